Background: an optimization exercise with open tools, aiming at small area, a short achievable clock period and few clock cycles per item. Do not read the settings as production practice. At most, simulation tests tie the RTL to the original design; equivalence was not proved. Runs are listed by start time; runs that overlapped did not see each other's results, and the first one shown may already differ from the original design. The series may have gaps, and a smaller design here may also do less where the tests do not look. The RTL of runs 3 to 7, 11 to 14, 18, 19, 25 and 30 was laid out without a check of its function. Power and IR drop assume default switching activity.

--- flow/run.sh ---
#!/bin/bash
# synth_recipe.tcl (not shown) runs the flow's synth.tcl, then flattens the netlist and writes it again
# the make line also repeats each setting of config.mk as NAME=value (left out here)
make -C /OpenROAD-flow-scripts/flow DESIGN_CONFIG=/design/flow/config.mk WORK_HOME=/design/flow/orfs CLKGATE_MAP_FILE= SYNTH_SCRIPT=/design/flow/synth_recipe.tcl finish
--- flow/config.mk ---
export PLATFORM = sky130hd
export DESIGN_NAME = fp_mul_arbiter
export DESIGN_NICKNAME = fp_mul_arbiter
export VERILOG_FILES = /design/flow/design.v
export SDC_FILE = /design/flow/constraint.sdc
export NUM_CORES = 4
export LEC_CHECK = 0
export CAP_MARGIN = 20
export CORE_MARGIN = 2
export CORE_UTILIZATION = 40
export SLEW_MARGIN = 20
--- flow/constraint.sdc ---
create_clock -name core_clock -period 11.0 [get_ports {clk}]
set_input_delay 2.2000 -clock core_clock [delete_from_list [all_inputs] [get_ports {clk}]]
set_output_delay 2.2000 -clock core_clock [all_outputs]
set_load 0.01 [all_outputs]
--- flow/design.v ---
`default_nettype none
package fp_alu_pkg;
    localparam int FP_W = 32;
    typedef enum logic [1:0] {
        IDLE = 2'd0,
        EXEC = 2'd1,
        RESP = 2'd2
    } state_t;
endpackage
`default_nettype wire
`default_nettype none
module FP_Mul (
    input  logic [fp_alu_pkg::FP_W-1:0] a_i,
    input  logic [fp_alu_pkg::FP_W-1:0] b_i,
    output logic [fp_alu_pkg::FP_W-1:0] p_o
);
    logic        sign;
    logic [7:0]  ea, eb;
    logic [22:0] fa, fb;
    logic        a_zero, b_zero, a_inf, b_inf, a_nan, b_nan;
    logic [47:0] prod;
    logic [22:0] mant;
    logic        guard, sticky, round_up;
    logic [23:0] mant_r;
    logic [9:0]  exp_n, exp_r;
    assign sign   = a_i[31] ^ b_i[31];
    assign ea     = a_i[30:23];
    assign eb     = b_i[30:23];
    assign fa     = a_i[22:0];
    assign fb     = b_i[22:0];
    assign a_zero = (ea == 8'd0);
    assign b_zero = (eb == 8'd0);
    assign a_inf  = (ea == 8'hFF) && (fa == 23'd0);
    assign b_inf  = (eb == 8'hFF) && (fb == 23'd0);
    assign a_nan  = (ea == 8'hFF) && (fa != 23'd0);
    assign b_nan  = (eb == 8'hFF) && (fb != 23'd0);
    assign prod = {24'd0, 1'b1, fa} * {24'd0, 1'b1, fb};
    always_comb begin
        if (prod[47]) begin
            mant   = prod[46:24];
            guard  = prod[23];
            sticky = |prod[22:0];
        end else begin
            mant   = prod[45:23];
            guard  = prod[22];
            sticky = |prod[21:0];
        end
        round_up = guard & (sticky | mant[0]);
        mant_r   = {1'b0, mant} + {23'd0, round_up};
        exp_n    = {2'b00, ea} + {2'b00, eb} + {9'd0, prod[47]} - 10'd127;
        exp_r    = exp_n + {9'd0, mant_r[23]};
        if (a_nan || b_nan || (a_inf && b_zero) || (a_zero && b_inf))
            p_o = 32'h7FC0_0000;
        else if (a_inf || b_inf)
            p_o = {sign, 8'hFF, 23'd0};
        else if (a_zero || b_zero || exp_r[9] || (exp_r == 10'd0))
            p_o = {sign, 31'd0};
        else if (exp_r >= 10'd255)
            p_o = {sign, 8'hFF, 23'd0};
        else
            p_o = {sign, exp_r[7:0], mant_r[22:0]};
    end
endmodule
`default_nettype wire
`default_nettype none
module fp_mul_arbiter #(
    parameter int W = fp_alu_pkg::FP_W
) (
    input  logic         clk,
    input  logic         rst,
    input  logic         req0_valid,
    input  logic [W-1:0] req0_a,
    input  logic [W-1:0] req0_b,
    output logic         req0_ready,
    input  logic         req1_valid,
    input  logic [W-1:0] req1_a,
    input  logic [W-1:0] req1_b,
    output logic         req1_ready,
    output logic         rsp_valid,
    output logic [W-1:0] rsp_data,
    output logic         rsp_id,
    input  logic         rsp_ready
);
    fp_alu_pkg::state_t         state_q, state_d;
    logic           last_q, last_d;
    logic [W-1:0]   op_a_q, op_a_d;
    logic [W-1:0]   op_b_q, op_b_d;
    logic           op_id_q, op_id_d;
    logic           rsp_valid_q, rsp_valid_d;
    logic [W-1:0]   rsp_data_q, rsp_data_d;
    logic           rsp_id_q, rsp_id_d;
    logic           grant;
    logic           accept;
    logic [W-1:0]   mul_p;
    always_comb begin
        if (req0_valid && req1_valid) grant = ~last_q;
        else if (req1_valid)          grant = 1'b1;
        else if (req0_valid)          grant = 1'b0;
        else                          grant = ~last_q;
    end
    assign req0_ready = ~rst & (state_q == fp_alu_pkg::IDLE) & ~grant;
    assign req1_ready = ~rst & (state_q == fp_alu_pkg::IDLE) &  grant;
    assign accept     = grant ? (req1_valid & req1_ready) : (req0_valid & req0_ready);
    FP_Mul u_mul (
        .a_i (op_a_q),
        .b_i (op_b_q),
        .p_o (mul_p)
    );
    always_comb begin
        state_d     = state_q;
        last_d      = last_q;
        op_a_d      = op_a_q;
        op_b_d      = op_b_q;
        op_id_d     = op_id_q;
        rsp_valid_d = rsp_valid_q;
        rsp_data_d  = rsp_data_q;
        rsp_id_d    = rsp_id_q;
        unique case (state_q)
            fp_alu_pkg::IDLE: begin
                if (accept) begin
                    state_d = fp_alu_pkg::EXEC;
                    last_d  = grant;
                    op_id_d = grant;
                    op_a_d  = grant ? req1_a : req0_a;
                    op_b_d  = grant ? req1_b : req0_b;
                end
            end
            fp_alu_pkg::EXEC: begin
                state_d     = fp_alu_pkg::RESP;
                rsp_valid_d = 1'b1;
                rsp_data_d  = mul_p;
                rsp_id_d    = op_id_q;
            end
            fp_alu_pkg::RESP: begin
                if (rsp_ready) begin
                    state_d     = fp_alu_pkg::IDLE;
                    rsp_valid_d = 1'b0;
                end
            end
            default: state_d = fp_alu_pkg::IDLE;
        endcase
    end
    always_ff @(posedge clk) begin
        if (rst) begin
            state_q     <= fp_alu_pkg::IDLE;
            last_q      <= 1'b1;
            op_a_q      <= '0;
            op_b_q      <= '0;
            op_id_q     <= 1'b0;
            rsp_valid_q <= 1'b0;
            rsp_data_q  <= '0;
            rsp_id_q    <= 1'b0;
        end else begin
            state_q     <= state_d;
            last_q      <= last_d;
            op_a_q      <= op_a_d;
            op_b_q      <= op_b_d;
            op_id_q     <= op_id_d;
            rsp_valid_q <= rsp_valid_d;
            rsp_data_q  <= rsp_data_d;
            rsp_id_q    <= rsp_id_d;
        end
    end
    assign rsp_valid = rsp_valid_q;
    assign rsp_data  = rsp_data_q;
    assign rsp_id    = rsp_id_q;
endmodule
`default_nettype wire
==> summary.md, run 1 <==
| Metric | Value |
|---|---|
| Status | `complete, no violations` |
| Syn. warnings | `2` |
| WS Path Type | `flop to flop` |
| Syn Inst Count | `between 2000 and 3000` |
| HP Class | `flop to flop` |
| Period utilization | `between 90% and 100%` |
| Setup TNS | `0 ps` |
| Via-to-Cell Ratio | `approximately 5.3` |
| Router iterations before antenna repair | `5` |
| Tightest Pin Transition | `roughly 1000 ps` |
| Clock power share | `approximately 6.5%` |
| Die Ht | `~260 um` |
| Power Density | `around 200 nW/um2` |
| Final setup viols | `0` |
| Fmax | `~95 MHz` |
| HPWL Detailed | `~66 mm` |
| Via count | `about 21000` |
| Register area share after synthesis | `8.019%` |
| Cell mode on critical path | `fa_1` |
| Overflow after GRT | `0` |
| Crit path max-delay cell type | `fa_1` |
| Yosys reg bits | `~100` |
| Leak | `0.01374 uW` |
| Layout Nets | `3926` |
| Final hold violation count | `0` |
| Htree depth | `3` |
| Post-synth cell types | `97` |
| Net Sw Frac | `between 50% and 60%` |
| Place WS | `283.4 ps` |
| Final min period | `around 10000 ps` |
| Port-buffer cells | `between 150 and 200` |
| CP max stage delay | `between 600 and 700 ps` |
| Mapped Area | `25460 um2` |
| CTS Root Cell | `clkbuf_16` |
| Main synth FF type | `dfxtp_1` |
| Setup slack after layout | `between 500 and 600 ps` |
| Routability cong. | `around 0.93` |
| Sw power | `between 3000 and 4000 uW` |
| Vias in the first global route | `roughly 22000` |
| Gr usage total | `24.75%` |
| Die Wd | `256.3 um` |
| Initial Util | `about two fifths` |
| Post-synth EDFFs | `0` |
| WL final | `79.05 mm` |
| Clock-pin slew on the worst setup and hold paths | `around 80 ps` |
| Clock skew | `between 15 and 20 ps` |
| DRT iter0 DRCs | `roughly 1600` |
| Initial antenna violation count | `1` |
| Critical path fanouts, max | `18` |
| Max Cap Viol | `0` |
| Worst endpoint required time | `11290 ps` |
| FF-to-FF Start | `op_a_q[7]` |
| I/O Pins | `roughly 170` |
| Peak VDD IR | `approximately 0.00019 V` |
| Max_slew headroom | `31.70%` |
| Share of cells above drive strength 1 | `approximately 7%` |
| Worst-Skew Late Latency | `410 ps` |
| Wirelength per Cell | `about 20 um` |
| WP data arrival | `roughly 11000 ps` |
| Rows | `~90` |
| Kind of end point of the critical path | `flop` |
| Startpoint Class | `flop` |
| Number of CTS-inserted buffers | `9` |
| Post-route DRC | `0` |
| Area growth syn-to-layout | `13.47%` |
| Flop2flop setup slack | `between 500 and 600 ps` |
| First-pass GRT wire length | `approximately 130 mm` |
| Largest net degree at the start of global routing | `71` |
| Worst Min Path Start | `rsp_id_q` |
| TritonCTS clock tree | `done` |
| ANT nets after route | `0` |
| Core Region | `roughly 63000 um2` |
| Fraction of registers with async set/reset | `0%` |
| Filler cells | `between 6000 and 7000` |
| Timing startpoint of the critical path | `op_a_q[7]` |
| Setup Fix Bufs, Post-CTS | `0` |
| Post-Syn Area per Cell | `around 8.5 um2` |
| Clk buf depth | `2` |
| Unrepaired setup endpoints after global routing | `no` |
| Sink Count | `a little over 100` |
| Sequential power share | `8.9%` |
| Total die area | `approximately 66000 um2` |
| Max-slew violations | `0` |
| Comb power frac | `between 80% and 90%` |
| Antenna diodes | `0` |
| Int Power | `around 2500 uW` |
-- final timing paths --
| path | end | cells after the start |
|---|---|---|
| setup / recovery | rsp_data_q[17] | 36 |
| hold / removal | rsp_id_q | 2 |
| hold reg to reg | rsp_id_q | 2 |
| setup reg to reg | rsp_data_q[17] | 36 |
-- power by group through the flow --
stage          Combinational (uW)  Clock, uW  Sequential [uW]
3_5_place_dp                 4800          0              521
3_3_place_gp                 4770          0              520
6_report                     4920        378              520
5_1_grt                      5460        403              525
2_1_floorplan                3260          0              450
4_1_cts                      4870        386              513
-- cells in the mapped netlist (all sizes together) (4+ instances only) --
library cell	instances	area, um2
or3	12	75.07
o22ai	4	25.02
or2	4	25.02
nor3b	5	37.54
o211ai	12	103.9
a211o	6	52.55
or4	4	33.78
and4	7	66.31
mux2i	77	770.7
nand3	87	435.4
buf	27	145.1
a221o	4	40.04
nor2	118	471.7
inv	599	2248
and2	245	1533
a31oi	8	50.05
dfxtp	102	2042
nor4	23	183.9
o31ai	6	58.81
nor2b	7	43.79
o21a	11	82.58
a22oi	5	37.54
clkbuf	134	503.0
nand4	34	219.0
o21ai	130	654.4
a211oi	10	85.08
xor2	23	216.5
nor4b	6	58.80
o2111ai	5	73.83
and3	12	80.08
a21oi	77	385.4
nand2b	10	62.56
ha	186	2327
nor3	33	170.2
fa	484	9689
nand2	352	1321
a21o	11	82.58
a2111oi	6	83.84
xnor2	39	341.6
o311ai	4	42.55
o21bai	6	45.04
-- registers in the layout, summed over array words and instances (netlist names) --
signal       cells
op_id_q          1
op_b_q          32
rsp_valid_q      1
last_q           1
rsp_data_q      32
op_a_q          32
rsp_id_q         1
state_q          2
-- metrics by stage --
step	utilization (%)	cell area [um2]	hold WS, ps	instances	total power (uW)
floorplan	-	25460	432.3	2982	3708
global placement	45.25	28490	450.9	3958	5292
detailed placement	45.25	28490	442.6	3958	5316
CTS	45.76	28820	471.3	3974	5767
global route	45.89	28900	493.8	3974	6383
finish	45.89	28900	475.8	3974	5814
-- layout make-up --
| class | count | area, um2 | share of cell area (%) |
|---|---|---|---|
| multi-input combinational | 2117 | 20570 | 71.18 |
| timing repair buffer | 291 | 2605 | 9.015 |
| inverter | 602 | 2260 | 7.820 |
| sequential | 102 | 2083 | 7.210 |
| tap | 846 | 1059 | 3.663 |
| clock buffer | 9 | 225.2 | 0.7794 |
| clock inverter | 7 | 95.09 | 0.3291 |
-- layer usage --
layer / vias up / track usage [%] / wire (um) / share of wire (%)
met4: 0 / 6.384 / 1910 / 2.4
met1: 10630 / 33.13 / 33610 / 43
met2: 733 / 40.14 / 37010 / 47
met5: - / 0 / 0 / 0
met3: 93 / 6.000 / 6522 / 8.3
li1: 9559 / - / - / -
-- cell families (layout without fill, tap and decap cells) --
kind of cell | count (synthesis) | after routing | synth area share, %
buffers and inverters | 763 | 909 | 11.42
xor gates and xnor gates | 63 | 63 | 2.285
DFF | 102 | 102 | 8.019
and+or+nand+nor | 965 | 965 | 19.15
AOI/OAI and AO/OA | 339 | 339 | 8.786
muxes | 79 | 79 | 3.115
adders and majority gates | 671 | 671 | 47.23
-- placed cells by master (no fill, tap or decap), types with 69 or more instances in the layout --
cell             instances
and2_1                 245
nand3_1                 87
ha_1                   186
mux2i_1                 77
dfxtp_1                 69
nand2_1                352
inv_1                  598
clkdlybuf4s50_1        168
o21ai_0                125
a21oi_1                 77
buf_4                  123
nor2_1                 114
fa_1                   484
-- critical path, delay by kind of cell (launching register included) --
family	cells	cell delay, ps
DFF	1	460
xor gates and xnor gates	1	110
and+or+nand+nor	14	3290
muxes	1	230
buffers and inverters	5	550
adders and majority gates	10	4480
AOI/OAI and AO/OA	5	1280
-- what timing repair did --
action / CTS / global route
hold endpoints to repair: 0 / 0
hold buffers: 0 / 0
resized for setup: 0 / 40
setup endpoints to repair: 0 / 25
Testbench counts, summed over its fixed seeds: cycles 19,200, items 6,400.
==> run 2: changes to the inputs <==
==> flow/design.v (replaced) <==
`default_nettype none
package fp_alu_pkg;
    localparam int FP_W = 32;
    typedef enum logic [1:0] {
        IDLE = 2'd0,
        EXEC = 2'd1,
        RESP = 2'd2
    } state_t;
endpackage
`default_nettype wire
`default_nettype none
module FP_Mul_pre (
    input  logic [31:0] a_i,
    input  logic [31:0] b_i,
    output logic        sign_o,
    output logic        nan_o,
    output logic [9:0]  exp_o      
);
    logic [7:0] ea, eb;
    logic       a_zero, b_zero, a_inf, b_inf, a_nan, b_nan, a_fz, b_fz;
    logic [9:0] exp_n;
    assign ea     = a_i[30:23];
    assign eb     = b_i[30:23];
    assign a_fz   = (a_i[22:0] == 23'd0);
    assign b_fz   = (b_i[22:0] == 23'd0);
    assign a_zero = (ea == 8'd0);
    assign b_zero = (eb == 8'd0);
    assign a_inf  = (ea == 8'hFF) &  a_fz;
    assign b_inf  = (eb == 8'hFF) &  b_fz;
    assign a_nan  = (ea == 8'hFF) & ~a_fz;
    assign b_nan  = (eb == 8'hFF) & ~b_fz;
    assign exp_n  = {2'b00, ea} + {2'b00, eb} - 10'd127;
    always_comb begin
        nan_o  = 1'b0;
        sign_o = a_i[31] ^ b_i[31];
        exp_o  = exp_n;
        if (a_nan || b_nan || (a_inf && b_zero) || (a_zero && b_inf)) begin
            nan_o  = 1'b1;
            sign_o = 1'b0;
            exp_o  = 10'd300;           
        end else if (a_inf || b_inf)
            exp_o  = 10'd300;           
        else if (a_zero || b_zero)
            exp_o  = 10'h300;           
    end
endmodule
module FP_Mul_post (
    input  logic        sign_i,
    input  logic        nan_i,
    input  logic [9:0]  exp_i,
    input  logic [24:0] ph_i,       
    input  logic        g_i,        
    input  logic        st_i,       
    output logic [31:0] p_o
);
    logic [22:0] mant;
    logic        guard, sticky, round_up;
    logic [23:0] mant_r;
    logic [9:0]  exp_r;
    always_comb begin
        if (ph_i[24]) begin
            mant   = ph_i[23:1];
            guard  = ph_i[0];
            sticky = g_i | st_i;
        end else begin
            mant   = ph_i[22:0];
            guard  = g_i;
            sticky = st_i;
        end
        round_up = guard & (sticky | mant[0]);
        mant_r   = {1'b0, mant} + {23'd0, round_up};
        exp_r    = exp_i + {9'd0, ph_i[24]} + {9'd0, mant_r[23]};
        if (exp_r[9] || (exp_r == 10'd0))
            p_o = {sign_i, 31'd0};
        else if (exp_r >= 10'd255)
            p_o = {sign_i, 8'hFF, nan_i, 22'd0};
        else
            p_o = {sign_i, exp_r[7:0], mant_r[22:0]};
    end
endmodule
`default_nettype wire
`default_nettype none
module fp_mul_arbiter #(
    parameter int W = fp_alu_pkg::FP_W
) (
    input  logic         clk,
    input  logic         rst,
    input  logic         req0_valid,
    input  logic [W-1:0] req0_a,
    input  logic [W-1:0] req0_b,
    output logic         req0_ready,
    input  logic         req1_valid,
    input  logic [W-1:0] req1_a,
    input  logic [W-1:0] req1_b,
    output logic         req1_ready,
    output logic         rsp_valid,
    output logic [W-1:0] rsp_data,
    output logic         rsp_id,
    input  logic         rsp_ready
);
    logic        turn_q;                  
    logic        stall;
    logic        accept;
    logic [31:0] in_a, in_b;
    logic        s1_v_q, s1_id_q, s1_sign_q, s1_nan_q;
    logic [9:0]  s1_exp_q;
    logic [22:0] s1_fa_q, s1_fb_q;
    logic        pre_sign, pre_nan;
    logic [9:0]  pre_exp;
    logic        s2_v_q, s2_id_q, s2_sign_q, s2_nan_q;
    logic [9:0]  s2_exp_q;
    logic [24:0] s2_ph_q;
    logic        s2_g_q, s2_st_q;
    logic [47:0] prod;
    assign stall      = s2_v_q & ~rsp_ready;
    assign req0_ready = ~rst & ~stall & ~turn_q;
    assign req1_ready = ~rst & ~stall &  turn_q;
    assign accept     = turn_q ? req1_valid : req0_valid;
    assign in_a       = turn_q ? req1_a : req0_a;
    assign in_b       = turn_q ? req1_b : req0_b;
    FP_Mul_pre u_pre (
        .a_i    (in_a),
        .b_i    (in_b),
        .sign_o (pre_sign),
        .nan_o  (pre_nan),
        .exp_o  (pre_exp)
    );
    assign prod = {1'b1, s1_fa_q} * {1'b1, s1_fb_q};
    FP_Mul_post u_post (
        .sign_i (s2_sign_q),
        .nan_i  (s2_nan_q),
        .exp_i  (s2_exp_q),
        .ph_i   (s2_ph_q),
        .g_i    (s2_g_q),
        .st_i   (s2_st_q),
        .p_o    (rsp_data)
    );
    always_ff @(posedge clk) begin
        if (rst) begin
            turn_q <= 1'b0;
            s1_v_q <= 1'b0;
            s2_v_q <= 1'b0;
        end else if (!stall) begin
            if (turn_q ? req0_valid : req1_valid) turn_q <= ~turn_q;
            s1_v_q <= accept;
            s2_v_q <= s1_v_q;
        end
    end
    always_ff @(posedge clk) begin
        if (!stall) begin
            s1_id_q   <= turn_q;
            s1_sign_q <= pre_sign;
            s1_nan_q  <= pre_nan;
            s1_exp_q  <= pre_exp;
            s1_fa_q   <= in_a[22:0];
            s1_fb_q   <= in_b[22:0];
            s2_id_q   <= s1_id_q;
            s2_sign_q <= s1_sign_q;
            s2_nan_q  <= s1_nan_q;
            s2_exp_q  <= s1_exp_q;
            s2_ph_q   <= prod[47:23];
            s2_g_q    <= prod[22];
            s2_st_q   <= |prod[21:0];
        end
    end
    assign rsp_valid = s2_v_q;
    assign rsp_id    = s2_id_q;
endmodule
`default_nettype wire
--- a/flow/config.mk
+++ b/flow/config.mk
@@ -8,4 +8,5 @@
 export CAP_MARGIN = 20
 export CORE_MARGIN = 2
 export CORE_UTILIZATION = 40
+export SETUP_SLACK_MARGIN = 5
 export SLEW_MARGIN = 20
==> run 2 against run 1 <==
  * Still clean
  * Synthesized area is 3.1% lower
  * Register-to-register slack better by 3400 ps
  * Hold slack lost 51 ps
  * Flip-flop and latch count unchanged
  * Synthesized cell count fell by 10%
  * Routed wire length shrank 1.5%
  * Worst setup slack improved by 3400 ps
  * Die area down 3.0%
  * Via count shrank 6.4%
  * Critical path type unchanged
==> summary.md, run 2 <==
| Metric | Value |
|---|---|
| Status | `complete, no violations` |
| Unrepaired setup endpoints after global routing | `yes` |
| Filler cells | `5582 (-9.1%)` |
| Syn Inst Count | `2671 (-10%)` |
| Clock-pin slew on the worst setup and hold paths | `70 ps (about the same)` |
| Post-Syn Area per Cell | `9.240 um2 (+8.2%)` |
| Biggest register | `s2_ph_q` |
| Vias in the first global route | `21240 (-4.2%)` |
| Sink Count | `102 (unchanged)` |
| Overflow after GRT | `0 (unchanged)` |
| Biggest regs | `s2_ph_q x25, s1_fa_q x23, s1_fb_q x23` |
| Tightest Pin Transition | `934.2 ps (-86.42 ps)` |
| Final setup viols | `0 (unchanged)` |
| Hold endpoint | `s2_exp_q[1]` |
| Via count | `19660 (-6.4%)` |
| Port-buffer cells | `168 (unchanged)` |
| Core Region | `61370 um2 (-2.5%)` |
| Routability cong. | `0.9341 (+0.43%)` |
| I/O Pins | `169 (unchanged)` |
| Max reg flops | `25` |
| Post-synth cell types | `66 (-32%)` |
| Number of CTS-inserted buffers | `9 (unchanged)` |
| Post-synth top area share | `39.26% (+1.2 points)` |
| Count leader, synth | `inv_1` |
| CTS Root Cell | `clkbuf_16` |
| Syn. warnings | `3 (+1)` |
| Multi-input combinational cell area | `20240 um2 (-1.6%)` |
| Worst endpoint required time | `11140 ps (-150 ps)` |
| Total die area | `63700 um2 (-3.0%)` |
| HPWL Detailed | `55.51 mm (-16%)` |
| TritonCTS clock tree | `done` |
| Synth top cells by count | `593 x inv_1, 484 x fa_1, 317 x nand2_1` |
| Setup TNS | `0 ps (unchanged)` |
| Reg2Reg Depth | `24 (-33%)` |
| FF-to-FF Start | `s1_fa_q[8]` |
| Via-to-Cell Ratio | `5.242 (-0.86%)` |
| Fmax | `142.1 MHz (+49%)` |
| Final min period | `7035 ps (-3445 ps)` |
| Worst-Skew Late Latency | `400 ps (about the same)` |
| Layout Nets | `3757 (-4.3%)` |
| WL final | `77.87 mm (-1.5%)` |
| Antenna diodes | `0 (unchanged)` |
| Post-route DRC | `0 (unchanged)` |
| Initial antenna violation count | `0 (-1)` |
| Rows | `91 (-1.1%)` |
| Flop2flop setup slack | `3960 ps (+3450 ps)` |
| Reg2reg end | `s2_ph_q[22]` |
| Period utilization | `63.96% (-31 points)` |
| Gr usage total | `24.69% (-0.060 points)` |
| Yosys reg bits | `102 (unchanged)` |
| Register area share after synthesis | `12.29% (+4.3 points)` |
| Commonest non-fill, non-tap cell in the layout | `inv_1` |
| ANT nets after route | `0 (unchanged)` |
| Kind of end point of the critical path | `flop` |
| Startpoint Class | `flop` |
| Max_slew headroom | `37.72% (+6.0 points)` |
| HP Class | `flop to flop` |
| Area growth syn-to-layout | `25.96%` |
| Wirelength per Cell | `20.76 um (+4.4%)` |
| Max Cap Viol | `0 (unchanged)` |
| WS Path Type | `flop to flop` |
| Hold path depth | `0 (-2)` |
| Clk buf depth | `2 (unchanged)` |
| Post-synth EDFFs | `99 (+99)` |
| Main synth FF type | `edfxtp_1` |
| Router iterations before antenna repair | `7 (+2)` |
| Ranking of synthesized cells by area | `fa_1 39%, edfxtp_1 12%, ha_1 9.4%` |
| Commonest non-fill, non-tap cells in the layout | `569 x inv_1, 461 x fa_1, 311 x nand2_1` |
| Critical path fanouts, max | `5 (-13)` |
| Die Wd | `252.4 um (-1.5%)` |
| Largest net degree at the start of global routing | `69 (-2.8%)` |
| DRT iter0 DRCs | `1261 (-23%)` |
| Mapped Area | `24680 um2 (-3.1%)` |
| Fraction of registers with async set/reset | `0% (unchanged)` |
| First-pass GRT wire length | `119.2 mm (-5.7%)` |
| Share of cells above drive strength 1 | `18.45% (+11 points)` |
| Worst Min Path Start | `s1_exp_q[1]` |
| Area leader, netlist | `fa_1` |
| Initial Util | `40.21% (-0.23 points)` |
| Post-CTS Hold Buffers | `0 (unchanged)` |
| Register cell area after layout | `3034 um2 (+46%)` |
| Final hold violation count | `0 (unchanged)` |
| Htree depth | `3 (unchanged)` |
| Die Ht | `252.4 um (-1.5%)` |
| Max-slew violations | `0 (unchanged)` |
| WP data arrival | `7180 ps (-3590 ps)` |
| Clock skew | `26.23 ps (+8.227 ps)` |
run 2: cell types whose count changed in the layout (fill, tap and decap cells not counted), moves of 31 or more:
cell             previous run  this run
o21ai_0                   125        15
edfxtp_1                    0        99
buf_6                       0        73
dfxtp_1                    69         2
nand3_1                    87        27
mux2i_1                    77        23
mux2_2                      2        52
nand2_1                   352       311
nor2_1                    114        79
buf_12                      0        33
dfxtp_2                    33         1
a21oi_1                    77        46
clkdlybuf4s50_1           168       137
run 2: cell families (layout without fill, tap and decap cells):
| logic type | Yosys count | after routing | synth area share [%] |
|---|---|---|---|
| flip-flops | 102 | 102 | 12.29 |
| buffers and inverters | 721 | 1008 | 10.99 |
| AND/OR/NAND/NOR | 791 | 793 | 15.75 |
| XOR/XNOR | 93 | 93 | 3.300 |
| adder cells (fa/ha/maj) | 669 | 669 | 48.64 |
| AO/OA/AOI/OAI | 219 | 219 | 5.683 |
| multiplexers | 76 | 76 | 3.351 |
run 2: how the worst max path moves through the flow:
stage / slack [ps] / from / depth (start not counted) / to
4_1_cts: 3980 / s1_fa_q[8] / 26 / s2_ph_q[20]
3_3_place_gp: 3040 / s1_fb_q[2] / 23 / s2_ph_q[20]
3_5_place_dp: 3080 / s1_fb_q[2] / 23 / s2_ph_q[20]
2_1_floorplan: 4270 / s1_fa_q[9] / 24 / s2_ph_q[22]
5_1_grt: 3810 / s1_fb_q[3] / 25 / s2_ph_q[22]
6_report: 3960 / s1_fa_q[8] / 24 / s2_ph_q[22]
run 2: routing by layer:
layer / GRT usage, % / up-vias / part of all wire (%)
li1: - / 8712 / -
met4: 9.721 / 0 / 3.7
met2: 41.05 / 880 / 47
met3: 3.708 / 159 / 7.6
met5: 0 / - / 0
met1: 32.47 / 9906 / 41
run 2: area by class of cell:
class	instances	share of cell area [%]
repair buffers	395	13.42
multi-input cells	1850	65.11
flip-flops and latches	102	9.760
clock buffers	10	0.7687
clock inverters	6	0.3743
inverters	597	7.385
well taps	790	3.180
run 2: repair_timing:
action                                  4_1_cts  5_1_grt
endpoints found under the setup margin       58       58
setup buffers                               139       47
cloned                                        7        3
pin swaps                                    75      112
resized for setup                           320      120
run 2: critical path, stage by stage, from the launching register on:
cell and delay (ps):
edfxtp_1 450, buf_12 180, clkinvlp_4 160, nor2_1 90, fa_1 530, inv_1 50, fa_1 470, inv_1 50
fa_1 470, fa_1 580, fa_2 450, fa_1 490, inv_1 60, fa_1 480, inv_1 70, ha_4 290
a21oi_4 150, o21ai_2 100, a211oi_2 190, nor2_1 80, a211o_1 350, a311o_1 440, a221oi_4 330, o21ai_1 130
xor2_1 140
run 2: through the flow:
stage | setup WS, ps | instances | cell area (um2) | hold slack [ps] | util, %
floorplan | 4268 | 2671 | 25350 | 400.3 | -
global placement | 3044 | 3538 | 27630 | 404.2 | 45.02
detailed placement | 3078 | 3538 | 27630 | 404.5 | 45.02
CTS | 3976 | 3700 | 30120 | 427.0 | 49.09
global route | 3806 | 3750 | 31090 | 429.2 | 50.66
finish | 3965 | 3750 | 31090 | 424.6 | 50.66
Testbench counts for the RTL of run 2, summed over its fixed seeds: cycles 6,416, items 6,400.
Power of run 2 is not shown: default switching activity piles up to over one toggle a cycle in this logic, so the estimate is an artifact.
==> run 3: changes to the inputs <==
--- a/flow/design.v
+++ b/flow/design.v
@@ -9,6 +9,1124 @@
 endpackage
 `default_nettype wire
 `default_nettype none
+module FP_Mul_tree (
+    input  logic [22:0] fa,
+    input  logic [22:0] fb,
+    output logic [47:0] row_s,
+    output logic [47:0] row_c
+);
+    logic bone0;
+    logic btwo0;
+    logic bneg0;
+    logic [24:0] pprow0;
+    logic ns1;
+    logic bone1;
+    logic btwo1;
+    logic bneg1;
+    logic [24:0] pprow1;
+    logic ns2;
+    logic bone2;
+    logic btwo2;
+    logic bneg2;
+    logic [24:0] pprow2;
+    logic ns3;
+    logic bone3;
+    logic btwo3;
+    logic bneg3;
+    logic [24:0] pprow3;
+    logic ns4;
+    logic bone4;
+    logic btwo4;
+    logic bneg4;
+    logic [24:0] pprow4;
+    logic ns5;
+    logic bone5;
+    logic btwo5;
+    logic bneg5;
+    logic [24:0] pprow5;
+    logic ns6;
+    logic bone6;
+    logic btwo6;
+    logic bneg6;
+    logic [24:0] pprow6;
+    logic ns7;
+    logic bone7;
+    logic btwo7;
+    logic bneg7;
+    logic [24:0] pprow7;
+    logic ns8;
+    logic bone8;
+    logic btwo8;
+    logic bneg8;
+    logic [24:0] pprow8;
+    logic ns9;
+    logic bone9;
+    logic btwo9;
+    logic bneg9;
+    logic [24:0] pprow9;
+    logic ns10;
+    logic bone10;
+    logic btwo10;
+    logic bneg10;
+    logic [24:0] pprow10;
+    logic ns11;
+    logic bone11;
+    logic btwo11;
+    logic [24:0] pprow11;
+    logic hs12;
+    logic hc13;
+    logic hs14;
+    logic hc15;
+    logic fs16;
+    logic fc17;
+    logic hs18;
+    logic hc19;
+    logic fs20;
+    logic fc21;
+    logic hs22;
+    logic hc23;
+    logic fs24;
+    logic fc25;
+    logic fs26;
+    logic fc27;
+    logic hs28;
+    logic hc29;
+    logic fs30;
+    logic fc31;
+    logic fs32;
+    logic fc33;
+    logic hs34;
+    logic hc35;
+    logic fs36;
+    logic fc37;
+    logic fs38;
+    logic fc39;
+    logic fs40;
+    logic fc41;
+    logic hs42;
+    logic hc43;
+    logic fs44;
+    logic fc45;
+    logic fs46;
+    logic fc47;
+    logic fs48;
+    logic fc49;
+    logic hs50;
+    logic hc51;
+    logic fs52;
+    logic fc53;
+    logic fs54;
+    logic fc55;
+    logic fs56;
+    logic fc57;
+    logic fs58;
+    logic fc59;
+    logic fs60;
+    logic fc61;
+    logic fs62;
+    logic fc63;
+    logic fs64;
+    logic fc65;
+    logic fs66;
+    logic fc67;
+    logic fs68;
+    logic fc69;
+    logic fs70;
+    logic fc71;
+    logic fs72;
+    logic fc73;
+    logic fs74;
+    logic fc75;
+    logic fs76;
+    logic fc77;
+    logic fs78;
+    logic fc79;
+    logic fs80;
+    logic fc81;
+    logic fs82;
+    logic fc83;
+    logic fs84;
+    logic fc85;
+    logic fs86;
+    logic fc87;
+    logic fs88;
+    logic fc89;
+    logic hs90;
+    logic hc91;
+    logic fs92;
+    logic fc93;
+    logic fs94;
+    logic fc95;
+    logic fs96;
+    logic fc97;
+    logic fs98;
+    logic fc99;
+    logic fs100;
+    logic fc101;
+    logic hs102;
+    logic hc103;
+    logic fs104;
+    logic fc105;
+    logic fs106;
+    logic fc107;
+    logic fs108;
+    logic fc109;
+    logic hs110;
+    logic hc111;
+    logic fs112;
+    logic fc113;
+    logic hs114;
+    logic hc115;
+    logic hs116;
+    logic hc117;
+    logic hs118;
+    logic hc119;
+    logic fs120;
+    logic fc121;
+    logic hs122;
+    logic hc123;
+    logic fs124;
+    logic fc125;
+    logic hs126;
+    logic hc127;
+    logic fs128;
+    logic fc129;
+    logic fs130;
+    logic fc131;
+    logic hs132;
+    logic hc133;
+    logic fs134;
+    logic fc135;
+    logic fs136;
+    logic fc137;
+    logic hs138;
+    logic hc139;
+    logic fs140;
+    logic fc141;
+    logic fs142;
+    logic fc143;
+    logic fs144;
+    logic fc145;
+    logic fs146;
+    logic fc147;
+    logic fs148;
+    logic fc149;
+    logic fs150;
+    logic fc151;
+    logic fs152;
+    logic fc153;
+    logic fs154;
+    logic fc155;
+    logic fs156;
+    logic fc157;
+    logic fs158;
+    logic fc159;
+    logic fs160;
+    logic fc161;
+    logic fs162;
+    logic fc163;
+    logic fs164;
+    logic fc165;
+    logic fs166;
+    logic fc167;
+    logic fs168;
+    logic fc169;
+    logic fs170;
+    logic fc171;
+    logic fs172;
+    logic fc173;
+    logic fs174;
+    logic fc175;
+    logic fs176;
+    logic fc177;
+    logic fs178;
+    logic fc179;
+    logic fs180;
+    logic fc181;
+    logic fs182;
+    logic fc183;
+    logic fs184;
+    logic fc185;
+    logic fs186;
+    logic fc187;
+    logic fs188;
+    logic fc189;
+    logic fs190;
+    logic fc191;
+    logic fs192;
+    logic fc193;
+    logic fs194;
+    logic fc195;
+    logic fs196;
+    logic fc197;
+    logic fs198;
+    logic fc199;
+    logic fs200;
+    logic fc201;
+    logic fs202;
+    logic fc203;
+    logic fs204;
+    logic fc205;
+    logic fs206;
+    logic fc207;
+    logic fs208;
+    logic fc209;
+    logic fs210;
+    logic fc211;
+    logic fs212;
+    logic fc213;
+    logic fs214;
+    logic fc215;
+    logic fs216;
+    logic fc217;
+    logic fs218;
+    logic fc219;
+    logic fs220;
+    logic fc221;
+    logic fs222;
+    logic fc223;
+    logic fs224;
+    logic fc225;
+    logic fs226;
+    logic fc227;
+    logic fs228;
+    logic fc229;
+    logic fs230;
+    logic fc231;
+    logic fs232;
+    logic fc233;
+    logic fs234;
+    logic fc235;
+    logic fs236;
+    logic fc237;
+    logic fs238;
+    logic fc239;
+    logic fs240;
+    logic fc241;
+    logic fs242;
+    logic fc243;
+    logic fs244;
+    logic fc245;
+    logic fs246;
+    logic fc247;
+    logic fs248;
+    logic fc249;
+    logic fs250;
+    logic fc251;
+    logic fs252;
+    logic fc253;
+    logic fs254;
+    logic fc255;
+    logic fs256;
+    logic fc257;
+    logic fs258;
+    logic fc259;
+    logic fs260;
+    logic fc261;
+    logic fs262;
+    logic fc263;
+    logic hs264;
+    logic hc265;
+    logic fs266;
+    logic fc267;
+    logic fs268;
+    logic fc269;
+    logic fs270;
+    logic fc271;
+    logic hs272;
+    logic hc273;
+    logic fs274;
+    logic fc275;
+    logic hs276;
+    logic hc277;
+    logic hs278;
+    logic hc279;
+    logic hs280;
+    logic hc281;
+    logic fs282;
+    logic fc283;
+    logic hs284;
+    logic hc285;
+    logic fs286;
+    logic fc287;
+    logic hs288;
+    logic hc289;
+    logic fs290;
+    logic fc291;
+    logic fs292;
+    logic fc293;
+    logic fs294;
+    logic fc295;
+    logic fs296;
+    logic fc297;
+    logic fs298;
+    logic fc299;
+    logic fs300;
+    logic fc301;
+    logic fs302;
+    logic fc303;
+    logic fs304;
+    logic fc305;
+    logic fs306;
+    logic fc307;
+    logic fs308;
+    logic fc309;
+    logic fs310;
+    logic fc311;
+    logic fs312;
+    logic fc313;
+    logic fs314;
+    logic fc315;
+    logic fs316;
+    logic fc317;
+    logic fs318;
+    logic fc319;
+    logic fs320;
+    logic fc321;
+    logic fs322;
+    logic fc323;
+    logic fs324;
+    logic fc325;
+    logic fs326;
+    logic fc327;
+    logic fs328;
+    logic fc329;
+    logic fs330;
+    logic fc331;
+    logic fs332;
+    logic fc333;
+    logic fs334;
+    logic fc335;
+    logic fs336;
+    logic fc337;
+    logic fs338;
+    logic fc339;
+    logic fs340;
+    logic fc341;
+    logic fs342;
+    logic fc343;
+    logic fs344;
+    logic fc345;
+    logic fs346;
+    logic fc347;
+    logic fs348;
+    logic fc349;
+    logic fs350;
+    logic fc351;
+    logic fs352;
+    logic fc353;
+    logic fs354;
+    logic fc355;
+    logic fs356;
+    logic fc357;
+    logic fs358;
+    logic fc359;
+    logic fs360;
+    logic fc361;
+    logic fs362;
+    logic fc363;
+    logic fs364;
+    logic fc365;
+    logic fs366;
+    logic fc367;
+    logic fs368;
+    logic fc369;
+    logic fs370;
+    logic fc371;
+    logic fs372;
+    logic fc373;
+    logic fs374;
+    logic fc375;
+    logic fs376;
+    logic fc377;
+    logic fs378;
+    logic fc379;
+    logic fs380;
+    logic fc381;
+    logic fs382;
+    logic fc383;
+    logic fs384;
+    logic fc385;
+    logic fs386;
+    logic fc387;
+    logic fs388;
+    logic fc389;
+    logic fs390;
+    logic fc391;
+    logic fs392;
+    logic fc393;
+    logic fs394;
+    logic fc395;
+    logic fs396;
+    logic fc397;
+    logic fs398;
+    logic fc399;
+    logic fs400;
+    logic fc401;
+    logic fs402;
+    logic fc403;
+    logic fs404;
+    logic fc405;
+    logic fs406;
+    logic fc407;
+    logic fs408;
+    logic fc409;
+    logic fs410;
+    logic fc411;
+    logic fs412;
+    logic fc413;
+    logic fs414;
+    logic fc415;
+    logic fs416;
+    logic fc417;
+    logic fs418;
+    logic fc419;
+    logic hs420;
+    logic hc421;
+    logic fs422;
+    logic fc423;
+    logic hs424;
+    logic hc425;
+    logic hs426;
+    logic hc427;
+    logic hs428;
+    logic hc429;
+    logic fs430;
+    logic fc431;
+    logic fs432;
+    logic fc433;
+    logic fs434;
+    logic fc435;
+    logic fs436;
+    logic fc437;
+    logic fs438;
+    logic fc439;
+    logic fs440;
+    logic fc441;
+    logic fs442;
+    logic fc443;
+    logic fs444;
+    logic fc445;
+    logic fs446;
+    logic fc447;
+    logic fs448;
+    logic fc449;
+    logic fs450;
+    logic fc451;
+    logic fs452;
+    logic fc453;
+    logic fs454;
+    logic fc455;
+    logic fs456;
+    logic fc457;
+    logic fs458;
+    logic fc459;
+    logic fs460;
+    logic fc461;
+    logic fs462;
+    logic fc463;
+    logic fs464;
+    logic fc465;
+    logic fs466;
+    logic fc467;
+    logic fs468;
+    logic fc469;
+    logic fs470;
+    logic fc471;
+    logic fs472;
+    logic fc473;
+    logic fs474;
+    logic fc475;
+    logic fs476;
+    logic fc477;
+    logic fs478;
+    logic fc479;
+    logic fs480;
+    logic fc481;
+    logic fs482;
+    logic fc483;
+    logic fs484;
+    logic fc485;
+    logic fs486;
+    logic fc487;
+    logic fs488;
+    logic fc489;
+    logic fs490;
+    logic fc491;
+    logic fs492;
+    logic fc493;
+    logic fs494;
+    logic fc495;
+    logic fs496;
+    logic fc497;
+    logic fs498;
+    logic fc499;
+    logic fs500;
+    logic fc501;
+    logic fs502;
+    logic fc503;
+    logic fs504;
+    logic fc505;
+    logic fs506;
+    logic fc507;
+    logic fs508;
+    logic fc509;
+    logic hs510;
+    logic hc511;
+    logic hs512;
+    logic hc513;
+    logic hs514;
+    logic hc515;
+    logic fs516;
+    logic fc517;
+    logic fs518;
+    logic fc519;
+    logic fs520;
+    logic fc521;
+    logic fs522;
+    logic fc523;
+    logic fs524;
+    logic fc525;
+    logic fs526;
+    logic fc527;
+    logic fs528;
+    logic fc529;
+    logic fs530;
+    logic fc531;
+    logic fs532;
+    logic fc533;
+    logic fs534;
+    logic fc535;
+    logic fs536;
+    logic fc537;
+    logic fs538;
+    logic fc539;
+    logic fs540;
+    logic fc541;
+    logic fs542;
+    logic fc543;
+    logic fs544;
+    logic fc545;
+    logic fs546;
+    logic fc547;
+    logic fs548;
+    logic fc549;
+    logic fs550;
+    logic fc551;
+    logic fs552;
+    logic fc553;
+    logic fs554;
+    logic fc555;
+    logic fs556;
+    logic fc557;
+    logic fs558;
+    logic fc559;
+    logic fs560;
+    logic fc561;
+    logic fs562;
+    logic fc563;
+    logic fs564;
+    logic fc565;
+    logic fs566;
+    logic fc567;
+    logic fs568;
+    logic fc569;
+    logic fs570;
+    logic fc571;
+    logic fs572;
+    logic fc573;
+    logic fs574;
+    logic fc575;
+    logic fs576;
+    logic fc577;
+    logic fs578;
+    logic fc579;
+    logic fs580;
+    logic fc581;
+    logic fs582;
+    logic fc583;
+    logic fs584;
+    logic fc585;
+    logic fs586;
+    logic fc587;
+    logic fs588;
+    logic fc589;
+    logic fs590;
+    logic fc591;
+    logic fs592;
+    logic fc593;
+    logic fs594;
+    logic fc595;
+    logic fs596;
+    logic fc597;
+    logic fs598;
+    logic fc599;
+    logic fs600;
+    logic fc601;
+    logic hs602;
+    logic hc603;
+    assign bneg0 = fb[1];
+    assign bone0 = fb[0] ^ 1'b0;
+    assign btwo0 = (fb[1] & ~fb[0] & ~1'b0) | (~fb[1] & fb[0] & 1'b0);
+    FP_bpp_row u_row0 (.one(bone0), .two(btwo0), .neg(bneg0), .m({1'b1, fa}), .pp(pprow0));
+    assign ns1 = ~bneg0;
+    assign bneg1 = fb[3];
+    assign bone1 = fb[2] ^ fb[1];
+    assign btwo1 = (fb[3] & ~fb[2] & ~fb[1]) | (~fb[3] & fb[2] & fb[1]);
+    FP_bpp_row u_row1 (.one(bone1), .two(btwo1), .neg(bneg1), .m({1'b1, fa}), .pp(pprow1));
+    assign ns2 = ~bneg1;
+    assign bneg2 = fb[5];
+    assign bone2 = fb[4] ^ fb[3];
+    assign btwo2 = (fb[5] & ~fb[4] & ~fb[3]) | (~fb[5] & fb[4] & fb[3]);
+    FP_bpp_row u_row2 (.one(bone2), .two(btwo2), .neg(bneg2), .m({1'b1, fa}), .pp(pprow2));
+    assign ns3 = ~bneg2;
+    assign bneg3 = fb[7];
+    assign bone3 = fb[6] ^ fb[5];
+    assign btwo3 = (fb[7] & ~fb[6] & ~fb[5]) | (~fb[7] & fb[6] & fb[5]);
+    FP_bpp_row u_row3 (.one(bone3), .two(btwo3), .neg(bneg3), .m({1'b1, fa}), .pp(pprow3));
+    assign ns4 = ~bneg3;
+    assign bneg4 = fb[9];
+    assign bone4 = fb[8] ^ fb[7];
+    assign btwo4 = (fb[9] & ~fb[8] & ~fb[7]) | (~fb[9] & fb[8] & fb[7]);
+    FP_bpp_row u_row4 (.one(bone4), .two(btwo4), .neg(bneg4), .m({1'b1, fa}), .pp(pprow4));
+    assign ns5 = ~bneg4;
+    assign bneg5 = fb[11];
+    assign bone5 = fb[10] ^ fb[9];
+    assign btwo5 = (fb[11] & ~fb[10] & ~fb[9]) | (~fb[11] & fb[10] & fb[9]);
+    FP_bpp_row u_row5 (.one(bone5), .two(btwo5), .neg(bneg5), .m({1'b1, fa}), .pp(pprow5));
+    assign ns6 = ~bneg5;
+    assign bneg6 = fb[13];
+    assign bone6 = fb[12] ^ fb[11];
+    assign btwo6 = (fb[13] & ~fb[12] & ~fb[11]) | (~fb[13] & fb[12] & fb[11]);
+    FP_bpp_row u_row6 (.one(bone6), .two(btwo6), .neg(bneg6), .m({1'b1, fa}), .pp(pprow6));
+    assign ns7 = ~bneg6;
+    assign bneg7 = fb[15];
+    assign bone7 = fb[14] ^ fb[13];
+    assign btwo7 = (fb[15] & ~fb[14] & ~fb[13]) | (~fb[15] & fb[14] & fb[13]);
+    FP_bpp_row u_row7 (.one(bone7), .two(btwo7), .neg(bneg7), .m({1'b1, fa}), .pp(pprow7));
+    assign ns8 = ~bneg7;
+    assign bneg8 = fb[17];
+    assign bone8 = fb[16] ^ fb[15];
+    assign btwo8 = (fb[17] & ~fb[16] & ~fb[15]) | (~fb[17] & fb[16] & fb[15]);
+    FP_bpp_row u_row8 (.one(bone8), .two(btwo8), .neg(bneg8), .m({1'b1, fa}), .pp(pprow8));
+    assign ns9 = ~bneg8;
+    assign bneg9 = fb[19];
+    assign bone9 = fb[18] ^ fb[17];
+    assign btwo9 = (fb[19] & ~fb[18] & ~fb[17]) | (~fb[19] & fb[18] & fb[17]);
+    FP_bpp_row u_row9 (.one(bone9), .two(btwo9), .neg(bneg9), .m({1'b1, fa}), .pp(pprow9));
+    assign ns10 = ~bneg9;
+    assign bneg10 = fb[21];
+    assign bone10 = fb[20] ^ fb[19];
+    assign btwo10 = (fb[21] & ~fb[20] & ~fb[19]) | (~fb[21] & fb[20] & fb[19]);
+    FP_bpp_row u_row10 (.one(bone10), .two(btwo10), .neg(bneg10), .m({1'b1, fa}), .pp(pprow10));
+    assign ns11 = ~bneg10;
+    assign bone11 = fb[22] ^ fb[21];
+    assign btwo11 = (1'b1 & ~fb[22] & ~fb[21]) | (~1'b1 & fb[22] & fb[21]);
+    FP_bpp_row u_row11 (.one(bone11), .two(btwo11), .neg(1'b1), .m({1'b1, fa}), .pp(pprow11));
+    FP_ha u_hs12 (.a(bneg8), .b(pprow0[16]), .s(hs12), .co(hc13));
+    FP_ha u_hs14 (.a(pprow0[17]), .b(pprow1[15]), .s(hs14), .co(hc15));
+    FP_fa u_fs16 (.a(bneg9), .b(pprow0[18]), .c(pprow1[16]), .s(fs16), .co(fc17));
+    FP_ha u_hs18 (.a(pprow2[14]), .b(pprow3[12]), .s(hs18), .co(hc19));
+    FP_fa u_fs20 (.a(pprow0[19]), .b(pprow1[17]), .c(pprow2[15]), .s(fs20), .co(fc21));
+    FP_ha u_hs22 (.a(pprow3[13]), .b(pprow4[11]), .s(hs22), .co(hc23));
+    FP_fa u_fs24 (.a(bneg10), .b(pprow0[20]), .c(pprow10[0]), .s(fs24), .co(fc25));
+    FP_fa u_fs26 (.a(pprow1[18]), .b(pprow2[16]), .c(pprow3[14]), .s(fs26), .co(fc27));
+    FP_ha u_hs28 (.a(pprow4[12]), .b(pprow5[10]), .s(hs28), .co(hc29));
+    FP_fa u_fs30 (.a(pprow0[21]), .b(pprow10[1]), .c(pprow1[19]), .s(fs30), .co(fc31));
+    FP_fa u_fs32 (.a(pprow2[17]), .b(pprow3[15]), .c(pprow4[13]), .s(fs32), .co(fc33));
+    FP_ha u_hs34 (.a(pprow5[11]), .b(pprow6[9]), .s(hs34), .co(hc35));
+    FP_fa u_fs36 (.a(1'b1), .b(pprow0[22]), .c(pprow10[2]), .s(fs36), .co(fc37));
+    FP_fa u_fs38 (.a(pprow11[0]), .b(pprow1[20]), .c(pprow2[18]), .s(fs38), .co(fc39));
+    FP_fa u_fs40 (.a(pprow3[16]), .b(pprow4[14]), .c(pprow5[12]), .s(fs40), .co(fc41));
+    FP_ha u_hs42 (.a(pprow6[10]), .b(pprow7[8]), .s(hs42), .co(hc43));
+    FP_fa u_fs44 (.a(pprow0[23]), .b(pprow10[3]), .c(pprow11[1]), .s(fs44), .co(fc45));
+    FP_fa u_fs46 (.a(pprow1[21]), .b(pprow2[19]), .c(pprow3[17]), .s(fs46), .co(fc47));
+    FP_fa u_fs48 (.a(pprow4[15]), .b(pprow5[13]), .c(pprow6[11]), .s(fs48), .co(fc49));
+    FP_ha u_hs50 (.a(pprow7[9]), .b(pprow8[7]), .s(hs50), .co(hc51));
+    FP_fa u_fs52 (.a(fa[0]), .b(pprow0[24]), .c(pprow10[4]), .s(fs52), .co(fc53));
+    FP_fa u_fs54 (.a(pprow11[2]), .b(pprow1[22]), .c(pprow2[20]), .s(fs54), .co(fc55));
+    FP_fa u_fs56 (.a(pprow3[18]), .b(pprow4[16]), .c(pprow5[14]), .s(fs56), .co(fc57));
+    FP_fa u_fs58 (.a(pprow6[12]), .b(pprow7[10]), .c(pprow8[8]), .s(fs58), .co(fc59));
+    FP_fa u_fs60 (.a(bneg0), .b(fa[1]), .c(pprow10[5]), .s(fs60), .co(fc61));
+    FP_fa u_fs62 (.a(pprow11[3]), .b(pprow1[23]), .c(pprow2[21]), .s(fs62), .co(fc63));
+    FP_fa u_fs64 (.a(pprow3[19]), .b(pprow4[17]), .c(pprow5[15]), .s(fs64), .co(fc65));
+    FP_fa u_fs66 (.a(pprow6[13]), .b(pprow7[11]), .c(pprow8[9]), .s(fs66), .co(fc67));
+    FP_fa u_fs68 (.a(bneg0), .b(fa[2]), .c(pprow10[6]), .s(fs68), .co(fc69));
+    FP_fa u_fs70 (.a(pprow11[4]), .b(pprow1[24]), .c(pprow2[22]), .s(fs70), .co(fc71));
+    FP_fa u_fs72 (.a(pprow3[20]), .b(pprow4[18]), .c(pprow5[16]), .s(fs72), .co(fc73));
+    FP_fa u_fs74 (.a(pprow6[14]), .b(pprow7[12]), .c(pprow8[10]), .s(fs74), .co(fc75));
+    FP_fa u_fs76 (.a(fa[3]), .b(ns1), .c(ns2), .s(fs76), .co(fc77));
+    FP_fa u_fs78 (.a(pprow10[7]), .b(pprow11[5]), .c(pprow2[23]), .s(fs78), .co(fc79));
+    FP_fa u_fs80 (.a(pprow3[21]), .b(pprow4[19]), .c(pprow5[17]), .s(fs80), .co(fc81));
+    FP_fa u_fs82 (.a(pprow6[15]), .b(pprow7[13]), .c(pprow8[11]), .s(fs82), .co(fc83));
+    FP_fa u_fs84 (.a(1'b1), .b(fa[4]), .c(pprow10[8]), .s(fs84), .co(fc85));
+    FP_fa u_fs86 (.a(pprow11[6]), .b(pprow2[24]), .c(pprow3[22]), .s(fs86), .co(fc87));
+    FP_fa u_fs88 (.a(pprow4[20]), .b(pprow5[18]), .c(pprow6[16]), .s(fs88), .co(fc89));
+    FP_ha u_hs90 (.a(pprow7[14]), .b(pprow8[12]), .s(hs90), .co(hc91));
+    FP_fa u_fs92 (.a(fa[5]), .b(ns3), .c(pprow10[9]), .s(fs92), .co(fc93));
+    FP_fa u_fs94 (.a(pprow11[7]), .b(pprow3[23]), .c(pprow4[21]), .s(fs94), .co(fc95));
+    FP_fa u_fs96 (.a(pprow5[19]), .b(pprow6[17]), .c(pprow7[15]), .s(fs96), .co(fc97));
+    FP_fa u_fs98 (.a(1'b1), .b(fa[6]), .c(pprow10[10]), .s(fs98), .co(fc99));
+    FP_fa u_fs100 (.a(pprow11[8]), .b(pprow3[24]), .c(pprow4[22]), .s(fs100), .co(fc101));
+    FP_ha u_hs102 (.a(pprow5[20]), .b(pprow6[18]), .s(hs102), .co(hc103));
+    FP_fa u_fs104 (.a(fa[7]), .b(ns4), .c(pprow10[11]), .s(fs104), .co(fc105));
+    FP_fa u_fs106 (.a(pprow11[9]), .b(pprow4[23]), .c(pprow5[21]), .s(fs106), .co(fc107));
+    FP_fa u_fs108 (.a(1'b1), .b(fa[8]), .c(pprow10[12]), .s(fs108), .co(fc109));
+    FP_ha u_hs110 (.a(pprow11[10]), .b(pprow4[24]), .s(hs110), .co(hc111));
+    FP_fa u_fs112 (.a(fa[9]), .b(ns5), .c(pprow10[13]), .s(fs112), .co(fc113));
+    FP_ha u_hs114 (.a(1'b1), .b(fa[10]), .s(hs114), .co(hc115));
+    FP_ha u_hs116 (.a(bneg5), .b(pprow0[10]), .s(hs116), .co(hc117));
+    FP_ha u_hs118 (.a(pprow0[11]), .b(pprow1[9]), .s(hs118), .co(hc119));
+    FP_fa u_fs120 (.a(bneg6), .b(pprow0[12]), .c(pprow1[10]), .s(fs120), .co(fc121));
+    FP_ha u_hs122 (.a(pprow2[8]), .b(pprow3[6]), .s(hs122), .co(hc123));
+    FP_fa u_fs124 (.a(pprow0[13]), .b(pprow1[11]), .c(pprow2[9]), .s(fs124), .co(fc125));
+    FP_ha u_hs126 (.a(pprow3[7]), .b(pprow4[5]), .s(hs126), .co(hc127));
+    FP_fa u_fs128 (.a(bneg7), .b(pprow0[14]), .c(pprow1[12]), .s(fs128), .co(fc129));
+    FP_fa u_fs130 (.a(pprow2[10]), .b(pprow3[8]), .c(pprow4[6]), .s(fs130), .co(fc131));
+    FP_ha u_hs132 (.a(pprow5[4]), .b(pprow6[2]), .s(hs132), .co(hc133));
+    FP_fa u_fs134 (.a(pprow0[15]), .b(pprow1[13]), .c(pprow2[11]), .s(fs134), .co(fc135));
+    FP_fa u_fs136 (.a(pprow3[9]), .b(pprow4[7]), .c(pprow5[5]), .s(fs136), .co(fc137));
+    FP_ha u_hs138 (.a(pprow6[3]), .b(pprow7[1]), .s(hs138), .co(hc139));
+    FP_fa u_fs140 (.a(pprow1[14]), .b(pprow2[12]), .c(pprow3[10]), .s(fs140), .co(fc141));
+    FP_fa u_fs142 (.a(pprow4[8]), .b(pprow5[6]), .c(pprow6[4]), .s(fs142), .co(fc143));
+    FP_fa u_fs144 (.a(pprow7[2]), .b(pprow8[0]), .c(hs12), .s(fs144), .co(fc145));
+    FP_fa u_fs146 (.a(pprow2[13]), .b(pprow3[11]), .c(pprow4[9]), .s(fs146), .co(fc147));
+    FP_fa u_fs148 (.a(pprow5[7]), .b(pprow6[5]), .c(pprow7[3]), .s(fs148), .co(fc149));
+    FP_fa u_fs150 (.a(pprow8[1]), .b(hc13), .c(hs14), .s(fs150), .co(fc151));
+    FP_fa u_fs152 (.a(pprow4[10]), .b(pprow5[8]), .c(pprow6[6]), .s(fs152), .co(fc153));
+    FP_fa u_fs154 (.a(pprow7[4]), .b(pprow8[2]), .c(pprow9[0]), .s(fs154), .co(fc155));
+    FP_fa u_fs156 (.a(hc15), .b(hs18), .c(fs16), .s(fs156), .co(fc157));
+    FP_fa u_fs158 (.a(pprow5[9]), .b(pprow6[7]), .c(pprow7[5]), .s(fs158), .co(fc159));
+    FP_fa u_fs160 (.a(pprow8[3]), .b(pprow9[1]), .c(hc19), .s(fs160), .co(fc161));
+    FP_fa u_fs162 (.a(hs22), .b(fc17), .c(fs20), .s(fs162), .co(fc163));
+    FP_fa u_fs164 (.a(pprow6[8]), .b(pprow7[6]), .c(pprow8[4]), .s(fs164), .co(fc165));
+    FP_fa u_fs166 (.a(pprow9[2]), .b(hc23), .c(hs28), .s(fs166), .co(fc167));
+    FP_fa u_fs168 (.a(fc21), .b(fs24), .c(fs26), .s(fs168), .co(fc169));
+    FP_fa u_fs170 (.a(pprow7[7]), .b(pprow8[5]), .c(pprow9[3]), .s(fs170), .co(fc171));
+    FP_fa u_fs172 (.a(hc29), .b(hs34), .c(fc25), .s(fs172), .co(fc173));
+    FP_fa u_fs174 (.a(fc27), .b(fs30), .c(fs32), .s(fs174), .co(fc175));
+    FP_fa u_fs176 (.a(pprow8[6]), .b(pprow9[4]), .c(hc35), .s(fs176), .co(fc177));
+    FP_fa u_fs178 (.a(hs42), .b(fc31), .c(fc33), .s(fs178), .co(fc179));
+    FP_fa u_fs180 (.a(fs36), .b(fs38), .c(fs40), .s(fs180), .co(fc181));
+    FP_fa u_fs182 (.a(pprow9[5]), .b(hc43), .c(hs50), .s(fs182), .co(fc183));
+    FP_fa u_fs184 (.a(fc37), .b(fc39), .c(fc41), .s(fs184), .co(fc185));
+    FP_fa u_fs186 (.a(fs44), .b(fs46), .c(fs48), .s(fs186), .co(fc187));
+    FP_fa u_fs188 (.a(pprow9[6]), .b(hc51), .c(fc45), .s(fs188), .co(fc189));
+    FP_fa u_fs190 (.a(fc47), .b(fc49), .c(fs52), .s(fs190), .co(fc191));
+    FP_fa u_fs192 (.a(fs54), .b(fs56), .c(fs58), .s(fs192), .co(fc193));
+    FP_fa u_fs194 (.a(pprow9[7]), .b(fc53), .c(fc55), .s(fs194), .co(fc195));
+    FP_fa u_fs196 (.a(fc57), .b(fc59), .c(fs60), .s(fs196), .co(fc197));
+    FP_fa u_fs198 (.a(fs62), .b(fs64), .c(fs66), .s(fs198), .co(fc199));
+    FP_fa u_fs200 (.a(pprow9[8]), .b(fc61), .c(fc63), .s(fs200), .co(fc201));
+    FP_fa u_fs202 (.a(fc65), .b(fc67), .c(fs68), .s(fs202), .co(fc203));
+    FP_fa u_fs204 (.a(fs70), .b(fs72), .c(fs74), .s(fs204), .co(fc205));
+    FP_fa u_fs206 (.a(pprow9[9]), .b(fs76), .c(fc69), .s(fs206), .co(fc207));
+    FP_fa u_fs208 (.a(fc71), .b(fc73), .c(fc75), .s(fs208), .co(fc209));
+    FP_fa u_fs210 (.a(fs78), .b(fs80), .c(fs82), .s(fs210), .co(fc211));
+    FP_fa u_fs212 (.a(pprow9[10]), .b(fc77), .c(hs90), .s(fs212), .co(fc213));
+    FP_fa u_fs214 (.a(fc79), .b(fc81), .c(fc83), .s(fs214), .co(fc215));
+    FP_fa u_fs216 (.a(fs84), .b(fs86), .c(fs88), .s(fs216), .co(fc217));
+    FP_fa u_fs218 (.a(pprow8[13]), .b(pprow9[11]), .c(hc91), .s(fs218), .co(fc219));
+    FP_fa u_fs220 (.a(fc85), .b(fc87), .c(fc89), .s(fs220), .co(fc221));
+    FP_fa u_fs222 (.a(fs92), .b(fs94), .c(fs96), .s(fs222), .co(fc223));
+    FP_fa u_fs224 (.a(pprow7[16]), .b(pprow8[14]), .c(pprow9[12]), .s(fs224), .co(fc225));
+    FP_fa u_fs226 (.a(hs102), .b(fc93), .c(fc95), .s(fs226), .co(fc227));
+    FP_fa u_fs228 (.a(fc97), .b(fs100), .c(fs98), .s(fs228), .co(fc229));
+    FP_fa u_fs230 (.a(pprow6[19]), .b(pprow7[17]), .c(pprow8[15]), .s(fs230), .co(fc231));
+    FP_fa u_fs232 (.a(pprow9[13]), .b(hc103), .c(fc101), .s(fs232), .co(fc233));
+    FP_fa u_fs234 (.a(fc99), .b(fs104), .c(fs106), .s(fs234), .co(fc235));
+    FP_fa u_fs236 (.a(pprow5[22]), .b(pprow6[20]), .c(pprow7[18]), .s(fs236), .co(fc237));
+    FP_fa u_fs238 (.a(pprow8[16]), .b(pprow9[14]), .c(hs110), .s(fs238), .co(fc239));
+    FP_fa u_fs240 (.a(fc105), .b(fc107), .c(fs108), .s(fs240), .co(fc241));
+    FP_fa u_fs242 (.a(pprow11[11]), .b(pprow5[23]), .c(pprow6[21]), .s(fs242), .co(fc243));
+    FP_fa u_fs244 (.a(pprow7[19]), .b(pprow8[17]), .c(pprow9[15]), .s(fs244), .co(fc245));
+    FP_fa u_fs246 (.a(hc111), .b(fc109), .c(fs112), .s(fs246), .co(fc247));
+    FP_fa u_fs248 (.a(hs114), .b(pprow10[14]), .c(pprow11[12]), .s(fs248), .co(fc249));
+    FP_fa u_fs250 (.a(pprow5[24]), .b(pprow6[22]), .c(pprow7[20]), .s(fs250), .co(fc251));
+    FP_fa u_fs252 (.a(pprow8[18]), .b(pprow9[16]), .c(fc113), .s(fs252), .co(fc253));
+    FP_fa u_fs254 (.a(fa[11]), .b(ns6), .c(hc115), .s(fs254), .co(fc255));
+    FP_fa u_fs256 (.a(pprow10[15]), .b(pprow11[13]), .c(pprow6[23]), .s(fs256), .co(fc257));
+    FP_fa u_fs258 (.a(pprow7[21]), .b(pprow8[19]), .c(pprow9[17]), .s(fs258), .co(fc259));
+    FP_fa u_fs260 (.a(1'b1), .b(fa[12]), .c(pprow10[16]), .s(fs260), .co(fc261));
+    FP_fa u_fs262 (.a(pprow11[14]), .b(pprow6[24]), .c(pprow7[22]), .s(fs262), .co(fc263));
+    FP_ha u_hs264 (.a(pprow8[20]), .b(pprow9[18]), .s(hs264), .co(hc265));
+    FP_fa u_fs266 (.a(fa[13]), .b(ns7), .c(pprow10[17]), .s(fs266), .co(fc267));
+    FP_fa u_fs268 (.a(pprow11[15]), .b(pprow7[23]), .c(pprow8[21]), .s(fs268), .co(fc269));
+    FP_fa u_fs270 (.a(1'b1), .b(fa[14]), .c(pprow10[18]), .s(fs270), .co(fc271));
+    FP_ha u_hs272 (.a(pprow11[16]), .b(pprow7[24]), .s(hs272), .co(hc273));
+    FP_fa u_fs274 (.a(fa[15]), .b(ns8), .c(pprow10[19]), .s(fs274), .co(fc275));
+    FP_ha u_hs276 (.a(1'b1), .b(fa[16]), .s(hs276), .co(hc277));
+    FP_ha u_hs278 (.a(bneg3), .b(pprow0[6]), .s(hs278), .co(hc279));
+    FP_ha u_hs280 (.a(pprow0[7]), .b(pprow1[5]), .s(hs280), .co(hc281));
+    FP_fa u_fs282 (.a(bneg4), .b(pprow0[8]), .c(pprow1[6]), .s(fs282), .co(fc283));
+    FP_ha u_hs284 (.a(pprow2[4]), .b(pprow3[2]), .s(hs284), .co(hc285));
+    FP_fa u_fs286 (.a(pprow0[9]), .b(pprow1[7]), .c(pprow2[5]), .s(fs286), .co(fc287));
+    FP_ha u_hs288 (.a(pprow3[3]), .b(pprow4[1]), .s(hs288), .co(hc289));
+    FP_fa u_fs290 (.a(pprow1[8]), .b(pprow2[6]), .c(pprow3[4]), .s(fs290), .co(fc291));
+    FP_fa u_fs292 (.a(pprow4[2]), .b(pprow5[0]), .c(hs116), .s(fs292), .co(fc293));
+    FP_fa u_fs294 (.a(pprow2[7]), .b(pprow3[5]), .c(pprow4[3]), .s(fs294), .co(fc295));
+    FP_fa u_fs296 (.a(pprow5[1]), .b(hc117), .c(hs118), .s(fs296), .co(fc297));
+    FP_fa u_fs298 (.a(pprow4[4]), .b(pprow5[2]), .c(pprow6[0]), .s(fs298), .co(fc299));
+    FP_fa u_fs300 (.a(hc119), .b(hs122), .c(fs120), .s(fs300), .co(fc301));
+    FP_fa u_fs302 (.a(pprow5[3]), .b(pprow6[1]), .c(hc123), .s(fs302), .co(fc303));
+    FP_fa u_fs304 (.a(hs126), .b(fc121), .c(fs124), .s(fs304), .co(fc305));
+    FP_fa u_fs306 (.a(pprow7[0]), .b(hc127), .c(hs132), .s(fs306), .co(fc307));
+    FP_fa u_fs308 (.a(fc125), .b(fs128), .c(fs130), .s(fs308), .co(fc309));
+    FP_fa u_fs310 (.a(hc133), .b(hs138), .c(fc129), .s(fs310), .co(fc311));
+    FP_fa u_fs312 (.a(fc131), .b(fs134), .c(fs136), .s(fs312), .co(fc313));
+    FP_fa u_fs314 (.a(hc139), .b(fc135), .c(fc137), .s(fs314), .co(fc315));
+    FP_fa u_fs316 (.a(fs140), .b(fs142), .c(fs144), .s(fs316), .co(fc317));
+    FP_fa u_fs318 (.a(fc141), .b(fc143), .c(fs146), .s(fs318), .co(fc319));
+    FP_fa u_fs320 (.a(fs148), .b(fc145), .c(fs150), .s(fs320), .co(fc321));
+    FP_fa u_fs322 (.a(fc147), .b(fc149), .c(fs152), .s(fs322), .co(fc323));
+    FP_fa u_fs324 (.a(fs154), .b(fc151), .c(fs156), .s(fs324), .co(fc325));
+    FP_fa u_fs326 (.a(fc153), .b(fc155), .c(fs158), .s(fs326), .co(fc327));
+    FP_fa u_fs328 (.a(fs160), .b(fc157), .c(fs162), .s(fs328), .co(fc329));
+    FP_fa u_fs330 (.a(fc159), .b(fs164), .c(fc161), .s(fs330), .co(fc331));
+    FP_fa u_fs332 (.a(fs166), .b(fc163), .c(fs168), .s(fs332), .co(fc333));
+    FP_fa u_fs334 (.a(fc165), .b(fs170), .c(fc167), .s(fs334), .co(fc335));
+    FP_fa u_fs336 (.a(fc169), .b(fs172), .c(fs174), .s(fs336), .co(fc337));
+    FP_fa u_fs338 (.a(fc171), .b(fs176), .c(fc173), .s(fs338), .co(fc339));
+    FP_fa u_fs340 (.a(fc175), .b(fs178), .c(fs180), .s(fs340), .co(fc341));
+    FP_fa u_fs342 (.a(fc177), .b(fs182), .c(fc179), .s(fs342), .co(fc343));
+    FP_fa u_fs344 (.a(fc181), .b(fs184), .c(fs186), .s(fs344), .co(fc345));
+    FP_fa u_fs346 (.a(fc183), .b(fc185), .c(fc187), .s(fs346), .co(fc347));
+    FP_fa u_fs348 (.a(fs188), .b(fs190), .c(fs192), .s(fs348), .co(fc349));
+    FP_fa u_fs350 (.a(fc189), .b(fc191), .c(fc193), .s(fs350), .co(fc351));
+    FP_fa u_fs352 (.a(fs194), .b(fs196), .c(fs198), .s(fs352), .co(fc353));
+    FP_fa u_fs354 (.a(fc195), .b(fc197), .c(fc199), .s(fs354), .co(fc355));
+    FP_fa u_fs356 (.a(fs200), .b(fs202), .c(fs204), .s(fs356), .co(fc357));
+    FP_fa u_fs358 (.a(fc201), .b(fc203), .c(fc205), .s(fs358), .co(fc359));
+    FP_fa u_fs360 (.a(fs206), .b(fs208), .c(fs210), .s(fs360), .co(fc361));
+    FP_fa u_fs362 (.a(fs212), .b(fc207), .c(fc209), .s(fs362), .co(fc363));
+    FP_fa u_fs364 (.a(fc211), .b(fs214), .c(fs216), .s(fs364), .co(fc365));
+    FP_fa u_fs366 (.a(fc213), .b(fs218), .c(fc215), .s(fs366), .co(fc367));
+    FP_fa u_fs368 (.a(fc217), .b(fs220), .c(fs222), .s(fs368), .co(fc369));
+    FP_fa u_fs370 (.a(fs224), .b(fc219), .c(fc221), .s(fs370), .co(fc371));
+    FP_fa u_fs372 (.a(fc223), .b(fs226), .c(fs228), .s(fs372), .co(fc373));
+    FP_fa u_fs374 (.a(fc225), .b(fs230), .c(fc227), .s(fs374), .co(fc375));
+    FP_fa u_fs376 (.a(fc229), .b(fs232), .c(fs234), .s(fs376), .co(fc377));
+    FP_fa u_fs378 (.a(fc231), .b(fs236), .c(fs238), .s(fs378), .co(fc379));
+    FP_fa u_fs380 (.a(fc233), .b(fc235), .c(fs240), .s(fs380), .co(fc381));
+    FP_fa u_fs382 (.a(fc237), .b(fs242), .c(fs244), .s(fs382), .co(fc383));
+    FP_fa u_fs384 (.a(fc239), .b(fc241), .c(fs246), .s(fs384), .co(fc385));
+    FP_fa u_fs386 (.a(fc243), .b(fc245), .c(fs248), .s(fs386), .co(fc387));
+    FP_fa u_fs388 (.a(fs250), .b(fc247), .c(fs252), .s(fs388), .co(fc389));
+    FP_fa u_fs390 (.a(fc249), .b(fc251), .c(fs254), .s(fs390), .co(fc391));
+    FP_fa u_fs392 (.a(fs256), .b(fs258), .c(fc253), .s(fs392), .co(fc393));
+    FP_fa u_fs394 (.a(hs264), .b(fc255), .c(fc257), .s(fs394), .co(fc395));
+    FP_fa u_fs396 (.a(fc259), .b(fs260), .c(fs262), .s(fs396), .co(fc397));
+    FP_fa u_fs398 (.a(pprow9[19]), .b(hc265), .c(fc261), .s(fs398), .co(fc399));
+    FP_fa u_fs400 (.a(fc263), .b(fs266), .c(fs268), .s(fs400), .co(fc401));
+    FP_fa u_fs402 (.a(pprow8[22]), .b(pprow9[20]), .c(hs272), .s(fs402), .co(fc403));
+    FP_fa u_fs404 (.a(fc267), .b(fc269), .c(fs270), .s(fs404), .co(fc405));
+    FP_fa u_fs406 (.a(pprow11[17]), .b(pprow8[23]), .c(pprow9[21]), .s(fs406), .co(fc407));
+    FP_fa u_fs408 (.a(hc273), .b(fc271), .c(fs274), .s(fs408), .co(fc409));
+    FP_fa u_fs410 (.a(hs276), .b(pprow10[20]), .c(pprow11[18]), .s(fs410), .co(fc411));
+    FP_fa u_fs412 (.a(pprow8[24]), .b(pprow9[22]), .c(fc275), .s(fs412), .co(fc413));
+    FP_fa u_fs414 (.a(fa[17]), .b(ns9), .c(hc277), .s(fs414), .co(fc415));
+    FP_fa u_fs416 (.a(pprow10[21]), .b(pprow11[19]), .c(pprow9[23]), .s(fs416), .co(fc417));
+    FP_fa u_fs418 (.a(1'b1), .b(fa[18]), .c(pprow10[22]), .s(fs418), .co(fc419));
+    FP_ha u_hs420 (.a(pprow11[20]), .b(pprow9[24]), .s(hs420), .co(hc421));
+    FP_fa u_fs422 (.a(fa[19]), .b(ns10), .c(pprow10[23]), .s(fs422), .co(fc423));
+    FP_ha u_hs424 (.a(1'b1), .b(fa[20]), .s(hs424), .co(hc425));
+    FP_ha u_hs426 (.a(bneg2), .b(pprow0[4]), .s(hs426), .co(hc427));
+    FP_ha u_hs428 (.a(pprow0[5]), .b(pprow1[3]), .s(hs428), .co(hc429));
+    FP_fa u_fs430 (.a(pprow1[4]), .b(pprow2[2]), .c(pprow3[0]), .s(fs430), .co(fc431));
+    FP_fa u_fs432 (.a(pprow2[3]), .b(pprow3[1]), .c(hc279), .s(fs432), .co(fc433));
+    FP_fa u_fs434 (.a(pprow4[0]), .b(hc281), .c(hs284), .s(fs434), .co(fc435));
+    FP_fa u_fs436 (.a(hc285), .b(hs288), .c(fc283), .s(fs436), .co(fc437));
+    FP_fa u_fs438 (.a(hc289), .b(fc287), .c(fs290), .s(fs438), .co(fc439));
+    FP_fa u_fs440 (.a(fc291), .b(fs294), .c(fc293), .s(fs440), .co(fc441));
+    FP_fa u_fs442 (.a(fc295), .b(fs298), .c(fc297), .s(fs442), .co(fc443));
+    FP_fa u_fs444 (.a(fc299), .b(fs302), .c(fc301), .s(fs444), .co(fc445));
+    FP_fa u_fs446 (.a(fc303), .b(fs306), .c(fc305), .s(fs446), .co(fc447));
+    FP_fa u_fs448 (.a(fc307), .b(fc309), .c(fs310), .s(fs448), .co(fc449));
+    FP_fa u_fs450 (.a(fc311), .b(fc313), .c(fs314), .s(fs450), .co(fc451));
+    FP_fa u_fs452 (.a(fc315), .b(fs318), .c(fc317), .s(fs452), .co(fc453));
+    FP_fa u_fs454 (.a(fc319), .b(fs322), .c(fc321), .s(fs454), .co(fc455));
+    FP_fa u_fs456 (.a(fc323), .b(fs326), .c(fc325), .s(fs456), .co(fc457));
+    FP_fa u_fs458 (.a(fc327), .b(fs330), .c(fc329), .s(fs458), .co(fc459));
+    FP_fa u_fs460 (.a(fc331), .b(fs334), .c(fc333), .s(fs460), .co(fc461));
+    FP_fa u_fs462 (.a(fc335), .b(fc337), .c(fs338), .s(fs462), .co(fc463));
+    FP_fa u_fs464 (.a(fc339), .b(fc341), .c(fs342), .s(fs464), .co(fc465));
+    FP_fa u_fs466 (.a(fc343), .b(fc345), .c(fs346), .s(fs466), .co(fc467));
+    FP_fa u_fs468 (.a(fc347), .b(fc349), .c(fs350), .s(fs468), .co(fc469));
+    FP_fa u_fs470 (.a(fc351), .b(fc353), .c(fs354), .s(fs470), .co(fc471));
+    FP_fa u_fs472 (.a(fc355), .b(fc357), .c(fs358), .s(fs472), .co(fc473));
+    FP_fa u_fs474 (.a(fc359), .b(fc361), .c(fs362), .s(fs474), .co(fc475));
+    FP_fa u_fs476 (.a(fc363), .b(fc365), .c(fs366), .s(fs476), .co(fc477));
+    FP_fa u_fs478 (.a(fc367), .b(fc369), .c(fs370), .s(fs478), .co(fc479));
+    FP_fa u_fs480 (.a(fc371), .b(fc373), .c(fs374), .s(fs480), .co(fc481));
+    FP_fa u_fs482 (.a(fs378), .b(fc375), .c(fc377), .s(fs482), .co(fc483));
+    FP_fa u_fs484 (.a(fs382), .b(fc379), .c(fc381), .s(fs484), .co(fc485));
+    FP_fa u_fs486 (.a(fc383), .b(fs386), .c(fc385), .s(fs486), .co(fc487));
+    FP_fa u_fs488 (.a(fc387), .b(fs390), .c(fc389), .s(fs488), .co(fc489));
+    FP_fa u_fs490 (.a(fc391), .b(fs394), .c(fs396), .s(fs490), .co(fc491));
+    FP_fa u_fs492 (.a(fc395), .b(fc397), .c(fs398), .s(fs492), .co(fc493));
+    FP_fa u_fs494 (.a(fs402), .b(fc399), .c(fc401), .s(fs494), .co(fc495));
+    FP_fa u_fs496 (.a(fs406), .b(fc403), .c(fc405), .s(fs496), .co(fc497));
+    FP_fa u_fs498 (.a(fc407), .b(fs410), .c(fc409), .s(fs498), .co(fc499));
+    FP_fa u_fs500 (.a(fc411), .b(fs414), .c(fs416), .s(fs500), .co(fc501));
+    FP_fa u_fs502 (.a(hs420), .b(fc415), .c(fc417), .s(fs502), .co(fc503));
+    FP_fa u_fs504 (.a(pprow11[21]), .b(hc421), .c(fc419), .s(fs504), .co(fc505));
+    FP_fa u_fs506 (.a(hs424), .b(pprow10[24]), .c(pprow11[22]), .s(fs506), .co(fc507));
+    FP_fa u_fs508 (.a(fa[21]), .b(ns11), .c(hc425), .s(fs508), .co(fc509));
+    FP_ha u_hs510 (.a(1'b1), .b(fa[22]), .s(hs510), .co(hc511));
+    FP_ha u_hs512 (.a(bneg1), .b(pprow0[2]), .s(hs512), .co(hc513));
+    FP_ha u_hs514 (.a(pprow0[3]), .b(pprow1[1]), .s(hs514), .co(hc515));
+    FP_fa u_fs516 (.a(pprow1[2]), .b(pprow2[0]), .c(hs426), .s(fs516), .co(fc517));
+    FP_fa u_fs518 (.a(pprow2[1]), .b(hc427), .c(hs428), .s(fs518), .co(fc519));
+    FP_fa u_fs520 (.a(hc429), .b(hs278), .c(fs430), .s(fs520), .co(fc521));
+    FP_fa u_fs522 (.a(hs280), .b(fc431), .c(fs432), .s(fs522), .co(fc523));
+    FP_fa u_fs524 (.a(fs282), .b(fc433), .c(fs434), .s(fs524), .co(fc525));
+    FP_fa u_fs526 (.a(fs286), .b(fc435), .c(fs436), .s(fs526), .co(fc527));
+    FP_fa u_fs528 (.a(fs292), .b(fc437), .c(fs438), .s(fs528), .co(fc529));
+    FP_fa u_fs530 (.a(fs296), .b(fc439), .c(fs440), .s(fs530), .co(fc531));
+    FP_fa u_fs532 (.a(fs300), .b(fc441), .c(fs442), .s(fs532), .co(fc533));
+    FP_fa u_fs534 (.a(fs304), .b(fc443), .c(fs444), .s(fs534), .co(fc535));
+    FP_fa u_fs536 (.a(fs308), .b(fc445), .c(fs446), .s(fs536), .co(fc537));
+    FP_fa u_fs538 (.a(fs312), .b(fc447), .c(fs448), .s(fs538), .co(fc539));
+    FP_fa u_fs540 (.a(fs316), .b(fc449), .c(fs450), .s(fs540), .co(fc541));
+    FP_fa u_fs542 (.a(fs320), .b(fc451), .c(fs452), .s(fs542), .co(fc543));
+    FP_fa u_fs544 (.a(fs324), .b(fc453), .c(fs454), .s(fs544), .co(fc545));
+    FP_fa u_fs546 (.a(fs328), .b(fc455), .c(fs456), .s(fs546), .co(fc547));
+    FP_fa u_fs548 (.a(fs332), .b(fc457), .c(fs458), .s(fs548), .co(fc549));
+    FP_fa u_fs550 (.a(fs336), .b(fc459), .c(fs460), .s(fs550), .co(fc551));
+    FP_fa u_fs552 (.a(fs340), .b(fc461), .c(fs462), .s(fs552), .co(fc553));
+    FP_fa u_fs554 (.a(fs344), .b(fc463), .c(fs464), .s(fs554), .co(fc555));
+    FP_fa u_fs556 (.a(fs348), .b(fc465), .c(fs466), .s(fs556), .co(fc557));
+    FP_fa u_fs558 (.a(fs352), .b(fc467), .c(fs468), .s(fs558), .co(fc559));
+    FP_fa u_fs560 (.a(fs356), .b(fc469), .c(fs470), .s(fs560), .co(fc561));
+    FP_fa u_fs562 (.a(fs360), .b(fc471), .c(fs472), .s(fs562), .co(fc563));
+    FP_fa u_fs564 (.a(fs364), .b(fc473), .c(fs474), .s(fs564), .co(fc565));
+    FP_fa u_fs566 (.a(fs368), .b(fc475), .c(fs476), .s(fs566), .co(fc567));
+    FP_fa u_fs568 (.a(fs372), .b(fc477), .c(fs478), .s(fs568), .co(fc569));
+    FP_fa u_fs570 (.a(fs376), .b(fc479), .c(fs480), .s(fs570), .co(fc571));
+    FP_fa u_fs572 (.a(fs380), .b(fc481), .c(fs482), .s(fs572), .co(fc573));
+    FP_fa u_fs574 (.a(fs384), .b(fc483), .c(fs484), .s(fs574), .co(fc575));
+    FP_fa u_fs576 (.a(fs388), .b(fc485), .c(fs486), .s(fs576), .co(fc577));
+    FP_fa u_fs578 (.a(fs392), .b(fc487), .c(fs488), .s(fs578), .co(fc579));
+    FP_fa u_fs580 (.a(fc393), .b(fs490), .c(fc489), .s(fs580), .co(fc581));
+    FP_fa u_fs582 (.a(fs400), .b(fc491), .c(fs492), .s(fs582), .co(fc583));
+    FP_fa u_fs584 (.a(fs404), .b(fc493), .c(fs494), .s(fs584), .co(fc585));
+    FP_fa u_fs586 (.a(fs408), .b(fc495), .c(fs496), .s(fs586), .co(fc587));
+    FP_fa u_fs588 (.a(fs412), .b(fc497), .c(fs498), .s(fs588), .co(fc589));
+    FP_fa u_fs590 (.a(fc413), .b(fs500), .c(fc499), .s(fs590), .co(fc591));
+    FP_fa u_fs592 (.a(fs418), .b(fc501), .c(fs502), .s(fs592), .co(fc593));
+    FP_fa u_fs594 (.a(fs422), .b(fc503), .c(fs504), .s(fs594), .co(fc595));
+    FP_fa u_fs596 (.a(fc423), .b(fs506), .c(fc505), .s(fs596), .co(fc597));
+    FP_fa u_fs598 (.a(pprow11[23]), .b(fc507), .c(fs508), .s(fs598), .co(fc599));
+    FP_fa u_fs600 (.a(hs510), .b(pprow11[24]), .c(fc509), .s(fs600), .co(fc601));
+    FP_ha u_hs602 (.a(1'b1), .b(hc511), .s(hs602), .co(hc603));
+    assign row_s[0] = bneg0;
+    assign row_c[0] = pprow0[0];
+    assign row_s[1] = pprow0[1];
+    assign row_c[1] = 1'b0;
+    assign row_s[2] = hs512;
+    assign row_c[2] = pprow1[0];
+    assign row_s[3] = hc513;
+    assign row_c[3] = hs514;
+    assign row_s[4] = hc515;
+    assign row_c[4] = fs516;
+    assign row_s[5] = fc517;
+    assign row_c[5] = fs518;
+    assign row_s[6] = fc519;
+    assign row_c[6] = fs520;
+    assign row_s[7] = fc521;
+    assign row_c[7] = fs522;
+    assign row_s[8] = fc523;
+    assign row_c[8] = fs524;
+    assign row_s[9] = fc525;
+    assign row_c[9] = fs526;
+    assign row_s[10] = fc527;
+    assign row_c[10] = fs528;
+    assign row_s[11] = fc529;
+    assign row_c[11] = fs530;
+    assign row_s[12] = fc531;
+    assign row_c[12] = fs532;
+    assign row_s[13] = fc533;
+    assign row_c[13] = fs534;
+    assign row_s[14] = fc535;
+    assign row_c[14] = fs536;
+    assign row_s[15] = fc537;
+    assign row_c[15] = fs538;
+    assign row_s[16] = fc539;
+    assign row_c[16] = fs540;
+    assign row_s[17] = fc541;
+    assign row_c[17] = fs542;
+    assign row_s[18] = fc543;
+    assign row_c[18] = fs544;
+    assign row_s[19] = fc545;
+    assign row_c[19] = fs546;
+    assign row_s[20] = fc547;
+    assign row_c[20] = fs548;
+    assign row_s[21] = fc549;
+    assign row_c[21] = fs550;
+    assign row_s[22] = fc551;
+    assign row_c[22] = fs552;
+    assign row_s[23] = fc553;
+    assign row_c[23] = fs554;
+    assign row_s[24] = fc555;
+    assign row_c[24] = fs556;
+    assign row_s[25] = fc557;
+    assign row_c[25] = fs558;
+    assign row_s[26] = fc559;
+    assign row_c[26] = fs560;
+    assign row_s[27] = fc561;
+    assign row_c[27] = fs562;
+    assign row_s[28] = fc563;
+    assign row_c[28] = fs564;
+    assign row_s[29] = fc565;
+    assign row_c[29] = fs566;
+    assign row_s[30] = fc567;
+    assign row_c[30] = fs568;
+    assign row_s[31] = fc569;
+    assign row_c[31] = fs570;
+    assign row_s[32] = fc571;
+    assign row_c[32] = fs572;
+    assign row_s[33] = fc573;
+    assign row_c[33] = fs574;
+    assign row_s[34] = fc575;
+    assign row_c[34] = fs576;
+    assign row_s[35] = fc577;
+    assign row_c[35] = fs578;
+    assign row_s[36] = fc579;
+    assign row_c[36] = fs580;
+    assign row_s[37] = fc581;
+    assign row_c[37] = fs582;
+    assign row_s[38] = fc583;
+    assign row_c[38] = fs584;
+    assign row_s[39] = fc585;
+    assign row_c[39] = fs586;
+    assign row_s[40] = fc587;
+    assign row_c[40] = fs588;
+    assign row_s[41] = fc589;
+    assign row_c[41] = fs590;
+    assign row_s[42] = fc591;
+    assign row_c[42] = fs592;
+    assign row_s[43] = fc593;
+    assign row_c[43] = fs594;
+    assign row_s[44] = fc595;
+    assign row_c[44] = fs596;
+    assign row_s[45] = fc597;
+    assign row_c[45] = fs598;
+    assign row_s[46] = fc599;
+    assign row_c[46] = fs600;
+    assign row_s[47] = fc601;
+    assign row_c[47] = hs602;
+endmodule
+module FP_bpp_row (input logic one, input logic two, input logic neg, input logic [23:0] m, output logic [24:0] pp);
+    assign pp = ((one ? {1'b0, m} : 25'd0) | (two ? {m, 1'b0} : 25'd0)) ^ {25{neg}};
+endmodule
+module FP_fa (input logic a, input logic b, input logic c, output logic s, output logic co);
+    assign s  = a ^ b ^ c;
+    assign co = (a & b) | (c & (a ^ b));
+endmodule
+module FP_ha (input logic a, input logic b, output logic s, output logic co);
+    assign s  = a ^ b;
+    assign co = a & b;
+endmodule
 module FP_Mul_pre (
     input  logic [31:0] a_i,
     input  logic [31:0] b_i,
@@ -125,7 +1243,14 @@
         .nan_o  (pre_nan),
         .exp_o  (pre_exp)
     );
-    assign prod = {1'b1, s1_fa_q} * {1'b1, s1_fb_q};
+    logic [47:0] row_s, row_c;
+    FP_Mul_tree u_tree (
+        .fa    (s1_fa_q),
+        .fb    (s1_fb_q),
+        .row_s (row_s),
+        .row_c (row_c)
+    );
+    assign prod = row_s + row_c;
     FP_Mul_post u_post (
         .sign_i (s2_sign_q),
         .nan_i  (s2_nan_q),
--- a/flow/config.mk
+++ b/flow/config.mk
@@ -10,3 +10,5 @@
 export CORE_UTILIZATION = 40
 export SETUP_SLACK_MARGIN = 5
 export SLEW_MARGIN = 20
+export SYNTH_HIERARCHICAL = 1
+export SYNTH_MINIMUM_KEEP_SIZE = 0
==> run 3 against run 2 <==
  * Still clean on timing, DRC and antenna
  * Critical path depth is 10 lower
  * Hold slack worse by 10 ps
  * Core utilization shrank 0.38 points
  * Sequential share of layout area is 1.2 points higher
  * First-iteration DRC count rose by 17%
  * Design area is 11% lower
  * Largest cell class unchanged
==> summary.md, run 3 <==
| Metric | Value |
|---|---|
| Post-Layout Cell Count | `3051 (-19%)` |
| Area leader, netlist | `fa_1` |
| Worst Min Path Start | `s1_exp_q[6]` |
| Clock-pin slew on the worst setup and hold paths | `70 ps (about the same)` |
| Htree depth | `3 (unchanged)` |
| Cell mode on critical path | `buf_6` |
| WL final | `73.29 mm (-5.9%)` |
| Met3 usage | `5.373% (+1.7 points)` |
| Die Wd | `240.0 um (-4.9%)` |
| Max_slew headroom | `39.18% (+1.5 points)` |
| Layout Nets | `2795 (-26%)` |
| Wirelength per Cell | `24.02 um (+16%)` |
| Sink Count | `102 (unchanged)` |
| WS Path Type | `flop to primary output` |
| Biggest register | `s2_ph_q` |
| Antenna diodes | `0 (unchanged)` |
| WP buf/inv | `4 (-2)` |
| GRT busiest layer | `met2` |
| Worst-Skew Late Latency | `400 ps (about the same)` |
| Grt met2 use | `40.53% (-0.52 points)` |
| DRT iter0 DRCs | `1478 (+17%)` |
| Clock skew | `22.17 ps (-4.063 ps)` |
| Initial antenna violation count | `1 (+1)` |
| Flop2flop setup slack | `4760 ps (+800 ps)` |
| Post-route cell area | `27700 um2 (-11%)` |
| Initial Util | `40.44% (+0.23 points)` |
| Count leader, synth | `xnor2_1` |
| Overflow after GRT | `0 (unchanged)` |
| Post-DP Area | `24000 um2 (-13%)` |
| Gr usage total | `24.88% (+0.19 points)` |
| Ranking of synthesized cells by area | `fa_1 24%, xnor2_1 13%, edfxtp_1 13%` |
| Commonest non-fill, non-tap cells in the layout | `324 x xnor2_1, 226 x fa_1, 219 x a22oi_2` |
| TritonCTS clock tree | `done` |
| Vias in the first global route | `18380 (-13%)` |
| Kind of end point of the critical path | `primary output` |
| Largest net degree at the start of global routing | `66 (-4.3%)` |
| Placed cell count | `2846 (-20%)` |
| WP data arrival | `4440 ps (-2740 ps)` |
| ANT nets after route | `0 (unchanged)` |
| Die Ht | `240.0 um (-4.9%)` |
| Post-route DRC | `0 (unchanged)` |
| Final min period | `6639 ps (-396.8 ps)` |
| Routability cong. | `0.9030 (-3.3%)` |
| Total die area | `57600 um2 (-9.6%)` |
| Final setup viols | `0 (unchanged)` |
| Final core occ | `50.27% (-0.38 points)` |
| Critical path, cell by cell | `buf_6, buf_12, nand2b_4, a211o_1, nor4_4, o211a_1, fa_2, ha_4, nand4_1, or3_1, o31a_1, buf_6, a311oi_4, buf_2` |
| Max reg flops | `25 (unchanged)` |
| I/O Pins | `169 (unchanged)` |
| Worst endpoint required time | `8800 ps (-2340 ps)` |
| Yosys reg bits | `102 (unchanged)` |
| Biggest regs | `s2_ph_q x25, s1_fa_q x23, s1_fb_q x23` |
| Main synth FF type | `edfxtp_1` |
| Tightest Pin Transition | `902.8 ps (-31.44 ps)` |
| Status | `complete, no violations` |
| HPWL Detailed | `45.50 mm (-18%)` |
| Post-synth cell types | `81 (+23%)` |
| Max-slew violations | `0 (unchanged)` |
| Via-to-Cell Ratio | `5.836 (+11%)` |
| First-pass GRT wire length | `109.0 mm (-8.5%)` |
| Hold path depth | `0 (unchanged)` |
| Crit path max-delay cell type | `edfxtp_1` |
| Mapped Area | `22280 um2 (-9.7%)` |
| Router iterations before antenna repair | `6 (-1)` |
| Area growth syn-to-layout | `24.31%` |
| Number of CTS-inserted buffers | `9 (unchanged)` |
| Syn. warnings | `9 (+6)` |
| Unrepaired setup endpoints after global routing | `yes` |
| Share of cells above drive strength 1 | `34.69% (+16 points)` |
| Filler cells | `4894 (-12%)` |
| Critical path fanouts, max | `30 (+25)` |
| Max Cap Viol | `0 (unchanged)` |
| Delay-heaviest family, CP | `compound AO/OA/AOI/OAI gates` |
| Syn Inst Count | `2052 (-23%)` |
| Core Region | `55090 um2 (-10%)` |
| FF-to-FF Start | `s1_fb_q[3]` |
| Clk buf depth | `2 (unchanged)` |
| Reg2reg end | `s2_st_q` |
| Synth top cells by count | `343 x xnor2_1, 266 x fa_1, 216 x a22oi_2` |
| Hold endpoint | `s2_exp_q[6]` |
| Post-synth EDFFs | `99 (unchanged)` |
| HP Class | `flop to flop` |
| Post-Syn Area per Cell | `10.86 um2 (+18%)` |
| Fmax | `150.6 MHz (+6.0%)` |
| Final hold violation count | `0 (unchanged)` |
| CTS Root Cell | `clkbuf_16` |
| Startpoint Class | `flop` |
| Via count | `17810 (-9.4%)` |
| Met1 Resource Use GR | `32.43% (-0.036 points)` |
| Rows | `86 (-5.5%)` |
| Register area share after synthesis | `13.61% (+1.3 points)` |
| Reg2Reg Depth | `20 (-17%)` |
| Setup TNS | `0 ps (unchanged)` |
| CP max stage delay | `480 ps (-100 ps)` |
| Period utilization | `60.35% (-3.6 points)` |
| Fraction of registers with async set/reset | `0% (unchanged)` |
| Commonest non-fill, non-tap cell in the layout | `xnor2_1` |
| Port-buffer cells | `168 (unchanged)` |
| Post-synth top area share | `23.90% (-15 points)` |
## run 3: worst max-delay path by stage
stage,slack (ps),endpoint,startpoint,cells after the start
final,4360,rsp_data[22],s2_ph_q[24],14
after global routing,4280,rsp_data[22],s2_ph_q[24],15
after CTS,4350,rsp_data[22],s2_ph_q[24],15
after detailed placement,3070,rsp_data[22],s2_ph_q[24],14
after global placement,3200,rsp_data[22],s2_ph_q[24],14
after floorplan,5000,s2_st_q,s1_fb_q[1],20
## run 3: final cells by class
type | count | area [um2] | area share [%]
multi-input cells | 1729 | 18780 | 67.79
clock inverters | 7 | 72.57 | 0.2620
well taps | 748 | 935.9 | 3.379
repair buffers | 413 | 4482 | 16.18
inverters | 43 | 171.4 | 0.6189
clock buffers | 9 | 225.2 | 0.8132
flip-flops and latches | 102 | 3034 | 10.95
## run 3: repair_timing
action | 4_1_cts | 5_1_grt
pin swaps | 63 | 128
hold buffers | 0 | 0
cloned | 19 | 4
setup buffers | 85 | 81
endpoints found under the setup margin | 58 | 53
resized for setup | 298 | 153
## run 3: cells by family after synthesis
logic type      count (synthesis)  share of synthesized area [%]
mux                            80                          3.959
flops                         102                          13.61
fa+ha+maj                     364                          29.40
other cells                     2                        0.03371
simple gates                  326                          7.615
buf+inv                       260                          8.328
compound gates                528                          21.72
xor+xnor                      390                          15.33
## run 3: metal layers
| metal | share of wire [%] | routed length, um | vias to the layer above |
|---|---|---|---|
| li1 | - | - | 7771 |
| met3 | 8.8 | 6430 | 171 |
| met2 | 46 | 34030 | 848 |
| met4 | 3.9 | 2889 | 2 |
| met5 | 0.018 | 13 | - |
| met1 | 41 | 29920 | 9014 |
## run 3: worst reg2reg max path: cells and delay by family (launching register included)
kind	cells	cell delay, ps
xor+xnor	2	340
simple gates	4	1400
compound gates	6	760
flops	1	430
fa+ha+maj	6	2730
buf+inv	2	320
## run 3: per-module statistics from Yosys (local to each module, per instance)
| module | cells | flip-flops and latches | times used | area [um2] |
|---|---|---|---|---|
| FP_ha | 1 | 0 | 33 | 12.51 |
| FP_Mul_pre | 100 | 0 | 1 | 728.2 |
| fp_mul_arbiter | 580 | 102 | 1 | 6531 |
| FP_fa | 1 | 0 | 263 | 20.02 |
| FP_bpp_row | 57 | 0 | 12 | 556.8 |
| FP_Mul_post | 243 | 0 | 1 | 1619 |
| FP_Mul_tree | 149 | 0 | 1 | 1042 |
## run 3: per-stage QoR
stage | worst slack, ps | hold WS, ps
floorplan | 5005 | 400.3
global placement | 3204 | 401.2
detailed placement | 3071 | 404.5
CTS | 4352 | 417.6
global route | 4282 | 429.0
finish | 4362 | 414.3
Power of run 3 is left out for the same reason.
--- run 4: outline of the changes from run 3 ---
flow/design.v: 1294 -> 2155 lines; modules unchanged: 3
  FP_Mul_tree: edited, 1107 -> 1979 lines, shown in part
  removed: FP_bpp_row, FP_fa, FP_ha
==> module FP_Mul_tree, changes in run 4, first 103 of 2629 lines <==
@@ -7,401 +7,389 @@
     logic bone0;
     logic btwo0;
     logic bneg0;
-    logic [24:0] pprow0;
-    logic ns1;
+    logic pp1;
+    logic pp2;
+    logic pp3;
+    logic pp4;
+    logic pp5;
+    logic pp6;
+    logic pp7;
+    logic pp8;
+    logic pp9;
+    logic pp10;
+    logic pp11;
+    logic pp12;
+    logic pp13;
+    logic pp14;
+    logic pp15;
+    logic pp16;
+    logic pp17;
+    logic pp18;
+    logic pp19;
+    logic pp20;
+    logic pp21;
+    logic pp22;
+    logic pp23;
+    logic pp24;
+    logic pp25;
+    logic ns26;
     logic bone1;
     logic btwo1;
     logic bneg1;
-    logic [24:0] pprow1;
-    logic ns2;
+    logic pp27;
+    logic pp28;
+    logic pp29;
+    logic pp30;
+    logic pp31;
+    logic pp32;
+    logic pp33;
+    logic pp34;
+    logic pp35;
+    logic pp36;
+    logic pp37;
+    logic pp38;
+    logic pp39;
+    logic pp40;
+    logic pp41;
+    logic pp42;
+    logic pp43;
+    logic pp44;
+    logic pp45;
+    logic pp46;
+    logic pp47;
+    logic pp48;
+    logic pp49;
+    logic pp50;
+    logic pp51;
+    logic ns52;
     logic bone2;
     logic btwo2;
     logic bneg2;
-    logic [24:0] pprow2;
-    logic ns3;
+    logic pp53;
+    logic pp54;
+    logic pp55;
+    logic pp56;
+    logic pp57;
+    logic pp58;
+    logic pp59;
+    logic pp60;
+    logic pp61;
+    logic pp62;
+    logic pp63;
+    logic pp64;
+    logic pp65;
+    logic pp66;
+    logic pp67;
+    logic pp68;
+    logic pp69;
+    logic pp70;
+    logic pp71;
+    logic pp72;
+    logic pp73;
+    logic pp74;
+    logic pp75;
+    logic pp76;
+    logic pp77;
+    logic ns78;
     logic bone3;
     logic btwo3;
     logic bneg3;
-    logic [24:0] pprow3;
-    logic ns4;
+    logic pp79;
+    logic pp80;
+    logic pp81;
+    logic pp82;
--- a/flow/config.mk
+++ b/flow/config.mk
@@ -5,10 +5,9 @@
 export SDC_FILE = /design/flow/constraint.sdc
 export NUM_CORES = 4
 export LEC_CHECK = 0
+export ABC_AREA = 1
 export CAP_MARGIN = 20
 export CORE_MARGIN = 2
 export CORE_UTILIZATION = 40
 export SETUP_SLACK_MARGIN = 5
 export SLEW_MARGIN = 20
-export SYNTH_HIERARCHICAL = 1
-export SYNTH_MINIMUM_KEEP_SIZE = 0
==> run 4 against run 3 <==
  * Die area decreased by 4.8%
  * Synthesized area shrank 4.8%
  * Still clean on timing, DRC and antenna
  * Core utilization decreased by 1.4 points
==> summary.md, run 4 <==
| Metric | Value |
|---|---|
| HPWL Detailed | `55.85 mm (+23%)` |
| Tightest Pin Transition | `902.0 ps (-0.7660 ps)` |
| Final setup viols | `0 (unchanged)` |
| Area leader, netlist | `fa_1` |
| Share of cells above drive strength 1 | `13.39% (-21 points)` |
| Startpoint Class | `flop` |
| Mapped Area | `21200 um2 (-4.8%)` |
| Biggest regs | `s2_ph_q x25, s1_fa_q x23, s1_fb_q x23` |
| Max-slew violations | `0 (unchanged)` |
| Largest net degree at the start of global routing | `66 (unchanged)` |
| Metal-1 WL | `30.35 mm (+1.4%)` |
| Timing startpoint of the critical path | `s2_ph_q[24]` |
| Via count | `20110 (+13%)` |
| Main synth FF type | `edfxtp_1` |
| Period utilization | `60.77% (+0.42 points)` |
| Setup slack after layout | `4315 ps (-46.49 ps)` |
| ANT nets after route | `0 (unchanged)` |
| TritonCTS clock tree | `done` |
| Post-synth top area share | `24.27% (+0.37 points)` |
| Crit path max-delay cell type | `edfxtp_1` |
| Ranking of synthesized cells by area | `fa_1 24%, edfxtp_1 14%, xor2_1 12%` |
| Final min period | `6685 ps (+46.49 ps)` |
| HP Class | `flop to flop` |
| Max Cap Viol | `0 (unchanged)` |
| Layout Nets | `3415 (+22%)` |
| Area growth syn-to-layout | `21.00%` |
| Yosys reg bits | `102 (unchanged)` |
| Unrepaired setup endpoints after global routing | `yes` |
| Total die area | `54860 um2 (-4.8%)` |
| Commonest non-fill, non-tap cells in the layout | `486 x inv_1, 451 x nand2_1, 296 x xor2_1` |
| Core Region | `52450 um2 (-4.8%)` |
| Overflow after GRT | `0 (unchanged)` |
| Clock-pin slew on the worst setup and hold paths | `70 ps (about the same)` |
| Max_slew headroom | `39.78% (+0.60 points)` |
| Fmax | `149.6 MHz (-0.70%)` |
| Router iterations before antenna repair | `6 (unchanged)` |
| Place WS | `3353 ps (+281.8 ps)` |
| Die Ht | `234.2 um (-2.4%)` |
| Worst-Skew Late Latency | `420 ps (+20 ps)` |
| Syn Inst Count | `2759 (+34%)` |
| Clk buf depth | `2 (unchanged)` |
| FF-to-FF Start | `s1_fa_q[11]` |
| Port-buffer cells | `168 (unchanged)` |
| Syn. warnings | `3 (-6)` |
| Htree depth | `3 (unchanged)` |
| Final hold violation count | `0 (unchanged)` |
| Die Wd | `234.2 um (-2.4%)` |
| Clock skew | `21.04 ps (-1.127 ps)` |
| WL final | `76.70 mm (+4.7%)` |
| Delay-heaviest family, CP | `simple AND/OR/NAND/NOR gates` |
| Final core occ | `48.91% (-1.4 points)` |
| Commonest non-fill, non-tap cell in the layout | `inv_1` |
| Initial antenna violation count | `0 (-1)` |
| WS Path Type | `flop to primary output` |
| Post-synth cell types | `53 (-35%)` |
| Gr usage total | `27.55% (+2.7 points)` |
| Vias in the first global route | `20390 (+11%)` |
| Biggest register | `s2_ph_q` |
| Fraction of registers with async set/reset | `0% (unchanged)` |
| Kind of end point of the critical path | `primary output` |
| Wirelength per Cell | `21.18 um (-12%)` |
| Status | `complete, no violations` |
| Rows | `84 (-2.3%)` |
| Post-route DRC | `0 (unchanged)` |
| Post-synth EDFFs | `99 (unchanged)` |
| Via-to-Cell Ratio | `5.551 (-4.9%)` |
| Register area share after synthesis | `14.31% (+0.69 points)` |
| Critical path fanouts, max | `7 (-77%)` |
| Antenna diodes | `0 (unchanged)` |
| First-pass GRT wire length | `114.4 mm (+4.9%)` |
| Count leader, synth | `inv_1` |
| Critical path, cell by cell | `buf_12, o21ai_4, nor2_2, a221oi_2, ha_2, inv_2, nor2_4, nand3_2, nor2_1, nand3_1, nor3_2, nand4_1, nor2_2, fa_2, ha_4, buf_4, xnor2_1, nor4_1, nand4_1, nand3_4, inv_8, nand2_4, nor2_1, dlygate4sd2_1` |
| Post-Syn Area per Cell | `7.684 um2 (-29%)` |
| Total length of routed met3 wires | `7.708 mm (+20%)` |
| Max Used Layer | `met4` |
| Synth top cells by count | `502 x inv_1, 472 x nand2_1, 300 x xor2_1` |
| Post-CTS Hold Buffers | `0 (unchanged)` |
| DRT iter0 DRCs | `1665 (+13%)` |
| Max reg flops | `25 (unchanged)` |
| Sink Count | `102 (unchanged)` |
| Setup TNS | `0 ps (unchanged)` |
| CTS Root Cell | `clkbuf_16` |
| Worst endpoint required time | `8800 ps (about the same)` |
| WP buf/inv | `5 (+1)` |
| I/O Pins | `169 (unchanged)` |
| Number of CTS-inserted buffers | `9 (unchanged)` |
| Met2 WL | `34.58 mm (+1.6%)` |
| Initial Util | `40.42% (about the same)` |
| Worst Min Path Start | `s1_exp_q[9]` |
| CP max stage delay | `460 ps (-20 ps)` |
| Routability cong. | `0.9349 (+3.5%)` |
| WP data arrival | `4480 ps (+40 ps)` |
-- run 4: cell types whose count changed after synthesis, sizes merged, moves of 104 or more --
cell,before,now
inv,43,532
nand2,88,478
xnor2,343,18
a22oi,277,0
o22ai,5,262
xor2,47,300
nor2,74,193
buf,164,60
-- run 4: timing repair --
item                       CTS  global route
setup endpoints to repair   60            57
cloned                       9             7
gates resized for setup    235           163
pin swaps                   16            37
setup buffers               46            37
-- run 4: routing by layer --
layer  up-vias  track usage (%)
li1       9164                -
met1      9584            34.93
met2      1124            44.08
met3       235            6.080
met4         0            14.16
met5         -                0
-- run 4: worst paths after layout --
check	end	slack [ps]	cells after the start
setup reg to reg	s2_ph_q[18]	5080	17
hold / removal	s2_exp_q[9]	420	0
setup / recovery	rsp_data[13]	4320	24
hold reg to reg	s2_exp_q[9]	420	0
-- run 4: kinds of logic after synthesis --
family                   synth area share, %
XOR/XNOR                               13.14
AND/OR/NAND/NOR                        16.38
AO/OA/AOI/OAI                          13.51
flip-flops                             14.31
multiplexers                          0.2361
adder cells (fa/ha/maj)                29.93
buffers and inverters                  12.50
-- run 4: metrics by stage --
stage / cell area, um2 / hold WS (ps) / instances
after floorplan: 21250 / 400.3 / 2759
after detailed placement: 23420 / 408.4 / 3507
final: 25650 / 424.0 / 3622
after global routing: 25650 / 433.0 / 3622
after global placement: 23420 / 404.4 / 3507
after CTS: 24630 / 425.7 / 3578
-- run 4: area by class of cell --
type,instances,area [um2]
Fill cell,5036,26790
Timing Repair Buffer,294,2945
Sequential cell,102,3034
Clock inverter,7,47.55
Timing Repair inverter,5,33.78
Multi-Input combinational cell,1982,16400
Clock buffer,9,225.2
Inverter,535,2105
Tap cell,688,860.8
Power of run 4 is left out for the same reason.
==> run 5: changes to the inputs <==
--- a/flow/design.v
+++ b/flow/design.v
@@ -2026,35 +2026,65 @@
 module FP_Mul_post (
     input  logic        sign_i,
     input  logic        nan_i,
-    input  logic [9:0]  exp_i,
+    input  logic [9:0]  exp_i,      
     input  logic [24:0] ph_i,       
     input  logic        g_i,        
     input  logic        st_i,       
     output logic [31:0] p_o
 );
-    logic [22:0] mant;
-    logic        guard, sticky, round_up;
-    logic [23:0] mant_r;
-    logic [9:0]  exp_r;
+    logic        n;
+    logic        ru1, ru0;            
+    logic [22:0] a1, a0;              
+    logic [22:0] m1, m0, mant;
+    logic        ovf1, ovf0;
+    logic [9:0]  e1, e2;
+    logic        u0, u1, u2, o0, o1, o2;
+    logic [7:0]  ef;
+    logic        zero, inf;
+    assign n   = ph_i[24];
+    assign ru1 = ph_i[0] & (g_i | st_i | ph_i[1]);
+    assign ru0 = g_i & (st_i | ph_i[0]);
     always_comb begin
-        if (ph_i[24]) begin
-            mant   = ph_i[23:1];
-            guard  = ph_i[0];
-            sticky = g_i | st_i;
+        a1[0] = ph_i[1];
+        a0[0] = ph_i[0];
+        for (int k = 1; k < 23; k++) begin
+            a1[k] = a1[k-1] & ph_i[k+1];
+            a0[k] = a0[k-1] & ph_i[k];
+        end
+        m1[0] = ph_i[1] ^ ru1;
+        m0[0] = ph_i[0] ^ ru0;
+        for (int k = 1; k < 23; k++) begin
+            m1[k] = ph_i[k+1] ^ (ru1 & a1[k-1]);
+            m0[k] = ph_i[k]   ^ (ru0 & a0[k-1]);
+        end
+    end
+    assign ovf1 = ru1 & a1[22];
+    assign ovf0 = ru0 & a0[22];
+    assign mant = n ? m1 : m0;
+    assign e1 = exp_i + 10'd1;
+    assign e2 = exp_i + 10'd2;
+    assign u0 = exp_i[9] | (exp_i == 10'd0);
+    assign u1 = e1[9] | (e1 == 10'd0);
+    assign u2 = e2[9] | (e2 == 10'd0);
+    assign o0 = ~exp_i[9] & (exp_i >= 10'd255);
+    assign o1 = ~e1[9] & (e1 >= 10'd255);
+    assign o2 = ~e2[9] & (e2 >= 10'd255);
+    always_comb begin
+        if (n) begin
+            ef   = ovf1 ? e2[7:0] : e1[7:0];
+            zero = ovf1 ? u2 : u1;
+            inf  = ovf1 ? o2 : o1;
         end else begin
-            mant   = ph_i[22:0];
-            guard  = g_i;
-            sticky = st_i;
+            ef   = ovf0 ? e1[7:0] : exp_i[7:0];
+            zero = ovf0 ? u1 : u0;
+            inf  = ovf0 ? o1 : o0;
         end
-        round_up = guard & (sticky | mant[0]);
-        mant_r   = {1'b0, mant} + {23'd0, round_up};
-        exp_r    = exp_i + {9'd0, ph_i[24]} + {9'd0, mant_r[23]};
-        if (exp_r[9] || (exp_r == 10'd0))
+        if (zero)
             p_o = {sign_i, 31'd0};
-        else if (exp_r >= 10'd255)
+        else if (inf)
             p_o = {sign_i, 8'hFF, nan_i, 22'd0};
         else
-            p_o = {sign_i, exp_r[7:0], mant_r[22:0]};
+            p_o = {sign_i, ef, mant};
     end
 endmodule
 `default_nettype wire
==> run 5 against run 4 <==
  * Count of clock-buffer cells in the layout grew 1
  * Fmax grew 12%
  * Sequential share of layout area is essentially flat
  * Critical endpoint is now rsp_data[24]
  * Largest cell class unchanged
  * Highest routed layer unchanged
==> summary.md, run 5 <==
| Metric | Value |
|---|---|
| Post-synth EDFFs | `99 (unchanged)` |
| Ranking of synthesized cells by area | `fa_1 24%, edfxtp_1 14%, xor2_1 12%` |
| WP data arrival | `3740 ps (-740 ps)` |
| Layout Nets | `3317 (-2.9%)` |
| Syn. warnings | `3 (unchanged)` |
| Share of cells above drive strength 1 | `12.64% (-0.75 points)` |
| Die Wd | `234.0 um (-0.10%)` |
| Initial Util | `40.34% (-0.086 points)` |
| Mapped Area | `21160 um2 (-0.21%)` |
| Count leader, synth | `inv_1` |
| HPWL Detailed | `50.55 mm (-9.5%)` |
| Via count | `19810 (-1.5%)` |
| Hold path depth | `0 (unchanged)` |
| DRT iter0 DRCs | `1932 (+16%)` |
| CTS Root Cell | `clkbuf_16` |
| I/O Pins | `169 (unchanged)` |
| Max_slew headroom | `39.01% (-0.77 points)` |
| Post-route DRC | `0 (unchanged)` |
| Biggest regs | `s2_ph_q x25, s1_fa_q x23, s1_fb_q x23` |
| Area leader, netlist | `fa_1` |
| Via-to-Cell Ratio | `5.625 (+1.3%)` |
| Tightest Pin Transition | `905.4 ps (+3.312 ps)` |
| Rows | `84 (unchanged)` |
| Largest net degree at the start of global routing | `74 (+12%)` |
| Router iterations before antenna repair | `7 (+1)` |
| Placed cell count | `3388 (-3.4%)` |
| Max-slew violations | `0 (unchanged)` |
| Commonest non-fill, non-tap cells in the layout | `460 x inv_1, 339 x nand2_1, 296 x xor2_1` |
| Status | `complete, no violations` |
| Initial antenna violation count | `0 (unchanged)` |
| Core Region | `52450 um2 (unchanged)` |
| Register area share after synthesis | `14.34% (+0.030 points)` |
| Post-Syn Area per Cell | `7.977 um2 (+3.8%)` |
| Port-buffer cells | `168 (unchanged)` |
| Die Ht | `234.0 um (-0.10%)` |
| Post-synth cell types | `58 (+9.4%)` |
| Final hold violation count | `0 (unchanged)` |
| Biggest register | `s2_ph_q` |
| Hold endpoint | `s2_exp_q[3]` |
| Kind of end point of the critical path | `primary output` |
| Routability cong. | `0.9423 (+0.79%)` |
| Post-CTS Hold Buffers | `0 (unchanged)` |
| Worst endpoint required time | `8800 ps (about the same)` |
| WL final | `73.13 mm (-4.7%)` |
| Reg2reg end | `s2_ph_q[18]` |
| Syn Inst Count | `2652 (-3.9%)` |
| Max Cap Viol | `0 (unchanged)` |
| Setup slack after layout | `5057 ps (+741.5 ps)` |
| Final core occ | `48.90% (about the same)` |
| ANT nets after route | `0 (unchanged)` |
| Timing startpoint of the critical path | `s2_ph_q[1]` |
| Commonest non-fill, non-tap cell in the layout | `inv_1` |
| Final setup viols | `0 (unchanged)` |
| Fmax | `168.3 MHz (+12%)` |
| Synth top cells by count | `479 x inv_1, 363 x nand2_1, 296 x xor2_1` |
| Clock skew | `9.126 ps (-11.91 ps)` |
| Total die area | `54740 um2 (-0.21%)` |
| Worst-Skew Late Latency | `370 ps (-50 ps)` |
| Htree depth | `3 (unchanged)` |
| First-pass GRT wire length | `106.1 mm (-7.2%)` |
| Flop2flop setup slack | `5110 ps (+30 ps)` |
| Reg2Reg Depth | `19 (+2)` |
| WS Path Type | `flop to primary output` |
| FF-to-FF Start | `s1_fa_q[0]` |
| Startpoint Class | `flop` |
| Gr usage total | `25.14% (-2.4 points)` |
| Sink Count | `102 (unchanged)` |
| TritonCTS clock tree | `done` |
| Post-synth top area share | `24.23% (-0.043 points)` |
| Vias in the first global route | `19250 (-5.6%)` |
| Yosys reg bits | `102 (unchanged)` |
| Final min period | `5943 ps (-741.5 ps)` |
| Clk buf depth | `2 (unchanged)` |
| Critical path fanouts, max | `11 (+4)` |
| Period utilization | `54.03% (-6.7 points)` |
| Fraction of registers with async set/reset | `0% (unchanged)` |
| Setup TNS | `0 ps (unchanged)` |
| Max reg flops | `25 (unchanged)` |
| Post-Layout Cell Count | `3521 (-2.8%)` |
| Number of CTS-inserted buffers | `9 (unchanged)` |
| Place WS | `3499 ps (+146.2 ps)` |
| Clock-pin slew on the worst setup and hold paths | `60 ps (about the same)` |
| Worst Min Path Start | `s1_exp_q[3]` |
| HP Class | `flop to flop` |
| Main synth FF type | `edfxtp_1` |
| Unrepaired setup endpoints after global routing | `yes` |
| Wirelength per Cell | `20.77 um (-1.9%)` |
| Overflow after GRT | `0 (unchanged)` |
| Area growth syn-to-layout | `21.21%` |
[run 5: how the worst max path moves through the flow]
stage              endpoint  slack [ps]  depth (start not counted)
5_1_grt        rsp_data[28]        4730                         18
3_5_place_dp    s2_ph_q[22]        3500                         21
6_report       rsp_data[24]        5060                         20
4_1_cts         s2_ph_q[18]        4950                         23
3_3_place_gp    s2_ph_q[22]        3600                         22
2_1_floorplan   s2_ph_q[18]        5070                         23
[run 5: cell families (layout without fill, tap and decap cells)]
group,Yosys count,count (layout),synth area share (%)
compound gates,530,530,14.95
xor+xnor,318,318,13.17
fa+ha+maj,357,357,30.20
buf+inv,655,826,11.85
flops,102,102,14.34
mux,11,11,0.5205
other cells,0,1,0
simple gates,679,688,14.98
[run 5: stage by stage]
| step | instance area, um2 | hold WS, ps |
|---|---|---|
| 2_1_floorplan | 21160 | 400.3 |
| 3_3_place_gp | 23320 | 403.5 |
| 3_5_place_dp | 23320 | 406.4 |
| 4_1_cts | 24270 | 423.1 |
| 5_1_grt | 25640 | 436.7 |
| 6_report | 25640 | 419.9 |
[run 5: repair_timing]
action                     4_1_cts  5_1_grt
setup buffers                   29       64
setup endpoints to repair       55       54
cloned                           6       17
resized for setup               93      185
pin swaps                        7       32
[run 5: cell type report]
class                           count  area [um2]
Sequential cell                   102        3034
Clock inverter                      6       52.55
Inverter                          504        1997
Multi-Input combinational cell   1904       16410
Clock buffer                       10       229.0
Tap cell                          688       860.8
Timing Repair Buffer              301        3017
Fill cell                        4957       26800
Antenna cell                        1       2.502
Timing Repair inverter              5       37.54
[run 5: critical path, cell delays in order, from the launching register on]
cell,delay [ps]
edfxtp_1,460
nand2_2,110
nor2_2,120
nand4_2,130
nor2_2,150
nand4_2,130
nor2_2,140
nand4_2,120
nor2_2,150
nand4_2,150
nor2_4,150
nand4_4,130
nor2_8,190
buf_4,200
nand2_2,130
nand2_1,100
nand3_1,70
nand2_1,80
nor2_1,40
nor2_1,90
clkdlybuf4s50_1,540
[run 5: layer usage]
metal | GRT usage (%) | vias up | share of wire (%)
met3 | 6.481 | 231 | 11
met1 | 33.60 | 9379 | 41
met5 | 0 | - | 0
met4 | 9.850 | 0 | 4.7
li1 | - | 9031 | -
met2 | 38.92 | 1166 | 43
Power of run 5 is left out for the same reason.
==> run 6: changes to the inputs <==
==> flow/design.v: back to that of run 4 <==
--- a/flow/config.mk
+++ b/flow/config.mk
@@ -9,5 +9,5 @@
 export CAP_MARGIN = 20
 export CORE_MARGIN = 2
 export CORE_UTILIZATION = 40
-export SETUP_SLACK_MARGIN = 5
+export SETUP_SLACK_MARGIN = 3
 export SLEW_MARGIN = 20
==> run 6 against run 5 <==
  * Final cell count about the same
  * Sequential share of layout area rose by 0.99 points
  * Largest cell class unchanged
  * Highest routed layer is now met5
  * Count of clock-buffer cells in the layout unchanged
==> summary.md, run 6 <==
| Metric | Value |
|---|---|
| Number of CTS-inserted buffers | `9 (unchanged)` |
| DRT iter0 DRCs | `1514 (-22%)` |
| Final min period | `7401 ps (+1457 ps)` |
| Die Ht | `234.2 um (+0.10%)` |
| Kind of end point of the critical path | `primary output` |
| Period utilization | `67.28% (+13 points)` |
| Total die area | `54860 um2 (+0.21%)` |
| TritonCTS clock tree | `done` |
| Area leader, netlist | `fa_1` |
| Clock-pin slew on the worst setup and hold paths | `80 ps (+20 ps)` |
| Share of cells above drive strength 1 | `4.348% (-8.3 points)` |
| Yosys reg bits | `102 (unchanged)` |
| Wirelength per Cell | `20.54 um (-1.1%)` |
| Max reg flops | `25 (unchanged)` |
| Syn Inst Count | `2759 (+4.0%)` |
| Gr usage total | `26.88% (+1.7 points)` |
| Port-buffer cells | `168 (unchanged)` |
| Count leader, synth | `inv_1` |
| Max Cap Viol | `0 (unchanged)` |
| CTS Root Cell | `clkbuf_16` |
| Biggest regs | `s2_ph_q x25, s1_fa_q x23, s1_fb_q x23` |
| Post-route cell area | `23670 um2 (-7.7%)` |
| Largest net degree at the start of global routing | `67 (-9.5%)` |
| Post-route DRC | `0 (unchanged)` |
| WP data arrival | `5200 ps (+1460 ps)` |
| Final hold violation count | `0 (unchanged)` |
| Core Region | `52450 um2 (unchanged)` |
| Unrepaired setup endpoints after global routing | `no` |
| WL final | `72.28 mm (-1.2%)` |
| I/O Pins | `169 (unchanged)` |
| Post-Syn Area per Cell | `7.684 um2 (-3.7%)` |
| Mapped Area | `21200 um2 (+0.21%)` |
| Biggest register | `s2_ph_q` |
| Post-synth cell types | `53 (-8.6%)` |
| Flop2flop setup slack | `3620 ps (-1490 ps)` |
| Syn. warnings | `3 (unchanged)` |
| Die Wd | `234.2 um (+0.10%)` |
| Register area share after synthesis | `14.31% (-0.030 points)` |
| Post-synth top area share | `24.27% (+0.043 points)` |
| Status | `complete, no violations` |
| Tightest Pin Transition | `1192 ps (+286.9 ps)` |
| ANT nets after route | `0 (unchanged)` |
| HP Class | `flop to flop` |
| Sink Count | `102 (unchanged)` |
| Worst endpoint required time | `8800 ps (about the same)` |
| Fraction of registers with async set/reset | `0% (unchanged)` |
| Overflow after GRT | `0 (unchanged)` |
| Area growth syn-to-layout | `11.66%` |
| Synth top cells by count | `502 x inv_1, 472 x nand2_1, 300 x xor2_1` |
| Initial antenna violation count | `2 (+2)` |
| Main synth FF type | `edfxtp_1` |
| Via count | `19370 (-2.2%)` |
| Htree depth | `3 (unchanged)` |
| Clock skew | `23.08 ps (+13.95 ps)` |
| Layout Nets | `3310 (-0.21%)` |
| Post-Layout Cell Count | `3518 (-0.085%)` |
| Critical path fanouts, max | `42 (+31)` |
| Final core occ | `45.14% (-3.8 points)` |
| Commonest non-fill, non-tap cells in the layout | `501 x inv_1, 471 x nand2_1, 300 x xor2_1` |
| Initial Util | `40.42% (+0.086 points)` |
| Fmax | `135.1 MHz (-20%)` |
| Post-DP Area | `23340 um2 (about the same)` |
| Startpoint Class | `flop` |
| First-pass GRT wire length | `112.2 mm (+5.7%)` |
| Commonest non-fill, non-tap cell in the layout | `inv_1` |
| Router iterations before antenna repair | `5 (-2)` |
| Via-to-Cell Ratio | `5.506 (-2.1%)` |
| WS Path Type | `flop to primary output` |
| Max_slew headroom | `20.43% (-19 points)` |
| Max-slew violations | `0 (unchanged)` |
| Setup TNS | `0 ps (unchanged)` |
| HPWL Detailed | `55.18 mm (+9.1%)` |
| Vias in the first global route | `19920 (+3.5%)` |
| Placed cell count | `3501 (+3.3%)` |
| Ranking of synthesized cells by area | `fa_1 24%, edfxtp_1 14%, xor2_1 12%` |
| Worst-Skew Late Latency | `410 ps (+40 ps)` |
| Post-synth EDFFs | `99 (unchanged)` |
| Post-CTS Hold Buffers | `0 (unchanged)` |
| Final setup viols | `0 (unchanged)` |
| Rows | `84 (unchanged)` |
| Clk buf depth | `2 (unchanged)` |
| Routability cong. | `0.9415 (about the same)` |
[run 6: cells by family (layout without fill, tap and decap cells)]
logic type | Yosys count | after routing | synth area share (%)
other cells | 0 | 1 | 0
compound gates | 475 | 475 | 13.51
xor+xnor | 318 | 318 | 13.14
mux | 5 | 5 | 0.2361
fa+ha+maj | 353 | 353 | 29.93
simple gates | 826 | 826 | 16.38
buf+inv | 680 | 750 | 12.50
flops | 102 | 102 | 14.31
[run 6: through the flow]
stage | worst slack, ps | hold WS (ps)
final | 3599 | 425.0
after floorplan | 4715 | 400.3
after global routing | 3015 | 431.2
after detailed placement | 3685 | 406.6
after global placement | 3819 | 403.8
after CTS | 3240 | 428.6
[run 6: area by class of cell]
cell class                 instances  area, um2
antenna                            1      2.502
clock buffer                      10      229.0
clock inverter                     6      55.05
fill                            5226      28770
inverter                         535       2016
multi-input combinational       1977      15550
sequential                       102       3034
tap                              688      860.8
timing repair buffer             199       1927
[run 6: timing repair]
item,4_1_cts,5_1_grt
hold endpoints to repair,0,0
setup buffers,0,0
resized for setup,0,12
setup endpoints to repair,0,30
[run 6: path summary, 6_finish.rpt]
kind | start | endpoint | cells after the start
max | s2_ph_q[24] | rsp_data[23] | 25
min | s1_exp_q[2] | s2_exp_q[2] | 0
max reg2reg | s1_fb_q[13] | s2_ph_q[15] | 24
min reg2reg | s1_exp_q[2] | s2_exp_q[2] | 0
[run 6: critical path, cell delays in order (launching register included)]
cell and delay [ps]:
edfxtp_1 410, buf_12 200, o21ai_1 200, nor2_1 60, a221oi_1 240, ha_1 210, inv_1 70, nor2_2 190
nand3_1 130, nor2_1 110, nand3_1 70, nor3_1 190, nand4_1 130, nor2_1 150, fa_2 270, ha_1 210
nand3_2 100, nor2_1 140, nand2_1 80, xor2_1 170, nor2_1 110, nand4_1 150, nand3_4 180, inv_6 80
a21oi_1 310, clkdlybuf4s50_1 640
[run 6: per-layer routing]
metal  track usage (%)  vias to the layer above  wire length [um]
li1                  -                     8942                 -
met1             34.75                     9141             29660
met2             42.30                     1063             31950
met3             6.882                      222              7122
met4             12.06                        2              3532
met5                 0                        -                12
Power of run 6 is left out for the same reason.
--- run 7: outline of the changes from run 6 ---
flow/design.v: 2155 -> 2173 lines; modules unchanged: 1
  FP_booth_enc: new, 42 lines
  FP_Mul_tree: edited, 1979 -> 1911 lines, shown in part
  FP_Mul_post: edited, 34 -> 64 lines
  fp_mul_arbiter: edited, 93 -> 107 lines
==> module FP_booth_enc as of run 7 <==
module FP_booth_enc (
    input  logic [22:0] fb,
    output logic [11:0] bone,
    output logic [11:0] btwo,
    output logic [10:0] bneg
);
    assign bneg[0] = fb[1];
    assign bone[0] = fb[0] ^ 1'b0;
    assign btwo[0] = (fb[1] & ~fb[0] & ~1'b0) | (~fb[1] & fb[0] & 1'b0);
    assign bneg[1] = fb[3];
    assign bone[1] = fb[2] ^ fb[1];
    assign btwo[1] = (fb[3] & ~fb[2] & ~fb[1]) | (~fb[3] & fb[2] & fb[1]);
    assign bneg[2] = fb[5];
    assign bone[2] = fb[4] ^ fb[3];
    assign btwo[2] = (fb[5] & ~fb[4] & ~fb[3]) | (~fb[5] & fb[4] & fb[3]);
    assign bneg[3] = fb[7];
    assign bone[3] = fb[6] ^ fb[5];
    assign btwo[3] = (fb[7] & ~fb[6] & ~fb[5]) | (~fb[7] & fb[6] & fb[5]);
    assign bneg[4] = fb[9];
    assign bone[4] = fb[8] ^ fb[7];
    assign btwo[4] = (fb[9] & ~fb[8] & ~fb[7]) | (~fb[9] & fb[8] & fb[7]);
    assign bneg[5] = fb[11];
    assign bone[5] = fb[10] ^ fb[9];
    assign btwo[5] = (fb[11] & ~fb[10] & ~fb[9]) | (~fb[11] & fb[10] & fb[9]);
    assign bneg[6] = fb[13];
    assign bone[6] = fb[12] ^ fb[11];
    assign btwo[6] = (fb[13] & ~fb[12] & ~fb[11]) | (~fb[13] & fb[12] & fb[11]);
    assign bneg[7] = fb[15];
    assign bone[7] = fb[14] ^ fb[13];
    assign btwo[7] = (fb[15] & ~fb[14] & ~fb[13]) | (~fb[15] & fb[14] & fb[13]);
    assign bneg[8] = fb[17];
    assign bone[8] = fb[16] ^ fb[15];
    assign btwo[8] = (fb[17] & ~fb[16] & ~fb[15]) | (~fb[17] & fb[16] & fb[15]);
    assign bneg[9] = fb[19];
    assign bone[9] = fb[18] ^ fb[17];
    assign btwo[9] = (fb[19] & ~fb[18] & ~fb[17]) | (~fb[19] & fb[18] & fb[17]);
    assign bneg[10] = fb[21];
    assign bone[10] = fb[20] ^ fb[19];
    assign btwo[10] = (fb[21] & ~fb[20] & ~fb[19]) | (~fb[21] & fb[20] & fb[19]);
    assign bone[11] = fb[22] ^ fb[21];
    assign btwo[11] = (1'b1 & ~fb[22] & ~fb[21]) | (~1'b1 & fb[22] & fb[21]);
endmodule
==> module FP_Mul_tree as of run 7, first 108 of 1911 lines <==
module FP_Mul_tree (
    input  logic [22:0] fa,
    input  logic [11:0] bone,
    input  logic [11:0] btwo,
    input  logic [10:0] bneg,
    output logic [47:0] row_s,
    output logic [47:0] row_c
);
    logic pp1;
    logic pp2;
    logic pp3;
    logic pp4;
    logic pp5;
    logic pp6;
    logic pp7;
    logic pp8;
    logic pp9;
    logic pp10;
    logic pp11;
    logic pp12;
    logic pp13;
    logic pp14;
    logic pp15;
    logic pp16;
    logic pp17;
    logic pp18;
    logic pp19;
    logic pp20;
    logic pp21;
    logic pp22;
    logic pp23;
    logic pp24;
    logic pp25;
    logic ns26;
    logic pp27;
    logic pp28;
    logic pp29;
    logic pp30;
    logic pp31;
    logic pp32;
    logic pp33;
    logic pp34;
    logic pp35;
    logic pp36;
    logic pp37;
    logic pp38;
    logic pp39;
    logic pp40;
    logic pp41;
    logic pp42;
    logic pp43;
    logic pp44;
    logic pp45;
    logic pp46;
    logic pp47;
    logic pp48;
    logic pp49;
    logic pp50;
    logic pp51;
    logic ns52;
    logic pp53;
    logic pp54;
    logic pp55;
    logic pp56;
    logic pp57;
    logic pp58;
    logic pp59;
    logic pp60;
    logic pp61;
    logic pp62;
    logic pp63;
    logic pp64;
    logic pp65;
    logic pp66;
    logic pp67;
    logic pp68;
    logic pp69;
    logic pp70;
    logic pp71;
    logic pp72;
    logic pp73;
    logic pp74;
    logic pp75;
    logic pp76;
    logic pp77;
    logic ns78;
    logic pp79;
    logic pp80;
    logic pp81;
    logic pp82;
    logic pp83;
    logic pp84;
    logic pp85;
    logic pp86;
    logic pp87;
    logic pp88;
    logic pp89;
    logic pp90;
    logic pp91;
    logic pp92;
    logic pp93;
    logic pp94;
    logic pp95;
    logic pp96;
    logic pp97;
    logic pp98;
    logic pp99;
    logic pp100;
==> module FP_Mul_post as of run 7 <==
module FP_Mul_post (
    input  logic        sign_i,
    input  logic        nan_i,
    input  logic [9:0]  exp_i,      
    input  logic [24:0] ph_i,       
    input  logic        g_i,        
    input  logic        st_i,       
    output logic [31:0] p_o
);
    logic        n;
    logic        ru1, ru0;            
    logic [22:0] a1, a0;              
    logic [22:0] m1, m0, mant;
    logic        ovf1, ovf0;
    logic [9:0]  e1, e2;
    logic        u0, u1, u2, o0, o1, o2;
    logic [7:0]  ef;
    logic        zero, inf;
    assign n   = ph_i[24];
    assign ru1 = ph_i[0] & (g_i | st_i | ph_i[1]);
    assign ru0 = g_i & (st_i | ph_i[0]);
    always_comb begin
        a1[0] = ph_i[1];
        a0[0] = ph_i[0];
        for (int k = 1; k < 23; k++) begin
            a1[k] = a1[k-1] & ph_i[k+1];
            a0[k] = a0[k-1] & ph_i[k];
        end
        m1[0] = ph_i[1] ^ ru1;
        m0[0] = ph_i[0] ^ ru0;
        for (int k = 1; k < 23; k++) begin
            m1[k] = ph_i[k+1] ^ (ru1 & a1[k-1]);
            m0[k] = ph_i[k]   ^ (ru0 & a0[k-1]);
        end
    end
    assign ovf1 = ru1 & a1[22];
    assign ovf0 = ru0 & a0[22];
    assign mant = n ? m1 : m0;
    assign e1 = exp_i + 10'd1;
    assign e2 = exp_i + 10'd2;
    assign u0 = exp_i[9] | (exp_i == 10'd0);
    assign u1 = e1[9] | (e1 == 10'd0);
    assign u2 = e2[9] | (e2 == 10'd0);
    assign o0 = ~exp_i[9] & (exp_i >= 10'd255);
    assign o1 = ~e1[9] & (e1 >= 10'd255);
    assign o2 = ~e2[9] & (e2 >= 10'd255);
    always_comb begin
        if (n) begin
            ef   = ovf1 ? e2[7:0] : e1[7:0];
            zero = ovf1 ? u2 : u1;
            inf  = ovf1 ? o2 : o1;
        end else begin
            ef   = ovf0 ? e1[7:0] : exp_i[7:0];
            zero = ovf0 ? u1 : u0;
            inf  = ovf0 ? o1 : o0;
        end
        if (zero)
            p_o = {sign_i, 31'd0};
        else if (inf)
            p_o = {sign_i, 8'hFF, nan_i, 22'd0};
        else
            p_o = {sign_i, ef, mant};
    end
endmodule
==> module fp_mul_arbiter, changes in run 7 <==
@@ -22,7 +22,11 @@
     logic [31:0] in_a, in_b;
     logic        s1_v_q, s1_id_q, s1_sign_q, s1_nan_q;
     logic [9:0]  s1_exp_q;
-    logic [22:0] s1_fa_q, s1_fb_q;
+    logic [22:0] s1_fa_q;
+    logic [11:0] s1_bone_q, s1_btwo_q;    
+    logic [10:0] s1_bneg_q;
+    logic [11:0] enc_one, enc_two;
+    logic [10:0] enc_neg;
     logic        pre_sign, pre_nan;
     logic [9:0]  pre_exp;
     logic        s2_v_q, s2_id_q, s2_sign_q, s2_nan_q;
@@ -44,9 +48,17 @@
         .exp_o  (pre_exp)
     );
     logic [47:0] row_s, row_c;
+    FP_booth_enc u_enc (
+        .fb   (in_b[22:0]),
+        .bone (enc_one),
+        .btwo (enc_two),
+        .bneg (enc_neg)
+    );
     FP_Mul_tree u_tree (
         .fa    (s1_fa_q),
-        .fb    (s1_fb_q),
+        .bone  (s1_bone_q),
+        .btwo  (s1_btwo_q),
+        .bneg  (s1_bneg_q),
         .row_s (row_s),
         .row_c (row_c)
     );
@@ -78,7 +90,9 @@
             s1_nan_q  <= pre_nan;
             s1_exp_q  <= pre_exp;
             s1_fa_q   <= in_a[22:0];
-            s1_fb_q   <= in_b[22:0];
+            s1_bone_q <= enc_one;
+            s1_btwo_q <= enc_two;
+            s1_bneg_q <= enc_neg;
             s2_id_q   <= s1_id_q;
             s2_sign_q <= s1_sign_q;
             s2_nan_q  <= s1_nan_q;
--- a/flow/config.mk
+++ b/flow/config.mk
@@ -9,5 +9,5 @@
 export CAP_MARGIN = 20
 export CORE_MARGIN = 2
 export CORE_UTILIZATION = 40
-export SETUP_SLACK_MARGIN = 3
+export SETUP_SLACK_MARGIN = 5
 export SLEW_MARGIN = 20
==> run 7 against run 6 <==
  * Critical endpoint unchanged
  * Clock skew decreased by 6.5 ps
  * Non-clock buffer count increased by 124
  * Synthesized area increased by 2.2%
  * First-iteration DRC count increased by 32%
  * Count of clock-buffer cells in the layout increased by 7
  * Critical path depth decreased by 4
  * Core utilization increased by 3.3 points
  * Flip-flop and latch count increased by 12
  * Worst setup slack improved by 1400 ps
==> summary.md, run 7 <==
| Metric | Value |
|---|---|
| Layout Nets | `3401 (+2.7%)` |
| Reg2Reg Depth | `21 (-13%)` |
| Post-DP Area | `23800 um2 (+2.0%)` |
| Via-to-Cell Ratio | `5.585 (+1.4%)` |
| Place WS | `4206 ps (+520.9 ps)` |
| Critical path, cell by cell | `buf_4, nand4_4, nor2_4, nand4_4, nor2_4, nand4_1, nor2_2, nand4_2, nor2_2, nand4_1, nor2_4, buf_4, nand4_1, buf_4, nand2_1, nand2_1, nand2_1, nand2_1, nor2_1, nor2_1, clkdlybuf4s50_1` |
| Max reg flops | `25 (unchanged)` |
| Max Cap Viol | `0 (unchanged)` |
| Fraction of registers with async set/reset | `0% (unchanged)` |
| Post-synth EDFFs | `111 (+12%)` |
| WP data arrival | `3800 ps (-1400 ps)` |
| HP Class | `flop to flop` |
| Final min period | `6004 ps (-1397 ps)` |
| Worst-Skew Late Latency | `450 ps (+40 ps)` |
| GRT busiest layer | `met2` |
| Cell mode on critical path | `nand2_1` |
| Initial Util | `40.32% (-0.10 points)` |
| Clk buf depth | `2 (unchanged)` |
| Final setup viols | `0 (unchanged)` |
| Met3 usage | `5.969% (-0.91 points)` |
| Grt met2 use | `41.15% (-1.2 points)` |
| Critical path fanouts, max | `7 (-83%)` |
| Number of CTS-inserted buffers | `17 (+8)` |
| Biggest regs | `s2_ph_q x25, s1_fa_q x23` |
| Core Region | `53710 um2 (+2.4%)` |
| Wirelength per Cell | `21.03 um (+2.4%)` |
| Htree depth | `4 (+1)` |
| Met1 Resource Use GR | `35.38% (+0.63 points)` |
| Flop2flop setup slack | `5160 ps (+1540 ps)` |
| Setup slack after layout | `4996 ps (+1397 ps)` |
| Tightest Pin Transition | `1020 ps (-172.2 ps)` |
| Post-CTS Hold Buffers | `0 (unchanged)` |
| Worst endpoint required time | `8800 ps (about the same)` |
| Gr usage total | `26.51% (-0.37 points)` |
| Post-synth top area share | `23.66% (-0.60 points)` |
| Crit path depth | `21 (-16%)` |
| Post-synth cell types | `52 (-1.9%)` |
| Port-buffer cells | `168 (unchanged)` |
| Reg2reg end | `s2_ph_q[20]` |
| Initial antenna violation count | `0 (-2)` |
| Hold endpoint | `s2_exp_q[7]` |
| Via count | `20220 (+4.4%)` |
| Commonest non-fill, non-tap cell in the layout | `inv_1` |
| Yosys reg bits | `114 (+12%)` |
| Post-Syn Area per Cell | `8.042 um2 (+4.7%)` |
| Register area share after synthesis | `15.67% (+1.4 points)` |
| Vias in the first global route | `20290 (+1.9%)` |
| Period utilization | `54.58% (-13 points)` |
| Clock skew | `16.63 ps (-6.451 ps)` |
| WP buf/inv | `4 (unchanged)` |
| TritonCTS clock tree | `done` |
| Rows | `85 (+1.2%)` |
| FF-to-FF Start | `s1_bone_q[5]` |
| WS Path Type | `flop to primary output` |
| Placed cell count | `3435 (-1.9%)` |
| Die Ht | `236.7 um (+1.1%)` |
| Post-Layout Cell Count | `3621 (+2.9%)` |
| Sink Count | `114 (+12%)` |
| Share of cells above drive strength 1 | `12.17% (+7.8 points)` |
| Largest net degree at the start of global routing | `68 (+1.5%)` |
| Count leader, synth | `inv_1` |
| Post-route DRC | `0 (unchanged)` |
| Biggest register | `s2_ph_q` |
| Ranking of synthesized cells by area | `fa_1 24%, edfxtp_1 15%, xor2_1 13%` |
| First-pass GRT wire length | `115.2 mm (+2.7%)` |
| Max-slew violations | `0 (unchanged)` |
| I/O Pins | `169 (unchanged)` |
| Clock-pin slew on the worst setup and hold paths | `70 ps (about the same)` |
| Fmax | `166.6 MHz (+23%)` |
| Crit path max-delay cell type | `clkdlybuf4s50_1` |
| Area growth syn-to-layout | `20.00%` |
| Mapped Area | `21660 um2 (+2.2%)` |
| Syn. warnings | `3 (unchanged)` |
| Unrepaired setup endpoints after global routing | `yes` |
| Die Wd | `236.7 um (+1.1%)` |
| DRT iter0 DRCs | `2003 (+32%)` |
| Post-route cell area | `25990 um2 (+9.8%)` |
| Hold path depth | `0 (unchanged)` |
| Total die area | `56020 um2 (+2.1%)` |
| Worst Min Path Start | `s1_exp_q[7]` |
| Router iterations before antenna repair | `6 (+1)` |
| Syn Inst Count | `2693 (-2.4%)` |
| CP max stage delay | `470 ps (-170 ps)` |
| Commonest non-fill, non-tap cells in the layout | `491 x inv_1, 336 x nand2_1, 310 x xor2_1` |
| Delay-heaviest family, CP | `simple AND/OR/NAND/NOR gates` |
| Synth top cells by count | `518 x inv_1, 337 x nand2_1, 310 x xor2_1` |
| Area leader, netlist | `fa_1` |
| CTS Root Cell | `clkbuf_16` |
| Antenna diodes | `0 (-1)` |
| ANT nets after route | `0 (unchanged)` |
| Routability cong. | `0.9356 (-0.63%)` |
| HPWL Detailed | `53.25 mm (-3.5%)` |
| Setup TNS | `0 ps (unchanged)` |
| Final hold violation count | `0 (unchanged)` |
| Kind of end point of the critical path | `primary output` |
| Max_slew headroom | `31.37% (+11 points)` |
| Status | `complete, no violations` |
| Main synth FF type | `edfxtp_1` |
| Startpoint Class | `flop` |
| WL final | `76.17 mm (+5.4%)` |
| Overflow after GRT | `0 (unchanged)` |
-- run 7: changes by cell type after synthesis, sizes merged, moves of 13 or more --
cell,delta
nand2,-136
a31oi,+20
xnor2,+13
o21ai,-15
nand3,-18
a21oi,+34
buf,-30
nand4,+22
clkbuf,+31
nor2,-34
-- run 7: final cells by class --
type	instances	area [um2]
Clock buffer	17	425.4
Clock inverter	15	196.4
Fill cell	5141	27720
Inverter	547	2190
Multi-Input combinational cell	1887	15790
Sequential cell	114	3395
Tap cell	696	870.8
Timing Repair Buffer	323	2970
Timing Repair inverter	22	155.1
-- run 7: layer usage --
metal | share of wire, % | vias up
li1 | - | 9203
met2 | 44 | 1181
met5 | 0 | -
met3 | 10 | 251
met1 | 41 | 9588
met4 | 4.7 | 0
-- run 7: what timing repair did --
action / 4_1_cts / 5_1_grt
cloned: 14 / 9
resized for setup: 42 / 100
pin swaps: 8 / 15
setup buffers: 60 / 71
setup endpoints to repair: 58 / 56
-- run 7: how the worst max path moves through the flow --
| stage | startpoint | end | slack, ps |
|---|---|---|---|
| floorplan | s1_bneg_q[0] | s2_ph_q[24] | 5370 |
| global placement | s1_bneg_q[6] | s2_ph_q[24] | 4340 |
| detailed placement | s1_bneg_q[6] | s2_ph_q[24] | 4210 |
| CTS | s1_btwo_q[0] | s2_ph_q[21] | 4990 |
| global route | s2_ph_q[2] | rsp_data[23] | 4770 |
| finish | s2_ph_q[2] | rsp_data[23] | 5000 |
-- run 7: cells by family after synthesis --
group / count (synthesis) / share of synthesized area (%)
buffers and inverters: 693 / 12.21
AND/OR/NAND/NOR: 654 / 13.87
AO/OA/AOI/OAI: 522 / 14.41
adder cells (fa/ha/maj): 356 / 29.44
XOR/XNOR: 341 / 13.79
flip-flops: 114 / 15.67
multiplexers: 13 / 0.6008
-- run 7: worst register-to-register path, delay by kind of cell (launching register included) --
kind / cells / cell delay, ps
DFF: 1 / 520
and+or+nand+nor: 2 / 180
xor gates and xnor gates: 2 / 260
buffers and inverters: 6 / 850
adders and majority gates: 6 / 2820
AOI/OAI and AO/OA: 5 / 970
-- run 7: stage by stage --
stage	hold slack, ps	utilization [%]
floorplan	400.3	-
global placement	403.9	44.32
detailed placement	405.2	44.32
CTS	416.7	46.80
global route	424.6	48.39
finish	417.0	48.39
Power of run 7 is left out for the same reason.
==> run 8: too many edits to list; what changed since run 7 <==
flow/design.v: 2173 -> 2295 lines; modules unchanged: 3
  FP_Mul_tree: edited, 1911 -> 2021 lines, shown in part
  FP_Mul_gp: new, 4 lines
  FP_fa: new, 4 lines
  FP_ha: new, 4 lines
  fp_mul_arbiter: edited, 107 -> 107 lines
==> module FP_Mul_tree, changes in run 8, first 91 of 1324 lines <==
@@ -3,8 +3,9 @@
     input  logic [11:0] bone,
     input  logic [11:0] btwo,
     input  logic [10:0] bneg,
-    output logic [47:0] row_s,
-    output logic [47:0] row_c
+    output logic [24:0] ph,      
+    output logic        g,       
+    output logic        st       
 );
     logic pp1;
     logic pp2;
@@ -909,6 +910,186 @@
     logic fc901;
     logic hs902;
     logic hc903;
+    logic [47:0] row_s;
+    logic [47:0] row_c;
+    logic pg904;
+    logic pp_905;
+    logic pg906;
+    logic pp_907;
+    logic pg908;
+    logic pp_909;
+    logic pg910;
+    logic pp_911;
+    logic pg912;
+    logic pp_913;
+    logic pg914;
+    logic pp_915;
+    logic pg916;
+    logic pp_917;
+    logic pg918;
+    logic pp_919;
+    logic pg920;
+    logic pp_921;
+    logic pg922;
+    logic pp_923;
+    logic pg924;
+    logic pp_925;
+    logic pg926;
+    logic pp_927;
+    logic pg928;
+    logic pp_929;
+    logic pg930;
+    logic pp_931;
+    logic pg932;
+    logic pp_933;
+    logic pg934;
+    logic pp_935;
+    logic pg936;
+    logic pp_937;
+    logic pg938;
+    logic pp_939;
+    logic pg940;
+    logic pp_941;
+    logic pg942;
+    logic pp_943;
+    logic pg944;
+    logic pp_945;
+    logic pg946;
+    logic pp_947;
+    logic pg948;
+    logic pp_949;
+    logic pg950;
+    logic pp_951;
+    logic pg952;
+    logic pp_953;
+    logic pg954;
+    logic pp_955;
+    logic pg956;
+    logic pp_957;
+    logic pg958;
+    logic pp_959;
+    logic pg960;
+    logic pp_961;
+    logic pg962;
+    logic pp_963;
+    logic pg964;
+    logic pp_965;
+    logic pg966;
+    logic pp_967;
+    logic pg968;
+    logic pp_969;
+    logic pg970;
+    logic pp_971;
+    logic pg972;
+    logic pp_973;
+    logic pg974;
+    logic pp_975;
+    logic pg976;
==> module FP_Mul_gp as of run 8 <==
module FP_Mul_gp (input logic [47:0] a, input logic [47:0] b, output logic [47:0] g, output logic [47:0] p);
    assign g = a & b;
    assign p = a ^ b;
endmodule
==> module FP_fa as of run 8 <==
module FP_fa (input logic a, input logic b, input logic c, output logic s, output logic co);
    assign s  = a ^ b ^ c;
    assign co = (a & b) | (c & (a ^ b));
endmodule
==> module FP_ha as of run 8 <==
module FP_ha (input logic a, input logic b, output logic s, output logic co);
    assign s  = a ^ b;
    assign co = a & b;
endmodule
==> module fp_mul_arbiter, changes in run 8 <==
@@ -33,7 +33,6 @@
     logic [9:0]  s2_exp_q;
     logic [24:0] s2_ph_q;
     logic        s2_g_q, s2_st_q;
-    logic [47:0] prod;
     assign stall      = s2_v_q & ~rsp_ready;
     assign req0_ready = ~rst & ~stall & ~turn_q;
     assign req1_ready = ~rst & ~stall &  turn_q;
@@ -47,7 +46,8 @@
         .nan_o  (pre_nan),
         .exp_o  (pre_exp)
     );
-    logic [47:0] row_s, row_c;
+    logic [24:0] mul_ph;
+    logic        mul_g, mul_st;
     FP_booth_enc u_enc (
         .fb   (in_b[22:0]),
         .bone (enc_one),
@@ -59,10 +59,10 @@
         .bone  (s1_bone_q),
         .btwo  (s1_btwo_q),
         .bneg  (s1_bneg_q),
-        .row_s (row_s),
-        .row_c (row_c)
+        .ph    (mul_ph),
+        .g     (mul_g),
+        .st    (mul_st)
     );
-    assign prod = row_s + row_c;
     FP_Mul_post u_post (
         .sign_i (s2_sign_q),
         .nan_i  (s2_nan_q),
@@ -97,9 +97,9 @@
             s2_sign_q <= s1_sign_q;
             s2_nan_q  <= s1_nan_q;
             s2_exp_q  <= s1_exp_q;
-            s2_ph_q   <= prod[47:23];
-            s2_g_q    <= prod[22];
-            s2_st_q   <= |prod[21:0];
+            s2_ph_q   <= mul_ph;
+            s2_g_q    <= mul_g;
+            s2_st_q   <= mul_st;
         end
     end
     assign rsp_valid = s2_v_q;
--- a/flow/config.mk
+++ b/flow/config.mk
@@ -5,9 +5,10 @@
 export SDC_FILE = /design/flow/constraint.sdc
 export NUM_CORES = 4
 export LEC_CHECK = 0
-export ABC_AREA = 1
 export CAP_MARGIN = 20
 export CORE_MARGIN = 2
 export CORE_UTILIZATION = 40
 export SETUP_SLACK_MARGIN = 5
 export SLEW_MARGIN = 20
+export SYNTH_HIERARCHICAL = 1
+export SYNTH_MINIMUM_KEEP_SIZE = 0
==> run 8 against run 7 <==
  * Flip-flop and latch count stayed put
  * Hold slack about the same
  * Synthesized area shrank 6.6%
  * Sequential share of layout area increased by 0.84 points
  * Final cell count is 23% lower
  * Routed wire length decreased by 16%
  * Critical path type is now flop to flop
  * Largest cell class unchanged
==> summary.md, run 8 <==
| Metric | Value |
|---|---|
| Status | `complete, no violations` |
| Final setup viols | `0 (unchanged)` |
| Router iterations before antenna repair | `6 (unchanged)` |
| Number of CTS-inserted buffers | `17 (unchanged)` |
| Period utilization | `54.08% (-0.50 points)` |
| Vias in the first global route | `17300 (-15%)` |
| Area leader, netlist | `fa_1` |
| Ranking of synthesized cells by area | `fa_1 26%, edfxtp_1 16%, xnor2_1 13%` |
| Unrepaired setup endpoints after global routing | `yes` |
| Timing startpoint of the critical path | `s1_fa_q[18]` |
| Syn Inst Count | `1963 (-27%)` |
| Max Cap Viol | `0 (unchanged)` |
| WL final | `64.17 mm (-16%)` |
| Layout Nets | `2622 (-23%)` |
| Die Ht | `228.9 um (-3.3%)` |
| Final min period | `5949 ps (-55.29 ps)` |
| Tightest Pin Transition | `1158 ps (+138.0 ps)` |
| Commonest non-fill, non-tap cells in the layout | `300 x xnor2_1, 241 x fa_1, 239 x a22oi_1` |
| Final hold violation count | `0 (unchanged)` |
| Sink Count | `114 (unchanged)` |
| Largest net degree at the start of global routing | `84 (+24%)` |
| Setup TNS | `0 ps (unchanged)` |
| Core Region | `50070 um2 (-6.8%)` |
| Htree depth | `4 (unchanged)` |
| WP data arrival | `6110 ps (+2310 ps)` |
| Syn. warnings | `9 (+6)` |
| Via-to-Cell Ratio | `5.996 (+7.4%)` |
| Yosys reg bits | `114 (unchanged)` |
| Worst-Skew Late Latency | `430 ps (-20 ps)` |
| Post-Syn Area per Cell | `10.30 um2 (+28%)` |
| Fraction of registers with async set/reset | `0% (unchanged)` |
| Worst endpoint required time | `11160 ps (+2360 ps)` |
| Post-route DRC | `0 (unchanged)` |
| Routability cong. | `0.8885 (-5.0%)` |
| Main synth FF type | `edfxtp_1` |
| Area growth syn-to-layout | `20.70%` |
| Gr usage total | `24.11% (-2.4 points)` |
| Post-synth top area share | `26.13% (+2.5 points)` |
| FF-to-FF Start | `s1_fa_q[18]` |
| HPWL Detailed | `43.43 mm (-18%)` |
| Max-slew violations | `0 (unchanged)` |
| Post-synth cell types | `94 (+81%)` |
| ANT nets after route | `0 (unchanged)` |
| Fmax | `168.1 MHz (+0.93%)` |
| Commonest non-fill, non-tap cell in the layout | `xnor2_1` |
| Clk buf depth | `2 (unchanged)` |
| Worst Min Path Start | `s1_exp_q[5]` |
| Final core occ | `48.75% (+0.37 points)` |
| Mapped Area | `20220 um2 (-6.6%)` |
| Filler cells | `4653 (-9.5%)` |
| Biggest regs | `s2_ph_q x25, s1_fa_q x23` |
| Via count | `16810 (-17%)` |
| Clock-pin slew on the worst setup and hold paths | `60 ps (about the same)` |
| TritonCTS clock tree | `done` |
| I/O Pins | `169 (unchanged)` |
| Overflow after GRT | `0 (unchanged)` |
| CTS Root Cell | `clkbuf_16` |
| Port-buffer cells | `168 (unchanged)` |
| Antenna diodes | `0 (unchanged)` |
| Total die area | `52370 um2 (-6.5%)` |
| Kind of end point of the critical path | `flop` |
| First-pass GRT wire length | `99.02 mm (-14%)` |
| Initial Util | `40.39% (+0.068 points)` |
| WS Path Type | `flop to flop` |
| Register area share after synthesis | `16.78% (+1.1 points)` |
| Die Wd | `228.9 um (-3.3%)` |
| Count leader, synth | `xnor2_1` |
| Wirelength per Cell | `22.88 um (+8.8%)` |
| Biggest register | `s2_ph_q` |
| Rows | `82 (-3.5%)` |
| Synth top cells by count | `305 x xnor2_1, 264 x a22oi_1, 264 x fa_1` |
| DRT iter0 DRCs | `1651 (-18%)` |
| Initial antenna violation count | `0 (unchanged)` |
| Share of cells above drive strength 1 | `16.60% (+4.4 points)` |
| Post-Layout Cell Count | `2804 (-23%)` |
| Max reg flops | `25 (unchanged)` |
| Startpoint Class | `flop` |
| Placed cell count | `2688 (-22%)` |
| Critical path fanouts, max | `14 (+7)` |
| Max_slew headroom | `22.08% (-9.3 points)` |
| Clock skew | `16.29 ps (-0.3397 ps)` |
| HP Class | `flop to flop` |
| Post-synth EDFFs | `111 (unchanged)` |
## run 8: cell types whose count changed after synthesis, sizes merged, moves of 23 or more
cell	before	now
xor2	310	40
o22ai	264	8
a21oi	107	79
a22oi	1	264
buf	30	61
nor2	159	74
a31oi	31	8
xnor2	31	305
mux2	0	64
nand4	49	23
o21ai	73	42
nand2	342	65
inv	544	51
## run 8: critical path, stage by stage, from the launching register on
cell and delay, ps:
edfxtp_1 460, buf_12 200, a22oi_1 200, xnor2_1 180, fa_1 480, fa_1 510, fa_2 380, fa_1 570
fa_1 480, ha_4 320, and4_4 240, or4b_4 520, a2111oi_4 460, o21bai_4 120, a211oi_2 270, or2_2 180
o211ai_2 90
## run 8: logic make-up (layout without fill, tap and decap cells)
kind of cell,after synthesis,in the layout,share of synthesized area (%)
muxes,68,68,3.873
xor gates and xnor gates,345,345,14.94
AOI/OAI and AO/OA,505,505,18.15
DFF,114,114,16.78
adders and majority gates,370,370,32.69
buffers and inverters,232,390,4.919
and+or+nand+nor,327,327,8.606
other,2,13,0.03714
## run 8: through the flow
step                worst slack (ps)  hold WS, ps  cell area [um2]
global placement                4280        403.0            22330
finish                          5051        417.4            24410
CTS                             4985        419.2            23570
global route                    4922        424.3            24410
detailed placement              4238        407.0            22460
floorplan                       5020        400.3            20260
## run 8: modules after synthesis (local to each module, per instance)
module	flip-flops and latches	area (um2)
FP_ha	0	12.51
FP_fa	0	20.02
FP_Mul_post	0	2138
FP_booth_enc	0	391.6
fp_mul_arbiter	114	4283
FP_Mul_tree	0	6417
FP_Mul_pre	0	714.4
FP_Mul_gp	0	600.6
## run 8: what timing repair did
item                                    in CTS  in global routing
gates resized for setup                     11                112
endpoints found under the setup margin      51                 36
setup buffers                               47                 37
hold buffers                                 0                  0
pin swaps                                    3                 20
## run 8: final cells by class
class / instances / area, um2 / share of cell area, %
tap: 672 / 840.8 / 3.445
clock buffer: 17 / 425.4 / 1.743
timing repair buffer: 307 / 3099 / 12.70
sequential: 114 / 3395 / 13.91
clock inverter: 15 / 153.9 / 0.6305
multi-input combinational: 1628 / 16300 / 66.78
inverter: 51 / 193.9 / 0.7945
## run 8: path summary, 6_finish.rpt
kind            endpoint  slack (ps)  cells past startpoint
min reg2reg  s2_exp_q[5]         420                      0
max          s2_ph_q[24]        5050                     16
max reg2reg  s2_ph_q[24]        5050                     16
min          s2_exp_q[5]         420                      0
## run 8: metal layers
metal  up-vias  GRT usage [%]  part of all wire [%]
li1       7383              -                     -
met1      8360          32.26                    42
met2       938          39.61                    47
met3       132          4.429                   8.7
met4         0          7.589                   2.6
met5         -              0                     0
Testbench counts for the RTL of run 8, summed over its fixed seeds: cycles 6,416, items 6,400.
Power of run 8 is left out for the same reason.
==> run 9: changes to the inputs <==
==> flow/flow/run.sh (new file) <==
#!/bin/bash
# The standard ORFS layout (standard.sh, standard synthesis unchanged),
# with buf_2 cells as the port buffers and a larger setup repair margin.
set -euo pipefail
bash standard.sh "BUFFER_PORTS_ARGS=-buffer_cell sky130_fd_sc_hd__buf_2" SETUP_SLACK_MARGIN=5.6 finish > orfs_make.log 2>&1
==> flow/standard.sh (new file) <==
#!/bin/bash
# synth_recipe.tcl (not shown) runs the flow's synth.tcl, then flattens the netlist and writes it again
# the make line also repeats each setting of config.mk as NAME=value (left out here)
make -C /OpenROAD-flow-scripts/flow DESIGN_CONFIG=/design/flow/config.mk WORK_HOME=/design/flow/orfs CLKGATE_MAP_FILE= SYNTH_SCRIPT=/design/flow/synth_recipe.tcl "${@:-finish}"
removed: flow/run.sh
==> run 9 against run 8 <==
  * Largest cell class unchanged
  * Still clean
  * Core utilization rose by 0.88 points
  * Worst setup slack improved by 160 ps
  * Fmax rose by 2.8%
  * Sequential share of layout area fell by 0.25 points
==> summary.md, run 9 <==
| Metric | Value |
|---|---|
| Cell mode on critical path | `fa_1` |
| Via count | `17250 (+2.6%)` |
| Antenna diodes | `0 (unchanged)` |
| FF-to-FF Start | `s1_btwo_q[4]` |
| Startpoint Class | `flop` |
| WP buf/inv | `4 (+3)` |
| Max_slew headroom | `33.14% (+11 points)` |
| Post-synth EDFFs | `111 (unchanged)` |
| Count leader, synth | `xnor2_1` |
| Largest net degree at the start of global routing | `80 (-4.8%)` |
| Mapped Area | `20220 um2 (unchanged)` |
| Post-Syn Area per Cell | `10.30 um2 (unchanged)` |
| WL final | `67.03 mm (+4.5%)` |
| Clock-pin slew on the worst setup and hold paths | `60 ps (about the same)` |
| Worst-Skew Late Latency | `430 ps (about the same)` |
| Routability cong. | `0.8949 (+0.72%)` |
| Fraction of registers with async set/reset | `0% (unchanged)` |
| Unrepaired setup endpoints after global routing | `yes` |
| Die Ht | `228.9 um (unchanged)` |
| ANT nets after route | `0 (unchanged)` |
| Initial antenna violation count | `0 (unchanged)` |
| Critical path, cell by cell | `buf_12, buf_4, buf_12, a22oi_2, xnor2_1, fa_1, fa_2, fa_2, fa_1, fa_1, ha_4, a211oi_2, o21ai_1, a21o_2, a32o_2, buf_6, o31ai_4, a21oi_2, or2_1, xor2_1` |
| Flop2flop setup slack | `5210 ps (+160 ps)` |
| WP data arrival | `5950 ps (-160 ps)` |
| Period utilization | `52.63% (-1.5 points)` |
| Post-synth cell types | `94 (unchanged)` |
| Final setup viols | `0 (unchanged)` |
| Reg2reg end | `s2_ph_q[17]` |
| Register area share after synthesis | `16.78% (unchanged)` |
| Number of CTS-inserted buffers | `17 (unchanged)` |
| HP Class | `flop to flop` |
| CP endpoint | `s2_ph_q[17]` |
| Max Cap Viol | `0 (unchanged)` |
| Kind of end point of the critical path | `flop` |
| Commonest non-fill, non-tap cell in the layout | `xnor2_1` |
| Syn. warnings | `9 (unchanged)` |
| Status | `complete, no violations` |
| Gr usage total | `24.83% (+0.73 points)` |
| Die Wd | `228.9 um (unchanged)` |
| Core Region | `50070 um2 (unchanged)` |
| DRT iter0 DRCs | `1468 (-11%)` |
| Yosys reg bits | `114 (unchanged)` |
| Biggest regs | `s2_ph_q x25, s1_fa_q x23` |
| Clock skew | `11.09 ps (-5.192 ps)` |
| Reg2Reg Depth | `20 (+4)` |
| Setup TNS | `0 ps (unchanged)` |
| CTS Root Cell | `clkbuf_16` |
| Htree depth | `4 (unchanged)` |
| I/O Pins | `169 (unchanged)` |
| Delay-heaviest family, CP | `adder cells` |
| Final min period | `5789 ps (-160.1 ps)` |
| Fmax | `172.7 MHz (+2.8%)` |
| Vias in the first global route | `17960 (+3.8%)` |
| Commonest non-fill, non-tap cells in the layout | `296 x xnor2_1, 234 x a22oi_1, 215 x fa_1` |
| Post-synth top area share | `26.13% (unchanged)` |
| Timing startpoint of the critical path | `s1_btwo_q[4]` |
| Main synth FF type | `edfxtp_1` |
| Register cell area after layout | `3395 um2 (unchanged)` |
| Router iterations before antenna repair | `5 (-1)` |
| Area growth syn-to-layout | `22.89%` |
| Synth top cells by count | `305 x xnor2_1, 264 x a22oi_1, 264 x fa_1` |
| Final core occ | `49.64% (+0.88 points)` |
| Wirelength per Cell | `23.43 um (+2.4%)` |
| Tightest Pin Transition | `1003 ps (-155.3 ps)` |
| Crit path depth | `20 (+4)` |
| WS Path Type | `flop to flop` |
| HPWL Detailed | `42.35 mm (-2.5%)` |
| Area leader, netlist | `fa_1` |
| CP max stage delay | `530 ps (-40 ps)` |
| Clk buf depth | `2 (unchanged)` |
| Worst endpoint required time | `11160 ps (about the same)` |
| Max-slew violations | `0 (unchanged)` |
| Layout Nets | `2679 (+2.2%)` |
| Multi-input combinational cell area | `16970 um2 (+4.1%)` |
| First-pass GRT wire length | `101.7 mm (+2.7%)` |
| Post-CTS Hold Buffers | `0 (unchanged)` |
| Share of cells above drive strength 1 | `30.88% (+14 points)` |
| Post-route DRC | `0 (unchanged)` |
| TritonCTS clock tree | `done` |
| Initial Util | `40.39% (unchanged)` |
| Crit path max-delay cell type | `fa_1` |
| Critical path fanouts, max | `12 (-2)` |
| Ranking of synthesized cells by area | `fa_1 26%, edfxtp_1 16%, xnor2_1 13%` |
| Total die area | `52370 um2 (unchanged)` |
| Max reg flops | `25 (unchanged)` |
| Overflow after GRT | `0 (unchanged)` |
| Port-buffer cells | `168 (unchanged)` |
| Filler cells | `4544 (-2.3%)` |
| Rows | `82 (unchanged)` |
| Via-to-Cell Ratio | `6.029 (+0.54%)` |
| Syn Inst Count | `1963 (unchanged)` |
| Sink Count | `114 (unchanged)` |
| Biggest register | `s2_ph_q` |
| Final hold violation count | `0 (unchanged)` |
[run 9: area by class of cell]
type / instances / area share [%]
inverters: 51 / 0.7954
repair inverters: 1 / 0.02014
clock buffers: 17 / 1.712
well taps: 672 / 3.383
multi-input cells: 1629 / 68.28
clock inverters: 15 / 0.7904
flip-flops and latches: 114 / 13.66
repair buffers: 362 / 11.36
[run 9: modules after synthesis (local to each module, per instance)]
| module | copies in the design | cell area [um2] | cells inside | flops+latches |
|---|---|---|---|---|
| FP_Mul_gp | 1 | 600.6 | 48 | 0 |
| FP_Mul_post | 1 | 2138 | 341 | 0 |
| FP_Mul_pre | 1 | 714.4 | 100 | 0 |
| FP_Mul_tree | 1 | 6417 | 925 | 0 |
| FP_booth_enc | 1 | 391.6 | 56 | 0 |
| FP_fa | 263 | 20.02 | 1 | 0 |
| FP_ha | 33 | 12.51 | 1 | 0 |
| fp_mul_arbiter | 1 | 4283 | 197 | 114 |
[run 9: worst min-delay path by stage]
stage / slack, ps / startpoint / cells past startpoint / end
3_5_place_dp: 410 / s1_exp_q[1] / 0 / s2_exp_q[1]
6_report: 420 / s1_exp_q[1] / 0 / s2_exp_q[1]
5_1_grt: 420 / s1_exp_q[1] / 0 / s2_exp_q[1]
3_3_place_gp: 400 / s1_sign_q / 0 / s2_sign_q
4_1_cts: 420 / s1_exp_q[1] / 0 / s2_exp_q[1]
2_1_floorplan: 400 / s1_exp_q[0] / 0 / s2_exp_q[0]
[run 9: cell families after synthesis]
group | Yosys count | synth area share [%]
other | 2 | 0.03714
DFF | 114 | 16.78
xor gates and xnor gates | 345 | 14.94
and+or+nand+nor | 327 | 8.606
AOI/OAI and AO/OA | 505 | 18.15
adders and majority gates | 370 | 32.69
buffers and inverters | 232 | 4.919
muxes | 68 | 3.873
[run 9: per-stage QoR]
step           cells  worst slack [ps]  cell area (um2)  hold WS [ps]
3_5_place_dp    2684              4463            21620         406.2
5_1_grt         2861              5096            24850         422.9
2_1_floorplan   1974              5569            20550         400.3
4_1_cts         2816              5154            23980         420.2
6_report        2861              5211            24850         418.4
3_3_place_gp    2684              4532            21610         401.9
[run 9: worst reg2reg max path: cells and delay by family (launching register included)]
family                     cells  cell delay, ps
AOI/OAI and AO/OA              7            1330
xor gates and xnor gates       2             310
and+or+nand+nor                1             250
buffers and inverters          4             630
adders and majority gates      6            2610
DFF                            1             420
[run 9: layer usage]
layer	track usage, %	part of all wire (%)	up-vias
met5	0	0	-
met4	8.442	2.8	0
met3	5.102	9.0	153
met2	41.19	47	966
met1	32.32	41	8624
li1	-	-	7505
[run 9: timing repair]
action / in CTS / in global routing
gates cloned: 4 / 1
setup endpoints to repair: 58 / 55
pin swaps: 54 / 86
setup buffers: 96 / 44
gates resized for setup: 165 / 113
Power of run 9 is left out for the same reason.
==> run 10: changes to the inputs <==
==> flow/flow/run.sh (replaced) <==
#!/bin/bash
# The standard ORFS layout (standard.sh, standard synthesis unchanged),
# with buf_2 cells as the port buffers instead of the resizer's default pick.
set -euo pipefail
bash standard.sh "BUFFER_PORTS_ARGS=-buffer_cell sky130_fd_sc_hd__buf_2" finish > orfs_make.log 2>&1
==> run 10 against run 9 <==
  * Non-clock buffer count fell by 94
  * Final cell count is 3.4% lower
  * First-iteration DRC count increased by 20%
  * Routed wire length shrank 5.9%
  * Via count is 3.5% lower
  * Die area unchanged
  * Core utilization shrank 3.7 points
  * Design area fell by 7.5%
  * Flip-flop and latch count unchanged
  * Clock skew is 6.6 ps higher
  * Critical path depth shrank 3
  * Largest cell class unchanged
==> summary.md, run 10 <==
| Metric | Value |
|---|---|
| Crit path max-delay cell type | `fa_1` |
| Router iterations before antenna repair | `6 (+1)` |
| Max Used Layer | `met4` |
| DRT iter0 DRCs | `1764 (+20%)` |
| Met2 WL | `29.33 mm (-7.6%)` |
| Total length of routed met3 wires | `6.146 mm (+2.4%)` |
| Period utilization | `54.21% (+1.6 points)` |
| Via count | `16640 (-3.5%)` |
| Largest net degree at the start of global routing | `87 (+8.8%)` |
| Biggest regs | `s2_ph_q x25, s1_fa_q x23` |
| Post-CTS Hold Buffers | `0 (unchanged)` |
| Cell mode on critical path | `fa_1` |
| Wirelength per Cell | `22.82 um (-2.6%)` |
| Reg2Reg Depth | `17 (-15%)` |
| Clock-pin slew on the worst setup and hold paths | `60 ps (about the same)` |
| Post-synth top area share | `26.13% (unchanged)` |
| HP Class | `flop to flop` |
| Tightest Pin Transition | `837.4 ps (-165.5 ps)` |
| Htree depth | `4 (unchanged)` |
| Count leader, synth | `xnor2_1` |
| Crit path depth | `17 (-15%)` |
| Metal-1 WL | `26.03 mm (-5.2%)` |
| Critical path, cell by cell | `buf_4, buf_12, a22oi_2, xnor2_1, fa_1, fa_1, fa_1, fa_1, fa_1, ha_4, and4_4, or4b_4, a2111oi_4, o21bai_2, a211oi_2, or2_4, o211ai_2` |
| Core Region | `50070 um2 (unchanged)` |
| Syn Inst Count | `1963 (unchanged)` |
| Critical path fanouts, max | `5 (-7)` |
| Max reg flops | `25 (unchanged)` |
| Register area share after synthesis | `16.78% (unchanged)` |
| Routability cong. | `0.8980 (+0.35%)` |
| Sink Count | `114 (unchanged)` |
| Clock skew | `17.66 ps (+6.568 ps)` |
| Final hold violation count | `0 (unchanged)` |
| Die Wd | `228.9 um (unchanged)` |
| Worst-Skew Late Latency | `430 ps (about the same)` |
| TritonCTS clock tree | `done` |
| Hold path depth | `0 (unchanged)` |
| Synth top cells by count | `305 x xnor2_1, 264 x a22oi_1, 264 x fa_1` |
| WS Path Type | `flop to flop` |
| Post-synth EDFFs | `111 (unchanged)` |
| Biggest register | `s2_ph_q` |
| WL final | `63.09 mm (-5.9%)` |
| WP data arrival | `6120 ps (+170 ps)` |
| Main synth FF type | `edfxtp_1` |
| Final setup viols | `0 (unchanged)` |
| Die Ht | `228.9 um (unchanged)` |
| Post-route DRC | `0 (unchanged)` |
| Commonest non-fill, non-tap cell in the layout | `xnor2_1` |
| Vias in the first global route | `17350 (-3.4%)` |
| Status | `complete, no violations` |
| Final min period | `5963 ps (+173.8 ps)` |
| First-pass GRT wire length | `98.13 mm (-3.5%)` |
| Startpoint Class | `flop` |
| Clk buf depth | `2 (unchanged)` |
| Unrepaired setup endpoints after global routing | `yes` |
| Number of CTS-inserted buffers | `17 (unchanged)` |
| Delay-heaviest family, CP | `adder cells` |
| Commonest non-fill, non-tap cells in the layout | `303 x xnor2_1, 259 x fa_1, 251 x a22oi_1` |
| WP buf/inv | `2 (-2)` |
| Post-Syn Area per Cell | `10.30 um2 (unchanged)` |
| Max_slew headroom | `44.18% (+11 points)` |
| Worst endpoint required time | `11160 ps (about the same)` |
| Post-synth cell types | `94 (unchanged)` |
| Initial Util | `40.39% (unchanged)` |
| Syn. warnings | `9 (unchanged)` |
| Fmax | `167.7 MHz (-2.9%)` |
| Port-buffer cells | `168 (unchanged)` |
| CP max stage delay | `570 ps (+40 ps)` |
| Initial antenna violation count | `0 (unchanged)` |
| Kind of end point of the critical path | `flop` |
| Area growth syn-to-layout | `13.71%` |
| Mapped Area | `20220 um2 (unchanged)` |
| I/O Pins | `169 (unchanged)` |
| Max-slew violations | `0 (unchanged)` |
| Via-to-Cell Ratio | `6.017 (-0.20%)` |
| Max Cap Viol | `0 (unchanged)` |
| Overflow after GRT | `0 (unchanged)` |
| Area leader, netlist | `fa_1` |
| Layout Nets | `2583 (-3.6%)` |
| Yosys reg bits | `114 (unchanged)` |
| HPWL Detailed | `42.51 mm (+0.39%)` |
| Ranking of synthesized cells by area | `fa_1 26%, edfxtp_1 16%, xnor2_1 13%` |
| Gr usage total | `23.82% (-1.0 points)` |
| Setup TNS | `0 ps (unchanged)` |
| Share of cells above drive strength 1 | `20.88% (-10 points)` |
| Fraction of registers with async set/reset | `0% (unchanged)` |
| CTS Root Cell | `clkbuf_16` |
| Rows | `82 (unchanged)` |
| ANT nets after route | `0 (unchanged)` |
| Antenna diodes | `0 (unchanged)` |
| Total die area | `52370 um2 (unchanged)` |
## run 10: cell types whose count changed in the layout (fill, tap and decap cells not counted), sizes merged
| cell | delta |
|---|---|
| buf | -94 |
| bufinv | -1 |
| clkinv | +1 |
| clkinvlp | -1 |
| o31ai | -1 |
## run 10: modules after synthesis (local to each module, per instance)
module          flip-flops and latches  cells  copies in the design
FP_Mul_tree                          0    925                     1
FP_Mul_pre                           0    100                     1
FP_booth_enc                         0     56                     1
fp_mul_arbiter                     114    197                     1
FP_ha                                0      1                    33
FP_Mul_post                          0    341                     1
FP_fa                                0      1                   263
FP_Mul_gp                            0     48                     1
## run 10: logic make-up (layout without fill, tap and decap cells)
| family | count (synthesis) | after routing | synth area share (%) |
|---|---|---|---|
| compound gates | 505 | 505 | 18.15 |
| fa+ha+maj | 370 | 370 | 32.69 |
| xor+xnor | 345 | 345 | 14.94 |
| simple gates | 327 | 327 | 8.606 |
| buf+inv | 232 | 351 | 4.919 |
| flops | 114 | 114 | 16.78 |
| mux | 68 | 68 | 3.873 |
| other cells | 2 | 13 | 0.03714 |
## run 10: metal layers
layer  track usage (%)  up-vias
li1                  -     7317
met1             31.44     8271
met2             39.22      911
met3             5.439      137
met4             6.696        0
met5                 0        -
## run 10: path summary, 6_finish.rpt
path	startpoint	endpoint	slack (ps)
worst max-delay path	s1_fa_q[10]	s2_ph_q[24]	5040
worst min-delay path	s1_exp_q[1]	s2_exp_q[1]	420
worst max register to register	s1_fa_q[10]	s2_ph_q[24]	5040
worst min register to register	s1_exp_q[1]	s2_exp_q[1]	420
## run 10: final cells by class
| type | count | area, um2 |
|---|---|---|
| multi-input combinational | 1628 | 16090 |
| fill | 4652 | 27070 |
| timing repair buffer | 268 | 1879 |
| tap | 672 | 840.8 |
| clock buffer | 17 | 425.4 |
| inverter | 51 | 193.9 |
| sequential | 114 | 3395 |
| clock inverter | 15 | 175.2 |
## run 10: through the flow
stage	area [um2]	util, %	instances	hold slack, ps	setup slack, ps
detailed placement	21640	43.21	2688	405.4	4403
global route	23000	45.93	2765	431.9	4882
finish	23000	45.93	2765	421.1	5037
global placement	21510	42.97	2682	401.2	4350
CTS	22660	45.26	2759	421.7	5024
floorplan	20260	-	1974	400.3	5020
## run 10: repair_timing
item / CTS / global route
setup buffers: 39 / 6
pin swaps: 2 / 20
endpoints found under the hold margin: 0 / 0
resized for setup: 2 / 59
endpoints found under the setup margin: 28 / 18
Power of run 10 is left out for the same reason.
==> run 11: changes to the inputs <==
--- a/flow/design.v
+++ b/flow/design.v
@@ -1870,181 +1870,106 @@
     assign cz[20] = ~(cp[20] ^ (cp[19] | cg[19]));
     assign cz[21] = ~(cp[21] ^ (cp[20] | cg[20]));
     assign st = ~&cz;
-    assign pg904 = cg[1] | (cp[1] & cg[0]);
-    assign pp_905 = cp[1] & cp[0];
-    assign pg906 = cg[3] | (cp[3] & cg[2]);
-    assign pp_907 = cp[3] & cp[2];
-    assign pg908 = cg[5] | (cp[5] & cg[4]);
-    assign pp_909 = cp[5] & cp[4];
-    assign pg910 = cg[7] | (cp[7] & cg[6]);
-    assign pp_911 = cp[7] & cp[6];
-    assign pg912 = cg[9] | (cp[9] & cg[8]);
-    assign pp_913 = cp[9] & cp[8];
-    assign pg914 = cg[11] | (cp[11] & cg[10]);
-    assign pp_915 = cp[11] & cp[10];
-    assign pg916 = cg[13] | (cp[13] & cg[12]);
-    assign pp_917 = cp[13] & cp[12];
-    assign pg918 = cg[15] | (cp[15] & cg[14]);
-    assign pp_919 = cp[15] & cp[14];
-    assign pg920 = cg[17] | (cp[17] & cg[16]);
-    assign pp_921 = cp[17] & cp[16];
-    assign pg922 = cg[19] | (cp[19] & cg[18]);
-    assign pp_923 = cp[19] & cp[18];
-    assign pg924 = cg[21] | (cp[21] & cg[20]);
-    assign pp_925 = cp[21] & cp[20];
-    assign pg926 = pg906 | (pp_907 & pg904);
-    assign pp_927 = pp_907 & pp_905;
-    assign pg928 = pg910 | (pp_911 & pg908);
-    assign pp_929 = pp_911 & pp_909;
-    assign pg930 = pg914 | (pp_915 & pg912);
-    assign pp_931 = pp_915 & pp_913;
-    assign pg932 = pg918 | (pp_919 & pg916);
-    assign pp_933 = pp_919 & pp_917;
-    assign pg934 = pg922 | (pp_923 & pg920);
-    assign pp_935 = pp_923 & pp_921;
-    assign pg936 = pg928 | (pp_929 & pg926);
-    assign pp_937 = pp_929 & pp_927;
-    assign pg938 = pg932 | (pp_933 & pg930);
-    assign pp_939 = pp_933 & pp_931;
-    assign pg940 = pg924 | (pp_925 & pg934);
-    assign pp_941 = pp_925 & pp_935;
-    assign pg942 = pg938 | (pp_939 & pg936);
-    assign pp_943 = pp_939 & pp_937;
-    assign pg944 = pg940 | (pp_941 & pg942);
-    assign pp_945 = pp_941 & pp_943;
-    assign pg946 = cg[23] | (cp[23] & cg[22]);
-    assign pp_947 = cp[23] & cp[22];
-    assign pg948 = cg[25] | (cp[25] & cg[24]);
-    assign pp_949 = cp[25] & cp[24];
-    assign pg950 = cg[27] | (cp[27] & cg[26]);
-    assign pp_951 = cp[27] & cp[26];
-    assign pg952 = cg[29] | (cp[29] & cg[28]);
-    assign pp_953 = cp[29] & cp[28];
-    assign pg954 = cg[31] | (cp[31] & cg[30]);
-    assign pp_955 = cp[31] & cp[30];
-    assign pg956 = cg[33] | (cp[33] & cg[32]);
-    assign pp_957 = cp[33] & cp[32];
-    assign pg958 = cg[35] | (cp[35] & cg[34]);
-    assign pp_959 = cp[35] & cp[34];
-    assign pg960 = cg[37] | (cp[37] & cg[36]);
-    assign pp_961 = cp[37] & cp[36];
-    assign pg962 = cg[39] | (cp[39] & cg[38]);
-    assign pp_963 = cp[39] & cp[38];
-    assign pg964 = cg[41] | (cp[41] & cg[40]);
-    assign pp_965 = cp[41] & cp[40];
-    assign pg966 = cg[43] | (cp[43] & cg[42]);
-    assign pp_967 = cp[43] & cp[42];
-    assign pg968 = cg[45] | (cp[45] & cg[44]);
-    assign pp_969 = cp[45] & cp[44];
-    assign pg970 = cg[24] | (cp[24] & pg946);
-    assign pp_971 = cp[24] & pp_947;
-    assign pg972 = pg948 | (pp_949 & pg946);
-    assign pp_973 = pp_949 & pp_947;
-    assign pg974 = cg[28] | (cp[28] & pg950);
-    assign pp_975 = cp[28] & pp_951;
-    assign pg976 = pg952 | (pp_953 & pg950);
-    assign pp_977 = pp_953 & pp_951;
-    assign pg978 = cg[32] | (cp[32] & pg954);
-    assign pp_979 = cp[32] & pp_955;
-    assign pg980 = pg956 | (pp_957 & pg954);
-    assign pp_981 = pp_957 & pp_955;
-    assign pg982 = cg[36] | (cp[36] & pg958);
-    assign pp_983 = cp[36] & pp_959;
-    assign pg984 = pg960 | (pp_961 & pg958);
-    assign pp_985 = pp_961 & pp_959;
-    assign pg986 = cg[40] | (cp[40] & pg962);
-    assign pp_987 = cp[40] & pp_963;
-    assign pg988 = pg964 | (pp_965 & pg962);
-    assign pp_989 = pp_965 & pp_963;
-    assign pg990 = cg[44] | (cp[44] & pg966);
-    assign pp_991 = cp[44] & pp_967;
-    assign pg992 = pg968 | (pp_969 & pg966);
-    assign pp_993 = pp_969 & pp_967;
-    assign pg994 = cg[26] | (cp[26] & pg972);
-    assign pp_995 = cp[26] & pp_973;
-    assign pg996 = pg950 | (pp_951 & pg972);
-    assign pp_997 = pp_951 & pp_973;
-    assign pg998 = pg974 | (pp_975 & pg972);
-    assign pp_999 = pp_975 & pp_973;
-    assign pg1000 = pg976 | (pp_977 & pg972);
-    assign pp_1001 = pp_977 & pp_973;
-    assign pg1002 = cg[34] | (cp[34] & pg980);
-    assign pp_1003 = cp[34] & pp_981;
-    assign pg1004 = pg958 | (pp_959 & pg980);
-    assign pp_1005 = pp_959 & pp_981;
-    assign pg1006 = pg982 | (pp_983 & pg980);
-    assign pp_1007 = pp_983 & pp_981;
-    assign pg1008 = pg984 | (pp_985 & pg980);
-    assign pp_1009 = pp_985 & pp_981;
-    assign pg1010 = cg[42] | (cp[42] & pg988);
-    assign pp_1011 = cp[42] & pp_989;
-    assign pg1012 = pg966 | (pp_967 & pg988);
-    assign pp_1013 = pp_967 & pp_989;
-    assign pg1014 = pg990 | (pp_991 & pg988);
-    assign pp_1015 = pp_991 & pp_989;
-    assign pg1016 = pg992 | (pp_993 & pg988);
-    assign pp_1017 = pp_993 & pp_989;
-    assign pg1018 = cg[30] | (cp[30] & pg1000);
-    assign pp_1019 = cp[30] & pp_1001;
-    assign pg1020 = pg954 | (pp_955 & pg1000);
-    assign pp_1021 = pp_955 & pp_1001;
-    assign pg1022 = pg978 | (pp_979 & pg1000);
-    assign pp_1023 = pp_979 & pp_1001;
-    assign pg1024 = pg980 | (pp_981 & pg1000);
-    assign pp_1025 = pp_981 & pp_1001;
-    assign pg1026 = pg1002 | (pp_1003 & pg1000);
-    assign pp_1027 = pp_1003 & pp_1001;
-    assign pg1028 = pg1004 | (pp_1005 & pg1000);
-    assign pp_1029 = pp_1005 & pp_1001;
-    assign pg1030 = pg1006 | (pp_1007 & pg1000);
-    assign pp_1031 = pp_1007 & pp_1001;
-    assign pg1032 = pg1008 | (pp_1009 & pg1000);
-    assign pp_1033 = pp_1009 & pp_1001;
-    assign pg1034 = cg[46] | (cp[46] & pg1016);
-    assign pp_1035 = cp[46] & pp_1017;
-    assign pg1036 = cg[38] | (cp[38] & pg1032);
-    assign pp_1037 = cp[38] & pp_1033;
-    assign pg1038 = pg962 | (pp_963 & pg1032);
-    assign pp_1039 = pp_963 & pp_1033;
-    assign pg1040 = pg986 | (pp_987 & pg1032);
-    assign pp_1041 = pp_987 & pp_1033;
-    assign pg1042 = pg988 | (pp_989 & pg1032);
-    assign pp_1043 = pp_989 & pp_1033;
-    assign pg1044 = pg1010 | (pp_1011 & pg1032);
-    assign pp_1045 = pp_1011 & pp_1033;
-    assign pg1046 = pg1012 | (pp_1013 & pg1032);
-    assign pp_1047 = pp_1013 & pp_1033;
-    assign pg1048 = pg1014 | (pp_1015 & pg1032);
-    assign pp_1049 = pp_1015 & pp_1033;
-    assign pg1050 = pg1016 | (pp_1017 & pg1032);
-    assign pp_1051 = pp_1017 & pp_1033;
-    assign pg1052 = pg1034 | (pp_1035 & pg1032);
-    assign pp_1053 = pp_1035 & pp_1033;
-    assign pg1054 = cg[22] | (cp[22] & pg944);
-    assign pg1055 = pg946 | (pp_947 & pg944);
-    assign pg1056 = pg970 | (pp_971 & pg944);
-    assign pg1057 = pg972 | (pp_973 & pg944);
-    assign pg1058 = pg994 | (pp_995 & pg944);
-    assign pg1059 = pg996 | (pp_997 & pg944);
-    assign pg1060 = pg998 | (pp_999 & pg944);
-    assign pg1061 = pg1000 | (pp_1001 & pg944);
-    assign pg1062 = pg1018 | (pp_1019 & pg944);
-    assign pg1063 = pg1020 | (pp_1021 & pg944);
-    assign pg1064 = pg1022 | (pp_1023 & pg944);
-    assign pg1065 = pg1024 | (pp_1025 & pg944);
-    assign pg1066 = pg1026 | (pp_1027 & pg944);
-    assign pg1067 = pg1028 | (pp_1029 & pg944);
-    assign pg1068 = pg1030 | (pp_1031 & pg944);
-    assign pg1069 = pg1032 | (pp_1033 & pg944);
-    assign pg1070 = pg1036 | (pp_1037 & pg944);
-    assign pg1071 = pg1038 | (pp_1039 & pg944);
-    assign pg1072 = pg1040 | (pp_1041 & pg944);
-    assign pg1073 = pg1042 | (pp_1043 & pg944);
-    assign pg1074 = pg1044 | (pp_1045 & pg944);
-    assign pg1075 = pg1046 | (pp_1047 & pg944);
-    assign pg1076 = pg1048 | (pp_1049 & pg944);
-    assign pg1077 = pg1050 | (pp_1051 & pg944);
-    assign pg1078 = pg1052 | (pp_1053 & pg944);
+    FP_pfx u_pg904 (.gh(cg[1]), .ph(cp[1]), .gl(cg[0]), .pl(cp[0]), .g(pg904), .p(pp_905));
+    FP_pfx u_pg906 (.gh(cg[3]), .ph(cp[3]), .gl(cg[2]), .pl(cp[2]), .g(pg906), .p(pp_907));
+    FP_pfx u_pg908 (.gh(cg[5]), .ph(cp[5]), .gl(cg[4]), .pl(cp[4]), .g(pg908), .p(pp_909));
+    FP_pfx u_pg910 (.gh(cg[7]), .ph(cp[7]), .gl(cg[6]), .pl(cp[6]), .g(pg910), .p(pp_911));
+    FP_pfx u_pg912 (.gh(cg[9]), .ph(cp[9]), .gl(cg[8]), .pl(cp[8]), .g(pg912), .p(pp_913));
+    FP_pfx u_pg914 (.gh(cg[11]), .ph(cp[11]), .gl(cg[10]), .pl(cp[10]), .g(pg914), .p(pp_915));
+    FP_pfx u_pg916 (.gh(cg[13]), .ph(cp[13]), .gl(cg[12]), .pl(cp[12]), .g(pg916), .p(pp_917));
+    FP_pfx u_pg918 (.gh(cg[15]), .ph(cp[15]), .gl(cg[14]), .pl(cp[14]), .g(pg918), .p(pp_919));
+    FP_pfx u_pg920 (.gh(cg[17]), .ph(cp[17]), .gl(cg[16]), .pl(cp[16]), .g(pg920), .p(pp_921));
+    FP_pfx u_pg922 (.gh(cg[19]), .ph(cp[19]), .gl(cg[18]), .pl(cp[18]), .g(pg922), .p(pp_923));
+    FP_pfx u_pg924 (.gh(cg[21]), .ph(cp[21]), .gl(cg[20]), .pl(cp[20]), .g(pg924), .p(pp_925));
+    FP_pfx u_pg926 (.gh(pg906), .ph(pp_907), .gl(pg904), .pl(pp_905), .g(pg926), .p(pp_927));
+    FP_pfx u_pg928 (.gh(pg910), .ph(pp_911), .gl(pg908), .pl(pp_909), .g(pg928), .p(pp_929));
+    FP_pfx u_pg930 (.gh(pg914), .ph(pp_915), .gl(pg912), .pl(pp_913), .g(pg930), .p(pp_931));
+    FP_pfx u_pg932 (.gh(pg918), .ph(pp_919), .gl(pg916), .pl(pp_917), .g(pg932), .p(pp_933));
+    FP_pfx u_pg934 (.gh(pg922), .ph(pp_923), .gl(pg920), .pl(pp_921), .g(pg934), .p(pp_935));
+    FP_pfx u_pg936 (.gh(pg928), .ph(pp_929), .gl(pg926), .pl(pp_927), .g(pg936), .p(pp_937));
+    FP_pfx u_pg938 (.gh(pg932), .ph(pp_933), .gl(pg930), .pl(pp_931), .g(pg938), .p(pp_939));
+    FP_pfx u_pg940 (.gh(pg924), .ph(pp_925), .gl(pg934), .pl(pp_935), .g(pg940), .p(pp_941));
+    FP_pfx u_pg942 (.gh(pg938), .ph(pp_939), .gl(pg936), .pl(pp_937), .g(pg942), .p(pp_943));
+    FP_pfx u_pg944 (.gh(pg940), .ph(pp_941), .gl(pg942), .pl(pp_943), .g(pg944), .p(pp_945));
+    FP_pfx u_pg946 (.gh(cg[23]), .ph(cp[23]), .gl(cg[22]), .pl(cp[22]), .g(pg946), .p(pp_947));
+    FP_pfx u_pg948 (.gh(cg[25]), .ph(cp[25]), .gl(cg[24]), .pl(cp[24]), .g(pg948), .p(pp_949));
+    FP_pfx u_pg950 (.gh(cg[27]), .ph(cp[27]), .gl(cg[26]), .pl(cp[26]), .g(pg950), .p(pp_951));
+    FP_pfx u_pg952 (.gh(cg[29]), .ph(cp[29]), .gl(cg[28]), .pl(cp[28]), .g(pg952), .p(pp_953));
+    FP_pfx u_pg954 (.gh(cg[31]), .ph(cp[31]), .gl(cg[30]), .pl(cp[30]), .g(pg954), .p(pp_955));
+    FP_pfx u_pg956 (.gh(cg[33]), .ph(cp[33]), .gl(cg[32]), .pl(cp[32]), .g(pg956), .p(pp_957));
+    FP_pfx u_pg958 (.gh(cg[35]), .ph(cp[35]), .gl(cg[34]), .pl(cp[34]), .g(pg958), .p(pp_959));
+    FP_pfx u_pg960 (.gh(cg[37]), .ph(cp[37]), .gl(cg[36]), .pl(cp[36]), .g(pg960), .p(pp_961));
+    FP_pfx u_pg962 (.gh(cg[39]), .ph(cp[39]), .gl(cg[38]), .pl(cp[38]), .g(pg962), .p(pp_963));
+    FP_pfx u_pg964 (.gh(cg[41]), .ph(cp[41]), .gl(cg[40]), .pl(cp[40]), .g(pg964), .p(pp_965));
+    FP_pfx u_pg966 (.gh(cg[43]), .ph(cp[43]), .gl(cg[42]), .pl(cp[42]), .g(pg966), .p(pp_967));
+    FP_pfx u_pg968 (.gh(cg[45]), .ph(cp[45]), .gl(cg[44]), .pl(cp[44]), .g(pg968), .p(pp_969));
+    FP_pfx u_pg970 (.gh(cg[24]), .ph(cp[24]), .gl(pg946), .pl(pp_947), .g(pg970), .p(pp_971));
+    FP_pfx u_pg972 (.gh(pg948), .ph(pp_949), .gl(pg946), .pl(pp_947), .g(pg972), .p(pp_973));
+    FP_pfx u_pg974 (.gh(cg[28]), .ph(cp[28]), .gl(pg950), .pl(pp_951), .g(pg974), .p(pp_975));
+    FP_pfx u_pg976 (.gh(pg952), .ph(pp_953), .gl(pg950), .pl(pp_951), .g(pg976), .p(pp_977));
+    FP_pfx u_pg978 (.gh(cg[32]), .ph(cp[32]), .gl(pg954), .pl(pp_955), .g(pg978), .p(pp_979));
+    FP_pfx u_pg980 (.gh(pg956), .ph(pp_957), .gl(pg954), .pl(pp_955), .g(pg980), .p(pp_981));
+    FP_pfx u_pg982 (.gh(cg[36]), .ph(cp[36]), .gl(pg958), .pl(pp_959), .g(pg982), .p(pp_983));
+    FP_pfx u_pg984 (.gh(pg960), .ph(pp_961), .gl(pg958), .pl(pp_959), .g(pg984), .p(pp_985));
+    FP_pfx u_pg986 (.gh(cg[40]), .ph(cp[40]), .gl(pg962), .pl(pp_963), .g(pg986), .p(pp_987));
+    FP_pfx u_pg988 (.gh(pg964), .ph(pp_965), .gl(pg962), .pl(pp_963), .g(pg988), .p(pp_989));
+    FP_pfx u_pg990 (.gh(cg[44]), .ph(cp[44]), .gl(pg966), .pl(pp_967), .g(pg990), .p(pp_991));
+    FP_pfx u_pg992 (.gh(pg968), .ph(pp_969), .gl(pg966), .pl(pp_967), .g(pg992), .p(pp_993));
+    FP_pfx u_pg994 (.gh(cg[26]), .ph(cp[26]), .gl(pg972), .pl(pp_973), .g(pg994), .p(pp_995));
+    FP_pfx u_pg996 (.gh(pg950), .ph(pp_951), .gl(pg972), .pl(pp_973), .g(pg996), .p(pp_997));
+    FP_pfx u_pg998 (.gh(pg974), .ph(pp_975), .gl(pg972), .pl(pp_973), .g(pg998), .p(pp_999));
+    FP_pfx u_pg1000 (.gh(pg976), .ph(pp_977), .gl(pg972), .pl(pp_973), .g(pg1000), .p(pp_1001));
+    FP_pfx u_pg1002 (.gh(cg[34]), .ph(cp[34]), .gl(pg980), .pl(pp_981), .g(pg1002), .p(pp_1003));
+    FP_pfx u_pg1004 (.gh(pg958), .ph(pp_959), .gl(pg980), .pl(pp_981), .g(pg1004), .p(pp_1005));
+    FP_pfx u_pg1006 (.gh(pg982), .ph(pp_983), .gl(pg980), .pl(pp_981), .g(pg1006), .p(pp_1007));
+    FP_pfx u_pg1008 (.gh(pg984), .ph(pp_985), .gl(pg980), .pl(pp_981), .g(pg1008), .p(pp_1009));
+    FP_pfx u_pg1010 (.gh(cg[42]), .ph(cp[42]), .gl(pg988), .pl(pp_989), .g(pg1010), .p(pp_1011));
+    FP_pfx u_pg1012 (.gh(pg966), .ph(pp_967), .gl(pg988), .pl(pp_989), .g(pg1012), .p(pp_1013));
+    FP_pfx u_pg1014 (.gh(pg990), .ph(pp_991), .gl(pg988), .pl(pp_989), .g(pg1014), .p(pp_1015));
+    FP_pfx u_pg1016 (.gh(pg992), .ph(pp_993), .gl(pg988), .pl(pp_989), .g(pg1016), .p(pp_1017));
+    FP_pfx u_pg1018 (.gh(cg[30]), .ph(cp[30]), .gl(pg1000), .pl(pp_1001), .g(pg1018), .p(pp_1019));
+    FP_pfx u_pg1020 (.gh(pg954), .ph(pp_955), .gl(pg1000), .pl(pp_1001), .g(pg1020), .p(pp_1021));
+    FP_pfx u_pg1022 (.gh(pg978), .ph(pp_979), .gl(pg1000), .pl(pp_1001), .g(pg1022), .p(pp_1023));
+    FP_pfx u_pg1024 (.gh(pg980), .ph(pp_981), .gl(pg1000), .pl(pp_1001), .g(pg1024), .p(pp_1025));
+    FP_pfx u_pg1026 (.gh(pg1002), .ph(pp_1003), .gl(pg1000), .pl(pp_1001), .g(pg1026), .p(pp_1027));
+    FP_pfx u_pg1028 (.gh(pg1004), .ph(pp_1005), .gl(pg1000), .pl(pp_1001), .g(pg1028), .p(pp_1029));
+    FP_pfx u_pg1030 (.gh(pg1006), .ph(pp_1007), .gl(pg1000), .pl(pp_1001), .g(pg1030), .p(pp_1031));
+    FP_pfx u_pg1032 (.gh(pg1008), .ph(pp_1009), .gl(pg1000), .pl(pp_1001), .g(pg1032), .p(pp_1033));
+    FP_pfx u_pg1034 (.gh(cg[46]), .ph(cp[46]), .gl(pg1016), .pl(pp_1017), .g(pg1034), .p(pp_1035));
+    FP_pfx u_pg1036 (.gh(cg[38]), .ph(cp[38]), .gl(pg1032), .pl(pp_1033), .g(pg1036), .p(pp_1037));
+    FP_pfx u_pg1038 (.gh(pg962), .ph(pp_963), .gl(pg1032), .pl(pp_1033), .g(pg1038), .p(pp_1039));
+    FP_pfx u_pg1040 (.gh(pg986), .ph(pp_987), .gl(pg1032), .pl(pp_1033), .g(pg1040), .p(pp_1041));
+    FP_pfx u_pg1042 (.gh(pg988), .ph(pp_989), .gl(pg1032), .pl(pp_1033), .g(pg1042), .p(pp_1043));
+    FP_pfx u_pg1044 (.gh(pg1010), .ph(pp_1011), .gl(pg1032), .pl(pp_1033), .g(pg1044), .p(pp_1045));
+    FP_pfx u_pg1046 (.gh(pg1012), .ph(pp_1013), .gl(pg1032), .pl(pp_1033), .g(pg1046), .p(pp_1047));
+    FP_pfx u_pg1048 (.gh(pg1014), .ph(pp_1015), .gl(pg1032), .pl(pp_1033), .g(pg1048), .p(pp_1049));
+    FP_pfx u_pg1050 (.gh(pg1016), .ph(pp_1017), .gl(pg1032), .pl(pp_1033), .g(pg1050), .p(pp_1051));
+    FP_pfx u_pg1052 (.gh(pg1034), .ph(pp_1035), .gl(pg1032), .pl(pp_1033), .g(pg1052), .p(pp_1053));
+    FP_pfx_g u_pg1054 (.gh(cg[22]), .ph(cp[22]), .gl(pg944), .g(pg1054));
+    FP_pfx_g u_pg1055 (.gh(pg946), .ph(pp_947), .gl(pg944), .g(pg1055));
+    FP_pfx_g u_pg1056 (.gh(pg970), .ph(pp_971), .gl(pg944), .g(pg1056));
+    FP_pfx_g u_pg1057 (.gh(pg972), .ph(pp_973), .gl(pg944), .g(pg1057));
+    FP_pfx_g u_pg1058 (.gh(pg994), .ph(pp_995), .gl(pg944), .g(pg1058));
+    FP_pfx_g u_pg1059 (.gh(pg996), .ph(pp_997), .gl(pg944), .g(pg1059));
+    FP_pfx_g u_pg1060 (.gh(pg998), .ph(pp_999), .gl(pg944), .g(pg1060));
+    FP_pfx_g u_pg1061 (.gh(pg1000), .ph(pp_1001), .gl(pg944), .g(pg1061));
+    FP_pfx_g u_pg1062 (.gh(pg1018), .ph(pp_1019), .gl(pg944), .g(pg1062));
+    FP_pfx_g u_pg1063 (.gh(pg1020), .ph(pp_1021), .gl(pg944), .g(pg1063));
+    FP_pfx_g u_pg1064 (.gh(pg1022), .ph(pp_1023), .gl(pg944), .g(pg1064));
+    FP_pfx_g u_pg1065 (.gh(pg1024), .ph(pp_1025), .gl(pg944), .g(pg1065));
+    FP_pfx_g u_pg1066 (.gh(pg1026), .ph(pp_1027), .gl(pg944), .g(pg1066));
+    FP_pfx_g u_pg1067 (.gh(pg1028), .ph(pp_1029), .gl(pg944), .g(pg1067));
+    FP_pfx_g u_pg1068 (.gh(pg1030), .ph(pp_1031), .gl(pg944), .g(pg1068));
+    FP_pfx_g u_pg1069 (.gh(pg1032), .ph(pp_1033), .gl(pg944), .g(pg1069));
+    FP_pfx_g u_pg1070 (.gh(pg1036), .ph(pp_1037), .gl(pg944), .g(pg1070));
+    FP_pfx_g u_pg1071 (.gh(pg1038), .ph(pp_1039), .gl(pg944), .g(pg1071));
+    FP_pfx_g u_pg1072 (.gh(pg1040), .ph(pp_1041), .gl(pg944), .g(pg1072));
+    FP_pfx_g u_pg1073 (.gh(pg1042), .ph(pp_1043), .gl(pg944), .g(pg1073));
+    FP_pfx_g u_pg1074 (.gh(pg1044), .ph(pp_1045), .gl(pg944), .g(pg1074));
+    FP_pfx_g u_pg1075 (.gh(pg1046), .ph(pp_1047), .gl(pg944), .g(pg1075));
+    FP_pfx_g u_pg1076 (.gh(pg1048), .ph(pp_1049), .gl(pg944), .g(pg1076));
+    FP_pfx_g u_pg1077 (.gh(pg1050), .ph(pp_1051), .gl(pg944), .g(pg1077));
+    FP_pfx_g u_pg1078 (.gh(pg1052), .ph(pp_1053), .gl(pg944), .g(pg1078));
     assign g = cp[22] ^ pg944;
     assign ph[0] = cp[23] ^ pg1054;
     assign ph[1] = cp[24] ^ pg1055;
@@ -2076,6 +2001,13 @@
     assign g = a & b;
     assign p = a ^ b;
 endmodule
+module FP_pfx (input logic gh, input logic ph, input logic gl, input logic pl, output logic g, output logic p);
+    assign g = gh | (ph & gl);
+    assign p = ph & pl;
+endmodule
+module FP_pfx_g (input logic gh, input logic ph, input logic gl, output logic g);
+    assign g = gh | (ph & gl);
+endmodule
 module FP_fa (input logic a, input logic b, input logic c, output logic s, output logic co);
     assign s  = a ^ b ^ c;
     assign co = (a & b) | (c & (a ^ b));
==> run 11 against run 10 <==
  * Still clean
  * Sequential share of layout area is 0.18 points higher
  * Register-to-register slack better by 220 ps
  * Core utilization decreased by 1.5 points
  * First-iteration DRC count decreased by 12%
  * Non-clock buffer count shrank 23
  * Flip-flop and latch count unchanged
  * Synthesized area up 1.7%
  * Design area is 1.2% lower
  * Count of clock-buffer cells in the layout stayed put
  * Die area grew 1.7%
  * Critical endpoint is now rsp_data[19]
  * Largest cell class unchanged
==> summary.md, run 11 <==
| Metric | Value |
|---|---|
| Max_slew headroom | `19.56% (-25 points)` |
| Post-Syn Area per Cell | `10.35 um2 (+0.50%)` |
| Post-route DRC | `0 (unchanged)` |
| Place WS | `4866 ps (+463.5 ps)` |
| Layout Nets | `2583 (unchanged)` |
| Initial Util | `40.26% (-0.13 points)` |
| Period utilization | `53.02% (-1.2 points)` |
| Met2 WL | `28.47 mm (-2.9%)` |
| Mapped Area | `20570 um2 (+1.7%)` |
| Port-buffer cells | `168 (unchanged)` |
| Metal-1 WL | `26.33 mm (+1.1%)` |
| Vias in the first global route | `17170 (-1.0%)` |
| Clock skew | `18.12 ps (+0.4609 ps)` |
| Antenna diodes | `0 (unchanged)` |
| Commonest non-fill, non-tap cell in the layout | `xnor2_1` |
| Commonest non-fill, non-tap cells in the layout | `296 x xnor2_1, 264 x fa_1, 264 x a22oi_1` |
| Total length of routed met3 wires | `5.642 mm (-8.2%)` |
| CTS Root Cell | `clkbuf_16` |
| Routability cong. | `0.8822 (-1.8%)` |
| Die Wd | `230.8 um (+0.85%)` |
| Unrepaired setup endpoints after global routing | `yes` |
| Overflow after GRT | `0 (unchanged)` |
| Multi-input combinational cell area | `16280 um2 (+1.2%)` |
| Wirelength per Cell | `22.31 um (-2.2%)` |
| Critical path fanouts, max | `22 (+17)` |
| Placed cell count | `2726 (+1.4%)` |
| Sink Count | `114 (unchanged)` |
| Rows | `83 (+1.2%)` |
| Final core occ | `44.45% (-1.5 points)` |
| Max-slew violations | `0 (unchanged)` |
| Final setup viols | `0 (unchanged)` |
| Syn Inst Count | `1987 (+1.2%)` |
| First-pass GRT wire length | `97.29 mm (-0.86%)` |
| Number of CTS-inserted buffers | `17 (unchanged)` |
| WS Path Type | `flop to primary output` |
| Worst-Skew Late Latency | `430 ps (about the same)` |
| Filler cells | `4877 (+4.8%)` |
| Kind of end point of the critical path | `primary output` |
| Area growth syn-to-layout | `10.40%` |
| Biggest regs | `s2_ph_q x25, s1_fa_q x23` |
| Router iterations before antenna repair | `6 (unchanged)` |
| TritonCTS clock tree | `done` |
| Delay-heaviest family, CP | `simple AND/OR/NAND/NOR gates` |
| Post-Layout Cell Count | `2774 (+0.33%)` |
| Critical path, cell by cell | `nand3_2, or4_4, or3_4, and3_4, a211oi_4, o31ai_4, buf_4, nor4_1, buf_2` |
| Largest net degree at the start of global routing | `87 (unchanged)` |
| Final hold violation count | `0 (unchanged)` |
| Share of cells above drive strength 1 | `17.81% (-3.1 points)` |
| WP data arrival | `3630 ps (-2490 ps)` |
| WP buf/inv | `2 (unchanged)` |
| Setup TNS | `0 ps (unchanged)` |
| DRT iter0 DRCs | `1548 (-12%)` |
| Crit path max-delay cell type | `edfxtp_1` |
| Core Region | `51090 um2 (+2.0%)` |
| WL final | `61.89 mm (-1.9%)` |
| HPWL Detailed | `42.03 mm (-1.1%)` |
| Max Used Layer | `met5` |
| Worst endpoint required time | `8800 ps (-2360 ps)` |
| Max reg flops | `25 (unchanged)` |
| Startpoint Class | `flop` |
| I/O Pins | `169 (unchanged)` |
| Tightest Pin Transition | `1196 ps (+358.2 ps)` |
| Clock-pin slew on the worst setup and hold paths | `60 ps (about the same)` |
| Post-CTS Hold Buffers | `0 (unchanged)` |
| Setup slack after layout | `5168 ps (+130.9 ps)` |
| Register cell area after layout | `3395 um2 (unchanged)` |
| Max Cap Viol | `0 (unchanged)` |
| Fmax | `171.5 MHz (+2.2%)` |
| ANT nets after route | `0 (unchanged)` |
| Gr usage total | `23.25% (-0.57 points)` |
| Via-to-Cell Ratio | `5.970 (-0.77%)` |
| Total die area | `53260 um2 (+1.7%)` |
| HP Class | `flop to flop` |
| Biggest register | `s2_ph_q` |
| Syn. warnings | `9 (unchanged)` |
| Htree depth | `4 (unchanged)` |
| Via count | `16560 (-0.45%)` |
| CP max stage delay | `560 ps (about the same)` |
| Clk buf depth | `2 (unchanged)` |
| Initial antenna violation count | `1 (+1)` |
| Die Ht | `230.8 um (+0.85%)` |
| Status | `complete, no violations` |
| Final min period | `5832 ps (-130.9 ps)` |
## run 11: changes by cell type in the layout (fill, tap and decap cells not counted), sizes merged, moves of 9 or more
cell and change:
and2 +69, inv -18, xor2 +28, a21o +93, nor2 -9, a21oi -33, buf -22, nor3 -9
xnor2 -9, nand2 -12
## run 11: stage by stage
stage	cell area, um2	hold WS (ps)
6_report	22710	419.1
5_1_grt	22710	425.2
4_1_cts	22580	419.5
3_5_place_dp	21940	407.4
3_3_place_gp	21940	403.0
2_1_floorplan	20610	400.3
## run 11: area by class of cell
type,instances,share of cell area [%]
multi-input combinational,1671,71.66
sequential,114,14.95
timing repair buffer,245,6.374
tap,680,3.746
clock buffer,17,1.873
clock inverter,15,0.8594
inverter,32,0.5399
## run 11: layer usage
metal	vias up	global-route usage, %
met4	2	7.419
met3	130	4.607
li1	7271	-
met2	916	36.95
met1	8242	31.84
met5	-	0
## run 11: worst register-to-register path, stage by stage (launching register included)
cell and delay, ps:
edfxtp_1 720, buf_4 330, a22oi_1 130, xnor2_1 220, fa_1 500, fa_1 420, fa_1 550, fa_1 450
ha_1 390, and2_1 180, and2_1 160, and2_1 130, a21o_1 160, a21o_1 820, a21o_1 260, xor2_1 70
## run 11: path summary, 6_finish.rpt
check,startpoint,to,slack [ps],cells after the start
worst max-delay path,s2_ph_q[16],rsp_data[19],5170,9
worst min-delay path,s1_exp_q[8],s2_exp_q[8],420,0
worst max register to register,s1_bone_q[6],s2_ph_q[10],5260,15
worst min register to register,s1_exp_q[8],s2_exp_q[8],420,0
## run 11: repair_timing
item	4_1_cts	5_1_grt
hold endpoints to repair	0	0
setup buffers	3	13
pin swaps	1	1
endpoints found under the setup margin	15	11
gates resized for setup	0	1
gates cloned	0	0
Power of run 11 is left out for the same reason.
==> run 12: changes to the inputs <==
--- a/flow/design.v
+++ b/flow/design.v
@@ -2051,27 +2051,49 @@
             exp_o  = 10'h300;           
     end
 endmodule
+module FP_Mul_round (
+    input  logic [1:0]  ph_i,       
+    input  logic        g_i,        
+    input  logic        st_i,       
+    output logic        ru1_o,      
+    output logic        ru0_o       
+);
+    assign ru1_o = ph_i[0] & (g_i | st_i | ph_i[1]);
+    assign ru0_o = g_i & (st_i | ph_i[0]);
+endmodule
+module FP_Mul_expf (
+    input  logic [9:0]  exp_i,
+    output logic [2:0]  u_o,        
+    output logic [2:0]  o_o         
+);
+    logic [9:0] e1, e2;
+    assign e1 = exp_i + 10'd1;
+    assign e2 = exp_i + 10'd2;
+    assign u_o[0] = exp_i[9] | (exp_i == 10'd0);
+    assign u_o[1] = e1[9] | (e1 == 10'd0);
+    assign u_o[2] = e2[9] | (e2 == 10'd0);
+    assign o_o[0] = ~exp_i[9] & (exp_i >= 10'd255);
+    assign o_o[1] = ~e1[9] & (e1 >= 10'd255);
+    assign o_o[2] = ~e2[9] & (e2 >= 10'd255);
+endmodule
 module FP_Mul_post (
     input  logic        sign_i,
     input  logic        nan_i,
-    input  logic [9:0]  exp_i,      
+    input  logic [7:0]  exp_i,      
+    input  logic [2:0]  u_i,        
+    input  logic [2:0]  o_i,        
     input  logic [24:0] ph_i,       
-    input  logic        g_i,        
-    input  logic        st_i,       
+    input  logic        ru1_i,      
+    input  logic        ru0_i,      
     output logic [31:0] p_o
 );
     logic        n;
-    logic        ru1, ru0;            
     logic [22:0] a1, a0;              
     logic [22:0] m1, m0, mant;
     logic        ovf1, ovf0;
-    logic [9:0]  e1, e2;
-    logic        u0, u1, u2, o0, o1, o2;
-    logic [7:0]  ef;
+    logic [7:0]  e1, e2, ef;
     logic        zero, inf;
-    assign n   = ph_i[24];
-    assign ru1 = ph_i[0] & (g_i | st_i | ph_i[1]);
-    assign ru0 = g_i & (st_i | ph_i[0]);
+    assign n = ph_i[24];
     always_comb begin
         a1[0] = ph_i[1];
         a0[0] = ph_i[0];
@@ -2079,33 +2101,27 @@
             a1[k] = a1[k-1] & ph_i[k+1];
             a0[k] = a0[k-1] & ph_i[k];
         end
-        m1[0] = ph_i[1] ^ ru1;
-        m0[0] = ph_i[0] ^ ru0;
+        m1[0] = ph_i[1] ^ ru1_i;
+        m0[0] = ph_i[0] ^ ru0_i;
         for (int k = 1; k < 23; k++) begin
-            m1[k] = ph_i[k+1] ^ (ru1 & a1[k-1]);
-            m0[k] = ph_i[k]   ^ (ru0 & a0[k-1]);
+            m1[k] = ph_i[k+1] ^ (ru1_i & a1[k-1]);
+            m0[k] = ph_i[k]   ^ (ru0_i & a0[k-1]);
         end
     end
-    assign ovf1 = ru1 & a1[22];
-    assign ovf0 = ru0 & a0[22];
+    assign ovf1 = ru1_i & a1[22];
+    assign ovf0 = ru0_i & a0[22];
     assign mant = n ? m1 : m0;
-    assign e1 = exp_i + 10'd1;
-    assign e2 = exp_i + 10'd2;
-    assign u0 = exp_i[9] | (exp_i == 10'd0);
-    assign u1 = e1[9] | (e1 == 10'd0);
-    assign u2 = e2[9] | (e2 == 10'd0);
-    assign o0 = ~exp_i[9] & (exp_i >= 10'd255);
-    assign o1 = ~e1[9] & (e1 >= 10'd255);
-    assign o2 = ~e2[9] & (e2 >= 10'd255);
+    assign e1 = exp_i + 8'd1;
+    assign e2 = exp_i + 8'd2;
     always_comb begin
         if (n) begin
-            ef   = ovf1 ? e2[7:0] : e1[7:0];
-            zero = ovf1 ? u2 : u1;
-            inf  = ovf1 ? o2 : o1;
+            ef   = ovf1 ? e2 : e1;
+            zero = ovf1 ? u_i[2] : u_i[1];
+            inf  = ovf1 ? o_i[2] : o_i[1];
         end else begin
-            ef   = ovf0 ? e1[7:0] : exp_i[7:0];
-            zero = ovf0 ? u1 : u0;
-            inf  = ovf0 ? o1 : o0;
+            ef   = ovf0 ? e1 : exp_i;
+            zero = ovf0 ? u_i[1] : u_i[0];
+            inf  = ovf0 ? o_i[1] : o_i[0];
         end
         if (zero)
             p_o = {sign_i, 31'd0};
@@ -2149,9 +2165,12 @@
     logic        pre_sign, pre_nan;
     logic [9:0]  pre_exp;
     logic        s2_v_q, s2_id_q, s2_sign_q, s2_nan_q;
-    logic [9:0]  s2_exp_q;
+    logic [7:0]  s2_exp_q;
+    logic [2:0]  s2_u_q, s2_o_q;
+    logic [2:0]  exp_u, exp_o;
     logic [24:0] s2_ph_q;
-    logic        s2_g_q, s2_st_q;
+    logic        s2_ru1_q, s2_ru0_q;
+    logic        mul_ru1, mul_ru0;
     assign stall      = s2_v_q & ~rsp_ready;
     assign req0_ready = ~rst & ~stall & ~turn_q;
     assign req1_ready = ~rst & ~stall &  turn_q;
@@ -2182,13 +2201,27 @@
         .g     (mul_g),
         .st    (mul_st)
     );
+    FP_Mul_expf u_expf (
+        .exp_i (s1_exp_q),
+        .u_o   (exp_u),
+        .o_o   (exp_o)
+    );
+    FP_Mul_round u_round (
+        .ph_i  (mul_ph[1:0]),
+        .g_i   (mul_g),
+        .st_i  (mul_st),
+        .ru1_o (mul_ru1),
+        .ru0_o (mul_ru0)
+    );
     FP_Mul_post u_post (
         .sign_i (s2_sign_q),
         .nan_i  (s2_nan_q),
         .exp_i  (s2_exp_q),
+        .u_i    (s2_u_q),
+        .o_i    (s2_o_q),
         .ph_i   (s2_ph_q),
-        .g_i    (s2_g_q),
-        .st_i   (s2_st_q),
+        .ru1_i  (s2_ru1_q),
+        .ru0_i  (s2_ru0_q),
         .p_o    (rsp_data)
     );
     always_ff @(posedge clk) begin
@@ -2215,10 +2248,12 @@
             s2_id_q   <= s1_id_q;
             s2_sign_q <= s1_sign_q;
             s2_nan_q  <= s1_nan_q;
-            s2_exp_q  <= s1_exp_q;
+            s2_exp_q  <= s1_exp_q[7:0];
+            s2_u_q    <= exp_u;
+            s2_o_q    <= exp_o;
             s2_ph_q   <= mul_ph;
-            s2_g_q    <= mul_g;
-            s2_st_q   <= mul_st;
+            s2_ru1_q  <= mul_ru1;
+            s2_ru0_q  <= mul_ru0;
         end
     end
     assign rsp_valid = s2_v_q;
==> run 12 against run 11 <==
  * Synthesized area up 1.9%
  * Sequential share of layout area up 0.051 points
  * Fmax up 0.71%
  * Highest routed layer is now met4
  * Register-to-register slack worse by 50 ps
  * Core utilization up 0.96 points
  * First-iteration DRC count up 43%
  * Hold slack worse by 0.71 ps
  * Die area up 1.9%
  * Via count up 2.2%
  * Synthesized cell count about the same
  * Flip-flop and latch count up 4
==> summary.md, run 12 <==
| Metric | Value |
|---|---|
| Overflow after GRT | `0 (unchanged)` |
| WS Path Type | `flop to flop` |
| CP max stage delay | `540 ps (-20 ps)` |
| Die Ht | `232.9 um (+0.93%)` |
| Commonest non-fill, non-tap cell in the layout | `xnor2_1` |
| Die Wd | `232.9 um (+0.93%)` |
| Reg2reg end | `s2_ph_q[16]` |
| Clk buf depth | `2 (unchanged)` |
| Post-CTS Hold Buffers | `0 (unchanged)` |
| Cell mode on critical path | `a21o_1` |
| Post-route DRC | `0 (unchanged)` |
| Final core occ | `45.41% (+0.96 points)` |
| Layout Nets | `2603 (+0.77%)` |
| Area growth syn-to-layout | `11.80%` |
| Max_slew headroom | `42.39% (+23 points)` |
| Biggest register | `s2_ph_q` |
| DRT iter0 DRCs | `2207 (+43%)` |
| Unrepaired setup endpoints after global routing | `no` |
| Syn Inst Count | `1986 (-0.050%)` |
| Period utilization | `52.64% (-0.37 points)` |
| Antenna diodes | `0 (unchanged)` |
| Number of CTS-inserted buffers | `17 (unchanged)` |
| Startpoint Class | `flop` |
| Max reg flops | `25 (unchanged)` |
| Delay-heaviest family, CP | `adder cells` |
| Total die area | `54250 um2 (+1.9%)` |
| WP data arrival | `5970 ps (+2340 ps)` |
| Share of cells above drive strength 1 | `19.32% (+1.5 points)` |
| Initial antenna violation count | `0 (-1)` |
| Vias in the first global route | `17270 (+0.56%)` |
| Worst-Skew Late Latency | `430 ps (about the same)` |
| Max-slew violations | `0 (unchanged)` |
| Status | `complete, no violations` |
| Reg2Reg Depth | `16 (+1)` |
| ANT nets after route | `0 (unchanged)` |
| Initial Util | `40.61% (+0.35 points)` |
| HPWL Detailed | `43.06 mm (+2.5%)` |
| Critical path, cell by cell | `buf_4, a22oi_1, xnor2_1, fa_1, fa_1, fa_1, fa_1, fa_1, ha_1, a21o_1, a21o_1, a21o_1, a21o_1, a21o_1, a21o_1, xor2_1` |
| Via-to-Cell Ratio | `6.051 (+1.4%)` |
| Gr usage total | `23.73% (+0.48 points)` |
| Largest net degree at the start of global routing | `68 (-22%)` |
| Kind of end point of the critical path | `flop` |
| FF-to-FF Start | `s1_bone_q[7]` |
| Critical path fanouts, max | `24 (+9.1%)` |
| Rows | `83 (unchanged)` |
| Commonest non-fill, non-tap cells in the layout | `280 x xnor2_1, 265 x a22oi_1, 264 x fa_1` |
| Final hold violation count | `0 (unchanged)` |
| TritonCTS clock tree | `done` |
| Port-buffer cells | `168 (unchanged)` |
| Biggest regs | `s2_ph_q x25, s1_fa_q x23` |
| Wirelength per Cell | `23.00 um (+3.1%)` |
| Final setup viols | `0 (unchanged)` |
| Worst endpoint required time | `11180 ps (+2380 ps)` |
| Max Cap Viol | `0 (unchanged)` |
| Routability cong. | `0.8817 (about the same)` |
| CTS Root Cell | `clkbuf_16` |
| Clock-pin slew on the worst setup and hold paths | `60 ps (about the same)` |
| Post-Syn Area per Cell | `10.56 um2 (+1.9%)` |
| Sink Count | `118 (+3.5%)` |
| Syn. warnings | `9 (unchanged)` |
| Core Region | `51610 um2 (+1.0%)` |
| Fmax | `172.7 MHz (+0.71%)` |
| Hold endpoint | `s2_id_q` |
| Flop2flop setup slack | `5210 ps (-50 ps)` |
| Setup TNS | `0 ps (unchanged)` |
| Router iterations before antenna repair | `6 (unchanged)` |
| Via count | `16930 (+2.2%)` |
| Clock skew | `10.93 ps (-7.194 ps)` |
| Tightest Pin Transition | `864.1 ps (-331.5 ps)` |
| Crit path max-delay cell type | `fa_1` |
| First-pass GRT wire length | `100.0 mm (+2.8%)` |
| Htree depth | `4 (unchanged)` |
| HP Class | `flop to flop` |
| Final min period | `5791 ps (-40.93 ps)` |
| Worst Min Path Start | `s1_id_q` |
| Hold path depth | `0 (unchanged)` |
| I/O Pins | `169 (unchanged)` |
| WL final | `64.34 mm (+3.9%)` |
| WP buf/inv | `1 (-1)` |
| Filler cells | `4748 (-2.6%)` |
| Mapped Area | `20960 um2 (+1.9%)` |
## run 12: through the flow
stage	cell area (um2)	setup WS [ps]	cells	hold slack, ps
2_1_floorplan	21000	5567	1997	400.3
3_3_place_gp	22190	4845	2714	401.5
3_5_place_dp	22250	4816	2717	406.6
4_1_cts	23040	5025	2762	421.2
5_1_grt	23440	4985	2797	426.7
6_report	23440	5209	2797	418.4
## run 12: area by class of cell
cell class | instances | area, um2 | area share [%]
multi-input combinational | 1673 | 16550 | 70.64
sequential | 118 | 3515 | 15.00
timing repair buffer | 263 | 1747 | 7.453
tap | 680 | 850.8 | 3.630
clock buffer | 18 | 429.2 | 1.831
clock inverter | 14 | 221.5 | 0.9450
inverter | 31 | 118.9 | 0.5072
## run 12: layer usage
| layer | track usage, % | up-vias | share of wire [%] |
|---|---|---|---|
| met2 | 36.51 | 971 | 45 |
| met4 | 9.076 | 0 | 3.2 |
| li1 | - | 7405 | - |
| met3 | 4.608 | 146 | 9.0 |
| met1 | 32.96 | 8404 | 43 |
| met5 | 0 | - | 0 |
## run 12: timing repair
action                                  in CTS  in global routing
gates resized for setup                      2                  4
endpoints found under the setup margin      36                 28
setup buffers                               13                 35
## run 12: worst max-delay path by stage
stage                             from           to  slack, ps  cells after the start
after global routing       s1_fa_q[13]  s2_ph_q[18]       4980                     16
after floorplan           s1_bneg_q[4]  s2_ph_q[17]       5570                     16
after CTS                 s1_bone_q[5]  s2_ph_q[16]       5030                     15
after detailed placement  s1_bone_q[4]     s2_ru1_q       4820                     15
final                     s1_bone_q[7]  s2_ph_q[16]       5210                     16
after global placement     s1_fa_q[14]  s2_ph_q[18]       4840                     15
Power of run 12 is left out for the same reason.
==> run 13: changes to the inputs <==
==> flow/design.v: back to that of run 11 <==
--- a/flow/config.mk
+++ b/flow/config.mk
@@ -8,6 +8,7 @@
 export CAP_MARGIN = 20
 export CORE_MARGIN = 2
 export CORE_UTILIZATION = 40
+export CTS_BUF_LIST = sky130_fd_sc_hd__clkbuf_8
 export SETUP_SLACK_MARGIN = 5
 export SLEW_MARGIN = 20
 export SYNTH_HIERARCHICAL = 1
==> run 13 against run 12 <==
  * Core utilization fell by 1.3 points
  * Clock skew rose by 2.8 ps
  * Flip-flop and latch count fell by 4
  * Sequential share of layout area rose by 0.082 points
  * Design area fell by 3.9%
  * Critical path type is now flop to primary output
==> summary.md, run 13 <==
| Metric | Value |
|---|---|
| Largest net degree at the start of global routing | `87 (+28%)` |
| Final setup viols | `0 (unchanged)` |
| DRT iter0 DRCs | `1547 (-30%)` |
| Crit path max-delay cell type | `or4_1` |
| Share of cells above drive strength 1 | `17.77% (-1.5 points)` |
| First-pass GRT wire length | `97.22 mm (-2.8%)` |
| Unrepaired setup endpoints after global routing | `yes` |
| Syn Inst Count | `1987 (+0.050%)` |
| Startpoint Class | `flop` |
| Flop2flop setup slack | `5260 ps (+50 ps)` |
| Rows | `83 (unchanged)` |
| Biggest register | `s2_ph_q` |
| Reg2reg end | `s2_ph_q[17]` |
| Antenna diodes | `0 (unchanged)` |
| Biggest regs | `s2_ph_q x25, s1_fa_q x23` |
| Status | `complete, no violations` |
| Hold path depth | `0 (unchanged)` |
| Final min period | `5826 ps (+34.92 ps)` |
| Max Cap Viol | `0 (unchanged)` |
| Grt met2 use | `37.02% (+0.51 points)` |
| I/O Pins | `169 (unchanged)` |
| Post-Layout Cell Count | `2773 (-0.86%)` |
| Filler cells | `4900 (+3.2%)` |
| Mapped Area | `20570 um2 (-1.9%)` |
| Via count | `16550 (-2.2%)` |
| Total die area | `53260 um2 (-1.8%)` |
| WS Path Type | `flop to primary output` |
| Critical path, cell by cell | `nand4_1, or4_1, o21ai_4, and3_4, a21boi_4, o31ai_4, buf_4, nor4_1, buf_2` |
| Max reg flops | `25 (unchanged)` |
| Wirelength per Cell | `22.29 um (-3.1%)` |
| Port-buffer cells | `168 (unchanged)` |
| Initial antenna violation count | `1 (+1)` |
| Period utilization | `52.96% (+0.32 points)` |
| Critical path fanouts, max | `22 (-8.3%)` |
| Met3 usage | `4.632% (+0.024 points)` |
| Clk buf depth | `2 (unchanged)` |
| Via-to-Cell Ratio | `5.969 (-1.4%)` |
| Worst endpoint required time | `8800 ps (-2380 ps)` |
| WL final | `61.82 mm (-3.9%)` |
| Layout Nets | `2582 (-0.81%)` |
| Reg2Reg Depth | `16 (unchanged)` |
| Gr usage total | `23.22% (-0.51 points)` |
| WP buf/inv | `2 (+1)` |
| Final core occ | `44.06% (-1.3 points)` |
| ANT nets after route | `0 (unchanged)` |
| Tightest Pin Transition | `1104 ps (+240.1 ps)` |
| Overflow after GRT | `0 (unchanged)` |
| Post-route DRC | `0 (unchanged)` |
| Worst-Skew Late Latency | `450 ps (+20 ps)` |
| Vias in the first global route | `17180 (-0.51%)` |
| Core Region | `51090 um2 (-1.0%)` |
| Area growth syn-to-layout | `9.433%` |
| CTS Root Cell | `clkbuf_8` |
| Final hold violation count | `0 (unchanged)` |
| HPWL Detailed | `42.03 mm (-2.4%)` |
| Die Ht | `230.8 um (-0.92%)` |
| WP data arrival | `3630 ps (-2340 ps)` |
| Clock skew | `13.75 ps (+2.819 ps)` |
| TritonCTS clock tree | `done` |
| Router iterations before antenna repair | `6 (unchanged)` |
| Fmax | `171.7 MHz (-0.60%)` |
| HP Class | `flop to flop` |
| Met1 Resource Use GR | `31.77% (-1.2 points)` |
| Clock-pin slew on the worst setup and hold paths | `80 ps (+20 ps)` |
| Placed cell count | `2726 (+0.33%)` |
| Syn. warnings | `9 (unchanged)` |
| Setup TNS | `0 ps (unchanged)` |
| Hold endpoint | `s2_exp_q[5]` |
| CP max stage delay | `710 ps (+170 ps)` |
| Initial Util | `40.26% (-0.35 points)` |
| FF-to-FF Start | `s1_fa_q[21]` |
| Post-CTS Hold Buffers | `0 (unchanged)` |
| Delay-heaviest family, CP | `simple AND/OR/NAND/NOR gates` |
| Post-Syn Area per Cell | `10.35 um2 (-1.9%)` |
| Commonest non-fill, non-tap cells in the layout | `296 x xnor2_1, 264 x fa_1, 264 x a22oi_1` |
| Htree depth | `4 (unchanged)` |
| Max_slew headroom | `25.71% (-17 points)` |
| Sink Count | `114 (-3.4%)` |
| Max-slew violations | `0 (unchanged)` |
| Die Wd | `230.8 um (-0.92%)` |
| GRT busiest layer | `met2` |
| Routability cong. | `0.8822 (about the same)` |
| Commonest non-fill, non-tap cell in the layout | `xnor2_1` |
| Worst Min Path Start | `s1_exp_q[5]` |
| Number of CTS-inserted buffers | `17 (unchanged)` |
| Kind of end point of the critical path | `primary output` |
run 13: per-layer routing:
metal,vias up,part of all wire [%]
li1,7263,-
met5,-,0.021
met3,155,8.9
met4,2,2.9
met2,914,46
met1,8217,42
run 13: cell type report:
cell class	instances	area (um2)	share of cell area, %
Sequential cell	114	3395	15.08
Multi-Input combinational cell	1671	16280	72.29
Timing Repair Buffer	244	1440	6.397
Clock inverter	15	195.2	0.8670
Inverter	32	122.6	0.5447
Tap cell	680	850.8	3.779
Clock buffer	17	234.0	1.039
run 13: worst max path at each step:
| stage | startpoint | endpoint | slack, ps | depth (start not counted) |
|---|---|---|---|---|
| global route | s2_exp_q[1] | rsp_data[19] | 5000 | 10 |
| finish | s2_g_q | rsp_data[19] | 5170 | 9 |
| floorplan | s1_bneg_q[4] | s2_ph_q[17] | 5570 | 16 |
| detailed placement | s1_fa_q[14] | s2_ph_q[17] | 4870 | 15 |
| global placement | s1_fa_q[14] | s2_ph_q[19] | 4960 | 15 |
| CTS | s2_g_q | rsp_data[19] | 4970 | 9 |
run 13: metrics by stage:
step | cell area [um2] | setup WS (ps) | hold WS [ps]
global route | 22510 | 4997 | 428.3
global placement | 21940 | 4956 | 403.0
finish | 22510 | 5174 | 419.0
CTS | 22390 | 4974 | 418.8
floorplan | 20610 | 5567 | 400.3
detailed placement | 21940 | 4866 | 407.4
run 13: repair_timing:
action,CTS,global route
endpoints found under the hold margin,0,0
pin swaps,1,1
endpoints found under the setup margin,21,12
gates resized for setup,0,1
setup buffers,3,12
Power of run 13 is left out for the same reason.
==> run 14: changes to the inputs <==
--- a/flow/design.v
+++ b/flow/design.v
@@ -2141,10 +2141,8 @@
     logic [31:0] in_a, in_b;
     logic        s1_v_q, s1_id_q, s1_sign_q, s1_nan_q;
     logic [9:0]  s1_exp_q;
-    logic [22:0] s1_fa_q;
-    logic [11:0] s1_bone_q, s1_btwo_q;    
-    logic [10:0] s1_bneg_q;
-    logic [11:0] enc_one, enc_two;
+    logic [22:0] s1_fa_q, s1_fb_q;
+    logic [11:0] enc_one, enc_two;        
     logic [10:0] enc_neg;
     logic        pre_sign, pre_nan;
     logic [9:0]  pre_exp;
@@ -2168,16 +2166,16 @@
     logic [24:0] mul_ph;
     logic        mul_g, mul_st;
     FP_booth_enc u_enc (
-        .fb   (in_b[22:0]),
+        .fb   (s1_fb_q),
         .bone (enc_one),
         .btwo (enc_two),
         .bneg (enc_neg)
     );
     FP_Mul_tree u_tree (
         .fa    (s1_fa_q),
-        .bone  (s1_bone_q),
-        .btwo  (s1_btwo_q),
-        .bneg  (s1_bneg_q),
+        .bone  (enc_one),
+        .btwo  (enc_two),
+        .bneg  (enc_neg),
         .ph    (mul_ph),
         .g     (mul_g),
         .st    (mul_st)
@@ -2209,9 +2207,7 @@
             s1_nan_q  <= pre_nan;
             s1_exp_q  <= pre_exp;
             s1_fa_q   <= in_a[22:0];
-            s1_bone_q <= enc_one;
-            s1_btwo_q <= enc_two;
-            s1_bneg_q <= enc_neg;
+            s1_fb_q   <= in_b[22:0];
             s2_id_q   <= s1_id_q;
             s2_sign_q <= s1_sign_q;
             s2_nan_q  <= s1_nan_q;
--- a/flow/config.mk
+++ b/flow/config.mk
@@ -8,7 +8,6 @@
 export CAP_MARGIN = 20
 export CORE_MARGIN = 2
 export CORE_UTILIZATION = 40
-export CTS_BUF_LIST = sky130_fd_sc_hd__clkbuf_8
 export SETUP_SLACK_MARGIN = 5
 export SLEW_MARGIN = 20
 export SYNTH_HIERARCHICAL = 1
==> run 14 against run 13 <==
  * Count of clock-buffer cells in the layout shrank 8
  * Synthesized cell count shrank 0.60%
  * Non-clock buffer count grew 48
  * Largest cell class unchanged
  * Hold slack gained 1.4 ps
  * Sequential share of layout area shrank 1.9 points
  * Global-route usage shrank 0.15 points
  * Critical path depth grew 11
  * Flip-flop and latch count shrank 12
  * Final cell count grew 0.43%
  * Fmax shrank 2.6%
==> summary.md, run 14 <==
| Metric | Value |
|---|---|
| Status | `complete, no violations` |
| Biggest register | `s2_ph_q` |
| Initial antenna violation count | `0 (-1)` |
| Setup TNS | `0 ps (unchanged)` |
| Post-DP Area | `21570 um2 (-1.7%)` |
| Commonest non-fill, non-tap cell in the layout | `xnor2_1` |
| Overflow after GRT | `0 (unchanged)` |
| GRT busiest layer | `met2` |
| Sink Count | `102 (-11%)` |
| Final setup viols | `0 (unchanged)` |
| Clk buf depth | `2 (unchanged)` |
| Gr usage total | `23.08% (-0.15 points)` |
| Largest net degree at the start of global routing | `78 (-10%)` |
| Met3 usage | `4.965% (+0.33 points)` |
| CTS Root Cell | `clkbuf_16` |
| Area growth syn-to-layout | `13.91%` |
| Syn Inst Count | `1975 (-0.60%)` |
| Fmax | `167.2 MHz (-2.6%)` |
| Unrepaired setup endpoints after global routing | `yes` |
| Kind of end point of the critical path | `flop` |
| Wirelength per Cell | `22.80 um (+2.3%)` |
| WP data arrival | `6090 ps (+2460 ps)` |
| Die Wd | `228.8 um (-0.86%)` |
| Met1 Resource Use GR | `30.37% (-1.4 points)` |
| Min Hold Slack | `420.4 ps (+1.397 ps)` |
| Post-route DRC | `0 (unchanged)` |
| Via count | `16770 (+1.3%)` |
| WP buf/inv | `3 (+1)` |
| Router iterations before antenna repair | `6 (unchanged)` |
| HP Class | `flop to flop` |
| Initial Util | `40.37% (+0.11 points)` |
| Final min period | `5981 ps (+155.7 ps)` |
| I/O Pins | `169 (unchanged)` |
| Routability cong. | `0.8572 (-2.8%)` |
| Critical path fanouts, max | `16 (-27%)` |
| Commonest non-fill, non-tap cells in the layout | `296 x xnor2_1, 264 x a22oi_1, 250 x fa_1` |
| CP max stage delay | `570 ps (-140 ps)` |
| Max_slew headroom | `31.82% (+6.1 points)` |
| HPWL Detailed | `41.04 mm (-2.3%)` |
| WL final | `63.49 mm (+2.7%)` |
| TritonCTS clock tree | `done` |
| Flop2flop setup slack | `5020 ps (-240 ps)` |
| Number of CTS-inserted buffers | `9 (-8)` |
| Worst-Skew Late Latency | `380 ps (-70 ps)` |
| Hold path depth | `0 (unchanged)` |
| Crit path depth | `20 (+11)` |
| Post-Syn Area per Cell | `10.23 um2 (-1.2%)` |
| DRT iter0 DRCs | `1550 (+0.19%)` |
| Htree depth | `3 (-1)` |
| First-pass GRT wire length | `95.63 mm (-1.6%)` |
| WS Path Type | `flop to flop` |
| Vias in the first global route | `17100 (-0.45%)` |
| Port-buffer cells | `168 (unchanged)` |
| Rows | `82 (-1.2%)` |
| Core Region | `50070 um2 (-2.0%)` |
| Max Cap Viol | `0 (unchanged)` |
| Max-slew violations | `0 (unchanged)` |
| Antenna diodes | `0 (unchanged)` |
| Share of cells above drive strength 1 | `20.92% (+3.1 points)` |
| Delay-heaviest family, CP | `adder cells` |
| Grt met2 use | `37.61% (+0.59 points)` |
| Clock skew | `25.45 ps (+11.70 ps)` |
| ANT nets after route | `0 (unchanged)` |
| Startpoint Class | `flop` |
| Final hold violation count | `0 (unchanged)` |
| Post-route cell area | `23020 um2 (+2.3%)` |
| Die Ht | `228.8 um (-0.86%)` |
| Via-to-Cell Ratio | `6.020 (+0.86%)` |
| Period utilization | `54.38% (+1.4 points)` |
| Layout Nets | `2610 (+1.1%)` |
| Total die area | `52340 um2 (-1.7%)` |
| Mapped Area | `20210 um2 (-1.8%)` |
| Max reg flops | `25 (unchanged)` |
| Tightest Pin Transition | `1023 ps (-81.55 ps)` |
| Biggest regs | `s2_ph_q x25, s1_fa_q x23, s1_fb_q x23` |
| Syn. warnings | `9 (unchanged)` |
| Worst endpoint required time | `11110 ps (+2310 ps)` |
| Final core occ | `45.98% (+1.9 points)` |
| Critical path, cell by cell | `buf_12, nand3b_1, o21ai_4, buf_12, buf_2, a22oi_1, xnor2_1, fa_1, fa_2, fa_2, fa_1, fa_1, ha_1, and2_1, a21o_4, a21o_4, a21o_4, a21o_1, a21o_1, xor2_1` |
| Reg2Reg Depth | `20 (+4)` |
| Crit path max-delay cell type | `fa_1` |
| Filler cells | `4750 (-3.1%)` |
| Clock-pin slew on the worst setup and hold paths | `90 ps (about the same)` |
[run 14: timing repair]
action,4_1_cts,5_1_grt
gates resized for setup,62,55
setup buffers,23,15
cloned,13,11
hold buffers,0,0
setup endpoints to repair,30,29
pin swaps,8,25
[run 14: stage by stage]
stage               setup WS [ps]  std cells
floorplan                    5316       1986
global placement             4300       2707
detailed placement           4276       2707
CTS                          4987       2759
global route                 4887       2785
finish                       5019       2785
[run 14: path summary, 6_finish.rpt]
kind	from	to
worst max-delay path	s1_fb_q[11]	s2_ph_q[16]
worst min-delay path	s1_exp_q[3]	s2_exp_q[3]
worst max register to register	s1_fb_q[11]	s2_ph_q[16]
worst min register to register	s1_exp_q[3]	s2_exp_q[3]
[run 14: cell type report]
class                           count  area (um2)  share of cell area, %
Tap cell                          672       840.8                  3.652
Inverter                           32       122.6                 0.5326
Clock inverter                      7       85.08                 0.3695
Timing Repair Buffer              292        2212                  9.608
Sequential cell                   102        3034                  13.18
Clock buffer                        9       225.2                 0.9782
Multi-Input combinational cell   1671       16500                  71.68
[run 14: layer usage]
layer / wire [um] / share of wire [%] / vias to the layer above
li1: - / - / 7302
met1: 25620 / 40 / 8234
met2: 29150 / 46 / 1046
met3: 6539 / 10 / 184
met4: 2177 / 3.4 / 0
met5: 0 / 0 / -
Power of run 14 is left out for the same reason.
==> run 15: changes to the inputs <==
--- a/flow/design.v
+++ b/flow/design.v
@@ -2091,12 +2091,12 @@
     assign mant = n ? m1 : m0;
     assign e1 = exp_i + 10'd1;
     assign e2 = exp_i + 10'd2;
-    assign u0 = exp_i[9] | (exp_i == 10'd0);
-    assign u1 = e1[9] | (e1 == 10'd0);
-    assign u2 = e2[9] | (e2 == 10'd0);
-    assign o0 = ~exp_i[9] & (exp_i >= 10'd255);
-    assign o1 = ~e1[9] & (e1 >= 10'd255);
-    assign o2 = ~e2[9] & (e2 >= 10'd255);
+    assign u0 = exp_i[9] | (exp_i == 10'd0);                    
+    assign u1 = exp_i[9];                                        
+    assign u2 = exp_i[9] & ~(&exp_i[8:0]);                       
+    assign o0 = ~exp_i[9] & (exp_i[8] | (&exp_i[7:0]));          
+    assign o1 = ~exp_i[9] & (exp_i[8] | (&exp_i[7:1]));          
+    assign o2 = ~exp_i[9] & (exp_i[8] | ((&exp_i[7:2]) & (exp_i[1] | exp_i[0])));   
     always_comb begin
         if (n) begin
             ef   = ovf1 ? e2[7:0] : e1[7:0];
@@ -2141,8 +2141,10 @@
     logic [31:0] in_a, in_b;
     logic        s1_v_q, s1_id_q, s1_sign_q, s1_nan_q;
     logic [9:0]  s1_exp_q;
-    logic [22:0] s1_fa_q, s1_fb_q;
-    logic [11:0] enc_one, enc_two;        
+    logic [22:0] s1_fa_q;
+    logic [11:0] s1_bone_q, s1_btwo_q;    
+    logic [10:0] s1_bneg_q;
+    logic [11:0] enc_one, enc_two;
     logic [10:0] enc_neg;
     logic        pre_sign, pre_nan;
     logic [9:0]  pre_exp;
@@ -2166,16 +2168,16 @@
     logic [24:0] mul_ph;
     logic        mul_g, mul_st;
     FP_booth_enc u_enc (
-        .fb   (s1_fb_q),
+        .fb   (in_b[22:0]),
         .bone (enc_one),
         .btwo (enc_two),
         .bneg (enc_neg)
     );
     FP_Mul_tree u_tree (
         .fa    (s1_fa_q),
-        .bone  (enc_one),
-        .btwo  (enc_two),
-        .bneg  (enc_neg),
+        .bone  (s1_bone_q),
+        .btwo  (s1_btwo_q),
+        .bneg  (s1_bneg_q),
         .ph    (mul_ph),
         .g     (mul_g),
         .st    (mul_st)
@@ -2207,7 +2209,9 @@
             s1_nan_q  <= pre_nan;
             s1_exp_q  <= pre_exp;
             s1_fa_q   <= in_a[22:0];
-            s1_fb_q   <= in_b[22:0];
+            s1_bone_q <= enc_one;
+            s1_btwo_q <= enc_two;
+            s1_bneg_q <= enc_neg;
             s2_id_q   <= s1_id_q;
             s2_sign_q <= s1_sign_q;
             s2_nan_q  <= s1_nan_q;
==> flow/flow/run.sh (replaced) <==
#!/bin/bash
# The standard ORFS layout (standard.sh, standard synthesis unchanged),
# with buf_1 cells as the port buffers instead of the resizer's default pick.
set -euo pipefail
bash standard.sh "BUFFER_PORTS_ARGS=-buffer_cell sky130_fd_sc_hd__buf_1" finish > orfs_make.log 2>&1
--- a/flow/config.mk
+++ b/flow/config.mk
@@ -8,6 +8,7 @@
 export CAP_MARGIN = 20
 export CORE_MARGIN = 2
 export CORE_UTILIZATION = 40
+export CTS_BUF_LIST = sky130_fd_sc_hd__clkbuf_8
 export SETUP_SLACK_MARGIN = 5
 export SLEW_MARGIN = 20
 export SYNTH_HIERARCHICAL = 1
==> run 15 against run 14 <==
  * Die area is essentially flat
  * Synthesized area is essentially flat
  * Largest cell class unchanged
  * Count of clock-buffer cells in the layout grew 8
==> summary.md, run 15 <==
| Metric | Value |
|---|---|
| Sink Count | `114 (+12%)` |
| I/O Pins | `169 (unchanged)` |
| Clock-pin slew on the worst setup and hold paths | `80 ps (about the same)` |
| Layout Nets | `2556 (-2.1%)` |
| First-pass GRT wire length | `94.38 mm (-1.3%)` |
| Worst endpoint required time | `11210 ps (+100 ps)` |
| Startpoint Class | `flop` |
| Commonest non-fill, non-tap cell in the layout | `xnor2_1` |
| Clock skew | `12.81 ps (-12.64 ps)` |
| Total die area | `52330 um2 (about the same)` |
| Vias in the first global route | `16500 (-3.5%)` |
| Number of CTS-inserted buffers | `17 (+8)` |
| Register cell area after layout | `3395 um2 (+12%)` |
| Routability cong. | `0.8702 (+1.5%)` |
| Mapped Area | `20210 um2 (about the same)` |
| TritonCTS clock tree | `done` |
| Setup slack after layout | `5214 ps (+195.4 ps)` |
| Cell mode on critical path | `a21o_1` |
| Htree depth | `4 (+1)` |
| Syn. warnings | `9 (unchanged)` |
| Max reg flops | `25 (unchanged)` |
| Initial antenna violation count | `0 (unchanged)` |
| ANT nets after route | `0 (unchanged)` |
| Syn Inst Count | `1934 (-2.1%)` |
| Max-slew violations | `0 (unchanged)` |
| Tightest Pin Transition | `874.9 ps (-147.8 ps)` |
| Unrepaired setup endpoints after global routing | `no` |
| CTS Root Cell | `clkbuf_8` |
| Largest net degree at the start of global routing | `64 (-18%)` |
| Post-CTS Hold Buffers | `0 (unchanged)` |
| Worst-Skew Late Latency | `460 ps (+80 ps)` |
| Gr usage total | `23.06% (about the same)` |
| Kind of end point of the critical path | `flop` |
| HPWL Detailed | `40.75 mm (-0.72%)` |
| Post-route DRC | `0 (unchanged)` |
| HP Class | `flop to flop` |
| Filler cells | `4705 (-0.95%)` |
| Critical path, cell by cell | `buf_4, a22oi_1, xnor2_1, fa_1, fa_1, fa_1, fa_1, fa_1, ha_1, a21o_1, a21o_1, a21o_1, a21o_1, a21o_1, a21o_1, xor2_1` |
| Core Region | `49970 um2 (-0.20%)` |
| WP data arrival | `5990 ps (-100 ps)` |
| WL final | `61.34 mm (-3.4%)` |
| Antenna diodes | `0 (unchanged)` |
| Min Hold Slack | `414.3 ps (-6.132 ps)` |
| Biggest regs | `s2_ph_q x25, s1_fa_q x23` |
| Wirelength per Cell | `22.36 um (-1.9%)` |
| Post-DP Area | `21300 um2 (-1.3%)` |
| DRT iter0 DRCs | `1698 (+9.5%)` |
| Final min period | `5786 ps (-195.4 ps)` |
| Port-buffer cells | `168 (unchanged)` |
| CP max stage delay | `710 ps (+140 ps)` |
| Router iterations before antenna repair | `6 (unchanged)` |
| Final hold violation count | `0 (unchanged)` |
| Clk buf depth | `2 (unchanged)` |
| WS Path Type | `flop to flop` |
| Initial Util | `40.44% (+0.073 points)` |
| Via count | `16310 (-2.7%)` |
| Die Ht | `228.8 um (about the same)` |
| Share of cells above drive strength 1 | `11.01% (-9.9 points)` |
| Rows | `82 (unchanged)` |
| Setup TNS | `0 ps (unchanged)` |
| Post-Syn Area per Cell | `10.45 um2 (+2.1%)` |
| Commonest non-fill, non-tap cells in the layout | `284 x xnor2_1, 266 x a22oi_1, 264 x fa_1` |
| Max_slew headroom | `41.19% (+9.4 points)` |
| Die Wd | `228.8 um (about the same)` |
| Final setup viols | `0 (unchanged)` |
| Crit path max-delay cell type | `edfxtp_1` |
| Biggest register | `s2_ph_q` |
| Fmax | `172.8 MHz (+3.4%)` |
| Status | `complete, no violations` |
| Multi-input combinational cell area | `15960 um2 (-3.3%)` |
| Overflow after GRT | `0 (unchanged)` |
| Area growth syn-to-layout | `10.38%` |
| Max Cap Viol | `0 (unchanged)` |
| Place WS | `4764 ps (+488.0 ps)` |
| Post-route cell area | `22300 um2 (-3.1%)` |
| Via-to-Cell Ratio | `5.945 (-1.2%)` |
| Critical path fanouts, max | `13 (-3)` |
| Period utilization | `52.60% (-1.8 points)` |
run 15: cell count changes in the layout (fill, tap and decap cells not counted), moves of 12 or more:
cell,change
buf_2,-175
buf_1,+168
nor2_1,-19
buf_4,+18
clkbuf_8,+14
fa_1,+14
fa_2,-14
clkbuf_16,-13
edfxtp_1,+12
xnor2_1,-12
run 15: layer usage:
metal / vias to the layer above / share of wire (%) / wire length [um] / global-route usage [%]
met5: - / 0 / 0 / 0
met4: 0 / 3.0 / 1833 / 7.904
met3: 147 / 9.2 / 5639 / 4.691
met2: 882 / 46 / 28390 / 36.66
met1: 8110 / 42 / 25480 / 31.32
li1: 7169 / - / - / -
run 15: layout make-up:
type / instances / area share (%)
clock buffers: 17 / 1.049
clock inverters: 15 / 0.9088
inverters: 35 / 0.6002
multi-input cells: 1621 / 71.55
flip-flops and latches: 114 / 15.22
well taps: 672 / 3.770
repair buffers: 269 / 6.900
run 15: what timing repair did:
action                                  in CTS  in global routing
endpoints found under the setup margin      11                 36
cloned                                       0                  1
gates resized for setup                      0                  4
endpoints found under the hold margin        0                  0
setup buffers                               13                 38
run 15: path summary, 6_finish.rpt:
path	start	to	slack (ps)	cells past startpoint
worst min-delay path	s1_exp_q[3]	s2_exp_q[3]	410	0
worst max-delay path	s1_bone_q[5]	s2_ph_q[19]	5210	16
worst max register to register	s1_bone_q[5]	s2_ph_q[19]	5210	16
worst min register to register	s1_exp_q[3]	s2_exp_q[3]	410	0
run 15: critical path: cells and delay by family, from the launching register on:
kind            cells  cell delay, ps
fa+ha+maj           6            2480
compound gates      7            1620
flops               1             710
xor+xnor            2             400
buf+inv             1             310
run 15: stage by stage:
step	utilization, %	instances
finish	44.64	2743
global placement	42.62	2659
CTS	43.74	2704
global route	44.64	2743
floorplan	-	1945
detailed placement	42.62	2659
Testbench counts for the RTL of run 15, summed over its fixed seeds: cycles 6,416, items 6,400.
Power of run 15 is left out for the same reason.
==> run 16: changes to the inputs <==
==> flow/flow/run.sh (replaced) <==
#!/bin/bash
# The standard ORFS layout (standard.sh, standard synthesis unchanged),
# with buf_2 cells as the port buffers instead of the resizer's default pick.
set -euo pipefail
bash standard.sh "BUFFER_PORTS_ARGS=-buffer_cell sky130_fd_sc_hd__buf_2" finish > orfs_make.log 2>&1
--- a/flow/config.mk
+++ b/flow/config.mk
@@ -9,6 +9,7 @@
 export CORE_MARGIN = 2
 export CORE_UTILIZATION = 40
 export CTS_BUF_LIST = sky130_fd_sc_hd__clkbuf_8
+export GPL_TIMING_DRIVEN = 0
 export SETUP_SLACK_MARGIN = 5
 export SLEW_MARGIN = 20
 export SYNTH_HIERARCHICAL = 1
==> run 16 against run 15 <==
  * Still clean on timing, DRC and antenna
  * Synthesized area unchanged
  * Routed wire length up 12%
  * Fmax down 1.7%
  * Sequential share of layout area down 0.47 points
  * Global-route usage up 2.9 points
  * Non-clock buffer count up 128
  * Clock skew up 4.6 ps
  * Synthesized cell count unchanged
  * Largest cell class unchanged
==> summary.md, run 16 <==
| Metric | Value |
|---|---|
| WP data arrival | `6060 ps (+70 ps)` |
| Syn Inst Count | `1934 (unchanged)` |
| Critical path, cell by cell | `buf_2, a22oi_2, xnor2_1, fa_1, fa_1, fa_1, fa_1, fa_1, ha_1, a21o_1, a21o_1, a21o_2, a21o_2, a21o_1, a21o_1, xor2_1` |
| Tightest Pin Transition | `900.9 ps (+26.01 ps)` |
| TritonCTS clock tree | `done` |
| Vias in the first global route | `17030 (+3.3%)` |
| Share of cells above drive strength 1 | `22.70% (+12 points)` |
| Setup TNS | `0 ps (unchanged)` |
| Die Ht | `228.8 um (unchanged)` |
| HPWL Detailed | `54.47 mm (+34%)` |
| Commonest non-fill, non-tap cell in the layout | `xnor2_1` |
| Overflow after GRT | `0 (unchanged)` |
| WP buf/inv | `1 (unchanged)` |
| Delay-heaviest family, CP | `adder cells` |
| Final hold violation count | `0 (unchanged)` |
| Worst-Skew Late Latency | `460 ps (about the same)` |
| Routability cong. | `1.005 (+15%)` |
| Router iterations before antenna repair | `6 (unchanged)` |
| Final setup viols | `0 (unchanged)` |
| Sink Count | `114 (unchanged)` |
| WS Path Type | `flop to flop` |
| Max reg flops | `25 (unchanged)` |
| Via count | `17010 (+4.3%)` |
| Initial antenna violation count | `0 (unchanged)` |
| Core Region | `49970 um2 (unchanged)` |
| Clk buf depth | `2 (unchanged)` |
| Largest net degree at the start of global routing | `63 (-1.6%)` |
| Max_slew headroom | `39.44% (-1.7 points)` |
| CTS Root Cell | `clkbuf_8` |
| Layout Nets | `2683 (+5.0%)` |
| Via-to-Cell Ratio | `5.925 (-0.33%)` |
| Cell mode on critical path | `fa_1` |
| First-pass GRT wire length | `103.9 mm (+10%)` |
| I/O Pins | `169 (unchanged)` |
| WL final | `68.92 mm (+12%)` |
| Antenna diodes | `0 (unchanged)` |
| Htree depth | `4 (unchanged)` |
| Unrepaired setup endpoints after global routing | `yes` |
| Biggest regs | `s2_ph_q x25, s1_fa_q x23` |
| Max Cap Viol | `0 (unchanged)` |
| Syn. warnings | `9 (unchanged)` |
| Final min period | `5885 ps (+98.98 ps)` |
| Period utilization | `53.50% (+0.90 points)` |
| Post-CTS Hold Buffers | `0 (unchanged)` |
| Crit path max-delay cell type | `fa_1` |
| Total die area | `52330 um2 (unchanged)` |
| Biggest register | `s2_ph_q` |
| Startpoint Class | `flop` |
| Port-buffer cells | `168 (unchanged)` |
| Rows | `82 (unchanged)` |
| Critical path fanouts, max | `10 (-3)` |
| Filler cells | `4727 (+0.47%)` |
| Clock skew | `17.44 ps (+4.625 ps)` |
| CP max stage delay | `530 ps (-180 ps)` |
| ANT nets after route | `0 (unchanged)` |
| Post-route DRC | `0 (unchanged)` |
| Clock-pin slew on the worst setup and hold paths | `70 ps (about the same)` |
| Initial Util | `40.44% (unchanged)` |
| Status | `complete, no violations` |
| Gr usage total | `25.94% (+2.9 points)` |
| Area growth syn-to-layout | `13.85%` |
| Kind of end point of the critical path | `flop` |
| Fmax | `169.9 MHz (-1.7%)` |
| Commonest non-fill, non-tap cells in the layout | `278 x xnor2_1, 264 x fa_1, 262 x a22oi_1` |
| Worst endpoint required time | `11180 ps (-30 ps)` |
| Mapped Area | `20210 um2 (unchanged)` |
| Number of CTS-inserted buffers | `17 (unchanged)` |
| HP Class | `flop to flop` |
| Max-slew violations | `0 (unchanged)` |
| Post-Syn Area per Cell | `10.45 um2 (unchanged)` |
| Die Wd | `228.8 um (unchanged)` |
| Wirelength per Cell | `24.02 um (+7.4%)` |
| DRT iter0 DRCs | `1962 (+16%)` |
run 16: stage by stage:
stage | setup slack, ps | utilization (%) | cell area, um2 | hold WS (ps) | std cells
4_1_cts | 5001 | 45.17 | 22570 | 422.2 | 2830
3_5_place_dp | 4638 | 43.97 | 21970 | 404.5 | 2786
3_3_place_gp | 4708 | 43.89 | 21930 | 403.8 | 2785
6_report | 5115 | 46.04 | 23000 | 424.7 | 2870
2_1_floorplan | 5567 | - | 20250 | 400.3 | 1945
5_1_grt | 4995 | 46.04 | 23000 | 424.2 | 2870
run 16: final timing paths:
| kind | startpoint | cells past startpoint | to | slack, ps |
|---|---|---|---|---|
| hold / removal | s1_exp_q[9] | 0 | s2_exp_q[9] | 420 |
| setup / recovery | s1_bone_q[6] | 16 | s2_ph_q[23] | 5110 |
| hold reg to reg | s1_exp_q[9] | 0 | s2_exp_q[9] | 420 |
| setup reg to reg | s1_bone_q[6] | 16 | s2_ph_q[23] | 5110 |
run 16: timing repair:
action	4_1_cts	5_1_grt
gates resized for setup	85	96
endpoints found under the setup margin	27	26
setup buffers	12	40
run 16: routing by layer:
metal | global-route usage, % | vias to the layer above | part of all wire [%]
met2 | 40.32 | 876 | 45
li1 | - | 7447 | -
met3 | 5.414 | 125 | 9.2
met4 | 8.272 | 0 | 2.7
met1 | 36.17 | 8558 | 43
met5 | 0 | - | 0
run 16: worst register-to-register path, stage by stage, from the launching register on:
cell	delay, ps
edfxtp_1	470
buf_2	340
a22oi_2	150
xnor2_1	340
fa_1	510
fa_1	460
fa_1	470
fa_1	530
fa_1	410
ha_1	320
a21o_1	200
a21o_1	240
a21o_2	310
a21o_2	320
a21o_1	200
a21o_1	160
xor2_1	180
run 16: final cells by class:
type | count | area, um2 | area share (%)
tap | 672 | 840.8 | 3.655
clock buffer | 17 | 234.0 | 1.017
inverter | 35 | 136.4 | 0.5928
clock inverter | 15 | 155.1 | 0.6744
multi-input combinational | 1620 | 16010 | 69.58
buffer | 176 | 979.7 | 4.259
sequential | 114 | 3393 | 14.75
timing repair buffer | 221 | 1259 | 5.472
Power of run 16 is left out for the same reason.
==> run 17: changes to the inputs <==
--- a/flow/config.mk
+++ b/flow/config.mk
@@ -9,7 +9,6 @@
 export CORE_MARGIN = 2
 export CORE_UTILIZATION = 40
 export CTS_BUF_LIST = sky130_fd_sc_hd__clkbuf_8
-export GPL_TIMING_DRIVEN = 0
 export SETUP_SLACK_MARGIN = 5
 export SLEW_MARGIN = 20
 export SYNTH_HIERARCHICAL = 1
==> run 17 against run 16 <==
  * Register-to-register slack better by 80 ps
  * Synthesized cell count unchanged
  * Flip-flop and latch count unchanged
  * Count of clock-buffer cells in the layout unchanged
  * Largest cell class unchanged
  * Highest routed layer unchanged
==> summary.md, run 17 <==
| Metric | Value |
|---|---|
| Syn Inst Count | `1934 (unchanged)` |
| Overflow after GRT | `0 (unchanged)` |
| Setup TNS | `0 ps (unchanged)` |
| Via-to-Cell Ratio | `5.976 (+0.85%)` |
| First-pass GRT wire length | `94.09 mm (-9.4%)` |
| Biggest register | `s2_ph_q` |
| Post-route DRC | `0 (unchanged)` |
| ANT nets after route | `0 (unchanged)` |
| Routability cong. | `0.8815 (-12%)` |
| Final setup viols | `0 (unchanged)` |
| I/O Pins | `169 (unchanged)` |
| Die Ht | `228.8 um (unchanged)` |
| Max Cap Viol | `0 (unchanged)` |
| Fmax | `172.3 MHz (+1.4%)` |
| WL final | `61.36 mm (-11%)` |
| Sink Count | `114 (unchanged)` |
| Kind of end point of the critical path | `flop` |
| Min Hold Slack | `423.4 ps (-1.244 ps)` |
| Biggest regs | `s2_ph_q x25, s1_fa_q x23` |
| Area growth syn-to-layout | `10.54%` |
| Critical path fanouts, max | `14 (+4)` |
| Metal-1 WL | `25.90 mm (-14%)` |
| Clk buf depth | `2 (unchanged)` |
| Met2 WL | `28.65 mm (-6.9%)` |
| CTS Root Cell | `clkbuf_8` |
| Status | `complete, no violations` |
| WS Path Type | `flop to flop` |
| Unrepaired setup endpoints after global routing | `no` |
| Max Used Layer | `met4` |
| Worst-Skew Late Latency | `450 ps (about the same)` |
| Max_slew headroom | `32.88% (-6.6 points)` |
| Rows | `82 (unchanged)` |
| Register cell area after layout | `3395 um2 (about the same)` |
| Wirelength per Cell | `22.50 um (-6.3%)` |
| Die Wd | `228.8 um (unchanged)` |
| Period utilization | `52.75% (-0.75 points)` |
| Tightest Pin Transition | `1007 ps (+105.9 ps)` |
| HPWL Detailed | `41.05 mm (-25%)` |
| Router iterations before antenna repair | `7 (+1)` |
| Mapped Area | `20210 um2 (unchanged)` |
| Worst endpoint required time | `11190 ps (about the same)` |
| Max-slew violations | `0 (unchanged)` |
| Initial antenna violation count | `0 (unchanged)` |
| Largest net degree at the start of global routing | `59 (-6.3%)` |
| Final hold violation count | `0 (unchanged)` |
| Max reg flops | `25 (unchanged)` |
| Layout Nets | `2540 (-5.3%)` |
| Initial Util | `40.44% (unchanged)` |
| Final min period | `5803 ps (-82.23 ps)` |
| Syn. warnings | `9 (unchanged)` |
| Htree depth | `4 (unchanged)` |
| Share of cells above drive strength 1 | `18.59% (-4.1 points)` |
| Clock-pin slew on the worst setup and hold paths | `80 ps (about the same)` |
| Port-buffer cells | `168 (unchanged)` |
| Antenna diodes | `0 (unchanged)` |
| Total length of routed met3 wires | `5.269 mm (-17%)` |
| Clock skew | `12.49 ps (-4.952 ps)` |
| Vias in the first global route | `16770 (-1.5%)` |
| Total die area | `52330 um2 (unchanged)` |
| WP data arrival | `6000 ps (-60 ps)` |
| DRT iter0 DRCs | `1618 (-18%)` |
| Commonest non-fill, non-tap cells in the layout | `284 x xnor2_1, 266 x a22oi_1, 264 x fa_1` |
| Post-Syn Area per Cell | `10.45 um2 (unchanged)` |
| Multi-input combinational cell area | `15980 um2 (-0.20%)` |
| HP Class | `flop to flop` |
| Number of CTS-inserted buffers | `17 (unchanged)` |
| Startpoint Class | `flop` |
| Via count | `16300 (-4.2%)` |
| TritonCTS clock tree | `done` |
| Gr usage total | `22.83% (-3.1 points)` |
| Commonest non-fill, non-tap cell in the layout | `xnor2_1` |
| Filler cells | `4653 (-1.6%)` |
| Core Region | `49970 um2 (unchanged)` |
[run 17: path summary, 6_finish.rpt]
| path | start | endpoint | slack [ps] | depth (start not counted) |
|---|---|---|---|---|
| worst max-delay path | s1_fa_q[3] | s2_ph_q[16] | 5200 | 15 |
| worst min-delay path | s1_id_q | s2_id_q | 420 | 0 |
| worst max register to register | s1_fa_q[3] | s2_ph_q[16] | 5200 | 15 |
| worst min register to register | s1_id_q | s2_id_q | 420 | 0 |
[run 17: worst max-delay path, stage by stage, from the launching register on]
cell and delay [ps]:
edfxtp_1 840, a22oi_1 190, xnor2_1 190, fa_1 540
fa_1 440, fa_1 430, fa_1 540, fa_1 420
ha_1 330, a21o_1 200, a21o_1 250, a21o_1 300
a21o_1 340, a21o_1 230, a21o_1 160, xor2_1 150
[run 17: metal layers]
| metal | vias to the layer above | global-route usage (%) |
|---|---|---|
| met5 | - | 0 |
| met3 | 110 | 4.441 |
| met2 | 879 | 36.76 |
| met1 | 8165 | 30.65 |
| li1 | 7142 | - |
| met4 | 0 | 8.068 |
[run 17: layout make-up]
type,count,share of cell area [%]
Multi-Input combinational cell,1621,71.52
Sequential cell,114,15.20
Timing Repair Buffer,253,7.092
Tap cell,672,3.764
Clock buffer,17,1.048
Clock inverter,15,0.7786
Inverter,35,0.5994
[run 17: what timing repair did]
action | CTS | global route
hold buffers | 0 | 0
resized for setup | 0 | 5
endpoints found under the setup margin | 12 | 40
pin swaps | 0 | 1
setup buffers | 12 | 22
gates cloned | 0 | 1
[run 17: metrics by stage]
step	instances	worst slack (ps)	util [%]	cell area, um2
3_3_place_gp	2659	4861	43.04	21510
6_report	2727	5197	44.70	22340
4_1_cts	2704	5000	44.12	22040
3_5_place_dp	2660	4786	43.08	21530
5_1_grt	2727	4989	44.70	22340
2_1_floorplan	1945	5567	-	20250
Power of run 17 is left out for the same reason.
==> run 18: changes to the inputs <==
--- a/flow/design.v
+++ b/flow/design.v
@@ -1466,7 +1466,8 @@
     FP_fa u_fs330 (.a(pp118), .b(pp142), .c(pp166), .s(fs330), .co(fc331));
     FP_fa u_fs332 (.a(pp190), .b(pp214), .c(pp22), .s(fs332), .co(fc333));
     FP_ha u_hs334 (.a(pp238), .b(pp262), .s(hs334), .co(hc335));
-    FP_fa u_fs336 (.a(1'b1), .b(pp119), .c(pp143), .s(fs336), .co(fc337));
+    assign fs336 = ~(pp119 ^ pp143);
+    assign fc337 = pp119 | pp143;
     FP_fa u_fs338 (.a(pp167), .b(pp191), .c(pp215), .s(fs338), .co(fc339));
     FP_fa u_fs340 (.a(pp23), .b(pp239), .c(pp263), .s(fs340), .co(fc341));
     FP_ha u_hs342 (.a(pp287), .b(pp47), .s(hs342), .co(hc343));
@@ -1490,22 +1491,26 @@
     FP_fa u_fs378 (.a(pp100), .b(pp124), .c(pp148), .s(fs378), .co(fc379));
     FP_fa u_fs380 (.a(pp172), .b(pp196), .c(pp220), .s(fs380), .co(fc381));
     FP_fa u_fs382 (.a(pp244), .b(pp268), .c(pp292), .s(fs382), .co(fc383));
-    FP_fa u_fs384 (.a(1'b1), .b(fa[4]), .c(pp101), .s(fs384), .co(fc385));
+    assign fs384 = ~(fa[4] ^ pp101);
+    assign fc385 = fa[4] | pp101;
     FP_fa u_fs386 (.a(pp125), .b(pp149), .c(pp173), .s(fs386), .co(fc387));
     FP_fa u_fs388 (.a(pp197), .b(pp221), .c(pp245), .s(fs388), .co(fc389));
     FP_ha u_hs390 (.a(pp269), .b(pp293), .s(hs390), .co(hc391));
     FP_fa u_fs392 (.a(fa[5]), .b(ns78), .c(pp102), .s(fs392), .co(fc393));
     FP_fa u_fs394 (.a(pp126), .b(pp150), .c(pp174), .s(fs394), .co(fc395));
     FP_fa u_fs396 (.a(pp198), .b(pp222), .c(pp246), .s(fs396), .co(fc397));
-    FP_fa u_fs398 (.a(1'b1), .b(fa[6]), .c(pp103), .s(fs398), .co(fc399));
+    assign fs398 = ~(fa[6] ^ pp103);
+    assign fc399 = fa[6] | pp103;
     FP_fa u_fs400 (.a(pp127), .b(pp151), .c(pp175), .s(fs400), .co(fc401));
     FP_ha u_hs402 (.a(pp199), .b(pp223), .s(hs402), .co(hc403));
     FP_fa u_fs404 (.a(fa[7]), .b(ns104), .c(pp128), .s(fs404), .co(fc405));
     FP_fa u_fs406 (.a(pp152), .b(pp176), .c(pp200), .s(fs406), .co(fc407));
-    FP_fa u_fs408 (.a(1'b1), .b(fa[8]), .c(pp129), .s(fs408), .co(fc409));
+    assign fs408 = ~(fa[8] ^ pp129);
+    assign fc409 = fa[8] | pp129;
     FP_ha u_hs410 (.a(pp153), .b(pp177), .s(hs410), .co(hc411));
     FP_fa u_fs412 (.a(fa[9]), .b(ns130), .c(pp154), .s(fs412), .co(fc413));
-    FP_ha u_hs414 (.a(1'b1), .b(fa[10]), .s(hs414), .co(hc415));
+    assign hs414 = ~fa[10];
+    assign hc415 = fa[10];
     FP_ha u_hs416 (.a(bneg[5]), .b(pp107), .s(hs416), .co(hc417));
     FP_ha u_hs418 (.a(pp108), .b(pp12), .s(hs418), .co(hc419));
     FP_fa u_fs420 (.a(bneg[6]), .b(pp109), .c(pp13), .s(fs420), .co(fc421));
@@ -1578,15 +1583,18 @@
     FP_fa u_fs554 (.a(fa[11]), .b(ns156), .c(hc415), .s(fs554), .co(fc555));
     FP_fa u_fs556 (.a(pp180), .b(pp204), .c(pp228), .s(fs556), .co(fc557));
     FP_fa u_fs558 (.a(pp252), .b(pp276), .c(pp300), .s(fs558), .co(fc559));
-    FP_fa u_fs560 (.a(1'b1), .b(fa[12]), .c(pp181), .s(fs560), .co(fc561));
+    assign fs560 = ~(fa[12] ^ pp181);
+    assign fc561 = fa[12] | pp181;
     FP_fa u_fs562 (.a(pp205), .b(pp229), .c(pp253), .s(fs562), .co(fc563));
     FP_ha u_hs564 (.a(pp277), .b(pp301), .s(hs564), .co(hc565));
     FP_fa u_fs566 (.a(fa[13]), .b(ns182), .c(pp206), .s(fs566), .co(fc567));
     FP_fa u_fs568 (.a(pp230), .b(pp254), .c(pp278), .s(fs568), .co(fc569));
-    FP_fa u_fs570 (.a(1'b1), .b(fa[14]), .c(pp207), .s(fs570), .co(fc571));
+    assign fs570 = ~(fa[14] ^ pp207);
+    assign fc571 = fa[14] | pp207;
     FP_ha u_hs572 (.a(pp231), .b(pp255), .s(hs572), .co(hc573));
     FP_fa u_fs574 (.a(fa[15]), .b(ns208), .c(pp232), .s(fs574), .co(fc575));
-    FP_ha u_hs576 (.a(1'b1), .b(fa[16]), .s(hs576), .co(hc577));
+    assign hs576 = ~fa[16];
+    assign hc577 = fa[16];
     FP_ha u_hs578 (.a(bneg[3]), .b(pp31), .s(hs578), .co(hc579));
     FP_ha u_hs580 (.a(pp32), .b(pp56), .s(hs580), .co(hc581));
     FP_fa u_fs582 (.a(bneg[4]), .b(pp105), .c(pp33), .s(fs582), .co(fc583));
@@ -1657,10 +1665,12 @@
     FP_fa u_fs712 (.a(pp281), .b(pp305), .c(fc575), .s(fs712), .co(fc713));
     FP_fa u_fs714 (.a(fa[17]), .b(ns234), .c(hc577), .s(fs714), .co(fc715));
     FP_fa u_fs716 (.a(pp258), .b(pp282), .c(pp306), .s(fs716), .co(fc717));
-    FP_fa u_fs718 (.a(1'b1), .b(fa[18]), .c(pp259), .s(fs718), .co(fc719));
+    assign fs718 = ~(fa[18] ^ pp259);
+    assign fc719 = fa[18] | pp259;
     FP_ha u_hs720 (.a(pp283), .b(pp307), .s(hs720), .co(hc721));
     FP_fa u_fs722 (.a(fa[19]), .b(ns260), .c(pp284), .s(fs722), .co(fc723));
-    FP_ha u_hs724 (.a(1'b1), .b(fa[20]), .s(hs724), .co(hc725));
+    assign hs724 = ~fa[20];
+    assign hc725 = fa[20];
     FP_ha u_hs726 (.a(bneg[2]), .b(pp29), .s(hs726), .co(hc727));
     FP_ha u_hs728 (.a(pp30), .b(pp54), .s(hs728), .co(hc729));
     FP_fa u_fs730 (.a(pp55), .b(pp7), .c(pp79), .s(fs730), .co(fc731));
@@ -1703,7 +1713,8 @@
     FP_fa u_fs804 (.a(pp308), .b(hc721), .c(fc719), .s(fs804), .co(fc805));
     FP_fa u_fs806 (.a(hs724), .b(pp285), .c(pp309), .s(fs806), .co(fc807));
     FP_fa u_fs808 (.a(fa[21]), .b(ns286), .c(hc725), .s(fs808), .co(fc809));
-    FP_ha u_hs810 (.a(1'b1), .b(fa[22]), .s(hs810), .co(hc811));
+    assign hs810 = ~fa[22];
+    assign hc811 = fa[22];
     FP_ha u_hs812 (.a(bneg[1]), .b(pp27), .s(hs812), .co(hc813));
     FP_ha u_hs814 (.a(pp28), .b(pp4), .s(hs814), .co(hc815));
     FP_fa u_fs816 (.a(pp5), .b(pp53), .c(hs726), .s(fs816), .co(fc817));
@@ -1749,7 +1760,8 @@
     FP_fa u_fs896 (.a(fc723), .b(fs806), .c(fc805), .s(fs896), .co(fc897));
     FP_fa u_fs898 (.a(pp310), .b(fc807), .c(fs808), .s(fs898), .co(fc899));
     FP_fa u_fs900 (.a(hs810), .b(pp311), .c(fc809), .s(fs900), .co(fc901));
-    FP_ha u_hs902 (.a(1'b1), .b(hc811), .s(hs902), .co(hc903));
+    assign hs902 = ~hc811;
+    assign hc903 = hc811;
     assign row_s[0] = bneg[0];
     assign row_c[0] = pp1;
     assign row_s[1] = pp2;
==> run 18 against run 17 <==
  * Flip-flop and latch count is the same
  * Global-route usage shrank 0.099 points
  * Still clean
  * First-iteration DRC count grew 2.3%
  * Die area about the same
==> summary.md, run 18 <==
| Metric | Value |
|---|---|
| Worst Min Path Start | `s1_exp_q[0]` |
| Layout Nets | `2546 (+0.24%)` |
| Commonest non-fill, non-tap cell in the layout | `xnor2_1` |
| Fmax | `171.0 MHz (-0.78%)` |
| Number of CTS-inserted buffers | `17 (unchanged)` |
| Tightest Pin Transition | `1009 ps (+2.092 ps)` |
| Setup TNS | `0 ps (unchanged)` |
| WS Path Type | `flop to flop` |
| Gr usage total | `22.73% (-0.099 points)` |
| Period utilization | `53.17% (+0.42 points)` |
| Htree depth | `4 (unchanged)` |
| Vias in the first global route | `16430 (-2.0%)` |
| Post-route DRC | `0 (unchanged)` |
| Worst endpoint required time | `11200 ps (about the same)` |
| Via count | `16190 (-0.68%)` |
| Max Cap Viol | `0 (unchanged)` |
| Biggest register | `s2_ph_q` |
| Post-Syn Area per Cell | `10.30 um2 (-1.4%)` |
| First-pass GRT wire length | `93.66 mm (-0.45%)` |
| Unrepaired setup endpoints after global routing | `no` |
| TritonCTS clock tree | `done` |
| Flop2flop setup slack | `5150 ps (-50 ps)` |
| Router iterations before antenna repair | `9 (+2)` |
| Total die area | `52350 um2 (about the same)` |
| Routability cong. | `0.8934 (+1.3%)` |
| Port-buffer cells | `168 (unchanged)` |
| Startpoint Class | `flop` |
| Initial antenna violation count | `1 (+1)` |
| Biggest regs | `s2_ph_q x25, s1_fa_q x23` |
| FF-to-FF Start | `s1_fa_q[10]` |
| Hold path depth | `0 (unchanged)` |
| Hold endpoint | `s2_exp_q[0]` |
| I/O Pins | `169 (unchanged)` |
| CTS Root Cell | `clkbuf_8` |
| Clock-pin slew on the worst setup and hold paths | `80 ps (about the same)` |
| Die Wd | `228.8 um (about the same)` |
| Via-to-Cell Ratio | `5.912 (-1.1%)` |
| Wirelength per Cell | `22.39 um (-0.48%)` |
| Commonest non-fill, non-tap cells in the layout | `289 x xnor2_1, 266 x a22oi_1, 257 x fa_1` |
| Crit path max-delay cell type | `edfxtp_1` |
| Reg2reg end | `s2_ph_q[20]` |
| Initial Util | `40.38% (-0.065 points)` |
| Syn. warnings | `9 (unchanged)` |
| DRT iter0 DRCs | `1656 (+2.3%)` |
| Die Ht | `228.8 um (about the same)` |
| Max_slew headroom | `32.74% (-0.14 points)` |
| Post-CTS Hold Buffers | `0 (unchanged)` |
| Clk buf depth | `2 (unchanged)` |
| Core Region | `50070 um2 (+0.21%)` |
| Largest net degree at the start of global routing | `74 (+25%)` |
| Antenna diodes | `0 (unchanged)` |
| Mapped Area | `20220 um2 (about the same)` |
| Max reg flops | `25 (unchanged)` |
| Final setup viols | `0 (unchanged)` |
| Kind of end point of the critical path | `flop` |
| ANT nets after route | `0 (unchanged)` |
| CP max stage delay | `800 ps (-40 ps)` |
| Final hold violation count | `0 (unchanged)` |
| Rows | `82 (unchanged)` |
| HPWL Detailed | `41.58 mm (+1.3%)` |
| Final min period | `5849 ps (+45.79 ps)` |
| Overflow after GRT | `0 (unchanged)` |
| Filler cells | `4833 (+3.9%)` |
| Critical path, cell by cell | `a22oi_1, xnor2_1, fa_1, fa_1, fa_1, fa_1, fa_1, ha_1, and2_1, a21o_1, a21o_1, a21o_1, a21o_1, a21o_1, xor2_1` |
| Critical path fanouts, max | `14 (unchanged)` |
| Clock skew | `13.56 ps (+1.072 ps)` |
| Status | `complete, no violations` |
| Sink Count | `114 (unchanged)` |
| Worst-Skew Late Latency | `450 ps (about the same)` |
| HP Class | `flop to flop` |
| Share of cells above drive strength 1 | `18.64% (+0.046 points)` |
| WP data arrival | `6050 ps (+50 ps)` |
| Area growth syn-to-layout | `10.32%` |
| Syn Inst Count | `1962 (+1.4%)` |
| Reg2Reg Depth | `15 (unchanged)` |
| WL final | `61.31 mm (about the same)` |
| Max-slew violations | `0 (unchanged)` |
## run 18: area by class of cell
type                            count  area (um2)  share of cell area (%)
Inverter                           59       224.0                   1.004
Timing Repair Buffer              257        1638                   7.344
Multi-Input combinational cell   1604       15800                   70.83
Clock buffer                       17       234.0                   1.049
Clock inverter                     15       173.9                  0.7798
Tap cell                          672       840.8                   3.770
Sequential cell                   114        3395                   15.22
## run 18: worst max-delay path: cells and delay by family, from the launching register on
family	cells	cell delay (ps)
AOI/OAI and AO/OA	6	1460
adders and majority gates	6	2740
DFF	1	800
and+or+nand+nor	1	180
xor gates and xnor gates	2	410
## run 18: layer usage
metal  global-route usage [%]  up-vias  share of wire (%)
met5                        0        -              0.021
met1                    31.12     8083                 43
met2                    36.17      819                 46
met3                    4.703      103                9.1
li1                         -     7179                  -
met4                    7.041        2                2.3
## run 18: through the flow
| stage | setup slack (ps) | instances | util (%) | hold WS [ps] | instance area (um2) |
|---|---|---|---|---|---|
| floorplan | 5574 | 1962 | - | 400.3 | 20220 |
| global placement | 4966 | 2662 | 42.75 | 405.1 | 21410 |
| detailed placement | 4892 | 2662 | 42.75 | 404.5 | 21410 |
| CTS | 5002 | 2708 | 43.83 | 425.2 | 21940 |
| global route | 5004 | 2738 | 44.54 | 429.3 | 22300 |
| finish | 5151 | 2738 | 44.54 | 424.2 | 22300 |
## run 18: repair_timing
action / in CTS / in global routing
setup buffers: 14 / 29
endpoints found under the setup margin: 9 / 26
endpoints found under the hold margin: 0 / 0
pin swaps: 0 / 0
gates cloned: 0 / 1
resized for setup: 0 / 3
## run 18: worst max path at each step
| stage | from | endpoint | slack, ps | cells past startpoint |
|---|---|---|---|---|
| 5_1_grt | s1_btwo_q[0] | s2_ph_q[20] | 5000 | 15 |
| 3_3_place_gp | s1_fa_q[11] | s2_ph_q[19] | 4970 | 15 |
| 6_report | s1_fa_q[10] | s2_ph_q[20] | 5150 | 15 |
| 3_5_place_dp | s1_fa_q[5] | s2_ph_q[20] | 4890 | 15 |
| 2_1_floorplan | s1_bneg_q[6] | s2_ph_q[17] | 5570 | 16 |
| 4_1_cts | s1_btwo_q[2] | s2_ph_q[20] | 5000 | 15 |
Power of run 18 is left out for the same reason.
==> run 19: changes to the inputs <==
--- a/flow/design.v
+++ b/flow/design.v
@@ -2147,7 +2147,8 @@
     output logic         rsp_id,
     input  logic         rsp_ready
 );
-    logic        turn_q;                  
+    logic        last_q;                  
+    logic        grant;                   
     logic        stall;
     logic        accept;
     logic [31:0] in_a, in_b;
@@ -2164,12 +2165,18 @@
     logic [9:0]  s2_exp_q;
     logic [24:0] s2_ph_q;
     logic        s2_g_q, s2_st_q;
+    always_comb begin
+        if (req0_valid && req1_valid) grant = ~last_q;
+        else if (req1_valid)          grant = 1'b1;
+        else if (req0_valid)          grant = 1'b0;
+        else                          grant = ~last_q;
+    end
     assign stall      = s2_v_q & ~rsp_ready;
-    assign req0_ready = ~rst & ~stall & ~turn_q;
-    assign req1_ready = ~rst & ~stall &  turn_q;
-    assign accept     = turn_q ? req1_valid : req0_valid;
-    assign in_a       = turn_q ? req1_a : req0_a;
-    assign in_b       = turn_q ? req1_b : req0_b;
+    assign req0_ready = ~rst & ~stall & ~grant;
+    assign req1_ready = ~rst & ~stall &  grant;
+    assign accept     = grant ? req1_valid : req0_valid;
+    assign in_a       = grant ? req1_a : req0_a;
+    assign in_b       = grant ? req1_b : req0_b;
     FP_Mul_pre u_pre (
         .a_i    (in_a),
         .b_i    (in_b),
@@ -2205,18 +2212,18 @@
     );
     always_ff @(posedge clk) begin
         if (rst) begin
-            turn_q <= 1'b0;
+            last_q <= 1'b1;
             s1_v_q <= 1'b0;
             s2_v_q <= 1'b0;
         end else if (!stall) begin
-            if (turn_q ? req0_valid : req1_valid) turn_q <= ~turn_q;
+            if (accept) last_q <= grant;
             s1_v_q <= accept;
             s2_v_q <= s1_v_q;
         end
     end
     always_ff @(posedge clk) begin
         if (!stall) begin
-            s1_id_q   <= turn_q;
+            s1_id_q   <= grant;
             s1_sign_q <= pre_sign;
             s1_nan_q  <= pre_nan;
             s1_exp_q  <= pre_exp;
==> run 19 against run 18 <==
  * First-iteration DRC count is 9.5% lower
  * Die area is 0.60% higher
  * Critical path depth stayed put
  * Flip-flop and latch count stayed put
  * Worst setup slack better by 25 ps
  * Global-route usage is 0.077 points higher
  * Still clean
  * Via count is 0.78% higher
  * Clock skew is 0.83 ps lower
  * Final cell count is 0.22% lower
  * Fmax is 0.44% higher
  * Sequential share of layout area hardly changed
==> summary.md, run 19 <==
| Metric | Value |
|---|---|
| Status | `complete, no violations` |
| Total die area | `52670 um2 (+0.60%)` |
| Unrepaired setup endpoints after global routing | `no` |
| CTS Root Cell | `clkbuf_8` |
| Final min period | `5823 ps (-25.42 ps)` |
| DRT iter0 DRCs | `1499 (-9.5%)` |
| Max_slew headroom | `31.10% (-1.6 points)` |
| Clock-pin slew on the worst setup and hold paths | `70 ps (about the same)` |
| Post-CTS Hold Buffers | `0 (unchanged)` |
| Critical path fanouts, max | `14 (unchanged)` |
| Startpoint Class | `flop` |
| FF-to-FF Start | `s1_fa_q[5]` |
| Biggest register | `s2_ph_q` |
| Tightest Pin Transition | `1033 ps (+24.57 ps)` |
| Initial antenna violation count | `1 (unchanged)` |
| Share of cells above drive strength 1 | `18.01% (-0.63 points)` |
| Setup TNS | `0 ps (unchanged)` |
| HPWL Detailed | `41.06 mm (-1.2%)` |
| Largest net degree at the start of global routing | `67 (-9.5%)` |
| Vias in the first global route | `16910 (+2.9%)` |
| Max reg flops | `25 (unchanged)` |
| First-pass GRT wire length | `95.12 mm (+1.6%)` |
| Router iterations before antenna repair | `6 (-3)` |
| Multi-input combinational cell area | `15950 um2 (+0.98%)` |
| Worst-Skew Late Latency | `450 ps (about the same)` |
| Final hold violation count | `0 (unchanged)` |
| Sink Count | `114 (unchanged)` |
| Clk buf depth | `2 (unchanged)` |
| I/O Pins | `169 (unchanged)` |
| Htree depth | `4 (unchanged)` |
| Via count | `16310 (+0.78%)` |
| Kind of end point of the critical path | `flop` |
| Register cell area after layout | `3393 um2 (about the same)` |
| Layout Nets | `2540 (-0.24%)` |
| Timing startpoint of the critical path | `s1_fa_q[5]` |
| WS Path Type | `flop to flop` |
| Max Cap Viol | `0 (unchanged)` |
| Wirelength per Cell | `22.57 um (+0.81%)` |
| Post-route cell area | `22330 um2 (+0.10%)` |
| Commonest non-fill, non-tap cells in the layout | `289 x xnor2_1, 266 x a22oi_1, 257 x fa_1` |
| Commonest non-fill, non-tap cell in the layout | `xnor2_1` |
| Biggest regs | `s2_ph_q x25, s1_fa_q x23` |
| Min Hold Slack | `430.5 ps (+6.282 ps)` |
| Fmax | `171.7 MHz (+0.44%)` |
| Post-route DRC | `0 (unchanged)` |
| Number of CTS-inserted buffers | `17 (unchanged)` |
| Final setup viols | `0 (unchanged)` |
| TritonCTS clock tree | `done` |
| Worst Min Path Start | `s1_id_q` |
| HP Class | `flop to flop` |
| Flop2flop setup slack | `5180 ps (+30 ps)` |
| WL final | `61.67 mm (+0.59%)` |
| Port-buffer cells | `168 (unchanged)` |
| Initial Util | `40.54% (+0.16 points)` |
| Worst endpoint required time | `11200 ps (about the same)` |
| Clock skew | `12.72 ps (-0.8345 ps)` |
| Post-Layout Cell Count | `2732 (-0.22%)` |
| Rows | `82 (unchanged)` |
| ANT nets after route | `0 (unchanged)` |
| WP data arrival | `6020 ps (-30 ps)` |
| Core Region | `50170 um2 (+0.20%)` |
| Area growth syn-to-layout | `9.763%` |
| Period utilization | `52.94% (-0.23 points)` |
| Routability cong. | `0.8934 (unchanged)` |
| Mapped Area | `20340 um2 (+0.61%)` |
| Die Wd | `229.5 um (+0.30%)` |
| Post-Syn Area per Cell | `10.35 um2 (+0.41%)` |
| Syn. warnings | `9 (unchanged)` |
| Syn Inst Count | `1966 (+0.20%)` |
| Filler cells | `4687 (-3.0%)` |
| Via-to-Cell Ratio | `5.971 (+1.0%)` |
| Post-DP Area | `21620 um2 (+1.0%)` |
| Max-slew violations | `0 (unchanged)` |
| Gr usage total | `22.81% (+0.077 points)` |
| Overflow after GRT | `0 (unchanged)` |
| Antenna diodes | `0 (unchanged)` |
| Placed cell count | `2674 (+0.45%)` |
| Die Ht | `229.5 um (+0.30%)` |
==> run 19: metrics by stage <==
stage / worst slack (ps) / util, %
2_1_floorplan: 5574 / -
3_3_place_gp: 4919 / 43.02
6_report: 5177 / 44.50
5_1_grt: 5003 / 44.50
3_5_place_dp: 4798 / 43.09
4_1_cts: 5016 / 44.08
==> run 19: path summary, 6_finish.rpt <==
check / endpoint / depth (start not counted)
setup / recovery: s2_ph_q[17] / 15
hold / removal: s2_id_q / 0
setup reg to reg: s2_ph_q[17] / 15
hold reg to reg: s2_id_q / 0
==> run 19: timing repair <==
action / CTS / global route
setup endpoints to repair: 12 / 35
setup buffers: 9 / 15
pin swaps: 0 / 1
cloned: 0 / 2
resized for setup: 0 / 4
==> run 19: critical path, cell delays in order (launching register included) <==
cell	delay, ps
edfxtp_1	810
a22oi_1	240
xnor2_1	260
fa_1	470
fa_1	410
fa_1	480
fa_1	530
fa_1	410
ha_1	320
a21o_1	190
a21o_1	250
a21o_1	300
a21o_1	340
a21o_1	230
a21o_1	160
xor2_1	150
==> run 19: metal layers <==
metal	vias up	routed length [um]	GRT usage, %
li1	7167	-	-
met1	8127	25830	30.60
met2	883	28900	37.09
met3	135	5398	4.096
met4	0	1537	7.731
met5	-	0	0
==> run 19: final cells by class <==
cell class | instances | share of cell area (%)
Tap cell | 672 | 3.766
Clock buffer | 17 | 1.048
Clock inverter | 15 | 0.7454
Sequential cell | 114 | 15.20
Timing Repair Buffer | 245 | 6.748
Inverter | 61 | 1.037
Multi-Input combinational cell | 1608 | 71.46
Power of run 19 is left out for the same reason.
==> run 20: changes to the inputs <==
==> flow/design.v: back to that of run 15 <==
==> flow/flow/run.sh (replaced) <==
#!/bin/bash
# The standard ORFS layout (standard.sh, standard synthesis unchanged),
# with buf_2 cells as the port buffers and a larger setup repair margin.
set -euo pipefail
bash standard.sh "BUFFER_PORTS_ARGS=-buffer_cell sky130_fd_sc_hd__buf_2" SETUP_SLACK_MARGIN=5.4 finish > orfs_make.log 2>&1
==> run 20 against run 19 <==
  * Still clean
  * Count of clock-buffer cells in the layout unchanged
  * Final cell count rose by 0.92%
  * Synthesized area is 0.65% lower
  * Critical path depth increased by 2
  * Via count up 0.75%
  * Fmax up 6.1%
  * Routed wire length increased by 0.64%
  * Critical path type unchanged
==> summary.md, run 20 <==
| Metric | Value |
|---|---|
| Final setup viols | `0 (unchanged)` |
| Timing startpoint of the critical path | `s1_bone_q[5]` |
| Sink Count | `114 (unchanged)` |
| Mapped Area | `20210 um2 (-0.65%)` |
| Cell mode on critical path | `fa_1` |
| Initial antenna violation count | `2 (+1)` |
| Die Ht | `228.8 um (-0.32%)` |
| I/O Pins | `169 (unchanged)` |
| Syn Inst Count | `1934 (-1.6%)` |
| Max Cap Viol | `0 (unchanged)` |
| WP data arrival | `5680 ps (-340 ps)` |
| Router iterations before antenna repair | `7 (+1)` |
| CP endpoint | `s2_ph_q[16]` |
| First-pass GRT wire length | `95.86 mm (+0.78%)` |
| FF-to-FF Start | `s1_bone_q[5]` |
| WS Path Type | `flop to flop` |
| Via-to-Cell Ratio | `5.961 (-0.17%)` |
| Setup TNS | `0 ps (unchanged)` |
| Htree depth | `4 (unchanged)` |
| Unrepaired setup endpoints after global routing | `yes` |
| Via count | `16430 (+0.75%)` |
| Reg2reg end | `s2_ph_q[16]` |
| HPWL Detailed | `41.05 mm (about the same)` |
| Vias in the first global route | `17020 (+0.70%)` |
| Post-Syn Area per Cell | `10.45 um2 (+0.99%)` |
| Delay-heaviest family, CP | `adder cells` |
| Fmax | `182.3 MHz (+6.1%)` |
| Commonest non-fill, non-tap cells in the layout | `283 x xnor2_1, 258 x fa_1, 251 x a22oi_1` |
| Worst-Skew Late Latency | `450 ps (about the same)` |
| Biggest register | `s2_ph_q` |
| Syn. warnings | `9 (unchanged)` |
| Area growth syn-to-layout | `13.49%` |
| Commonest non-fill, non-tap cell in the layout | `xnor2_1` |
| Final hold violation count | `0 (unchanged)` |
| CTS Root Cell | `clkbuf_8` |
| Final min period | `5487 ps (-336.4 ps)` |
| Overflow after GRT | `0 (unchanged)` |
| Die Wd | `228.8 um (-0.32%)` |
| Critical path, cell by cell | `buf_12, buf_4, a22oi_2, xnor2_1, fa_1, fa_1, fa_1, fa_1, fa_1, ha_1, and2_1, and2_1, and2_1, a21o_4, a21o_1, a21o_1, xor2_1` |
| CP max stage delay | `580 ps (-230 ps)` |
| Status | `complete, no violations` |
| WP buf/inv | `2 (+2)` |
| Tightest Pin Transition | `897.2 ps (-136.2 ps)` |
| Largest net degree at the start of global routing | `59 (-12%)` |
| Crit path depth | `17 (+2)` |
| Period utilization | `49.88% (-3.1 points)` |
| Post-route DRC | `0 (unchanged)` |
| Number of CTS-inserted buffers | `17 (unchanged)` |
| Startpoint Class | `flop` |
| TritonCTS clock tree | `done` |
| Max-slew violations | `0 (unchanged)` |
| Wirelength per Cell | `22.51 um (-0.27%)` |
| Max reg flops | `25 (unchanged)` |
| HP Class | `flop to flop` |
| Routability cong. | `0.8815 (-1.3%)` |
| Clk buf depth | `2 (unchanged)` |
| WL final | `62.06 mm (+0.64%)` |
| Clock skew | `12.87 ps (+0.1478 ps)` |
| Gr usage total | `23.26% (+0.45 points)` |
| Clock-pin slew on the worst setup and hold paths | `70 ps (about the same)` |
| Total die area | `52330 um2 (-0.64%)` |
| Flop2flop setup slack | `5510 ps (+340 ps)` |
| Reg2Reg Depth | `17 (+2)` |
| Crit path max-delay cell type | `fa_1` |
| Max_slew headroom | `39.69% (+8.6 points)` |
| Initial Util | `40.44% (-0.099 points)` |
| Biggest regs | `s2_ph_q x25, s1_fa_q x23` |
| DRT iter0 DRCs | `1577 (+5.2%)` |
| Port-buffer cells | `168 (unchanged)` |
| Rows | `82 (unchanged)` |
| ANT nets after route | `0 (unchanged)` |
| Layout Nets | `2569 (+1.1%)` |
| Kind of end point of the critical path | `flop` |
| Core Region | `49970 um2 (-0.41%)` |
| Critical path fanouts, max | `12 (-2)` |
| Worst endpoint required time | `11190 ps (about the same)` |
| Share of cells above drive strength 1 | `21.31% (+3.3 points)` |
| Post-CTS Hold Buffers | `0 (unchanged)` |
-- run 20: how the worst min path moves through the flow --
stage	startpoint	endpoint	slack (ps)	cells after the start
CTS	s1_id_q	s2_id_q	430	0
global route	s1_nan_q	s2_nan_q	440	0
detailed placement	s1_exp_q[3]	s2_exp_q[3]	410	0
floorplan	s1_exp_q[0]	s2_exp_q[0]	400	0
global placement	s1_id_q	s2_id_q	410	0
finish	s1_id_q	s2_id_q	420	0
-- run 20: layout make-up --
| type | count | area, um2 |
|---|---|---|
| multi-input cells | 1621 | 16170 |
| flip-flops and latches | 114 | 3395 |
| repair buffers | 282 | 1981 |
| well taps | 672 | 840.8 |
| inverters | 35 | 137.6 |
| fillers | 4603 | 27030 |
| diodes | 1 | 2.502 |
| clock inverters | 15 | 173.9 |
| clock buffers | 17 | 234.0 |
-- run 20: metal layers --
layer | vias to the layer above | wire [um] | global-route usage, %
met5 | - | 13 | 0
met4 | 2 | 2048 | 8.415
met3 | 166 | 5496 | 5.240
met2 | 858 | 28770 | 37.31
met1 | 8207 | 25730 | 30.80
li1 | 7201 | - | -
-- run 20: metrics by stage --
stage	cells	setup slack, ps	hold WS [ps]	utilization (%)	cell area (um2)
global placement	2659	4861	405.2	43.04	21510
CTS	2741	5403	426.9	45.17	22570
finish	2757	5513	423.5	45.90	22930
global route	2756	5358	441.6	45.89	22930
detailed placement	2660	4786	405.4	43.08	21530
floorplan	1945	5567	400.3	-	20250
-- run 20: repair_timing --
item,CTS,global route
pin swaps,0,13
cloned,1,0
gates resized for setup,27,51
setup buffers,48,15
endpoints found under the setup margin,58,56
Testbench counts for the RTL of run 20, summed over its fixed seeds: cycles 6,416, items 6,400.
Power of run 20 is left out for the same reason.
## Run 21: large edit since run 20, in outline
flow/design.v: 2227 -> 2246 lines; modules unchanged: 7
  FP_booth_enc: edited, 42 -> 42 lines
  FP_Mul_tree: edited, 1946 -> 1958 lines, shown in part
  fp_mul_arbiter: edited, 107 -> 114 lines
==> module FP_booth_enc as of run 21 <==
module FP_booth_enc (
    input  logic [22:0] fb,
    output logic [11:0] nbone,
    output logic [11:0] nbtwo,
    output logic [10:0] bneg
);
    assign bneg[0] = fb[1];
    assign nbone[0] = ~(fb[0] ^ 1'b0);
    assign nbtwo[0] = ~((fb[1] & ~fb[0] & ~1'b0) | (~fb[1] & fb[0] & 1'b0));
    assign bneg[1] = fb[3];
    assign nbone[1] = ~(fb[2] ^ fb[1]);
    assign nbtwo[1] = ~((fb[3] & ~fb[2] & ~fb[1]) | (~fb[3] & fb[2] & fb[1]));
    assign bneg[2] = fb[5];
    assign nbone[2] = ~(fb[4] ^ fb[3]);
    assign nbtwo[2] = ~((fb[5] & ~fb[4] & ~fb[3]) | (~fb[5] & fb[4] & fb[3]));
    assign bneg[3] = fb[7];
    assign nbone[3] = ~(fb[6] ^ fb[5]);
    assign nbtwo[3] = ~((fb[7] & ~fb[6] & ~fb[5]) | (~fb[7] & fb[6] & fb[5]));
    assign bneg[4] = fb[9];
    assign nbone[4] = ~(fb[8] ^ fb[7]);
    assign nbtwo[4] = ~((fb[9] & ~fb[8] & ~fb[7]) | (~fb[9] & fb[8] & fb[7]));
    assign bneg[5] = fb[11];
    assign nbone[5] = ~(fb[10] ^ fb[9]);
    assign nbtwo[5] = ~((fb[11] & ~fb[10] & ~fb[9]) | (~fb[11] & fb[10] & fb[9]));
    assign bneg[6] = fb[13];
    assign nbone[6] = ~(fb[12] ^ fb[11]);
    assign nbtwo[6] = ~((fb[13] & ~fb[12] & ~fb[11]) | (~fb[13] & fb[12] & fb[11]));
    assign bneg[7] = fb[15];
    assign nbone[7] = ~(fb[14] ^ fb[13]);
    assign nbtwo[7] = ~((fb[15] & ~fb[14] & ~fb[13]) | (~fb[15] & fb[14] & fb[13]));
    assign bneg[8] = fb[17];
    assign nbone[8] = ~(fb[16] ^ fb[15]);
    assign nbtwo[8] = ~((fb[17] & ~fb[16] & ~fb[15]) | (~fb[17] & fb[16] & fb[15]));
    assign bneg[9] = fb[19];
    assign nbone[9] = ~(fb[18] ^ fb[17]);
    assign nbtwo[9] = ~((fb[19] & ~fb[18] & ~fb[17]) | (~fb[19] & fb[18] & fb[17]));
    assign bneg[10] = fb[21];
    assign nbone[10] = ~(fb[20] ^ fb[19]);
    assign nbtwo[10] = ~((fb[21] & ~fb[20] & ~fb[19]) | (~fb[21] & fb[20] & fb[19]));
    assign nbone[11] = ~(fb[22] ^ fb[21]);
    assign nbtwo[11] = ~((1'b1 & ~fb[22] & ~fb[21]) | (~1'b1 & fb[22] & fb[21]));
endmodule
==> module FP_Mul_tree, changes in run 21, first 34 of 762 lines <==
@@ -1,7 +1,7 @@
 module FP_Mul_tree (
-    input  logic [22:0] fa,
-    input  logic [11:0] bone,
-    input  logic [11:0] btwo,
+    input  logic [22:0] nfa,
+    input  logic [11:0] nbone,
+    input  logic [11:0] nbtwo,
     input  logic [10:0] bneg,
     output logic [24:0] ph,      
     output logic        g,       
@@ -1090,317 +1090,317 @@
     logic [47:0] cg;
     logic [47:0] cp;
     logic [21:0] cz;
-    assign pp1 = ((bone[0] & fa[0])) ^ bneg[0];
-    assign pp2 = ((bone[0] & fa[1]) | (btwo[0] & fa[0])) ^ bneg[0];
-    assign pp3 = ((bone[0] & fa[2]) | (btwo[0] & fa[1])) ^ bneg[0];
-    assign pp4 = ((bone[0] & fa[3]) | (btwo[0] & fa[2])) ^ bneg[0];
-    assign pp5 = ((bone[0] & fa[4]) | (btwo[0] & fa[3])) ^ bneg[0];
-    assign pp6 = ((bone[0] & fa[5]) | (btwo[0] & fa[4])) ^ bneg[0];
-    assign pp7 = ((bone[0] & fa[6]) | (btwo[0] & fa[5])) ^ bneg[0];
-    assign pp8 = ((bone[0] & fa[7]) | (btwo[0] & fa[6])) ^ bneg[0];
-    assign pp9 = ((bone[0] & fa[8]) | (btwo[0] & fa[7])) ^ bneg[0];
-    assign pp10 = ((bone[0] & fa[9]) | (btwo[0] & fa[8])) ^ bneg[0];
-    assign pp11 = ((bone[0] & fa[10]) | (btwo[0] & fa[9])) ^ bneg[0];
-    assign pp12 = ((bone[0] & fa[11]) | (btwo[0] & fa[10])) ^ bneg[0];
-    assign pp13 = ((bone[0] & fa[12]) | (btwo[0] & fa[11])) ^ bneg[0];
-    assign pp14 = ((bone[0] & fa[13]) | (btwo[0] & fa[12])) ^ bneg[0];
-    assign pp15 = ((bone[0] & fa[14]) | (btwo[0] & fa[13])) ^ bneg[0];
-    assign pp16 = ((bone[0] & fa[15]) | (btwo[0] & fa[14])) ^ bneg[0];
-    assign pp17 = ((bone[0] & fa[16]) | (btwo[0] & fa[15])) ^ bneg[0];
-    assign pp18 = ((bone[0] & fa[17]) | (btwo[0] & fa[16])) ^ bneg[0];
-    assign pp19 = ((bone[0] & fa[18]) | (btwo[0] & fa[17])) ^ bneg[0];
==> module fp_mul_arbiter as of run 21 <==
module fp_mul_arbiter #(
    parameter int W = fp_alu_pkg::FP_W
) (
    input  logic         clk,
    input  logic         rst,
    input  logic         req0_valid,
    input  logic [W-1:0] req0_a,
    input  logic [W-1:0] req0_b,
    output logic         req0_ready,
    input  logic         req1_valid,
    input  logic [W-1:0] req1_a,
    input  logic [W-1:0] req1_b,
    output logic         req1_ready,
    output logic         rsp_valid,
    output logic [W-1:0] rsp_data,
    output logic         rsp_id,
    input  logic         rsp_ready
);
    logic        last_q;                  
    logic        grant;                   
    logic        stall;
    logic        accept;
    logic [31:0] in_a, in_b;
    logic        s1_v_q, s1_id_q, s1_sign_q, s1_nan_q;
    logic [9:0]  s1_exp_q;
    logic [22:0] s1_nfa_q;                
    logic [11:0] s1_nbone_q, s1_nbtwo_q;  
    logic [10:0] s1_bneg_q;               
    logic [11:0] enc_none, enc_ntwo;
    logic [10:0] enc_neg;
    logic        pre_sign, pre_nan;
    logic [9:0]  pre_exp;
    logic        s2_v_q, s2_id_q, s2_sign_q, s2_nan_q;
    logic [9:0]  s2_exp_q;
    logic [24:0] s2_ph_q;
    logic        s2_g_q, s2_st_q;
    always_comb begin
        if (req0_valid && req1_valid) grant = ~last_q;
        else if (req1_valid)          grant = 1'b1;
        else if (req0_valid)          grant = 1'b0;
        else                          grant = ~last_q;
    end
    assign stall      = s2_v_q & ~rsp_ready;
    assign req0_ready = ~rst & ~stall & ~grant;
    assign req1_ready = ~rst & ~stall &  grant;
    assign accept     = grant ? req1_valid : req0_valid;
    assign in_a       = grant ? req1_a : req0_a;
    assign in_b       = grant ? req1_b : req0_b;
    FP_Mul_pre u_pre (
        .a_i    (in_a),
        .b_i    (in_b),
        .sign_o (pre_sign),
        .nan_o  (pre_nan),
        .exp_o  (pre_exp)
    );
    logic [24:0] mul_ph;
    logic        mul_g, mul_st;
    FP_booth_enc u_enc (
        .fb   (in_b[22:0]),
        .nbone (enc_none),
        .nbtwo (enc_ntwo),
        .bneg (enc_neg)
    );
    FP_Mul_tree u_tree (
        .nfa   (s1_nfa_q),
        .nbone (s1_nbone_q),
        .nbtwo (s1_nbtwo_q),
        .bneg  (s1_bneg_q),
        .ph    (mul_ph),
        .g     (mul_g),
        .st    (mul_st)
    );
    FP_Mul_post u_post (
        .sign_i (s2_sign_q),
        .nan_i  (s2_nan_q),
        .exp_i  (s2_exp_q),
        .ph_i   (s2_ph_q),
        .g_i    (s2_g_q),
        .st_i   (s2_st_q),
        .p_o    (rsp_data)
    );
    always_ff @(posedge clk) begin
        if (rst) begin
            last_q <= 1'b1;
            s1_v_q <= 1'b0;
            s2_v_q <= 1'b0;
        end else if (!stall) begin
            if (accept) last_q <= grant;
            s1_v_q <= accept;
            s2_v_q <= s1_v_q;
        end
    end
    always_ff @(posedge clk) begin
        if (!stall) begin
            s1_id_q   <= grant;
            s1_sign_q <= pre_sign;
            s1_nan_q  <= pre_nan;
            s1_exp_q  <= pre_exp;
            s1_nfa_q  <= ~in_a[22:0];
            s1_nbone_q <= enc_none;
            s1_nbtwo_q <= enc_ntwo;
            s1_bneg_q <= enc_neg;
            s2_id_q   <= s1_id_q;
            s2_sign_q <= s1_sign_q;
            s2_nan_q  <= s1_nan_q;
            s2_exp_q  <= s1_exp_q;
            s2_ph_q   <= mul_ph;
            s2_g_q    <= mul_g;
            s2_st_q   <= mul_st;
        end
    end
    assign rsp_valid = s2_v_q;
    assign rsp_id    = s2_id_q;
endmodule
==> flow/flow/run.sh (replaced) <==
#!/bin/bash
# The standard ORFS layout (standard.sh, standard synthesis unchanged),
# with buf_2 cells as the port buffers and a larger setup repair margin.
set -euo pipefail
bash standard.sh "BUFFER_PORTS_ARGS=-buffer_cell sky130_fd_sc_hd__buf_2" SETUP_SLACK_MARGIN=5.7 finish > orfs_make.log 2>&1
==> run 21 against run 20 <==
  * Still clean
  * Routed wire length grew 9.2%
  * Hold slack worse by 1.2 ps
  * Flip-flop and latch count unchanged
  * Worst setup slack improved by 170 ps
  * Synthesized cell count increased by 3.1%
  * Critical path depth unchanged
  * Die area decreased by 0.23%
  * Fmax is 3.1% higher
  * Global-route usage up 2.1 points
  * First-iteration DRC count up 13%
  * Via count is 6.7% higher
  * Largest cell class unchanged
==> summary.md, run 21 <==
| Metric | Value |
|---|---|
| Commonest non-fill, non-tap cells in the layout | `277 x xnor2_1, 228 x o22ai_1, 219 x fa_1` |
| Reg2Reg Depth | `17 (unchanged)` |
| Hold path depth | `0 (unchanged)` |
| Delay-heaviest family, CP | `adder cells` |
| Htree depth | `4 (unchanged)` |
| Final hold violation count | `0 (unchanged)` |
| Initial antenna violation count | `0 (-2)` |
| WP data arrival | `5510 ps (-170 ps)` |
| DRT iter0 DRCs | `1782 (+13%)` |
| Largest net degree at the start of global routing | `65 (+10%)` |
| Total die area | `52210 um2 (-0.23%)` |
| Max-slew violations | `0 (unchanged)` |
| Share of cells above drive strength 1 | `27.41% (+6.1 points)` |
| Period utilization | `48.37% (-1.5 points)` |
| Biggest regs | `s2_ph_q x25, s1_nfa_q x23` |
| Unrepaired setup endpoints after global routing | `yes` |
| Biggest register | `s2_ph_q` |
| First-pass GRT wire length | `103.0 mm (+7.4%)` |
| Commonest non-fill, non-tap cell in the layout | `xnor2_1` |
| Layout Nets | `2662 (+3.6%)` |
| Max_slew headroom | `45.02% (+5.3 points)` |
| Area growth syn-to-layout | `21.70%` |
| HP Class | `flop to flop` |
| Rows | `82 (unchanged)` |
| Critical path fanouts, max | `13 (+1)` |
| I/O Pins | `169 (unchanged)` |
| Port-buffer cells | `168 (unchanged)` |
| Core Region | `49970 um2 (unchanged)` |
| HPWL Detailed | `42.91 mm (+4.5%)` |
| Crit path max-delay cell type | `fa_1` |
| Max reg flops | `25 (unchanged)` |
| Worst endpoint required time | `11190 ps (about the same)` |
| CTS Root Cell | `clkbuf_8` |
| Filler cells | `4446 (-3.4%)` |
| Gr usage total | `25.40% (+2.1 points)` |
| Number of CTS-inserted buffers | `17 (unchanged)` |
| Fmax | `188.0 MHz (+3.1%)` |
| Wirelength per Cell | `23.73 um (+5.4%)` |
| Setup TNS | `0 ps (unchanged)` |
| TritonCTS clock tree | `done` |
| Kind of end point of the critical path | `flop` |
| CP max stage delay | `590 ps (about the same)` |
| WS Path Type | `flop to flop` |
| Status | `complete, no violations` |
| Die Ht | `228.5 um (-0.12%)` |
| Post-CTS Hold Buffers | `0 (unchanged)` |
| Crit path depth | `17 (unchanged)` |
| Clock skew | `29.87 ps (+17.00 ps)` |
| Critical path, cell by cell | `buf_12, buf_6, o22ai_2, xnor2_1, fa_1, fa_1, fa_1, fa_1, fa_2, ha_4, and2_1, a21o_1, a21o_1, a21o_4, a21o_1, a21o_1, xor2_1` |
| Sink Count | `114 (unchanged)` |
| WP buf/inv | `2 (unchanged)` |
| WL final | `67.75 mm (+9.2%)` |
| Final min period | `5320 ps (-166.6 ps)` |
| Post-Syn Area per Cell | `10.12 um2 (-3.2%)` |
| Startpoint Class | `flop` |
| Vias in the first global route | `17420 (+2.3%)` |
| Syn. warnings | `9 (unchanged)` |
| Router iterations before antenna repair | `6 (-1)` |
| Tightest Pin Transition | `824.7 ps (-72.58 ps)` |
| Clk buf depth | `2 (unchanged)` |
| Routability cong. | `0.9160 (+3.9%)` |
| Via-to-Cell Ratio | `6.141 (+3.0%)` |
| Worst-Skew Late Latency | `470 ps (+20 ps)` |
| Initial Util | `40.35% (-0.095 points)` |
| Clock-pin slew on the worst setup and hold paths | `70 ps (about the same)` |
| Mapped Area | `20160 um2 (-0.24%)` |
| ANT nets after route | `0 (unchanged)` |
| Via count | `17530 (+6.7%)` |
| Final setup viols | `0 (unchanged)` |
| Overflow after GRT | `0 (unchanged)` |
| Max Cap Viol | `0 (unchanged)` |
| Post-route DRC | `0 (unchanged)` |
| Syn Inst Count | `1993 (+3.1%)` |
| Die Wd | `228.5 um (-0.12%)` |
-- run 21: cell types whose count changed in the layout (fill, tap and decap cells not counted), sizes merged, moves of 18 or more --
cell	delta
a22oi	-264
buf	+37
inv	+31
mux2i	+22
o22a	+22
o22ai	+246
xor2	-18
-- run 21: layout make-up --
class / count / area [um2] / share of cell area [%]
diodes: 1 / 2.502 / 0.01020
clock buffers: 17 / 234.0 / 0.9536
clock inverters: 15 / 156.4 / 0.6375
inverters: 69 / 457.9 / 1.866
multi-input cells: 1632 / 16590 / 67.62
flip-flops and latches: 114 / 3393 / 13.83
well taps: 672 / 840.8 / 3.427
repair buffers: 330 / 2815 / 11.47
repair inverters: 5 / 43.79 / 0.1785
-- run 21: final timing paths --
path                                    end          start  slack (ps)
worst min-delay path            s2_exp_q[1]    s1_exp_q[1]         420
worst min register to register  s2_exp_q[1]    s1_exp_q[1]         420
worst max-delay path            s2_ph_q[17]  s1_nbtwo_q[5]        5680
worst max register to register  s2_ph_q[17]  s1_nbtwo_q[5]        5680
-- run 21: through the flow --
stage / instance area (um2) / worst slack (ps) / cells / hold WS, ps / util [%]
after floorplan: 20210 / 5701 / 1993 / 400.3 / -
after global placement: 21370 / 4969 / 2691 / 404.3 / 42.76
after detailed placement: 21370 / 4830 / 2691 / 404.5 / 42.76
after CTS: 23890 / 5702 / 2836 / 422.5 / 47.81
after global routing: 24530 / 5597 / 2854 / 436.9 / 49.10
final: 24530 / 5680 / 2855 / 422.3 / 49.10
-- run 21: layer usage --
layer / wire, um / vias up / global-route usage, %
li1: - / 7540 / -
met1: 27250 / 8730 / 33.87
met2: 31240 / 1046 / 40.43
met3: 6556 / 217 / 4.903
met4: 2697 / 0 / 10.58
met5: 0 / - / 0
-- run 21: timing repair --
action | CTS | global route
cloned | 21 | 0
setup buffers | 92 | 18
setup endpoints to repair | 60 | 59
pin swaps | 45 | 45
resized for setup | 186 | 99
Testbench counts for the RTL of run 21, summed over its fixed seeds: cycles 6,416, items 6,400.
Power of run 21 is left out for the same reason.
==> run 22: changes to the inputs <==
==> flow/flow/run.sh (replaced) <==
#!/bin/bash
# The standard ORFS layout (standard.sh, standard synthesis unchanged),
# with buf_2 cells as the port buffers and a larger setup repair margin.
set -euo pipefail
bash standard.sh "BUFFER_PORTS_ARGS=-buffer_cell sky130_fd_sc_hd__buf_2" SETUP_SLACK_MARGIN=5.3 finish > orfs_make.log 2>&1
==> run 22 against run 21 <==
  * Highest routed layer is now met5
  * Register-to-register slack lost 220 ps
  * Worst setup slack worse by 260 ps
  * Still clean on timing, DRC and antenna
  * Count of clock-buffer cells in the layout is the same
  * Global-route usage fell by 1.6 points
  * Critical path type is now flop to primary output
==> summary.md, run 22 <==
| Metric | Value |
|---|---|
| Status | `complete, no violations` |
| Via-to-Cell Ratio | `6.094 (-0.77%)` |
| Layout Nets | `2599 (-2.4%)` |
| Routability cong. | `0.8979 (-2.0%)` |
| Setup TNS | `0 ps (unchanged)` |
| Fmax | `179.4 MHz (-4.6%)` |
| Gr usage total | `23.79% (-1.6 points)` |
| Min Hold Slack | `424.3 ps (+2.022 ps)` |
| WL final | `63.37 mm (-6.5%)` |
| Wirelength per Cell | `22.70 um (-4.3%)` |
| HPWL Detailed | `42.35 mm (-1.3%)` |
| Max Cap Viol | `0 (unchanged)` |
| Mapped Area | `20160 um2 (unchanged)` |
| Antenna diodes | `0 (-1)` |
| Timing startpoint of the critical path | `s2_ph_q[0]` |
| Biggest register | `s2_ph_q` |
| Critical path fanouts, max | `12 (-1)` |
| Die Wd | `228.5 um (unchanged)` |
| Max_slew headroom | `36.20% (-8.8 points)` |
| Post-CTS Hold Buffers | `0 (unchanged)` |
| Period utilization | `50.69% (+2.3 points)` |
| Commonest non-fill, non-tap cell in the layout | `xnor2_1` |
| Initial Util | `40.35% (unchanged)` |
| Post-Syn Area per Cell | `10.12 um2 (unchanged)` |
| Initial antenna violation count | `1 (+1)` |
| I/O Pins | `169 (unchanged)` |
| Die Ht | `228.5 um (unchanged)` |
| Kind of end point of the critical path | `primary output` |
| Clock skew | `21.95 ps (-7.925 ps)` |
| Core Region | `49970 um2 (unchanged)` |
| Rows | `82 (unchanged)` |
| TritonCTS clock tree | `done` |
| Tightest Pin Transition | `949.2 ps (+124.5 ps)` |
| Final setup viols | `0 (unchanged)` |
| Via count | `17010 (-3.0%)` |
| Share of cells above drive strength 1 | `19.82% (-7.6 points)` |
| First-pass GRT wire length | `98.15 mm (-4.7%)` |
| Filler cells | `4623 (+4.0%)` |
| Max reg flops | `25 (unchanged)` |
| Final hold violation count | `0 (unchanged)` |
| Syn. warnings | `9 (unchanged)` |
| HP Class | `flop to flop` |
| Startpoint Class | `flop` |
| Port-buffer cells | `168 (unchanged)` |
| Unrepaired setup endpoints after global routing | `yes` |
| WP data arrival | `3380 ps (-2130 ps)` |
| Clk buf depth | `2 (unchanged)` |
| Post-route DRC | `0 (unchanged)` |
| Overflow after GRT | `0 (unchanged)` |
| Commonest non-fill, non-tap cells in the layout | `292 x xnor2_1, 259 x o22ai_1, 257 x fa_1` |
| Worst endpoint required time | `8800 ps (-2390 ps)` |
| Total die area | `52210 um2 (unchanged)` |
| Biggest regs | `s2_ph_q x25, s1_nfa_q x23` |
| Max-slew violations | `0 (unchanged)` |
| Clock-pin slew on the worst setup and hold paths | `90 ps (+20 ps)` |
| FF-to-FF Start | `s1_nfa_q[13]` |
| Number of CTS-inserted buffers | `17 (unchanged)` |
| Final min period | `5575 ps (+255.2 ps)` |
| Htree depth | `4 (unchanged)` |
| Area growth syn-to-layout | `12.54%` |
| CTS Root Cell | `clkbuf_8` |
| Worst Min Path Start | `s1_exp_q[6]` |
| ANT nets after route | `0 (unchanged)` |
| Syn Inst Count | `1993 (unchanged)` |
| Vias in the first global route | `17040 (-2.2%)` |
| Router iterations before antenna repair | `5 (-1)` |
| Sink Count | `114 (unchanged)` |
| Worst-Skew Late Latency | `470 ps (about the same)` |
| Largest net degree at the start of global routing | `69 (+6.2%)` |
| WS Path Type | `flop to primary output` |
| DRT iter0 DRCs | `1728 (-3.0%)` |
[run 22: layout make-up]
class,count,area [um2],area share (%)
Clock inverter,15,150.1,0.6618
Tap cell,672,840.8,3.706
Multi-Input combinational cell,1631,15830,69.77
Timing Repair Buffer,273,1901,8.377
Sequential cell,114,3393,14.96
Inverter,69,340.3,1.500
Clock buffer,17,234.0,1.031
[run 22: through the flow]
stage / utilization (%) / std cells / instance area (um2) / setup WS (ps)
finish: 45.40 / 2791 / 22690 / 5425
global route: 45.40 / 2791 / 22690 / 5281
detailed placement: 42.69 / 2688 / 21330 / 4817
global placement: 42.69 / 2688 / 21330 / 4864
floorplan: - / 1993 / 20160 / 5473
CTS: 44.85 / 2773 / 22410 / 5304
[run 22: layer usage]
metal | vias to the layer above | GRT usage, % | part of all wire [%]
met2 | 961 | 37.60 | 46
met3 | 122 | 4.741 | 9.8
li1 | 7412 | - | -
met5 | - | 0 | 0.021
met4 | 2 | 6.965 | 2.2
met1 | 8511 | 33.02 | 42
[run 22: final timing paths]
kind                  endpoint  slack (ps)  cells past startpoint
hold reg to reg    s2_exp_q[6]         420                      0
setup / recovery  rsp_data[11]        5420                      7
hold / removal     s2_exp_q[6]         420                      0
setup reg to reg   s2_ph_q[17]        5460                     16
[run 22: critical path, cell delays in order (launching register included)]
cell and delay, ps:
edfxtp_1 470, nand4_4 230, or4_4 660, o311a_1 320, o22a_1 380, nand3b_2 420, a211oi_1 240, buf_2 170
[run 22: repair_timing]
| action | in CTS | in global routing |
|---|---|---|
| pin swaps | 2 | 1 |
| gates cloned | 3 | 1 |
| gates resized for setup | 40 | 42 |
| setup buffers | 50 | 17 |
| setup endpoints to repair | 60 | 37 |
Power of run 22 is left out for the same reason.
==> run 23: changes to the inputs <==
==> flow/flow/run.sh (replaced) <==
#!/bin/bash
# The standard ORFS layout (standard.sh, standard synthesis unchanged),
# with buf_2 cells as the port buffers and a larger setup repair margin.
set -euo pipefail
bash standard.sh "BUFFER_PORTS_ARGS=-buffer_cell sky130_fd_sc_hd__buf_2" SETUP_SLACK_MARGIN=5.5 finish > orfs_make.log 2>&1
==> run 23 against run 22 <==
  * Fmax is 2.7% higher
  * Highest routed layer is now met4
  * Non-clock buffer count grew 18
  * Core utilization up 1.6 points
==> summary.md, run 23 <==
| Metric | Value |
|---|---|
| Core Region | `49970 um2 (unchanged)` |
| Post-route DRC | `0 (unchanged)` |
| Status | `complete, no violations` |
| Gr usage total | `24.11% (+0.32 points)` |
| Critical path fanouts, max | `16 (+4)` |
| Final min period | `5428 ps (-147.6 ps)` |
| Die Wd | `228.5 um (unchanged)` |
| WP data arrival | `3230 ps (-150 ps)` |
| Initial Util | `40.35% (unchanged)` |
| I/O Pins | `169 (unchanged)` |
| Max_slew headroom | `47.71% (+12 points)` |
| Biggest register | `s2_ph_q` |
| First-pass GRT wire length | `99.17 mm (+1.0%)` |
| Tightest Pin Transition | `777.1 ps (-172.0 ps)` |
| Largest net degree at the start of global routing | `61 (-12%)` |
| Worst endpoint required time | `8800 ps (about the same)` |
| Wirelength per Cell | `22.94 um (+1.0%)` |
| TritonCTS clock tree | `done` |
| Unrepaired setup endpoints after global routing | `no` |
| DRT iter0 DRCs | `1823 (+5.5%)` |
| Via count | `17020 (+0.082%)` |
| Final hold violation count | `0 (unchanged)` |
| Max-slew violations | `0 (unchanged)` |
| Routability cong. | `0.8989 (+0.11%)` |
| Total die area | `52210 um2 (unchanged)` |
| Sink Count | `114 (unchanged)` |
| Commonest non-fill, non-tap cells in the layout | `287 x xnor2_1, 245 x fa_1, 239 x o22ai_1` |
| Clock-pin slew on the worst setup and hold paths | `70 ps (-20 ps)` |
| Fmax | `184.2 MHz (+2.7%)` |
| Kind of end point of the critical path | `primary output` |
| WS Path Type | `primary input to primary output` |
| Number of CTS-inserted buffers | `17 (unchanged)` |
| Syn. warnings | `9 (unchanged)` |
| ANT nets after route | `0 (unchanged)` |
| Area growth syn-to-layout | `16.50%` |
| WL final | `64.48 mm (+1.8%)` |
| Htree depth | `4 (unchanged)` |
| Initial antenna violation count | `1 (unchanged)` |
| Period utilization | `49.34% (-1.3 points)` |
| Die Ht | `228.5 um (unchanged)` |
| Via-to-Cell Ratio | `6.055 (-0.63%)` |
| CTS Root Cell | `clkbuf_8` |
| Mapped Area | `20160 um2 (unchanged)` |
| Clock skew | `14.87 ps (-7.075 ps)` |
| Vias in the first global route | `17470 (+2.6%)` |
| Setup TNS | `0 ps (unchanged)` |
| Rows | `82 (unchanged)` |
| Port-buffer cells | `168 (unchanged)` |
| Worst-Skew Late Latency | `450 ps (-20 ps)` |
| HP Class | `flop to flop` |
| Commonest non-fill, non-tap cell in the layout | `xnor2_1` |
| Max Cap Viol | `0 (unchanged)` |
| Biggest regs | `s2_ph_q x25, s1_nfa_q x23` |
| Router iterations before antenna repair | `6 (+1)` |
| Post-CTS Hold Buffers | `0 (unchanged)` |
| Post-Syn Area per Cell | `10.12 um2 (unchanged)` |
| Clk buf depth | `2 (unchanged)` |
| Startpoint Class | `primary input` |
| Layout Nets | `2618 (+0.73%)` |
| Overflow after GRT | `0 (unchanged)` |
| Max reg flops | `25 (unchanged)` |
| HPWL Detailed | `42.60 mm (+0.59%)` |
| Syn Inst Count | `1993 (unchanged)` |
| Final setup viols | `0 (unchanged)` |
| Share of cells above drive strength 1 | `22.64% (+2.8 points)` |
## run 23: cell count changes in the layout (fill, tap and decap cells not counted), moves of 7 or more
cell,delta
fa_1,-12
fa_2,+12
ha_1,-7
buf_12,+9
bufinv_16,+8
ha_4,+7
o22ai_2,+20
o22ai_1,-20
## run 23: through the flow
stage	instances	setup slack, ps	area [um2]	utilization (%)	hold WS [ps]
2_1_floorplan	1993	5525	20170	-	400.3
3_3_place_gp	2692	4777	21360	42.75	401.5
3_5_place_dp	2692	4772	21360	42.75	408.1
4_1_cts	2784	5518	22770	45.58	428.4
5_1_grt	2810	5484	23480	47.00	441.8
6_report	2811	5572	23490	47.00	425.0
## run 23: cell type report
cell class,instances,area (um2)
Inverter,69,456.7
Sequential cell,114,3393
Timing Repair inverter,1,8.758
Timing Repair Buffer,291,2221
Tap cell,672,840.8
Clock buffer,17,234.0
Antenna cell,1,2.502
Clock inverter,15,182.7
Multi-Input combinational cell,1631,16150
Fill cell,4598,26480
## run 23: worst paths after layout
kind | start | to | slack (ps) | depth (start not counted)
worst max-delay path | req0_valid | req1_ready | 5570 | 6
worst max register to register | s1_nfa_q[9] | s2_ph_q[24] | 5590 | 16
worst min-delay path | s1_exp_q[3] | s2_exp_q[3] | 430 | 0
worst min register to register | s1_exp_q[3] | s2_exp_q[3] | 430 | 0
## run 23: layer usage
metal,track usage [%],part of all wire (%),vias up
met5,0,0,-
met4,9.334,3.4,0
met2,38.42,46,906
met1,32.48,42,8537
met3,4.541,8.9,141
li1,-,-,7438
## run 23: repair_timing
item	CTS	global route
resized for setup	81	96
pin swaps	2	20
endpoints found under the setup margin	60	23
gates cloned	4	3
setup buffers	56	23
endpoints found under the hold margin	0	0
## run 23: worst max-delay path, cell delays in order
cell and delay, ps:
buf_2 120, nand2b_4 160, a21o_4 260, buf_16 160, nor3_1 160, buf_2 150
Power of run 23 is left out for the same reason.
==> run 24: changes to the inputs <==
==> flow/flow/run.sh (replaced) <==
#!/bin/bash
# The standard ORFS layout (standard.sh, standard synthesis unchanged),
# with buf_2 cells as the port buffers and a larger setup repair margin.
set -euo pipefail
bash standard.sh "BUFFER_PORTS_ARGS=-buffer_cell sky130_fd_sc_hd__buf_2" SETUP_SLACK_MARGIN=5.4 finish > orfs_make.log 2>&1
==> run 24 against run 23 <==
  * Hold slack worse by 3.3 ps
  * First-iteration DRC count down 12%
  * Flip-flop and latch count unchanged
  * Critical path depth up 10
  * Synthesized area unchanged
  * Via count down 0.24%
  * Global-route usage down 0.25 points
  * Die area unchanged
  * Design area down 2.4%
  * Routed wire length down 1.0%
  * Final cell count down 0.57%
  * Core utilization down 1.1 points
  * Critical path type is now flop to flop
  * Critical endpoint is now s2_ph_q[17]
  * Highest routed layer unchanged
==> summary.md, run 24 <==
| Metric | Value |
|---|---|
| Commonest non-fill, non-tap cells in the layout | `291 x xnor2_1, 255 x o22ai_1, 255 x fa_1` |
| Max_slew headroom | `36.32% (-11 points)` |
| Clock-pin slew on the worst setup and hold paths | `80 ps (about the same)` |
| TritonCTS clock tree | `done` |
| Number of CTS-inserted buffers | `17 (unchanged)` |
| Htree depth | `4 (unchanged)` |
| Rows | `82 (unchanged)` |
| Largest net degree at the start of global routing | `69 (+13%)` |
| Post-route cell area | `22920 um2 (-2.4%)` |
| Crit path max-delay cell type | `fa_1` |
| Clock skew | `21.39 ps (+6.518 ps)` |
| Final setup viols | `0 (unchanged)` |
| Max Used Layer | `met4` |
| Max reg flops | `25 (unchanged)` |
| Biggest register | `s2_ph_q` |
| Timing startpoint of the critical path | `s1_nbone_q[8]` |
| ANT nets after route | `0 (unchanged)` |
| Status | `complete, no violations` |
| Reg2reg end | `s2_ph_q[17]` |
| WP buf/inv | `1 (-2)` |
| Vias in the first global route | `17130 (-2.0%)` |
| Area growth syn-to-layout | `13.70%` |
| Unrepaired setup endpoints after global routing | `yes` |
| Overflow after GRT | `0 (unchanged)` |
| First-pass GRT wire length | `98.38 mm (-0.79%)` |
| Wirelength per Cell | `22.84 um (-0.45%)` |
| Multi-input combinational cell area | `15900 um2 (-1.5%)` |
| Initial Util | `40.35% (unchanged)` |
| Cell mode on critical path | `fa_1` |
| Post-DP Area | `21330 um2 (-0.14%)` |
| Fmax | `182.7 MHz (-0.85%)` |
| I/O Pins | `169 (unchanged)` |
| Metal-1 WL | `26.61 mm (-0.62%)` |
| Met2 WL | `29.50 mm (-1.0%)` |
| Tightest Pin Transition | `947.4 ps (+170.3 ps)` |
| HP Class | `flop to flop` |
| FF-to-FF Start | `s1_nbone_q[8]` |
| Max Cap Viol | `0 (unchanged)` |
| Die Wd | `228.5 um (unchanged)` |
| Commonest non-fill, non-tap cell in the layout | `xnor2_1` |
| Startpoint Class | `flop` |
| Post-Syn Area per Cell | `10.12 um2 (unchanged)` |
| Period utilization | `49.76% (+0.42 points)` |
| Register cell area after layout | `3393 um2 (unchanged)` |
| Critical path, cell by cell | `buf_4, o22ai_1, xnor2_1, fa_1, fa_1, fa_1, fa_1, fa_1, ha_1, a21o_1, a21o_4, a21o_4, a21o_4, a21o_1, a21o_1, xor2_1` |
| Setup TNS | `0 ps (unchanged)` |
| Clk buf depth | `2 (unchanged)` |
| Via-to-Cell Ratio | `6.075 (+0.33%)` |
| Gr usage total | `23.86% (-0.25 points)` |
| CP endpoint | `s2_ph_q[17]` |
| Delay-heaviest family, CP | `adder cells` |
| Place WS | `4817 ps (+45.28 ps)` |
| Syn. warnings | `9 (unchanged)` |
| Total length of routed met3 wires | `6.238 mm (+9.0%)` |
| Sink Count | `114 (unchanged)` |
| Reg2Reg Depth | `16 (unchanged)` |
| Router iterations before antenna repair | `7 (+1)` |
| Crit path depth | `16 (+10)` |
| Mapped Area | `20160 um2 (unchanged)` |
| Via count | `16980 (-0.24%)` |
| Worst-Skew Late Latency | `470 ps (+20 ps)` |
| WL final | `63.83 mm (-1.0%)` |
| Final min period | `5474 ps (+46.32 ps)` |
| Syn Inst Count | `1993 (unchanged)` |
| Post-CTS Hold Buffers | `0 (unchanged)` |
| Setup slack after layout | `5526 ps (-46.32 ps)` |
| Flop2flop setup slack | `5530 ps (-60 ps)` |
| Worst endpoint required time | `11210 ps (+2410 ps)` |
| Share of cells above drive strength 1 | `20.50% (-2.1 points)` |
| Filler cells | `4599 (+0.022%)` |
| Max-slew violations | `0 (unchanged)` |
| Final hold violation count | `0 (unchanged)` |
| Core Region | `49970 um2 (unchanged)` |
| Critical path fanouts, max | `24 (+8)` |
| Die Ht | `228.5 um (unchanged)` |
| CTS Root Cell | `clkbuf_8` |
| DRT iter0 DRCs | `1608 (-12%)` |
| Initial antenna violation count | `0 (-1)` |
| CP max stage delay | `530 ps (+270 ps)` |
| Kind of end point of the critical path | `flop` |
| WS Path Type | `flop to flop` |
| Port-buffer cells | `168 (unchanged)` |
| HPWL Detailed | `42.35 mm (-0.59%)` |
| Biggest regs | `s2_ph_q x25, s1_nfa_q x23` |
| Post-route DRC | `0 (unchanged)` |
| Total die area | `52210 um2 (unchanged)` |
| Routability cong. | `0.8979 (-0.11%)` |
| Layout Nets | `2602 (-0.61%)` |
| WP data arrival | `5680 ps (+2450 ps)` |
[run 24: per-layer routing]
metal | up-vias | GRT usage, %
met2 | 958 | 37.64
met1 | 8484 | 32.65
met3 | 121 | 5.352
met4 | 0 | 7.353
li1 | 7418 | -
met5 | - | 0
[run 24: timing repair]
| action | 4_1_cts | 5_1_grt |
|---|---|---|
| resized for setup | 65 | 45 |
| setup buffers | 63 | 6 |
| pin swaps | 2 | 6 |
| setup endpoints to repair | 60 | 52 |
| gates cloned | 3 | 2 |
[run 24: final cells by class]
cell class / instances / area share, %
multi-input cells: 1631 / 69.37
flip-flops and latches: 114 / 14.80
repair buffers: 276 / 8.641
well taps: 672 / 3.668
inverters: 69 / 1.834
clock buffers: 17 / 1.021
clock inverters: 15 / 0.6550
diodes: 1 / 0.01092
[run 24: metrics by stage]
step                      utilization [%]  std cells  hold slack [ps]
after global routing                45.87       2794            437.2
after global placement              42.69       2688            404.5
after floorplan                         -       1993            400.3
after detailed placement            42.69       2688            406.3
final                               45.88       2795            421.8
after CTS                           45.33       2786            422.0
[run 24: how the worst min path moves through the flow]
stage                     depth (start not counted)         from          end  slack [ps]
final                                             0  s1_exp_q[6]  s2_exp_q[6]         420
after global routing                              0  s1_exp_q[6]  s2_exp_q[6]         440
after CTS                                         0  s1_exp_q[6]  s2_exp_q[6]         420
after detailed placement                          0  s1_exp_q[6]  s2_exp_q[6]         410
after global placement                            0      s1_id_q      s2_id_q         400
after floorplan                                   0  s1_exp_q[0]  s2_exp_q[0]         400
Power of run 24 is left out for the same reason.
==> run 25: changes to the inputs <==
--- a/flow/design.v
+++ b/flow/design.v
@@ -1116,30 +1116,110 @@
     logic pg1052;
     logic pp_1053;
     logic pg1054;
-    logic pg1055;
+    logic pp_1055;
     logic pg1056;
-    logic pg1057;
+    logic pp_1057;
     logic pg1058;
-    logic pg1059;
+    logic pp_1059;
     logic pg1060;
-    logic pg1061;
+    logic pp_1061;
     logic pg1062;
-    logic pg1063;
+    logic pp_1063;
     logic pg1064;
-    logic pg1065;
+    logic pp_1065;
     logic pg1066;
-    logic pg1067;
+    logic pp_1067;
     logic pg1068;
-    logic pg1069;
+    logic pp_1069;
     logic pg1070;
-    logic pg1071;
+    logic pp_1071;
     logic pg1072;
-    logic pg1073;
+    logic pp_1073;
     logic pg1074;
-    logic pg1075;
+    logic pp_1075;
     logic pg1076;
-    logic pg1077;
+    logic pp_1077;
     logic pg1078;
+    logic pp_1079;
+    logic pg1080;
+    logic pp_1081;
+    logic pg1082;
+    logic pp_1083;
+    logic pg1084;
+    logic pp_1085;
+    logic pg1086;
+    logic pp_1087;
+    logic pg1088;
+    logic pp_1089;
+    logic pg1090;
+    logic pp_1091;
+    logic pg1092;
+    logic pp_1093;
+    logic pg1094;
+    logic pp_1095;
+    logic pg1096;
+    logic pp_1097;
+    logic pg1098;
+    logic pp_1099;
+    logic pg1100;
+    logic pp_1101;
+    logic pg1102;
+    logic pp_1103;
+    logic pg1104;
+    logic pp_1105;
+    logic pg1106;
+    logic pp_1107;
+    logic pg1108;
+    logic pp_1109;
+    logic pg1110;
+    logic pp_1111;
+    logic pg1112;
+    logic pp_1113;
+    logic pg1114;
+    logic pp_1115;
+    logic pg1116;
+    logic pp_1117;
+    logic pg1118;
+    logic pp_1119;
+    logic pg1120;
+    logic pp_1121;
+    logic pg1122;
+    logic pp_1123;
+    logic pg1124;
+    logic pp_1125;
+    logic pg1126;
+    logic pp_1127;
+    logic pg1128;
+    logic pp_1129;
+    logic pg1130;
+    logic pp_1131;
+    logic pg1132;
+    logic pp_1133;
+    logic pg1134;
+    logic pg1135;
+    logic pg1136;
+    logic pg1137;
+    logic pg1138;
+    logic pg1139;
+    logic pg1140;
+    logic pg1141;
+    logic pg1142;
+    logic pg1143;
+    logic pg1144;
+    logic pg1145;
+    logic pg1146;
+    logic pg1147;
+    logic pg1148;
+    logic pg1149;
+    logic pg1150;
+    logic pg1151;
+    logic pg1152;
+    logic pg1153;
+    logic pg1154;
+    logic pg1155;
+    logic pg1156;
+    logic pg1157;
+    logic pg1158;
     logic [47:0] cg;
     logic [47:0] cp;
     logic [21:0] cz;
@@ -1904,110 +1984,150 @@
     FP_pfx u_pg942 (.gh(pg938), .ph(pp_939), .gl(pg936), .pl(pp_937), .g(pg942), .p(pp_943));
     FP_pfx u_pg944 (.gh(pg940), .ph(pp_941), .gl(pg942), .pl(pp_943), .g(pg944), .p(pp_945));
     FP_pfx u_pg946 (.gh(cg[23]), .ph(cp[23]), .gl(cg[22]), .pl(cp[22]), .g(pg946), .p(pp_947));
-    FP_pfx u_pg948 (.gh(cg[25]), .ph(cp[25]), .gl(cg[24]), .pl(cp[24]), .g(pg948), .p(pp_949));
-    FP_pfx u_pg950 (.gh(cg[27]), .ph(cp[27]), .gl(cg[26]), .pl(cp[26]), .g(pg950), .p(pp_951));
-    FP_pfx u_pg952 (.gh(cg[29]), .ph(cp[29]), .gl(cg[28]), .pl(cp[28]), .g(pg952), .p(pp_953));
-    FP_pfx u_pg954 (.gh(cg[31]), .ph(cp[31]), .gl(cg[30]), .pl(cp[30]), .g(pg954), .p(pp_955));
-    FP_pfx u_pg956 (.gh(cg[33]), .ph(cp[33]), .gl(cg[32]), .pl(cp[32]), .g(pg956), .p(pp_957));
-    FP_pfx u_pg958 (.gh(cg[35]), .ph(cp[35]), .gl(cg[34]), .pl(cp[34]), .g(pg958), .p(pp_959));
-    FP_pfx u_pg960 (.gh(cg[37]), .ph(cp[37]), .gl(cg[36]), .pl(cp[36]), .g(pg960), .p(pp_961));
-    FP_pfx u_pg962 (.gh(cg[39]), .ph(cp[39]), .gl(cg[38]), .pl(cp[38]), .g(pg962), .p(pp_963));
-    FP_pfx u_pg964 (.gh(cg[41]), .ph(cp[41]), .gl(cg[40]), .pl(cp[40]), .g(pg964), .p(pp_965));
-    FP_pfx u_pg966 (.gh(cg[43]), .ph(cp[43]), .gl(cg[42]), .pl(cp[42]), .g(pg966), .p(pp_967));
-    FP_pfx u_pg968 (.gh(cg[45]), .ph(cp[45]), .gl(cg[44]), .pl(cp[44]), .g(pg968), .p(pp_969));
-    FP_pfx u_pg970 (.gh(cg[24]), .ph(cp[24]), .gl(pg946), .pl(pp_947), .g(pg970), .p(pp_971));
-    FP_pfx u_pg972 (.gh(pg948), .ph(pp_949), .gl(pg946), .pl(pp_947), .g(pg972), .p(pp_973));
-    FP_pfx u_pg974 (.gh(cg[28]), .ph(cp[28]), .gl(pg950), .pl(pp_951), .g(pg974), .p(pp_975));
-    FP_pfx u_pg976 (.gh(pg952), .ph(pp_953), .gl(pg950), .pl(pp_951), .g(pg976), .p(pp_977));
-    FP_pfx u_pg978 (.gh(cg[32]), .ph(cp[32]), .gl(pg954), .pl(pp_955), .g(pg978), .p(pp_979));
-    FP_pfx u_pg980 (.gh(pg956), .ph(pp_957), .gl(pg954), .pl(pp_955), .g(pg980), .p(pp_981));
-    FP_pfx u_pg982 (.gh(cg[36]), .ph(cp[36]), .gl(pg958), .pl(pp_959), .g(pg982), .p(pp_983));
-    FP_pfx u_pg984 (.gh(pg960), .ph(pp_961), .gl(pg958), .pl(pp_959), .g(pg984), .p(pp_985));
-    FP_pfx u_pg986 (.gh(cg[40]), .ph(cp[40]), .gl(pg962), .pl(pp_963), .g(pg986), .p(pp_987));
-    FP_pfx u_pg988 (.gh(pg964), .ph(pp_965), .gl(pg962), .pl(pp_963), .g(pg988), .p(pp_989));
-    FP_pfx u_pg990 (.gh(cg[44]), .ph(cp[44]), .gl(pg966), .pl(pp_967), .g(pg990), .p(pp_991));
-    FP_pfx u_pg992 (.gh(pg968), .ph(pp_969), .gl(pg966), .pl(pp_967), .g(pg992), .p(pp_993));
-    FP_pfx u_pg994 (.gh(cg[26]), .ph(cp[26]), .gl(pg972), .pl(pp_973), .g(pg994), .p(pp_995));
-    FP_pfx u_pg996 (.gh(pg950), .ph(pp_951), .gl(pg972), .pl(pp_973), .g(pg996), .p(pp_997));
-    FP_pfx u_pg998 (.gh(pg974), .ph(pp_975), .gl(pg972), .pl(pp_973), .g(pg998), .p(pp_999));
-    FP_pfx u_pg1000 (.gh(pg976), .ph(pp_977), .gl(pg972), .pl(pp_973), .g(pg1000), .p(pp_1001));
-    FP_pfx u_pg1002 (.gh(cg[34]), .ph(cp[34]), .gl(pg980), .pl(pp_981), .g(pg1002), .p(pp_1003));
-    FP_pfx u_pg1004 (.gh(pg958), .ph(pp_959), .gl(pg980), .pl(pp_981), .g(pg1004), .p(pp_1005));
-    FP_pfx u_pg1006 (.gh(pg982), .ph(pp_983), .gl(pg980), .pl(pp_981), .g(pg1006), .p(pp_1007));
-    FP_pfx u_pg1008 (.gh(pg984), .ph(pp_985), .gl(pg980), .pl(pp_981), .g(pg1008), .p(pp_1009));
-    FP_pfx u_pg1010 (.gh(cg[42]), .ph(cp[42]), .gl(pg988), .pl(pp_989), .g(pg1010), .p(pp_1011));
-    FP_pfx u_pg1012 (.gh(pg966), .ph(pp_967), .gl(pg988), .pl(pp_989), .g(pg1012), .p(pp_1013));
-    FP_pfx u_pg1014 (.gh(pg990), .ph(pp_991), .gl(pg988), .pl(pp_989), .g(pg1014), .p(pp_1015));
-    FP_pfx u_pg1016 (.gh(pg992), .ph(pp_993), .gl(pg988), .pl(pp_989), .g(pg1016), .p(pp_1017));
-    FP_pfx u_pg1018 (.gh(cg[30]), .ph(cp[30]), .gl(pg1000), .pl(pp_1001), .g(pg1018), .p(pp_1019));
-    FP_pfx u_pg1020 (.gh(pg954), .ph(pp_955), .gl(pg1000), .pl(pp_1001), .g(pg1020), .p(pp_1021));
-    FP_pfx u_pg1022 (.gh(pg978), .ph(pp_979), .gl(pg1000), .pl(pp_1001), .g(pg1022), .p(pp_1023));
-    FP_pfx u_pg1024 (.gh(pg980), .ph(pp_981), .gl(pg1000), .pl(pp_1001), .g(pg1024), .p(pp_1025));
-    FP_pfx u_pg1026 (.gh(pg1002), .ph(pp_1003), .gl(pg1000), .pl(pp_1001), .g(pg1026), .p(pp_1027));
-    FP_pfx u_pg1028 (.gh(pg1004), .ph(pp_1005), .gl(pg1000), .pl(pp_1001), .g(pg1028), .p(pp_1029));
-    FP_pfx u_pg1030 (.gh(pg1006), .ph(pp_1007), .gl(pg1000), .pl(pp_1001), .g(pg1030), .p(pp_1031));
-    FP_pfx u_pg1032 (.gh(pg1008), .ph(pp_1009), .gl(pg1000), .pl(pp_1001), .g(pg1032), .p(pp_1033));
-    FP_pfx u_pg1034 (.gh(cg[46]), .ph(cp[46]), .gl(pg1016), .pl(pp_1017), .g(pg1034), .p(pp_1035));
-    FP_pfx u_pg1036 (.gh(cg[38]), .ph(cp[38]), .gl(pg1032), .pl(pp_1033), .g(pg1036), .p(pp_1037));
-    FP_pfx u_pg1038 (.gh(pg962), .ph(pp_963), .gl(pg1032), .pl(pp_1033), .g(pg1038), .p(pp_1039));
-    FP_pfx u_pg1040 (.gh(pg986), .ph(pp_987), .gl(pg1032), .pl(pp_1033), .g(pg1040), .p(pp_1041));
-    FP_pfx u_pg1042 (.gh(pg988), .ph(pp_989), .gl(pg1032), .pl(pp_1033), .g(pg1042), .p(pp_1043));
-    FP_pfx u_pg1044 (.gh(pg1010), .ph(pp_1011), .gl(pg1032), .pl(pp_1033), .g(pg1044), .p(pp_1045));
-    FP_pfx u_pg1046 (.gh(pg1012), .ph(pp_1013), .gl(pg1032), .pl(pp_1033), .g(pg1046), .p(pp_1047));
-    FP_pfx u_pg1048 (.gh(pg1014), .ph(pp_1015), .gl(pg1032), .pl(pp_1033), .g(pg1048), .p(pp_1049));
-    FP_pfx u_pg1050 (.gh(pg1016), .ph(pp_1017), .gl(pg1032), .pl(pp_1033), .g(pg1050), .p(pp_1051));
-    FP_pfx u_pg1052 (.gh(pg1034), .ph(pp_1035), .gl(pg1032), .pl(pp_1033), .g(pg1052), .p(pp_1053));
-    FP_pfx_g u_pg1054 (.gh(cg[22]), .ph(cp[22]), .gl(pg944), .g(pg1054));
-    FP_pfx_g u_pg1055 (.gh(pg946), .ph(pp_947), .gl(pg944), .g(pg1055));
-    FP_pfx_g u_pg1056 (.gh(pg970), .ph(pp_971), .gl(pg944), .g(pg1056));
-    FP_pfx_g u_pg1057 (.gh(pg972), .ph(pp_973), .gl(pg944), .g(pg1057));
-    FP_pfx_g u_pg1058 (.gh(pg994), .ph(pp_995), .gl(pg944), .g(pg1058));
-    FP_pfx_g u_pg1059 (.gh(pg996), .ph(pp_997), .gl(pg944), .g(pg1059));
-    FP_pfx_g u_pg1060 (.gh(pg998), .ph(pp_999), .gl(pg944), .g(pg1060));
-    FP_pfx_g u_pg1061 (.gh(pg1000), .ph(pp_1001), .gl(pg944), .g(pg1061));
-    FP_pfx_g u_pg1062 (.gh(pg1018), .ph(pp_1019), .gl(pg944), .g(pg1062));
-    FP_pfx_g u_pg1063 (.gh(pg1020), .ph(pp_1021), .gl(pg944), .g(pg1063));
-    FP_pfx_g u_pg1064 (.gh(pg1022), .ph(pp_1023), .gl(pg944), .g(pg1064));
-    FP_pfx_g u_pg1065 (.gh(pg1024), .ph(pp_1025), .gl(pg944), .g(pg1065));
-    FP_pfx_g u_pg1066 (.gh(pg1026), .ph(pp_1027), .gl(pg944), .g(pg1066));
-    FP_pfx_g u_pg1067 (.gh(pg1028), .ph(pp_1029), .gl(pg944), .g(pg1067));
-    FP_pfx_g u_pg1068 (.gh(pg1030), .ph(pp_1031), .gl(pg944), .g(pg1068));
-    FP_pfx_g u_pg1069 (.gh(pg1032), .ph(pp_1033), .gl(pg944), .g(pg1069));
-    FP_pfx_g u_pg1070 (.gh(pg1036), .ph(pp_1037), .gl(pg944), .g(pg1070));
-    FP_pfx_g u_pg1071 (.gh(pg1038), .ph(pp_1039), .gl(pg944), .g(pg1071));
-    FP_pfx_g u_pg1072 (.gh(pg1040), .ph(pp_1041), .gl(pg944), .g(pg1072));
-    FP_pfx_g u_pg1073 (.gh(pg1042), .ph(pp_1043), .gl(pg944), .g(pg1073));
-    FP_pfx_g u_pg1074 (.gh(pg1044), .ph(pp_1045), .gl(pg944), .g(pg1074));
-    FP_pfx_g u_pg1075 (.gh(pg1046), .ph(pp_1047), .gl(pg944), .g(pg1075));
-    FP_pfx_g u_pg1076 (.gh(pg1048), .ph(pp_1049), .gl(pg944), .g(pg1076));
-    FP_pfx_g u_pg1077 (.gh(pg1050), .ph(pp_1051), .gl(pg944), .g(pg1077));
-    FP_pfx_g u_pg1078 (.gh(pg1052), .ph(pp_1053), .gl(pg944), .g(pg1078));
+    FP_pfx u_pg948 (.gh(cg[24]), .ph(cp[24]), .gl(cg[23]), .pl(cp[23]), .g(pg948), .p(pp_949));
+    FP_pfx u_pg950 (.gh(cg[25]), .ph(cp[25]), .gl(cg[24]), .pl(cp[24]), .g(pg950), .p(pp_951));
+    FP_pfx u_pg952 (.gh(cg[26]), .ph(cp[26]), .gl(cg[25]), .pl(cp[25]), .g(pg952), .p(pp_953));
+    FP_pfx u_pg954 (.gh(cg[27]), .ph(cp[27]), .gl(cg[26]), .pl(cp[26]), .g(pg954), .p(pp_955));
+    FP_pfx u_pg956 (.gh(cg[28]), .ph(cp[28]), .gl(cg[27]), .pl(cp[27]), .g(pg956), .p(pp_957));
+    FP_pfx u_pg958 (.gh(cg[29]), .ph(cp[29]), .gl(cg[28]), .pl(cp[28]), .g(pg958), .p(pp_959));
+    FP_pfx u_pg960 (.gh(cg[30]), .ph(cp[30]), .gl(cg[29]), .pl(cp[29]), .g(pg960), .p(pp_961));
+    FP_pfx u_pg962 (.gh(cg[31]), .ph(cp[31]), .gl(cg[30]), .pl(cp[30]), .g(pg962), .p(pp_963));
+    FP_pfx u_pg964 (.gh(cg[32]), .ph(cp[32]), .gl(cg[31]), .pl(cp[31]), .g(pg964), .p(pp_965));
+    FP_pfx u_pg966 (.gh(cg[33]), .ph(cp[33]), .gl(cg[32]), .pl(cp[32]), .g(pg966), .p(pp_967));
+    FP_pfx u_pg968 (.gh(cg[34]), .ph(cp[34]), .gl(cg[33]), .pl(cp[33]), .g(pg968), .p(pp_969));
+    FP_pfx u_pg970 (.gh(cg[35]), .ph(cp[35]), .gl(cg[34]), .pl(cp[34]), .g(pg970), .p(pp_971));
+    FP_pfx u_pg972 (.gh(cg[36]), .ph(cp[36]), .gl(cg[35]), .pl(cp[35]), .g(pg972), .p(pp_973));
+    FP_pfx u_pg974 (.gh(cg[37]), .ph(cp[37]), .gl(cg[36]), .pl(cp[36]), .g(pg974), .p(pp_975));
+    FP_pfx u_pg976 (.gh(cg[38]), .ph(cp[38]), .gl(cg[37]), .pl(cp[37]), .g(pg976), .p(pp_977));
+    FP_pfx u_pg978 (.gh(cg[39]), .ph(cp[39]), .gl(cg[38]), .pl(cp[38]), .g(pg978), .p(pp_979));
+    FP_pfx u_pg980 (.gh(cg[40]), .ph(cp[40]), .gl(cg[39]), .pl(cp[39]), .g(pg980), .p(pp_981));
+    FP_pfx u_pg982 (.gh(cg[41]), .ph(cp[41]), .gl(cg[40]), .pl(cp[40]), .g(pg982), .p(pp_983));
+    FP_pfx u_pg984 (.gh(cg[42]), .ph(cp[42]), .gl(cg[41]), .pl(cp[41]), .g(pg984), .p(pp_985));
+    FP_pfx u_pg986 (.gh(cg[43]), .ph(cp[43]), .gl(cg[42]), .pl(cp[42]), .g(pg986), .p(pp_987));
+    FP_pfx u_pg988 (.gh(cg[44]), .ph(cp[44]), .gl(cg[43]), .pl(cp[43]), .g(pg988), .p(pp_989));
+    FP_pfx u_pg990 (.gh(cg[45]), .ph(cp[45]), .gl(cg[44]), .pl(cp[44]), .g(pg990), .p(pp_991));
+    FP_pfx u_pg992 (.gh(cg[46]), .ph(cp[46]), .gl(cg[45]), .pl(cp[45]), .g(pg992), .p(pp_993));
+    FP_pfx u_pg994 (.gh(pg948), .ph(pp_949), .gl(cg[22]), .pl(cp[22]), .g(pg994), .p(pp_995));
+    FP_pfx u_pg996 (.gh(pg950), .ph(pp_951), .gl(pg946), .pl(pp_947), .g(pg996), .p(pp_997));
+    FP_pfx u_pg998 (.gh(pg952), .ph(pp_953), .gl(pg948), .pl(pp_949), .g(pg998), .p(pp_999));
+    FP_pfx u_pg1000 (.gh(pg954), .ph(pp_955), .gl(pg950), .pl(pp_951), .g(pg1000), .p(pp_1001));
+    FP_pfx u_pg1002 (.gh(pg956), .ph(pp_957), .gl(pg952), .pl(pp_953), .g(pg1002), .p(pp_1003));
+    FP_pfx u_pg1004 (.gh(pg958), .ph(pp_959), .gl(pg954), .pl(pp_955), .g(pg1004), .p(pp_1005));
+    FP_pfx u_pg1006 (.gh(pg960), .ph(pp_961), .gl(pg956), .pl(pp_957), .g(pg1006), .p(pp_1007));
+    FP_pfx u_pg1008 (.gh(pg962), .ph(pp_963), .gl(pg958), .pl(pp_959), .g(pg1008), .p(pp_1009));
+    FP_pfx u_pg1010 (.gh(pg964), .ph(pp_965), .gl(pg960), .pl(pp_961), .g(pg1010), .p(pp_1011));
+    FP_pfx u_pg1012 (.gh(pg966), .ph(pp_967), .gl(pg962), .pl(pp_963), .g(pg1012), .p(pp_1013));
+    FP_pfx u_pg1014 (.gh(pg968), .ph(pp_969), .gl(pg964), .pl(pp_965), .g(pg1014), .p(pp_1015));
+    FP_pfx u_pg1016 (.gh(pg970), .ph(pp_971), .gl(pg966), .pl(pp_967), .g(pg1016), .p(pp_1017));
+    FP_pfx u_pg1018 (.gh(pg972), .ph(pp_973), .gl(pg968), .pl(pp_969), .g(pg1018), .p(pp_1019));
+    FP_pfx u_pg1020 (.gh(pg974), .ph(pp_975), .gl(pg970), .pl(pp_971), .g(pg1020), .p(pp_1021));
+    FP_pfx u_pg1022 (.gh(pg976), .ph(pp_977), .gl(pg972), .pl(pp_973), .g(pg1022), .p(pp_1023));
+    FP_pfx u_pg1024 (.gh(pg978), .ph(pp_979), .gl(pg974), .pl(pp_975), .g(pg1024), .p(pp_1025));
+    FP_pfx u_pg1026 (.gh(pg980), .ph(pp_981), .gl(pg976), .pl(pp_977), .g(pg1026), .p(pp_1027));
+    FP_pfx u_pg1028 (.gh(pg982), .ph(pp_983), .gl(pg978), .pl(pp_979), .g(pg1028), .p(pp_1029));
+    FP_pfx u_pg1030 (.gh(pg984), .ph(pp_985), .gl(pg980), .pl(pp_981), .g(pg1030), .p(pp_1031));
+    FP_pfx u_pg1032 (.gh(pg986), .ph(pp_987), .gl(pg982), .pl(pp_983), .g(pg1032), .p(pp_1033));
+    FP_pfx u_pg1034 (.gh(pg988), .ph(pp_989), .gl(pg984), .pl(pp_985), .g(pg1034), .p(pp_1035));
+    FP_pfx u_pg1036 (.gh(pg990), .ph(pp_991), .gl(pg986), .pl(pp_987), .g(pg1036), .p(pp_1037));
+    FP_pfx u_pg1038 (.gh(pg992), .ph(pp_993), .gl(pg988), .pl(pp_989), .g(pg1038), .p(pp_1039));
+    FP_pfx u_pg1040 (.gh(pg998), .ph(pp_999), .gl(cg[22]), .pl(cp[22]), .g(pg1040), .p(pp_1041));
+    FP_pfx u_pg1042 (.gh(pg1000), .ph(pp_1001), .gl(pg946), .pl(pp_947), .g(pg1042), .p(pp_1043));
+    FP_pfx u_pg1044 (.gh(pg1002), .ph(pp_1003), .gl(pg994), .pl(pp_995), .g(pg1044), .p(pp_1045));
+    FP_pfx u_pg1046 (.gh(pg1004), .ph(pp_1005), .gl(pg996), .pl(pp_997), .g(pg1046), .p(pp_1047));
+    FP_pfx u_pg1048 (.gh(pg1006), .ph(pp_1007), .gl(pg998), .pl(pp_999), .g(pg1048), .p(pp_1049));
+    FP_pfx u_pg1050 (.gh(pg1008), .ph(pp_1009), .gl(pg1000), .pl(pp_1001), .g(pg1050), .p(pp_1051));
+    FP_pfx u_pg1052 (.gh(pg1010), .ph(pp_1011), .gl(pg1002), .pl(pp_1003), .g(pg1052), .p(pp_1053));
+    FP_pfx u_pg1054 (.gh(pg1012), .ph(pp_1013), .gl(pg1004), .pl(pp_1005), .g(pg1054), .p(pp_1055));
+    FP_pfx u_pg1056 (.gh(pg1014), .ph(pp_1015), .gl(pg1006), .pl(pp_1007), .g(pg1056), .p(pp_1057));
+    FP_pfx u_pg1058 (.gh(pg1016), .ph(pp_1017), .gl(pg1008), .pl(pp_1009), .g(pg1058), .p(pp_1059));
+    FP_pfx u_pg1060 (.gh(pg1018), .ph(pp_1019), .gl(pg1010), .pl(pp_1011), .g(pg1060), .p(pp_1061));
+    FP_pfx u_pg1062 (.gh(pg1020), .ph(pp_1021), .gl(pg1012), .pl(pp_1013), .g(pg1062), .p(pp_1063));
+    FP_pfx u_pg1064 (.gh(pg1022), .ph(pp_1023), .gl(pg1014), .pl(pp_1015), .g(pg1064), .p(pp_1065));
+    FP_pfx u_pg1066 (.gh(pg1024), .ph(pp_1025), .gl(pg1016), .pl(pp_1017), .g(pg1066), .p(pp_1067));
+    FP_pfx u_pg1068 (.gh(pg1026), .ph(pp_1027), .gl(pg1018), .pl(pp_1019), .g(pg1068), .p(pp_1069));
+    FP_pfx u_pg1070 (.gh(pg1028), .ph(pp_1029), .gl(pg1020), .pl(pp_1021), .g(pg1070), .p(pp_1071));
+    FP_pfx u_pg1072 (.gh(pg1030), .ph(pp_1031), .gl(pg1022), .pl(pp_1023), .g(pg1072), .p(pp_1073));
+    FP_pfx u_pg1074 (.gh(pg1032), .ph(pp_1033), .gl(pg1024), .pl(pp_1025), .g(pg1074), .p(pp_1075));
+    FP_pfx u_pg1076 (.gh(pg1034), .ph(pp_1035), .gl(pg1026), .pl(pp_1027), .g(pg1076), .p(pp_1077));
+    FP_pfx u_pg1078 (.gh(pg1036), .ph(pp_1037), .gl(pg1028), .pl(pp_1029), .g(pg1078), .p(pp_1079));
+    FP_pfx u_pg1080 (.gh(pg1038), .ph(pp_1039), .gl(pg1030), .pl(pp_1031), .g(pg1080), .p(pp_1081));
+    FP_pfx u_pg1082 (.gh(pg1048), .ph(pp_1049), .gl(cg[22]), .pl(cp[22]), .g(pg1082), .p(pp_1083));
+    FP_pfx u_pg1084 (.gh(pg1050), .ph(pp_1051), .gl(pg946), .pl(pp_947), .g(pg1084), .p(pp_1085));
+    FP_pfx u_pg1086 (.gh(pg1052), .ph(pp_1053), .gl(pg994), .pl(pp_995), .g(pg1086), .p(pp_1087));
+    FP_pfx u_pg1088 (.gh(pg1054), .ph(pp_1055), .gl(pg996), .pl(pp_997), .g(pg1088), .p(pp_1089));
+    FP_pfx u_pg1090 (.gh(pg1056), .ph(pp_1057), .gl(pg1040), .pl(pp_1041), .g(pg1090), .p(pp_1091));
+    FP_pfx u_pg1092 (.gh(pg1058), .ph(pp_1059), .gl(pg1042), .pl(pp_1043), .g(pg1092), .p(pp_1093));
+    FP_pfx u_pg1094 (.gh(pg1060), .ph(pp_1061), .gl(pg1044), .pl(pp_1045), .g(pg1094), .p(pp_1095));
+    FP_pfx u_pg1096 (.gh(pg1062), .ph(pp_1063), .gl(pg1046), .pl(pp_1047), .g(pg1096), .p(pp_1097));
+    FP_pfx u_pg1098 (.gh(pg1064), .ph(pp_1065), .gl(pg1048), .pl(pp_1049), .g(pg1098), .p(pp_1099));
+    FP_pfx u_pg1100 (.gh(pg1066), .ph(pp_1067), .gl(pg1050), .pl(pp_1051), .g(pg1100), .p(pp_1101));
+    FP_pfx u_pg1102 (.gh(pg1068), .ph(pp_1069), .gl(pg1052), .pl(pp_1053), .g(pg1102), .p(pp_1103));
+    FP_pfx u_pg1104 (.gh(pg1070), .ph(pp_1071), .gl(pg1054), .pl(pp_1055), .g(pg1104), .p(pp_1105));
+    FP_pfx u_pg1106 (.gh(pg1072), .ph(pp_1073), .gl(pg1056), .pl(pp_1057), .g(pg1106), .p(pp_1107));
+    FP_pfx u_pg1108 (.gh(pg1074), .ph(pp_1075), .gl(pg1058), .pl(pp_1059), .g(pg1108), .p(pp_1109));
+    FP_pfx u_pg1110 (.gh(pg1076), .ph(pp_1077), .gl(pg1060), .pl(pp_1061), .g(pg1110), .p(pp_1111));
+    FP_pfx u_pg1112 (.gh(pg1078), .ph(pp_1079), .gl(pg1062), .pl(pp_1063), .g(pg1112), .p(pp_1113));
+    FP_pfx u_pg1114 (.gh(pg1080), .ph(pp_1081), .gl(pg1064), .pl(pp_1065), .g(pg1114), .p(pp_1115));
+    FP_pfx u_pg1116 (.gh(pg1098), .ph(pp_1099), .gl(cg[22]), .pl(cp[22]), .g(pg1116), .p(pp_1117));
+    FP_pfx u_pg1118 (.gh(pg1100), .ph(pp_1101), .gl(pg946), .pl(pp_947), .g(pg1118), .p(pp_1119));
+    FP_pfx u_pg1120 (.gh(pg1102), .ph(pp_1103), .gl(pg994), .pl(pp_995), .g(pg1120), .p(pp_1121));
+    FP_pfx u_pg1122 (.gh(pg1104), .ph(pp_1105), .gl(pg996), .pl(pp_997), .g(pg1122), .p(pp_1123));
+    FP_pfx u_pg1124 (.gh(pg1106), .ph(pp_1107), .gl(pg1040), .pl(pp_1041), .g(pg1124), .p(pp_1125));
+    FP_pfx u_pg1126 (.gh(pg1108), .ph(pp_1109), .gl(pg1042), .pl(pp_1043), .g(pg1126), .p(pp_1127));
+    FP_pfx u_pg1128 (.gh(pg1110), .ph(pp_1111), .gl(pg1044), .pl(pp_1045), .g(pg1128), .p(pp_1129));
+    FP_pfx u_pg1130 (.gh(pg1112), .ph(pp_1113), .gl(pg1046), .pl(pp_1047), .g(pg1130), .p(pp_1131));
+    FP_pfx u_pg1132 (.gh(pg1114), .ph(pp_1115), .gl(pg1082), .pl(pp_1083), .g(pg1132), .p(pp_1133));
+    FP_pfx_g u_pg1134 (.gh(cg[22]), .ph(cp[22]), .gl(pg944), .g(pg1134));
+    FP_pfx_g u_pg1135 (.gh(pg946), .ph(pp_947), .gl(pg944), .g(pg1135));
+    FP_pfx_g u_pg1136 (.gh(pg994), .ph(pp_995), .gl(pg944), .g(pg1136));
+    FP_pfx_g u_pg1137 (.gh(pg996), .ph(pp_997), .gl(pg944), .g(pg1137));
+    FP_pfx_g u_pg1138 (.gh(pg1040), .ph(pp_1041), .gl(pg944), .g(pg1138));
+    FP_pfx_g u_pg1139 (.gh(pg1042), .ph(pp_1043), .gl(pg944), .g(pg1139));
+    FP_pfx_g u_pg1140 (.gh(pg1044), .ph(pp_1045), .gl(pg944), .g(pg1140));
+    FP_pfx_g u_pg1141 (.gh(pg1046), .ph(pp_1047), .gl(pg944), .g(pg1141));
+    FP_pfx_g u_pg1142 (.gh(pg1082), .ph(pp_1083), .gl(pg944), .g(pg1142));
+    FP_pfx_g u_pg1143 (.gh(pg1084), .ph(pp_1085), .gl(pg944), .g(pg1143));
+    FP_pfx_g u_pg1144 (.gh(pg1086), .ph(pp_1087), .gl(pg944), .g(pg1144));
+    FP_pfx_g u_pg1145 (.gh(pg1088), .ph(pp_1089), .gl(pg944), .g(pg1145));
+    FP_pfx_g u_pg1146 (.gh(pg1090), .ph(pp_1091), .gl(pg944), .g(pg1146));
+    FP_pfx_g u_pg1147 (.gh(pg1092), .ph(pp_1093), .gl(pg944), .g(pg1147));
+    FP_pfx_g u_pg1148 (.gh(pg1094), .ph(pp_1095), .gl(pg944), .g(pg1148));
+    FP_pfx_g u_pg1149 (.gh(pg1096), .ph(pp_1097), .gl(pg944), .g(pg1149));
+    FP_pfx_g u_pg1150 (.gh(pg1116), .ph(pp_1117), .gl(pg944), .g(pg1150));
+    FP_pfx_g u_pg1151 (.gh(pg1118), .ph(pp_1119), .gl(pg944), .g(pg1151));
+    FP_pfx_g u_pg1152 (.gh(pg1120), .ph(pp_1121), .gl(pg944), .g(pg1152));
+    FP_pfx_g u_pg1153 (.gh(pg1122), .ph(pp_1123), .gl(pg944), .g(pg1153));
+    FP_pfx_g u_pg1154 (.gh(pg1124), .ph(pp_1125), .gl(pg944), .g(pg1154));
+    FP_pfx_g u_pg1155 (.gh(pg1126), .ph(pp_1127), .gl(pg944), .g(pg1155));
+    FP_pfx_g u_pg1156 (.gh(pg1128), .ph(pp_1129), .gl(pg944), .g(pg1156));
+    FP_pfx_g u_pg1157 (.gh(pg1130), .ph(pp_1131), .gl(pg944), .g(pg1157));
+    FP_pfx_g u_pg1158 (.gh(pg1132), .ph(pp_1133), .gl(pg944), .g(pg1158));
     assign g = cp[22] ^ pg944;
-    assign ph[0] = cp[23] ^ pg1054;
-    assign ph[1] = cp[24] ^ pg1055;
-    assign ph[2] = cp[25] ^ pg1056;
-    assign ph[3] = cp[26] ^ pg1057;
-    assign ph[4] = cp[27] ^ pg1058;
-    assign ph[5] = cp[28] ^ pg1059;
-    assign ph[6] = cp[29] ^ pg1060;
-    assign ph[7] = cp[30] ^ pg1061;
-    assign ph[8] = cp[31] ^ pg1062;
-    assign ph[9] = cp[32] ^ pg1063;
-    assign ph[10] = cp[33] ^ pg1064;
-    assign ph[11] = cp[34] ^ pg1065;
-    assign ph[12] = cp[35] ^ pg1066;
-    assign ph[13] = cp[36] ^ pg1067;
-    assign ph[14] = cp[37] ^ pg1068;
-    assign ph[15] = cp[38] ^ pg1069;
-    assign ph[16] = cp[39] ^ pg1070;
-    assign ph[17] = cp[40] ^ pg1071;
-    assign ph[18] = cp[41] ^ pg1072;
-    assign ph[19] = cp[42] ^ pg1073;
-    assign ph[20] = cp[43] ^ pg1074;
-    assign ph[21] = cp[44] ^ pg1075;
-    assign ph[22] = cp[45] ^ pg1076;
-    assign ph[23] = cp[46] ^ pg1077;
-    assign ph[24] = cp[47] ^ pg1078;
+    assign ph[0] = cp[23] ^ pg1134;
+    assign ph[1] = cp[24] ^ pg1135;
+    assign ph[2] = cp[25] ^ pg1136;
+    assign ph[3] = cp[26] ^ pg1137;
+    assign ph[4] = cp[27] ^ pg1138;
+    assign ph[5] = cp[28] ^ pg1139;
+    assign ph[6] = cp[29] ^ pg1140;
+    assign ph[7] = cp[30] ^ pg1141;
+    assign ph[8] = cp[31] ^ pg1142;
+    assign ph[9] = cp[32] ^ pg1143;
+    assign ph[10] = cp[33] ^ pg1144;
+    assign ph[11] = cp[34] ^ pg1145;
+    assign ph[12] = cp[35] ^ pg1146;
+    assign ph[13] = cp[36] ^ pg1147;
+    assign ph[14] = cp[37] ^ pg1148;
+    assign ph[15] = cp[38] ^ pg1149;
+    assign ph[16] = cp[39] ^ pg1150;
+    assign ph[17] = cp[40] ^ pg1151;
+    assign ph[18] = cp[41] ^ pg1152;
+    assign ph[19] = cp[42] ^ pg1153;
+    assign ph[20] = cp[43] ^ pg1154;
+    assign ph[21] = cp[44] ^ pg1155;
+    assign ph[22] = cp[45] ^ pg1156;
+    assign ph[23] = cp[46] ^ pg1157;
+    assign ph[24] = cp[47] ^ pg1158;
 endmodule
 module FP_Mul_gp (input logic [47:0] a, input logic [47:0] b, output logic [47:0] g, output logic [47:0] p);
     assign g = a & b;
==> run 25 against run 24 <==
  * Synthesized cell count up 4.0%
  * Worst setup slack worse by 59 ps
  * Global-route usage up 0.94 points
  * Flip-flop and latch count unchanged
  * Die area up 2.7%
  * Critical path type is now primary input to primary output
  * Critical endpoint is now req1_ready
  * Largest cell class unchanged
==> summary.md, run 25 <==
| Metric | Value |
|---|---|
| Status | `complete, no violations` |
| Router iterations before antenna repair | `7 (unchanged)` |
| Gr usage total | `24.80% (+0.94 points)` |
| Initial antenna violation count | `0 (unchanged)` |
| WS Path Type | `primary input to primary output` |
| HP Class | `flop to flop` |
| Clk buf depth | `2 (unchanged)` |
| Wirelength per Cell | `23.58 um (+3.2%)` |
| Mapped Area | `20710 um2 (+2.7%)` |
| Final min period | `5534 ps (+59.48 ps)` |
| Post-CTS Hold Buffers | `0 (unchanged)` |
| Sink Count | `114 (unchanged)` |
| Critical path fanouts, max | `54 (+130%)` |
| WL final | `67.48 mm (+5.7%)` |
| Tightest Pin Transition | `945.3 ps (-2.053 ps)` |
| Timing startpoint of the critical path | `req0_valid` |
| Reg2Reg Depth | `15 (-1)` |
| Post-DP Area | `21830 um2 (+2.3%)` |
| Syn Inst Count | `2073 (+4.0%)` |
| Port-buffer cells | `168 (unchanged)` |
| Largest net degree at the start of global routing | `71 (+2.9%)` |
| Multi-input combinational cell area | `16360 um2 (+2.9%)` |
| Post-route DRC | `0 (unchanged)` |
| Die Wd | `231.5 um (+1.3%)` |
| Overflow after GRT | `0 (unchanged)` |
| Kind of end point of the critical path | `primary output` |
| Via count | `17630 (+3.8%)` |
| I/O Pins | `169 (unchanged)` |
| Reg2reg end | `s2_ph_q[18]` |
| WP data arrival | `3330 ps (-2350 ps)` |
| TritonCTS clock tree | `done` |
| Max_slew headroom | `36.40% (+0.081 points)` |
| Routability cong. | `0.9132 (+1.7%)` |
| Clock-pin slew on the worst setup and hold paths | `70 ps (about the same)` |
| Share of cells above drive strength 1 | `18.33% (-2.2 points)` |
| Syn. warnings | `9 (unchanged)` |
| Commonest non-fill, non-tap cell in the layout | `xnor2_1` |
| Via-to-Cell Ratio | `6.159 (+1.4%)` |
| DRT iter0 DRCs | `1925 (+20%)` |
| Setup TNS | `0 ps (unchanged)` |
| First-pass GRT wire length | `102.8 mm (+4.5%)` |
| Final setup viols | `0 (unchanged)` |
| Worst Min Path Start | `s1_exp_q[0]` |
| Core Region | `51300 um2 (+2.7%)` |
| Initial Util | `40.37% (about the same)` |
| Flop2flop setup slack | `5510 ps (-20 ps)` |
| Number of CTS-inserted buffers | `17 (unchanged)` |
| ANT nets after route | `0 (unchanged)` |
| Worst endpoint required time | `8800 ps (-2410 ps)` |
| Total die area | `53610 um2 (+2.7%)` |
| Hold endpoint | `s2_exp_q[0]` |
| Post-Syn Area per Cell | `9.990 um2 (-1.2%)` |
| Htree depth | `4 (unchanged)` |
| Rows | `83 (+1.2%)` |
| HPWL Detailed | `44.94 mm (+6.1%)` |
| Worst-Skew Late Latency | `460 ps (about the same)` |
| Hold path depth | `0 (unchanged)` |
| Register cell area after layout | `3393 um2 (unchanged)` |
| Biggest regs | `s2_ph_q x25, s1_nfa_q x23` |
| Die Ht | `231.5 um (+1.3%)` |
| Max Cap Viol | `0 (unchanged)` |
| Final hold violation count | `0 (unchanged)` |
| Vias in the first global route | `17990 (+5.0%)` |
| Max reg flops | `25 (unchanged)` |
| Max-slew violations | `0 (unchanged)` |
| Antenna diodes | `0 (-1)` |
| Fmax | `180.7 MHz (-1.1%)` |
| Commonest non-fill, non-tap cells in the layout | `292 x xnor2_1, 259 x o22ai_1, 257 x fa_1` |
| Startpoint Class | `primary input` |
| Post-route cell area | `23070 um2 (+0.63%)` |
| CTS Root Cell | `clkbuf_8` |
| FF-to-FF Start | `s1_bneg_q[1]` |
| Clock skew | `19.04 ps (-2.353 ps)` |
| Period utilization | `50.31% (+0.54 points)` |
| Unrepaired setup endpoints after global routing | `no` |
| Biggest register | `s2_ph_q` |
| Filler cells | `4893 (+6.4%)` |
| Layout Nets | `2662 (+2.3%)` |
| Area growth syn-to-layout | `11.38%` |
==> run 25: area by class of cell <==
class / count / area share [%]
Sequential cell: 114 / 14.71
Timing Repair Buffer: 256 / 7.421
Clock inverter: 13 / 0.7540
Clock buffer: 19 / 1.134
Inverter: 69 / 1.367
Tap cell: 680 / 3.689
Multi-Input combinational cell: 1711 / 70.92
==> run 25: worst max path at each step <==
stage	slack, ps	to	cells past startpoint
2_1_floorplan	5580	req1_ready	6
3_3_place_gp	5090	req1_ready	6
3_5_place_dp	5010	req1_ready	6
4_1_cts	5350	rsp_data[21]	7
5_1_grt	5400	s2_ph_q[15]	14
6_report	5470	req1_ready	6
==> run 25: metrics by stage <==
step	setup slack (ps)	hold WS, ps	util, %	std cells
after floorplan	5581	400.3	-	2073
after global placement	5093	404.3	42.56	2768
after detailed placement	5008	405.7	42.56	2768
after CTS	5346	425.4	44.15	2833
after global routing	5400	432.3	44.96	2862
final	5466	423.2	44.96	2862
==> run 25: critical path, cell delays in order <==
cell and delay (ps):
buf_2 120, nand2b_1 220, a21o_4 250, buf_12 190
nor3_1 200, buf_2 160
==> run 25: layer usage <==
| layer | GRT usage (%) | vias up | wire, um |
|---|---|---|---|
| met3 | 5.598 | 173 | 6307 |
| met1 | 33.16 | 8750 | 28240 |
| met4 | 8.874 | 0 | 2169 |
| met2 | 39.40 | 1068 | 30760 |
| met5 | 0 | - | 0 |
| li1 | - | 7635 | - |
==> run 25: what timing repair did <==
action,in CTS,in global routing
cloned,2,1
setup endpoints to repair,59,55
gates resized for setup,21,18
pin swaps,3,1
setup buffers,31,28
Power of run 25 is left out for the same reason.
==> run 26: changes to the inputs <==
==> flow/design.v: back to that of run 21 <==
--- a/flow/config.mk
+++ b/flow/config.mk
@@ -7,7 +7,7 @@
 export LEC_CHECK = 0
 export CAP_MARGIN = 20
 export CORE_MARGIN = 2
-export CORE_UTILIZATION = 40
+export CORE_UTILIZATION = 60
 export CTS_BUF_LIST = sky130_fd_sc_hd__clkbuf_8
 export SETUP_SLACK_MARGIN = 5
 export SLEW_MARGIN = 20
==> run 26 against run 25 <==
  * Worst setup slack improved by 52 ps
  * Still clean on timing, DRC and antenna
  * Final cell count fell by 11%
  * Hold slack barely moved
  * Critical path type is now flop to flop
  * Routed wire length fell by 6.8%
  * Die area fell by 35%
  * Core utilization rose by 23 points
  * Sequential share of layout area rose by 0.32 points
  * Global-route usage rose by 11 points
  * Design area fell by 2.1%
==> summary.md, run 26 <==
| Metric | Value |
|---|---|
| Initial antenna violation count | `2 (+2)` |
| Initial Util | `60.57% (+20 points)` |
| TritonCTS clock tree | `done` |
| Final setup viols | `0 (unchanged)` |
| Max_slew headroom | `44.04% (+7.6 points)` |
| Layout Nets | `2589 (-2.7%)` |
| Status | `complete, no violations` |
| Routability cong. | `0.9007 (-1.4%)` |
| Share of cells above drive strength 1 | `20.20% (+1.9 points)` |
| Htree depth | `4 (unchanged)` |
| Number of CTS-inserted buffers | `17 (unchanged)` |
| Commonest non-fill, non-tap cells in the layout | `286 x xnor2_1, 256 x fa_1, 253 x o22ai_1` |
| Setup TNS | `0 ps (unchanged)` |
| First-pass GRT wire length | `96.85 mm (-5.8%)` |
| Post-Syn Area per Cell | `10.12 um2 (+1.2%)` |
| Total die area | `35080 um2 (-35%)` |
| Max reg flops | `25 (unchanged)` |
| Syn Inst Count | `1993 (-3.9%)` |
| Kind of end point of the critical path | `flop` |
| WL final | `62.91 mm (-6.8%)` |
| Largest net degree at the start of global routing | `67 (-5.6%)` |
| WS Path Type | `flop to flop` |
| Max-slew violations | `0 (unchanged)` |
| WP data arrival | `5680 ps (+2350 ps)` |
| Die Wd | `187.3 um (-19%)` |
| Clk buf depth | `2 (unchanged)` |
| Via count | `17020 (-3.4%)` |
| Overflow after GRT | `0 (unchanged)` |
| Biggest regs | `s2_ph_q x25, s1_nfa_q x23` |
| Sink Count | `114 (unchanged)` |
| Syn. warnings | `9 (unchanged)` |
| Clock skew | `34.13 ps (+15.09 ps)` |
| Tightest Pin Transition | `839.4 ps (-105.9 ps)` |
| I/O Pins | `169 (unchanged)` |
| Via-to-Cell Ratio | `6.654 (+8.1%)` |
| Clock-pin slew on the worst setup and hold paths | `80 ps (about the same)` |
| Post-route DRC | `0 (unchanged)` |
| Rows | `67 (-19%)` |
| Mapped Area | `20160 um2 (-2.7%)` |
| Router iterations before antenna repair | `6 (-1)` |
| Period utilization | `49.83% (-0.47 points)` |
| Critical path fanouts, max | `25 (-54%)` |
| DRT iter0 DRCs | `1668 (-13%)` |
| HP Class | `flop to flop` |
| Max Cap Viol | `0 (unchanged)` |
| HPWL Detailed | `42.89 mm (-4.5%)` |
| Area growth syn-to-layout | `11.99%` |
| Fmax | `182.4 MHz (+0.95%)` |
| Worst-Skew Late Latency | `490 ps (+30 ps)` |
| CTS Root Cell | `clkbuf_8` |
| Final min period | `5481 ps (-52.21 ps)` |
| Worst endpoint required time | `11200 ps (+2400 ps)` |
| Final hold violation count | `0 (unchanged)` |
| Port-buffer cells | `168 (unchanged)` |
| ANT nets after route | `0 (unchanged)` |
| Commonest non-fill, non-tap cell in the layout | `xnor2_1` |
| Biggest register | `s2_ph_q` |
| Die Ht | `187.3 um (-19%)` |
| Wirelength per Cell | `24.59 um (+4.3%)` |
| Unrepaired setup endpoints after global routing | `yes` |
| Core Region | `33280 um2 (-35%)` |
| Startpoint Class | `flop` |
| Gr usage total | `35.68% (+11 points)` |
| Vias in the first global route | `17060 (-5.1%)` |
| Filler cells | `2652 (-46%)` |
-- run 26: layer usage --
layer | routed length (um) | vias up | part of all wire [%] | track usage (%)
li1 | - | 7390 | - | -
met1 | 25320 | 8371 | 40 | 48.10
met2 | 28620 | 1084 | 45 | 55.40
met3 | 6731 | 175 | 11 | 9.662
met4 | 2233 | 2 | 3.5 | 13.13
met5 | 13 | - | 0.021 | 0
-- run 26: stage by stage --
step | utilization (%) | instance area [um2] | setup WS (ps) | cells | hold slack (ps)
after floorplan | - | 20160 | 5473 | 1993 | 400.3
after global placement | 63.55 | 21150 | 5001 | 2477 | 402.4
after detailed placement | 63.55 | 21150 | 4882 | 2477 | 404.5
after CTS | 66.18 | 22030 | 5409 | 2537 | 421.0
after global routing | 67.84 | 22580 | 5378 | 2558 | 425.6
final | 67.84 | 22580 | 5519 | 2558 | 423.0
-- run 26: cell type report --
class / instances / area, um2 / share of cell area [%]
Tap cell: 448 / 560.5 / 2.483
Clock inverter: 14 / 180.2 / 0.7980
Antenna cell: 1 / 2.502 / 0.01108
Clock buffer: 18 / 247.7 / 1.097
Sequential cell: 114 / 3393 / 15.03
Inverter: 69 / 372.9 / 1.652
Timing Repair Buffer: 265 / 1886 / 8.352
Multi-Input combinational cell: 1629 / 15930 / 70.58
-- run 26: critical path: stages, from the launching register on --
cell      delay, ps
edfxtp_1        430
buf_12          190
o22ai_1         220
xnor2_1         170
fa_1            510
fa_1            450
fa_1            450
fa_1            530
fa_1            420
ha_1            340
a21o_1          220
a21o_4          240
a21o_4          260
a21o_4          260
a21o_1          200
a21o_1          160
xor2_1          160
-- run 26: timing repair --
item                       4_1_cts  5_1_grt
setup endpoints to repair       55       57
gates cloned                     1        3
gates resized for setup         57       77
hold buffers                     0        0
pin swaps                        2       11
setup buffers                   27       17
-- run 26: final timing paths --
| path | start | end | slack, ps | depth (start not counted) |
|---|---|---|---|---|
| max reg2reg | s1_nfa_q[8] | s2_ph_q[16] | 5520 | 16 |
| min | s1_exp_q[5] | s2_exp_q[5] | 420 | 0 |
| min reg2reg | s1_exp_q[5] | s2_exp_q[5] | 420 | 0 |
| max | s1_nfa_q[8] | s2_ph_q[16] | 5520 | 16 |
Testbench counts for the RTL of run 26, summed over its fixed seeds: cycles 6,416, items 6,400.
Power of run 26 is left out for the same reason.
==> run 27: changes to the inputs <==
--- a/flow/config.mk
+++ b/flow/config.mk
@@ -7,8 +7,10 @@
 export LEC_CHECK = 0
 export CAP_MARGIN = 20
 export CORE_MARGIN = 2
-export CORE_UTILIZATION = 60
+export CORE_UTILIZATION = 40
 export CTS_BUF_LIST = sky130_fd_sc_hd__clkbuf_8
+export CTS_CLUSTER_DIAMETER = 150
+export CTS_CLUSTER_SIZE = 30
 export SETUP_SLACK_MARGIN = 5
 export SLEW_MARGIN = 20
 export SYNTH_HIERARCHICAL = 1
==> run 27 against run 26 <==
  * Still clean on timing, DRC and antenna
  * Clock skew fell by 13 ps
  * Flip-flop and latch count did not move
  * Worst setup slack improved by 7.3 ps
  * Final cell count grew 9.3%
  * Global-route usage down 12 points
  * Hold slack got worse by 1.2 ps
  * Highest routed layer is now met4
==> summary.md, run 27 <==
| Metric | Value |
|---|---|
| Post-route DRC | `0 (unchanged)` |
| Clock skew | `21.39 ps (-12.74 ps)` |
| Initial antenna violation count | `0 (-2)` |
| Rows | `82 (+22%)` |
| Overflow after GRT | `0 (unchanged)` |
| Vias in the first global route | `17130 (+0.39%)` |
| Critical path, cell by cell | `buf_4, o22ai_1, xnor2_1, fa_1, fa_1, fa_1, fa_1, fa_1, ha_1, a21o_1, a21o_4, a21o_4, a21o_4, a21o_1, a21o_1, xor2_1` |
| Commonest non-fill, non-tap cell in the layout | `xnor2_1` |
| Initial Util | `40.35% (-20 points)` |
| Sink Count | `114 (unchanged)` |
| Gr usage total | `23.86% (-12 points)` |
| WL final | `63.83 mm (+1.5%)` |
| Syn Inst Count | `1993 (unchanged)` |
| Post-Syn Area per Cell | `10.12 um2 (unchanged)` |
| Max reg flops | `25 (unchanged)` |
| Tightest Pin Transition | `947.4 ps (+108.0 ps)` |
| Final setup viols | `0 (unchanged)` |
| Port-buffer cells | `168 (unchanged)` |
| Htree depth | `4 (unchanged)` |
| WS Path Type | `flop to flop` |
| Final min period | `5474 ps (-7.270 ps)` |
| FF-to-FF Start | `s1_nbone_q[8]` |
| Critical path fanouts, max | `24 (-4.0%)` |
| Router iterations before antenna repair | `7 (+1)` |
| Max_slew headroom | `36.32% (-7.7 points)` |
| Worst Min Path Start | `s1_exp_q[6]` |
| HPWL Detailed | `42.35 mm (-1.3%)` |
| First-pass GRT wire length | `98.38 mm (+1.6%)` |
| I/O Pins | `169 (unchanged)` |
| Area growth syn-to-layout | `13.70%` |
| Clock-pin slew on the worst setup and hold paths | `80 ps (about the same)` |
| Reg2Reg Depth | `16 (unchanged)` |
| Reg2reg end | `s2_ph_q[17]` |
| Placed cell count | `2688 (+8.5%)` |
| Core Region | `49970 um2 (+50%)` |
| ANT nets after route | `0 (unchanged)` |
| Fmax | `182.7 MHz (+0.13%)` |
| Via count | `16980 (-0.24%)` |
| Clk buf depth | `2 (unchanged)` |
| Mapped Area | `20160 um2 (unchanged)` |
| Total die area | `52210 um2 (+49%)` |
| Number of CTS-inserted buffers | `17 (unchanged)` |
| Max Cap Viol | `0 (unchanged)` |
| Biggest regs | `s2_ph_q x25, s1_nfa_q x23` |
| WP data arrival | `5680 ps (about the same)` |
| Via-to-Cell Ratio | `6.075 (-8.7%)` |
| CTS Root Cell | `clkbuf_8` |
| Period utilization | `49.76% (-0.066 points)` |
| Largest net degree at the start of global routing | `69 (+3.0%)` |
| Worst endpoint required time | `11210 ps (about the same)` |
| Commonest non-fill, non-tap cells in the layout | `291 x xnor2_1, 255 x o22ai_1, 255 x fa_1` |
| Worst-Skew Late Latency | `470 ps (-20 ps)` |
| HP Class | `flop to flop` |
| Crit path max-delay cell type | `fa_1` |
| Startpoint Class | `flop` |
| Hold path depth | `0 (unchanged)` |
| Kind of end point of the critical path | `flop` |
| DRT iter0 DRCs | `1608 (-3.6%)` |
| Max-slew violations | `0 (unchanged)` |
| Syn. warnings | `9 (unchanged)` |
| Unrepaired setup endpoints after global routing | `yes` |
| Setup TNS | `0 ps (unchanged)` |
| Wirelength per Cell | `22.84 um (-7.1%)` |
| Status | `complete, no violations` |
| Die Ht | `228.5 um (+22%)` |
| Die Wd | `228.5 um (+22%)` |
| Final hold violation count | `0 (unchanged)` |
| Share of cells above drive strength 1 | `20.50% (+0.30 points)` |
| Routability cong. | `0.8979 (-0.31%)` |
| Cell mode on critical path | `fa_1` |
| Hold endpoint | `s2_exp_q[6]` |
| TritonCTS clock tree | `done` |
| Flop2flop setup slack | `5530 ps (about the same)` |
| Layout Nets | `2602 (+0.50%)` |
| Biggest register | `s2_ph_q` |
| Post-CTS Hold Buffers | `0 (unchanged)` |
| CP max stage delay | `530 ps (about the same)` |
| Post-Layout Cell Count | `2795 (+9.3%)` |
==> run 27: stage by stage <==
step           util [%]  setup WS (ps)  cell area [um2]  hold slack, ps
2_1_floorplan         -           5473            20160           400.3
3_3_place_gp      42.69           4864            21330           404.5
3_5_place_dp      42.69           4817            21330           406.3
4_1_cts           45.33           5382            22650           422.0
5_1_grt           45.87           5367            22920           437.2
6_report          45.88           5526            22920           421.8
==> run 27: repair_timing <==
action	CTS	global route
setup buffers	63	6
resized for setup	65	45
setup endpoints to repair	60	52
gates cloned	3	2
pin swaps	2	6
==> run 27: metal layers <==
layer / GRT usage [%] / vias up / routed length (um)
li1: - / 7418 / -
met1: 32.65 / 8484 / 26610
met2: 37.64 / 958 / 29500
met3: 5.352 / 121 / 6238
met4: 7.353 / 0 / 1483
met5: 0 / - / 0
==> run 27: cell type report <==
class,instances,area (um2)
Fill cell,4599,27040
Inverter,69,420.4
Multi-Input combinational cell,1631,15900
Sequential cell,114,3393
Clock buffer,17,234.0
Clock inverter,15,150.1
Antenna cell,1,2.502
Timing Repair Buffer,276,1981
Tap cell,672,840.8
==> run 27: worst max-delay path by stage <==
stage,depth (start not counted),startpoint,end
2_1_floorplan,16,s1_bneg_q[4],s2_ph_q[17]
3_3_place_gp,7,req0_valid,req0_ready
3_5_place_dp,15,s1_bneg_q[0],s2_ph_q[17]
4_1_cts,7,s2_ph_q[0],rsp_data[21]
5_1_grt,17,s1_nbtwo_q[5],s2_ph_q[17]
6_report,16,s1_nbone_q[8],s2_ph_q[17]
==> run 27: worst max-delay path: cells and delay by family (launching register included) <==
| kind | cells | cell delay [ps] |
|---|---|---|
| AO/OA/AOI/OAI | 7 | 1580 |
| adder cells (fa/ha/maj) | 6 | 2690 |
| flip-flops | 1 | 360 |
| buffers and inverters | 1 | 250 |
| XOR/XNOR | 2 | 330 |
Power of run 27 is left out for the same reason.
==> run 28: changes to the inputs <==
==> flow/flow/run.sh (replaced) <==
#!/bin/bash
# The standard ORFS layout (standard.sh, standard synthesis unchanged),
# with buf_2 cells as the port buffers and a larger setup repair margin.
set -euo pipefail
bash standard.sh "BUFFER_PORTS_ARGS=-buffer_cell sky130_fd_sc_hd__buf_2" SETUP_SLACK_MARGIN=5.5 finish > orfs_make.log 2>&1
--- a/flow/config.mk
+++ b/flow/config.mk
@@ -7,10 +7,8 @@
 export LEC_CHECK = 0
 export CAP_MARGIN = 20
 export CORE_MARGIN = 2
-export CORE_UTILIZATION = 40
+export CORE_UTILIZATION = 60
 export CTS_BUF_LIST = sky130_fd_sc_hd__clkbuf_8
-export CTS_CLUSTER_DIAMETER = 150
-export CTS_CLUSTER_SIZE = 30
 export SETUP_SLACK_MARGIN = 5
 export SLEW_MARGIN = 20
 export SYNTH_HIERARCHICAL = 1
==> run 28 against run 27 <==
  * First-iteration DRC count increased by 3.0%
  * Sequential share of layout area about the same
  * Global-route usage increased by 12 points
==> summary.md, run 28 <==
| Metric | Value |
|---|---|
| Initial Util | `60.57% (+20 points)` |
| WS Path Type | `flop to flop` |
| Final min period | `5429 ps (-45.05 ps)` |
| First-pass GRT wire length | `96.38 mm (-2.0%)` |
| Max reg flops | `25 (unchanged)` |
| Largest net degree at the start of global routing | `62 (-10%)` |
| Clk buf depth | `2 (unchanged)` |
| Flop2flop setup slack | `5570 ps (+50 ps)` |
| Delay-heaviest family, CP | `adder cells` |
| Commonest non-fill, non-tap cells in the layout | `284 x xnor2_1, 252 x fa_1, 242 x o22ai_1` |
| Total die area | `35080 um2 (-33%)` |
| Setup TNS | `0 ps (unchanged)` |
| Kind of end point of the critical path | `flop` |
| Max Cap Viol | `0 (unchanged)` |
| Unrepaired setup endpoints after global routing | `yes` |
| Clock-pin slew on the worst setup and hold paths | `90 ps (about the same)` |
| Post-route DRC | `0 (unchanged)` |
| Syn Inst Count | `1993 (unchanged)` |
| Wirelength per Cell | `24.32 um (+6.5%)` |
| Layout Nets | `2598 (-0.15%)` |
| Area growth syn-to-layout | `13.39%` |
| Cell mode on critical path | `fa_1` |
| Min Hold Slack | `421.0 ps (-0.7720 ps)` |
| Router iterations before antenna repair | `5 (-2)` |
| Syn. warnings | `9 (unchanged)` |
| Initial antenna violation count | `1 (+1)` |
| Critical path fanouts, max | `24 (unchanged)` |
| Gr usage total | `35.39% (+12 points)` |
| Htree depth | `4 (unchanged)` |
| Clock skew | `22.33 ps (+0.9424 ps)` |
| CTS Root Cell | `clkbuf_8` |
| CP max stage delay | `540 ps (about the same)` |
| Post-CTS Hold Buffers | `0 (unchanged)` |
| Status | `complete, no violations` |
| Worst-Skew Late Latency | `480 ps (about the same)` |
| Mapped Area | `20160 um2 (unchanged)` |
| HPWL Detailed | `42.58 mm (+0.54%)` |
| WP buf/inv | `1 (unchanged)` |
| WL final | `62.43 mm (-2.2%)` |
| Vias in the first global route | `17200 (+0.41%)` |
| Reg2Reg Depth | `15 (-1)` |
| Worst Min Path Start | `s1_exp_q[4]` |
| Startpoint Class | `flop` |
| Crit path max-delay cell type | `edfxtp_1` |
| Post-Syn Area per Cell | `10.12 um2 (unchanged)` |
| Fmax | `184.2 MHz (+0.83%)` |
| Biggest register | `s2_ph_q` |
| Reg2reg end | `s2_ph_q[17]` |
| DRT iter0 DRCs | `1657 (+3.0%)` |
| Final hold violation count | `0 (unchanged)` |
| Tightest Pin Transition | `811.2 ps (-136.2 ps)` |
| Biggest regs | `s2_ph_q x25, s1_nfa_q x23` |
| Die Wd | `187.3 um (-18%)` |
| Routability cong. | `0.8940 (-0.43%)` |
| Die Ht | `187.3 um (-18%)` |
| Core Region | `33280 um2 (-33%)` |
| WP data arrival | `5650 ps (-30 ps)` |
| Commonest non-fill, non-tap cell in the layout | `xnor2_1` |
| Max-slew violations | `0 (unchanged)` |
| Hold endpoint | `s2_exp_q[4]` |
| Via-to-Cell Ratio | `6.653 (+9.5%)` |
| Overflow after GRT | `0 (unchanged)` |
| Final core occ | `68.69% (+23 points)` |
| Sink Count | `114 (unchanged)` |
| Period utilization | `49.36% (-0.41 points)` |
| Via count | `17080 (+0.58%)` |
| ANT nets after route | `0 (unchanged)` |
| TritonCTS clock tree | `done` |
| Worst endpoint required time | `11220 ps (about the same)` |
| Timing startpoint of the critical path | `s1_bneg_q[5]` |
| Final setup viols | `0 (unchanged)` |
| Hold path depth | `0 (unchanged)` |
| I/O Pins | `169 (unchanged)` |
| FF-to-FF Start | `s1_bneg_q[5]` |
| HP Class | `flop to flop` |
| Rows | `67 (-18%)` |
| Max_slew headroom | `45.42% (+9.1 points)` |
| Critical path, cell by cell | `inv_8, xnor2_1, fa_1, fa_1, fa_1, fa_1, fa_1, ha_1, and2_1, a21o_4, a21o_4, a21o_4, a21o_1, a21o_1, xor2_1` |
| Share of cells above drive strength 1 | `21.39% (+0.89 points)` |
| Number of CTS-inserted buffers | `17 (unchanged)` |
| Port-buffer cells | `168 (unchanged)` |
## run 28: how the worst max path moves through the flow
stage	cells past startpoint	slack, ps	endpoint
floorplan	16	5530	s2_ph_q[17]
global placement	7	4870	req0_ready
finish	15	5570	s2_ph_q[17]
CTS	7	5390	req0_ready
detailed placement	7	4820	req0_ready
global route	16	5470	s2_ph_q[19]
## run 28: cell type report
type | instances | area, um2
multi-input combinational | 1630 | 16060
fill | 2623 | 10420
sequential | 114 | 3393
timing repair buffer | 271 | 2031
tap | 448 | 560.5
inverter | 69 | 429.2
clock buffer | 18 | 247.7
clock inverter | 14 | 117.6
timing repair inverter | 2 | 17.52
antenna | 1 | 2.502
## run 28: repair_timing
item                       in CTS  in global routing
setup endpoints to repair      61                 44
pin swaps                       4                 22
gates resized for setup        76                120
cloned                          2                  4
setup buffers                  16                 31
## run 28: per-layer routing
layer  global-route usage (%)  wire length [um]
met1                    46.90             24780
met2                    56.15             28600
met3                    8.518              6481
met4                    14.22              2570
met5                        0                 0
## run 28: through the flow
stage | setup WS (ps) | instance area (um2) | std cells
finish | 5571 | 22860 | 2567
floorplan | 5525 | 20170 | 1993
global route | 5474 | 22860 | 2567
global placement | 4866 | 21180 | 2481
CTS | 5392 | 21960 | 2531
detailed placement | 4824 | 21180 | 2481
Power of run 28 is left out for the same reason.
==> run 29: changes to the inputs <==
==> flow/flow/run.sh (replaced) <==
#!/bin/bash
# The standard ORFS layout (standard.sh, standard synthesis unchanged),
# with buf_2 cells as the port buffers and a larger setup repair margin.
set -euo pipefail
bash standard.sh "BUFFER_PORTS_ARGS=-buffer_cell sky130_fd_sc_hd__buf_2" SETUP_SLACK_MARGIN=5.6 finish > orfs_make.log 2>&1
==> run 29 against run 28 <==
  * Final cell count up 0.70%
  * Global-route usage up 0.25 points
  * Non-clock buffer count up 15
  * Via count up 1.6%
  * Count of clock-buffer cells in the layout down 1
  * Critical path type unchanged
  * Worst setup slack better by 64 ps
  * Core utilization up 2.4 points
  * Hold slack better by 2.7 ps
  * Critical path depth up 1
  * Critical endpoint is now s2_ph_q[18]
  * Die area unchanged
  * Routed wire length up 4.2%
  * Synthesized cell count unchanged
==> summary.md, run 29 <==
| Metric | Value |
|---|---|
| Via-to-Cell Ratio | `6.714 (+0.91%)` |
| TritonCTS clock tree | `done` |
| Port-buffer cells | `168 (unchanged)` |
| Register cell area after layout | `3393 um2 (unchanged)` |
| Die Ht | `187.3 um (unchanged)` |
| Post-route cell area | `23650 um2 (+3.5%)` |
| Flop2flop setup slack | `5630 ps (+60 ps)` |
| Post-Syn Area per Cell | `10.12 um2 (unchanged)` |
| Clock-pin slew on the worst setup and hold paths | `80 ps (about the same)` |
| WS Path Type | `flop to flop` |
| I/O Pins | `169 (unchanged)` |
| Syn. warnings | `9 (unchanged)` |
| Kind of end point of the critical path | `flop` |
| Share of cells above drive strength 1 | `25.13% (+3.7 points)` |
| Number of CTS-inserted buffers | `17 (unchanged)` |
| Sink Count | `114 (unchanged)` |
| Largest net degree at the start of global routing | `59 (-4.8%)` |
| Max Cap Viol | `0 (unchanged)` |
| Vias in the first global route | `17480 (+1.6%)` |
| Tightest Pin Transition | `729.7 ps (-81.49 ps)` |
| Max reg flops | `25 (unchanged)` |
| Mapped Area | `20160 um2 (unchanged)` |
| Met3 usage | `9.081% (+0.56 points)` |
| Router iterations before antenna repair | `5 (unchanged)` |
| WL final | `65.09 mm (+4.2%)` |
| Period utilization | `48.78% (-0.58 points)` |
| Max_slew headroom | `50.90% (+5.5 points)` |
| FF-to-FF Start | `s1_nfa_q[17]` |
| Timing startpoint of the critical path | `s1_nfa_q[17]` |
| Biggest register | `s2_ph_q` |
| Post-route DRC | `0 (unchanged)` |
| Final min period | `5365 ps (-63.75 ps)` |
| Reg2Reg Depth | `16 (+1)` |
| Wirelength per Cell | `25.18 um (+3.5%)` |
| Max-slew violations | `0 (unchanged)` |
| Clk buf depth | `2 (unchanged)` |
| HP Class | `flop to flop` |
| Htree depth | `4 (unchanged)` |
| Total die area | `35080 um2 (unchanged)` |
| Initial antenna violation count | `1 (unchanged)` |
| WP data arrival | `5590 ps (-60 ps)` |
| HPWL Detailed | `42.36 mm (-0.52%)` |
| Rows | `67 (unchanged)` |
| Reg2reg end | `s2_ph_q[18]` |
| Post-CTS Hold Buffers | `0 (unchanged)` |
| Worst Min Path Start | `s1_exp_q[7]` |
| DRT iter0 DRCs | `2012 (+21%)` |
| Hold endpoint | `s2_exp_q[7]` |
| Clock skew | `24.69 ps (+2.355 ps)` |
| ANT nets after route | `0 (unchanged)` |
| Gr usage total | `35.64% (+0.25 points)` |
| Hold path depth | `0 (unchanged)` |
| Worst-Skew Late Latency | `490 ps (about the same)` |
| Filler cells | `2453 (-6.5%)` |
| Multi-input combinational cell area | `16490 um2 (+2.7%)` |
| Area growth syn-to-layout | `17.33%` |
| First-pass GRT wire length | `96.76 mm (+0.39%)` |
| Final hold violation count | `0 (unchanged)` |
| Layout Nets | `2617 (+0.73%)` |
| CTS Root Cell | `clkbuf_8` |
| Grt met2 use | `55.58% (-0.57 points)` |
| Met1 Resource Use GR | `46.93% (about the same)` |
| Worst endpoint required time | `11230 ps (about the same)` |
| Setup TNS | `0 ps (unchanged)` |
| Biggest regs | `s2_ph_q x25, s1_nfa_q x23` |
| Routability cong. | `0.9298 (+4.0%)` |
| Critical path fanouts, max | `25 (+4.2%)` |
| Overflow after GRT | `0 (unchanged)` |
| Core Region | `33280 um2 (unchanged)` |
| Commonest non-fill, non-tap cells in the layout | `275 x xnor2_1, 232 x fa_1, 217 x o22ai_1` |
| Status | `complete, no violations` |
| Commonest non-fill, non-tap cell in the layout | `xnor2_1` |
| Via count | `17360 (+1.6%)` |
| Die Wd | `187.3 um (unchanged)` |
| Final setup viols | `0 (unchanged)` |
| Startpoint Class | `flop` |
| GRT busiest layer | `met2` |
| Antenna diodes | `0 (-1)` |
| Post-DP Area | `21160 um2 (about the same)` |
| Initial Util | `60.57% (unchanged)` |
| Unrepaired setup endpoints after global routing | `no` |
| Syn Inst Count | `1993 (unchanged)` |
| Fmax | `186.4 MHz (+1.2%)` |
==> run 29: cell type report <==
| cell class | instances | share of cell area [%] |
|---|---|---|
| Multi-Input combinational cell | 1631 | 69.73 |
| Inverter | 69 | 2.105 |
| Tap cell | 448 | 2.370 |
| Timing Repair Buffer | 286 | 9.458 |
| Sequential cell | 114 | 14.35 |
| Clock buffer | 17 | 0.9892 |
| Timing Repair inverter | 5 | 0.1851 |
| Clock inverter | 15 | 0.8146 |
==> run 29: worst max-delay path by stage <==
stage | endpoint | slack, ps | cells past startpoint
4_1_cts | req1_ready | 5540 | 6
6_report | s2_ph_q[18] | 5630 | 16
3_5_place_dp | req0_ready | 4830 | 7
3_3_place_gp | req0_ready | 4870 | 7
5_1_grt | s2_ph_q[18] | 5560 | 16
2_1_floorplan | s2_ph_q[17] | 5610 | 17
==> run 29: through the flow <==
step                setup slack (ps)  utilization, %  cells  hold WS [ps]
floorplan                       5608               -   1993         400.3
global placement                4868           63.59   2478         401.5
detailed placement              4830           63.59   2478         405.6
CTS                             5535           67.27   2546         421.6
global route                    5557           71.07   2585         426.9
finish                          5635           71.07   2585         423.7
==> run 29: what timing repair did <==
action                                  CTS  global route
resized for setup                       110           163
pin swaps                                 7            37
endpoints found under the setup margin   59            59
cloned                                    4            11
setup buffers                            32            28
==> run 29: per-layer routing <==
layer	vias to the layer above	routed length, um
met1	8446	24950
met3	246	7558
met2	1224	29480
met5	-	13
met4	2	3083
li1	7438	-
==> run 29: critical path, cell delays in order, from the launching register on <==
cell and delay [ps]:
edfxtp_1 430, buf_12 190, o22ai_1 250, xnor2_1 140
fa_1 620, fa_2 480, fa_2 380, fa_2 540
fa_1 440, ha_4 250, and2_1 170, and2_1 170
a21o_4 260, a21o_2 240, a21o_1 190, a21o_1 160
xor2_1 150
Power of run 29 is left out for the same reason.
==> run 30: changes to the inputs <==
--- a/flow/design.v
+++ b/flow/design.v
@@ -1001,8 +1001,8 @@
     logic pp_937;
     logic pg938;
     logic pp_939;
-    logic pg940;
-    logic pp_941;
+    logic pi940;
+    logic pi941;
     logic pg942;
     logic pp_943;
     logic pg944;
@@ -1033,113 +1033,172 @@
     logic pp_969;
     logic pg970;
     logic pp_971;
-    logic pg972;
-    logic pp_973;
+    logic pi972;
+    logic pi973;
     logic pg974;
     logic pp_975;
     logic pg976;
     logic pp_977;
-    logic pg978;
-    logic pp_979;
+    logic pi978;
+    logic pi979;
     logic pg980;
     logic pp_981;
     logic pg982;
     logic pp_983;
-    logic pg984;
-    logic pp_985;
+    logic pi984;
+    logic pi985;
     logic pg986;
     logic pp_987;
     logic pg988;
     logic pp_989;
-    logic pg990;
-    logic pp_991;
+    logic pi990;
+    logic pi991;
     logic pg992;
     logic pp_993;
     logic pg994;
     logic pp_995;
-    logic pg996;
-    logic pp_997;
+    logic pi996;
+    logic pi997;
     logic pg998;
     logic pp_999;
     logic pg1000;
     logic pp_1001;
-    logic pg1002;
-    logic pp_1003;
+    logic pi1002;
+    logic pi1003;
     logic pg1004;
     logic pp_1005;
     logic pg1006;
     logic pp_1007;
     logic pg1008;
     logic pp_1009;
-    logic pg1010;
-    logic pp_1011;
+    logic pi1010;
+    logic pi1011;
     logic pg1012;
     logic pp_1013;
-    logic pg1014;
-    logic pp_1015;
+    logic pi1014;
+    logic pi1015;
     logic pg1016;
     logic pp_1017;
     logic pg1018;
     logic pp_1019;
     logic pg1020;
     logic pp_1021;
-    logic pg1022;
-    logic pp_1023;
+    logic pi1022;
+    logic pi1023;
     logic pg1024;
     logic pp_1025;
-    logic pg1026;
-    logic pp_1027;
+    logic pi1026;
+    logic pi1027;
     logic pg1028;
     logic pp_1029;
     logic pg1030;
     logic pp_1031;
     logic pg1032;
     logic pp_1033;
-    logic pg1034;
-    logic pp_1035;
+    logic pi1034;
+    logic pi1035;
     logic pg1036;
     logic pp_1037;
-    logic pg1038;
-    logic pp_1039;
+    logic pi1038;
+    logic pi1039;
     logic pg1040;
     logic pp_1041;
     logic pg1042;
     logic pp_1043;
-    logic pg1044;
-    logic pp_1045;
+    logic pi1044;
+    logic pi1045;
     logic pg1046;
     logic pp_1047;
     logic pg1048;
     logic pp_1049;
     logic pg1050;
     logic pp_1051;
-    logic pg1052;
-    logic pp_1053;
+    logic pi1052;
+    logic pi1053;
     logic pg1054;
-    logic pg1055;
+    logic pp_1055;
     logic pg1056;
-    logic pg1057;
-    logic pg1058;
-    logic pg1059;
+    logic pp_1057;
+    logic pi1058;
+    logic pi1059;
     logic pg1060;
-    logic pg1061;
-    logic pg1062;
-    logic pg1063;
+    logic pp_1061;
+    logic pi1062;
+    logic pi1063;
     logic pg1064;
-    logic pg1065;
+    logic pp_1065;
     logic pg1066;
-    logic pg1067;
-    logic pg1068;
-    logic pg1069;
+    logic pp_1067;
+    logic pi1068;
+    logic pi1069;
     logic pg1070;
-    logic pg1071;
+    logic pp_1071;
     logic pg1072;
-    logic pg1073;
-    logic pg1074;
-    logic pg1075;
+    logic pp_1073;
+    logic pi1074;
+    logic pi1075;
     logic pg1076;
-    logic pg1077;
-    logic pg1078;
+    logic pp_1077;
+    logic pi1078;
+    logic pi1079;
+    logic pg1080;
+    logic pp_1081;
+    logic pg1082;
+    logic pp_1083;
+    logic pi1084;
+    logic pi1085;
+    logic pg1086;
+    logic pp_1087;
+    logic pg1088;
+    logic pp_1089;
+    logic pg1090;
+    logic pp_1091;
+    logic pi1092;
+    logic pi1093;
+    logic pg1094;
+    logic pp_1095;
+    logic pi1096;
+    logic pi1097;
+    logic pg1098;
+    logic pp_1099;
+    logic pi1100;
+    logic pg1101;
+    logic pg1102;
+    logic pg1103;
+    logic pi1104;
+    logic pg1105;
+    logic pg1106;
+    logic pi1107;
+    logic pg1108;
+    logic pi1109;
+    logic pg1110;
+    logic pg1111;
+    logic pg1112;
+    logic pi1113;
+    logic pg1114;
+    logic pi1115;
+    logic pg1116;
+    logic pg1117;
+    logic pi1118;
+    logic pg1119;
+    logic pg1120;
+    logic pg1121;
+    logic pi1122;
+    logic pg1123;
+    logic pg1124;
+    logic pi1125;
+    logic pg1126;
+    logic pi1127;
+    logic pg1128;
+    logic pg1129;
+    logic pi1130;
+    logic pg1131;
+    logic pg1132;
+    logic pg1133;
+    logic pi1134;
+    logic pg1135;
+    logic pi1136;
+    logic pg1137;
     logic [47:0] cg;
     logic [47:0] cp;
     logic [21:0] cz;
@@ -1882,143 +1941,209 @@
     assign cz[20] = ~(cp[20] ^ (cp[19] | cg[19]));
     assign cz[21] = ~(cp[21] ^ (cp[20] | cg[20]));
     assign st = ~&cz;
-    FP_pfx u_pg904 (.gh(cg[1]), .ph(cp[1]), .gl(cg[0]), .pl(cp[0]), .g(pg904), .p(pp_905));
-    FP_pfx u_pg906 (.gh(cg[3]), .ph(cp[3]), .gl(cg[2]), .pl(cp[2]), .g(pg906), .p(pp_907));
-    FP_pfx u_pg908 (.gh(cg[5]), .ph(cp[5]), .gl(cg[4]), .pl(cp[4]), .g(pg908), .p(pp_909));
-    FP_pfx u_pg910 (.gh(cg[7]), .ph(cp[7]), .gl(cg[6]), .pl(cp[6]), .g(pg910), .p(pp_911));
-    FP_pfx u_pg912 (.gh(cg[9]), .ph(cp[9]), .gl(cg[8]), .pl(cp[8]), .g(pg912), .p(pp_913));
-    FP_pfx u_pg914 (.gh(cg[11]), .ph(cp[11]), .gl(cg[10]), .pl(cp[10]), .g(pg914), .p(pp_915));
-    FP_pfx u_pg916 (.gh(cg[13]), .ph(cp[13]), .gl(cg[12]), .pl(cp[12]), .g(pg916), .p(pp_917));
-    FP_pfx u_pg918 (.gh(cg[15]), .ph(cp[15]), .gl(cg[14]), .pl(cp[14]), .g(pg918), .p(pp_919));
-    FP_pfx u_pg920 (.gh(cg[17]), .ph(cp[17]), .gl(cg[16]), .pl(cp[16]), .g(pg920), .p(pp_921));
-    FP_pfx u_pg922 (.gh(cg[19]), .ph(cp[19]), .gl(cg[18]), .pl(cp[18]), .g(pg922), .p(pp_923));
-    FP_pfx u_pg924 (.gh(cg[21]), .ph(cp[21]), .gl(cg[20]), .pl(cp[20]), .g(pg924), .p(pp_925));
-    FP_pfx u_pg926 (.gh(pg906), .ph(pp_907), .gl(pg904), .pl(pp_905), .g(pg926), .p(pp_927));
-    FP_pfx u_pg928 (.gh(pg910), .ph(pp_911), .gl(pg908), .pl(pp_909), .g(pg928), .p(pp_929));
-    FP_pfx u_pg930 (.gh(pg914), .ph(pp_915), .gl(pg912), .pl(pp_913), .g(pg930), .p(pp_931));
-    FP_pfx u_pg932 (.gh(pg918), .ph(pp_919), .gl(pg916), .pl(pp_917), .g(pg932), .p(pp_933));
-    FP_pfx u_pg934 (.gh(pg922), .ph(pp_923), .gl(pg920), .pl(pp_921), .g(pg934), .p(pp_935));
-    FP_pfx u_pg936 (.gh(pg928), .ph(pp_929), .gl(pg926), .pl(pp_927), .g(pg936), .p(pp_937));
-    FP_pfx u_pg938 (.gh(pg932), .ph(pp_933), .gl(pg930), .pl(pp_931), .g(pg938), .p(pp_939));
-    FP_pfx u_pg940 (.gh(pg924), .ph(pp_925), .gl(pg934), .pl(pp_935), .g(pg940), .p(pp_941));
-    FP_pfx u_pg942 (.gh(pg938), .ph(pp_939), .gl(pg936), .pl(pp_937), .g(pg942), .p(pp_943));
-    FP_pfx u_pg944 (.gh(pg940), .ph(pp_941), .gl(pg942), .pl(pp_943), .g(pg944), .p(pp_945));
-    FP_pfx u_pg946 (.gh(cg[23]), .ph(cp[23]), .gl(cg[22]), .pl(cp[22]), .g(pg946), .p(pp_947));
-    FP_pfx u_pg948 (.gh(cg[25]), .ph(cp[25]), .gl(cg[24]), .pl(cp[24]), .g(pg948), .p(pp_949));
-    FP_pfx u_pg950 (.gh(cg[27]), .ph(cp[27]), .gl(cg[26]), .pl(cp[26]), .g(pg950), .p(pp_951));
-    FP_pfx u_pg952 (.gh(cg[29]), .ph(cp[29]), .gl(cg[28]), .pl(cp[28]), .g(pg952), .p(pp_953));
-    FP_pfx u_pg954 (.gh(cg[31]), .ph(cp[31]), .gl(cg[30]), .pl(cp[30]), .g(pg954), .p(pp_955));
-    FP_pfx u_pg956 (.gh(cg[33]), .ph(cp[33]), .gl(cg[32]), .pl(cp[32]), .g(pg956), .p(pp_957));
-    FP_pfx u_pg958 (.gh(cg[35]), .ph(cp[35]), .gl(cg[34]), .pl(cp[34]), .g(pg958), .p(pp_959));
-    FP_pfx u_pg960 (.gh(cg[37]), .ph(cp[37]), .gl(cg[36]), .pl(cp[36]), .g(pg960), .p(pp_961));
-    FP_pfx u_pg962 (.gh(cg[39]), .ph(cp[39]), .gl(cg[38]), .pl(cp[38]), .g(pg962), .p(pp_963));
-    FP_pfx u_pg964 (.gh(cg[41]), .ph(cp[41]), .gl(cg[40]), .pl(cp[40]), .g(pg964), .p(pp_965));
-    FP_pfx u_pg966 (.gh(cg[43]), .ph(cp[43]), .gl(cg[42]), .pl(cp[42]), .g(pg966), .p(pp_967));
-    FP_pfx u_pg968 (.gh(cg[45]), .ph(cp[45]), .gl(cg[44]), .pl(cp[44]), .g(pg968), .p(pp_969));
-    FP_pfx u_pg970 (.gh(cg[24]), .ph(cp[24]), .gl(pg946), .pl(pp_947), .g(pg970), .p(pp_971));
-    FP_pfx u_pg972 (.gh(pg948), .ph(pp_949), .gl(pg946), .pl(pp_947), .g(pg972), .p(pp_973));
-    FP_pfx u_pg974 (.gh(cg[28]), .ph(cp[28]), .gl(pg950), .pl(pp_951), .g(pg974), .p(pp_975));
-    FP_pfx u_pg976 (.gh(pg952), .ph(pp_953), .gl(pg950), .pl(pp_951), .g(pg976), .p(pp_977));
-    FP_pfx u_pg978 (.gh(cg[32]), .ph(cp[32]), .gl(pg954), .pl(pp_955), .g(pg978), .p(pp_979));
-    FP_pfx u_pg980 (.gh(pg956), .ph(pp_957), .gl(pg954), .pl(pp_955), .g(pg980), .p(pp_981));
-    FP_pfx u_pg982 (.gh(cg[36]), .ph(cp[36]), .gl(pg958), .pl(pp_959), .g(pg982), .p(pp_983));
-    FP_pfx u_pg984 (.gh(pg960), .ph(pp_961), .gl(pg958), .pl(pp_959), .g(pg984), .p(pp_985));
-    FP_pfx u_pg986 (.gh(cg[40]), .ph(cp[40]), .gl(pg962), .pl(pp_963), .g(pg986), .p(pp_987));
-    FP_pfx u_pg988 (.gh(pg964), .ph(pp_965), .gl(pg962), .pl(pp_963), .g(pg988), .p(pp_989));
-    FP_pfx u_pg990 (.gh(cg[44]), .ph(cp[44]), .gl(pg966), .pl(pp_967), .g(pg990), .p(pp_991));
-    FP_pfx u_pg992 (.gh(pg968), .ph(pp_969), .gl(pg966), .pl(pp_967), .g(pg992), .p(pp_993));
-    FP_pfx u_pg994 (.gh(cg[26]), .ph(cp[26]), .gl(pg972), .pl(pp_973), .g(pg994), .p(pp_995));
-    FP_pfx u_pg996 (.gh(pg950), .ph(pp_951), .gl(pg972), .pl(pp_973), .g(pg996), .p(pp_997));
-    FP_pfx u_pg998 (.gh(pg974), .ph(pp_975), .gl(pg972), .pl(pp_973), .g(pg998), .p(pp_999));
-    FP_pfx u_pg1000 (.gh(pg976), .ph(pp_977), .gl(pg972), .pl(pp_973), .g(pg1000), .p(pp_1001));
-    FP_pfx u_pg1002 (.gh(cg[34]), .ph(cp[34]), .gl(pg980), .pl(pp_981), .g(pg1002), .p(pp_1003));
-    FP_pfx u_pg1004 (.gh(pg958), .ph(pp_959), .gl(pg980), .pl(pp_981), .g(pg1004), .p(pp_1005));
-    FP_pfx u_pg1006 (.gh(pg982), .ph(pp_983), .gl(pg980), .pl(pp_981), .g(pg1006), .p(pp_1007));
-    FP_pfx u_pg1008 (.gh(pg984), .ph(pp_985), .gl(pg980), .pl(pp_981), .g(pg1008), .p(pp_1009));
-    FP_pfx u_pg1010 (.gh(cg[42]), .ph(cp[42]), .gl(pg988), .pl(pp_989), .g(pg1010), .p(pp_1011));
-    FP_pfx u_pg1012 (.gh(pg966), .ph(pp_967), .gl(pg988), .pl(pp_989), .g(pg1012), .p(pp_1013));
-    FP_pfx u_pg1014 (.gh(pg990), .ph(pp_991), .gl(pg988), .pl(pp_989), .g(pg1014), .p(pp_1015));
-    FP_pfx u_pg1016 (.gh(pg992), .ph(pp_993), .gl(pg988), .pl(pp_989), .g(pg1016), .p(pp_1017));
-    FP_pfx u_pg1018 (.gh(cg[30]), .ph(cp[30]), .gl(pg1000), .pl(pp_1001), .g(pg1018), .p(pp_1019));
-    FP_pfx u_pg1020 (.gh(pg954), .ph(pp_955), .gl(pg1000), .pl(pp_1001), .g(pg1020), .p(pp_1021));
-    FP_pfx u_pg1022 (.gh(pg978), .ph(pp_979), .gl(pg1000), .pl(pp_1001), .g(pg1022), .p(pp_1023));
-    FP_pfx u_pg1024 (.gh(pg980), .ph(pp_981), .gl(pg1000), .pl(pp_1001), .g(pg1024), .p(pp_1025));
-    FP_pfx u_pg1026 (.gh(pg1002), .ph(pp_1003), .gl(pg1000), .pl(pp_1001), .g(pg1026), .p(pp_1027));
-    FP_pfx u_pg1028 (.gh(pg1004), .ph(pp_1005), .gl(pg1000), .pl(pp_1001), .g(pg1028), .p(pp_1029));
-    FP_pfx u_pg1030 (.gh(pg1006), .ph(pp_1007), .gl(pg1000), .pl(pp_1001), .g(pg1030), .p(pp_1031));
-    FP_pfx u_pg1032 (.gh(pg1008), .ph(pp_1009), .gl(pg1000), .pl(pp_1001), .g(pg1032), .p(pp_1033));
-    FP_pfx u_pg1034 (.gh(cg[46]), .ph(cp[46]), .gl(pg1016), .pl(pp_1017), .g(pg1034), .p(pp_1035));
-    FP_pfx u_pg1036 (.gh(cg[38]), .ph(cp[38]), .gl(pg1032), .pl(pp_1033), .g(pg1036), .p(pp_1037));
-    FP_pfx u_pg1038 (.gh(pg962), .ph(pp_963), .gl(pg1032), .pl(pp_1033), .g(pg1038), .p(pp_1039));
-    FP_pfx u_pg1040 (.gh(pg986), .ph(pp_987), .gl(pg1032), .pl(pp_1033), .g(pg1040), .p(pp_1041));
-    FP_pfx u_pg1042 (.gh(pg988), .ph(pp_989), .gl(pg1032), .pl(pp_1033), .g(pg1042), .p(pp_1043));
-    FP_pfx u_pg1044 (.gh(pg1010), .ph(pp_1011), .gl(pg1032), .pl(pp_1033), .g(pg1044), .p(pp_1045));
-    FP_pfx u_pg1046 (.gh(pg1012), .ph(pp_1013), .gl(pg1032), .pl(pp_1033), .g(pg1046), .p(pp_1047));
-    FP_pfx u_pg1048 (.gh(pg1014), .ph(pp_1015), .gl(pg1032), .pl(pp_1033), .g(pg1048), .p(pp_1049));
-    FP_pfx u_pg1050 (.gh(pg1016), .ph(pp_1017), .gl(pg1032), .pl(pp_1033), .g(pg1050), .p(pp_1051));
-    FP_pfx u_pg1052 (.gh(pg1034), .ph(pp_1035), .gl(pg1032), .pl(pp_1033), .g(pg1052), .p(pp_1053));
-    FP_pfx_g u_pg1054 (.gh(cg[22]), .ph(cp[22]), .gl(pg944), .g(pg1054));
-    FP_pfx_g u_pg1055 (.gh(pg946), .ph(pp_947), .gl(pg944), .g(pg1055));
-    FP_pfx_g u_pg1056 (.gh(pg970), .ph(pp_971), .gl(pg944), .g(pg1056));
-    FP_pfx_g u_pg1057 (.gh(pg972), .ph(pp_973), .gl(pg944), .g(pg1057));
-    FP_pfx_g u_pg1058 (.gh(pg994), .ph(pp_995), .gl(pg944), .g(pg1058));
-    FP_pfx_g u_pg1059 (.gh(pg996), .ph(pp_997), .gl(pg944), .g(pg1059));
-    FP_pfx_g u_pg1060 (.gh(pg998), .ph(pp_999), .gl(pg944), .g(pg1060));
-    FP_pfx_g u_pg1061 (.gh(pg1000), .ph(pp_1001), .gl(pg944), .g(pg1061));
-    FP_pfx_g u_pg1062 (.gh(pg1018), .ph(pp_1019), .gl(pg944), .g(pg1062));
-    FP_pfx_g u_pg1063 (.gh(pg1020), .ph(pp_1021), .gl(pg944), .g(pg1063));
-    FP_pfx_g u_pg1064 (.gh(pg1022), .ph(pp_1023), .gl(pg944), .g(pg1064));
-    FP_pfx_g u_pg1065 (.gh(pg1024), .ph(pp_1025), .gl(pg944), .g(pg1065));
-    FP_pfx_g u_pg1066 (.gh(pg1026), .ph(pp_1027), .gl(pg944), .g(pg1066));
-    FP_pfx_g u_pg1067 (.gh(pg1028), .ph(pp_1029), .gl(pg944), .g(pg1067));
-    FP_pfx_g u_pg1068 (.gh(pg1030), .ph(pp_1031), .gl(pg944), .g(pg1068));
-    FP_pfx_g u_pg1069 (.gh(pg1032), .ph(pp_1033), .gl(pg944), .g(pg1069));
-    FP_pfx_g u_pg1070 (.gh(pg1036), .ph(pp_1037), .gl(pg944), .g(pg1070));
-    FP_pfx_g u_pg1071 (.gh(pg1038), .ph(pp_1039), .gl(pg944), .g(pg1071));
-    FP_pfx_g u_pg1072 (.gh(pg1040), .ph(pp_1041), .gl(pg944), .g(pg1072));
-    FP_pfx_g u_pg1073 (.gh(pg1042), .ph(pp_1043), .gl(pg944), .g(pg1073));
-    FP_pfx_g u_pg1074 (.gh(pg1044), .ph(pp_1045), .gl(pg944), .g(pg1074));
-    FP_pfx_g u_pg1075 (.gh(pg1046), .ph(pp_1047), .gl(pg944), .g(pg1075));
-    FP_pfx_g u_pg1076 (.gh(pg1048), .ph(pp_1049), .gl(pg944), .g(pg1076));
-    FP_pfx_g u_pg1077 (.gh(pg1050), .ph(pp_1051), .gl(pg944), .g(pg1077));
-    FP_pfx_g u_pg1078 (.gh(pg1052), .ph(pp_1053), .gl(pg944), .g(pg1078));
-    assign g = cp[22] ^ pg944;
-    assign ph[0] = cp[23] ^ pg1054;
-    assign ph[1] = cp[24] ^ pg1055;
-    assign ph[2] = cp[25] ^ pg1056;
-    assign ph[3] = cp[26] ^ pg1057;
-    assign ph[4] = cp[27] ^ pg1058;
-    assign ph[5] = cp[28] ^ pg1059;
-    assign ph[6] = cp[29] ^ pg1060;
-    assign ph[7] = cp[30] ^ pg1061;
-    assign ph[8] = cp[31] ^ pg1062;
-    assign ph[9] = cp[32] ^ pg1063;
-    assign ph[10] = cp[33] ^ pg1064;
-    assign ph[11] = cp[34] ^ pg1065;
-    assign ph[12] = cp[35] ^ pg1066;
-    assign ph[13] = cp[36] ^ pg1067;
-    assign ph[14] = cp[37] ^ pg1068;
-    assign ph[15] = cp[38] ^ pg1069;
-    assign ph[16] = cp[39] ^ pg1070;
-    assign ph[17] = cp[40] ^ pg1071;
-    assign ph[18] = cp[41] ^ pg1072;
-    assign ph[19] = cp[42] ^ pg1073;
-    assign ph[20] = cp[43] ^ pg1074;
-    assign ph[21] = cp[44] ^ pg1075;
-    assign ph[22] = cp[45] ^ pg1076;
-    assign ph[23] = cp[46] ^ pg1077;
-    assign ph[24] = cp[47] ^ pg1078;
+    FP_pfx_n u_pg904 (.gh(cg[1]), .ph(cp[1]), .gl(cg[0]), .pl(cp[0]), .g(pg904), .p(pp_905));
+    FP_pfx_n u_pg906 (.gh(cg[3]), .ph(cp[3]), .gl(cg[2]), .pl(cp[2]), .g(pg906), .p(pp_907));
+    FP_pfx_n u_pg908 (.gh(cg[5]), .ph(cp[5]), .gl(cg[4]), .pl(cp[4]), .g(pg908), .p(pp_909));
+    FP_pfx_n u_pg910 (.gh(cg[7]), .ph(cp[7]), .gl(cg[6]), .pl(cp[6]), .g(pg910), .p(pp_911));
+    FP_pfx_n u_pg912 (.gh(cg[9]), .ph(cp[9]), .gl(cg[8]), .pl(cp[8]), .g(pg912), .p(pp_913));
+    FP_pfx_n u_pg914 (.gh(cg[11]), .ph(cp[11]), .gl(cg[10]), .pl(cp[10]), .g(pg914), .p(pp_915));
+    FP_pfx_n u_pg916 (.gh(cg[13]), .ph(cp[13]), .gl(cg[12]), .pl(cp[12]), .g(pg916), .p(pp_917));
+    FP_pfx_n u_pg918 (.gh(cg[15]), .ph(cp[15]), .gl(cg[14]), .pl(cp[14]), .g(pg918), .p(pp_919));
+    FP_pfx_n u_pg920 (.gh(cg[17]), .ph(cp[17]), .gl(cg[16]), .pl(cp[16]), .g(pg920), .p(pp_921));
+    FP_pfx_n u_pg922 (.gh(cg[19]), .ph(cp[19]), .gl(cg[18]), .pl(cp[18]), .g(pg922), .p(pp_923));
+    FP_pfx_n u_pg924 (.gh(cg[21]), .ph(cp[21]), .gl(cg[20]), .pl(cp[20]), .g(pg924), .p(pp_925));
+    FP_pfx_i u_pg926 (.gh(pg906), .ph(pp_907), .gl(pg904), .pl(pp_905), .g(pg926), .p(pp_927));
+    FP_pfx_i u_pg928 (.gh(pg910), .ph(pp_911), .gl(pg908), .pl(pp_909), .g(pg928), .p(pp_929));
+    FP_pfx_i u_pg930 (.gh(pg914), .ph(pp_915), .gl(pg912), .pl(pp_913), .g(pg930), .p(pp_931));
+    FP_pfx_i u_pg932 (.gh(pg918), .ph(pp_919), .gl(pg916), .pl(pp_917), .g(pg932), .p(pp_933));
+    FP_pfx_i u_pg934 (.gh(pg922), .ph(pp_923), .gl(pg920), .pl(pp_921), .g(pg934), .p(pp_935));
+    FP_pfx_n u_pg936 (.gh(pg928), .ph(pp_929), .gl(pg926), .pl(pp_927), .g(pg936), .p(pp_937));
+    FP_pfx_n u_pg938 (.gh(pg932), .ph(pp_933), .gl(pg930), .pl(pp_931), .g(pg938), .p(pp_939));
+    assign pi940 = ~pg934;
+    assign pi941 = ~pp_935;
+    FP_pfx_i u_pg942 (.gh(pg924), .ph(pp_925), .gl(pi940), .pl(pi941), .g(pg942), .p(pp_943));
+    FP_pfx_i u_pg944 (.gh(pg938), .ph(pp_939), .gl(pg936), .pl(pp_937), .g(pg944), .p(pp_945));
+    FP_pfx_n u_pg946 (.gh(pg942), .ph(pp_943), .gl(pg944), .pl(pp_945), .g(pg946), .p(pp_947));
+    FP_pfx_n u_pg948 (.gh(cg[23]), .ph(cp[23]), .gl(cg[22]), .pl(cp[22]), .g(pg948), .p(pp_949));
+    FP_pfx_n u_pg950 (.gh(cg[25]), .ph(cp[25]), .gl(cg[24]), .pl(cp[24]), .g(pg950), .p(pp_951));
+    FP_pfx_n u_pg952 (.gh(cg[27]), .ph(cp[27]), .gl(cg[26]), .pl(cp[26]), .g(pg952), .p(pp_953));
+    FP_pfx_n u_pg954 (.gh(cg[29]), .ph(cp[29]), .gl(cg[28]), .pl(cp[28]), .g(pg954), .p(pp_955));
+    FP_pfx_n u_pg956 (.gh(cg[31]), .ph(cp[31]), .gl(cg[30]), .pl(cp[30]), .g(pg956), .p(pp_957));
+    FP_pfx_n u_pg958 (.gh(cg[33]), .ph(cp[33]), .gl(cg[32]), .pl(cp[32]), .g(pg958), .p(pp_959));
+    FP_pfx_n u_pg960 (.gh(cg[35]), .ph(cp[35]), .gl(cg[34]), .pl(cp[34]), .g(pg960), .p(pp_961));
+    FP_pfx_n u_pg962 (.gh(cg[37]), .ph(cp[37]), .gl(cg[36]), .pl(cp[36]), .g(pg962), .p(pp_963));
+    FP_pfx_n u_pg964 (.gh(cg[39]), .ph(cp[39]), .gl(cg[38]), .pl(cp[38]), .g(pg964), .p(pp_965));
+    FP_pfx_n u_pg966 (.gh(cg[41]), .ph(cp[41]), .gl(cg[40]), .pl(cp[40]), .g(pg966), .p(pp_967));
+    FP_pfx_n u_pg968 (.gh(cg[43]), .ph(cp[43]), .gl(cg[42]), .pl(cp[42]), .g(pg968), .p(pp_969));
+    FP_pfx_n u_pg970 (.gh(cg[45]), .ph(cp[45]), .gl(cg[44]), .pl(cp[44]), .g(pg970), .p(pp_971));
+    assign pi972 = ~pg948;
+    assign pi973 = ~pp_949;
+    FP_pfx_n u_pg974 (.gh(cg[24]), .ph(cp[24]), .gl(pi972), .pl(pi973), .g(pg974), .p(pp_975));
+    FP_pfx_i u_pg976 (.gh(pg950), .ph(pp_951), .gl(pg948), .pl(pp_949), .g(pg976), .p(pp_977));
+    assign pi978 = ~pg952;
+    assign pi979 = ~pp_953;
+    FP_pfx_n u_pg980 (.gh(cg[28]), .ph(cp[28]), .gl(pi978), .pl(pi979), .g(pg980), .p(pp_981));
+    FP_pfx_i u_pg982 (.gh(pg954), .ph(pp_955), .gl(pg952), .pl(pp_953), .g(pg982), .p(pp_983));
+    assign pi984 = ~pg956;
+    assign pi985 = ~pp_957;
+    FP_pfx_n u_pg986 (.gh(cg[32]), .ph(cp[32]), .gl(pi984), .pl(pi985), .g(pg986), .p(pp_987));
+    FP_pfx_i u_pg988 (.gh(pg958), .ph(pp_959), .gl(pg956), .pl(pp_957), .g(pg988), .p(pp_989));
+    assign pi990 = ~pg960;
+    assign pi991 = ~pp_961;
+    FP_pfx_n u_pg992 (.gh(cg[36]), .ph(cp[36]), .gl(pi990), .pl(pi991), .g(pg992), .p(pp_993));
+    FP_pfx_i u_pg994 (.gh(pg962), .ph(pp_963), .gl(pg960), .pl(pp_961), .g(pg994), .p(pp_995));
+    assign pi996 = ~pg964;
+    assign pi997 = ~pp_965;
+    FP_pfx_n u_pg998 (.gh(cg[40]), .ph(cp[40]), .gl(pi996), .pl(pi997), .g(pg998), .p(pp_999));
+    FP_pfx_i u_pg1000 (.gh(pg966), .ph(pp_967), .gl(pg964), .pl(pp_965), .g(pg1000), .p(pp_1001));
+    assign pi1002 = ~pg968;
+    assign pi1003 = ~pp_969;
+    FP_pfx_n u_pg1004 (.gh(cg[44]), .ph(cp[44]), .gl(pi1002), .pl(pi1003), .g(pg1004), .p(pp_1005));
+    FP_pfx_i u_pg1006 (.gh(pg970), .ph(pp_971), .gl(pg968), .pl(pp_969), .g(pg1006), .p(pp_1007));
+    FP_pfx_n u_pg1008 (.gh(cg[26]), .ph(cp[26]), .gl(pg976), .pl(pp_977), .g(pg1008), .p(pp_1009));
+    assign pi1010 = ~pg976;
+    assign pi1011 = ~pp_977;
+    FP_pfx_i u_pg1012 (.gh(pg952), .ph(pp_953), .gl(pi1010), .pl(pi1011), .g(pg1012), .p(pp_1013));
+    assign pi1014 = ~pg976;
+    assign pi1015 = ~pp_977;
+    FP_pfx_i u_pg1016 (.gh(pg980), .ph(pp_981), .gl(pi1014), .pl(pi1015), .g(pg1016), .p(pp_1017));
+    FP_pfx_n u_pg1018 (.gh(pg982), .ph(pp_983), .gl(pg976), .pl(pp_977), .g(pg1018), .p(pp_1019));
+    FP_pfx_n u_pg1020 (.gh(cg[34]), .ph(cp[34]), .gl(pg988), .pl(pp_989), .g(pg1020), .p(pp_1021));
+    assign pi1022 = ~pg988;
+    assign pi1023 = ~pp_989;
+    FP_pfx_i u_pg1024 (.gh(pg960), .ph(pp_961), .gl(pi1022), .pl(pi1023), .g(pg1024), .p(pp_1025));
+    assign pi1026 = ~pg988;
+    assign pi1027 = ~pp_989;
+    FP_pfx_i u_pg1028 (.gh(pg992), .ph(pp_993), .gl(pi1026), .pl(pi1027), .g(pg1028), .p(pp_1029));
+    FP_pfx_n u_pg1030 (.gh(pg994), .ph(pp_995), .gl(pg988), .pl(pp_989), .g(pg1030), .p(pp_1031));
+    FP_pfx_n u_pg1032 (.gh(cg[42]), .ph(cp[42]), .gl(pg1000), .pl(pp_1001), .g(pg1032), .p(pp_1033));
+    assign pi1034 = ~pg1000;
+    assign pi1035 = ~pp_1001;
+    FP_pfx_i u_pg1036 (.gh(pg968), .ph(pp_969), .gl(pi1034), .pl(pi1035), .g(pg1036), .p(pp_1037));
+    assign pi1038 = ~pg1000;
+    assign pi1039 = ~pp_1001;
+    FP_pfx_i u_pg1040 (.gh(pg1004), .ph(pp_1005), .gl(pi1038), .pl(pi1039), .g(pg1040), .p(pp_1041));
+    FP_pfx_n u_pg1042 (.gh(pg1006), .ph(pp_1007), .gl(pg1000), .pl(pp_1001), .g(pg1042), .p(pp_1043));
+    assign pi1044 = ~pg1018;
+    assign pi1045 = ~pp_1019;
+    FP_pfx_n u_pg1046 (.gh(cg[30]), .ph(cp[30]), .gl(pi1044), .pl(pi1045), .g(pg1046), .p(pp_1047));
+    FP_pfx_i u_pg1048 (.gh(pg956), .ph(pp_957), .gl(pg1018), .pl(pp_1019), .g(pg1048), .p(pp_1049));
+    FP_pfx_i u_pg1050 (.gh(pg986), .ph(pp_987), .gl(pg1018), .pl(pp_1019), .g(pg1050), .p(pp_1051));
+    assign pi1052 = ~pg1018;
+    assign pi1053 = ~pp_1019;
+    FP_pfx_n u_pg1054 (.gh(pg988), .ph(pp_989), .gl(pi1052), .pl(pi1053), .g(pg1054), .p(pp_1055));
+    FP_pfx_i u_pg1056 (.gh(pg1020), .ph(pp_1021), .gl(pg1018), .pl(pp_1019), .g(pg1056), .p(pp_1057));
+    assign pi1058 = ~pg1018;
+    assign pi1059 = ~pp_1019;
+    FP_pfx_n u_pg1060 (.gh(pg1024), .ph(pp_1025), .gl(pi1058), .pl(pi1059), .g(pg1060), .p(pp_1061));
+    assign pi1062 = ~pg1018;
+    assign pi1063 = ~pp_1019;
+    FP_pfx_n u_pg1064 (.gh(pg1028), .ph(pp_1029), .gl(pi1062), .pl(pi1063), .g(pg1064), .p(pp_1065));
+    FP_pfx_i u_pg1066 (.gh(pg1030), .ph(pp_1031), .gl(pg1018), .pl(pp_1019), .g(pg1066), .p(pp_1067));
+    assign pi1068 = ~pg1042;
+    assign pi1069 = ~pp_1043;
+    FP_pfx_n u_pg1070 (.gh(cg[46]), .ph(cp[46]), .gl(pi1068), .pl(pi1069), .g(pg1070), .p(pp_1071));
+    FP_pfx_n u_pg1072 (.gh(cg[38]), .ph(cp[38]), .gl(pg1066), .pl(pp_1067), .g(pg1072), .p(pp_1073));
+    assign pi1074 = ~pg1066;
+    assign pi1075 = ~pp_1067;
+    FP_pfx_i u_pg1076 (.gh(pg964), .ph(pp_965), .gl(pi1074), .pl(pi1075), .g(pg1076), .p(pp_1077));
+    assign pi1078 = ~pg1066;
+    assign pi1079 = ~pp_1067;
+    FP_pfx_i u_pg1080 (.gh(pg998), .ph(pp_999), .gl(pi1078), .pl(pi1079), .g(pg1080), .p(pp_1081));
+    FP_pfx_n u_pg1082 (.gh(pg1000), .ph(pp_1001), .gl(pg1066), .pl(pp_1067), .g(pg1082), .p(pp_1083));
+    assign pi1084 = ~pg1066;
+    assign pi1085 = ~pp_1067;
+    FP_pfx_i u_pg1086 (.gh(pg1032), .ph(pp_1033), .gl(pi1084), .pl(pi1085), .g(pg1086), .p(pp_1087));
+    FP_pfx_n u_pg1088 (.gh(pg1036), .ph(pp_1037), .gl(pg1066), .pl(pp_1067), .g(pg1088), .p(pp_1089));
+    FP_pfx_n u_pg1090 (.gh(pg1040), .ph(pp_1041), .gl(pg1066), .pl(pp_1067), .g(pg1090), .p(pp_1091));
+    assign pi1092 = ~pg1066;
+    assign pi1093 = ~pp_1067;
+    FP_pfx_i u_pg1094 (.gh(pg1042), .ph(pp_1043), .gl(pi1092), .pl(pi1093), .g(pg1094), .p(pp_1095));
+    assign pi1096 = ~pg1066;
+    assign pi1097 = ~pp_1067;
+    FP_pfx_i u_pg1098 (.gh(pg1070), .ph(pp_1071), .gl(pi1096), .pl(pi1097), .g(pg1098), .p(pp_1099));
+    assign pi1100 = ~pg946;
+    FP_pfx_ng u_pg1101 (.gh(cg[22]), .ph(cp[22]), .gl(pi1100), .g(pg1101));
+    FP_pfx_ig u_pg1102 (.gh(pg948), .ph(pp_949), .gl(pg946), .g(pg1102));
+    FP_pfx_ig u_pg1103 (.gh(pg974), .ph(pp_975), .gl(pg946), .g(pg1103));
+    assign pi1104 = ~pg946;
+    FP_pfx_ng u_pg1105 (.gh(pg976), .ph(pp_977), .gl(pi1104), .g(pg1105));
+    FP_pfx_ig u_pg1106 (.gh(pg1008), .ph(pp_1009), .gl(pg946), .g(pg1106));
+    assign pi1107 = ~pg946;
+    FP_pfx_ng u_pg1108 (.gh(pg1012), .ph(pp_1013), .gl(pi1107), .g(pg1108));
+    assign pi1109 = ~pg946;
+    FP_pfx_ng u_pg1110 (.gh(pg1016), .ph(pp_1017), .gl(pi1109), .g(pg1110));
+    FP_pfx_ig u_pg1111 (.gh(pg1018), .ph(pp_1019), .gl(pg946), .g(pg1111));
+    FP_pfx_ig u_pg1112 (.gh(pg1046), .ph(pp_1047), .gl(pg946), .g(pg1112));
+    assign pi1113 = ~pg946;
+    FP_pfx_ng u_pg1114 (.gh(pg1048), .ph(pp_1049), .gl(pi1113), .g(pg1114));
+    assign pi1115 = ~pg946;
+    FP_pfx_ng u_pg1116 (.gh(pg1050), .ph(pp_1051), .gl(pi1115), .g(pg1116));
+    FP_pfx_ig u_pg1117 (.gh(pg1054), .ph(pp_1055), .gl(pg946), .g(pg1117));
+    assign pi1118 = ~pg946;
+    FP_pfx_ng u_pg1119 (.gh(pg1056), .ph(pp_1057), .gl(pi1118), .g(pg1119));
+    FP_pfx_ig u_pg1120 (.gh(pg1060), .ph(pp_1061), .gl(pg946), .g(pg1120));
+    FP_pfx_ig u_pg1121 (.gh(pg1064), .ph(pp_1065), .gl(pg946), .g(pg1121));
+    assign pi1122 = ~pg946;
+    FP_pfx_ng u_pg1123 (.gh(pg1066), .ph(pp_1067), .gl(pi1122), .g(pg1123));
+    FP_pfx_ig u_pg1124 (.gh(pg1072), .ph(pp_1073), .gl(pg946), .g(pg1124));
+    assign pi1125 = ~pg946;
+    FP_pfx_ng u_pg1126 (.gh(pg1076), .ph(pp_1077), .gl(pi1125), .g(pg1126));
+    assign pi1127 = ~pg946;
+    FP_pfx_ng u_pg1128 (.gh(pg1080), .ph(pp_1081), .gl(pi1127), .g(pg1128));
+    FP_pfx_ig u_pg1129 (.gh(pg1082), .ph(pp_1083), .gl(pg946), .g(pg1129));
+    assign pi1130 = ~pg946;
+    FP_pfx_ng u_pg1131 (.gh(pg1086), .ph(pp_1087), .gl(pi1130), .g(pg1131));
+    FP_pfx_ig u_pg1132 (.gh(pg1088), .ph(pp_1089), .gl(pg946), .g(pg1132));
+    FP_pfx_ig u_pg1133 (.gh(pg1090), .ph(pp_1091), .gl(pg946), .g(pg1133));
+    assign pi1134 = ~pg946;
+    FP_pfx_ng u_pg1135 (.gh(pg1094), .ph(pp_1095), .gl(pi1134), .g(pg1135));
+    assign pi1136 = ~pg946;
+    FP_pfx_ng u_pg1137 (.gh(pg1098), .ph(pp_1099), .gl(pi1136), .g(pg1137));
+    assign g = cp[22] ^ ~pg946;
+    assign ph[0] = cp[23] ^ ~pg1101;
+    assign ph[1] = cp[24] ^ pg1102;
+    assign ph[2] = cp[25] ^ pg1103;
+    assign ph[3] = cp[26] ^ ~pg1105;
+    assign ph[4] = cp[27] ^ pg1106;
+    assign ph[5] = cp[28] ^ ~pg1108;
+    assign ph[6] = cp[29] ^ ~pg1110;
+    assign ph[7] = cp[30] ^ pg1111;
+    assign ph[8] = cp[31] ^ pg1112;
+    assign ph[9] = cp[32] ^ ~pg1114;
+    assign ph[10] = cp[33] ^ ~pg1116;
+    assign ph[11] = cp[34] ^ pg1117;
+    assign ph[12] = cp[35] ^ ~pg1119;
+    assign ph[13] = cp[36] ^ pg1120;
+    assign ph[14] = cp[37] ^ pg1121;
+    assign ph[15] = cp[38] ^ ~pg1123;
+    assign ph[16] = cp[39] ^ pg1124;
+    assign ph[17] = cp[40] ^ ~pg1126;
+    assign ph[18] = cp[41] ^ ~pg1128;
+    assign ph[19] = cp[42] ^ pg1129;
+    assign ph[20] = cp[43] ^ ~pg1131;
+    assign ph[21] = cp[44] ^ pg1132;
+    assign ph[22] = cp[45] ^ pg1133;
+    assign ph[23] = cp[46] ^ ~pg1135;
+    assign ph[24] = cp[47] ^ ~pg1137;
 endmodule
 module FP_Mul_gp (input logic [47:0] a, input logic [47:0] b, output logic [47:0] g, output logic [47:0] p);
     assign g = a & b;
     assign p = a ^ b;
 endmodule
-module FP_pfx (input logic gh, input logic ph, input logic gl, input logic pl, output logic g, output logic p);
-    assign g = gh | (ph & gl);
-    assign p = ph & pl;
+module FP_pfx_n (input logic gh, input logic ph, input logic gl, input logic pl, output logic g, output logic p);
+    assign g = ~(gh | (ph & gl));
+    assign p = ~(ph & pl);
 endmodule
-module FP_pfx_g (input logic gh, input logic ph, input logic gl, output logic g);
-    assign g = gh | (ph & gl);
+module FP_pfx_ng (input logic gh, input logic ph, input logic gl, output logic g);
+    assign g = ~(gh | (ph & gl));
+endmodule
+module FP_pfx_i (input logic gh, input logic ph, input logic gl, input logic pl, output logic g, output logic p);
+    assign g = ~(gh & (ph | gl));
+    assign p = ~(ph | pl);
+endmodule
+module FP_pfx_ig (input logic gh, input logic ph, input logic gl, output logic g);
+    assign g = ~(gh & (ph | gl));
 endmodule
 module FP_fa (input logic a, input logic b, input logic c, output logic s, output logic co);
     assign s  = a ^ b ^ c;
==> flow/flow/run.sh (replaced) <==
#!/bin/bash
# The standard ORFS layout (standard.sh, standard synthesis unchanged),
# with buf_2 cells as the port buffers and a larger setup repair margin.
set -euo pipefail
bash standard.sh "BUFFER_PORTS_ARGS=-buffer_cell sky130_fd_sc_hd__buf_2" SETUP_SLACK_MARGIN=5.4 finish > orfs_make.log 2>&1
--- a/flow/config.mk
+++ b/flow/config.mk
@@ -7,7 +7,7 @@
 export LEC_CHECK = 0
 export CAP_MARGIN = 20
 export CORE_MARGIN = 2
-export CORE_UTILIZATION = 60
+export CORE_UTILIZATION = 40
 export CTS_BUF_LIST = sky130_fd_sc_hd__clkbuf_8
 export SETUP_SLACK_MARGIN = 5
 export SLEW_MARGIN = 20
==> run 30 against run 29 <==
  * Critical endpoint is now rsp_data[21]
  * Register-to-register slack lost 70 ps
  * Global-route usage shrank 11 points
  * First-iteration DRC count shrank 20%
  * Critical path depth shrank 9
  * Critical path type is now flop to primary output
  * Worst setup slack lost 140 ps
  * Core utilization shrank 25 points
  * Largest cell class unchanged
  * Hold slack lost 7.1 ps
  * Design area shrank 2.6%
==> summary.md, run 30 <==
| Metric | Value |
|---|---|
| TritonCTS clock tree | `done` |
| Wirelength per Cell | `22.71 um (-9.8%)` |
| Filler cells | `4608 (+88%)` |
| Syn. warnings | `9 (unchanged)` |
| HP Class | `flop to flop` |
| Setup TNS | `0 ps (unchanged)` |
| CP max stage delay | `590 ps (-30 ps)` |
| Biggest regs | `s2_ph_q x25, s1_nfa_q x23` |
| Port-buffer cells | `168 (unchanged)` |
| Critical path, cell by cell | `nand4_1, or4_4, o311a_1, o22a_2, nand3b_4, a2111oi_2, buf_2` |
| WP data arrival | `3300 ps (-2290 ps)` |
| Hold path depth | `0 (unchanged)` |
| WL final | `64.68 mm (-0.62%)` |
| Sink Count | `114 (unchanged)` |
| ANT nets after route | `0 (unchanged)` |
| Router iterations before antenna repair | `5 (unchanged)` |
| CTS Root Cell | `clkbuf_8` |
| Number of CTS-inserted buffers | `17 (unchanged)` |
| Worst endpoint required time | `8800 ps (-2430 ps)` |
| FF-to-FF Start | `s1_bneg_q[7]` |
| Kind of end point of the critical path | `primary output` |
| HPWL Detailed | `43.20 mm (+2.0%)` |
| Gr usage total | `24.28% (-11 points)` |
| Unrepaired setup endpoints after global routing | `yes` |
| Crit path max-delay cell type | `or4_4` |
| DRT iter0 DRCs | `1619 (-20%)` |
| Htree depth | `4 (unchanged)` |
| Die Wd | `228.5 um (+22%)` |
| Total die area | `52230 um2 (+49%)` |
| Overflow after GRT | `0 (unchanged)` |
| I/O Pins | `169 (unchanged)` |
| Fmax | `181.7 MHz (-2.5%)` |
| Rows | `82 (+22%)` |
| Worst Min Path Start | `s1_exp_q[8]` |
| Max-slew violations | `0 (unchanged)` |
| Commonest non-fill, non-tap cell in the layout | `xnor2_1` |
| Hold endpoint | `s2_exp_q[8]` |
| Die Ht | `228.5 um (+22%)` |
| Critical path fanouts, max | `11 (-56%)` |
| Commonest non-fill, non-tap cells in the layout | `306 x xnor2_1, 259 x o22ai_1, 257 x fa_1` |
| Area growth syn-to-layout | `14.23%` |
| Flop2flop setup slack | `5560 ps (-70 ps)` |
| Reg2Reg Depth | `16 (unchanged)` |
| Period utilization | `50.02% (+1.2 points)` |
| Via-to-Cell Ratio | `5.976 (-11%)` |
| Status | `complete, no violations` |
| Timing startpoint of the critical path | `s2_ph_q[11]` |
| Initial antenna violation count | `0 (-1)` |
| Core Region | `49970 um2 (+50%)` |
| Post-CTS Hold Buffers | `0 (unchanged)` |
| Startpoint Class | `flop` |
| Post-route DRC | `0 (unchanged)` |
| Tightest Pin Transition | `905.7 ps (+176.0 ps)` |
| Multi-input combinational cell area | `15750 um2 (-4.5%)` |
| Post-Syn Area per Cell | `9.983 um2 (-1.3%)` |
| Final setup viols | `0 (unchanged)` |
| First-pass GRT wire length | `99.26 mm (+2.6%)` |
| Vias in the first global route | `17390 (-0.51%)` |
| Register cell area after layout | `3393 um2 (unchanged)` |
| Max_slew headroom | `39.12% (-12 points)` |
| Max reg flops | `25 (unchanged)` |
| Routability cong. | `0.8739 (-6.0%)` |
| Biggest register | `s2_ph_q` |
| Clk buf depth | `2 (unchanged)` |
| Antenna diodes | `0 (unchanged)` |
| WS Path Type | `flop to primary output` |
| Largest net degree at the start of global routing | `66 (+12%)` |
| Reg2reg end | `s2_ph_q[17]` |
| Via count | `17020 (-1.9%)` |
| Layout Nets | `2656 (+1.5%)` |
| Min Hold Slack | `416.6 ps (-7.057 ps)` |
| Mapped Area | `20170 um2 (about the same)` |
| Syn Inst Count | `2020 (+1.4%)` |
| Clock skew | `18.44 ps (-6.244 ps)` |
| Worst-Skew Late Latency | `470 ps (-20 ps)` |
| Max Cap Viol | `0 (unchanged)` |
| Initial Util | `40.36% (-20 points)` |
| Final hold violation count | `0 (unchanged)` |
| Clock-pin slew on the worst setup and hold paths | `80 ps (about the same)` |
| Final min period | `5502 ps (+137.1 ps)` |
| Share of cells above drive strength 1 | `24.77% (-0.36 points)` |
==> run 30: worst max-delay path, delay by kind of cell, from the launching register on <==
family	cells	cell delay (ps)
AO/OA/AOI/OAI	3	1070
buffers and inverters	1	220
AND/OR/NAND/NOR	3	1040
flip-flops	1	510
==> run 30: through the flow <==
stage                     std cells  setup slack, ps  util, %  instance area, um2
after CTS                      2820             5399    45.33               22650
after detailed placement       2713             4683    42.68               21320
after floorplan                2020             5505        -               20170
after global routing           2848             5384    46.10               23030
after global placement         2713             4790    42.68               21320
final                          2848             5498    46.10               23030
==> run 30: area by class of cell <==
| class | count | area share (%) |
|---|---|---|
| Tap cell | 672 | 3.650 |
| Inverter | 96 | 1.945 |
| Multi-Input combinational cell | 1630 | 68.37 |
| Clock inverter | 15 | 0.8528 |
| Clock buffer | 17 | 1.016 |
| Timing Repair Buffer | 304 | 9.435 |
| Sequential cell | 114 | 14.73 |
==> run 30: worst max path at each step <==
stage	end	slack, ps	cells after the start
after CTS	s2_ph_q[17]	5400	17
after global placement	s2_ph_q[17]	4790	16
final	rsp_data[21]	5500	7
after detailed placement	s2_ph_q[17]	4680	16
after floorplan	s2_ph_q[17]	5510	17
after global routing	s2_ph_q[17]	5380	17
==> run 30: timing repair <==
item,4_1_cts,5_1_grt
cloned,3,0
pin swaps,0,2
setup buffers,72,28
resized for setup,51,37
setup endpoints to repair,59,50
==> run 30: routing by layer <==
layer	track usage, %	routed length (um)	vias up
met5	0	0	-
met4	9.048	2029	0
met3	5.115	6490	142
met2	37.67	29560	1023
met1	33.34	26600	8350
li1	-	-	7505
Power of run 30 is left out for the same reason.
==> run 31: changes to the inputs <==
==> flow/design.v: back to that of run 21 <==
==> flow/run.sh (new file) <==
#!/bin/bash
# synth_recipe.tcl (not shown) runs the flow's synth.tcl, then flattens the netlist and writes it again
# the make line also repeats each setting of config.mk as NAME=value (left out here)
make -C /OpenROAD-flow-scripts/flow DESIGN_CONFIG=/design/flow/config.mk WORK_HOME=/design/flow/orfs CLKGATE_MAP_FILE= SYNTH_SCRIPT=/design/flow/synth_recipe.tcl finish
removed: flow/flow/run.sh
removed: flow/standard.sh
==> run 31 against run 30 <==
  * Still clean on timing, DRC and antenna
  * Critical path depth is 1 lower
  * Core utilization is 0.41 points higher
  * Fmax is 6.4% lower
  * Synthesized cell count is 1.3% lower
  * Final cell count is 2.9% lower
  * Sequential share of layout area is 0.13 points lower
  * First-iteration DRC count is 5.2% lower
  * Hold slack better by 9.0 ps
  * Die area hardly changed
  * Count of clock-buffer cells in the layout stayed put
  * Worst setup slack worse by 380 ps
  * Critical path type is now primary input to primary output
==> summary.md, run 31 <==
| Metric | Value |
|---|---|
| Post-CTS Hold Buffers | `0 (unchanged)` |
| FF-to-FF Start | `s1_bneg_q[8]` |
| Status | `complete, no violations` |
| WP buf/inv | `3 (+2)` |
| Crit path depth | `6 (-1)` |
| Final min period | `5879 ps (+376.5 ps)` |
| Htree depth | `4 (unchanged)` |
| Filler cells | `4666 (+1.3%)` |
| HPWL Detailed | `42.91 mm (-0.65%)` |
| Clock skew | `13.26 ps (-5.185 ps)` |
| Post-route cell area | `23240 um2 (+0.88%)` |
| Antenna diodes | `0 (unchanged)` |
| WP data arrival | `3680 ps (+380 ps)` |
| Total die area | `52210 um2 (about the same)` |
| Number of CTS-inserted buffers | `17 (unchanged)` |
| Max-slew violations | `0 (unchanged)` |
| Largest net degree at the start of global routing | `72 (+9.1%)` |
| Port-buffer cells | `168 (unchanged)` |
| Post-DP Area | `22240 um2 (+4.3%)` |
| Biggest regs | `s2_ph_q x25, s1_nfa_q x23` |
| Vias in the first global route | `17600 (+1.2%)` |
| Crit path max-delay cell type | `clkdlybuf4s50_1` |
| Startpoint Class | `primary input` |
| Timing startpoint of the critical path | `req1_valid` |
| Place WS | `4183 ps (-499.7 ps)` |
| Tightest Pin Transition | `1129 ps (+223.2 ps)` |
| Die Wd | `228.5 um (about the same)` |
| Max reg flops | `25 (unchanged)` |
| HP Class | `flop to flop` |
| Period utilization | `53.44% (+3.4 points)` |
| Post-Syn Area per Cell | `10.12 um2 (+1.3%)` |
| Setup slack after layout | `5121 ps (-376.5 ps)` |
| Gr usage total | `23.88% (-0.39 points)` |
| Biggest register | `s2_ph_q` |
| Die Ht | `228.5 um (about the same)` |
| Initial antenna violation count | `0 (unchanged)` |
| Hold endpoint | `s2_id_q` |
| Clk buf depth | `2 (unchanged)` |
| TritonCTS clock tree | `done` |
| DRT iter0 DRCs | `1535 (-5.2%)` |
| Hold path depth | `0 (unchanged)` |
| Layout Nets | `2573 (-3.1%)` |
| Worst-Skew Late Latency | `450 ps (-20 ps)` |
| Delay-heaviest family, CP | `buffers and inverters` |
| CTS Root Cell | `clkbuf_8` |
| Worst Min Path Start | `s1_id_q` |
| Max Cap Viol | `0 (unchanged)` |
| Via-to-Cell Ratio | `6.094 (+2.0%)` |
| Syn Inst Count | `1993 (-1.3%)` |
| Setup TNS | `0 ps (unchanged)` |
| CP max stage delay | `580 ps (about the same)` |
| WS Path Type | `primary input to primary output` |
| Router iterations before antenna repair | `5 (unchanged)` |
| Sink Count | `114 (unchanged)` |
| Critical path, cell by cell | `clkdlybuf4s50_1, nand2b_2, a21o_4, buf_16, nor3_2, clkbuf_2` |
| Worst endpoint required time | `8800 ps (about the same)` |
| Via count | `16850 (-1.0%)` |
| Final hold violation count | `0 (unchanged)` |
| Share of cells above drive strength 1 | `10.70% (-14 points)` |
| Final setup viols | `0 (unchanged)` |
| Kind of end point of the critical path | `primary output` |
| Fmax | `170.1 MHz (-6.4%)` |
| WL final | `63.83 mm (-1.3%)` |
| Unrepaired setup endpoints after global routing | `no` |
| Clock-pin slew on the worst setup and hold paths | `70 ps (about the same)` |
| Overflow after GRT | `0 (unchanged)` |
| Reg2Reg Depth | `15 (-1)` |
| I/O Pins | `169 (unchanged)` |
| Mapped Area | `20160 um2 (about the same)` |
| Rows | `82 (unchanged)` |
| First-pass GRT wire length | `98.54 mm (-0.73%)` |
| Post-route DRC | `0 (unchanged)` |
| Core Region | `49970 um2 (unchanged)` |
| Commonest non-fill, non-tap cell in the layout | `xnor2_1` |
| Syn. warnings | `9 (unchanged)` |
| Wirelength per Cell | `23.09 um (+1.6%)` |
| Initial Util | `40.35% (about the same)` |
| Critical path fanouts, max | `31 (+20)` |
| ANT nets after route | `0 (unchanged)` |
| Reg2reg end | `s2_ph_q[21]` |
| Commonest non-fill, non-tap cells in the layout | `292 x xnor2_1, 259 x o22ai_1, 257 x fa_1` |
| Routability cong. | `0.8599 (-1.6%)` |
| Max_slew headroom | `24.74% (-14 points)` |
| Area growth syn-to-layout | `15.27%` |
| Flop2flop setup slack | `5220 ps (-340 ps)` |
-- run 31: worst max-delay path by stage --
| stage | end | slack (ps) |
|---|---|---|
| global placement | req1_ready | 4200 |
| CTS | req1_ready | 4950 |
| floorplan | s2_ph_q[17] | 5470 |
| global route | rsp_data[11] | 5000 |
| finish | req1_ready | 5120 |
| detailed placement | req1_ready | 4180 |
-- run 31: layout make-up --
cell class / instances / area, um2 / area share (%)
flip-flops and latches: 114 / 3393 / 14.60
multi-input cells: 1630 / 15810 / 68.04
well taps: 672 / 840.8 / 3.618
clock inverters: 15 / 216.5 / 0.9315
inverters: 69 / 312.8 / 1.346
clock buffers: 17 / 234.0 / 1.007
repair buffers: 248 / 2429 / 10.45
-- run 31: layer usage --
metal / up-vias / track usage (%) / wire, um
met5: - / 0 / 0
met4: 0 / 9.171 / 1976
met3: 146 / 5.165 / 6124
met2: 957 / 39.62 / 30410
met1: 8407 / 30.46 / 25320
li1: 7339 / - / -
-- run 31: repair_timing --
| action | CTS | global route |
|---|---|---|
| pin swaps | 3 | 1 |
| resized for setup | 26 | 17 |
| setup buffers | 15 | 18 |
| endpoints found under the setup margin | 47 | 39 |
| cloned | 3 | 0 |
-- run 31: per-stage QoR --
stage / cells / utilization (%) / hold slack, ps
after floorplan: 1993 / - / 400.3
after global placement: 2697 / 44.51 / 402.0
after detailed placement: 2697 / 44.51 / 411.5
after CTS: 2747 / 46.00 / 429.4
after global routing: 2765 / 46.51 / 439.8
final: 2765 / 46.51 / 425.7
Testbench counts for the RTL of run 31, summed over its fixed seeds: cycles 6,416, items 6,400.
Power of run 31 is left out for the same reason.

-- afterwards: timing with drivers on the ports --
How much do the figures lean on ideal ports? The routed layouts below were timed once more, with nothing changed but the port constraints. Step 1 assumes that a clkbuf_16 drives the clock port and a buf_2 every other input. Step 2 times the ports against the registers' clock, not the clock port: input delays grow and output delays shrink by t, the midpoint of the rising clock arrivals with the driver on. Slacks: ideal / step 1 / step 2; pairs: ideal / step 1.
| run | t (ns) | setup slack, ns | worst setup path after step 2 |
|---|---|---|---|
| run 1 | 0.454 | 0.520 / 0.520 / 0.520 | register to register |
| run 2 | 0.447 | 3.965 / 3.965 / 3.965 | register to register |
| run 3 | 0.431 | 4.361 / 4.315 / 4.746 | register to output |
| run 4 | 0.462 | 4.315 / 4.258 / 4.720 | register to output |
| run 5 | 0.420 | 5.057 / 5.002 / 5.064 | input to output |
| run 6 | 0.455 | 3.599 / 3.541 / 3.619 | register to register |
| run 7 | 0.497 | 4.996 / 4.940 / 5.045 | input to output |
| run 8 | 0.472 | 5.051 / 5.051 / 5.051 | register to register |
| run 9 | 0.473 | 5.211 / 5.211 / 5.211 | register to register |
| run 10 | 0.473 | 5.037 / 5.037 / 5.037 | register to register |
| run 11 | 0.467 | 5.168 / 5.121 / 5.256 | register to register |
| run 12 | 0.473 | 5.209 / 5.174 / 5.209 | register to register |
| run 13 | 0.484 | 5.174 / 5.132 / 5.265 | register to register |
| run 14 | 0.419 | 5.019 / 5.019 / 5.019 | register to register |
| run 15 | 0.502 | 5.214 / 5.206 / 5.214 | register to register |
| run 16 | 0.497 | 5.115 / 5.115 / 5.115 | register to register |
| run 17 | 0.493 | 5.197 / 5.197 / 5.197 | register to register |
| run 18 | 0.482 | 5.151 / 5.151 / 5.151 | register to register |
| run 19 | 0.487 | 5.177 / 5.172 / 5.172 | input to output |
| run 20 | 0.491 | 5.513 / 5.487 / 5.513 | register to register |
| run 21 | 0.497 | 5.680 / 5.680 / 5.593 | input to register |
| run 22 | 0.510 | 5.425 / 5.372 / 5.367 | input to register |
| run 23 | 0.491 | 5.572 / 5.550 / 5.434 | input to register |
| run 24 | 0.506 | 5.526 / 5.524 / 5.426 | input to register |
| run 25 | 0.498 | 5.466 / 5.446 / 5.423 | input to register |
| run 26 | 0.520 | 5.519 / 5.512 / 5.512 | input to output |
| run 27 | 0.506 | 5.526 / 5.524 / 5.426 | input to register |
| run 28 | 0.512 | 5.571 / 5.542 / 5.551 | input to output |
| run 29 | 0.524 | 5.635 / 5.617 / 5.625 | input to output |
| run 30 | 0.500 | 5.498 / 5.454 / 5.463 | input to register |
| run 31 | 0.492 | 5.121 / 5.088 / 4.988 | input to register |
After both steps setup and hold are still met in every run listed. For run 23, which loses most, drivers alone change the setup slack by -0.022 ns; drivers and shift together by -0.138 ns.
